Source: an optimization exercise on an open RTL-to-GDS flow (aim: small area and a short achievable clock period). Production flows keep margins and buffers that such runs may drop. At most, simulation tests tie the RTL to the original design; equivalence was not proved. Order is by start time. A run may have started before the one above it ended, and the first run may already hold edits. The series may have gaps, and a smaller design here may also do less where the tests do not look. No functional check of the RTL was part of runs 1, 2, 5 to 11, 17 and 23 to 26. Power is estimated from default activity; no workload was simulated.

==> design/flow/design.v <==
`default_nettype none
module pipe_mul #(
    parameter int XLEN   = 32,
    parameter int STAGES = 4,
    parameter int TAG_W  = 4
) (
    input  logic                clk_i,
    input  logic                rst_i,
    input  logic                req_i,
    input  logic                flush_i,
    input  logic [1:0]          op_i,
    input  logic [XLEN-1:0]     a_i,
    input  logic [XLEN-1:0]     b_i,
    input  logic [TAG_W-1:0]    tag_i,
    output logic                ready_o,
    output logic [XLEN-1:0]     result_o,
    output logic [2*XLEN-1:0]   product_o,
    output logic [TAG_W-1:0]    tag_o,
    output logic                busy_o
);
    logic [31:0] ra, rb;
    logic [1:0]  rop;
    logic [3:1]  r_vld;
    logic [3:0]  r_tag [1:3];
    logic [3:2]  r_mul;
    always_ff @(posedge clk_i) begin
        if (!rst_i || flush_i) begin
            r_vld <= '0;
        end else begin
            r_vld <= {r_vld[2:1], req_i};
        end
    end
    always_ff @(posedge clk_i) begin
        ra       <= a_i;
        rb       <= b_i;
        rop      <= op_i;
        r_tag[1] <= tag_i;
        r_tag[2] <= r_tag[1];
        r_tag[3] <= r_tag[2];
        r_mul[2] <= (rop == 2'b00);
        r_mul[3] <= r_mul[2];
    end
    assign busy_o = |r_vld;
    logic w0;
    logic w1;
    logic w2;
    logic w3;
    logic w4;
    logic w5;
    logic w6;
    logic w7;
    logic w8;
    logic w9;
    logic w10;
    logic w11;
    logic w12;
    logic w13;
    logic w14;
    logic w15;
    logic w16;
    logic w17;
    logic w18;
    logic w19;
    logic w20;
    logic w21;
    logic w22;
    logic w23;
    logic w24;
    logic w25;
    logic w26;
    logic w27;
    logic w28;
    logic w29;
    logic w30;
    logic w31;
    logic w32;
    logic w33;
    logic w34;
    logic w35;
    logic w36;
    logic w37;
    logic w38;
    logic w39;
    logic w40;
    logic w41;
    logic w42;
    logic w43;
    logic w44;
    logic w45;
    logic w46;
    logic w47;
    logic w48;
    logic w49;
    logic w50;
    logic w51;
    logic w52;
    logic w53;
    logic w54;
    logic w55;
    logic w56;
    logic w57;
    logic w58;
    logic w59;
    logic w60;
    logic w61;
    logic w62;
    logic w63;
    logic w64;
    logic w65;
    logic w66;
    logic w67;
    logic w68;
    logic w69;
    logic w70;
    logic w71;
    logic w72;
    logic w73;
    logic w74;
    logic w75;
    logic w76;
    logic w77;
    logic w78;
    logic w79;
    logic w80;
    logic w81;
    logic w82;
    logic w83;
    logic w84;
    logic w85;
    logic w86;
    logic w87;
    logic w88;
    logic w89;
    logic w90;
    logic w91;
    logic w92;
    logic w93;
    logic w94;
    logic w95;
    logic w96;
    logic w97;
    logic w98;
    logic w99;
    logic w100;
    logic w101;
    logic w102;
    logic w103;
    logic w104;
    logic w105;
    logic w106;
    logic w107;
    logic w108;
    logic w109;
    logic w110;
    logic w111;
    logic w112;
    logic w113;
    logic w114;
    logic w115;
    logic w116;
    logic w117;
    logic w118;
    logic w119;
    logic w120;
    logic w121;
    logic w122;
    logic w123;
    logic w124;
    logic w125;
    logic w126;
    logic w127;
    logic w128;
    logic w129;
    logic w130;
    logic w131;
    logic w132;
    logic w133;
    logic w134;
    logic w135;
    logic w136;
    logic w137;
    logic w138;
    logic w139;
    logic w140;
    logic w141;
    logic w142;
    logic w143;
    logic w144;
    logic w145;
    logic w146;
    logic w147;
    logic w148;
    logic w149;
    logic w150;
    logic w151;
    logic w152;
    logic w153;
    logic w154;
    logic w155;
    logic w156;
    logic w157;
    logic w158;
    logic w159;
    logic w160;
    logic w161;
    logic w162;
    logic w163;
    logic w164;
    logic w165;
    logic w166;
    logic w167;
    logic w168;
    logic w169;
    logic w170;
    logic w171;
    logic w172;
    logic w173;
    logic w174;
    logic w175;
    logic w176;
    logic w177;
    logic w178;
    logic w179;
    logic w180;
    logic w181;
    logic w182;
    logic w183;
    logic w184;
    logic w185;
    logic w186;
    logic w187;
    logic w188;
    logic w189;
    logic w190;
    logic w191;
    logic w192;
    logic w193;
    logic w194;
    logic w195;
    logic w196;
    logic w197;
    logic w198;
    logic w199;
    logic w200;
    logic w201;
    logic w202;
    logic w203;
    logic w204;
    logic w205;
    logic w206;
    logic w207;
    logic w208;
    logic w209;
    logic w210;
    logic w211;
    logic w212;
    logic w213;
    logic w214;
    logic w215;
    logic w216;
    logic w217;
    logic w218;
    logic w219;
    logic w220;
    logic w221;
    logic w222;
    logic w223;
    logic w224;
    logic w225;
    logic w226;
    logic w227;
    logic w228;
    logic w229;
    logic w230;
    logic w231;
    logic w232;
    logic w233;
    logic w234;
    logic w235;
    logic w236;
    logic w237;
    logic w238;
    logic w239;
    logic w240;
    logic w241;
    logic w242;
    logic w243;
    logic w244;
    logic w245;
    logic w246;
    logic w247;
    logic w248;
    logic w249;
    logic w250;
    logic w251;
    logic w252;
    logic w253;
    logic w254;
    logic w255;
    logic w256;
    logic w257;
    logic w258;
    logic w259;
    logic w260;
    logic w261;
    logic w262;
    logic w263;
    logic w264;
    logic w265;
    logic w266;
    logic w267;
    logic w268;
    logic w269;
    logic w270;
    logic w271;
    logic w272;
    logic w273;
    logic w274;
    logic w275;
    logic w276;
    logic w277;
    logic w278;
    logic w279;
    logic w280;
    logic w281;
    logic w282;
    logic w283;
    logic w284;
    logic w285;
    logic w286;
    logic w287;
    logic w288;
    logic w289;
    logic w290;
    logic w291;
    logic w292;
    logic w293;
    logic w294;
    logic w295;
    logic w296;
    logic w297;
    logic w298;
    logic w299;
    logic w300;
    logic w301;
    logic w302;
    logic w303;
    logic w304;
    logic w305;
    logic w306;
    logic w307;
    logic w308;
    logic w309;
    logic w310;
    logic w311;
    logic w312;
    logic w313;
    logic w314;
    logic w315;
    logic w316;
    logic w317;
    logic w318;
    logic w319;
    logic w320;
    logic w321;
    logic w322;
    logic w323;
    logic w324;
    logic w325;
    logic w326;
    logic w327;
    logic w328;
    logic w329;
    logic w330;
    logic w331;
    logic w332;
    logic w333;
    logic w334;
    logic w335;
    logic w336;
    logic w337;
    logic w338;
    logic w339;
    logic w340;
    logic w341;
    logic w342;
    logic w343;
    logic w344;
    logic w345;
    logic w346;
    logic w347;
    logic w348;
    logic w349;
    logic w350;
    logic w351;
    logic w352;
    logic w353;
    logic w354;
    logic w355;
    logic w356;
    logic w357;
    logic w358;
    logic w359;
    logic w360;
    logic w361;
    logic w362;
    logic w363;
    logic w364;
    logic w365;
    logic w366;
    logic w367;
    logic w368;
    logic w369;
    logic w370;
    logic w371;
    logic w372;
    logic w373;
    logic w374;
    logic w375;
    logic w376;
    logic w377;
    logic w378;
    logic w379;
    logic w380;
    logic w381;
    logic w382;
    logic w383;
    logic w384;
    logic w385;
    logic w386;
    logic w387;
    logic w388;
    logic w389;
    logic w390;
    logic w391;
    logic w392;
    logic w393;
    logic w394;
    logic w395;
    logic w396;
    logic w397;
    logic w398;
    logic w399;
    logic w400;
    logic w401;
    logic w402;
    logic w403;
    logic w404;
    logic w405;
    logic w406;
    logic w407;
    logic w408;
    logic w409;
    logic w410;
    logic w411;
    logic w412;
    logic w413;
    logic w414;
    logic w415;
    logic w416;
    logic w417;
    logic w418;
    logic w419;
    logic w420;
    logic w421;
    logic w422;
    logic w423;
    logic w424;
    logic w425;
    logic w426;
    logic w427;
    logic w428;
    logic w429;
    logic w430;
    logic w431;
    logic w432;
    logic w433;
    logic w434;
    logic w435;
    logic w436;
    logic w437;
    logic w438;
    logic w439;
    logic w440;
    logic w441;
    logic w442;
    logic w443;
    logic w444;
    logic w445;
    logic w446;
    logic w447;
    logic w448;
    logic w449;
    logic w450;
    logic w451;
    logic w452;
    logic w453;
    logic w454;
    logic w455;
    logic w456;
    logic w457;
    logic w458;
    logic w459;
    logic w460;
    logic w461;
    logic w462;
    logic w463;
    logic w464;
    logic w465;
    logic w466;
    logic w467;
    logic w468;
    logic w469;
    logic w470;
    logic w471;
    logic w472;
    logic w473;
    logic w474;
    logic w475;
    logic w476;
    logic w477;
    logic w478;
    logic w479;
    logic w480;
    logic w481;
    logic w482;
    logic w483;
    logic w484;
    logic w485;
    logic w486;
    logic w487;
    logic w488;
    logic w489;
    logic w490;
    logic w491;
    logic w492;
    logic w493;
    logic w494;
    logic w495;
    logic w496;
    logic w497;
    logic w498;
    logic w499;
    logic w500;
    logic w501;
    logic w502;
    logic w503;
    logic w504;
    logic w505;
    logic w506;
    logic w507;
    logic w508;
    logic w509;
    logic w510;
    logic w511;
    logic w512;
    logic w513;
    logic w514;
    logic w515;
    logic w516;
    logic w517;
    logic w518;
    logic w519;
    logic w520;
    logic w521;
    logic w522;
    logic w523;
    logic w524;
    logic w525;
    logic w526;
    logic w527;
    logic w528;
    logic w529;
    logic w530;
    logic w531;
    logic w532;
    logic w533;
    logic w534;
    logic w535;
    logic w536;
    logic w537;
    logic w538;
    logic w539;
    logic w540;
    logic w541;
    logic w542;
    logic w543;
    logic w544;
    logic w545;
    logic w546;
    logic w547;
    logic w548;
    logic w549;
    logic w550;
    logic w551;
    logic w552;
    logic w553;
    logic w554;
    logic w555;
    logic w556;
    logic w557;
    logic w558;
    logic w559;
    logic w560;
    logic w561;
    logic w562;
    logic w563;
    logic w564;
    logic w565;
    logic w566;
    logic w567;
    logic w568;
    logic w569;
    logic w570;
    logic w571;
    logic w572;
    logic w573;
    logic w574;
    logic w575;
    logic w576;
    logic w577;
    logic w578;
    logic w579;
    logic w580;
    logic w581;
    logic w582;
    logic w583;
    logic w584;
    logic w585;
    logic w586;
    logic w587;
    logic w588;
    logic w589;
    logic w590;
    logic w591;
    logic w592;
    logic w593;
    logic w594;
    logic w595;
    logic w596;
    logic w597;
    logic w598;
    logic w599;
    logic w600;
    logic w601;
    logic w602;
    logic w603;
    logic w604;
    logic w605;
    logic w606;
    logic w607;
    logic w608;
    logic w609;
    logic w610;
    logic w611;
    logic w612;
    logic w613;
    logic w614;
    logic w615;
    logic w616;
    logic w617;
    logic w618;
    logic w619;
    logic w620;
    logic w621;
    logic w622;
    logic w623;
    logic w624;
    logic w625;
    logic w626;
    logic w627;
    logic w628;
    logic w629;
    logic w630;
    logic w631;
    logic w632;
    logic w633;
    logic w634;
    logic w635;
    logic w636;
    logic w637;
    logic w638;
    logic w639;
    logic w640;
    logic w641;
    logic w642;
    logic w643;
    logic w644;
    logic w645;
    logic w646;
    logic w647;
    logic w648;
    logic w649;
    logic w650;
    logic w651;
    logic w652;
    logic w653;
    logic w654;
    logic w655;
    logic w656;
    logic w657;
    logic w658;
    logic w659;
    logic w660;
    logic w661;
    logic w662;
    logic w663;
    logic w664;
    logic w665;
    logic w666;
    logic w667;
    logic w668;
    logic w669;
    logic w670;
    logic w671;
    logic w672;
    logic w673;
    logic w674;
    logic w675;
    logic w676;
    logic w677;
    logic w678;
    logic w679;
    logic w680;
    logic w681;
    logic w682;
    logic w683;
    logic w684;
    logic w685;
    logic w686;
    logic w687;
    logic w688;
    logic w689;
    logic w690;
    logic w691;
    logic w692;
    logic w693;
    logic w694;
    logic w695;
    logic w696;
    logic w697;
    logic w698;
    logic w699;
    logic w700;
    logic w701;
    logic w702;
    logic w703;
    logic w704;
    logic w705;
    logic w706;
    logic w707;
    logic w708;
    logic w709;
    logic w710;
    logic w711;
    logic w712;
    logic w713;
    logic w714;
    logic w715;
    logic w716;
    logic w717;
    logic w718;
    logic w719;
    logic w720;
    logic w721;
    logic w722;
    logic w723;
    logic w724;
    logic w725;
    logic w726;
    logic w727;
    logic w728;
    logic w729;
    logic w730;
    logic w731;
    logic w732;
    logic w733;
    logic w734;
    logic w735;
    logic w736;
    logic w737;
    logic w738;
    logic w739;
    logic w740;
    logic w741;
    logic w742;
    logic w743;
    logic w744;
    logic w745;
    logic w746;
    logic w747;
    logic w748;
    logic w749;
    logic w750;
    logic w751;
    logic w752;
    logic w753;
    logic w754;
    logic w755;
    logic w756;
    logic w757;
    logic w758;
    logic w759;
    logic w760;
    logic w761;
    logic w762;
    logic w763;
    logic w764;
    logic w765;
    logic w766;
    logic w767;
    logic w768;
    logic w769;
    logic w770;
    logic w771;
    logic w772;
    logic w773;
    logic w774;
    logic w775;
    logic w776;
    logic w777;
    logic w778;
    logic w779;
    logic w780;
    logic w781;
    logic w782;
    logic w783;
    logic w784;
    logic w785;
    logic w786;
    logic w787;
    logic w788;
    logic w789;
    logic w790;
    logic w791;
    logic w792;
    logic w793;
    logic w794;
    logic w795;
    logic w796;
    logic w797;
    logic w798;
    logic w799;
    logic w800;
    logic w801;
    logic w802;
    logic w803;
    logic w804;
    logic w805;
    logic w806;
    logic w807;
    logic w808;
    logic w809;
    logic w810;
    logic w811;
    logic w812;
    logic w813;
    logic w814;
    logic w815;
    logic w816;
    logic w817;
    logic w818;
    logic w819;
    logic w820;
    logic w821;
    logic w822;
    logic w823;
    logic w824;
    logic w825;
    logic w826;
    logic w827;
    logic w828;
    logic w829;
    logic w830;
    logic w831;
    logic w832;
    logic w833;
    logic w834;
    logic w835;
    logic w836;
    logic w837;
    logic w838;
    logic w839;
    logic w840;
    logic w841;
    logic w842;
    logic w843;
    logic w844;
    logic w845;
    logic w846;
    logic w847;
    logic w848;
    logic w849;
    logic w850;
    logic w851;
    logic w852;
    logic w853;
    logic w854;
    logic w855;
    logic w856;
    logic w857;
    logic w858;
    logic w859;
    logic w860;
    logic w861;
    logic w862;
    logic w863;
    logic w864;
    logic w865;
    logic w866;
    logic w867;
    logic w868;
    logic w869;
    logic w870;
    logic w871;
    logic w872;
    logic w873;
    logic w874;
    logic w875;
    logic w876;
    logic w877;
    logic w878;
    logic w879;
    logic w880;
    logic w881;
    logic w882;
    logic w883;
    logic w884;
    logic w885;
    logic w886;
    logic w887;
    logic w888;
    logic w889;
    logic w890;
    logic w891;
    logic w892;
    logic w893;
    logic w894;
    logic w895;
    logic w896;
    logic w897;
    logic w898;
    logic w899;
    logic w900;
    logic w901;
    logic w902;
    logic w903;
    logic w904;
    logic w905;
    logic w906;
    logic w907;
    logic w908;
    logic w909;
    logic w910;
    logic w911;
    logic w912;
    logic w913;
    logic w914;
    logic w915;
    logic w916;
    logic w917;
    logic w918;
    logic w919;
    logic w920;
    logic w921;
    logic w922;
    logic w923;
    logic w924;
    logic w925;
    logic w926;
    logic w927;
    logic w928;
    logic w929;
    logic w930;
    logic w931;
    logic w932;
    logic w933;
    logic w934;
    logic w935;
    logic w936;
    logic w937;
    logic w938;
    logic w939;
    logic w940;
    logic w941;
    logic w942;
    logic w943;
    logic w944;
    logic w945;
    logic w946;
    logic w947;
    logic w948;
    logic w949;
    logic w950;
    logic w951;
    logic w952;
    logic w953;
    logic w954;
    logic w955;
    logic w956;
    logic w957;
    logic w958;
    logic w959;
    logic w960;
    logic w961;
    logic w962;
    logic w963;
    logic w964;
    logic w965;
    logic w966;
    logic w967;
    logic w968;
    logic w969;
    logic w970;
    logic w971;
    logic w972;
    logic w973;
    logic w974;
    logic w975;
    logic w976;
    logic w977;
    logic w978;
    logic w979;
    logic w980;
    logic w981;
    logic w982;
    logic w983;
    logic w984;
    logic w985;
    logic w986;
    logic w987;
    logic w988;
    logic w989;
    logic w990;
    logic w991;
    logic w992;
    logic w993;
    logic w994;
    logic w995;
    logic w996;
    logic w997;
    logic w998;
    logic w999;
    logic w1000;
    logic w1001;
    logic w1002;
    logic w1003;
    logic w1004;
    logic w1005;
    logic w1006;
    logic w1007;
    logic w1008;
    logic w1009;
    logic w1010;
    logic w1011;
    logic w1012;
    logic w1013;
    logic w1014;
    logic w1015;
    logic w1016;
    logic w1017;
    logic w1018;
    logic w1019;
    logic w1020;
    logic w1021;
    logic w1022;
    logic w1023;
    logic w1024;
    logic w1025;
    logic w1026;
    logic w1027;
    logic w1028;
    logic w1029;
    logic w1030;
    logic w1031;
    logic w1032;
    logic w1033;
    logic w1034;
    logic w1035;
    logic w1036;
    logic w1037;
    logic w1038;
    logic w1039;
    logic w1040;
    logic w1041;
    logic w1042;
    logic w1043;
    logic w1044;
    logic w1045;
    logic w1046;
    logic w1047;
    logic w1048;
    logic w1049;
    logic w1050;
    logic w1051;
    logic w1052;
    logic w1053;
    logic w1054;
    logic w1055;
    logic w1056;
    logic w1057;
    logic w1058;
    logic w1059;
    logic w1060;
    logic w1061;
    logic w1062;
    logic w1063;
    logic w1064;
    logic w1065;
    logic w1066;
    logic w1067;
    logic w1068;
    logic w1069;
    logic w1070;
    logic w1071;
    logic w1072;
    logic w1073;
    logic w1074;
    logic w1075;
    logic w1076;
    logic w1077;
    logic w1078;
    logic w1079;
    logic w1080;
    logic w1081;
    logic w1082;
    logic w1083;
    logic w1084;
    logic w1085;
    logic w1086;
    logic w1087;
    logic w1088;
    logic w1089;
    logic w1090;
    logic w1091;
    logic w1092;
    logic w1093;
    logic w1094;
    logic w1095;
    logic w1096;
    logic w1097;
    logic w1098;
    logic w1099;
    logic w1100;
    logic w1101;
    logic w1102;
    logic w1103;
    logic w1104;
    logic w1105;
    logic w1106;
    logic w1107;
    logic w1108;
    logic w1109;
    logic w1110;
    logic w1111;
    logic w1112;
    logic w1113;
    logic w1114;
    logic w1115;
    logic w1116;
    logic w1117;
    logic w1118;
    logic w1119;
    logic w1120;
    logic w1121;
    logic w1122;
    logic w1123;
    logic w1124;
    logic w1125;
    logic w1126;
    logic w1127;
    logic w1128;
    logic w1129;
    logic w1130;
    logic w1131;
    logic w1132;
    logic w1133;
    logic w1134;
    logic w1135;
    logic w1136;
    logic w1137;
    logic w1138;
    logic w1139;
    logic w1140;
    logic w1141;
    logic w1142;
    logic w1143;
    logic w1144;
    logic w1145;
    logic w1146;
    logic w1147;
    logic w1148;
    logic w1149;
    logic w1150;
    logic w1151;
    logic w1152;
    logic w1153;
    logic w1154;
    logic w1155;
    logic w1156;
    logic w1157;
    logic w1158;
    logic w1159;
    logic w1160;
    logic w1161;
    logic w1162;
    logic w1163;
    logic w1164;
    logic w1165;
    logic w1166;
    logic w1167;
    logic w1168;
    logic w1169;
    logic w1170;
    logic w1171;
    logic w1172;
    logic w1173;
    logic w1174;
    logic w1175;
    logic w1176;
    logic w1177;
    logic w1178;
    logic w1179;
    logic w1180;
    logic w1181;
    logic w1182;
    logic w1183;
    logic w1184;
    logic w1185;
    logic w1186;
    logic w1187;
    logic w1188;
    logic w1189;
    logic w1190;
    logic w1191;
    logic w1192;
    logic w1193;
    logic w1194;
    logic w1195;
    logic w1196;
    logic w1197;
    logic w1198;
    logic w1199;
    logic w1200;
    logic w1201;
    logic w1202;
    logic w1203;
    logic w1204;
    logic w1205;
    logic w1206;
    logic w1207;
    logic w1208;
    logic w1209;
    logic w1210;
    logic w1211;
    logic w1212;
    logic w1213;
    logic w1214;
    logic w1215;
    logic w1216;
    logic w1217;
    logic w1218;
    logic w1219;
    logic w1220;
    logic w1221;
    logic w1222;
    logic w1223;
    logic w1224;
    logic w1225;
    logic w1226;
    logic w1227;
    logic w1228;
    logic w1229;
    logic w1230;
    logic w1231;
    logic w1232;
    logic w1233;
    logic w1234;
    logic w1235;
    logic w1236;
    logic w1237;
    logic w1238;
    logic w1239;
    logic w1240;
    logic w1241;
    logic w1242;
    logic w1243;
    logic w1244;
    logic w1245;
    logic w1246;
    logic w1247;
    logic w1248;
    logic w1249;
    logic w1250;
    logic w1251;
    logic w1252;
    logic w1253;
    logic w1254;
    logic w1255;
    logic w1256;
    logic w1257;
    logic w1258;
    logic w1259;
    logic w1260;
    logic w1261;
    logic w1262;
    logic w1263;
    logic w1264;
    logic w1265;
    logic w1266;
    logic w1267;
    logic w1268;
    logic w1269;
    logic w1270;
    logic w1271;
    logic w1272;
    logic w1273;
    logic w1274;
    logic w1275;
    logic w1276;
    logic w1277;
    logic w1278;
    logic w1279;
    logic w1280;
    logic w1281;
    logic w1282;
    logic w1283;
    logic w1284;
    logic w1285;
    logic w1286;
    logic w1287;
    logic w1288;
    logic w1289;
    logic w1290;
    logic w1291;
    logic w1292;
    logic w1293;
    logic w1294;
    logic w1295;
    logic w1296;
    logic w1297;
    logic w1298;
    logic w1299;
    logic w1300;
    logic w1301;
    logic w1302;
    logic w1303;
    logic w1304;
    logic w1305;
    logic w1306;
    logic w1307;
    logic w1308;
    logic w1309;
    logic w1310;
    logic w1311;
    logic w1312;
    logic w1313;
    logic w1314;
    logic w1315;
    logic w1316;
    logic w1317;
    logic w1318;
    logic w1319;
    logic w1320;
    logic w1321;
    logic w1322;
    logic w1323;
    logic w1324;
    logic w1325;
    logic w1326;
    logic w1327;
    logic w1328;
    logic w1329;
    logic w1330;
    logic w1331;
    logic w1332;
    logic w1333;
    logic w1334;
    logic w1335;
    logic w1336;
    logic w1337;
    logic w1338;
    logic w1339;
    logic w1340;
    logic w1341;
    logic w1342;
    logic w1343;
    logic w1344;
    logic w1345;
    logic w1346;
    logic w1347;
    logic w1348;
    logic w1349;
    logic w1350;
    logic w1351;
    logic w1352;
    logic w1353;
    logic w1354;
    logic w1355;
    logic w1356;
    logic w1357;
    logic w1358;
    logic w1359;
    logic w1360;
    logic w1361;
    logic w1362;
    logic w1363;
    logic w1364;
    logic w1365;
    logic w1366;
    logic w1367;
    logic w1368;
    logic w1369;
    logic w1370;
    logic w1371;
    logic w1372;
    logic w1373;
    logic w1374;
    logic w1375;
    logic w1376;
    logic w1377;
    logic w1378;
    logic w1379;
    logic w1380;
    logic w1381;
    logic w1382;
    logic w1383;
    logic w1384;
    logic w1385;
    logic w1386;
    logic w1387;
    logic w1388;
    logic w1389;
    logic w1390;
    logic w1391;
    logic w1392;
    logic w1393;
    logic w1394;
    logic w1395;
    logic w1396;
    logic w1397;
    logic w1398;
    logic w1399;
    logic w1400;
    logic w1401;
    logic w1402;
    logic w1403;
    logic w1404;
    logic w1405;
    logic w1406;
    logic w1407;
    logic w1408;
    logic w1409;
    logic w1410;
    logic w1411;
    logic w1412;
    logic w1413;
    logic w1414;
    logic w1415;
    logic w1416;
    logic w1417;
    logic w1418;
    logic w1419;
    logic w1420;
    logic w1421;
    logic w1422;
    logic w1423;
    logic w1424;
    logic w1425;
    logic w1426;
    logic w1427;
    logic w1428;
    logic w1429;
    logic w1430;
    logic w1431;
    logic w1432;
    logic w1433;
    logic w1434;
    logic w1435;
    logic w1436;
    logic w1437;
    logic w1438;
    logic w1439;
    logic w1440;
    logic w1441;
    logic w1442;
    logic w1443;
    logic w1444;
    logic w1445;
    logic w1446;
    logic w1447;
    logic w1448;
    logic w1449;
    logic w1450;
    logic w1451;
    logic w1452;
    logic w1453;
    logic w1454;
    logic w1455;
    logic w1456;
    logic w1457;
    logic w1458;
    logic w1459;
    logic w1460;
    logic w1461;
    logic w1462;
    logic w1463;
    logic w1464;
    logic w1465;
    logic w1466;
    logic w1467;
    logic w1468;
    logic w1469;
    logic w1470;
    logic w1471;
    logic w1472;
    logic w1473;
    logic w1474;
    logic w1475;
    logic w1476;
    logic w1477;
    logic w1478;
    logic w1479;
    logic w1480;
    logic w1481;
    logic w1482;
    logic w1483;
    logic w1484;
    logic w1485;
    logic w1486;
    logic w1487;
    logic w1488;
    logic w1489;
    logic w1490;
    logic w1491;
    logic w1492;
    logic w1493;
    logic w1494;
    logic w1495;
    logic w1496;
    logic w1497;
    logic w1498;
    logic w1499;
    logic w1500;
    logic w1501;
    logic w1502;
    logic w1503;
    logic w1504;
    logic w1505;
    logic w1506;
    logic w1507;
    logic w1508;
    logic w1509;
    logic w1510;
    logic w1511;
    logic w1512;
    logic w1513;
    logic w1514;
    logic w1515;
    logic w1516;
    logic w1517;
    logic w1518;
    logic w1519;
    logic w1520;
    logic w1521;
    logic w1522;
    logic w1523;
    logic w1524;
    logic w1525;
    logic w1526;
    logic w1527;
    logic w1528;
    logic w1529;
    logic w1530;
    logic w1531;
    logic w1532;
    logic w1533;
    logic w1534;
    logic w1535;
    logic w1536;
    logic w1537;
    logic w1538;
    logic w1539;
    logic w1540;
    logic w1541;
    logic w1542;
    logic w1543;
    logic w1544;
    logic w1545;
    logic w1546;
    logic w1547;
    logic w1548;
    logic w1549;
    logic w1550;
    logic w1551;
    logic w1552;
    logic w1553;
    logic w1554;
    logic w1555;
    logic w1556;
    logic w1557;
    logic w1558;
    logic w1559;
    logic w1560;
    logic w1561;
    logic w1562;
    logic w1563;
    logic w1564;
    logic w1565;
    logic w1566;
    logic w1567;
    logic w1568;
    logic w1569;
    logic w1570;
    logic w1571;
    logic w1572;
    logic w1573;
    logic w1574;
    logic w1575;
    logic w1576;
    logic w1577;
    logic w1578;
    logic w1579;
    logic w1580;
    logic w1581;
    logic w1582;
    logic w1583;
    logic w1584;
    logic w1585;
    logic w1586;
    logic w1587;
    logic w1588;
    logic w1589;
    logic w1590;
    logic w1591;
    logic w1592;
    logic w1593;
    logic w1594;
    logic w1595;
    logic w1596;
    logic w1597;
    logic w1598;
    logic w1599;
    logic w1600;
    logic w1601;
    logic w1602;
    logic w1603;
    logic w1604;
    logic w1605;
    logic w1606;
    logic w1607;
    logic w1608;
    logic w1609;
    logic w1610;
    logic w1611;
    logic w1612;
    logic w1613;
    logic w1614;
    logic w1615;
    logic w1616;
    logic w1617;
    logic w1618;
    logic w1619;
    logic w1620;
    logic w1621;
    logic w1622;
    logic w1623;
    logic w1624;
    logic w1625;
    logic w1626;
    logic w1627;
    logic w1628;
    logic w1629;
    logic w1630;
    logic w1631;
    logic w1632;
    logic w1633;
    logic w1634;
    logic w1635;
    logic w1636;
    logic w1637;
    logic w1638;
    logic w1639;
    logic w1640;
    logic w1641;
    logic w1642;
    logic w1643;
    logic w1644;
    logic w1645;
    logic w1646;
    logic w1647;
    logic w1648;
    logic w1649;
    logic w1650;
    logic w1651;
    logic w1652;
    logic w1653;
    logic w1654;
    logic w1655;
    logic w1656;
    logic w1657;
    logic w1658;
    logic w1659;
    logic w1660;
    logic w1661;
    logic w1662;
    logic w1663;
    logic w1664;
    logic w1665;
    logic w1666;
    logic w1667;
    logic w1668;
    logic w1669;
    logic w1670;
    logic w1671;
    logic w1672;
    logic w1673;
    logic w1674;
    logic w1675;
    logic w1676;
    logic w1677;
    logic w1678;
    logic w1679;
    logic w1680;
    logic w1681;
    logic w1682;
    logic w1683;
    logic w1684;
    logic w1685;
    logic w1686;
    logic w1687;
    logic w1688;
    logic w1689;
    logic w1690;
    logic w1691;
    logic w1692;
    logic w1693;
    logic w1694;
    logic w1695;
    logic w1696;
    logic w1697;
    logic w1698;
    logic w1699;
    logic w1700;
    logic w1701;
    logic w1702;
    logic w1703;
    logic w1704;
    logic w1705;
    logic w1706;
    logic w1707;
    logic w1708;
    logic w1709;
    logic w1710;
    logic w1711;
    logic w1712;
    logic w1713;
    logic w1714;
    logic w1715;
    logic w1716;
    logic w1717;
    logic w1718;
    logic w1719;
    logic w1720;
    logic w1721;
    logic w1722;
    logic w1723;
    logic w1724;
    logic w1725;
    logic w1726;
    logic w1727;
    logic w1728;
    logic w1729;
    logic w1730;
    logic w1731;
    logic w1732;
    logic w1733;
    logic w1734;
    logic w1735;
    logic w1736;
    logic w1737;
    logic w1738;
    logic w1739;
    logic w1740;
    logic w1741;
    logic w1742;
    logic w1743;
    logic w1744;
    logic w1745;
    logic w1746;
    logic w1747;
    logic w1748;
    logic w1749;
    logic w1750;
    logic w1751;
    logic w1752;
    logic w1753;
    logic w1754;
    logic w1755;
    logic w1756;
    logic w1757;
    logic w1758;
    logic w1759;
    logic w1760;
    logic w1761;
    logic w1762;
    logic w1763;
    logic w1764;
    logic w1765;
    logic w1766;
    logic w1767;
    logic w1768;
    logic w1769;
    logic w1770;
    logic w1771;
    logic w1772;
    logic w1773;
    logic w1774;
    logic w1775;
    logic w1776;
    logic w1777;
    logic w1778;
    logic w1779;
    logic w1780;
    logic w1781;
    logic w1782;
    logic w1783;
    logic w1784;
    logic w1785;
    logic w1786;
    logic w1787;
    logic w1788;
    logic w1789;
    logic w1790;
    logic w1791;
    logic w1792;
    logic w1793;
    logic w1794;
    logic w1795;
    logic w1796;
    logic w1797;
    logic w1798;
    logic w1799;
    logic w1800;
    logic w1801;
    logic w1802;
    logic w1803;
    logic w1804;
    logic w1805;
    logic w1806;
    logic w1807;
    logic w1808;
    logic w1809;
    logic w1810;
    logic w1811;
    logic w1812;
    logic w1813;
    logic w1814;
    logic w1815;
    logic w1816;
    logic w1817;
    logic w1818;
    logic w1819;
    logic w1820;
    logic w1821;
    logic w1822;
    logic w1823;
    logic w1824;
    logic w1825;
    logic w1826;
    logic w1827;
    logic w1828;
    logic w1829;
    logic w1830;
    logic w1831;
    logic w1832;
    logic w1833;
    logic w1834;
    logic w1835;
    logic w1836;
    logic w1837;
    logic w1838;
    logic w1839;
    logic w1840;
    logic w1841;
    logic w1842;
    logic w1843;
    logic w1844;
    logic w1845;
    logic w1846;
    logic w1847;
    logic w1848;
    logic w1849;
    logic w1850;
    logic w1851;
    logic w1852;
    logic w1853;
    logic w1854;
    logic w1855;
    logic w1856;
    logic w1857;
    logic w1858;
    logic w1859;
    logic w1860;
    logic w1861;
    logic w1862;
    logic w1863;
    logic w1864;
    logic w1865;
    logic w1866;
    logic w1867;
    logic w1868;
    logic w1869;
    logic w1870;
    logic w1871;
    logic w1872;
    logic w1873;
    logic w1874;
    logic w1875;
    logic w1876;
    logic w1877;
    logic w1878;
    logic w1879;
    logic w1880;
    logic w1881;
    logic w1882;
    logic w1883;
    logic w1884;
    logic w1885;
    logic w1886;
    logic w1887;
    logic w1888;
    logic w1889;
    logic w1890;
    logic w1891;
    logic w1892;
    logic w1893;
    logic w1894;
    logic w1895;
    logic w1896;
    logic w1897;
    logic w1898;
    logic w1899;
    logic w1900;
    logic w1901;
    logic w1902;
    logic w1903;
    logic w1904;
    logic w1905;
    logic w1906;
    logic w1907;
    logic w1908;
    logic w1909;
    logic w1910;
    logic w1911;
    logic w1912;
    logic w1913;
    logic w1914;
    logic w1915;
    logic w1916;
    logic w1917;
    logic w1918;
    logic w1919;
    logic w1920;
    logic w1921;
    logic w1922;
    logic w1923;
    logic w1924;
    logic w1925;
    logic w1926;
    logic w1927;
    logic w1928;
    logic w1929;
    logic w1930;
    logic w1931;
    logic w1932;
    logic w1933;
    logic w1934;
    logic w1935;
    logic w1936;
    logic w1937;
    logic w1938;
    logic w1939;
    logic w1940;
    logic w1941;
    logic w1942;
    logic w1943;
    logic w1944;
    logic w1945;
    logic w1946;
    logic w1947;
    logic w1948;
    logic w1949;
    logic w1950;
    logic w1951;
    logic w1952;
    logic w1953;
    logic w1954;
    logic w1955;
    logic w1956;
    logic w1957;
    logic w1958;
    logic w1959;
    logic w1960;
    logic w1961;
    logic w1962;
    logic w1963;
    logic w1964;
    logic w1965;
    logic w1966;
    logic w1967;
    logic w1968;
    logic w1969;
    logic w1970;
    logic w1971;
    logic w1972;
    logic w1973;
    logic w1974;
    logic w1975;
    logic w1976;
    logic w1977;
    logic w1978;
    logic w1979;
    logic w1980;
    logic w1981;
    logic w1982;
    logic w1983;
    logic w1984;
    logic w1985;
    logic w1986;
    logic w1987;
    logic w1988;
    logic w1989;
    logic w1990;
    logic w1991;
    logic w1992;
    logic w1993;
    logic w1994;
    logic w1995;
    logic w1996;
    logic w1997;
    logic w1998;
    logic w1999;
    logic w2000;
    logic w2001;
    logic w2002;
    logic w2003;
    logic w2004;
    logic w2005;
    logic w2006;
    logic w2007;
    logic w2008;
    logic w2009;
    logic w2010;
    logic w2011;
    logic w2012;
    logic w2013;
    logic w2014;
    logic w2015;
    logic w2016;
    logic w2017;
    logic w2018;
    logic w2019;
    logic w2020;
    logic w2021;
    logic w2022;
    logic w2023;
    logic w2024;
    logic w2025;
    logic w2026;
    logic w2027;
    logic w2028;
    logic w2029;
    logic w2030;
    logic w2031;
    logic w2032;
    logic w2033;
    logic w2034;
    logic w2035;
    logic w2036;
    logic w2037;
    logic w2038;
    logic w2039;
    logic w2040;
    logic w2041;
    logic w2042;
    logic w2043;
    logic w2044;
    logic r2_rb_17;
    logic r2_rb_16;
    logic r2_rb_15;
    logic r2_ra_0;
    logic r2_ra_1;
    logic r2_ra_2;
    logic r2_ra_3;
    logic r2_ra_4;
    logic r2_ra_5;
    logic r2_ra_6;
    logic r2_ra_7;
    logic r2_ra_8;
    logic r2_ra_9;
    logic r2_ra_10;
    logic r2_ra_11;
    logic r2_ra_12;
    logic r2_ra_13;
    logic r2_ra_14;
    logic r2_ra_15;
    logic r2_ra_16;
    logic r2_ra_17;
    logic r2_ra_18;
    logic r2_ra_19;
    logic r2_ra_20;
    logic r2_ra_21;
    logic r2_ra_22;
    logic r2_ra_23;
    logic r2_ra_24;
    logic r2_ra_25;
    logic r2_ra_26;
    logic r2_ra_27;
    logic r2_ra_28;
    logic r2_ra_29;
    logic r2_ra_30;
    logic r2_ra_31;
    logic r2_w0;
    logic r2_rb_19;
    logic r2_rb_18;
    logic r2_rb_21;
    logic r2_rb_20;
    logic r2_rb_23;
    logic r2_rb_22;
    logic r2_rb_25;
    logic r2_rb_24;
    logic r2_rb_27;
    logic r2_rb_26;
    logic r2_rb_29;
    logic r2_rb_28;
    logic r2_rb_31;
    logic r2_rb_30;
    logic r2_rop_1;
    logic r2_w1001;
    logic r2_w1003;
    logic r2_w1005;
    logic r2_w1007;
    logic r2_w1009;
    logic r2_w619;
    logic r2_w621;
    logic r2_w1010;
    logic r2_w625;
    logic r2_w627;
    logic r2_w631;
    logic r2_w633;
    logic r2_w634;
    logic r2_w641;
    logic r2_w647;
    logic r2_w649;
    logic r2_w657;
    logic r2_w659;
    logic r2_w660;
    logic r2_w669;
    logic r2_w670;
    logic r2_w681;
    logic r2_w680;
    logic r2_w682;
    logic r2_w691;
    logic r2_w692;
    logic r2_w703;
    logic r2_w711;
    logic r2_w702;
    logic r2_w713;
    logic r2_w704;
    logic r2_w723;
    logic r2_w725;
    logic r2_w733;
    logic r2_w724;
    logic r2_w735;
    logic r2_w726;
    logic r2_w745;
    logic r2_w747;
    logic r2_w755;
    logic r2_w746;
    logic r2_w757;
    logic r2_w748;
    logic r2_w767;
    logic r2_w769;
    logic r2_w777;
    logic r2_w768;
    logic r2_w779;
    logic r2_w770;
    logic r2_w789;
    logic r2_w791;
    logic r2_w799;
    logic r2_w790;
    logic r2_w801;
    logic r2_w792;
    logic r2_w811;
    logic r2_w813;
    logic r2_w821;
    logic r2_w812;
    logic r2_w823;
    logic r2_w814;
    logic r2_w833;
    logic r2_w835;
    logic r2_w843;
    logic r2_w834;
    logic r2_w845;
    logic r2_w836;
    logic r2_w855;
    logic r2_w857;
    logic r2_w865;
    logic r2_w856;
    logic r2_w867;
    logic r2_w858;
    logic r2_w877;
    logic r2_w879;
    logic r2_w887;
    logic r2_w878;
    logic r2_w889;
    logic r2_w880;
    logic r2_w899;
    logic r2_w901;
    logic r2_w900;
    logic r2_w902;
    logic r2_w913;
    logic r2_w921;
    logic r2_w912;
    logic r2_w923;
    logic r2_w914;
    logic r2_w924;
    logic r2_w933;
    logic r2_w934;
    logic r2_w943;
    logic r2_w944;
    logic r2_w953;
    logic r2_w954;
    logic r2_w963;
    logic r2_w967;
    logic r2_w962;
    logic r2_w969;
    logic r2_w964;
    logic r2_w970;
    logic r2_w975;
    logic r2_w981;
    logic r2_w976;
    logic r2_w982;
    logic r2_w987;
    logic r2_w988;
    logic r2_w991;
    logic r2_w995;
    logic r2_w992;
    logic r2_w996;
    logic r2_w997;
    logic r2_w999;
    logic r2_w998;
    logic r2_w289;
    logic r2_w1000;
    logic r3_r2_w1001;
    logic r3_r2_w1003;
    logic r3_r2_w1005;
    logic r3_r2_w1007;
    logic r3_r2_w1009;
    logic r3_w1617;
    logic r3_w1619;
    logic r3_w1621;
    logic r3_w1623;
    logic r3_w1625;
    logic r3_w1020;
    logic r3_w1021;
    logic r3_w1626;
    logic r3_w1022;
    logic r3_w1023;
    logic r3_w1024;
    logic r3_w1025;
    logic r3_w1026;
    logic r3_w1027;
    logic r3_w1029;
    logic r3_w1028;
    logic r3_w1031;
    logic r3_w1033;
    logic r3_w292;
    logic r3_w1037;
    logic r3_w1041;
    logic r3_w1043;
    logic r3_w1047;
    logic r3_w1049;
    logic r3_w1050;
    logic r3_w1057;
    logic r3_w1058;
    logic r3_w1065;
    logic r3_w1066;
    logic r3_w1075;
    logic r3_w1076;
    logic r3_w1085;
    logic r3_w1095;
    logic r3_w1097;
    logic r3_w1098;
    logic r3_w1109;
    logic r3_w1123;
    logic r3_w1110;
    logic r3_w1133;
    logic r3_w1122;
    logic r3_w1135;
    logic r3_w1124;
    logic r3_w1136;
    logic r3_w1149;
    logic r3_w1150;
    logic r3_w1165;
    logic r3_w1175;
    logic r3_w1177;
    logic r3_w1164;
    logic r3_w1179;
    logic r3_w1166;
    logic r3_w1193;
    logic r3_w1195;
    logic r3_w1209;
    logic r3_w1194;
    logic r3_w1211;
    logic r3_w1196;
    logic r3_w1227;
    logic r3_w1229;
    logic r3_w1226;
    logic r3_w1243;
    logic r3_w1245;
    logic r3_w1228;
    logic r3_w1230;
    logic r3_w1265;
    logic r3_w1263;
    logic r3_w1279;
    logic r3_w1262;
    logic r3_w1281;
    logic r3_w1266;
    logic r3_w1264;
    logic r3_w1299;
    logic r3_w1297;
    logic r3_w1313;
    logic r3_w1300;
    logic r3_w1298;
    logic r3_w1315;
    logic r3_w1329;
    logic r3_w1316;
    logic r3_w1331;
    logic r3_w1347;
    logic r3_w1332;
    logic r3_w1349;
    logic r3_w1363;
    logic r3_w1348;
    logic r3_w1365;
    logic r3_w1350;
    logic r3_w1383;
    logic r3_w1381;
    logic r3_w1397;
    logic r3_w1384;
    logic r3_w1382;
    logic r3_w1399;
    logic r3_w1413;
    logic r3_w1400;
    logic r3_w1415;
    logic r3_w1429;
    logic r3_w1416;
    logic r3_w1431;
    logic r3_w1445;
    logic r3_w1432;
    logic r3_w1447;
    logic r3_w1461;
    logic r3_w1448;
    logic r3_w1463;
    logic r3_w1477;
    logic r3_w1464;
    logic r3_w1479;
    logic r3_w1491;
    logic r3_w1478;
    logic r3_w1493;
    logic r3_w1480;
    logic r3_w1503;
    logic r3_w1492;
    logic r3_w1494;
    logic r3_w1505;
    logic r3_w1517;
    logic r3_w1519;
    logic r3_w1529;
    logic r3_w1520;
    logic r3_w1531;
    logic r3_w1539;
    logic r3_w1530;
    logic r3_w1541;
    logic r3_w1532;
    logic r3_w1542;
    logic r3_w1551;
    logic r3_w1552;
    logic r3_w1561;
    logic r3_w1562;
    logic r3_w1571;
    logic r3_w1572;
    logic r3_w1581;
    logic r3_w1585;
    logic r3_w1580;
    logic r3_w1587;
    logic r3_w1582;
    logic r3_w1588;
    logic r3_w1593;
    logic r3_w1599;
    logic r3_w1594;
    logic r3_w1600;
    logic r3_w1605;
    logic r3_w1606;
    logic r3_w1609;
    logic r3_w1613;
    logic r3_w1610;
    logic r3_w1614;
    logic r3_w1615;
    assign w0 = ~(rop[0] & rop[1]) & ra[31];
    assign w1 = ~rop[1] & rb[31];
    assign w2 = rb[0];
    assign w3 = rb[1] & ~rb[0];
    assign w4 = (w2 & ra[0]) ^ rb[1];
    assign w5 = ((w2 & ra[1]) | (w3 & ra[0])) ^ rb[1];
    assign w6 = ((w2 & ra[2]) | (w3 & ra[1])) ^ rb[1];
    assign w7 = ((w2 & ra[3]) | (w3 & ra[2])) ^ rb[1];
    assign w8 = ((w2 & ra[4]) | (w3 & ra[3])) ^ rb[1];
    assign w9 = ((w2 & ra[5]) | (w3 & ra[4])) ^ rb[1];
    assign w10 = ((w2 & ra[6]) | (w3 & ra[5])) ^ rb[1];
    assign w11 = ((w2 & ra[7]) | (w3 & ra[6])) ^ rb[1];
    assign w12 = ((w2 & ra[8]) | (w3 & ra[7])) ^ rb[1];
    assign w13 = ((w2 & ra[9]) | (w3 & ra[8])) ^ rb[1];
    assign w14 = ((w2 & ra[10]) | (w3 & ra[9])) ^ rb[1];
    assign w15 = ((w2 & ra[11]) | (w3 & ra[10])) ^ rb[1];
    assign w16 = ((w2 & ra[12]) | (w3 & ra[11])) ^ rb[1];
    assign w17 = ((w2 & ra[13]) | (w3 & ra[12])) ^ rb[1];
    assign w18 = ((w2 & ra[14]) | (w3 & ra[13])) ^ rb[1];
    assign w19 = ((w2 & ra[15]) | (w3 & ra[14])) ^ rb[1];
    assign w20 = ((w2 & ra[16]) | (w3 & ra[15])) ^ rb[1];
    assign w21 = ((w2 & ra[17]) | (w3 & ra[16])) ^ rb[1];
    assign w22 = ((w2 & ra[18]) | (w3 & ra[17])) ^ rb[1];
    assign w23 = ((w2 & ra[19]) | (w3 & ra[18])) ^ rb[1];
    assign w24 = ((w2 & ra[20]) | (w3 & ra[19])) ^ rb[1];
    assign w25 = ((w2 & ra[21]) | (w3 & ra[20])) ^ rb[1];
    assign w26 = ((w2 & ra[22]) | (w3 & ra[21])) ^ rb[1];
    assign w27 = ((w2 & ra[23]) | (w3 & ra[22])) ^ rb[1];
    assign w28 = ((w2 & ra[24]) | (w3 & ra[23])) ^ rb[1];
    assign w29 = ((w2 & ra[25]) | (w3 & ra[24])) ^ rb[1];
    assign w30 = ((w2 & ra[26]) | (w3 & ra[25])) ^ rb[1];
    assign w31 = ((w2 & ra[27]) | (w3 & ra[26])) ^ rb[1];
    assign w32 = ((w2 & ra[28]) | (w3 & ra[27])) ^ rb[1];
    assign w33 = ((w2 & ra[29]) | (w3 & ra[28])) ^ rb[1];
    assign w34 = ((w2 & ra[30]) | (w3 & ra[29])) ^ rb[1];
    assign w35 = ((w2 & ra[31]) | (w3 & ra[30])) ^ rb[1];
    assign w36 = ((w2 & w0) | (w3 & ra[31])) ^ rb[1];
    assign w37 = ~(((w2 & w0) | (w3 & w0)) ^ rb[1]);
    assign w38 = rb[2] ^ rb[1];
    assign w39 = (rb[3] & ~rb[2] & ~rb[1]) | (~rb[3] & rb[2] & rb[1]);
    assign w40 = (w38 & ra[0]) ^ rb[3];
    assign w41 = ((w38 & ra[1]) | (w39 & ra[0])) ^ rb[3];
    assign w42 = ((w38 & ra[2]) | (w39 & ra[1])) ^ rb[3];
    assign w43 = ((w38 & ra[3]) | (w39 & ra[2])) ^ rb[3];
    assign w44 = ((w38 & ra[4]) | (w39 & ra[3])) ^ rb[3];
    assign w45 = ((w38 & ra[5]) | (w39 & ra[4])) ^ rb[3];
    assign w46 = ((w38 & ra[6]) | (w39 & ra[5])) ^ rb[3];
    assign w47 = ((w38 & ra[7]) | (w39 & ra[6])) ^ rb[3];
    assign w48 = ((w38 & ra[8]) | (w39 & ra[7])) ^ rb[3];
    assign w49 = ((w38 & ra[9]) | (w39 & ra[8])) ^ rb[3];
    assign w50 = ((w38 & ra[10]) | (w39 & ra[9])) ^ rb[3];
    assign w51 = ((w38 & ra[11]) | (w39 & ra[10])) ^ rb[3];
    assign w52 = ((w38 & ra[12]) | (w39 & ra[11])) ^ rb[3];
    assign w53 = ((w38 & ra[13]) | (w39 & ra[12])) ^ rb[3];
    assign w54 = ((w38 & ra[14]) | (w39 & ra[13])) ^ rb[3];
    assign w55 = ((w38 & ra[15]) | (w39 & ra[14])) ^ rb[3];
    assign w56 = ((w38 & ra[16]) | (w39 & ra[15])) ^ rb[3];
    assign w57 = ((w38 & ra[17]) | (w39 & ra[16])) ^ rb[3];
    assign w58 = ((w38 & ra[18]) | (w39 & ra[17])) ^ rb[3];
    assign w59 = ((w38 & ra[19]) | (w39 & ra[18])) ^ rb[3];
    assign w60 = ((w38 & ra[20]) | (w39 & ra[19])) ^ rb[3];
    assign w61 = ((w38 & ra[21]) | (w39 & ra[20])) ^ rb[3];
    assign w62 = ((w38 & ra[22]) | (w39 & ra[21])) ^ rb[3];
    assign w63 = ((w38 & ra[23]) | (w39 & ra[22])) ^ rb[3];
    assign w64 = ((w38 & ra[24]) | (w39 & ra[23])) ^ rb[3];
    assign w65 = ((w38 & ra[25]) | (w39 & ra[24])) ^ rb[3];
    assign w66 = ((w38 & ra[26]) | (w39 & ra[25])) ^ rb[3];
    assign w67 = ((w38 & ra[27]) | (w39 & ra[26])) ^ rb[3];
    assign w68 = ((w38 & ra[28]) | (w39 & ra[27])) ^ rb[3];
    assign w69 = ((w38 & ra[29]) | (w39 & ra[28])) ^ rb[3];
    assign w70 = ((w38 & ra[30]) | (w39 & ra[29])) ^ rb[3];
    assign w71 = ((w38 & ra[31]) | (w39 & ra[30])) ^ rb[3];
    assign w72 = ((w38 & w0) | (w39 & ra[31])) ^ rb[3];
    assign w73 = ~(((w38 & w0) | (w39 & w0)) ^ rb[3]);
    assign w74 = rb[4] ^ rb[3];
    assign w75 = (rb[5] & ~rb[4] & ~rb[3]) | (~rb[5] & rb[4] & rb[3]);
    assign w76 = (w74 & ra[0]) ^ rb[5];
    assign w77 = ((w74 & ra[1]) | (w75 & ra[0])) ^ rb[5];
    assign w78 = ((w74 & ra[2]) | (w75 & ra[1])) ^ rb[5];
    assign w79 = ((w74 & ra[3]) | (w75 & ra[2])) ^ rb[5];
    assign w80 = ((w74 & ra[4]) | (w75 & ra[3])) ^ rb[5];
    assign w81 = ((w74 & ra[5]) | (w75 & ra[4])) ^ rb[5];
    assign w82 = ((w74 & ra[6]) | (w75 & ra[5])) ^ rb[5];
    assign w83 = ((w74 & ra[7]) | (w75 & ra[6])) ^ rb[5];
    assign w84 = ((w74 & ra[8]) | (w75 & ra[7])) ^ rb[5];
    assign w85 = ((w74 & ra[9]) | (w75 & ra[8])) ^ rb[5];
    assign w86 = ((w74 & ra[10]) | (w75 & ra[9])) ^ rb[5];
    assign w87 = ((w74 & ra[11]) | (w75 & ra[10])) ^ rb[5];
    assign w88 = ((w74 & ra[12]) | (w75 & ra[11])) ^ rb[5];
    assign w89 = ((w74 & ra[13]) | (w75 & ra[12])) ^ rb[5];
    assign w90 = ((w74 & ra[14]) | (w75 & ra[13])) ^ rb[5];
    assign w91 = ((w74 & ra[15]) | (w75 & ra[14])) ^ rb[5];
    assign w92 = ((w74 & ra[16]) | (w75 & ra[15])) ^ rb[5];
    assign w93 = ((w74 & ra[17]) | (w75 & ra[16])) ^ rb[5];
    assign w94 = ((w74 & ra[18]) | (w75 & ra[17])) ^ rb[5];
    assign w95 = ((w74 & ra[19]) | (w75 & ra[18])) ^ rb[5];
    assign w96 = ((w74 & ra[20]) | (w75 & ra[19])) ^ rb[5];
    assign w97 = ((w74 & ra[21]) | (w75 & ra[20])) ^ rb[5];
    assign w98 = ((w74 & ra[22]) | (w75 & ra[21])) ^ rb[5];
    assign w99 = ((w74 & ra[23]) | (w75 & ra[22])) ^ rb[5];
    assign w100 = ((w74 & ra[24]) | (w75 & ra[23])) ^ rb[5];
    assign w101 = ((w74 & ra[25]) | (w75 & ra[24])) ^ rb[5];
    assign w102 = ((w74 & ra[26]) | (w75 & ra[25])) ^ rb[5];
    assign w103 = ((w74 & ra[27]) | (w75 & ra[26])) ^ rb[5];
    assign w104 = ((w74 & ra[28]) | (w75 & ra[27])) ^ rb[5];
    assign w105 = ((w74 & ra[29]) | (w75 & ra[28])) ^ rb[5];
    assign w106 = ((w74 & ra[30]) | (w75 & ra[29])) ^ rb[5];
    assign w107 = ((w74 & ra[31]) | (w75 & ra[30])) ^ rb[5];
    assign w108 = ((w74 & w0) | (w75 & ra[31])) ^ rb[5];
    assign w109 = ~(((w74 & w0) | (w75 & w0)) ^ rb[5]);
    assign w110 = rb[6] ^ rb[5];
    assign w111 = (rb[7] & ~rb[6] & ~rb[5]) | (~rb[7] & rb[6] & rb[5]);
    assign w112 = (w110 & ra[0]) ^ rb[7];
    assign w113 = ((w110 & ra[1]) | (w111 & ra[0])) ^ rb[7];
    assign w114 = ((w110 & ra[2]) | (w111 & ra[1])) ^ rb[7];
    assign w115 = ((w110 & ra[3]) | (w111 & ra[2])) ^ rb[7];
    assign w116 = ((w110 & ra[4]) | (w111 & ra[3])) ^ rb[7];
    assign w117 = ((w110 & ra[5]) | (w111 & ra[4])) ^ rb[7];
    assign w118 = ((w110 & ra[6]) | (w111 & ra[5])) ^ rb[7];
    assign w119 = ((w110 & ra[7]) | (w111 & ra[6])) ^ rb[7];
    assign w120 = ((w110 & ra[8]) | (w111 & ra[7])) ^ rb[7];
    assign w121 = ((w110 & ra[9]) | (w111 & ra[8])) ^ rb[7];
    assign w122 = ((w110 & ra[10]) | (w111 & ra[9])) ^ rb[7];
    assign w123 = ((w110 & ra[11]) | (w111 & ra[10])) ^ rb[7];
    assign w124 = ((w110 & ra[12]) | (w111 & ra[11])) ^ rb[7];
    assign w125 = ((w110 & ra[13]) | (w111 & ra[12])) ^ rb[7];
    assign w126 = ((w110 & ra[14]) | (w111 & ra[13])) ^ rb[7];
    assign w127 = ((w110 & ra[15]) | (w111 & ra[14])) ^ rb[7];
    assign w128 = ((w110 & ra[16]) | (w111 & ra[15])) ^ rb[7];
    assign w129 = ((w110 & ra[17]) | (w111 & ra[16])) ^ rb[7];
    assign w130 = ((w110 & ra[18]) | (w111 & ra[17])) ^ rb[7];
    assign w131 = ((w110 & ra[19]) | (w111 & ra[18])) ^ rb[7];
    assign w132 = ((w110 & ra[20]) | (w111 & ra[19])) ^ rb[7];
    assign w133 = ((w110 & ra[21]) | (w111 & ra[20])) ^ rb[7];
    assign w134 = ((w110 & ra[22]) | (w111 & ra[21])) ^ rb[7];
    assign w135 = ((w110 & ra[23]) | (w111 & ra[22])) ^ rb[7];
    assign w136 = ((w110 & ra[24]) | (w111 & ra[23])) ^ rb[7];
    assign w137 = ((w110 & ra[25]) | (w111 & ra[24])) ^ rb[7];
    assign w138 = ((w110 & ra[26]) | (w111 & ra[25])) ^ rb[7];
    assign w139 = ((w110 & ra[27]) | (w111 & ra[26])) ^ rb[7];
    assign w140 = ((w110 & ra[28]) | (w111 & ra[27])) ^ rb[7];
    assign w141 = ((w110 & ra[29]) | (w111 & ra[28])) ^ rb[7];
    assign w142 = ((w110 & ra[30]) | (w111 & ra[29])) ^ rb[7];
    assign w143 = ((w110 & ra[31]) | (w111 & ra[30])) ^ rb[7];
    assign w144 = ((w110 & w0) | (w111 & ra[31])) ^ rb[7];
    assign w145 = ~(((w110 & w0) | (w111 & w0)) ^ rb[7]);
    assign w146 = rb[8] ^ rb[7];
    assign w147 = (rb[9] & ~rb[8] & ~rb[7]) | (~rb[9] & rb[8] & rb[7]);
    assign w148 = (w146 & ra[0]) ^ rb[9];
    assign w149 = ((w146 & ra[1]) | (w147 & ra[0])) ^ rb[9];
    assign w150 = ((w146 & ra[2]) | (w147 & ra[1])) ^ rb[9];
    assign w151 = ((w146 & ra[3]) | (w147 & ra[2])) ^ rb[9];
    assign w152 = ((w146 & ra[4]) | (w147 & ra[3])) ^ rb[9];
    assign w153 = ((w146 & ra[5]) | (w147 & ra[4])) ^ rb[9];
    assign w154 = ((w146 & ra[6]) | (w147 & ra[5])) ^ rb[9];
    assign w155 = ((w146 & ra[7]) | (w147 & ra[6])) ^ rb[9];
    assign w156 = ((w146 & ra[8]) | (w147 & ra[7])) ^ rb[9];
    assign w157 = ((w146 & ra[9]) | (w147 & ra[8])) ^ rb[9];
    assign w158 = ((w146 & ra[10]) | (w147 & ra[9])) ^ rb[9];
    assign w159 = ((w146 & ra[11]) | (w147 & ra[10])) ^ rb[9];
    assign w160 = ((w146 & ra[12]) | (w147 & ra[11])) ^ rb[9];
    assign w161 = ((w146 & ra[13]) | (w147 & ra[12])) ^ rb[9];
    assign w162 = ((w146 & ra[14]) | (w147 & ra[13])) ^ rb[9];
    assign w163 = ((w146 & ra[15]) | (w147 & ra[14])) ^ rb[9];
    assign w164 = ((w146 & ra[16]) | (w147 & ra[15])) ^ rb[9];
    assign w165 = ((w146 & ra[17]) | (w147 & ra[16])) ^ rb[9];
    assign w166 = ((w146 & ra[18]) | (w147 & ra[17])) ^ rb[9];
    assign w167 = ((w146 & ra[19]) | (w147 & ra[18])) ^ rb[9];
    assign w168 = ((w146 & ra[20]) | (w147 & ra[19])) ^ rb[9];
    assign w169 = ((w146 & ra[21]) | (w147 & ra[20])) ^ rb[9];
    assign w170 = ((w146 & ra[22]) | (w147 & ra[21])) ^ rb[9];
    assign w171 = ((w146 & ra[23]) | (w147 & ra[22])) ^ rb[9];
    assign w172 = ((w146 & ra[24]) | (w147 & ra[23])) ^ rb[9];
    assign w173 = ((w146 & ra[25]) | (w147 & ra[24])) ^ rb[9];
    assign w174 = ((w146 & ra[26]) | (w147 & ra[25])) ^ rb[9];
    assign w175 = ((w146 & ra[27]) | (w147 & ra[26])) ^ rb[9];
    assign w176 = ((w146 & ra[28]) | (w147 & ra[27])) ^ rb[9];
    assign w177 = ((w146 & ra[29]) | (w147 & ra[28])) ^ rb[9];
    assign w178 = ((w146 & ra[30]) | (w147 & ra[29])) ^ rb[9];
    assign w179 = ((w146 & ra[31]) | (w147 & ra[30])) ^ rb[9];
    assign w180 = ((w146 & w0) | (w147 & ra[31])) ^ rb[9];
    assign w181 = ~(((w146 & w0) | (w147 & w0)) ^ rb[9]);
    assign w182 = rb[10] ^ rb[9];
    assign w183 = (rb[11] & ~rb[10] & ~rb[9]) | (~rb[11] & rb[10] & rb[9]);
    assign w184 = (w182 & ra[0]) ^ rb[11];
    assign w185 = ((w182 & ra[1]) | (w183 & ra[0])) ^ rb[11];
    assign w186 = ((w182 & ra[2]) | (w183 & ra[1])) ^ rb[11];
    assign w187 = ((w182 & ra[3]) | (w183 & ra[2])) ^ rb[11];
    assign w188 = ((w182 & ra[4]) | (w183 & ra[3])) ^ rb[11];
    assign w189 = ((w182 & ra[5]) | (w183 & ra[4])) ^ rb[11];
    assign w190 = ((w182 & ra[6]) | (w183 & ra[5])) ^ rb[11];
    assign w191 = ((w182 & ra[7]) | (w183 & ra[6])) ^ rb[11];
    assign w192 = ((w182 & ra[8]) | (w183 & ra[7])) ^ rb[11];
    assign w193 = ((w182 & ra[9]) | (w183 & ra[8])) ^ rb[11];
    assign w194 = ((w182 & ra[10]) | (w183 & ra[9])) ^ rb[11];
    assign w195 = ((w182 & ra[11]) | (w183 & ra[10])) ^ rb[11];
    assign w196 = ((w182 & ra[12]) | (w183 & ra[11])) ^ rb[11];
    assign w197 = ((w182 & ra[13]) | (w183 & ra[12])) ^ rb[11];
    assign w198 = ((w182 & ra[14]) | (w183 & ra[13])) ^ rb[11];
    assign w199 = ((w182 & ra[15]) | (w183 & ra[14])) ^ rb[11];
    assign w200 = ((w182 & ra[16]) | (w183 & ra[15])) ^ rb[11];
    assign w201 = ((w182 & ra[17]) | (w183 & ra[16])) ^ rb[11];
    assign w202 = ((w182 & ra[18]) | (w183 & ra[17])) ^ rb[11];
    assign w203 = ((w182 & ra[19]) | (w183 & ra[18])) ^ rb[11];
    assign w204 = ((w182 & ra[20]) | (w183 & ra[19])) ^ rb[11];
    assign w205 = ((w182 & ra[21]) | (w183 & ra[20])) ^ rb[11];
    assign w206 = ((w182 & ra[22]) | (w183 & ra[21])) ^ rb[11];
    assign w207 = ((w182 & ra[23]) | (w183 & ra[22])) ^ rb[11];
    assign w208 = ((w182 & ra[24]) | (w183 & ra[23])) ^ rb[11];
    assign w209 = ((w182 & ra[25]) | (w183 & ra[24])) ^ rb[11];
    assign w210 = ((w182 & ra[26]) | (w183 & ra[25])) ^ rb[11];
    assign w211 = ((w182 & ra[27]) | (w183 & ra[26])) ^ rb[11];
    assign w212 = ((w182 & ra[28]) | (w183 & ra[27])) ^ rb[11];
    assign w213 = ((w182 & ra[29]) | (w183 & ra[28])) ^ rb[11];
    assign w214 = ((w182 & ra[30]) | (w183 & ra[29])) ^ rb[11];
    assign w215 = ((w182 & ra[31]) | (w183 & ra[30])) ^ rb[11];
    assign w216 = ((w182 & w0) | (w183 & ra[31])) ^ rb[11];
    assign w217 = ~(((w182 & w0) | (w183 & w0)) ^ rb[11]);
    assign w218 = rb[12] ^ rb[11];
    assign w219 = (rb[13] & ~rb[12] & ~rb[11]) | (~rb[13] & rb[12] & rb[11]);
    assign w220 = (w218 & ra[0]) ^ rb[13];
    assign w221 = ((w218 & ra[1]) | (w219 & ra[0])) ^ rb[13];
    assign w222 = ((w218 & ra[2]) | (w219 & ra[1])) ^ rb[13];
    assign w223 = ((w218 & ra[3]) | (w219 & ra[2])) ^ rb[13];
    assign w224 = ((w218 & ra[4]) | (w219 & ra[3])) ^ rb[13];
    assign w225 = ((w218 & ra[5]) | (w219 & ra[4])) ^ rb[13];
    assign w226 = ((w218 & ra[6]) | (w219 & ra[5])) ^ rb[13];
    assign w227 = ((w218 & ra[7]) | (w219 & ra[6])) ^ rb[13];
    assign w228 = ((w218 & ra[8]) | (w219 & ra[7])) ^ rb[13];
    assign w229 = ((w218 & ra[9]) | (w219 & ra[8])) ^ rb[13];
    assign w230 = ((w218 & ra[10]) | (w219 & ra[9])) ^ rb[13];
    assign w231 = ((w218 & ra[11]) | (w219 & ra[10])) ^ rb[13];
    assign w232 = ((w218 & ra[12]) | (w219 & ra[11])) ^ rb[13];
    assign w233 = ((w218 & ra[13]) | (w219 & ra[12])) ^ rb[13];
    assign w234 = ((w218 & ra[14]) | (w219 & ra[13])) ^ rb[13];
    assign w235 = ((w218 & ra[15]) | (w219 & ra[14])) ^ rb[13];
    assign w236 = ((w218 & ra[16]) | (w219 & ra[15])) ^ rb[13];
    assign w237 = ((w218 & ra[17]) | (w219 & ra[16])) ^ rb[13];
    assign w238 = ((w218 & ra[18]) | (w219 & ra[17])) ^ rb[13];
    assign w239 = ((w218 & ra[19]) | (w219 & ra[18])) ^ rb[13];
    assign w240 = ((w218 & ra[20]) | (w219 & ra[19])) ^ rb[13];
    assign w241 = ((w218 & ra[21]) | (w219 & ra[20])) ^ rb[13];
    assign w242 = ((w218 & ra[22]) | (w219 & ra[21])) ^ rb[13];
    assign w243 = ((w218 & ra[23]) | (w219 & ra[22])) ^ rb[13];
    assign w244 = ((w218 & ra[24]) | (w219 & ra[23])) ^ rb[13];
    assign w245 = ((w218 & ra[25]) | (w219 & ra[24])) ^ rb[13];
    assign w246 = ((w218 & ra[26]) | (w219 & ra[25])) ^ rb[13];
    assign w247 = ((w218 & ra[27]) | (w219 & ra[26])) ^ rb[13];
    assign w248 = ((w218 & ra[28]) | (w219 & ra[27])) ^ rb[13];
    assign w249 = ((w218 & ra[29]) | (w219 & ra[28])) ^ rb[13];
    assign w250 = ((w218 & ra[30]) | (w219 & ra[29])) ^ rb[13];
    assign w251 = ((w218 & ra[31]) | (w219 & ra[30])) ^ rb[13];
    assign w252 = ((w218 & w0) | (w219 & ra[31])) ^ rb[13];
    assign w253 = ~(((w218 & w0) | (w219 & w0)) ^ rb[13]);
    assign w254 = rb[14] ^ rb[13];
    assign w255 = (rb[15] & ~rb[14] & ~rb[13]) | (~rb[15] & rb[14] & rb[13]);
    assign w256 = (w254 & ra[0]) ^ rb[15];
    assign w257 = ((w254 & ra[1]) | (w255 & ra[0])) ^ rb[15];
    assign w258 = ((w254 & ra[2]) | (w255 & ra[1])) ^ rb[15];
    assign w259 = ((w254 & ra[3]) | (w255 & ra[2])) ^ rb[15];
    assign w260 = ((w254 & ra[4]) | (w255 & ra[3])) ^ rb[15];
    assign w261 = ((w254 & ra[5]) | (w255 & ra[4])) ^ rb[15];
    assign w262 = ((w254 & ra[6]) | (w255 & ra[5])) ^ rb[15];
    assign w263 = ((w254 & ra[7]) | (w255 & ra[6])) ^ rb[15];
    assign w264 = ((w254 & ra[8]) | (w255 & ra[7])) ^ rb[15];
    assign w265 = ((w254 & ra[9]) | (w255 & ra[8])) ^ rb[15];
    assign w266 = ((w254 & ra[10]) | (w255 & ra[9])) ^ rb[15];
    assign w267 = ((w254 & ra[11]) | (w255 & ra[10])) ^ rb[15];
    assign w268 = ((w254 & ra[12]) | (w255 & ra[11])) ^ rb[15];
    assign w269 = ((w254 & ra[13]) | (w255 & ra[12])) ^ rb[15];
    assign w270 = ((w254 & ra[14]) | (w255 & ra[13])) ^ rb[15];
    assign w271 = ((w254 & ra[15]) | (w255 & ra[14])) ^ rb[15];
    assign w272 = ((w254 & ra[16]) | (w255 & ra[15])) ^ rb[15];
    assign w273 = ((w254 & ra[17]) | (w255 & ra[16])) ^ rb[15];
    assign w274 = ((w254 & ra[18]) | (w255 & ra[17])) ^ rb[15];
    assign w275 = ((w254 & ra[19]) | (w255 & ra[18])) ^ rb[15];
    assign w276 = ((w254 & ra[20]) | (w255 & ra[19])) ^ rb[15];
    assign w277 = ((w254 & ra[21]) | (w255 & ra[20])) ^ rb[15];
    assign w278 = ((w254 & ra[22]) | (w255 & ra[21])) ^ rb[15];
    assign w279 = ((w254 & ra[23]) | (w255 & ra[22])) ^ rb[15];
    assign w280 = ((w254 & ra[24]) | (w255 & ra[23])) ^ rb[15];
    assign w281 = ((w254 & ra[25]) | (w255 & ra[24])) ^ rb[15];
    assign w282 = ((w254 & ra[26]) | (w255 & ra[25])) ^ rb[15];
    assign w283 = ((w254 & ra[27]) | (w255 & ra[26])) ^ rb[15];
    assign w284 = ((w254 & ra[28]) | (w255 & ra[27])) ^ rb[15];
    assign w285 = ((w254 & ra[29]) | (w255 & ra[28])) ^ rb[15];
    assign w286 = ((w254 & ra[30]) | (w255 & ra[29])) ^ rb[15];
    assign w287 = ((w254 & ra[31]) | (w255 & ra[30])) ^ rb[15];
    assign w288 = ((w254 & w0) | (w255 & ra[31])) ^ rb[15];
    assign w289 = ~(((w254 & w0) | (w255 & w0)) ^ rb[15]);
    assign w290 = r2_rb_16 ^ r2_rb_15;
    assign w291 = (r2_rb_17 & ~r2_rb_16 & ~r2_rb_15) | (~r2_rb_17 & r2_rb_16 & r2_rb_15);
    assign w292 = (w290 & r2_ra_0) ^ r2_rb_17;
    assign w293 = ((w290 & r2_ra_1) | (w291 & r2_ra_0)) ^ r2_rb_17;
    assign w294 = ((w290 & r2_ra_2) | (w291 & r2_ra_1)) ^ r2_rb_17;
    assign w295 = ((w290 & r2_ra_3) | (w291 & r2_ra_2)) ^ r2_rb_17;
    assign w296 = ((w290 & r2_ra_4) | (w291 & r2_ra_3)) ^ r2_rb_17;
    assign w297 = ((w290 & r2_ra_5) | (w291 & r2_ra_4)) ^ r2_rb_17;
    assign w298 = ((w290 & r2_ra_6) | (w291 & r2_ra_5)) ^ r2_rb_17;
    assign w299 = ((w290 & r2_ra_7) | (w291 & r2_ra_6)) ^ r2_rb_17;
    assign w300 = ((w290 & r2_ra_8) | (w291 & r2_ra_7)) ^ r2_rb_17;
    assign w301 = ((w290 & r2_ra_9) | (w291 & r2_ra_8)) ^ r2_rb_17;
    assign w302 = ((w290 & r2_ra_10) | (w291 & r2_ra_9)) ^ r2_rb_17;
    assign w303 = ((w290 & r2_ra_11) | (w291 & r2_ra_10)) ^ r2_rb_17;
    assign w304 = ((w290 & r2_ra_12) | (w291 & r2_ra_11)) ^ r2_rb_17;
    assign w305 = ((w290 & r2_ra_13) | (w291 & r2_ra_12)) ^ r2_rb_17;
    assign w306 = ((w290 & r2_ra_14) | (w291 & r2_ra_13)) ^ r2_rb_17;
    assign w307 = ((w290 & r2_ra_15) | (w291 & r2_ra_14)) ^ r2_rb_17;
    assign w308 = ((w290 & r2_ra_16) | (w291 & r2_ra_15)) ^ r2_rb_17;
    assign w309 = ((w290 & r2_ra_17) | (w291 & r2_ra_16)) ^ r2_rb_17;
    assign w310 = ((w290 & r2_ra_18) | (w291 & r2_ra_17)) ^ r2_rb_17;
    assign w311 = ((w290 & r2_ra_19) | (w291 & r2_ra_18)) ^ r2_rb_17;
    assign w312 = ((w290 & r2_ra_20) | (w291 & r2_ra_19)) ^ r2_rb_17;
    assign w313 = ((w290 & r2_ra_21) | (w291 & r2_ra_20)) ^ r2_rb_17;
    assign w314 = ((w290 & r2_ra_22) | (w291 & r2_ra_21)) ^ r2_rb_17;
    assign w315 = ((w290 & r2_ra_23) | (w291 & r2_ra_22)) ^ r2_rb_17;
    assign w316 = ((w290 & r2_ra_24) | (w291 & r2_ra_23)) ^ r2_rb_17;
    assign w317 = ((w290 & r2_ra_25) | (w291 & r2_ra_24)) ^ r2_rb_17;
    assign w318 = ((w290 & r2_ra_26) | (w291 & r2_ra_25)) ^ r2_rb_17;
    assign w319 = ((w290 & r2_ra_27) | (w291 & r2_ra_26)) ^ r2_rb_17;
    assign w320 = ((w290 & r2_ra_28) | (w291 & r2_ra_27)) ^ r2_rb_17;
    assign w321 = ((w290 & r2_ra_29) | (w291 & r2_ra_28)) ^ r2_rb_17;
    assign w322 = ((w290 & r2_ra_30) | (w291 & r2_ra_29)) ^ r2_rb_17;
    assign w323 = ((w290 & r2_ra_31) | (w291 & r2_ra_30)) ^ r2_rb_17;
    assign w324 = ((w290 & r2_w0) | (w291 & r2_ra_31)) ^ r2_rb_17;
    assign w325 = ~(((w290 & r2_w0) | (w291 & r2_w0)) ^ r2_rb_17);
    assign w326 = r2_rb_18 ^ r2_rb_17;
    assign w327 = (r2_rb_19 & ~r2_rb_18 & ~r2_rb_17) | (~r2_rb_19 & r2_rb_18 & r2_rb_17);
    assign w328 = (w326 & r2_ra_0) ^ r2_rb_19;
    assign w329 = ((w326 & r2_ra_1) | (w327 & r2_ra_0)) ^ r2_rb_19;
    assign w330 = ((w326 & r2_ra_2) | (w327 & r2_ra_1)) ^ r2_rb_19;
    assign w331 = ((w326 & r2_ra_3) | (w327 & r2_ra_2)) ^ r2_rb_19;
    assign w332 = ((w326 & r2_ra_4) | (w327 & r2_ra_3)) ^ r2_rb_19;
    assign w333 = ((w326 & r2_ra_5) | (w327 & r2_ra_4)) ^ r2_rb_19;
    assign w334 = ((w326 & r2_ra_6) | (w327 & r2_ra_5)) ^ r2_rb_19;
    assign w335 = ((w326 & r2_ra_7) | (w327 & r2_ra_6)) ^ r2_rb_19;
    assign w336 = ((w326 & r2_ra_8) | (w327 & r2_ra_7)) ^ r2_rb_19;
    assign w337 = ((w326 & r2_ra_9) | (w327 & r2_ra_8)) ^ r2_rb_19;
    assign w338 = ((w326 & r2_ra_10) | (w327 & r2_ra_9)) ^ r2_rb_19;
    assign w339 = ((w326 & r2_ra_11) | (w327 & r2_ra_10)) ^ r2_rb_19;
    assign w340 = ((w326 & r2_ra_12) | (w327 & r2_ra_11)) ^ r2_rb_19;
    assign w341 = ((w326 & r2_ra_13) | (w327 & r2_ra_12)) ^ r2_rb_19;
    assign w342 = ((w326 & r2_ra_14) | (w327 & r2_ra_13)) ^ r2_rb_19;
    assign w343 = ((w326 & r2_ra_15) | (w327 & r2_ra_14)) ^ r2_rb_19;
    assign w344 = ((w326 & r2_ra_16) | (w327 & r2_ra_15)) ^ r2_rb_19;
    assign w345 = ((w326 & r2_ra_17) | (w327 & r2_ra_16)) ^ r2_rb_19;
    assign w346 = ((w326 & r2_ra_18) | (w327 & r2_ra_17)) ^ r2_rb_19;
    assign w347 = ((w326 & r2_ra_19) | (w327 & r2_ra_18)) ^ r2_rb_19;
    assign w348 = ((w326 & r2_ra_20) | (w327 & r2_ra_19)) ^ r2_rb_19;
    assign w349 = ((w326 & r2_ra_21) | (w327 & r2_ra_20)) ^ r2_rb_19;
    assign w350 = ((w326 & r2_ra_22) | (w327 & r2_ra_21)) ^ r2_rb_19;
    assign w351 = ((w326 & r2_ra_23) | (w327 & r2_ra_22)) ^ r2_rb_19;
    assign w352 = ((w326 & r2_ra_24) | (w327 & r2_ra_23)) ^ r2_rb_19;
    assign w353 = ((w326 & r2_ra_25) | (w327 & r2_ra_24)) ^ r2_rb_19;
    assign w354 = ((w326 & r2_ra_26) | (w327 & r2_ra_25)) ^ r2_rb_19;
    assign w355 = ((w326 & r2_ra_27) | (w327 & r2_ra_26)) ^ r2_rb_19;
    assign w356 = ((w326 & r2_ra_28) | (w327 & r2_ra_27)) ^ r2_rb_19;
    assign w357 = ((w326 & r2_ra_29) | (w327 & r2_ra_28)) ^ r2_rb_19;
    assign w358 = ((w326 & r2_ra_30) | (w327 & r2_ra_29)) ^ r2_rb_19;
    assign w359 = ((w326 & r2_ra_31) | (w327 & r2_ra_30)) ^ r2_rb_19;
    assign w360 = ((w326 & r2_w0) | (w327 & r2_ra_31)) ^ r2_rb_19;
    assign w361 = ~(((w326 & r2_w0) | (w327 & r2_w0)) ^ r2_rb_19);
    assign w362 = r2_rb_20 ^ r2_rb_19;
    assign w363 = (r2_rb_21 & ~r2_rb_20 & ~r2_rb_19) | (~r2_rb_21 & r2_rb_20 & r2_rb_19);
    assign w364 = (w362 & r2_ra_0) ^ r2_rb_21;
    assign w365 = ((w362 & r2_ra_1) | (w363 & r2_ra_0)) ^ r2_rb_21;
    assign w366 = ((w362 & r2_ra_2) | (w363 & r2_ra_1)) ^ r2_rb_21;
    assign w367 = ((w362 & r2_ra_3) | (w363 & r2_ra_2)) ^ r2_rb_21;
    assign w368 = ((w362 & r2_ra_4) | (w363 & r2_ra_3)) ^ r2_rb_21;
    assign w369 = ((w362 & r2_ra_5) | (w363 & r2_ra_4)) ^ r2_rb_21;
    assign w370 = ((w362 & r2_ra_6) | (w363 & r2_ra_5)) ^ r2_rb_21;
    assign w371 = ((w362 & r2_ra_7) | (w363 & r2_ra_6)) ^ r2_rb_21;
    assign w372 = ((w362 & r2_ra_8) | (w363 & r2_ra_7)) ^ r2_rb_21;
    assign w373 = ((w362 & r2_ra_9) | (w363 & r2_ra_8)) ^ r2_rb_21;
    assign w374 = ((w362 & r2_ra_10) | (w363 & r2_ra_9)) ^ r2_rb_21;
    assign w375 = ((w362 & r2_ra_11) | (w363 & r2_ra_10)) ^ r2_rb_21;
    assign w376 = ((w362 & r2_ra_12) | (w363 & r2_ra_11)) ^ r2_rb_21;
    assign w377 = ((w362 & r2_ra_13) | (w363 & r2_ra_12)) ^ r2_rb_21;
    assign w378 = ((w362 & r2_ra_14) | (w363 & r2_ra_13)) ^ r2_rb_21;
    assign w379 = ((w362 & r2_ra_15) | (w363 & r2_ra_14)) ^ r2_rb_21;
    assign w380 = ((w362 & r2_ra_16) | (w363 & r2_ra_15)) ^ r2_rb_21;
    assign w381 = ((w362 & r2_ra_17) | (w363 & r2_ra_16)) ^ r2_rb_21;
    assign w382 = ((w362 & r2_ra_18) | (w363 & r2_ra_17)) ^ r2_rb_21;
    assign w383 = ((w362 & r2_ra_19) | (w363 & r2_ra_18)) ^ r2_rb_21;
    assign w384 = ((w362 & r2_ra_20) | (w363 & r2_ra_19)) ^ r2_rb_21;
    assign w385 = ((w362 & r2_ra_21) | (w363 & r2_ra_20)) ^ r2_rb_21;
    assign w386 = ((w362 & r2_ra_22) | (w363 & r2_ra_21)) ^ r2_rb_21;
    assign w387 = ((w362 & r2_ra_23) | (w363 & r2_ra_22)) ^ r2_rb_21;
    assign w388 = ((w362 & r2_ra_24) | (w363 & r2_ra_23)) ^ r2_rb_21;
    assign w389 = ((w362 & r2_ra_25) | (w363 & r2_ra_24)) ^ r2_rb_21;
    assign w390 = ((w362 & r2_ra_26) | (w363 & r2_ra_25)) ^ r2_rb_21;
    assign w391 = ((w362 & r2_ra_27) | (w363 & r2_ra_26)) ^ r2_rb_21;
    assign w392 = ((w362 & r2_ra_28) | (w363 & r2_ra_27)) ^ r2_rb_21;
    assign w393 = ((w362 & r2_ra_29) | (w363 & r2_ra_28)) ^ r2_rb_21;
    assign w394 = ((w362 & r2_ra_30) | (w363 & r2_ra_29)) ^ r2_rb_21;
    assign w395 = ((w362 & r2_ra_31) | (w363 & r2_ra_30)) ^ r2_rb_21;
    assign w396 = ((w362 & r2_w0) | (w363 & r2_ra_31)) ^ r2_rb_21;
    assign w397 = ~(((w362 & r2_w0) | (w363 & r2_w0)) ^ r2_rb_21);
    assign w398 = r2_rb_22 ^ r2_rb_21;
    assign w399 = (r2_rb_23 & ~r2_rb_22 & ~r2_rb_21) | (~r2_rb_23 & r2_rb_22 & r2_rb_21);
    assign w400 = (w398 & r2_ra_0) ^ r2_rb_23;
    assign w401 = ((w398 & r2_ra_1) | (w399 & r2_ra_0)) ^ r2_rb_23;
    assign w402 = ((w398 & r2_ra_2) | (w399 & r2_ra_1)) ^ r2_rb_23;
    assign w403 = ((w398 & r2_ra_3) | (w399 & r2_ra_2)) ^ r2_rb_23;
    assign w404 = ((w398 & r2_ra_4) | (w399 & r2_ra_3)) ^ r2_rb_23;
    assign w405 = ((w398 & r2_ra_5) | (w399 & r2_ra_4)) ^ r2_rb_23;
    assign w406 = ((w398 & r2_ra_6) | (w399 & r2_ra_5)) ^ r2_rb_23;
    assign w407 = ((w398 & r2_ra_7) | (w399 & r2_ra_6)) ^ r2_rb_23;
    assign w408 = ((w398 & r2_ra_8) | (w399 & r2_ra_7)) ^ r2_rb_23;
    assign w409 = ((w398 & r2_ra_9) | (w399 & r2_ra_8)) ^ r2_rb_23;
    assign w410 = ((w398 & r2_ra_10) | (w399 & r2_ra_9)) ^ r2_rb_23;
    assign w411 = ((w398 & r2_ra_11) | (w399 & r2_ra_10)) ^ r2_rb_23;
    assign w412 = ((w398 & r2_ra_12) | (w399 & r2_ra_11)) ^ r2_rb_23;
    assign w413 = ((w398 & r2_ra_13) | (w399 & r2_ra_12)) ^ r2_rb_23;
    assign w414 = ((w398 & r2_ra_14) | (w399 & r2_ra_13)) ^ r2_rb_23;
    assign w415 = ((w398 & r2_ra_15) | (w399 & r2_ra_14)) ^ r2_rb_23;
    assign w416 = ((w398 & r2_ra_16) | (w399 & r2_ra_15)) ^ r2_rb_23;
    assign w417 = ((w398 & r2_ra_17) | (w399 & r2_ra_16)) ^ r2_rb_23;
    assign w418 = ((w398 & r2_ra_18) | (w399 & r2_ra_17)) ^ r2_rb_23;
    assign w419 = ((w398 & r2_ra_19) | (w399 & r2_ra_18)) ^ r2_rb_23;
    assign w420 = ((w398 & r2_ra_20) | (w399 & r2_ra_19)) ^ r2_rb_23;
    assign w421 = ((w398 & r2_ra_21) | (w399 & r2_ra_20)) ^ r2_rb_23;
    assign w422 = ((w398 & r2_ra_22) | (w399 & r2_ra_21)) ^ r2_rb_23;
    assign w423 = ((w398 & r2_ra_23) | (w399 & r2_ra_22)) ^ r2_rb_23;
    assign w424 = ((w398 & r2_ra_24) | (w399 & r2_ra_23)) ^ r2_rb_23;
    assign w425 = ((w398 & r2_ra_25) | (w399 & r2_ra_24)) ^ r2_rb_23;
    assign w426 = ((w398 & r2_ra_26) | (w399 & r2_ra_25)) ^ r2_rb_23;
    assign w427 = ((w398 & r2_ra_27) | (w399 & r2_ra_26)) ^ r2_rb_23;
    assign w428 = ((w398 & r2_ra_28) | (w399 & r2_ra_27)) ^ r2_rb_23;
    assign w429 = ((w398 & r2_ra_29) | (w399 & r2_ra_28)) ^ r2_rb_23;
    assign w430 = ((w398 & r2_ra_30) | (w399 & r2_ra_29)) ^ r2_rb_23;
    assign w431 = ((w398 & r2_ra_31) | (w399 & r2_ra_30)) ^ r2_rb_23;
    assign w432 = ((w398 & r2_w0) | (w399 & r2_ra_31)) ^ r2_rb_23;
    assign w433 = ~(((w398 & r2_w0) | (w399 & r2_w0)) ^ r2_rb_23);
    assign w434 = r2_rb_24 ^ r2_rb_23;
    assign w435 = (r2_rb_25 & ~r2_rb_24 & ~r2_rb_23) | (~r2_rb_25 & r2_rb_24 & r2_rb_23);
    assign w436 = (w434 & r2_ra_0) ^ r2_rb_25;
    assign w437 = ((w434 & r2_ra_1) | (w435 & r2_ra_0)) ^ r2_rb_25;
    assign w438 = ((w434 & r2_ra_2) | (w435 & r2_ra_1)) ^ r2_rb_25;
    assign w439 = ((w434 & r2_ra_3) | (w435 & r2_ra_2)) ^ r2_rb_25;
    assign w440 = ((w434 & r2_ra_4) | (w435 & r2_ra_3)) ^ r2_rb_25;
    assign w441 = ((w434 & r2_ra_5) | (w435 & r2_ra_4)) ^ r2_rb_25;
    assign w442 = ((w434 & r2_ra_6) | (w435 & r2_ra_5)) ^ r2_rb_25;
    assign w443 = ((w434 & r2_ra_7) | (w435 & r2_ra_6)) ^ r2_rb_25;
    assign w444 = ((w434 & r2_ra_8) | (w435 & r2_ra_7)) ^ r2_rb_25;
    assign w445 = ((w434 & r2_ra_9) | (w435 & r2_ra_8)) ^ r2_rb_25;
    assign w446 = ((w434 & r2_ra_10) | (w435 & r2_ra_9)) ^ r2_rb_25;
    assign w447 = ((w434 & r2_ra_11) | (w435 & r2_ra_10)) ^ r2_rb_25;
    assign w448 = ((w434 & r2_ra_12) | (w435 & r2_ra_11)) ^ r2_rb_25;
    assign w449 = ((w434 & r2_ra_13) | (w435 & r2_ra_12)) ^ r2_rb_25;
    assign w450 = ((w434 & r2_ra_14) | (w435 & r2_ra_13)) ^ r2_rb_25;
    assign w451 = ((w434 & r2_ra_15) | (w435 & r2_ra_14)) ^ r2_rb_25;
    assign w452 = ((w434 & r2_ra_16) | (w435 & r2_ra_15)) ^ r2_rb_25;
    assign w453 = ((w434 & r2_ra_17) | (w435 & r2_ra_16)) ^ r2_rb_25;
    assign w454 = ((w434 & r2_ra_18) | (w435 & r2_ra_17)) ^ r2_rb_25;
    assign w455 = ((w434 & r2_ra_19) | (w435 & r2_ra_18)) ^ r2_rb_25;
    assign w456 = ((w434 & r2_ra_20) | (w435 & r2_ra_19)) ^ r2_rb_25;
    assign w457 = ((w434 & r2_ra_21) | (w435 & r2_ra_20)) ^ r2_rb_25;
    assign w458 = ((w434 & r2_ra_22) | (w435 & r2_ra_21)) ^ r2_rb_25;
    assign w459 = ((w434 & r2_ra_23) | (w435 & r2_ra_22)) ^ r2_rb_25;
    assign w460 = ((w434 & r2_ra_24) | (w435 & r2_ra_23)) ^ r2_rb_25;
    assign w461 = ((w434 & r2_ra_25) | (w435 & r2_ra_24)) ^ r2_rb_25;
    assign w462 = ((w434 & r2_ra_26) | (w435 & r2_ra_25)) ^ r2_rb_25;
    assign w463 = ((w434 & r2_ra_27) | (w435 & r2_ra_26)) ^ r2_rb_25;
    assign w464 = ((w434 & r2_ra_28) | (w435 & r2_ra_27)) ^ r2_rb_25;
    assign w465 = ((w434 & r2_ra_29) | (w435 & r2_ra_28)) ^ r2_rb_25;
    assign w466 = ((w434 & r2_ra_30) | (w435 & r2_ra_29)) ^ r2_rb_25;
    assign w467 = ((w434 & r2_ra_31) | (w435 & r2_ra_30)) ^ r2_rb_25;
    assign w468 = ((w434 & r2_w0) | (w435 & r2_ra_31)) ^ r2_rb_25;
    assign w469 = ~(((w434 & r2_w0) | (w435 & r2_w0)) ^ r2_rb_25);
    assign w470 = r2_rb_26 ^ r2_rb_25;
    assign w471 = (r2_rb_27 & ~r2_rb_26 & ~r2_rb_25) | (~r2_rb_27 & r2_rb_26 & r2_rb_25);
    assign w472 = (w470 & r2_ra_0) ^ r2_rb_27;
    assign w473 = ((w470 & r2_ra_1) | (w471 & r2_ra_0)) ^ r2_rb_27;
    assign w474 = ((w470 & r2_ra_2) | (w471 & r2_ra_1)) ^ r2_rb_27;
    assign w475 = ((w470 & r2_ra_3) | (w471 & r2_ra_2)) ^ r2_rb_27;
    assign w476 = ((w470 & r2_ra_4) | (w471 & r2_ra_3)) ^ r2_rb_27;
    assign w477 = ((w470 & r2_ra_5) | (w471 & r2_ra_4)) ^ r2_rb_27;
    assign w478 = ((w470 & r2_ra_6) | (w471 & r2_ra_5)) ^ r2_rb_27;
    assign w479 = ((w470 & r2_ra_7) | (w471 & r2_ra_6)) ^ r2_rb_27;
    assign w480 = ((w470 & r2_ra_8) | (w471 & r2_ra_7)) ^ r2_rb_27;
    assign w481 = ((w470 & r2_ra_9) | (w471 & r2_ra_8)) ^ r2_rb_27;
    assign w482 = ((w470 & r2_ra_10) | (w471 & r2_ra_9)) ^ r2_rb_27;
    assign w483 = ((w470 & r2_ra_11) | (w471 & r2_ra_10)) ^ r2_rb_27;
    assign w484 = ((w470 & r2_ra_12) | (w471 & r2_ra_11)) ^ r2_rb_27;
    assign w485 = ((w470 & r2_ra_13) | (w471 & r2_ra_12)) ^ r2_rb_27;
    assign w486 = ((w470 & r2_ra_14) | (w471 & r2_ra_13)) ^ r2_rb_27;
    assign w487 = ((w470 & r2_ra_15) | (w471 & r2_ra_14)) ^ r2_rb_27;
    assign w488 = ((w470 & r2_ra_16) | (w471 & r2_ra_15)) ^ r2_rb_27;
    assign w489 = ((w470 & r2_ra_17) | (w471 & r2_ra_16)) ^ r2_rb_27;
    assign w490 = ((w470 & r2_ra_18) | (w471 & r2_ra_17)) ^ r2_rb_27;
    assign w491 = ((w470 & r2_ra_19) | (w471 & r2_ra_18)) ^ r2_rb_27;
    assign w492 = ((w470 & r2_ra_20) | (w471 & r2_ra_19)) ^ r2_rb_27;
    assign w493 = ((w470 & r2_ra_21) | (w471 & r2_ra_20)) ^ r2_rb_27;
    assign w494 = ((w470 & r2_ra_22) | (w471 & r2_ra_21)) ^ r2_rb_27;
    assign w495 = ((w470 & r2_ra_23) | (w471 & r2_ra_22)) ^ r2_rb_27;
    assign w496 = ((w470 & r2_ra_24) | (w471 & r2_ra_23)) ^ r2_rb_27;
    assign w497 = ((w470 & r2_ra_25) | (w471 & r2_ra_24)) ^ r2_rb_27;
    assign w498 = ((w470 & r2_ra_26) | (w471 & r2_ra_25)) ^ r2_rb_27;
    assign w499 = ((w470 & r2_ra_27) | (w471 & r2_ra_26)) ^ r2_rb_27;
    assign w500 = ((w470 & r2_ra_28) | (w471 & r2_ra_27)) ^ r2_rb_27;
    assign w501 = ((w470 & r2_ra_29) | (w471 & r2_ra_28)) ^ r2_rb_27;
    assign w502 = ((w470 & r2_ra_30) | (w471 & r2_ra_29)) ^ r2_rb_27;
    assign w503 = ((w470 & r2_ra_31) | (w471 & r2_ra_30)) ^ r2_rb_27;
    assign w504 = ((w470 & r2_w0) | (w471 & r2_ra_31)) ^ r2_rb_27;
    assign w505 = ~(((w470 & r2_w0) | (w471 & r2_w0)) ^ r2_rb_27);
    assign w506 = r2_rb_28 ^ r2_rb_27;
    assign w507 = (r2_rb_29 & ~r2_rb_28 & ~r2_rb_27) | (~r2_rb_29 & r2_rb_28 & r2_rb_27);
    assign w508 = (w506 & r2_ra_0) ^ r2_rb_29;
    assign w509 = ((w506 & r2_ra_1) | (w507 & r2_ra_0)) ^ r2_rb_29;
    assign w510 = ((w506 & r2_ra_2) | (w507 & r2_ra_1)) ^ r2_rb_29;
    assign w511 = ((w506 & r2_ra_3) | (w507 & r2_ra_2)) ^ r2_rb_29;
    assign w512 = ((w506 & r2_ra_4) | (w507 & r2_ra_3)) ^ r2_rb_29;
    assign w513 = ((w506 & r2_ra_5) | (w507 & r2_ra_4)) ^ r2_rb_29;
    assign w514 = ((w506 & r2_ra_6) | (w507 & r2_ra_5)) ^ r2_rb_29;
    assign w515 = ((w506 & r2_ra_7) | (w507 & r2_ra_6)) ^ r2_rb_29;
    assign w516 = ((w506 & r2_ra_8) | (w507 & r2_ra_7)) ^ r2_rb_29;
    assign w517 = ((w506 & r2_ra_9) | (w507 & r2_ra_8)) ^ r2_rb_29;
    assign w518 = ((w506 & r2_ra_10) | (w507 & r2_ra_9)) ^ r2_rb_29;
    assign w519 = ((w506 & r2_ra_11) | (w507 & r2_ra_10)) ^ r2_rb_29;
    assign w520 = ((w506 & r2_ra_12) | (w507 & r2_ra_11)) ^ r2_rb_29;
    assign w521 = ((w506 & r2_ra_13) | (w507 & r2_ra_12)) ^ r2_rb_29;
    assign w522 = ((w506 & r2_ra_14) | (w507 & r2_ra_13)) ^ r2_rb_29;
    assign w523 = ((w506 & r2_ra_15) | (w507 & r2_ra_14)) ^ r2_rb_29;
    assign w524 = ((w506 & r2_ra_16) | (w507 & r2_ra_15)) ^ r2_rb_29;
    assign w525 = ((w506 & r2_ra_17) | (w507 & r2_ra_16)) ^ r2_rb_29;
    assign w526 = ((w506 & r2_ra_18) | (w507 & r2_ra_17)) ^ r2_rb_29;
    assign w527 = ((w506 & r2_ra_19) | (w507 & r2_ra_18)) ^ r2_rb_29;
    assign w528 = ((w506 & r2_ra_20) | (w507 & r2_ra_19)) ^ r2_rb_29;
    assign w529 = ((w506 & r2_ra_21) | (w507 & r2_ra_20)) ^ r2_rb_29;
    assign w530 = ((w506 & r2_ra_22) | (w507 & r2_ra_21)) ^ r2_rb_29;
    assign w531 = ((w506 & r2_ra_23) | (w507 & r2_ra_22)) ^ r2_rb_29;
    assign w532 = ((w506 & r2_ra_24) | (w507 & r2_ra_23)) ^ r2_rb_29;
    assign w533 = ((w506 & r2_ra_25) | (w507 & r2_ra_24)) ^ r2_rb_29;
    assign w534 = ((w506 & r2_ra_26) | (w507 & r2_ra_25)) ^ r2_rb_29;
    assign w535 = ((w506 & r2_ra_27) | (w507 & r2_ra_26)) ^ r2_rb_29;
    assign w536 = ((w506 & r2_ra_28) | (w507 & r2_ra_27)) ^ r2_rb_29;
    assign w537 = ((w506 & r2_ra_29) | (w507 & r2_ra_28)) ^ r2_rb_29;
    assign w538 = ((w506 & r2_ra_30) | (w507 & r2_ra_29)) ^ r2_rb_29;
    assign w539 = ((w506 & r2_ra_31) | (w507 & r2_ra_30)) ^ r2_rb_29;
    assign w540 = ((w506 & r2_w0) | (w507 & r2_ra_31)) ^ r2_rb_29;
    assign w541 = ~(((w506 & r2_w0) | (w507 & r2_w0)) ^ r2_rb_29);
    assign w542 = r2_rb_30 ^ r2_rb_29;
    assign w543 = (r2_rb_31 & ~r2_rb_30 & ~r2_rb_29) | (~r2_rb_31 & r2_rb_30 & r2_rb_29);
    assign w544 = (w542 & r2_ra_0) ^ r2_rb_31;
    assign w545 = ((w542 & r2_ra_1) | (w543 & r2_ra_0)) ^ r2_rb_31;
    assign w546 = ((w542 & r2_ra_2) | (w543 & r2_ra_1)) ^ r2_rb_31;
    assign w547 = ((w542 & r2_ra_3) | (w543 & r2_ra_2)) ^ r2_rb_31;
    assign w548 = ((w542 & r2_ra_4) | (w543 & r2_ra_3)) ^ r2_rb_31;
    assign w549 = ((w542 & r2_ra_5) | (w543 & r2_ra_4)) ^ r2_rb_31;
    assign w550 = ((w542 & r2_ra_6) | (w543 & r2_ra_5)) ^ r2_rb_31;
    assign w551 = ((w542 & r2_ra_7) | (w543 & r2_ra_6)) ^ r2_rb_31;
    assign w552 = ((w542 & r2_ra_8) | (w543 & r2_ra_7)) ^ r2_rb_31;
    assign w553 = ((w542 & r2_ra_9) | (w543 & r2_ra_8)) ^ r2_rb_31;
    assign w554 = ((w542 & r2_ra_10) | (w543 & r2_ra_9)) ^ r2_rb_31;
    assign w555 = ((w542 & r2_ra_11) | (w543 & r2_ra_10)) ^ r2_rb_31;
    assign w556 = ((w542 & r2_ra_12) | (w543 & r2_ra_11)) ^ r2_rb_31;
    assign w557 = ((w542 & r2_ra_13) | (w543 & r2_ra_12)) ^ r2_rb_31;
    assign w558 = ((w542 & r2_ra_14) | (w543 & r2_ra_13)) ^ r2_rb_31;
    assign w559 = ((w542 & r2_ra_15) | (w543 & r2_ra_14)) ^ r2_rb_31;
    assign w560 = ((w542 & r2_ra_16) | (w543 & r2_ra_15)) ^ r2_rb_31;
    assign w561 = ((w542 & r2_ra_17) | (w543 & r2_ra_16)) ^ r2_rb_31;
    assign w562 = ((w542 & r2_ra_18) | (w543 & r2_ra_17)) ^ r2_rb_31;
    assign w563 = ((w542 & r2_ra_19) | (w543 & r2_ra_18)) ^ r2_rb_31;
    assign w564 = ((w542 & r2_ra_20) | (w543 & r2_ra_19)) ^ r2_rb_31;
    assign w565 = ((w542 & r2_ra_21) | (w543 & r2_ra_20)) ^ r2_rb_31;
    assign w566 = ((w542 & r2_ra_22) | (w543 & r2_ra_21)) ^ r2_rb_31;
    assign w567 = ((w542 & r2_ra_23) | (w543 & r2_ra_22)) ^ r2_rb_31;
    assign w568 = ((w542 & r2_ra_24) | (w543 & r2_ra_23)) ^ r2_rb_31;
    assign w569 = ((w542 & r2_ra_25) | (w543 & r2_ra_24)) ^ r2_rb_31;
    assign w570 = ((w542 & r2_ra_26) | (w543 & r2_ra_25)) ^ r2_rb_31;
    assign w571 = ((w542 & r2_ra_27) | (w543 & r2_ra_26)) ^ r2_rb_31;
    assign w572 = ((w542 & r2_ra_28) | (w543 & r2_ra_27)) ^ r2_rb_31;
    assign w573 = ((w542 & r2_ra_29) | (w543 & r2_ra_28)) ^ r2_rb_31;
    assign w574 = ((w542 & r2_ra_30) | (w543 & r2_ra_29)) ^ r2_rb_31;
    assign w575 = ((w542 & r2_ra_31) | (w543 & r2_ra_30)) ^ r2_rb_31;
    assign w576 = ((w542 & r2_w0) | (w543 & r2_ra_31)) ^ r2_rb_31;
    assign w577 = ~(((w542 & r2_w0) | (w543 & r2_w0)) ^ r2_rb_31);
    assign w578 = r2_rb_31 & r2_rop_1;
    assign w579 = r2_ra_0 & w578;
    assign w580 = r2_ra_1 & w578;
    assign w581 = r2_ra_2 & w578;
    assign w582 = r2_ra_3 & w578;
    assign w583 = r2_ra_4 & w578;
    assign w584 = r2_ra_5 & w578;
    assign w585 = r2_ra_6 & w578;
    assign w586 = r2_ra_7 & w578;
    assign w587 = r2_ra_8 & w578;
    assign w588 = r2_ra_9 & w578;
    assign w589 = r2_ra_10 & w578;
    assign w590 = r2_ra_11 & w578;
    assign w591 = r2_ra_12 & w578;
    assign w592 = r2_ra_13 & w578;
    assign w593 = r2_ra_14 & w578;
    assign w594 = r2_ra_15 & w578;
    assign w595 = r2_ra_16 & w578;
    assign w596 = r2_ra_17 & w578;
    assign w597 = r2_ra_18 & w578;
    assign w598 = r2_ra_19 & w578;
    assign w599 = r2_ra_20 & w578;
    assign w600 = r2_ra_21 & w578;
    assign w601 = r2_ra_22 & w578;
    assign w602 = r2_ra_23 & w578;
    assign w603 = r2_ra_24 & w578;
    assign w604 = r2_ra_25 & w578;
    assign w605 = r2_ra_26 & w578;
    assign w606 = r2_ra_27 & w578;
    assign w607 = r2_ra_28 & w578;
    assign w608 = r2_ra_29 & w578;
    assign w609 = r2_ra_30 & w578;
    assign w610 = r2_ra_31 & w578;
    assign w611 = rb[3] ^ w6;
    assign w612 = rb[3] & w6;
    assign w613 = w7 ^ w41;
    assign w614 = w7 & w41;
    assign w615 = rb[5] ^ w8 ^ w42;
    assign w616 = (rb[5] & w8) | (rb[5] & w42) | (w8 & w42);
    assign w617 = w76 ^ w614;
    assign w618 = w76 & w614;
    assign w619 = w9 ^ w43 ^ w77;
    assign w620 = (w9 & w43) | (w9 & w77) | (w43 & w77);
    assign w621 = w616 ^ w618;
    assign w622 = w616 & w618;
    assign w623 = rb[7] ^ w10 ^ w44;
    assign w624 = (rb[7] & w10) | (rb[7] & w44) | (w10 & w44);
    assign w625 = w78 ^ w112 ^ w620;
    assign w626 = (w78 & w112) | (w78 & w620) | (w112 & w620);
    assign w627 = w623 ^ w622;
    assign w628 = w623 & w622;
    assign w629 = w11 ^ w45 ^ w79;
    assign w630 = (w11 & w45) | (w11 & w79) | (w45 & w79);
    assign w631 = w113 ^ w624 ^ w629;
    assign w632 = (w113 & w624) | (w113 & w629) | (w624 & w629);
    assign w633 = w626 ^ w628;
    assign w634 = w626 & w628;
    assign w635 = rb[9] ^ w12 ^ w46;
    assign w636 = (rb[9] & w12) | (rb[9] & w46) | (w12 & w46);
    assign w637 = w80 ^ w114 ^ w148;
    assign w638 = (w80 & w114) | (w80 & w148) | (w114 & w148);
    assign w639 = w630 ^ w635 ^ w637;
    assign w640 = (w630 & w635) | (w630 & w637) | (w635 & w637);
    assign w641 = w632 ^ w639;
    assign w642 = w632 & w639;
    assign w643 = w13 ^ w47 ^ w81;
    assign w644 = (w13 & w47) | (w13 & w81) | (w47 & w81);
    assign w645 = w115 ^ w149 ^ w636;
    assign w646 = (w115 & w149) | (w115 & w636) | (w149 & w636);
    assign w647 = w638 ^ w643 ^ w640;
    assign w648 = (w638 & w643) | (w638 & w640) | (w643 & w640);
    assign w649 = w645 ^ w642;
    assign w650 = w645 & w642;
    assign w651 = rb[11] ^ w14 ^ w48;
    assign w652 = (rb[11] & w14) | (rb[11] & w48) | (w14 & w48);
    assign w653 = w82 ^ w116 ^ w150;
    assign w654 = (w82 & w116) | (w82 & w150) | (w116 & w150);
    assign w655 = w184 ^ w644 ^ w651;
    assign w656 = (w184 & w644) | (w184 & w651) | (w644 & w651);
    assign w657 = w653 ^ w646 ^ w655;
    assign w658 = (w653 & w646) | (w653 & w655) | (w646 & w655);
    assign w659 = w648 ^ w650;
    assign w660 = w648 & w650;
    assign w661 = w15 ^ w49 ^ w83;
    assign w662 = (w15 & w49) | (w15 & w83) | (w49 & w83);
    assign w663 = w117 ^ w151 ^ w185;
    assign w664 = (w117 & w151) | (w117 & w185) | (w151 & w185);
    assign w665 = w652 ^ w654 ^ w661;
    assign w666 = (w652 & w654) | (w652 & w661) | (w654 & w661);
    assign w667 = w663 ^ w656 ^ w665;
    assign w668 = (w663 & w656) | (w663 & w665) | (w656 & w665);
    assign w669 = w658 ^ w667;
    assign w670 = w658 & w667;
    assign w671 = rb[13] ^ w16 ^ w50;
    assign w672 = (rb[13] & w16) | (rb[13] & w50) | (w16 & w50);
    assign w673 = w84 ^ w118 ^ w152;
    assign w674 = (w84 & w118) | (w84 & w152) | (w118 & w152);
    assign w675 = w186 ^ w220 ^ w662;
    assign w676 = (w186 & w220) | (w186 & w662) | (w220 & w662);
    assign w677 = w664 ^ w671 ^ w673;
    assign w678 = (w664 & w671) | (w664 & w673) | (w671 & w673);
    assign w679 = w666 ^ w675 ^ w677;
    assign w680 = (w666 & w675) | (w666 & w677) | (w675 & w677);
    assign w681 = w668 ^ w679;
    assign w682 = w668 & w679;
    assign w683 = w17 ^ w51 ^ w85;
    assign w684 = (w17 & w51) | (w17 & w85) | (w51 & w85);
    assign w685 = w119 ^ w153 ^ w187;
    assign w686 = (w119 & w153) | (w119 & w187) | (w153 & w187);
    assign w687 = w221 ^ w672 ^ w674;
    assign w688 = (w221 & w672) | (w221 & w674) | (w672 & w674);
    assign w689 = w683 ^ w685 ^ w676;
    assign w690 = (w683 & w685) | (w683 & w676) | (w685 & w676);
    assign w691 = w678 ^ w687 ^ w689;
    assign w692 = (w678 & w687) | (w678 & w689) | (w687 & w689);
    assign w693 = rb[15] ^ w18 ^ w52;
    assign w694 = (rb[15] & w18) | (rb[15] & w52) | (w18 & w52);
    assign w695 = w86 ^ w120 ^ w154;
    assign w696 = (w86 & w120) | (w86 & w154) | (w120 & w154);
    assign w697 = w188 ^ w222 ^ w256;
    assign w698 = (w188 & w222) | (w188 & w256) | (w222 & w256);
    assign w699 = w684 ^ w686 ^ w693;
    assign w700 = (w684 & w686) | (w684 & w693) | (w686 & w693);
    assign w701 = w695 ^ w697 ^ w688;
    assign w702 = (w695 & w697) | (w695 & w688) | (w697 & w688);
    assign w703 = w699 ^ w690 ^ w701;
    assign w704 = (w699 & w690) | (w699 & w701) | (w690 & w701);
    assign w705 = w19 ^ w53 ^ w87;
    assign w706 = (w19 & w53) | (w19 & w87) | (w53 & w87);
    assign w707 = w121 ^ w155 ^ w189;
    assign w708 = (w121 & w155) | (w121 & w189) | (w155 & w189);
    assign w709 = w223 ^ w257 ^ w694;
    assign w710 = (w223 & w257) | (w223 & w694) | (w257 & w694);
    assign w711 = w696 ^ w698 ^ w705;
    assign w712 = (w696 & w698) | (w696 & w705) | (w698 & w705);
    assign w713 = w707 ^ w700 ^ w709;
    assign w714 = (w707 & w700) | (w707 & w709) | (w700 & w709);
    assign w715 = w20 ^ w54 ^ w88;
    assign w716 = (w20 & w54) | (w20 & w88) | (w54 & w88);
    assign w717 = w122 ^ w156 ^ w190;
    assign w718 = (w122 & w156) | (w122 & w190) | (w156 & w190);
    assign w719 = w224 ^ w258 ^ w706;
    assign w720 = (w224 & w258) | (w224 & w706) | (w258 & w706);
    assign w721 = w708 ^ w715 ^ w717;
    assign w722 = (w708 & w715) | (w708 & w717) | (w715 & w717);
    assign w723 = w710 ^ w712 ^ w719;
    assign w724 = (w710 & w712) | (w710 & w719) | (w712 & w719);
    assign w725 = w721 ^ w714;
    assign w726 = w721 & w714;
    assign w727 = w21 ^ w55 ^ w89;
    assign w728 = (w21 & w55) | (w21 & w89) | (w55 & w89);
    assign w729 = w123 ^ w157 ^ w191;
    assign w730 = (w123 & w157) | (w123 & w191) | (w157 & w191);
    assign w731 = w225 ^ w259 ^ w716;
    assign w732 = (w225 & w259) | (w225 & w716) | (w259 & w716);
    assign w733 = w718 ^ w727 ^ w729;
    assign w734 = (w718 & w727) | (w718 & w729) | (w727 & w729);
    assign w735 = w720 ^ w722 ^ w731;
    assign w736 = (w720 & w722) | (w720 & w731) | (w722 & w731);
    assign w737 = w22 ^ w56 ^ w90;
    assign w738 = (w22 & w56) | (w22 & w90) | (w56 & w90);
    assign w739 = w124 ^ w158 ^ w192;
    assign w740 = (w124 & w158) | (w124 & w192) | (w158 & w192);
    assign w741 = w226 ^ w260 ^ w728;
    assign w742 = (w226 & w260) | (w226 & w728) | (w260 & w728);
    assign w743 = w730 ^ w737 ^ w739;
    assign w744 = (w730 & w737) | (w730 & w739) | (w737 & w739);
    assign w745 = w732 ^ w734 ^ w741;
    assign w746 = (w732 & w734) | (w732 & w741) | (w734 & w741);
    assign w747 = w743 ^ w736;
    assign w748 = w743 & w736;
    assign w749 = w23 ^ w57 ^ w91;
    assign w750 = (w23 & w57) | (w23 & w91) | (w57 & w91);
    assign w751 = w125 ^ w159 ^ w193;
    assign w752 = (w125 & w159) | (w125 & w193) | (w159 & w193);
    assign w753 = w227 ^ w261 ^ w738;
    assign w754 = (w227 & w261) | (w227 & w738) | (w261 & w738);
    assign w755 = w740 ^ w749 ^ w751;
    assign w756 = (w740 & w749) | (w740 & w751) | (w749 & w751);
    assign w757 = w742 ^ w744 ^ w753;
    assign w758 = (w742 & w744) | (w742 & w753) | (w744 & w753);
    assign w759 = w24 ^ w58 ^ w92;
    assign w760 = (w24 & w58) | (w24 & w92) | (w58 & w92);
    assign w761 = w126 ^ w160 ^ w194;
    assign w762 = (w126 & w160) | (w126 & w194) | (w160 & w194);
    assign w763 = w228 ^ w262 ^ w750;
    assign w764 = (w228 & w262) | (w228 & w750) | (w262 & w750);
    assign w765 = w752 ^ w759 ^ w761;
    assign w766 = (w752 & w759) | (w752 & w761) | (w759 & w761);
    assign w767 = w754 ^ w756 ^ w763;
    assign w768 = (w754 & w756) | (w754 & w763) | (w756 & w763);
    assign w769 = w765 ^ w758;
    assign w770 = w765 & w758;
    assign w771 = w25 ^ w59 ^ w93;
    assign w772 = (w25 & w59) | (w25 & w93) | (w59 & w93);
    assign w773 = w127 ^ w161 ^ w195;
    assign w774 = (w127 & w161) | (w127 & w195) | (w161 & w195);
    assign w775 = w229 ^ w263 ^ w760;
    assign w776 = (w229 & w263) | (w229 & w760) | (w263 & w760);
    assign w777 = w762 ^ w771 ^ w773;
    assign w778 = (w762 & w771) | (w762 & w773) | (w771 & w773);
    assign w779 = w764 ^ w766 ^ w775;
    assign w780 = (w764 & w766) | (w764 & w775) | (w766 & w775);
    assign w781 = w26 ^ w60 ^ w94;
    assign w782 = (w26 & w60) | (w26 & w94) | (w60 & w94);
    assign w783 = w128 ^ w162 ^ w196;
    assign w784 = (w128 & w162) | (w128 & w196) | (w162 & w196);
    assign w785 = w230 ^ w264 ^ w772;
    assign w786 = (w230 & w264) | (w230 & w772) | (w264 & w772);
    assign w787 = w774 ^ w781 ^ w783;
    assign w788 = (w774 & w781) | (w774 & w783) | (w781 & w783);
    assign w789 = w776 ^ w778 ^ w785;
    assign w790 = (w776 & w778) | (w776 & w785) | (w778 & w785);
    assign w791 = w787 ^ w780;
    assign w792 = w787 & w780;
    assign w793 = w27 ^ w61 ^ w95;
    assign w794 = (w27 & w61) | (w27 & w95) | (w61 & w95);
    assign w795 = w129 ^ w163 ^ w197;
    assign w796 = (w129 & w163) | (w129 & w197) | (w163 & w197);
    assign w797 = w231 ^ w265 ^ w782;
    assign w798 = (w231 & w265) | (w231 & w782) | (w265 & w782);
    assign w799 = w784 ^ w793 ^ w795;
    assign w800 = (w784 & w793) | (w784 & w795) | (w793 & w795);
    assign w801 = w786 ^ w788 ^ w797;
    assign w802 = (w786 & w788) | (w786 & w797) | (w788 & w797);
    assign w803 = w28 ^ w62 ^ w96;
    assign w804 = (w28 & w62) | (w28 & w96) | (w62 & w96);
    assign w805 = w130 ^ w164 ^ w198;
    assign w806 = (w130 & w164) | (w130 & w198) | (w164 & w198);
    assign w807 = w232 ^ w266 ^ w794;
    assign w808 = (w232 & w266) | (w232 & w794) | (w266 & w794);
    assign w809 = w796 ^ w803 ^ w805;
    assign w810 = (w796 & w803) | (w796 & w805) | (w803 & w805);
    assign w811 = w798 ^ w800 ^ w807;
    assign w812 = (w798 & w800) | (w798 & w807) | (w800 & w807);
    assign w813 = w809 ^ w802;
    assign w814 = w809 & w802;
    assign w815 = w29 ^ w63 ^ w97;
    assign w816 = (w29 & w63) | (w29 & w97) | (w63 & w97);
    assign w817 = w131 ^ w165 ^ w199;
    assign w818 = (w131 & w165) | (w131 & w199) | (w165 & w199);
    assign w819 = w233 ^ w267 ^ w804;
    assign w820 = (w233 & w267) | (w233 & w804) | (w267 & w804);
    assign w821 = w806 ^ w815 ^ w817;
    assign w822 = (w806 & w815) | (w806 & w817) | (w815 & w817);
    assign w823 = w808 ^ w810 ^ w819;
    assign w824 = (w808 & w810) | (w808 & w819) | (w810 & w819);
    assign w825 = w30 ^ w64 ^ w98;
    assign w826 = (w30 & w64) | (w30 & w98) | (w64 & w98);
    assign w827 = w132 ^ w166 ^ w200;
    assign w828 = (w132 & w166) | (w132 & w200) | (w166 & w200);
    assign w829 = w234 ^ w268 ^ w816;
    assign w830 = (w234 & w268) | (w234 & w816) | (w268 & w816);
    assign w831 = w818 ^ w825 ^ w827;
    assign w832 = (w818 & w825) | (w818 & w827) | (w825 & w827);
    assign w833 = w820 ^ w822 ^ w829;
    assign w834 = (w820 & w822) | (w820 & w829) | (w822 & w829);
    assign w835 = w831 ^ w824;
    assign w836 = w831 & w824;
    assign w837 = w31 ^ w65 ^ w99;
    assign w838 = (w31 & w65) | (w31 & w99) | (w65 & w99);
    assign w839 = w133 ^ w167 ^ w201;
    assign w840 = (w133 & w167) | (w133 & w201) | (w167 & w201);
    assign w841 = w235 ^ w269 ^ w826;
    assign w842 = (w235 & w269) | (w235 & w826) | (w269 & w826);
    assign w843 = w828 ^ w837 ^ w839;
    assign w844 = (w828 & w837) | (w828 & w839) | (w837 & w839);
    assign w845 = w830 ^ w832 ^ w841;
    assign w846 = (w830 & w832) | (w830 & w841) | (w832 & w841);
    assign w847 = w32 ^ w66 ^ w100;
    assign w848 = (w32 & w66) | (w32 & w100) | (w66 & w100);
    assign w849 = w134 ^ w168 ^ w202;
    assign w850 = (w134 & w168) | (w134 & w202) | (w168 & w202);
    assign w851 = w236 ^ w270 ^ w838;
    assign w852 = (w236 & w270) | (w236 & w838) | (w270 & w838);
    assign w853 = w840 ^ w847 ^ w849;
    assign w854 = (w840 & w847) | (w840 & w849) | (w847 & w849);
    assign w855 = w842 ^ w844 ^ w851;
    assign w856 = (w842 & w844) | (w842 & w851) | (w844 & w851);
    assign w857 = w853 ^ w846;
    assign w858 = w853 & w846;
    assign w859 = w33 ^ w67 ^ w101;
    assign w860 = (w33 & w67) | (w33 & w101) | (w67 & w101);
    assign w861 = w135 ^ w169 ^ w203;
    assign w862 = (w135 & w169) | (w135 & w203) | (w169 & w203);
    assign w863 = w237 ^ w271 ^ w848;
    assign w864 = (w237 & w271) | (w237 & w848) | (w271 & w848);
    assign w865 = w850 ^ w859 ^ w861;
    assign w866 = (w850 & w859) | (w850 & w861) | (w859 & w861);
    assign w867 = w852 ^ w854 ^ w863;
    assign w868 = (w852 & w854) | (w852 & w863) | (w854 & w863);
    assign w869 = w34 ^ w68 ^ w102;
    assign w870 = (w34 & w68) | (w34 & w102) | (w68 & w102);
    assign w871 = w136 ^ w170 ^ w204;
    assign w872 = (w136 & w170) | (w136 & w204) | (w170 & w204);
    assign w873 = w238 ^ w272 ^ w860;
    assign w874 = (w238 & w272) | (w238 & w860) | (w272 & w860);
    assign w875 = w862 ^ w869 ^ w871;
    assign w876 = (w862 & w869) | (w862 & w871) | (w869 & w871);
    assign w877 = w864 ^ w866 ^ w873;
    assign w878 = (w864 & w866) | (w864 & w873) | (w866 & w873);
    assign w879 = w875 ^ w868;
    assign w880 = w875 & w868;
    assign w881 = w35 ^ w69 ^ w103;
    assign w882 = (w35 & w69) | (w35 & w103) | (w69 & w103);
    assign w883 = w137 ^ w171 ^ w205;
    assign w884 = (w137 & w171) | (w137 & w205) | (w171 & w205);
    assign w885 = w239 ^ w273 ^ w870;
    assign w886 = (w239 & w273) | (w239 & w870) | (w273 & w870);
    assign w887 = w872 ^ w881 ^ w883;
    assign w888 = (w872 & w881) | (w872 & w883) | (w881 & w883);
    assign w889 = w874 ^ w876 ^ w885;
    assign w890 = (w874 & w876) | (w874 & w885) | (w876 & w885);
    assign w891 = w36 ^ w70 ^ w104;
    assign w892 = (w36 & w70) | (w36 & w104) | (w70 & w104);
    assign w893 = w138 ^ w172 ^ w206;
    assign w894 = (w138 & w172) | (w138 & w206) | (w172 & w206);
    assign w895 = w240 ^ w274 ^ w882;
    assign w896 = (w240 & w274) | (w240 & w882) | (w274 & w882);
    assign w897 = w884 ^ w891 ^ w893;
    assign w898 = (w884 & w891) | (w884 & w893) | (w891 & w893);
    assign w899 = w886 ^ w888 ^ w895;
    assign w900 = (w886 & w888) | (w886 & w895) | (w888 & w895);
    assign w901 = w897 ^ w890;
    assign w902 = w897 & w890;
    assign w903 = 1'b1 ^ w37 ^ w71;
    assign w904 = (1'b1 & w37) | (1'b1 & w71) | (w37 & w71);
    assign w905 = w105 ^ w139 ^ w173;
    assign w906 = (w105 & w139) | (w105 & w173) | (w139 & w173);
    assign w907 = w207 ^ w241 ^ w275;
    assign w908 = (w207 & w241) | (w207 & w275) | (w241 & w275);
    assign w909 = w892 ^ w894 ^ w903;
    assign w910 = (w892 & w894) | (w892 & w903) | (w894 & w903);
    assign w911 = w905 ^ w907 ^ w896;
    assign w912 = (w905 & w907) | (w905 & w896) | (w907 & w896);
    assign w913 = w898 ^ w909 ^ w911;
    assign w914 = (w898 & w909) | (w898 & w911) | (w909 & w911);
    assign w915 = 1'b1 ^ w72 ^ w106;
    assign w916 = (1'b1 & w72) | (1'b1 & w106) | (w72 & w106);
    assign w917 = w140 ^ w174 ^ w208;
    assign w918 = (w140 & w174) | (w140 & w208) | (w174 & w208);
    assign w919 = w242 ^ w276 ^ w904;
    assign w920 = (w242 & w276) | (w242 & w904) | (w276 & w904);
    assign w921 = w906 ^ w908 ^ w915;
    assign w922 = (w906 & w908) | (w906 & w915) | (w908 & w915);
    assign w923 = w917 ^ w910 ^ w919;
    assign w924 = (w917 & w910) | (w917 & w919) | (w910 & w919);
    assign w925 = w73 ^ w107 ^ w141;
    assign w926 = (w73 & w107) | (w73 & w141) | (w107 & w141);
    assign w927 = w175 ^ w209 ^ w243;
    assign w928 = (w175 & w209) | (w175 & w243) | (w209 & w243);
    assign w929 = w277 ^ w916 ^ w918;
    assign w930 = (w277 & w916) | (w277 & w918) | (w916 & w918);
    assign w931 = w925 ^ w927 ^ w920;
    assign w932 = (w925 & w927) | (w925 & w920) | (w927 & w920);
    assign w933 = w922 ^ w929 ^ w931;
    assign w934 = (w922 & w929) | (w922 & w931) | (w929 & w931);
    assign w935 = 1'b1 ^ w108 ^ w142;
    assign w936 = (1'b1 & w108) | (1'b1 & w142) | (w108 & w142);
    assign w937 = w176 ^ w210 ^ w244;
    assign w938 = (w176 & w210) | (w176 & w244) | (w210 & w244);
    assign w939 = w278 ^ w926 ^ w928;
    assign w940 = (w278 & w926) | (w278 & w928) | (w926 & w928);
    assign w941 = w935 ^ w937 ^ w930;
    assign w942 = (w935 & w937) | (w935 & w930) | (w937 & w930);
    assign w943 = w939 ^ w932 ^ w941;
    assign w944 = (w939 & w932) | (w939 & w941) | (w932 & w941);
    assign w945 = w109 ^ w143 ^ w177;
    assign w946 = (w109 & w143) | (w109 & w177) | (w143 & w177);
    assign w947 = w211 ^ w245 ^ w279;
    assign w948 = (w211 & w245) | (w211 & w279) | (w245 & w279);
    assign w949 = w936 ^ w938 ^ w945;
    assign w950 = (w936 & w938) | (w936 & w945) | (w938 & w945);
    assign w951 = w947 ^ w940 ^ w949;
    assign w952 = (w947 & w940) | (w947 & w949) | (w940 & w949);
    assign w953 = w942 ^ w951;
    assign w954 = w942 & w951;
    assign w955 = 1'b1 ^ w144 ^ w178;
    assign w956 = (1'b1 & w144) | (1'b1 & w178) | (w144 & w178);
    assign w957 = w212 ^ w246 ^ w280;
    assign w958 = (w212 & w246) | (w212 & w280) | (w246 & w280);
    assign w959 = w946 ^ w948 ^ w955;
    assign w960 = (w946 & w948) | (w946 & w955) | (w948 & w955);
    assign w961 = w957 ^ w950 ^ w959;
    assign w962 = (w957 & w950) | (w957 & w959) | (w950 & w959);
    assign w963 = w952 ^ w961;
    assign w964 = w952 & w961;
    assign w965 = w145 ^ w179 ^ w213;
    assign w966 = (w145 & w179) | (w145 & w213) | (w179 & w213);
    assign w967 = w247 ^ w281 ^ w956;
    assign w968 = (w247 & w281) | (w247 & w956) | (w281 & w956);
    assign w969 = w958 ^ w965 ^ w960;
    assign w970 = (w958 & w965) | (w958 & w960) | (w965 & w960);
    assign w971 = 1'b1 ^ w180 ^ w214;
    assign w972 = (1'b1 & w180) | (1'b1 & w214) | (w180 & w214);
    assign w973 = w248 ^ w282 ^ w966;
    assign w974 = (w248 & w282) | (w248 & w966) | (w282 & w966);
    assign w975 = w971 ^ w968 ^ w973;
    assign w976 = (w971 & w968) | (w971 & w973) | (w968 & w973);
    assign w977 = w181 ^ w215 ^ w249;
    assign w978 = (w181 & w215) | (w181 & w249) | (w215 & w249);
    assign w979 = w283 ^ w972 ^ w977;
    assign w980 = (w283 & w972) | (w283 & w977) | (w972 & w977);
    assign w981 = w974 ^ w979;
    assign w982 = w974 & w979;
    assign w983 = 1'b1 ^ w216 ^ w250;
    assign w984 = (1'b1 & w216) | (1'b1 & w250) | (w216 & w250);
    assign w985 = w284 ^ w978 ^ w983;
    assign w986 = (w284 & w978) | (w284 & w983) | (w978 & w983);
    assign w987 = w980 ^ w985;
    assign w988 = w980 & w985;
    assign w989 = w217 ^ w251 ^ w285;
    assign w990 = (w217 & w251) | (w217 & w285) | (w251 & w285);
    assign w991 = w984 ^ w989 ^ w986;
    assign w992 = (w984 & w989) | (w984 & w986) | (w989 & w986);
    assign w993 = 1'b1 ^ w252 ^ w286;
    assign w994 = (1'b1 & w252) | (1'b1 & w286) | (w252 & w286);
    assign w995 = w990 ^ w993;
    assign w996 = w990 & w993;
    assign w997 = w253 ^ w287 ^ w994;
    assign w998 = (w253 & w287) | (w253 & w994) | (w287 & w994);
    assign w999 = 1'b1 ^ w288;
    assign w1000 = 1'b1 & w288;
    assign w1001 = rb[1] ^ w4;
    assign w1002 = rb[1] & w4;
    assign w1003 = w5 ^ w1002;
    assign w1004 = w5 & w1002;
    assign w1005 = w40 ^ w611 ^ w1004;
    assign w1006 = (w40 & w611) | (w40 & w1004) | (w611 & w1004);
    assign w1007 = w612 ^ w613 ^ w1006;
    assign w1008 = (w612 & w613) | (w612 & w1006) | (w613 & w1006);
    assign w1009 = w615 ^ w617 ^ w1008;
    assign w1010 = (w615 & w617) | (w615 & w1008) | (w617 & w1008);
    assign w1011 = r2_w619 ^ r2_w621;
    assign w1012 = r2_w619 & r2_w621;
    assign w1013 = r2_w625 ^ r2_w627;
    assign w1014 = r2_w625 & r2_w627;
    assign w1015 = r2_w631 ^ r2_w633;
    assign w1016 = r2_w631 & r2_w633;
    assign w1017 = r2_w634 ^ r2_w641;
    assign w1018 = r2_w634 & r2_w641;
    assign w1019 = r2_w647 ^ r2_w649;
    assign w1020 = r2_w647 & r2_w649;
    assign w1021 = r2_w657 ^ r2_w659;
    assign w1022 = r2_w657 & r2_w659;
    assign w1023 = r2_w660 ^ r2_w669;
    assign w1024 = r2_w660 & r2_w669;
    assign w1025 = r2_w670 ^ r2_w681;
    assign w1026 = r2_w670 & r2_w681;
    assign w1027 = r2_w680 ^ r2_w682 ^ r2_w691;
    assign w1028 = (r2_w680 & r2_w682) | (r2_w680 & r2_w691) | (r2_w682 & r2_w691);
    assign w1029 = r2_w692 ^ r2_w703;
    assign w1030 = r2_w692 & r2_w703;
    assign w1031 = r2_w711 ^ r2_w702 ^ r2_w713;
    assign w1032 = (r2_w711 & r2_w702) | (r2_w711 & r2_w713) | (r2_w702 & r2_w713);
    assign w1033 = r2_w704 ^ w1030;
    assign w1034 = r2_w704 & w1030;
    assign w1035 = r2_w723 ^ r2_w725 ^ r2_rb_17;
    assign w1036 = (r2_w723 & r2_w725) | (r2_w723 & r2_rb_17) | (r2_w725 & r2_rb_17);
    assign w1037 = w1032 ^ w1034 ^ w1035;
    assign w1038 = (w1032 & w1034) | (w1032 & w1035) | (w1034 & w1035);
    assign w1039 = r2_w733 ^ r2_w724 ^ r2_w735;
    assign w1040 = (r2_w733 & r2_w724) | (r2_w733 & r2_w735) | (r2_w724 & r2_w735);
    assign w1041 = r2_w726 ^ w1036 ^ w1039;
    assign w1042 = (r2_w726 & w1036) | (r2_w726 & w1039) | (w1036 & w1039);
    assign w1043 = w293 ^ w1038;
    assign w1044 = w293 & w1038;
    assign w1045 = r2_w745 ^ r2_w747 ^ r2_rb_19;
    assign w1046 = (r2_w745 & r2_w747) | (r2_w745 & r2_rb_19) | (r2_w747 & r2_rb_19);
    assign w1047 = w1040 ^ w1045 ^ w294;
    assign w1048 = (w1040 & w1045) | (w1040 & w294) | (w1045 & w294);
    assign w1049 = w328 ^ w1042 ^ w1044;
    assign w1050 = (w328 & w1042) | (w328 & w1044) | (w1042 & w1044);
    assign w1051 = r2_w755 ^ r2_w746 ^ r2_w757;
    assign w1052 = (r2_w755 & r2_w746) | (r2_w755 & r2_w757) | (r2_w746 & r2_w757);
    assign w1053 = r2_w748 ^ w1046 ^ w1051;
    assign w1054 = (r2_w748 & w1046) | (r2_w748 & w1051) | (w1046 & w1051);
    assign w1055 = w295 ^ w329 ^ w1053;
    assign w1056 = (w295 & w329) | (w295 & w1053) | (w329 & w1053);
    assign w1057 = w1048 ^ w1055;
    assign w1058 = w1048 & w1055;
    assign w1059 = r2_w767 ^ r2_w769 ^ r2_rb_21;
    assign w1060 = (r2_w767 & r2_w769) | (r2_w767 & r2_rb_21) | (r2_w769 & r2_rb_21);
    assign w1061 = w1052 ^ w1059 ^ w296;
    assign w1062 = (w1052 & w1059) | (w1052 & w296) | (w1059 & w296);
    assign w1063 = w330 ^ w364 ^ w1054;
    assign w1064 = (w330 & w364) | (w330 & w1054) | (w364 & w1054);
    assign w1065 = w1061 ^ w1056 ^ w1063;
    assign w1066 = (w1061 & w1056) | (w1061 & w1063) | (w1056 & w1063);
    assign w1067 = r2_w777 ^ r2_w768 ^ r2_w779;
    assign w1068 = (r2_w777 & r2_w768) | (r2_w777 & r2_w779) | (r2_w768 & r2_w779);
    assign w1069 = r2_w770 ^ w1060 ^ w1067;
    assign w1070 = (r2_w770 & w1060) | (r2_w770 & w1067) | (w1060 & w1067);
    assign w1071 = w297 ^ w331 ^ w365;
    assign w1072 = (w297 & w331) | (w297 & w365) | (w331 & w365);
    assign w1073 = w1069 ^ w1062 ^ w1071;
    assign w1074 = (w1069 & w1062) | (w1069 & w1071) | (w1062 & w1071);
    assign w1075 = w1064 ^ w1073;
    assign w1076 = w1064 & w1073;
    assign w1077 = r2_w789 ^ r2_w791 ^ r2_rb_23;
    assign w1078 = (r2_w789 & r2_w791) | (r2_w789 & r2_rb_23) | (r2_w791 & r2_rb_23);
    assign w1079 = w1068 ^ w1077 ^ w298;
    assign w1080 = (w1068 & w1077) | (w1068 & w298) | (w1077 & w298);
    assign w1081 = w332 ^ w366 ^ w400;
    assign w1082 = (w332 & w366) | (w332 & w400) | (w366 & w400);
    assign w1083 = w1070 ^ w1072 ^ w1079;
    assign w1084 = (w1070 & w1072) | (w1070 & w1079) | (w1072 & w1079);
    assign w1085 = w1081 ^ w1074 ^ w1083;
    assign w1086 = (w1081 & w1074) | (w1081 & w1083) | (w1074 & w1083);
    assign w1087 = r2_w799 ^ r2_w790 ^ r2_w801;
    assign w1088 = (r2_w799 & r2_w790) | (r2_w799 & r2_w801) | (r2_w790 & r2_w801);
    assign w1089 = r2_w792 ^ w1078 ^ w1087;
    assign w1090 = (r2_w792 & w1078) | (r2_w792 & w1087) | (w1078 & w1087);
    assign w1091 = w299 ^ w333 ^ w367;
    assign w1092 = (w299 & w333) | (w299 & w367) | (w333 & w367);
    assign w1093 = w401 ^ w1089 ^ w1080;
    assign w1094 = (w401 & w1089) | (w401 & w1080) | (w1089 & w1080);
    assign w1095 = w1082 ^ w1091 ^ w1084;
    assign w1096 = (w1082 & w1091) | (w1082 & w1084) | (w1091 & w1084);
    assign w1097 = w1093 ^ w1086;
    assign w1098 = w1093 & w1086;
    assign w1099 = r2_w811 ^ r2_w813 ^ r2_rb_25;
    assign w1100 = (r2_w811 & r2_w813) | (r2_w811 & r2_rb_25) | (r2_w813 & r2_rb_25);
    assign w1101 = w1088 ^ w1099 ^ w300;
    assign w1102 = (w1088 & w1099) | (w1088 & w300) | (w1099 & w300);
    assign w1103 = w334 ^ w368 ^ w402;
    assign w1104 = (w334 & w368) | (w334 & w402) | (w368 & w402);
    assign w1105 = w436 ^ w1090 ^ w1092;
    assign w1106 = (w436 & w1090) | (w436 & w1092) | (w1090 & w1092);
    assign w1107 = w1101 ^ w1103 ^ w1094;
    assign w1108 = (w1101 & w1103) | (w1101 & w1094) | (w1103 & w1094);
    assign w1109 = w1105 ^ w1107 ^ w1096;
    assign w1110 = (w1105 & w1107) | (w1105 & w1096) | (w1107 & w1096);
    assign w1111 = r2_w821 ^ r2_w812 ^ r2_w823;
    assign w1112 = (r2_w821 & r2_w812) | (r2_w821 & r2_w823) | (r2_w812 & r2_w823);
    assign w1113 = r2_w814 ^ w1100 ^ w1111;
    assign w1114 = (r2_w814 & w1100) | (r2_w814 & w1111) | (w1100 & w1111);
    assign w1115 = w301 ^ w335 ^ w369;
    assign w1116 = (w301 & w335) | (w301 & w369) | (w335 & w369);
    assign w1117 = w403 ^ w437 ^ w1113;
    assign w1118 = (w403 & w437) | (w403 & w1113) | (w437 & w1113);
    assign w1119 = w1102 ^ w1104 ^ w1115;
    assign w1120 = (w1102 & w1104) | (w1102 & w1115) | (w1104 & w1115);
    assign w1121 = w1117 ^ w1106 ^ w1119;
    assign w1122 = (w1117 & w1106) | (w1117 & w1119) | (w1106 & w1119);
    assign w1123 = w1108 ^ w1121;
    assign w1124 = w1108 & w1121;
    assign w1125 = r2_w833 ^ r2_w835 ^ r2_rb_27;
    assign w1126 = (r2_w833 & r2_w835) | (r2_w833 & r2_rb_27) | (r2_w835 & r2_rb_27);
    assign w1127 = w1112 ^ w1125 ^ w302;
    assign w1128 = (w1112 & w1125) | (w1112 & w302) | (w1125 & w302);
    assign w1129 = w336 ^ w370 ^ w404;
    assign w1130 = (w336 & w370) | (w336 & w404) | (w370 & w404);
    assign w1131 = w438 ^ w472 ^ w1114;
    assign w1132 = (w438 & w472) | (w438 & w1114) | (w472 & w1114);
    assign w1133 = w1116 ^ w1127 ^ w1129;
    assign w1134 = (w1116 & w1127) | (w1116 & w1129) | (w1127 & w1129);
    assign w1135 = w1118 ^ w1131 ^ w1120;
    assign w1136 = (w1118 & w1131) | (w1118 & w1120) | (w1131 & w1120);
    assign w1137 = r2_w843 ^ r2_w834 ^ r2_w845;
    assign w1138 = (r2_w843 & r2_w834) | (r2_w843 & r2_w845) | (r2_w834 & r2_w845);
    assign w1139 = r2_w836 ^ w1126 ^ w1137;
    assign w1140 = (r2_w836 & w1126) | (r2_w836 & w1137) | (w1126 & w1137);
    assign w1141 = w303 ^ w337 ^ w371;
    assign w1142 = (w303 & w337) | (w303 & w371) | (w337 & w371);
    assign w1143 = w405 ^ w439 ^ w473;
    assign w1144 = (w405 & w439) | (w405 & w473) | (w439 & w473);
    assign w1145 = w1139 ^ w1128 ^ w1130;
    assign w1146 = (w1139 & w1128) | (w1139 & w1130) | (w1128 & w1130);
    assign w1147 = w1141 ^ w1143 ^ w1132;
    assign w1148 = (w1141 & w1143) | (w1141 & w1132) | (w1143 & w1132);
    assign w1149 = w1134 ^ w1145 ^ w1147;
    assign w1150 = (w1134 & w1145) | (w1134 & w1147) | (w1145 & w1147);
    assign w1151 = r2_w855 ^ r2_w857 ^ r2_rb_29;
    assign w1152 = (r2_w855 & r2_w857) | (r2_w855 & r2_rb_29) | (r2_w857 & r2_rb_29);
    assign w1153 = w1138 ^ w1151 ^ w304;
    assign w1154 = (w1138 & w1151) | (w1138 & w304) | (w1151 & w304);
    assign w1155 = w338 ^ w372 ^ w406;
    assign w1156 = (w338 & w372) | (w338 & w406) | (w372 & w406);
    assign w1157 = w440 ^ w474 ^ w508;
    assign w1158 = (w440 & w474) | (w440 & w508) | (w474 & w508);
    assign w1159 = w1140 ^ w1142 ^ w1144;
    assign w1160 = (w1140 & w1142) | (w1140 & w1144) | (w1142 & w1144);
    assign w1161 = w1153 ^ w1155 ^ w1157;
    assign w1162 = (w1153 & w1155) | (w1153 & w1157) | (w1155 & w1157);
    assign w1163 = w1146 ^ w1159 ^ w1161;
    assign w1164 = (w1146 & w1159) | (w1146 & w1161) | (w1159 & w1161);
    assign w1165 = w1148 ^ w1163;
    assign w1166 = w1148 & w1163;
    assign w1167 = r2_w865 ^ r2_w856 ^ r2_w867;
    assign w1168 = (r2_w865 & r2_w856) | (r2_w865 & r2_w867) | (r2_w856 & r2_w867);
    assign w1169 = r2_w858 ^ w1152 ^ w1167;
    assign w1170 = (r2_w858 & w1152) | (r2_w858 & w1167) | (w1152 & w1167);
    assign w1171 = w305 ^ w339 ^ w373;
    assign w1172 = (w305 & w339) | (w305 & w373) | (w339 & w373);
    assign w1173 = w407 ^ w441 ^ w475;
    assign w1174 = (w407 & w441) | (w407 & w475) | (w441 & w475);
    assign w1175 = w509 ^ w1169 ^ w1154;
    assign w1176 = (w509 & w1169) | (w509 & w1154) | (w1169 & w1154);
    assign w1177 = w1156 ^ w1158 ^ w1171;
    assign w1178 = (w1156 & w1158) | (w1156 & w1171) | (w1158 & w1171);
    assign w1179 = w1173 ^ w1160 ^ w1162;
    assign w1180 = (w1173 & w1160) | (w1173 & w1162) | (w1160 & w1162);
    assign w1181 = r2_w877 ^ r2_w879 ^ r2_rb_31;
    assign w1182 = (r2_w877 & r2_w879) | (r2_w877 & r2_rb_31) | (r2_w879 & r2_rb_31);
    assign w1183 = w1168 ^ w1181 ^ w306;
    assign w1184 = (w1168 & w1181) | (w1168 & w306) | (w1181 & w306);
    assign w1185 = w340 ^ w374 ^ w408;
    assign w1186 = (w340 & w374) | (w340 & w408) | (w374 & w408);
    assign w1187 = w442 ^ w476 ^ w510;
    assign w1188 = (w442 & w476) | (w442 & w510) | (w476 & w510);
    assign w1189 = w544 ^ w1170 ^ w1172;
    assign w1190 = (w544 & w1170) | (w544 & w1172) | (w1170 & w1172);
    assign w1191 = w1174 ^ w1183 ^ w1185;
    assign w1192 = (w1174 & w1183) | (w1174 & w1185) | (w1183 & w1185);
    assign w1193 = w1187 ^ w1176 ^ w1178;
    assign w1194 = (w1187 & w1176) | (w1187 & w1178) | (w1176 & w1178);
    assign w1195 = w1189 ^ w1191 ^ w1180;
    assign w1196 = (w1189 & w1191) | (w1189 & w1180) | (w1191 & w1180);
    assign w1197 = r2_w887 ^ r2_w878 ^ r2_w889;
    assign w1198 = (r2_w887 & r2_w878) | (r2_w887 & r2_w889) | (r2_w878 & r2_w889);
    assign w1199 = r2_w880 ^ w1182 ^ w1197;
    assign w1200 = (r2_w880 & w1182) | (r2_w880 & w1197) | (w1182 & w1197);
    assign w1201 = w307 ^ w341 ^ w375;
    assign w1202 = (w307 & w341) | (w307 & w375) | (w341 & w375);
    assign w1203 = w409 ^ w443 ^ w477;
    assign w1204 = (w409 & w443) | (w409 & w477) | (w443 & w477);
    assign w1205 = w511 ^ w545 ^ w1199;
    assign w1206 = (w511 & w545) | (w511 & w1199) | (w545 & w1199);
    assign w1207 = w1184 ^ w1186 ^ w1188;
    assign w1208 = (w1184 & w1186) | (w1184 & w1188) | (w1186 & w1188);
    assign w1209 = w1201 ^ w1203 ^ w1205;
    assign w1210 = (w1201 & w1203) | (w1201 & w1205) | (w1203 & w1205);
    assign w1211 = w1190 ^ w1192 ^ w1207;
    assign w1212 = (w1190 & w1192) | (w1190 & w1207) | (w1192 & w1207);
    assign w1213 = r2_w899 ^ r2_w901 ^ w579;
    assign w1214 = (r2_w899 & r2_w901) | (r2_w899 & w579) | (r2_w901 & w579);
    assign w1215 = w1198 ^ w308 ^ w342;
    assign w1216 = (w1198 & w308) | (w1198 & w342) | (w308 & w342);
    assign w1217 = w376 ^ w410 ^ w444;
    assign w1218 = (w376 & w410) | (w376 & w444) | (w410 & w444);
    assign w1219 = w478 ^ w512 ^ w546;
    assign w1220 = (w478 & w512) | (w478 & w546) | (w512 & w546);
    assign w1221 = w1200 ^ w1213 ^ w1202;
    assign w1222 = (w1200 & w1213) | (w1200 & w1202) | (w1213 & w1202);
    assign w1223 = w1204 ^ w1215 ^ w1217;
    assign w1224 = (w1204 & w1215) | (w1204 & w1217) | (w1215 & w1217);
    assign w1225 = w1219 ^ w1206 ^ w1208;
    assign w1226 = (w1219 & w1206) | (w1219 & w1208) | (w1206 & w1208);
    assign w1227 = w1221 ^ w1223 ^ w1210;
    assign w1228 = (w1221 & w1223) | (w1221 & w1210) | (w1223 & w1210);
    assign w1229 = w1225 ^ w1212;
    assign w1230 = w1225 & w1212;
    assign w1231 = r2_w900 ^ r2_w902 ^ r2_w913;
    assign w1232 = (r2_w900 & r2_w902) | (r2_w900 & r2_w913) | (r2_w902 & r2_w913);
    assign w1233 = w580 ^ w1231 ^ w309;
    assign w1234 = (w580 & w1231) | (w580 & w309) | (w1231 & w309);
    assign w1235 = w343 ^ w377 ^ w411;
    assign w1236 = (w343 & w377) | (w343 & w411) | (w377 & w411);
    assign w1237 = w445 ^ w479 ^ w513;
    assign w1238 = (w445 & w479) | (w445 & w513) | (w479 & w513);
    assign w1239 = w547 ^ w1214 ^ w1216;
    assign w1240 = (w547 & w1214) | (w547 & w1216) | (w1214 & w1216);
    assign w1241 = w1218 ^ w1220 ^ w1233;
    assign w1242 = (w1218 & w1220) | (w1218 & w1233) | (w1220 & w1233);
    assign w1243 = w1235 ^ w1237 ^ w1222;
    assign w1244 = (w1235 & w1237) | (w1235 & w1222) | (w1237 & w1222);
    assign w1245 = w1224 ^ w1239 ^ w1241;
    assign w1246 = (w1224 & w1239) | (w1224 & w1241) | (w1239 & w1241);
    assign w1247 = r2_w921 ^ r2_w912 ^ r2_w923;
    assign w1248 = (r2_w921 & r2_w912) | (r2_w921 & r2_w923) | (r2_w912 & r2_w923);
    assign w1249 = r2_w914 ^ w581 ^ w1232;
    assign w1250 = (r2_w914 & w581) | (r2_w914 & w1232) | (w581 & w1232);
    assign w1251 = w1247 ^ w310 ^ w344;
    assign w1252 = (w1247 & w310) | (w1247 & w344) | (w310 & w344);
    assign w1253 = w378 ^ w412 ^ w446;
    assign w1254 = (w378 & w412) | (w378 & w446) | (w412 & w446);
    assign w1255 = w480 ^ w514 ^ w548;
    assign w1256 = (w480 & w514) | (w480 & w548) | (w514 & w548);
    assign w1257 = w1249 ^ w1234 ^ w1236;
    assign w1258 = (w1249 & w1234) | (w1249 & w1236) | (w1234 & w1236);
    assign w1259 = w1238 ^ w1251 ^ w1253;
    assign w1260 = (w1238 & w1251) | (w1238 & w1253) | (w1251 & w1253);
    assign w1261 = w1255 ^ w1240 ^ w1242;
    assign w1262 = (w1255 & w1240) | (w1255 & w1242) | (w1240 & w1242);
    assign w1263 = w1257 ^ w1259 ^ w1244;
    assign w1264 = (w1257 & w1259) | (w1257 & w1244) | (w1259 & w1244);
    assign w1265 = w1246 ^ w1261;
    assign w1266 = w1246 & w1261;
    assign w1267 = r2_w924 ^ r2_w933 ^ w582;
    assign w1268 = (r2_w924 & r2_w933) | (r2_w924 & w582) | (r2_w933 & w582);
    assign w1269 = w1248 ^ w311 ^ w345;
    assign w1270 = (w1248 & w311) | (w1248 & w345) | (w311 & w345);
    assign w1271 = w379 ^ w413 ^ w447;
    assign w1272 = (w379 & w413) | (w379 & w447) | (w413 & w447);
    assign w1273 = w481 ^ w515 ^ w549;
    assign w1274 = (w481 & w515) | (w481 & w549) | (w515 & w549);
    assign w1275 = w1250 ^ w1267 ^ w1252;
    assign w1276 = (w1250 & w1267) | (w1250 & w1252) | (w1267 & w1252);
    assign w1277 = w1254 ^ w1256 ^ w1269;
    assign w1278 = (w1254 & w1256) | (w1254 & w1269) | (w1256 & w1269);
    assign w1279 = w1271 ^ w1273 ^ w1258;
    assign w1280 = (w1271 & w1273) | (w1271 & w1258) | (w1273 & w1258);
    assign w1281 = w1260 ^ w1275 ^ w1277;
    assign w1282 = (w1260 & w1275) | (w1260 & w1277) | (w1275 & w1277);
    assign w1283 = r2_w934 ^ r2_w943 ^ w583;
    assign w1284 = (r2_w934 & r2_w943) | (r2_w934 & w583) | (r2_w943 & w583);
    assign w1285 = w312 ^ w346 ^ w380;
    assign w1286 = (w312 & w346) | (w312 & w380) | (w346 & w380);
    assign w1287 = w414 ^ w448 ^ w482;
    assign w1288 = (w414 & w448) | (w414 & w482) | (w448 & w482);
    assign w1289 = w516 ^ w550 ^ w1268;
    assign w1290 = (w516 & w550) | (w516 & w1268) | (w550 & w1268);
    assign w1291 = w1283 ^ w1270 ^ w1272;
    assign w1292 = (w1283 & w1270) | (w1283 & w1272) | (w1270 & w1272);
    assign w1293 = w1274 ^ w1285 ^ w1287;
    assign w1294 = (w1274 & w1285) | (w1274 & w1287) | (w1285 & w1287);
    assign w1295 = w1289 ^ w1276 ^ w1278;
    assign w1296 = (w1289 & w1276) | (w1289 & w1278) | (w1276 & w1278);
    assign w1297 = w1291 ^ w1293 ^ w1280;
    assign w1298 = (w1291 & w1293) | (w1291 & w1280) | (w1293 & w1280);
    assign w1299 = w1282 ^ w1295;
    assign w1300 = w1282 & w1295;
    assign w1301 = r2_w944 ^ r2_w953 ^ w584;
    assign w1302 = (r2_w944 & r2_w953) | (r2_w944 & w584) | (r2_w953 & w584);
    assign w1303 = w313 ^ w347 ^ w381;
    assign w1304 = (w313 & w347) | (w313 & w381) | (w347 & w381);
    assign w1305 = w415 ^ w449 ^ w483;
    assign w1306 = (w415 & w449) | (w415 & w483) | (w449 & w483);
    assign w1307 = w517 ^ w551 ^ w1284;
    assign w1308 = (w517 & w551) | (w517 & w1284) | (w551 & w1284);
    assign w1309 = w1301 ^ w1286 ^ w1288;
    assign w1310 = (w1301 & w1286) | (w1301 & w1288) | (w1286 & w1288);
    assign w1311 = w1290 ^ w1303 ^ w1305;
    assign w1312 = (w1290 & w1303) | (w1290 & w1305) | (w1303 & w1305);
    assign w1313 = w1307 ^ w1292 ^ w1294;
    assign w1314 = (w1307 & w1292) | (w1307 & w1294) | (w1292 & w1294);
    assign w1315 = w1309 ^ w1311 ^ w1296;
    assign w1316 = (w1309 & w1311) | (w1309 & w1296) | (w1311 & w1296);
    assign w1317 = r2_w954 ^ r2_w963 ^ w585;
    assign w1318 = (r2_w954 & r2_w963) | (r2_w954 & w585) | (r2_w963 & w585);
    assign w1319 = w314 ^ w348 ^ w382;
    assign w1320 = (w314 & w348) | (w314 & w382) | (w348 & w382);
    assign w1321 = w416 ^ w450 ^ w484;
    assign w1322 = (w416 & w450) | (w416 & w484) | (w450 & w484);
    assign w1323 = w518 ^ w552 ^ w1302;
    assign w1324 = (w518 & w552) | (w518 & w1302) | (w552 & w1302);
    assign w1325 = w1317 ^ w1304 ^ w1306;
    assign w1326 = (w1317 & w1304) | (w1317 & w1306) | (w1304 & w1306);
    assign w1327 = w1308 ^ w1319 ^ w1321;
    assign w1328 = (w1308 & w1319) | (w1308 & w1321) | (w1319 & w1321);
    assign w1329 = w1323 ^ w1310 ^ w1312;
    assign w1330 = (w1323 & w1310) | (w1323 & w1312) | (w1310 & w1312);
    assign w1331 = w1325 ^ w1327 ^ w1314;
    assign w1332 = (w1325 & w1327) | (w1325 & w1314) | (w1327 & w1314);
    assign w1333 = r2_w967 ^ r2_w962 ^ r2_w969;
    assign w1334 = (r2_w967 & r2_w962) | (r2_w967 & r2_w969) | (r2_w962 & r2_w969);
    assign w1335 = r2_w964 ^ w586 ^ w1333;
    assign w1336 = (r2_w964 & w586) | (r2_w964 & w1333) | (w586 & w1333);
    assign w1337 = w315 ^ w349 ^ w383;
    assign w1338 = (w315 & w349) | (w315 & w383) | (w349 & w383);
    assign w1339 = w417 ^ w451 ^ w485;
    assign w1340 = (w417 & w451) | (w417 & w485) | (w451 & w485);
    assign w1341 = w519 ^ w553 ^ w1318;
    assign w1342 = (w519 & w553) | (w519 & w1318) | (w553 & w1318);
    assign w1343 = w1335 ^ w1320 ^ w1322;
    assign w1344 = (w1335 & w1320) | (w1335 & w1322) | (w1320 & w1322);
    assign w1345 = w1324 ^ w1337 ^ w1339;
    assign w1346 = (w1324 & w1337) | (w1324 & w1339) | (w1337 & w1339);
    assign w1347 = w1341 ^ w1326 ^ w1328;
    assign w1348 = (w1341 & w1326) | (w1341 & w1328) | (w1326 & w1328);
    assign w1349 = w1343 ^ w1345 ^ w1330;
    assign w1350 = (w1343 & w1345) | (w1343 & w1330) | (w1345 & w1330);
    assign w1351 = r2_w970 ^ r2_w975 ^ w587;
    assign w1352 = (r2_w970 & r2_w975) | (r2_w970 & w587) | (r2_w975 & w587);
    assign w1353 = w1334 ^ w316 ^ w350;
    assign w1354 = (w1334 & w316) | (w1334 & w350) | (w316 & w350);
    assign w1355 = w384 ^ w418 ^ w452;
    assign w1356 = (w384 & w418) | (w384 & w452) | (w418 & w452);
    assign w1357 = w486 ^ w520 ^ w554;
    assign w1358 = (w486 & w520) | (w486 & w554) | (w520 & w554);
    assign w1359 = w1336 ^ w1351 ^ w1338;
    assign w1360 = (w1336 & w1351) | (w1336 & w1338) | (w1351 & w1338);
    assign w1361 = w1340 ^ w1342 ^ w1353;
    assign w1362 = (w1340 & w1342) | (w1340 & w1353) | (w1342 & w1353);
    assign w1363 = w1355 ^ w1357 ^ w1344;
    assign w1364 = (w1355 & w1357) | (w1355 & w1344) | (w1357 & w1344);
    assign w1365 = w1346 ^ w1359 ^ w1361;
    assign w1366 = (w1346 & w1359) | (w1346 & w1361) | (w1359 & w1361);
    assign w1367 = r2_w981 ^ r2_w976 ^ w588;
    assign w1368 = (r2_w981 & r2_w976) | (r2_w981 & w588) | (r2_w976 & w588);
    assign w1369 = w317 ^ w351 ^ w385;
    assign w1370 = (w317 & w351) | (w317 & w385) | (w351 & w385);
    assign w1371 = w419 ^ w453 ^ w487;
    assign w1372 = (w419 & w453) | (w419 & w487) | (w453 & w487);
    assign w1373 = w521 ^ w555 ^ w1352;
    assign w1374 = (w521 & w555) | (w521 & w1352) | (w555 & w1352);
    assign w1375 = w1367 ^ w1354 ^ w1356;
    assign w1376 = (w1367 & w1354) | (w1367 & w1356) | (w1354 & w1356);
    assign w1377 = w1358 ^ w1369 ^ w1371;
    assign w1378 = (w1358 & w1369) | (w1358 & w1371) | (w1369 & w1371);
    assign w1379 = w1373 ^ w1360 ^ w1362;
    assign w1380 = (w1373 & w1360) | (w1373 & w1362) | (w1360 & w1362);
    assign w1381 = w1375 ^ w1377 ^ w1364;
    assign w1382 = (w1375 & w1377) | (w1375 & w1364) | (w1377 & w1364);
    assign w1383 = w1366 ^ w1379;
    assign w1384 = w1366 & w1379;
    assign w1385 = r2_w982 ^ r2_w987 ^ w589;
    assign w1386 = (r2_w982 & r2_w987) | (r2_w982 & w589) | (r2_w987 & w589);
    assign w1387 = w318 ^ w352 ^ w386;
    assign w1388 = (w318 & w352) | (w318 & w386) | (w352 & w386);
    assign w1389 = w420 ^ w454 ^ w488;
    assign w1390 = (w420 & w454) | (w420 & w488) | (w454 & w488);
    assign w1391 = w522 ^ w556 ^ w1368;
    assign w1392 = (w522 & w556) | (w522 & w1368) | (w556 & w1368);
    assign w1393 = w1385 ^ w1370 ^ w1372;
    assign w1394 = (w1385 & w1370) | (w1385 & w1372) | (w1370 & w1372);
    assign w1395 = w1374 ^ w1387 ^ w1389;
    assign w1396 = (w1374 & w1387) | (w1374 & w1389) | (w1387 & w1389);
    assign w1397 = w1391 ^ w1376 ^ w1378;
    assign w1398 = (w1391 & w1376) | (w1391 & w1378) | (w1376 & w1378);
    assign w1399 = w1393 ^ w1395 ^ w1380;
    assign w1400 = (w1393 & w1395) | (w1393 & w1380) | (w1395 & w1380);
    assign w1401 = r2_w988 ^ r2_w991 ^ w590;
    assign w1402 = (r2_w988 & r2_w991) | (r2_w988 & w590) | (r2_w991 & w590);
    assign w1403 = w319 ^ w353 ^ w387;
    assign w1404 = (w319 & w353) | (w319 & w387) | (w353 & w387);
    assign w1405 = w421 ^ w455 ^ w489;
    assign w1406 = (w421 & w455) | (w421 & w489) | (w455 & w489);
    assign w1407 = w523 ^ w557 ^ w1386;
    assign w1408 = (w523 & w557) | (w523 & w1386) | (w557 & w1386);
    assign w1409 = w1401 ^ w1388 ^ w1390;
    assign w1410 = (w1401 & w1388) | (w1401 & w1390) | (w1388 & w1390);
    assign w1411 = w1392 ^ w1403 ^ w1405;
    assign w1412 = (w1392 & w1403) | (w1392 & w1405) | (w1403 & w1405);
    assign w1413 = w1407 ^ w1394 ^ w1396;
    assign w1414 = (w1407 & w1394) | (w1407 & w1396) | (w1394 & w1396);
    assign w1415 = w1409 ^ w1411 ^ w1398;
    assign w1416 = (w1409 & w1411) | (w1409 & w1398) | (w1411 & w1398);
    assign w1417 = r2_w995 ^ r2_w992 ^ w591;
    assign w1418 = (r2_w995 & r2_w992) | (r2_w995 & w591) | (r2_w992 & w591);
    assign w1419 = w320 ^ w354 ^ w388;
    assign w1420 = (w320 & w354) | (w320 & w388) | (w354 & w388);
    assign w1421 = w422 ^ w456 ^ w490;
    assign w1422 = (w422 & w456) | (w422 & w490) | (w456 & w490);
    assign w1423 = w524 ^ w558 ^ w1402;
    assign w1424 = (w524 & w558) | (w524 & w1402) | (w558 & w1402);
    assign w1425 = w1417 ^ w1404 ^ w1406;
    assign w1426 = (w1417 & w1404) | (w1417 & w1406) | (w1404 & w1406);
    assign w1427 = w1408 ^ w1419 ^ w1421;
    assign w1428 = (w1408 & w1419) | (w1408 & w1421) | (w1419 & w1421);
    assign w1429 = w1423 ^ w1410 ^ w1412;
    assign w1430 = (w1423 & w1410) | (w1423 & w1412) | (w1410 & w1412);
    assign w1431 = w1425 ^ w1427 ^ w1414;
    assign w1432 = (w1425 & w1427) | (w1425 & w1414) | (w1427 & w1414);
    assign w1433 = r2_w996 ^ r2_w997 ^ w592;
    assign w1434 = (r2_w996 & r2_w997) | (r2_w996 & w592) | (r2_w997 & w592);
    assign w1435 = w321 ^ w355 ^ w389;
    assign w1436 = (w321 & w355) | (w321 & w389) | (w355 & w389);
    assign w1437 = w423 ^ w457 ^ w491;
    assign w1438 = (w423 & w457) | (w423 & w491) | (w457 & w491);
    assign w1439 = w525 ^ w559 ^ w1418;
    assign w1440 = (w525 & w559) | (w525 & w1418) | (w559 & w1418);
    assign w1441 = w1433 ^ w1420 ^ w1422;
    assign w1442 = (w1433 & w1420) | (w1433 & w1422) | (w1420 & w1422);
    assign w1443 = w1424 ^ w1435 ^ w1437;
    assign w1444 = (w1424 & w1435) | (w1424 & w1437) | (w1435 & w1437);
    assign w1445 = w1439 ^ w1426 ^ w1428;
    assign w1446 = (w1439 & w1426) | (w1439 & w1428) | (w1426 & w1428);
    assign w1447 = w1441 ^ w1443 ^ w1430;
    assign w1448 = (w1441 & w1443) | (w1441 & w1430) | (w1443 & w1430);
    assign w1449 = r2_w999 ^ r2_w998 ^ w593;
    assign w1450 = (r2_w999 & r2_w998) | (r2_w999 & w593) | (r2_w998 & w593);
    assign w1451 = w322 ^ w356 ^ w390;
    assign w1452 = (w322 & w356) | (w322 & w390) | (w356 & w390);
    assign w1453 = w424 ^ w458 ^ w492;
    assign w1454 = (w424 & w458) | (w424 & w492) | (w458 & w492);
    assign w1455 = w526 ^ w560 ^ w1434;
    assign w1456 = (w526 & w560) | (w526 & w1434) | (w560 & w1434);
    assign w1457 = w1449 ^ w1436 ^ w1438;
    assign w1458 = (w1449 & w1436) | (w1449 & w1438) | (w1436 & w1438);
    assign w1459 = w1440 ^ w1451 ^ w1453;
    assign w1460 = (w1440 & w1451) | (w1440 & w1453) | (w1451 & w1453);
    assign w1461 = w1455 ^ w1442 ^ w1444;
    assign w1462 = (w1455 & w1442) | (w1455 & w1444) | (w1442 & w1444);
    assign w1463 = w1457 ^ w1459 ^ w1446;
    assign w1464 = (w1457 & w1459) | (w1457 & w1446) | (w1459 & w1446);
    assign w1465 = r2_w289 ^ r2_w1000 ^ w594;
    assign w1466 = (r2_w289 & r2_w1000) | (r2_w289 & w594) | (r2_w1000 & w594);
    assign w1467 = w323 ^ w357 ^ w391;
    assign w1468 = (w323 & w357) | (w323 & w391) | (w357 & w391);
    assign w1469 = w425 ^ w459 ^ w493;
    assign w1470 = (w425 & w459) | (w425 & w493) | (w459 & w493);
    assign w1471 = w527 ^ w561 ^ w1450;
    assign w1472 = (w527 & w561) | (w527 & w1450) | (w561 & w1450);
    assign w1473 = w1465 ^ w1452 ^ w1454;
    assign w1474 = (w1465 & w1452) | (w1465 & w1454) | (w1452 & w1454);
    assign w1475 = w1456 ^ w1467 ^ w1469;
    assign w1476 = (w1456 & w1467) | (w1456 & w1469) | (w1467 & w1469);
    assign w1477 = w1471 ^ w1458 ^ w1460;
    assign w1478 = (w1471 & w1458) | (w1471 & w1460) | (w1458 & w1460);
    assign w1479 = w1473 ^ w1475 ^ w1462;
    assign w1480 = (w1473 & w1475) | (w1473 & w1462) | (w1475 & w1462);
    assign w1481 = 1'b1 ^ w595 ^ w324;
    assign w1482 = (1'b1 & w595) | (1'b1 & w324) | (w595 & w324);
    assign w1483 = w358 ^ w392 ^ w426;
    assign w1484 = (w358 & w392) | (w358 & w426) | (w392 & w426);
    assign w1485 = w460 ^ w494 ^ w528;
    assign w1486 = (w460 & w494) | (w460 & w528) | (w494 & w528);
    assign w1487 = w562 ^ w1466 ^ w1468;
    assign w1488 = (w562 & w1466) | (w562 & w1468) | (w1466 & w1468);
    assign w1489 = w1470 ^ w1472 ^ w1481;
    assign w1490 = (w1470 & w1472) | (w1470 & w1481) | (w1472 & w1481);
    assign w1491 = w1483 ^ w1485 ^ w1474;
    assign w1492 = (w1483 & w1485) | (w1483 & w1474) | (w1485 & w1474);
    assign w1493 = w1476 ^ w1487 ^ w1489;
    assign w1494 = (w1476 & w1487) | (w1476 & w1489) | (w1487 & w1489);
    assign w1495 = w596 ^ w325 ^ w359;
    assign w1496 = (w596 & w325) | (w596 & w359) | (w325 & w359);
    assign w1497 = w393 ^ w427 ^ w461;
    assign w1498 = (w393 & w427) | (w393 & w461) | (w427 & w461);
    assign w1499 = w495 ^ w529 ^ w563;
    assign w1500 = (w495 & w529) | (w495 & w563) | (w529 & w563);
    assign w1501 = w1482 ^ w1484 ^ w1486;
    assign w1502 = (w1482 & w1484) | (w1482 & w1486) | (w1484 & w1486);
    assign w1503 = w1495 ^ w1497 ^ w1499;
    assign w1504 = (w1495 & w1497) | (w1495 & w1499) | (w1497 & w1499);
    assign w1505 = w1488 ^ w1490 ^ w1501;
    assign w1506 = (w1488 & w1490) | (w1488 & w1501) | (w1490 & w1501);
    assign w1507 = 1'b1 ^ w597 ^ w360;
    assign w1508 = (1'b1 & w597) | (1'b1 & w360) | (w597 & w360);
    assign w1509 = w394 ^ w428 ^ w462;
    assign w1510 = (w394 & w428) | (w394 & w462) | (w428 & w462);
    assign w1511 = w496 ^ w530 ^ w564;
    assign w1512 = (w496 & w530) | (w496 & w564) | (w530 & w564);
    assign w1513 = w1496 ^ w1498 ^ w1500;
    assign w1514 = (w1496 & w1498) | (w1496 & w1500) | (w1498 & w1500);
    assign w1515 = w1507 ^ w1509 ^ w1511;
    assign w1516 = (w1507 & w1509) | (w1507 & w1511) | (w1509 & w1511);
    assign w1517 = w1502 ^ w1504 ^ w1513;
    assign w1518 = (w1502 & w1504) | (w1502 & w1513) | (w1504 & w1513);
    assign w1519 = w1515 ^ w1506;
    assign w1520 = w1515 & w1506;
    assign w1521 = w598 ^ w361 ^ w395;
    assign w1522 = (w598 & w361) | (w598 & w395) | (w361 & w395);
    assign w1523 = w429 ^ w463 ^ w497;
    assign w1524 = (w429 & w463) | (w429 & w497) | (w463 & w497);
    assign w1525 = w531 ^ w565 ^ w1508;
    assign w1526 = (w531 & w565) | (w531 & w1508) | (w565 & w1508);
    assign w1527 = w1510 ^ w1512 ^ w1521;
    assign w1528 = (w1510 & w1512) | (w1510 & w1521) | (w1512 & w1521);
    assign w1529 = w1523 ^ w1514 ^ w1516;
    assign w1530 = (w1523 & w1514) | (w1523 & w1516) | (w1514 & w1516);
    assign w1531 = w1525 ^ w1527 ^ w1518;
    assign w1532 = (w1525 & w1527) | (w1525 & w1518) | (w1527 & w1518);
    assign w1533 = 1'b1 ^ w599 ^ w396;
    assign w1534 = (1'b1 & w599) | (1'b1 & w396) | (w599 & w396);
    assign w1535 = w430 ^ w464 ^ w498;
    assign w1536 = (w430 & w464) | (w430 & w498) | (w464 & w498);
    assign w1537 = w532 ^ w566 ^ w1522;
    assign w1538 = (w532 & w566) | (w532 & w1522) | (w566 & w1522);
    assign w1539 = w1524 ^ w1533 ^ w1535;
    assign w1540 = (w1524 & w1533) | (w1524 & w1535) | (w1533 & w1535);
    assign w1541 = w1526 ^ w1528 ^ w1537;
    assign w1542 = (w1526 & w1528) | (w1526 & w1537) | (w1528 & w1537);
    assign w1543 = w600 ^ w397 ^ w431;
    assign w1544 = (w600 & w397) | (w600 & w431) | (w397 & w431);
    assign w1545 = w465 ^ w499 ^ w533;
    assign w1546 = (w465 & w499) | (w465 & w533) | (w499 & w533);
    assign w1547 = w567 ^ w1534 ^ w1536;
    assign w1548 = (w567 & w1534) | (w567 & w1536) | (w1534 & w1536);
    assign w1549 = w1543 ^ w1545 ^ w1538;
    assign w1550 = (w1543 & w1545) | (w1543 & w1538) | (w1545 & w1538);
    assign w1551 = w1540 ^ w1547 ^ w1549;
    assign w1552 = (w1540 & w1547) | (w1540 & w1549) | (w1547 & w1549);
    assign w1553 = 1'b1 ^ w601 ^ w432;
    assign w1554 = (1'b1 & w601) | (1'b1 & w432) | (w601 & w432);
    assign w1555 = w466 ^ w500 ^ w534;
    assign w1556 = (w466 & w500) | (w466 & w534) | (w500 & w534);
    assign w1557 = w568 ^ w1544 ^ w1546;
    assign w1558 = (w568 & w1544) | (w568 & w1546) | (w1544 & w1546);
    assign w1559 = w1553 ^ w1555 ^ w1548;
    assign w1560 = (w1553 & w1555) | (w1553 & w1548) | (w1555 & w1548);
    assign w1561 = w1557 ^ w1550 ^ w1559;
    assign w1562 = (w1557 & w1550) | (w1557 & w1559) | (w1550 & w1559);
    assign w1563 = w602 ^ w433 ^ w467;
    assign w1564 = (w602 & w433) | (w602 & w467) | (w433 & w467);
    assign w1565 = w501 ^ w535 ^ w569;
    assign w1566 = (w501 & w535) | (w501 & w569) | (w535 & w569);
    assign w1567 = w1554 ^ w1556 ^ w1563;
    assign w1568 = (w1554 & w1556) | (w1554 & w1563) | (w1556 & w1563);
    assign w1569 = w1565 ^ w1558 ^ w1567;
    assign w1570 = (w1565 & w1558) | (w1565 & w1567) | (w1558 & w1567);
    assign w1571 = w1560 ^ w1569;
    assign w1572 = w1560 & w1569;
    assign w1573 = 1'b1 ^ w603 ^ w468;
    assign w1574 = (1'b1 & w603) | (1'b1 & w468) | (w603 & w468);
    assign w1575 = w502 ^ w536 ^ w570;
    assign w1576 = (w502 & w536) | (w502 & w570) | (w536 & w570);
    assign w1577 = w1564 ^ w1566 ^ w1573;
    assign w1578 = (w1564 & w1566) | (w1564 & w1573) | (w1566 & w1573);
    assign w1579 = w1575 ^ w1568 ^ w1577;
    assign w1580 = (w1575 & w1568) | (w1575 & w1577) | (w1568 & w1577);
    assign w1581 = w1570 ^ w1579;
    assign w1582 = w1570 & w1579;
    assign w1583 = w604 ^ w469 ^ w503;
    assign w1584 = (w604 & w469) | (w604 & w503) | (w469 & w503);
    assign w1585 = w537 ^ w571 ^ w1574;
    assign w1586 = (w537 & w571) | (w537 & w1574) | (w571 & w1574);
    assign w1587 = w1576 ^ w1583 ^ w1578;
    assign w1588 = (w1576 & w1583) | (w1576 & w1578) | (w1583 & w1578);
    assign w1589 = 1'b1 ^ w605 ^ w504;
    assign w1590 = (1'b1 & w605) | (1'b1 & w504) | (w605 & w504);
    assign w1591 = w538 ^ w572 ^ w1584;
    assign w1592 = (w538 & w572) | (w538 & w1584) | (w572 & w1584);
    assign w1593 = w1589 ^ w1586 ^ w1591;
    assign w1594 = (w1589 & w1586) | (w1589 & w1591) | (w1586 & w1591);
    assign w1595 = w606 ^ w505 ^ w539;
    assign w1596 = (w606 & w505) | (w606 & w539) | (w505 & w539);
    assign w1597 = w573 ^ w1590 ^ w1595;
    assign w1598 = (w573 & w1590) | (w573 & w1595) | (w1590 & w1595);
    assign w1599 = w1592 ^ w1597;
    assign w1600 = w1592 & w1597;
    assign w1601 = 1'b1 ^ w607 ^ w540;
    assign w1602 = (1'b1 & w607) | (1'b1 & w540) | (w607 & w540);
    assign w1603 = w574 ^ w1596 ^ w1601;
    assign w1604 = (w574 & w1596) | (w574 & w1601) | (w1596 & w1601);
    assign w1605 = w1598 ^ w1603;
    assign w1606 = w1598 & w1603;
    assign w1607 = w608 ^ w541 ^ w575;
    assign w1608 = (w608 & w541) | (w608 & w575) | (w541 & w575);
    assign w1609 = w1602 ^ w1607 ^ w1604;
    assign w1610 = (w1602 & w1607) | (w1602 & w1604) | (w1607 & w1604);
    assign w1611 = 1'b1 ^ w609 ^ w576;
    assign w1612 = (1'b1 & w609) | (1'b1 & w576) | (w609 & w576);
    assign w1613 = w1608 ^ w1611;
    assign w1614 = w1608 & w1611;
    assign w1615 = w610 ^ w577 ^ w1612;
    assign w1616 = (w610 & w577) | (w610 & w1612) | (w577 & w1612);
    assign w1617 = r2_w1010 ^ w1011;
    assign w1618 = r2_w1010 & w1011;
    assign w1619 = w1012 ^ w1013 ^ w1618;
    assign w1620 = (w1012 & w1013) | (w1012 & w1618) | (w1013 & w1618);
    assign w1621 = w1014 ^ w1015 ^ w1620;
    assign w1622 = (w1014 & w1015) | (w1014 & w1620) | (w1015 & w1620);
    assign w1623 = w1016 ^ w1017 ^ w1622;
    assign w1624 = (w1016 & w1017) | (w1016 & w1622) | (w1017 & w1622);
    assign w1625 = w1018 ^ w1019 ^ w1624;
    assign w1626 = (w1018 & w1019) | (w1018 & w1624) | (w1019 & w1624);
    assign w1627 = r3_w1133 ^ r3_w1122 ^ r3_w1135;
    assign w1628 = (r3_w1133 & r3_w1122) | (r3_w1133 & r3_w1135) | (r3_w1122 & r3_w1135);
    assign w1629 = r3_w1136 ^ r3_w1149;
    assign w1630 = r3_w1136 & r3_w1149;
    assign w1631 = r3_w1150 ^ r3_w1165;
    assign w1632 = r3_w1150 & r3_w1165;
    assign w1633 = r3_w1175 ^ r3_w1177 ^ r3_w1164;
    assign w1634 = (r3_w1175 & r3_w1177) | (r3_w1175 & r3_w1164) | (r3_w1177 & r3_w1164);
    assign w1635 = r3_w1179 ^ r3_w1166 ^ w1632;
    assign w1636 = (r3_w1179 & r3_w1166) | (r3_w1179 & w1632) | (r3_w1166 & w1632);
    assign w1637 = r3_w1193 ^ r3_w1195 ^ w1634;
    assign w1638 = (r3_w1193 & r3_w1195) | (r3_w1193 & w1634) | (r3_w1195 & w1634);
    assign w1639 = r3_w1209 ^ r3_w1194 ^ r3_w1211;
    assign w1640 = (r3_w1209 & r3_w1194) | (r3_w1209 & r3_w1211) | (r3_w1194 & r3_w1211);
    assign w1641 = r3_w1196 ^ w1639;
    assign w1642 = r3_w1196 & w1639;
    assign w1643 = r3_w1227 ^ r3_w1229 ^ w1640;
    assign w1644 = (r3_w1227 & r3_w1229) | (r3_w1227 & w1640) | (r3_w1229 & w1640);
    assign w1645 = r3_w1226 ^ r3_w1243 ^ r3_w1245;
    assign w1646 = (r3_w1226 & r3_w1243) | (r3_w1226 & r3_w1245) | (r3_w1243 & r3_w1245);
    assign w1647 = r3_w1228 ^ r3_w1230 ^ w1645;
    assign w1648 = (r3_w1228 & r3_w1230) | (r3_w1228 & w1645) | (r3_w1230 & w1645);
    assign w1649 = r3_w1265 ^ r3_w1263 ^ w1646;
    assign w1650 = (r3_w1265 & r3_w1263) | (r3_w1265 & w1646) | (r3_w1263 & w1646);
    assign w1651 = r3_w1279 ^ r3_w1262 ^ r3_w1281;
    assign w1652 = (r3_w1279 & r3_w1262) | (r3_w1279 & r3_w1281) | (r3_w1262 & r3_w1281);
    assign w1653 = r3_w1266 ^ r3_w1264 ^ w1651;
    assign w1654 = (r3_w1266 & r3_w1264) | (r3_w1266 & w1651) | (r3_w1264 & w1651);
    assign w1655 = r3_w1299 ^ r3_w1297 ^ w1652;
    assign w1656 = (r3_w1299 & r3_w1297) | (r3_w1299 & w1652) | (r3_w1297 & w1652);
    assign w1657 = r3_w1313 ^ r3_w1300 ^ r3_w1298;
    assign w1658 = (r3_w1313 & r3_w1300) | (r3_w1313 & r3_w1298) | (r3_w1300 & r3_w1298);
    assign w1659 = r3_w1315 ^ w1657;
    assign w1660 = r3_w1315 & w1657;
    assign w1661 = r3_w1329 ^ r3_w1316 ^ r3_w1331;
    assign w1662 = (r3_w1329 & r3_w1316) | (r3_w1329 & r3_w1331) | (r3_w1316 & r3_w1331);
    assign w1663 = w1658 ^ w1661;
    assign w1664 = w1658 & w1661;
    assign w1665 = r3_w1347 ^ r3_w1332 ^ r3_w1349;
    assign w1666 = (r3_w1347 & r3_w1332) | (r3_w1347 & r3_w1349) | (r3_w1332 & r3_w1349);
    assign w1667 = w1662 ^ w1665;
    assign w1668 = w1662 & w1665;
    assign w1669 = r3_w1363 ^ r3_w1348 ^ r3_w1365;
    assign w1670 = (r3_w1363 & r3_w1348) | (r3_w1363 & r3_w1365) | (r3_w1348 & r3_w1365);
    assign w1671 = r3_w1350 ^ w1666 ^ w1669;
    assign w1672 = (r3_w1350 & w1666) | (r3_w1350 & w1669) | (w1666 & w1669);
    assign w1673 = r3_w1383 ^ r3_w1381 ^ w1670;
    assign w1674 = (r3_w1383 & r3_w1381) | (r3_w1383 & w1670) | (r3_w1381 & w1670);
    assign w1675 = r3_w1397 ^ r3_w1384 ^ r3_w1382;
    assign w1676 = (r3_w1397 & r3_w1384) | (r3_w1397 & r3_w1382) | (r3_w1384 & r3_w1382);
    assign w1677 = r3_w1399 ^ w1675;
    assign w1678 = r3_w1399 & w1675;
    assign w1679 = r3_w1413 ^ r3_w1400 ^ r3_w1415;
    assign w1680 = (r3_w1413 & r3_w1400) | (r3_w1413 & r3_w1415) | (r3_w1400 & r3_w1415);
    assign w1681 = w1676 ^ w1679;
    assign w1682 = w1676 & w1679;
    assign w1683 = r3_w1429 ^ r3_w1416 ^ r3_w1431;
    assign w1684 = (r3_w1429 & r3_w1416) | (r3_w1429 & r3_w1431) | (r3_w1416 & r3_w1431);
    assign w1685 = w1680 ^ w1683;
    assign w1686 = w1680 & w1683;
    assign w1687 = r3_w1445 ^ r3_w1432 ^ r3_w1447;
    assign w1688 = (r3_w1445 & r3_w1432) | (r3_w1445 & r3_w1447) | (r3_w1432 & r3_w1447);
    assign w1689 = w1684 ^ w1687;
    assign w1690 = w1684 & w1687;
    assign w1691 = r3_w1461 ^ r3_w1448 ^ r3_w1463;
    assign w1692 = (r3_w1461 & r3_w1448) | (r3_w1461 & r3_w1463) | (r3_w1448 & r3_w1463);
    assign w1693 = w1688 ^ w1691;
    assign w1694 = w1688 & w1691;
    assign w1695 = r3_w1477 ^ r3_w1464 ^ r3_w1479;
    assign w1696 = (r3_w1477 & r3_w1464) | (r3_w1477 & r3_w1479) | (r3_w1464 & r3_w1479);
    assign w1697 = w1692 ^ w1695;
    assign w1698 = w1692 & w1695;
    assign w1699 = r3_w1491 ^ r3_w1478 ^ r3_w1493;
    assign w1700 = (r3_w1491 & r3_w1478) | (r3_w1491 & r3_w1493) | (r3_w1478 & r3_w1493);
    assign w1701 = r3_w1480 ^ w1696 ^ w1699;
    assign w1702 = (r3_w1480 & w1696) | (r3_w1480 & w1699) | (w1696 & w1699);
    assign w1703 = r3_w1503 ^ r3_w1492 ^ r3_w1494;
    assign w1704 = (r3_w1503 & r3_w1492) | (r3_w1503 & r3_w1494) | (r3_w1492 & r3_w1494);
    assign w1705 = r3_w1505 ^ w1700 ^ w1703;
    assign w1706 = (r3_w1505 & w1700) | (r3_w1505 & w1703) | (w1700 & w1703);
    assign w1707 = r3_w1517 ^ r3_w1519 ^ w1704;
    assign w1708 = (r3_w1517 & r3_w1519) | (r3_w1517 & w1704) | (r3_w1519 & w1704);
    assign w1709 = r3_w1529 ^ r3_w1520 ^ r3_w1531;
    assign w1710 = (r3_w1529 & r3_w1520) | (r3_w1529 & r3_w1531) | (r3_w1520 & r3_w1531);
    assign w1711 = r3_w1539 ^ r3_w1530 ^ r3_w1541;
    assign w1712 = (r3_w1539 & r3_w1530) | (r3_w1539 & r3_w1541) | (r3_w1530 & r3_w1541);
    assign w1713 = r3_w1532 ^ w1710;
    assign w1714 = r3_w1532 & w1710;
    assign w1715 = r3_w1542 ^ r3_w1551 ^ w1712;
    assign w1716 = (r3_w1542 & r3_w1551) | (r3_w1542 & w1712) | (r3_w1551 & w1712);
    assign w1717 = r3_w1552 ^ r3_w1561;
    assign w1718 = r3_w1552 & r3_w1561;
    assign w1719 = r3_w1562 ^ r3_w1571;
    assign w1720 = r3_w1562 & r3_w1571;
    assign w1721 = r3_w1572 ^ r3_w1581;
    assign w1722 = r3_w1572 & r3_w1581;
    assign w1723 = r3_w1585 ^ r3_w1580 ^ r3_w1587;
    assign w1724 = (r3_w1585 & r3_w1580) | (r3_w1585 & r3_w1587) | (r3_w1580 & r3_w1587);
    assign w1725 = r3_w1582 ^ w1722;
    assign w1726 = r3_w1582 & w1722;
    assign w1727 = r3_w1588 ^ r3_w1593 ^ w1724;
    assign w1728 = (r3_w1588 & r3_w1593) | (r3_w1588 & w1724) | (r3_w1593 & w1724);
    assign w1729 = r3_w1599 ^ r3_w1594;
    assign w1730 = r3_w1599 & r3_w1594;
    assign w1731 = r3_w1600 ^ r3_w1605;
    assign w1732 = r3_w1600 & r3_w1605;
    assign w1733 = r3_w1606 ^ r3_w1609;
    assign w1734 = r3_w1606 & r3_w1609;
    assign w1735 = r3_w1613 ^ r3_w1610;
    assign w1736 = r3_w1613 & r3_w1610;
    assign w1737 = r3_w1614 ^ r3_w1615;
    assign w1738 = r3_w1614 & r3_w1615;
    assign w1739 = r3_w1020 & r3_w1021;
    assign w1740 = r3_w1020 ^ r3_w1021;
    assign w1741 = r3_w1022 & r3_w1023;
    assign w1742 = r3_w1022 ^ r3_w1023;
    assign w1743 = r3_w1024 & r3_w1025;
    assign w1744 = r3_w1024 ^ r3_w1025;
    assign w1745 = r3_w1026 & r3_w1027;
    assign w1746 = r3_w1026 ^ r3_w1027;
    assign w1747 = r3_w1029 & r3_w1028;
    assign w1748 = r3_w1029 ^ r3_w1028;
    assign w1749 = r3_w1031 & r3_w1033;
    assign w1750 = r3_w1031 ^ r3_w1033;
    assign w1751 = r3_w292 & r3_w1037;
    assign w1752 = r3_w292 ^ r3_w1037;
    assign w1753 = r3_w1041 & r3_w1043;
    assign w1754 = r3_w1041 ^ r3_w1043;
    assign w1755 = r3_w1047 & r3_w1049;
    assign w1756 = r3_w1047 ^ r3_w1049;
    assign w1757 = r3_w1050 & r3_w1057;
    assign w1758 = r3_w1050 ^ r3_w1057;
    assign w1759 = r3_w1058 & r3_w1065;
    assign w1760 = r3_w1058 ^ r3_w1065;
    assign w1761 = r3_w1066 & r3_w1075;
    assign w1762 = r3_w1066 ^ r3_w1075;
    assign w1763 = r3_w1076 & r3_w1085;
    assign w1764 = r3_w1076 ^ r3_w1085;
    assign w1765 = r3_w1095 & r3_w1097;
    assign w1766 = r3_w1095 ^ r3_w1097;
    assign w1767 = r3_w1098 & r3_w1109;
    assign w1768 = r3_w1098 ^ r3_w1109;
    assign w1769 = r3_w1123 & r3_w1110;
    assign w1770 = r3_w1123 ^ r3_w1110;
    assign w1771 = r3_w1124 & w1627;
    assign w1772 = r3_w1124 ^ w1627;
    assign w1773 = w1629 & w1628;
    assign w1774 = w1629 ^ w1628;
    assign w1775 = w1630 & w1631;
    assign w1776 = w1630 ^ w1631;
    assign w1777 = w1633 & w1635;
    assign w1778 = w1633 ^ w1635;
    assign w1779 = w1636 & w1637;
    assign w1780 = w1636 ^ w1637;
    assign w1781 = w1641 & w1638;
    assign w1782 = w1641 ^ w1638;
    assign w1783 = w1642 & w1643;
    assign w1784 = w1642 ^ w1643;
    assign w1785 = w1644 & w1647;
    assign w1786 = w1644 ^ w1647;
    assign w1787 = w1648 & w1649;
    assign w1788 = w1648 ^ w1649;
    assign w1789 = w1650 & w1653;
    assign w1790 = w1650 ^ w1653;
    assign w1791 = w1654 & w1655;
    assign w1792 = w1654 ^ w1655;
    assign w1793 = w1659 & w1656;
    assign w1794 = w1659 ^ w1656;
    assign w1795 = w1660 & w1663;
    assign w1796 = w1660 ^ w1663;
    assign w1797 = w1664 & w1667;
    assign w1798 = w1664 ^ w1667;
    assign w1799 = w1668 & w1671;
    assign w1800 = w1668 ^ w1671;
    assign w1801 = w1672 & w1673;
    assign w1802 = w1672 ^ w1673;
    assign w1803 = w1677 & w1674;
    assign w1804 = w1677 ^ w1674;
    assign w1805 = w1678 & w1681;
    assign w1806 = w1678 ^ w1681;
    assign w1807 = w1682 & w1685;
    assign w1808 = w1682 ^ w1685;
    assign w1809 = w1686 & w1689;
    assign w1810 = w1686 ^ w1689;
    assign w1811 = w1690 & w1693;
    assign w1812 = w1690 ^ w1693;
    assign w1813 = w1694 & w1697;
    assign w1814 = w1694 ^ w1697;
    assign w1815 = w1698 & w1701;
    assign w1816 = w1698 ^ w1701;
    assign w1817 = w1702 & w1705;
    assign w1818 = w1702 ^ w1705;
    assign w1819 = w1706 & w1707;
    assign w1820 = w1706 ^ w1707;
    assign w1821 = w1709 & w1708;
    assign w1822 = w1709 ^ w1708;
    assign w1823 = w1711 & w1713;
    assign w1824 = w1711 ^ w1713;
    assign w1825 = w1714 & w1715;
    assign w1826 = w1714 ^ w1715;
    assign w1827 = w1717 & w1716;
    assign w1828 = w1717 ^ w1716;
    assign w1829 = w1718 & w1719;
    assign w1830 = w1718 ^ w1719;
    assign w1831 = w1720 & w1721;
    assign w1832 = w1720 ^ w1721;
    assign w1833 = w1723 & w1725;
    assign w1834 = w1723 ^ w1725;
    assign w1835 = w1726 & w1727;
    assign w1836 = w1726 ^ w1727;
    assign w1837 = w1729 & w1728;
    assign w1838 = w1729 ^ w1728;
    assign w1839 = w1730 & w1731;
    assign w1840 = w1730 ^ w1731;
    assign w1841 = w1732 & w1733;
    assign w1842 = w1732 ^ w1733;
    assign w1843 = w1734 & w1735;
    assign w1844 = w1734 ^ w1735;
    assign w1845 = w1736 & w1737;
    assign w1846 = w1736 ^ w1737;
    assign w1847 = w1739 | (w1740 & r3_w1626);
    assign w1848 = w1743 | (w1744 & w1741);
    assign w1849 = w1744 & w1742;
    assign w1850 = w1747 | (w1748 & w1745);
    assign w1851 = w1748 & w1746;
    assign w1852 = w1751 | (w1752 & w1749);
    assign w1853 = w1752 & w1750;
    assign w1854 = w1755 | (w1756 & w1753);
    assign w1855 = w1756 & w1754;
    assign w1856 = w1759 | (w1760 & w1757);
    assign w1857 = w1760 & w1758;
    assign w1858 = w1763 | (w1764 & w1761);
    assign w1859 = w1764 & w1762;
    assign w1860 = w1767 | (w1768 & w1765);
    assign w1861 = w1768 & w1766;
    assign w1862 = w1771 | (w1772 & w1769);
    assign w1863 = w1772 & w1770;
    assign w1864 = w1775 | (w1776 & w1773);
    assign w1865 = w1776 & w1774;
    assign w1866 = w1779 | (w1780 & w1777);
    assign w1867 = w1780 & w1778;
    assign w1868 = w1783 | (w1784 & w1781);
    assign w1869 = w1784 & w1782;
    assign w1870 = w1787 | (w1788 & w1785);
    assign w1871 = w1788 & w1786;
    assign w1872 = w1791 | (w1792 & w1789);
    assign w1873 = w1792 & w1790;
    assign w1874 = w1795 | (w1796 & w1793);
    assign w1875 = w1796 & w1794;
    assign w1876 = w1799 | (w1800 & w1797);
    assign w1877 = w1800 & w1798;
    assign w1878 = w1803 | (w1804 & w1801);
    assign w1879 = w1804 & w1802;
    assign w1880 = w1807 | (w1808 & w1805);
    assign w1881 = w1808 & w1806;
    assign w1882 = w1811 | (w1812 & w1809);
    assign w1883 = w1812 & w1810;
    assign w1884 = w1815 | (w1816 & w1813);
    assign w1885 = w1816 & w1814;
    assign w1886 = w1819 | (w1820 & w1817);
    assign w1887 = w1820 & w1818;
    assign w1888 = w1823 | (w1824 & w1821);
    assign w1889 = w1824 & w1822;
    assign w1890 = w1827 | (w1828 & w1825);
    assign w1891 = w1828 & w1826;
    assign w1892 = w1831 | (w1832 & w1829);
    assign w1893 = w1832 & w1830;
    assign w1894 = w1835 | (w1836 & w1833);
    assign w1895 = w1836 & w1834;
    assign w1896 = w1839 | (w1840 & w1837);
    assign w1897 = w1840 & w1838;
    assign w1898 = w1843 | (w1844 & w1841);
    assign w1899 = w1844 & w1842;
    assign w1900 = w1848 | (w1849 & w1847);
    assign w1901 = w1852 | (w1853 & w1850);
    assign w1902 = w1853 & w1851;
    assign w1903 = w1856 | (w1857 & w1854);
    assign w1904 = w1857 & w1855;
    assign w1905 = w1860 | (w1861 & w1858);
    assign w1906 = w1861 & w1859;
    assign w1907 = w1864 | (w1865 & w1862);
    assign w1908 = w1865 & w1863;
    assign w1909 = w1868 | (w1869 & w1866);
    assign w1910 = w1869 & w1867;
    assign w1911 = w1872 | (w1873 & w1870);
    assign w1912 = w1873 & w1871;
    assign w1913 = w1876 | (w1877 & w1874);
    assign w1914 = w1877 & w1875;
    assign w1915 = w1880 | (w1881 & w1878);
    assign w1916 = w1881 & w1879;
    assign w1917 = w1884 | (w1885 & w1882);
    assign w1918 = w1885 & w1883;
    assign w1919 = w1888 | (w1889 & w1886);
    assign w1920 = w1889 & w1887;
    assign w1921 = w1892 | (w1893 & w1890);
    assign w1922 = w1893 & w1891;
    assign w1923 = w1896 | (w1897 & w1894);
    assign w1924 = w1897 & w1895;
    assign w1925 = w1901 | (w1902 & w1900);
    assign w1926 = w1905 | (w1906 & w1903);
    assign w1927 = w1906 & w1904;
    assign w1928 = w1909 | (w1910 & w1907);
    assign w1929 = w1910 & w1908;
    assign w1930 = w1913 | (w1914 & w1911);
    assign w1931 = w1914 & w1912;
    assign w1932 = w1917 | (w1918 & w1915);
    assign w1933 = w1918 & w1916;
    assign w1934 = w1921 | (w1922 & w1919);
    assign w1935 = w1922 & w1920;
    assign w1936 = w1926 | (w1927 & w1925);
    assign w1937 = w1930 | (w1931 & w1928);
    assign w1938 = w1931 & w1929;
    assign w1939 = w1934 | (w1935 & w1932);
    assign w1940 = w1935 & w1933;
    assign w1941 = w1937 | (w1938 & w1936);
    assign w1942 = w1939 | (w1940 & w1941);
    assign w1943 = w1928 | (w1929 & w1936);
    assign w1944 = w1932 | (w1933 & w1941);
    assign w1945 = w1903 | (w1904 & w1925);
    assign w1946 = w1907 | (w1908 & w1936);
    assign w1947 = w1911 | (w1912 & w1943);
    assign w1948 = w1915 | (w1916 & w1941);
    assign w1949 = w1919 | (w1920 & w1944);
    assign w1950 = w1923 | (w1924 & w1942);
    assign w1951 = w1850 | (w1851 & w1900);
    assign w1952 = w1854 | (w1855 & w1925);
    assign w1953 = w1858 | (w1859 & w1945);
    assign w1954 = w1862 | (w1863 & w1936);
    assign w1955 = w1866 | (w1867 & w1946);
    assign w1956 = w1870 | (w1871 & w1943);
    assign w1957 = w1874 | (w1875 & w1947);
    assign w1958 = w1878 | (w1879 & w1941);
    assign w1959 = w1882 | (w1883 & w1948);
    assign w1960 = w1886 | (w1887 & w1944);
    assign w1961 = w1890 | (w1891 & w1949);
    assign w1962 = w1894 | (w1895 & w1942);
    assign w1963 = w1898 | (w1899 & w1950);
    assign w1964 = w1741 | (w1742 & w1847);
    assign w1965 = w1745 | (w1746 & w1900);
    assign w1966 = w1749 | (w1750 & w1951);
    assign w1967 = w1753 | (w1754 & w1925);
    assign w1968 = w1757 | (w1758 & w1952);
    assign w1969 = w1761 | (w1762 & w1945);
    assign w1970 = w1765 | (w1766 & w1953);
    assign w1971 = w1769 | (w1770 & w1936);
    assign w1972 = w1773 | (w1774 & w1954);
    assign w1973 = w1777 | (w1778 & w1946);
    assign w1974 = w1781 | (w1782 & w1955);
    assign w1975 = w1785 | (w1786 & w1943);
    assign w1976 = w1789 | (w1790 & w1956);
    assign w1977 = w1793 | (w1794 & w1947);
    assign w1978 = w1797 | (w1798 & w1957);
    assign w1979 = w1801 | (w1802 & w1941);
    assign w1980 = w1805 | (w1806 & w1958);
    assign w1981 = w1809 | (w1810 & w1948);
    assign w1982 = w1813 | (w1814 & w1959);
    assign w1983 = w1817 | (w1818 & w1944);
    assign w1984 = w1821 | (w1822 & w1960);
    assign w1985 = w1825 | (w1826 & w1949);
    assign w1986 = w1829 | (w1830 & w1961);
    assign w1987 = w1833 | (w1834 & w1942);
    assign w1988 = w1837 | (w1838 & w1962);
    assign w1989 = w1841 | (w1842 & w1950);
    assign w1990 = w1845 | (w1846 & w1963);
    assign w1991 = w1740 ^ r3_w1626;
    assign w1992 = w1742 ^ w1847;
    assign w1993 = w1744 ^ w1964;
    assign w1994 = w1746 ^ w1900;
    assign w1995 = w1748 ^ w1965;
    assign w1996 = w1750 ^ w1951;
    assign w1997 = w1752 ^ w1966;
    assign w1998 = w1754 ^ w1925;
    assign w1999 = w1756 ^ w1967;
    assign w2000 = w1758 ^ w1952;
    assign w2001 = w1760 ^ w1968;
    assign w2002 = w1762 ^ w1945;
    assign w2003 = w1764 ^ w1969;
    assign w2004 = w1766 ^ w1953;
    assign w2005 = w1768 ^ w1970;
    assign w2006 = w1770 ^ w1936;
    assign w2007 = w1772 ^ w1971;
    assign w2008 = w1774 ^ w1954;
    assign w2009 = w1776 ^ w1972;
    assign w2010 = w1778 ^ w1946;
    assign w2011 = w1780 ^ w1973;
    assign w2012 = w1782 ^ w1955;
    assign w2013 = w1784 ^ w1974;
    assign w2014 = w1786 ^ w1943;
    assign w2015 = w1788 ^ w1975;
    assign w2016 = w1790 ^ w1956;
    assign w2017 = w1792 ^ w1976;
    assign w2018 = w1794 ^ w1947;
    assign w2019 = w1796 ^ w1977;
    assign w2020 = w1798 ^ w1957;
    assign w2021 = w1800 ^ w1978;
    assign w2022 = w1802 ^ w1941;
    assign w2023 = w1804 ^ w1979;
    assign w2024 = w1806 ^ w1958;
    assign w2025 = w1808 ^ w1980;
    assign w2026 = w1810 ^ w1948;
    assign w2027 = w1812 ^ w1981;
    assign w2028 = w1814 ^ w1959;
    assign w2029 = w1816 ^ w1982;
    assign w2030 = w1818 ^ w1944;
    assign w2031 = w1820 ^ w1983;
    assign w2032 = w1822 ^ w1960;
    assign w2033 = w1824 ^ w1984;
    assign w2034 = w1826 ^ w1949;
    assign w2035 = w1828 ^ w1985;
    assign w2036 = w1830 ^ w1961;
    assign w2037 = w1832 ^ w1986;
    assign w2038 = w1834 ^ w1942;
    assign w2039 = w1836 ^ w1987;
    assign w2040 = w1838 ^ w1962;
    assign w2041 = w1840 ^ w1988;
    assign w2042 = w1842 ^ w1950;
    assign w2043 = w1844 ^ w1989;
    assign w2044 = w1846 ^ w1963;
    always_ff @(posedge clk_i) begin
        r2_rb_17 <= rb[17];
        r2_rb_16 <= rb[16];
        r2_rb_15 <= rb[15];
        r2_ra_0 <= ra[0];
        r2_ra_1 <= ra[1];
        r2_ra_2 <= ra[2];
        r2_ra_3 <= ra[3];
        r2_ra_4 <= ra[4];
        r2_ra_5 <= ra[5];
        r2_ra_6 <= ra[6];
        r2_ra_7 <= ra[7];
        r2_ra_8 <= ra[8];
        r2_ra_9 <= ra[9];
        r2_ra_10 <= ra[10];
        r2_ra_11 <= ra[11];
        r2_ra_12 <= ra[12];
        r2_ra_13 <= ra[13];
        r2_ra_14 <= ra[14];
        r2_ra_15 <= ra[15];
        r2_ra_16 <= ra[16];
        r2_ra_17 <= ra[17];
        r2_ra_18 <= ra[18];
        r2_ra_19 <= ra[19];
        r2_ra_20 <= ra[20];
        r2_ra_21 <= ra[21];
        r2_ra_22 <= ra[22];
        r2_ra_23 <= ra[23];
        r2_ra_24 <= ra[24];
        r2_ra_25 <= ra[25];
        r2_ra_26 <= ra[26];
        r2_ra_27 <= ra[27];
        r2_ra_28 <= ra[28];
        r2_ra_29 <= ra[29];
        r2_ra_30 <= ra[30];
        r2_ra_31 <= ra[31];
        r2_w0 <= w0;
        r2_rb_19 <= rb[19];
        r2_rb_18 <= rb[18];
        r2_rb_21 <= rb[21];
        r2_rb_20 <= rb[20];
        r2_rb_23 <= rb[23];
        r2_rb_22 <= rb[22];
        r2_rb_25 <= rb[25];
        r2_rb_24 <= rb[24];
        r2_rb_27 <= rb[27];
        r2_rb_26 <= rb[26];
        r2_rb_29 <= rb[29];
        r2_rb_28 <= rb[28];
        r2_rb_31 <= rb[31];
        r2_rb_30 <= rb[30];
        r2_rop_1 <= rop[1];
        r2_w1001 <= w1001;
        r2_w1003 <= w1003;
        r2_w1005 <= w1005;
        r2_w1007 <= w1007;
        r2_w1009 <= w1009;
        r2_w619 <= w619;
        r2_w621 <= w621;
        r2_w1010 <= w1010;
        r2_w625 <= w625;
        r2_w627 <= w627;
        r2_w631 <= w631;
        r2_w633 <= w633;
        r2_w634 <= w634;
        r2_w641 <= w641;
        r2_w647 <= w647;
        r2_w649 <= w649;
        r2_w657 <= w657;
        r2_w659 <= w659;
        r2_w660 <= w660;
        r2_w669 <= w669;
        r2_w670 <= w670;
        r2_w681 <= w681;
        r2_w680 <= w680;
        r2_w682 <= w682;
        r2_w691 <= w691;
        r2_w692 <= w692;
        r2_w703 <= w703;
        r2_w711 <= w711;
        r2_w702 <= w702;
        r2_w713 <= w713;
        r2_w704 <= w704;
        r2_w723 <= w723;
        r2_w725 <= w725;
        r2_w733 <= w733;
        r2_w724 <= w724;
        r2_w735 <= w735;
        r2_w726 <= w726;
        r2_w745 <= w745;
        r2_w747 <= w747;
        r2_w755 <= w755;
        r2_w746 <= w746;
        r2_w757 <= w757;
        r2_w748 <= w748;
        r2_w767 <= w767;
        r2_w769 <= w769;
        r2_w777 <= w777;
        r2_w768 <= w768;
        r2_w779 <= w779;
        r2_w770 <= w770;
        r2_w789 <= w789;
        r2_w791 <= w791;
        r2_w799 <= w799;
        r2_w790 <= w790;
        r2_w801 <= w801;
        r2_w792 <= w792;
        r2_w811 <= w811;
        r2_w813 <= w813;
        r2_w821 <= w821;
        r2_w812 <= w812;
        r2_w823 <= w823;
        r2_w814 <= w814;
        r2_w833 <= w833;
        r2_w835 <= w835;
        r2_w843 <= w843;
        r2_w834 <= w834;
        r2_w845 <= w845;
        r2_w836 <= w836;
        r2_w855 <= w855;
        r2_w857 <= w857;
        r2_w865 <= w865;
        r2_w856 <= w856;
        r2_w867 <= w867;
        r2_w858 <= w858;
        r2_w877 <= w877;
        r2_w879 <= w879;
        r2_w887 <= w887;
        r2_w878 <= w878;
        r2_w889 <= w889;
        r2_w880 <= w880;
        r2_w899 <= w899;
        r2_w901 <= w901;
        r2_w900 <= w900;
        r2_w902 <= w902;
        r2_w913 <= w913;
        r2_w921 <= w921;
        r2_w912 <= w912;
        r2_w923 <= w923;
        r2_w914 <= w914;
        r2_w924 <= w924;
        r2_w933 <= w933;
        r2_w934 <= w934;
        r2_w943 <= w943;
        r2_w944 <= w944;
        r2_w953 <= w953;
        r2_w954 <= w954;
        r2_w963 <= w963;
        r2_w967 <= w967;
        r2_w962 <= w962;
        r2_w969 <= w969;
        r2_w964 <= w964;
        r2_w970 <= w970;
        r2_w975 <= w975;
        r2_w981 <= w981;
        r2_w976 <= w976;
        r2_w982 <= w982;
        r2_w987 <= w987;
        r2_w988 <= w988;
        r2_w991 <= w991;
        r2_w995 <= w995;
        r2_w992 <= w992;
        r2_w996 <= w996;
        r2_w997 <= w997;
        r2_w999 <= w999;
        r2_w998 <= w998;
        r2_w289 <= w289;
        r2_w1000 <= w1000;
        r3_r2_w1001 <= r2_w1001;
        r3_r2_w1003 <= r2_w1003;
        r3_r2_w1005 <= r2_w1005;
        r3_r2_w1007 <= r2_w1007;
        r3_r2_w1009 <= r2_w1009;
        r3_w1617 <= w1617;
        r3_w1619 <= w1619;
        r3_w1621 <= w1621;
        r3_w1623 <= w1623;
        r3_w1625 <= w1625;
        r3_w1020 <= w1020;
        r3_w1021 <= w1021;
        r3_w1626 <= w1626;
        r3_w1022 <= w1022;
        r3_w1023 <= w1023;
        r3_w1024 <= w1024;
        r3_w1025 <= w1025;
        r3_w1026 <= w1026;
        r3_w1027 <= w1027;
        r3_w1029 <= w1029;
        r3_w1028 <= w1028;
        r3_w1031 <= w1031;
        r3_w1033 <= w1033;
        r3_w292 <= w292;
        r3_w1037 <= w1037;
        r3_w1041 <= w1041;
        r3_w1043 <= w1043;
        r3_w1047 <= w1047;
        r3_w1049 <= w1049;
        r3_w1050 <= w1050;
        r3_w1057 <= w1057;
        r3_w1058 <= w1058;
        r3_w1065 <= w1065;
        r3_w1066 <= w1066;
        r3_w1075 <= w1075;
        r3_w1076 <= w1076;
        r3_w1085 <= w1085;
        r3_w1095 <= w1095;
        r3_w1097 <= w1097;
        r3_w1098 <= w1098;
        r3_w1109 <= w1109;
        r3_w1123 <= w1123;
        r3_w1110 <= w1110;
        r3_w1133 <= w1133;
        r3_w1122 <= w1122;
        r3_w1135 <= w1135;
        r3_w1124 <= w1124;
        r3_w1136 <= w1136;
        r3_w1149 <= w1149;
        r3_w1150 <= w1150;
        r3_w1165 <= w1165;
        r3_w1175 <= w1175;
        r3_w1177 <= w1177;
        r3_w1164 <= w1164;
        r3_w1179 <= w1179;
        r3_w1166 <= w1166;
        r3_w1193 <= w1193;
        r3_w1195 <= w1195;
        r3_w1209 <= w1209;
        r3_w1194 <= w1194;
        r3_w1211 <= w1211;
        r3_w1196 <= w1196;
        r3_w1227 <= w1227;
        r3_w1229 <= w1229;
        r3_w1226 <= w1226;
        r3_w1243 <= w1243;
        r3_w1245 <= w1245;
        r3_w1228 <= w1228;
        r3_w1230 <= w1230;
        r3_w1265 <= w1265;
        r3_w1263 <= w1263;
        r3_w1279 <= w1279;
        r3_w1262 <= w1262;
        r3_w1281 <= w1281;
        r3_w1266 <= w1266;
        r3_w1264 <= w1264;
        r3_w1299 <= w1299;
        r3_w1297 <= w1297;
        r3_w1313 <= w1313;
        r3_w1300 <= w1300;
        r3_w1298 <= w1298;
        r3_w1315 <= w1315;
        r3_w1329 <= w1329;
        r3_w1316 <= w1316;
        r3_w1331 <= w1331;
        r3_w1347 <= w1347;
        r3_w1332 <= w1332;
        r3_w1349 <= w1349;
        r3_w1363 <= w1363;
        r3_w1348 <= w1348;
        r3_w1365 <= w1365;
        r3_w1350 <= w1350;
        r3_w1383 <= w1383;
        r3_w1381 <= w1381;
        r3_w1397 <= w1397;
        r3_w1384 <= w1384;
        r3_w1382 <= w1382;
        r3_w1399 <= w1399;
        r3_w1413 <= w1413;
        r3_w1400 <= w1400;
        r3_w1415 <= w1415;
        r3_w1429 <= w1429;
        r3_w1416 <= w1416;
        r3_w1431 <= w1431;
        r3_w1445 <= w1445;
        r3_w1432 <= w1432;
        r3_w1447 <= w1447;
        r3_w1461 <= w1461;
        r3_w1448 <= w1448;
        r3_w1463 <= w1463;
        r3_w1477 <= w1477;
        r3_w1464 <= w1464;
        r3_w1479 <= w1479;
        r3_w1491 <= w1491;
        r3_w1478 <= w1478;
        r3_w1493 <= w1493;
        r3_w1480 <= w1480;
        r3_w1503 <= w1503;
        r3_w1492 <= w1492;
        r3_w1494 <= w1494;
        r3_w1505 <= w1505;
        r3_w1517 <= w1517;
        r3_w1519 <= w1519;
        r3_w1529 <= w1529;
        r3_w1520 <= w1520;
        r3_w1531 <= w1531;
        r3_w1539 <= w1539;
        r3_w1530 <= w1530;
        r3_w1541 <= w1541;
        r3_w1532 <= w1532;
        r3_w1542 <= w1542;
        r3_w1551 <= w1551;
        r3_w1552 <= w1552;
        r3_w1561 <= w1561;
        r3_w1562 <= w1562;
        r3_w1571 <= w1571;
        r3_w1572 <= w1572;
        r3_w1581 <= w1581;
        r3_w1585 <= w1585;
        r3_w1580 <= w1580;
        r3_w1587 <= w1587;
        r3_w1582 <= w1582;
        r3_w1588 <= w1588;
        r3_w1593 <= w1593;
        r3_w1599 <= w1599;
        r3_w1594 <= w1594;
        r3_w1600 <= w1600;
        r3_w1605 <= w1605;
        r3_w1606 <= w1606;
        r3_w1609 <= w1609;
        r3_w1613 <= w1613;
        r3_w1610 <= w1610;
        r3_w1614 <= w1614;
        r3_w1615 <= w1615;
    end
    logic [63:0] w_prod;
    assign w_prod = {w2044, w2043, w2042, w2041, w2040, w2039, w2038, w2037, w2036, w2035, w2034, w2033, w2032, w2031, w2030, w2029, w2028, w2027, w2026, w2025, w2024, w2023, w2022, w2021, w2020, w2019, w2018, w2017, w2016, w2015, w2014, w2013, w2012, w2011, w2010, w2009, w2008, w2007, w2006, w2005, w2004, w2003, w2002, w2001, w2000, w1999, w1998, w1997, w1996, w1995, w1994, w1993, w1992, w1991, r3_w1625, r3_w1623, r3_w1621, r3_w1619, r3_w1617, r3_r2_w1009, r3_r2_w1007, r3_r2_w1005, r3_r2_w1003, r3_r2_w1001};
    always_ff @(posedge clk_i) begin
        if (!rst_i) begin
            ready_o   <= 1'b0;
            result_o  <= '0;
            product_o <= '0;
            tag_o     <= '0;
        end else begin
            ready_o <= r_vld[3] & ~flush_i;
            if (r_vld[3] && !flush_i) begin
                tag_o     <= r_tag[3];
                product_o <= w_prod;
                result_o  <= r_mul[3] ? w_prod[31:0] : w_prod[63:32];
            end
        end
    end
endmodule
`default_nettype wire
==> design/flow/run.sh <==
#!/bin/bash
# synth_recipe.tcl (not shown) runs the flow's synth.tcl, then flattens the netlist and writes it again
# the make line also repeats each setting of config.mk as NAME=value (left out here)
make -C /OpenROAD-flow-scripts/flow DESIGN_CONFIG=/design/flow/config.mk WORK_HOME=/design/flow/orfs CLKGATE_MAP_FILE= SYNTH_SCRIPT=/design/flow/synth_recipe.tcl finish
==> design/flow/config.mk <==
export PLATFORM = sky130hd
export DESIGN_NAME = pipe_mul
export DESIGN_NICKNAME = pipe_mul
export VERILOG_FILES = /design/flow/design.v
export SDC_FILE = /design/flow/constraint.sdc
export NUM_CORES = 4
export LEC_CHECK = 0
export ABC_AREA = 1
export CAP_MARGIN = 20
export CORE_MARGIN = 2
export CORE_UTILIZATION = 40
export SLEW_MARGIN = 20
==> design/flow/constraint.sdc <==
create_clock -name core_clock -period 8.5 [get_ports {clk_i}]
set_input_delay 1.7000 -clock core_clock [delete_from_list [all_inputs] [get_ports {clk_i}]]
set_output_delay 1.7000 -clock core_clock [all_outputs]
set_load 0.01 [all_outputs]
==> results of run 1 <==
[flip-flops by register name, indices dropped and copies added (netlist names), 2 cells and up]
register	flops
product_o	64
r_mul	2
r_tag	12
r_vld	3
ra	32
rb	32
result_o	32
rop	2
tag_o	4
[area by class of cell]
cell class                      instances  area [um2]
Fill cell                            8472       48700
Multi-Input combinational cell       2324       22750
Sequential cell                       505       10110
Inverter                              653        2451
Timing Repair Buffer                  236        2205
Clock buffer                           66        1531
Tap cell                             1176        1471
Clock inverter                         42       658.1
[synthesized netlist by cell type, drive strengths merged]
master	n	area, um2
inv	639	2399
xor2	543	4756
o22ai	511	3197
dfxtp	505	10110
fa	498	9970
clkbuf	212	795.8
nand2	180	698.2
nor2	152	573.1
ha	142	1777
o21ai	114	570.6
a21oi	93	473.0
buf	54	242.7
o211ai	21	157.7
nand3	19	95.09
clkinv	14	52.55
xnor2	14	122.6
a211oi	8	60.06
a21o	7	52.55
a31oi	7	43.79
o21bai	6	45.04
nand4	3	18.77
a31o	2	17.52
or2	2	12.52
and3	1	6.260
nor3	1	5.000
[critical path, stage by stage (launching register included)]
cell and delay [ns]:
dfxtp_1 0.31, buf_4 0.31, clkinv_1 0.47, buf_4 0.39
o21ai_4 0.77, o22ai_1 0.19, xor2_1 0.24, fa_1 0.21
inv_1 0.06, fa_1 0.45, fa_1 0.54, inv_1 0.05
fa_1 0.44
[worst max-delay path by stage]
stage	start	to	slack, ns	cells after the start
after floorplan	r3_w1363	result_o[24]	4.87	20
after global placement	rb[11]	r2_w953	4.04	11
after detailed placement	rb[11]	r2_w943	4.02	12
after CTS	rb[11]	r2_w943	3.95	12
after global routing	rb[11]	r2_w953	3.71	11
final	rb[11]	r2_w943	3.88	12
[kinds of logic after synthesis]
| kind of cell | synth area share |
|---|---|
| and+or+nand+nor | 0.03887 |
| AOI/OAI and AO/OA | 0.1274 |
| buffers and inverters | 0.09627 |
| xor gates and xnor gates | 0.1346 |
| adders and majority gates | 0.3240 |
| DFF | 0.2789 |
[per-layer routing]
layer / GRT usage / share of wire
met5: 0 / 0
met4: 0.06746 / 0.030
met3: 0.06703 / 0.11
met2: 0.3500 / 0.43
met1: 0.3342 / 0.43
[power by group]
group | leakage (uW) | total (uW) | switching (uW) | internal, uW
sequential | 0.00422 | 3580 | 361 | 3220
combinational | 0.0134 | 12000 | 7460 | 4510
clock | 0.00105 | 2800 | 1110 | 1690
total | 0.0187 | 18400 | 8930 | 9420
[metrics by stage]
stage | instance area [um2] | total power [uW] | utilization | setup WS (ns) | hold slack (ns)
2_1_floorplan | 36250 | 10680 | - | 4.868 | 0.3096
3_3_place_gp | 38990 | 15480 | 0.4338 | 4.045 | 0.3113
3_5_place_dp | 38990 | 15670 | 0.4338 | 4.017 | 0.3121
4_1_cts | 41180 | 18550 | 0.4582 | 3.947 | 0.3265
5_1_grt | 41180 | 19970 | 0.4582 | 3.708 | 0.3306
6_report | 41180 | 18350 | 0.4582 | 3.885 | 0.3260
==> results by group, run 1 <==
Run status
  – Status: no timing/DRC/antenna violations

Setup path
  – Worst setup EP type: flip-flop
  – R2R depth: 12
  – R2r setup slk: 3.88 ns
  – CP required: between 9 and 10 ns
  – RR Startpoint: rb[11]
  – Crit path kind: reg2reg
  – CP Data Arrival Time: 5.13 ns
  – Worst-path fanout max: 32
  – Worst Setup Start Kind: flip-flop
  – R2r endpoint: r2_w943

Drt
  – Remaining antenna violation count: 0
  – WL final: 111,200 um
  – Drt pass-1 iters: 6
  – DR vias: 26,680
  – Residual DRC: 0
  – Average wire per standard cell: 22.24 um
  – Vias/cell: 5.334
  – DR iter-0 viols: 2,700

Die
  – Chip height: approximately 310 um
  – Die Width: between 300 and 400 um
  – Die ar.: between 90,000 and 100,000 um2
  – Core area: 89,870 um2
  – I/O Pins: 176
  – Initial Utilization: 0.4033
  – FP Rows: 110

Finish
  – Area growth, synth to finish: 13.60%
  – Most frequent cells in the layout: inv_1 (631), xor2_1 (543), o22ai_1 (511), dfxtp_1 (505), fa_1 (498)
  – Fin nets: 4,492
  – Post-Layout Cell Count: 5,002
  – Share of layout cells above drive strength 1: 0.05332
  – Antenna Cells: 0
  – Most common cell after layout, fill and taps aside: inv_1

Placement
  – Detail Placement HPWL: around 81,000 um
  – Routability cong.: between 0.9 and 1
  – Port buffer count: 175
  – Dpl cells: 4,894

GRT
  – First-pass GRT wire length: 168,400 um
  – Grt ovf: 0
  – Initial antenna violation count: 3
  – Gr usage total: 0.2359
  – Largest net degree at the start of global routing: 99
  – Number of global-route vias before repair: approximately 26,000

STA
  – Worst slew pin tran: 1.117 ns
  – Slew Viols, Final: 0
  – # setup viols final: 0
  – Final Hold Vio Count: 0
  – Fin crit period: around 4.6 ns
  – Clock skew: 0.07696 ns
  – Upper clock frequency limit: around 220 MHz
  – Final period utilization: 0.5430
  – Unrepaired setup endpoints after global routing: false
  – Setup TNS: 0 ns
  – Slew HR: 0.2528

Power
  – VDD IR max: 0.4841 mV
  – Power per standard cell area: 445.6 nW/um2
  – Leak Pwr: between 0.015 and 0.02 uW

Yosys
  – Synth Area per Inst: 9.672 um2
  – Yosys warnings: 2
  – Post-synthesis sequential area ratio: 0.2789
  – Synth Cell Area: 36,250 um2
  – Seq cells post-synth: 505
  – Distinct cells, synth: 34
  – Syn Nets: 4,462
  – Synthesized instance count: 3,748

Clock network
  – Maximum clock path buffer count: 3
  – Hold-fix buffers, CTS: 0
  – Clock Latency Late Sink: between 0.6 and 0.7 ns
  – Clock transition at the registers of the reported paths: 0.06 ns
  – H-tree depth: 2
  – Clock sinks: 505
  – Clock root cell: clkbuf_16
  – Post-cts sizing count: 0
  – Postcts setup bufs: 0
  – CTS tree: built
  – TritonCTS Buffers: 58

Run
  – Max-Cap Viols: 0

Hold path
  – Hold path start: rb[26]
  – Hold EP: r2_rb_26
  – Hold-critical path depth: 0
  – Hold Path Class: reg2reg
--- run 2: outline of the changes from run 1 ---
design/flow/design.v: 4796 -> 4415 lines; modules unchanged: 0
  pipe_mul: edited, 4794 -> 4394 lines, shown in part
  pm_fa: new, 10 lines
  pm_ha: new, 9 lines
==> module pipe_mul, changes in run 2, first 75 of 4976 lines <==
@@ -18,27 +18,20 @@
     output logic                busy_o
 );
-    logic [31:0] ra, rb;
-    logic [1:0]  rop;
-    logic [3:1]  r_vld;
-    logic [3:0]  r_tag [1:3];
-    logic [3:2]  r_mul;
+    logic [3:1] r_vld;
+    logic [3:0] r_tag [1:3];
     always_ff @(posedge clk_i) begin
         if (!rst_i || flush_i) begin
-            r_vld <= '0;
+            r_vld  <= '0;
+            busy_o <= 1'b0;
         end else begin
-            r_vld <= {r_vld[2:1], req_i};
+            r_vld  <= {r_vld[2:1], req_i};
+            busy_o <= req_i | r_vld[1] | r_vld[2];
         end
     end
     always_ff @(posedge clk_i) begin
-        ra       <= a_i;
-        rb       <= b_i;
-        rop      <= op_i;
         r_tag[1] <= tag_i;
         r_tag[2] <= r_tag[1];
         r_tag[3] <= r_tag[2];
-        r_mul[2] <= (rop == 2'b00);
-        r_mul[3] <= r_mul[2];
     end
-    assign busy_o = |r_vld;
     logic w0;
     logic w1;
@@ -2086,2695 +2079,2302 @@
     logic w2043;
     logic w2044;
-    logic r2_rb_17;
-    logic r2_rb_16;
-    logic r2_rb_15;
-    logic r2_ra_0;
-    logic r2_ra_1;
-    logic r2_ra_2;
-    logic r2_ra_3;
-    logic r2_ra_4;
-    logic r2_ra_5;
-    logic r2_ra_6;
-    logic r2_ra_7;
-    logic r2_ra_8;
-    logic r2_ra_9;
-    logic r2_ra_10;
-    logic r2_ra_11;
-    logic r2_ra_12;
-    logic r2_ra_13;
-    logic r2_ra_14;
-    logic r2_ra_15;
-    logic r2_ra_16;
-    logic r2_ra_17;
-    logic r2_ra_18;
-    logic r2_ra_19;
-    logic r2_ra_20;
-    logic r2_ra_21;
-    logic r2_ra_22;
-    logic r2_ra_23;
-    logic r2_ra_24;
-    logic r2_ra_25;
-    logic r2_ra_26;
-    logic r2_ra_27;
-    logic r2_ra_28;
-    logic r2_ra_29;
-    logic r2_ra_30;
-    logic r2_ra_31;
-    logic r2_w0;
-    logic r2_rb_19;
-    logic r2_rb_18;
==> module pm_fa as of run 2 <==
module pm_fa (
    input  logic a,
    input  logic b,
    input  logic c,
    output logic s,
    output logic co
);
    assign s  = a ^ b ^ c;
    assign co = (a & b) | (a & c) | (b & c);
endmodule
==> module pm_ha as of run 2 <==
module pm_ha (
    input  logic a,
    input  logic b,
    output logic s,
    output logic co
);
    assign s  = a ^ b;
    assign co = a & b;
endmodule
--- a/design/flow/config.mk
+++ b/design/flow/config.mk
@@ -10,3 +10,5 @@
 export CORE_MARGIN = 2
 export CORE_UTILIZATION = 40
+export SETUP_SLACK_MARGIN = 5
 export SLEW_MARGIN = 20
+export SYNTH_HIERARCHICAL = 1
==> results by group, run 2 <==
Run status
  – Status: no timing/DRC/antenna violations

Setup path
  – Worst setup EP type: flip-flop
  – Slowest library cell on the worst path: fa_2
  – Crit path from: r1_w184
  – Worst-path fanout max: 13 (-59%)
  – Top delay family on crit path: adder cells
  – CP max stage delay: 0.55 ns (-0.22 ns)
  – R2r setup slk: 4.99 ns (+1.11 ns)
  – Crit path kind: reg2reg
  – Buffers & Inverters on Critical Path: 3 (-2)
  – R2R depth: 10 (-2)
  – Worst Setup Start Kind: flip-flop
  – R2r endpoint: r2_w770
  – CP required: 9.01 ns (about the same)
  – RR Startpoint: r1_w184
  – Cells along the critical path: clkinvlp_4 -> buf_4 -> buf_8 -> o22ai_1 -> xor2_1 -> fa_1 -> fa_2 -> fa_2 -> fa_1 -> ha_1
  – CP Data Arrival Time: 4.02 ns (-1.11 ns)

Clock network
  – Clock transition at the registers of the reported paths: 0.06 ns (about the same)
  – Maximum clock path buffer count: 3 (unchanged)
  – Clock sinks: 479 (-5.1%)
  – H-tree depth: 2 (unchanged)
  – Clock Latency Late Sink: 0.63 ns (-0.05 ns)
  – CTS tree: built
  – TritonCTS Buffers: 51 (-12%)
  – Clock root cell: clkbuf_16
  – Hold-fix buffers, CTS: 0 (unchanged)

Drt
  – Vias/cell: 5.584 (+4.7%)
  – DR iter-0 viols: 2,459 (-8.9%)
  – Residual DRC: 0 (unchanged)
  – WL final: 111,800 um (+0.56%)
  – Drt pass-1 iters: 8 (+2)
  – Remaining antenna violation count: 0 (unchanged)
  – Average wire per standard cell: 23.88 um (+7.4%)
  – DR vias: 26,150 (-2.0%)

Yosys
  – Yosys warnings: 8 (+6)
  – Post-synth EDFFs: 0 (unchanged)
  – Async set-reset flop share out of synthesis: 0 (unchanged)
  – Synth Cell Area: 34,680 um2 (-4.3%)
  – Syn Nets: 4,080 (-8.6%)
  – Cell taking the most area after synthesis: fa_1
  – Seq cells post-synth: 479 (-5.1%)
  – Synth Area per Inst: 10.40 um2 (+7.5%)
  – Top-area cell type share of the netlist area: 0.2886 (+0.009710)
  – Distinct cells, synth: 34 (unchanged)
  – Post-synthesis sequential area ratio: 0.2765 (-0.002411)
  – Synth top area cells: fa_1 (29%), dfxtp_1 (28%), xor2_1 (14%), o22ai_1 (9.2%), ha_1 (6.1%)
  – Most common cell in the netlist: xor2_1
  – Synth Flop Type: dfxtp_1
  – Synthesized instance count: 3,336 (-11%)
  – Most frequent cells after synthesis: xor2_1 (558), o22ai_1 (512), fa_1 (500)

Hold path
  – Hold EP: r_tag[3][3]
  – Hold Path Class: reg2reg
  – Hold path start: r_tag[2][3]
  – Hold-critical path depth: 0 (unchanged)

STA
  – Slew HR: 0.3319 (+0.07910)
  – Worst slew pin tran: 1.001 ns (-0.1158 ns)
  – Setup TNS: 0 ns (unchanged)
  – Fin crit period: 3.508 ns (-1.108 ns)
  – Clock skew: 0.03544 ns (-0.04152 ns)
  – Setup slack after layout: 4.992 ns (+1.108 ns)
  – Unrepaired setup endpoints after global routing: true
  – Slew Viols, Final: 0 (unchanged)
  – # setup viols final: 0 (unchanged)
  – Final Hold Vio Count: 0 (unchanged)
  – Final period utilization: 0.4126 (-0.1303)
  – Upper clock frequency limit: 285.1 MHz (+32%)

Finish
  – Most common cell after layout, fill and taps aside: xor2_1
  – Most frequent cells in the layout: xor2_1 (535), o22ai_1 (492), fa_1 (449), dfxtp_1 (434), inv_1 (192)
  – Biggest regs: product_o (64), result_o (32), r_tag (12)
  – Largest Register: product_o
  – Fin nets: 4,240 (-5.6%)
  – Share of layout cells above drive strength 1: 0.1534 (+0.1001)
  – Antenna Cells: 0 (unchanged)
  – Area growth, synth to finish: 19.71%
  – Largest register FFs: 64 (unchanged)

Die
  – Die Width: 298.5 um (-2.2%)
  – Initial Utilization: 0.4054 (+0.002082)
  – Chip height: 298.5 um (-2.2%)
  – Die ar.: 89,080 um2 (-4.3%)
  – Core area: 85,550 um2 (-4.8%)
  – FP Rows: 107 (-2.7%)
  – I/O Pins: 176 (unchanged)

GRT
  – Gr usage total: 0.2412 (+0.005327)
  – First-pass GRT wire length: 164,500 um (-2.4%)
  – Grt ovf: 0 (unchanged)
  – Initial antenna violation count: 1 (-2)
  – Number of global-route vias before repair: 25,550 (-2.9%)
  – Largest net degree at the start of global routing: 97 (-2.0%)

Placement
  – Port buffer count: 175 (unchanged)
  – Detail Placement HPWL: 77,770 um (-4.0%)
  – Worst slack at placement: 4.109 ns (+0.09242 ns)
  – Routability cong.: 0.9086 (-0.88%)

Run
  – Max-Cap Viols: 0 (unchanged)

Power
  – Leak Pwr: 0.01742 uW (-6.9%)
  – VDD IR max: 0.2680 mV (-45%)
  – Power per standard cell area: 398.2 nW/um2 (-11%)
[run 2: cell types whose count changed after synthesis, moves of 19 or more]
| cell | delta |
|---|---|
| ha_1 | +28 |
| dfxtp_1 | -26 |
| inv_1 | -405 |
| clkbuf_1 | +34 |
| clkinv_1 | +19 |
| buf_2 | -20 |
[run 2: Yosys stat by module (local to each module, per instance)]
module	cells inside	cell area, um2
pm_ha	1	12.51
pm_fa	1	20.02
pipe_mul	2757	23880
[run 2: layout make-up]
| class | instances | area, um2 |
|---|---|---|
| sequential | 479 | 9651 |
| inverter | 261 | 1234 |
| multi-input combinational | 2328 | 23730 |
| fill | 7716 | 44030 |
| timing repair buffer | 369 | 3652 |
| timing repair inverter | 6 | 32.53 |
| tap | 1144 | 1431 |
| clock buffer | 68 | 1420 |
| clock inverter | 28 | 365.4 |
[run 2: how the worst max path moves through the flow]
stage,end,slack (ns),depth (start not counted)
after floorplan,r2_w754,5.07,8
after global placement,product_o[63],4.14,8
after detailed placement,product_o[27],4.11,8
after CTS,r2_w882,4.95,10
after global routing,r2_w770,4.95,10
final,r2_w770,4.99,10
[run 2: cells by family (layout without fill, tap and decap cells)]
group	Yosys count	after routing	share of synthesized area
AO/OA/AOI/OAI	741	741	0.1285
XOR/XNOR	570	570	0.1439
adder cells (fa/ha/maj)	670	670	0.3499
buffers and inverters	529	732	0.05758
flip-flops	479	479	0.2765
multiplexers	15	15	0.004870
AND/OR/NAND/NOR	332	332	0.03867
[run 2: repair_timing]
action	in CTS	in global routing
endpoints found under the setup margin	142	119
resized for setup	144	197
pin swaps	22	54
setup buffers	23	118
gates cloned	1	6
[run 2: report_power, final]
part | switching [uW] | internal, uW
Clock | 981 | 1340
Sequential | 300 | 3050
Combinational | 6170 | 4690
[run 2: stage by stage]
step | std cells | power (uW) | utilization | hold slack (ns) | cell area, um2
floorplan | 3336 | 9452 | - | 0.3096 | 34680
global placement | 4439 | 13280 | 0.4355 | 0.3106 | 37260
detailed placement | 4439 | 13460 | 0.4355 | 0.3128 | 37260
CTS | 4559 | 16090 | 0.4647 | 0.3247 | 39760
global route | 4683 | 17860 | 0.4853 | 0.3327 | 41520
finish | 4683 | 16530 | 0.4853 | 0.3262 | 41520
[run 2: per-layer routing]
metal,vias up,wire length [um],global-route usage
li1,11420,-,-
met1,12910,45500,0.3335
met2,1543,48990,0.3645
met3,277,11760,0.05307
met4,0,5607,0.1025
met5,-,0,0
==> run 3: too many edits to list; what changed since run 2 <==
design/flow/design.v: 4415 -> 4372 lines; modules unchanged: 2
  pipe_mul: edited, 4394 -> 4351 lines, shown in part
==> module pipe_mul, changes in run 3, first 94 of 2601 lines <==
@@ -2079,56 +2079,4 @@
     logic w2043;
     logic w2044;
-    logic w2045;
-    logic w2046;
-    logic w2047;
-    logic w2048;
-    logic w2049;
-    logic w2050;
-    logic w2051;
-    logic w2052;
-    logic w2053;
-    logic w2054;
-    logic w2055;
-    logic w2056;
-    logic w2057;
-    logic w2058;
-    logic w2059;
-    logic w2060;
-    logic w2061;
-    logic w2062;
-    logic w2063;
-    logic w2064;
-    logic w2065;
-    logic w2066;
-    logic w2067;
-    logic w2068;
-    logic w2069;
-    logic w2070;
-    logic w2071;
-    logic w2072;
-    logic w2073;
-    logic w2074;
-    logic w2075;
-    logic w2076;
-    logic w2077;
-    logic w2078;
-    logic w2079;
-    logic w2080;
-    logic w2081;
-    logic w2082;
-    logic w2083;
-    logic w2084;
-    logic w2085;
-    logic w2086;
-    logic w2087;
-    logic w2088;
-    logic w2089;
-    logic w2090;
-    logic w2091;
-    logic w2092;
-    logic w2093;
-    logic w2094;
-    logic w2095;
-    logic w2096;
     logic r1_w4;
     logic r1_w5;
@@ -2268,13 +2216,14 @@
     logic r1_w2;
     logic r2_r1_w2;
-    logic r2_w1131;
-    logic r2_w1133;
-    logic r2_w1135;
-    logic r2_w1137;
-    logic r2_w1139;
-    logic r2_w1141;
+    logic r2_w1087;
+    logic r2_w1089;
+    logic r2_w1091;
+    logic r2_w1093;
+    logic r2_w1095;
+    logic r2_w620;
+    logic r2_w622;
+    logic r2_w1096;
     logic r2_w626;
     logic r2_w628;
-    logic r2_w1142;
     logic r2_w632;
     logic r2_w634;
@@ -2289,205 +2238,219 @@
     logic r2_w671;
     logic r2_w682;
+    logic r2_w681;
+    logic r2_w683;
     logic r2_w692;
-    logic r2_w694;
-    logic r2_w695;
-    logic r2_w708;
-    logic r2_w709;
-    logic r2_w722;
-    logic r2_w723;
-    logic r2_w738;
-    logic r2_w739;
-    logic r2_w754;
removed: design/flow/run.sh
==> design/flow/flow/run.sh (new file) <==
#!/bin/bash
# Standard layout, with plain buffers on the ports.
cp standard.sh standard_sh.txt
export BUFFER_PORTS_ARGS="-buffer_cell sky130_fd_sc_hd__buf_2"
bash standard.sh > standard.log 2>&1
==> design/flow/standard.sh (new file) <==
#!/bin/bash
# synth_recipe.tcl (not shown) runs the flow's synth.tcl, then flattens the netlist and writes it again
# the make line also repeats each setting of config.mk as NAME=value (left out here)
make -C /OpenROAD-flow-scripts/flow DESIGN_CONFIG=/design/flow/config.mk WORK_HOME=/design/flow/orfs CLKGATE_MAP_FILE= SYNTH_SCRIPT=/design/flow/synth_recipe.tcl "${@:-finish}"
==> results by group, run 3 <==
Run status
  – Status: no timing/DRC/antenna violations

Clock network
  – Clock transition at the registers of the reported paths: 0.06 ns (about the same)
  – Clock sinks: 494 (+3.1%)
  – Maximum clock path buffer count: 3 (unchanged)
  – CTS tree: built
  – H-tree depth: 2 (unchanged)
  – Clock Latency Late Sink: 0.64 ns (about the same)
  – Clock root cell: clkbuf_16
  – Hold-fix buffers, CTS: 0 (unchanged)
  – TritonCTS Buffers: 55 (+7.8%)

STA
  – Final Hold Vio Count: 0 (unchanged)
  – Final period utilization: 0.4204 (+0.007786)
  – Worst slew pin tran: 1.001 ns (-0.00002196 ns)
  – Slew Viols, Final: 0 (unchanged)
  – Upper clock frequency limit: 279.8 MHz (-1.9%)
  – # setup viols final: 0 (unchanged)
  – Clock skew: 0.03619 ns (+0.0007432 ns)
  – Setup TNS: 0 ns (unchanged)
  – Unrepaired setup endpoints after global routing: true
  – Fin crit period: 3.574 ns (+0.06618 ns)
  – Hold WS: 0.3214 ns (-0.004818 ns)
  – Slew HR: 0.3258 (-0.006124)

GRT
  – Grt ovf: 0 (unchanged)
  – First-pass GRT wire length: 166,700 um (+1.4%)
  – Largest net degree at the start of global routing: 94 (-3.1%)
  – Initial antenna violation count: 4 (+3)
  – Gr usage total: 0.2461 (+0.004895)
  – Number of global-route vias before repair: 25,460 (-0.36%)

Placement
  – Routability cong.: 0.9195 (+1.2%)
  – Detail Placement HPWL: 78,710 um (+1.2%)
  – Port buffer count: 175 (unchanged)
  – Dpl cells: 4,448 (+0.20%)

Drt
  – Average wire per standard cell: 24.42 um (+2.2%)
  – WL final: 111,900 um (about the same)
  – DR iter-0 viols: 2,582 (+5.0%)
  – Residual DRC: 0 (unchanged)
  – DR vias: 25,610 (-2.1%)
  – Drt pass-1 iters: 6 (-2)
  – Vias/cell: 5.590 (+0.11%)
  – Remaining antenna violation count: 0 (unchanged)

Setup path
  – R2R depth: 19 (+9)
  – Worst setup EP type: flip-flop
  – Crit path kind: reg2reg
  – Worst-path fanout max: 3 (-10)
  – Worst Setup Start Kind: flip-flop
  – CP Data Arrival Time: 4.16 ns (+0.14 ns)
  – CP required: 9.08 ns (+0.07 ns)

Yosys
  – Yosys warnings: 8 (unchanged)
  – Cell taking the most area after synthesis: fa_1
  – Syn Nets: 4,046 (-0.83%)
  – Synth Area per Inst: 10.44 um2 (+0.37%)
  – Synth Flop Type: dfxtp_1
  – Seq cells post-synth: 494 (+3.1%)
  – Post-synth EDFFs: 0 (unchanged)
  – Synthesized instance count: 3,330 (-0.18%)
  – Synth Cell Area: 34,750 um2 (+0.19%)
  – Post-synthesis sequential area ratio: 0.2846 (+0.008114)
  – Async set-reset flop share out of synthesis: 0 (unchanged)
  – Synth top area cells: fa_1 (29%), dfxtp_1 (28%), xor2_1 (14%), o22ai_1 (9.2%), ha_1 (5.1%)
  – Most common cell in the netlist: xor2_1
  – Top-area cell type share of the netlist area: 0.2875 (-0.001127)
  – Most frequent cells after synthesis: xor2_1 (559), o22ai_1 (512), fa_1 (499)
  – Distinct cells, synth: 38 (+12%)

Finish
  – Most frequent cells in the layout: xor2_1 (548), o22ai_1 (512), fa_1 (483), dfxtp_1 (474), inv_1 (218)
  – Post-Layout Cell Count: 4,581 (-2.2%)
  – Largest Register: product_o
  – Biggest regs: product_o (64), result_o (32), r_tag (12)
  – Fillers: 8,178 (+6.0%)
  – Antenna Cells: 0 (unchanged)
  – Share of layout cells above drive strength 1: 0.1492 (-0.004280)
  – Area growth, synth to finish: 12.45%
  – Largest register FFs: 64 (unchanged)
  – Most common cell after layout, fill and taps aside: xor2_1
  – Fin nets: 4,096 (-3.4%)

Power
  – Power per standard cell area: 435.6 nW/um2 (+9.4%)
  – Pwr Total: 17,020 uW (+3.0%)
  – VDD IR max: 0.4449 mV (+66%)
  – Leak Pwr: 0.01706 uW (-2.1%)

Die
  – Die Width: 298.7 um (about the same)
  – Initial Utilization: 0.4018 (-0.003615)
  – Die ar.: 89,250 um2 (+0.19%)
  – Core area: 86,480 um2 (+1.1%)
  – I/O Pins: 176 (unchanged)
  – Chip height: 298.7 um (about the same)
  – FP Rows: 108 (+0.93%)

Hold path
  – Hold-critical path depth: 0 (unchanged)
  – Hold Path Class: reg2reg

Run
  – Max-Cap Viols: 0 (unchanged)
run 3: changes by cell type after synthesis, moves of 6 or more:
cell / delta
a21oi_1: -11
buf_1: +9
dfxtp_1: +15
clkbuf_1: -8
nand3_1: +6
buf_2: -8
ha_1: -27
run 3: cell families (layout without fill, tap and decap cells):
group / count (synthesis) / after routing / synth area share
AND/OR/NAND/NOR: 349 / 349 / 0.04191
AO/OA/AOI/OAI: 731 / 731 / 0.1277
buffers and inverters: 528 / 624 / 0.05804
flip-flops: 494 / 494 / 0.2846
multiplexers: 15 / 15 / 0.004861
adder cells (fa/ha/maj): 642 / 642 / 0.3390
XOR/XNOR: 571 / 571 / 0.1439
run 3: report_power, final:
group / internal (uW) / switching (uW) / leakage (uW)
Sequential: 3120 / 340 / 0.00412
Combinational: 4680 / 6340 / 0.0120
Clock: 1500 / 1040 / 0.000955
run 3: layout make-up:
type / instances / area, um2 / share of cell area
clock buffers: 68 / 1485 / 0.03801
clock inverters: 35 / 465.4 / 0.01191
inverters: 263 / 1076 / 0.02754
multi-input cells: 2308 / 23160 / 0.5927
flip-flops and latches: 494 / 9917 / 0.2538
well taps: 1155 / 1445 / 0.03698
repair buffers: 257 / 1523 / 0.03897
repair inverters: 1 / 5.005 / 0.0001281
run 3: path summary, 6_finish.rpt:
| path | slack [ns] | endpoint | startpoint |
|---|---|---|---|
| hold / removal | 0.32 | r_tag[3][2] | r_tag[2][2] |
| setup / recovery | 4.93 | result_o[24] | r3_w1377 |
| hold reg to reg | 0.32 | r_tag[3][2] | r_tag[2][2] |
| setup reg to reg | 4.93 | result_o[24] | r3_w1377 |
run 3: timing repair:
item	4_1_cts	5_1_grt
gates resized for setup	62	52
cloned	0	1
endpoints found under the setup margin	85	107
setup buffers	10	19
pin swaps	16	18
run 3: critical path, cell delays in order, from the launching register on:
cell and delay (ns):
dfxtp_2 0.32, fa_2 0.38, fa_2 0.57, ha_4 0.21, a21o_1 0.16, nor2_1 0.10, nand2_1 0.09, a21oi_4 0.17
nand2_4 0.09, nand2_4 0.07, nand3_4 0.07, nand2_2 0.07, nand3_2 0.08, a31o_4 0.23, fa_2 0.35, xor2_2 0.21
nand2_1 0.08, nand3_1 0.09, o211ai_1 0.09, inv_1 0.08
run 3: metal layers:
layer	track usage	up-vias	routed length, um
met4	0.07345	2	3869
met5	0	-	13
li1	-	11150	-
met1	0.3451	12750	47340
met3	0.06194	210	12080
met2	0.3757	1499	48550
run 3: through the flow:
stage	setup slack [ns]	area [um2]	utilization
after floorplan	5.012	34750	-
after global placement	4.388	36460	0.4216
after detailed placement	4.348	36470	0.4216
after CTS	4.860	38740	0.4479
after global routing	4.781	39080	0.4519
final	4.926	39080	0.4519
run 3: modules after synthesis, one instance, submodules excluded:
module,copies in the design,area [um2],cells inside,flip-flops and latches
pm_fa,472,20.02,1,0
pipe_mul,1,24350,2782,494
pm_ha,76,12.51,1,0
==> inputs of run 4 (changes only) <==
==> design/flow/run.sh (new file) <==
#!/bin/bash
# synth_recipe.tcl (not shown) runs the flow's synth.tcl, then flattens the netlist and writes it again
# the make line also repeats each setting of config.mk as NAME=value (left out here)
make -C /OpenROAD-flow-scripts/flow DESIGN_CONFIG=/design/flow/config.mk WORK_HOME=/design/flow/orfs CLKGATE_MAP_FILE= SYNTH_SCRIPT=/design/flow/synth_recipe.tcl finish
removed: design/flow/flow/run.sh
removed: design/flow/standard.sh
==> results by group, run 4 <==
Run status
  – Status: no timing/DRC/antenna violations

Power
  – Net Sw Power: 7809 uW (+1.1%)
  – Clock share of power: 0.144 (-0.005)
  – Leak Pwr: 0.01681 uW (-1.5%)
  – P_int: 9411 uW (+1.2%)
  – VDD IR max: 0.3784 mV (-15%)
  – Power share of the combinational group: 0.655 (+0.007)
  – Power per standard cell area: 430.8 nW/um2 (-1.1%)
  – Sw Share: 0.4535 (about the same)
  – Reg power frac: 0.200 (-0.003)

Yosys
  – Largest family of logic cells by synthesized area: adder cells
  – Syn Nets: 4,046 (unchanged)
  – Yosys warnings: 8 (unchanged)
  – Adder-cell area share of the yosys netlist: 0.3390 (unchanged)
  – Cell taking the most area after synthesis: fa_1
  – Simple-Gate Fraction of Synth Area: 0.04191 (unchanged)
  – Synth top area cells: fa_1 (29%), dfxtp_1 (28%), xor2_1 (14%), o22ai_1 (9.2%), ha_1 (5.1%)
  – Synthesized instance count: 3,330 (unchanged)
  – Post-synthesis sequential area ratio: 0.2846 (unchanged)
  – Multiplexer share of the synthesized area: 0.004861 (unchanged)
  – Distinct cells, synth: 38 (unchanged)
  – Most common cell in the netlist: xor2_1
  – Most frequent cells after synthesis: xor2_1 (559), o22ai_1 (512), fa_1 (499)
  – Async set-reset flop share out of synthesis: 0 (unchanged)
  – Synth Cell Area: 34,750 um2 (unchanged)
  – Seq cells post-synth: 494 (unchanged)
  – Synth Area per Inst: 10.44 um2 (unchanged)
  – Post-synthesis compound-gate area fraction: 0.1277 (unchanged)
  – Synth Flop Type: dfxtp_1
  – Top-area cell type share of the netlist area: 0.2875 (unchanged)
  – Post-synth EDFFs: 0 (unchanged)
  – Post-synthesis xor/xnor area fraction: 0.1439 (unchanged)

STA
  – Slew Viols, Final: 0 (unchanged)
  – Final period utilization: 0.4263 (+0.005892)
  – Fin crit period: 3.624 ns (+0.05008 ns)
  – Hold WS: 0.3175 ns (-0.003849 ns)
  – Setup TNS: 0 ns (unchanged)
  – Clock skew: 0.04784 ns (+0.01165 ns)
  – Slew HR: 0.3199 (-0.005854)
  – # setup viols final: 0 (unchanged)
  – Upper clock frequency limit: 276.0 MHz (-1.4%)
  – Unrepaired setup endpoints after global routing: true
  – Worst slew pin tran: 1.009 ns (+0.008690 ns)
  – Final Hold Vio Count: 0 (unchanged)

Setup path
  – Crit path kind: reg2reg
  – CP Data Arrival Time: 4.22 ns (+0.06 ns)
  – Top delay family on crit path: adder cells
  – Cells along the critical path: fa_2 -> fa_2 -> ha_4 -> a21o_1 -> nor2_1 -> nand2_1 -> a21oi_4 -> nand2_4 -> buf_4 -> buf_6 -> a31o_4 -> fa_2 -> xor2_4 -> nand2_1 -> o211ai_1 -> o211ai_1 -> inv_1
  – Slowest library cell on the worst path: fa_2
  – Buffers & Inverters on Critical Path: 3 (+2)
  – Worst Setup Start Kind: flip-flop
  – Crit path top cell by count: fa_2
  – Worst setup EP type: flip-flop
  – Worst-path fanout max: 3 (unchanged)
  – CP required: 9.10 ns (+0.02 ns)
  – CP max stage delay: 0.58 ns (about the same)

Die
  – Die Width: 298.7 um (unchanged)
  – Initial Utilization: 0.4018 (unchanged)
  – Die ar.: 89,250 um2 (unchanged)
  – I/O Pins: 176 (unchanged)
  – Chip height: 298.7 um (unchanged)
  – Core area: 86,480 um2 (unchanged)
  – FP Rows: 108 (unchanged)

Hold path
  – Hold Path Class: reg2reg

Drt
  – Drt pass-1 iters: 5 (-1)
  – Residual DRC: 0 (unchanged)
  – Remaining antenna violation count: 0 (unchanged)
  – DR iter-0 viols: 2,585 (+0.12%)
  – Average wire per standard cell: 24.48 um (+0.24%)
  – WL final: 112,000 um (+0.11%)
  – Vias/cell: 5.583 (-0.13%)
  – DR vias: 25,540 (-0.27%)

Clock network
  – H-tree depth: 2 (unchanged)
  – Clock sinks: 494 (unchanged)
  – Maximum clock path buffer count: 3 (unchanged)
  – Clock transition at the registers of the reported paths: 0.06 ns (about the same)
  – Clock Latency Late Sink: 0.66 ns (+0.02 ns)
  – Clock root cell: clkbuf_16
  – CTS tree: built
  – Hold-fix buffers, CTS: 0 (unchanged)
  – TritonCTS Buffers: 55 (unchanged)

Placement
  – Routability cong.: 0.8904 (-3.2%)
  – Detail Placement HPWL: 78,500 um (-0.26%)
  – Port buffer count: 175 (unchanged)
  – Dpl cells: 4,448 (unchanged)

Finish
  – Area growth, synth to finish: 15.02%
  – Share of layout cells above drive strength 1: 0.09567 (-0.05348)
  – Final Util: 0.4622 (+0.01030)
  – Fin nets: 4,091 (-0.12%)
  – Most frequent cells in the layout: xor2_1 (548), o22ai_1 (512), fa_1 (481), dfxtp_1 (473), inv_1 (219)
  – Most common cell after layout, fill and taps aside: xor2_1
  – Post-Layout Cell Count: 4,575 (-0.13%)
  – Largest Register: product_o
  – Biggest regs: product_o (64), result_o (32), r_tag (12)
  – Largest register FFs: 64 (unchanged)

GRT
  – Number of global-route vias before repair: 25,760 (+1.2%)
  – First-pass GRT wire length: 167,400 um (+0.40%)
  – Initial antenna violation count: 6 (+2)
  – Grt ovf: 0 (unchanged)
  – Met3 usage: 0.06979 (+0.007852)
  – Busiest grt layer: met2
  – GR Util met1: 0.3374 (-0.007624)
  – Gr usage total: 0.2465 (+0.0004335)
  – Largest net degree at the start of global routing: 98 (+4.3%)
  – Grt met2 use: 0.3751 (-0.0006077)

Run
  – Max-Cap Viols: 0 (unchanged)
==> run 4: path summary, 6_finish.rpt <==
kind	start	endpoint	slack, ns	depth (start not counted)
max reg2reg	r3_w1377	result_o[12]	4.88	17
min	r1_b_i_27	r2_r1_b_i_27	0.32	0
min reg2reg	r1_b_i_27	r2_r1_b_i_27	0.32	0
max	r3_w1377	result_o[12]	4.88	17
==> run 4: cells by family after synthesis <==
logic type,count (synthesis)
xor gates and xnor gates,571
adders and majority gates,642
muxes,15
AOI/OAI and AO/OA,731
DFF,494
and+or+nand+nor,349
buffers and inverters,528
==> run 4: timing repair <==
item | CTS | global route
setup buffers | 11 | 14
setup endpoints to repair | 136 | 123
cloned | 0 | 0
endpoints found under the hold margin | 0 | 0
pin swaps | 21 | 27
gates resized for setup | 78 | 63
==> run 4: per-layer routing <==
| layer | vias to the layer above | share of wire | wire, um |
|---|---|---|---|
| met5 | - | 0.00029 | 32 |
| met4 | 4 | 0.037 | 4146 |
| met3 | 228 | 0.11 | 12170 |
| met2 | 1475 | 0.44 | 49010 |
| met1 | 12700 | 0.42 | 46630 |
| li1 | 11140 | - | - |
==> run 4: through the flow <==
stage / area (um2) / worst slack (ns) / power [uW]
after global placement: 37330 / 4.116 / 13400
after global routing: 39960 / 4.660 / 18420
final: 39970 / 4.876 / 17220
after CTS: 39640 / 4.833 / 16640
after floorplan: 34750 / 5.012 / 9462
after detailed placement: 37340 / 4.106 / 13540
==> run 4: area by class of cell <==
type                       count  area [um2]
timing repair buffer         253        2370
fill                        8122       46510
multi-input combinational   2308       23220
inverter                     263        1087
clock buffer                  74        1518
sequential                   494        9921
tap                         1155        1445
antenna                        2       5.005
clock inverter                26       397.9
==> run 4: power by group through the flow <==
| stage | Combinational (uW) | Clock, uW | Sequential, uW |
|---|---|---|---|
| finish | 11300 | 2490 | 3450 |
| global route | 12300 | 2640 | 3510 |
| CTS | 10600 | 2550 | 3450 |
| detailed placement | 10000 | 0 | 3500 |
| global placement | 9920 | 0 | 3490 |
| floorplan | 6080 | 0 | 3380 |
==> run 4: per-module statistics from Yosys (local to each module, per instance) <==
module	cells inside	flip-flops and latches
pipe_mul	2782	494
pm_fa	1	0
pm_ha	1	0
==> inputs of run 5 (changes only) <==
--- a/design/flow/design.v
+++ b/design/flow/design.v
@@ -4335,18 +4335,15 @@
     logic [63:0] w_prod;
     assign w_prod = {w2044, w2043, w2042, w2041, w2040, w2039, w2038, w2037, w2036, w2035, w2034, w2033, w2032, w2031, w2030, w2029, w2028, w2027, w2026, w2025, w2024, w2023, w2022, w2021, w2020, w2019, w2018, w2017, w2016, w2015, w2014, w2013, w2012, w2011, w2010, w2009, w2008, w2007, w2006, w2005, w2004, w2003, w2002, w2001, w2000, w1999, w1998, w1997, w1996, w1995, w1994, w1993, w1992, w1991, r3_w1655, r3_w1653, r3_w1651, r3_w1649, r3_w1647, r3_r2_w1095, r3_r2_w1093, r3_r2_w1091, r3_r2_w1089, r3_r2_w1087};
+    logic w_ld, w_ldl, w_ldh, w_hold;
+    assign w_ld   = rst_i & r_vld[3] & ~flush_i;
+    assign w_ldl  = w_ld & r3_r2_r1_w3;
+    assign w_ldh  = w_ld & ~r3_r2_r1_w3;
+    assign w_hold = rst_i & ~(r_vld[3] & ~flush_i);
     always_ff @(posedge clk_i) begin
-        if (!rst_i) begin
-            ready_o   <= 1'b0;
-            result_o  <= '0;
-            product_o <= '0;
-            tag_o     <= '0;
-        end else begin
-            ready_o <= r_vld[3] & ~flush_i;
-            if (r_vld[3] && !flush_i) begin
-                tag_o     <= r_tag[3];
-                product_o <= w_prod;
-                result_o  <= r3_r2_r1_w3 ? w_prod[31:0] : w_prod[63:32];
-            end
-        end
+        ready_o   <= w_ld;
+        tag_o     <= (r_tag[3] & {4{w_ld}}) | (tag_o & {4{w_hold}});
+        product_o <= (w_prod & {64{w_ld}}) | (product_o & {64{w_hold}});
+        result_o  <= (w_prod[31:0] & {32{w_ldl}}) | (w_prod[63:32] & {32{w_ldh}})
+                   | (result_o & {32{w_hold}});
     end
 endmodule
==> design/flow/flow/run.sh (new file) <==
#!/bin/bash
export BUFFER_PORTS_ARGS="-buffer_cell sky130_fd_sc_hd__buf_2"
bash standard.sh SETUP_SLACK_MARGIN=5.4 finish > standard.log 2>&1
==> design/flow/standard.sh (new file) <==
#!/bin/bash
# synth_recipe.tcl (not shown) runs the flow's synth.tcl, then flattens the netlist and writes it again
# the make line also repeats each setting of config.mk as NAME=value (left out here)
make -C /OpenROAD-flow-scripts/flow DESIGN_CONFIG=/design/flow/config.mk WORK_HOME=/design/flow/orfs CLKGATE_MAP_FILE= SYNTH_SCRIPT=/design/flow/synth_recipe.tcl "${@:-finish}"
removed: design/flow/run.sh
==> results by group, run 5 <==
Setup path
  – CP required: 9.09 ns (about the same)
  – Crit path kind: reg2reg
  – R2R depth: 15 (-2)
  – R2r setup slk: 4.99 ns (+0.11 ns)
  – Crit path from: r3_w1377
  – CP Data Arrival Time: 4.10 ns (-0.12 ns)
  – CP max stage delay: 0.65 ns (+0.07 ns)
  – Critical Path Sink: result_o[15]
  – R2r endpoint: result_o[15]
  – Slowest library cell on the worst path: fa_2
  – RR Startpoint: r3_w1377
  – Worst setup EP type: flip-flop
  – Cells along the critical path: fa_2 -> fa_2 -> ha_4 -> a21o_1 -> nor2_1 -> nand2_1 -> a21oi_2 -> nand2_4 -> buf_4 -> nand2_2 -> nand3_2 -> a31o_4 -> fa_2 -> nand2_1 -> o211ai_1
  – Crit path top cell by count: fa_2
  – Worst Setup Start Kind: flip-flop
  – Worst-path fanout max: 4 (+1)

Finish
  – Final Util: 0.5084 (+0.04630)
  – Biggest regs: product_o (64), result_o (32), r_tag (12)
  – Fillers: 7,508 (-7.6%)
  – Fin nets: 4,216 (+3.1%)
  – Most frequent cells in the layout: xor2_1 (513), o22ai_1 (425), dfxtp_1 (416), fa_1 (393), nand2_1 (203)
  – Antenna Cells: 0 (-2)
  – Most common cell after layout, fill and taps aside: xor2_1
  – Share of layout cells above drive strength 1: 0.2996 (+0.2039)
  – Largest Register: product_o
  – Largest register FFs: 64 (unchanged)
  – Area growth, synth to finish: 26.18%

Yosys
  – Seq cells post-synth: 494 (unchanged)
  – Async set-reset flop share out of synthesis: 0 (unchanged)
  – Most common cell in the netlist: xor2_1
  – Post-synth EDFFs: 0 (unchanged)
  – Synth Flop Type: dfxtp_1
  – Syn Nets: 3,919 (-3.1%)
  – Top-area cell type share of the netlist area: 0.2912 (+0.003690)
  – Distinct cells, synth: 39 (+2.6%)
  – Synth Area per Inst: 10.71 um2 (+2.6%)
  – Synth top area cells: fa_1 (29%), dfxtp_1 (29%), xor2_1 (14%), o22ai_1 (9.3%), ha_1 (5.2%)
  – Most frequent cells after synthesis: xor2_1 (552), o22ai_1 (512), fa_1 (499)
  – Yosys warnings: 8 (unchanged)
  – Post-synthesis sequential area ratio: 0.2882 (+0.003653)
  – Synthesized instance count: 3,203 (-3.8%)
  – Synth Cell Area: 34,310 um2 (-1.3%)
  – Cell taking the most area after synthesis: fa_1

STA
  – Upper clock frequency limit: 284.8 MHz (+3.2%)
  – Unrepaired setup endpoints after global routing: true
  – Clock skew: 0.05967 ns (+0.01183 ns)
  – Fin crit period: 3.511 ns (-0.1131 ns)
  – Slew Viols, Final: 0 (unchanged)
  – Slew HR: 0.3331 (+0.01312)
  – Final period utilization: 0.4130 (-0.01331)
  – Worst slew pin tran: 1.000 ns (-0.009013 ns)
  – Final Hold Vio Count: 0 (unchanged)
  – Setup TNS: 0 ns (unchanged)
  – # setup viols final: 0 (unchanged)
  – Hold WS: 0.3207 ns (+0.003146 ns)

Placement
  – Routability cong.: 0.8868 (-0.40%)
  – Detail Placement HPWL: 77,280 um (-1.5%)
  – Port buffer count: 175 (unchanged)

Power
  – Power per standard cell area: 416.0 nW/um2 (-3.4%)
  – VDD IR max: 0.3654 mV (-3.4%)
  – Leak Pwr: 0.01838 uW (+9.3%)

Drt
  – WL final: 123,100 um (+9.9%)
  – Residual DRC: 0 (unchanged)
  – Average wire per standard cell: 26.26 um (+7.3%)
  – DR vias: 27,030 (+5.8%)
  – Remaining antenna violation count: 0 (unchanged)
  – Drt pass-1 iters: 7 (+2)
  – Vias/cell: 5.765 (+3.3%)
  – DR iter-0 viols: 3,210 (+24%)

Clock network
  – Clock transition at the registers of the reported paths: 0.06 ns (about the same)
  – Clock Latency Late Sink: 0.66 ns (about the same)
  – Clock sinks: 494 (unchanged)
  – H-tree depth: 2 (unchanged)
  – CTS tree: built
  – TritonCTS Buffers: 55 (unchanged)
  – Clock root cell: clkbuf_16
  – Hold-fix buffers, CTS: 0 (unchanged)
  – Maximum clock path buffer count: 3 (unchanged)

Run status
  – Status: no timing/DRC/antenna violations

GRT
  – Gr usage total: 0.2586 (+0.01203)
  – Grt ovf: 0 (unchanged)
  – Number of global-route vias before repair: 26,000 (+0.92%)
  – First-pass GRT wire length: 172,200 um (+2.9%)
  – Largest net degree at the start of global routing: 101 (+3.1%)
  – Initial antenna violation count: 4 (-2)

Die
  – Initial Utilization: 0.4029 (+0.001133)
  – I/O Pins: 176 (unchanged)
  – Die Width: 296.9 um (-0.63%)
  – FP Rows: 107 (-0.93%)
  – Die ar.: 88,130 um2 (-1.3%)
  – Chip height: 296.9 um (-0.63%)
  – Core area: 85,150 um2 (-1.5%)

Hold path
  – Hold-critical path depth: 0 (unchanged)
  – Hold Path Class: reg2reg

Run
  – Max-Cap Viols: 0 (unchanged)
[run 5: cell count changes in the layout (fill, tap and decap cells not counted), sizes merged, moves of 27 or more]
| cell | previous run | this run |
|---|---|---|
| a22o | 0 | 33 |
| buf | 79 | 456 |
| nor2 | 150 | 56 |
| o21ai | 101 | 50 |
| nand2 | 174 | 220 |
| clkinvlp | 17 | 44 |
| a21oi | 72 | 20 |
| inv | 240 | 206 |
| clkdlybuf4s50 | 174 | 0 |
[run 5: cell families after synthesis]
group / after synthesis / synth area share
simple gates: 293 / 0.03534
compound gates: 675 / 0.1258
mux: 15 / 0.004923
buf+inv: 513 / 0.05660
fa+ha+maj: 642 / 0.3433
flops: 494 / 0.2882
xor+xnor: 571 / 0.1458
[run 5: where the power goes]
group	internal [uW]	switching [uW]	leakage, uW
combinational	5250	6710	0.0133
sequential	3120	381	0.00413
clock	1480	1060	0.000951
[run 5: how the worst min path moves through the flow]
| stage | startpoint | endpoint | slack (ns) |
|---|---|---|---|
| final | r1_w544 | r2_r1_w544 | 0.32 |
| after global routing | r2_w1087 | r3_r2_w1087 | 0.33 |
| after CTS | r1_w544 | r2_r1_w544 | 0.32 |
| after detailed placement | r1_b_i_21 | r2_r1_b_i_21 | 0.31 |
| after global placement | r1_w2 | r2_r1_w2 | 0.31 |
| after floorplan | r1_b_i_19 | r2_r1_b_i_19 | 0.31 |
[run 5: area by class of cell]
class | count | area [um2] | share of cell area
multi-input cells | 2196 | 24210 | 0.5593
flip-flops and latches | 494 | 10060 | 0.2324
repair buffers | 472 | 4188 | 0.09673
clock buffers | 75 | 1562 | 0.03607
well taps | 1144 | 1431 | 0.03306
inverters | 262 | 1319 | 0.03046
clock inverters | 27 | 391.6 | 0.009046
repair inverters | 19 | 130.1 | 0.003006
[run 5: worst max-delay path, delay by kind of cell (launching register included)]
kind,cells,cell delay [ns]
fa+ha+maj,4,1.82
buf+inv,1,0.14
simple gates,6,0.48
compound gates,4,0.68
flops,1,0.33
[run 5: what timing repair did]
| action | 4_1_cts | 5_1_grt |
|---|---|---|
| resized for setup | 303 | 421 |
| pin swaps | 50 | 137 |
| setup buffers | 115 | 113 |
| setup endpoints to repair | 191 | 144 |
| cloned | 16 | 18 |
[run 5: modules after synthesis (local to each module, per instance)]
| module | cells | copies in the design | flip-flops and latches |
|---|---|---|---|
| pipe_mul | 2655 | 1 | 494 |
| pm_ha | 1 | 76 | 0 |
| pm_fa | 1 | 472 | 0 |
[run 5: layer usage]
metal  part of all wire  global-route usage  vias up
met2               0.43              0.3838     2005
li1                   -                   -    11290
met5                  0                   0        -
met3               0.13             0.06583      431
met1               0.38              0.3530    13310
met4              0.061              0.1218        0
[run 5: metrics by stage]
step | setup slack, ns | total power (uW) | instance area (um2) | std cells
2_1_floorplan | 5.339 | 9362 | 34370 | 3203
3_3_place_gp | 4.253 | 13280 | 36130 | 4325
3_5_place_dp | 4.314 | 13410 | 36130 | 4325
4_1_cts | 4.995 | 17170 | 40400 | 4558
5_1_grt | 4.893 | 19100 | 43290 | 4689
6_report | 4.989 | 18010 | 43290 | 4689
==> inputs of run 6 (changes only) <==
==> design/flow/flow/run.sh (replaced) <==
#!/bin/bash
# Standard layout with plain buf_2 port buffers.
export BUFFER_PORTS_ARGS="-buffer_cell sky130_fd_sc_hd__buf_2"
bash standard.sh > standard.log 2>&1
--- a/design/flow/config.mk
+++ b/design/flow/config.mk
@@ -10,4 +10,5 @@
 export CORE_MARGIN = 2
 export CORE_UTILIZATION = 40
+export CTS_BUF_LIST = sky130_fd_sc_hd__clkbuf_4 sky130_fd_sc_hd__clkbuf_8
 export SETUP_SLACK_MARGIN = 5
 export SLEW_MARGIN = 20
==> results by group, run 6 <==
Clock network
  – Clock root cell: clkbuf_8
  – Clock transition at the registers of the reported paths: 0.06 ns (about the same)
  – TritonCTS Buffers: 87 (+58%)
  – H-tree depth: 3 (+1)
  – Clock Latency Late Sink: 0.73 ns (+0.07 ns)
  – CTS tree: built
  – Maximum clock path buffer count: 3 (unchanged)
  – Clock sinks: 494 (unchanged)

Finish
  – Biggest regs: product_o (64), result_o (32), r_tag (12)
  – Largest Register: product_o
  – Final instance area: 38,460 um2 (-11%)
  – Fin nets: 3,993 (-5.3%)
  – Post-Layout Cell Count: 4,489 (-4.3%)
  – Most common cell after layout, fill and taps aside: xor2_1
  – Area growth, synth to finish: 12.09%
  – Largest register FFs: 64 (unchanged)
  – Share of layout cells above drive strength 1: 0.1570 (-0.1425)
  – Most frequent cells in the layout: xor2_1 (550), o22ai_1 (512), fa_1 (488), dfxtp_1 (473), inv_1 (219)

Drt
  – WL final: 111,500 um (-9.4%)
  – DR iter-0 viols: 2,615 (-19%)
  – DR vias: 25,110 (-7.1%)
  – Drt pass-1 iters: 6 (-1)
  – Average wire per standard cell: 24.84 um (-5.4%)
  – Residual DRC: 0 (unchanged)
  – Remaining antenna violation count: 0 (unchanged)
  – Vias/cell: 5.594 (-3.0%)

GRT
  – First-pass GRT wire length: 165,100 um (-4.1%)
  – Grt ovf: 0 (unchanged)
  – Number of global-route vias before repair: 25,290 (-2.7%)
  – Largest net degree at the start of global routing: 101 (unchanged)
  – Gr usage total: 0.2478 (-0.01073)
  – Initial antenna violation count: 3 (-1)

Setup path
  – Worst setup EP type: flip-flop
  – Worst-path fanout max: 33 (+29)
  – Worst Setup Start Kind: flip-flop
  – R2r setup slk: 5.04 ns (+0.05 ns)
  – CP required: 9.07 ns (-0.02 ns)
  – Crit path kind: reg2reg
  – CP Data Arrival Time: 4.03 ns (-0.07 ns)

STA
  – # setup viols final: 0 (unchanged)
  – Setup TNS: 0 ns (unchanged)
  – Hold WS: 0.3086 ns (-0.01203 ns)
  – Final Hold Vio Count: 0 (unchanged)
  – Clock skew: 0.05119 ns (-0.008478 ns)
  – Slew HR: 0.3010 (-0.03208)
  – Upper clock frequency limit: 289.2 MHz (+1.5%)
  – Worst slew pin tran: 1.045 ns (+0.04426 ns)
  – Unrepaired setup endpoints after global routing: true
  – Fin crit period: 3.458 ns (-0.05303 ns)
  – Slew Viols, Final: 0 (unchanged)
  – Final period utilization: 0.4068 (-0.006239)

Placement
  – Port buffer count: 175 (unchanged)
  – Post-place instance area: 36,080 um2 (-0.15%)
  – Dpl cells: 4,323 (-0.046%)
  – Routability cong.: 0.9198 (+3.7%)
  – Detail Placement HPWL: 78,200 um (+1.2%)

Yosys
  – Adder-cell area share of the yosys netlist: 0.3433 (unchanged)
  – Synth Flop Type: dfxtp_1
  – Distinct cells, synth: 39 (unchanged)
  – Synth top area cells: fa_1 (29%), dfxtp_1 (29%), xor2_1 (14%), o22ai_1 (9.3%), ha_1 (5.2%)
  – Top-area cell type share of the netlist area: 0.2912 (unchanged)
  – Largest family of logic cells by synthesized area: adder cells
  – Synth Cell Area: 34,310 um2 (unchanged)
  – Multiplexer share of the synthesized area: 0.004923 (unchanged)
  – Post-synthesis sequential area ratio: 0.2882 (unchanged)
  – Most frequent cells after synthesis: xor2_1 (552), o22ai_1 (512), fa_1 (499)
  – Yosys warnings: 8 (unchanged)
  – Post-synth EDFFs: 0 (unchanged)
  – Syn Nets: 3,919 (unchanged)
  – Cell taking the most area after synthesis: fa_1
  – Post-synthesis xor/xnor area fraction: 0.1458 (unchanged)
  – Synth Area per Inst: 10.71 um2 (unchanged)
  – Async set-reset flop share out of synthesis: 0 (unchanged)
  – Post-synthesis compound-gate area fraction: 0.1258 (unchanged)
  – Seq cells post-synth: 494 (unchanged)
  – Synthesized instance count: 3,203 (unchanged)
  – Most common cell in the netlist: xor2_1
  – Simple-Gate Fraction of Synth Area: 0.03534 (unchanged)

Power
  – Power per standard cell area: 429.1 nW/um2 (+3.2%)
  – Pwr Total: 16,500 uW (-8.4%)
  – VDD IR max: 0.3287 mV (-10%)
  – Leak Pwr: 0.01675 uW (-8.9%)

Die
  – I/O Pins: 176 (unchanged)
  – FP Rows: 107 (unchanged)
  – Initial Utilization: 0.4029 (unchanged)
  – Chip height: 296.9 um (unchanged)
  – Core area: 85,150 um2 (unchanged)
  – Die Width: 296.9 um (unchanged)
  – Die ar.: 88,130 um2 (unchanged)

Run
  – Max-Cap Viols: 0 (unchanged)

Hold path
  – Hold Path Class: reg2reg

Run status
  – Status: no timing/DRC/antenna violations
==> run 6: cell types whose count changed in the layout (fill, tap and decap cells not counted), sizes merged, moves of 3 or more <==
cell / delta
buf: -220
clkbuf: +40
clkinvlp: -31
inv: +31
clkinv: -16
bufbuf: -3
==> run 6: worst paths after layout <==
path | start | to | cells after the start
hold / removal | r_tag[1][2] | r_tag[2][2] | 0
hold reg to reg | r_tag[1][2] | r_tag[2][2] | 0
setup / recovery | r1_b_i_7 | r2_w1054 | 6
setup reg to reg | r1_b_i_7 | r2_w1054 | 6
==> run 6: where the power goes <==
group	total, uW	switching [uW]	internal, uW
logic	10500	6130	4420
registers	3460	342	3120
clock network	2490	1080	1410
total	16500	7550	8950
==> run 6: cell families (layout without fill, tap and decap cells) <==
logic type | after synthesis | after routing
buf+inv | 513 | 653
mux | 15 | 15
flops | 494 | 494
other cells | 0 | 2
simple gates | 293 | 293
xor+xnor | 571 | 571
fa+ha+maj | 642 | 642
compound gates | 675 | 675
==> run 6: repair_timing <==
action	CTS	global route
resized for setup	56	37
setup buffers	4	5
hold buffers	0	0
pin swaps	4	3
setup endpoints to repair	84	55
==> run 6: layout make-up <==
cell class	count	area, um2
inverter	262	1055
tap	1144	1431
timing repair buffer	236	1345
multi-input combinational	2196	22720
fill	7995	46690
clock buffer	126	1634
antenna	2	5.005
sequential	494	9916
clock inverter	29	347.8
==> run 6: per-module statistics from Yosys (local to each module, per instance) <==
module	flops+latches	cells	area, um2
pipe_mul	494	2655	23910
pm_ha	0	1	12.51
pm_fa	0	1	20.02
==> run 6: worst max-delay path: stages (launching register included) <==
cell and delay [ns]:
dfxtp_2 0.31, buf_4 0.55, xor2_1 0.60, fa_1 0.54, fa_1 0.41, fa_1 0.42
fa_1 0.49
==> run 6: layer usage <==
metal	GRT usage	up-vias	share of wire
met4	0.08947	0	0.041
met5	0	-	0
met3	0.07139	246	0.11
met1	0.3380	12430	0.42
met2	0.3745	1584	0.44
li1	-	10850	-
==> run 6: metrics by stage <==
stage	util	setup slack [ns]
final	0.4517	5.042
after global routing	0.4516	4.889
after detailed placement	0.4237	4.227
after global placement	0.4237	4.288
after floorplan	-	5.229
after CTS	0.4497	5.007
--- run 7: outline of the changes from run 6 ---
design/flow/design.v: 4369 -> 4680 lines; modules unchanged: 2
  pipe_mul: edited, 4348 -> 4659 lines, shown in part
==> module pipe_mul, changes in run 7, first 99 of 2881 lines <==
@@ -2079,4 +2079,110 @@
     logic w2043;
     logic w2044;
+    logic w2045;
+    logic w2046;
+    logic w2047;
+    logic w2048;
+    logic w2049;
+    logic w2050;
+    logic w2051;
+    logic w2052;
+    logic w2053;
+    logic w2054;
+    logic w2055;
+    logic w2056;
+    logic w2057;
+    logic w2058;
+    logic w2059;
+    logic w2060;
+    logic w2061;
+    logic w2062;
+    logic w2063;
+    logic w2064;
+    logic w2065;
+    logic w2066;
+    logic w2067;
+    logic w2068;
+    logic w2069;
+    logic w2070;
+    logic w2071;
+    logic w2072;
+    logic w2073;
+    logic w2074;
+    logic w2075;
+    logic w2076;
+    logic w2077;
+    logic w2078;
+    logic w2079;
+    logic w2080;
+    logic w2081;
+    logic w2082;
+    logic w2083;
+    logic w2084;
+    logic w2085;
+    logic w2086;
+    logic w2087;
+    logic w2088;
+    logic w2089;
+    logic w2090;
+    logic w2091;
+    logic w2092;
+    logic w2093;
+    logic w2094;
+    logic w2095;
+    logic w2096;
+    logic w2097;
+    logic w2098;
+    logic w2099;
+    logic w2100;
+    logic w2101;
+    logic w2102;
+    logic w2103;
+    logic w2104;
+    logic w2105;
+    logic w2106;
+    logic w2107;
+    logic w2108;
+    logic w2109;
+    logic w2110;
+    logic w2111;
+    logic w2112;
+    logic w2113;
+    logic w2114;
+    logic w2115;
+    logic w2116;
+    logic w2117;
+    logic w2118;
+    logic w2119;
+    logic w2120;
+    logic w2121;
+    logic w2122;
+    logic w2123;
+    logic w2124;
+    logic w2125;
+    logic w2126;
+    logic w2127;
+    logic w2128;
+    logic w2129;
+    logic w2130;
+    logic w2131;
+    logic w2132;
+    logic w2133;
+    logic w2134;
+    logic w2135;
+    logic w2136;
+    logic w2137;
+    logic w2138;
+    logic w2139;
+    logic w2140;
==> design/flow/flow/run.sh (replaced) <==
#!/bin/bash
export BUFFER_PORTS_ARGS="-buffer_cell sky130_fd_sc_hd__buf_2"
bash standard.sh SETUP_SLACK_MARGIN=5.35 finish > standard.log 2>&1
==> results by group, run 7 <==
Drt
  – Drt pass-1 iters: 6 (unchanged)
  – Vias/cell: 5.503 (-1.6%)
  – WL final: 118,100 um (+5.9%)
  – Average wire per standard cell: 23.96 um (-3.5%)
  – Remaining antenna violation count: 0 (unchanged)
  – DR vias: 27,120 (+8.0%)
  – DR iter-0 viols: 3,011 (+15%)
  – Residual DRC: 0 (unchanged)

Finish
  – Largest register FFs: 64 (unchanged)
  – Share of layout cells above drive strength 1: 0.1736 (+0.01660)
  – Most frequent cells in the layout: xor2_1 (548), dfxtp_1 (521), o22ai_1 (512), fa_1 (473), nand2_1 (356)
  – Final instance area: 41,220 um2 (+7.2%)
  – Most common cell after layout, fill and taps aside: xor2_1
  – Largest Register: product_o
  – Biggest regs: product_o (64), result_o (32), r_tag (12)
  – Fin nets: 4,364 (+9.3%)
  – Area growth, synth to finish: 14.22%

Yosys
  – Most common cell in the netlist: xor2_1
  – Syn Nets: 4,256 (+8.6%)
  – Seq cells post-synth: 541 (+9.5%)
  – Post-synthesis sequential area ratio: 0.3001 (+0.01187)
  – Post-synth EDFFs: 0 (unchanged)
  – Distinct cells, synth: 49 (+26%)
  – Top-area cell type share of the netlist area: 0.3001 (+0.008954)
  – Most frequent cells after synthesis: xor2_1 (549), dfxtp_1 (541), o22ai_1 (512)
  – Synth Flop Type: dfxtp_1
  – Yosys warnings: 8 (unchanged)
  – Synth top area cells: dfxtp_1 (30%), fa_1 (26%), xor2_1 (13%), o22ai_1 (8.9%), ha_1 (4.9%)
  – Synthesized instance count: 3,565 (+11%)
  – Synth Area per Inst: 10.12 um2 (-5.5%)
  – Async set-reset flop share out of synthesis: 0 (unchanged)
  – Synth Cell Area: 36,090 um2 (+5.2%)
  – Cell taking the most area after synthesis: dfxtp_1

Setup path
  – Worst-path fanout max: 8 (-76%)
  – Cells along the critical path: fa_1 -> fa_1 -> ha_4 -> nand2_2 -> nand2_2 -> nand2_2 -> nand2_2 -> nand2_2 -> nand2_2 -> a21oi_4 -> nand2_8 -> fa_2 -> xnor2_4 -> o31ai_1
  – Crit path kind: reg2reg
  – CP required: 9.13 ns (+0.06 ns)
  – Crit path top cell by count: nand2_2
  – Buffers & Inverters on Critical Path: 0 (-1)
  – R2r setup slk: 5.29 ns (+0.25 ns)
  – CP Data Arrival Time: 3.84 ns (-0.19 ns)
  – Worst Setup Start Kind: flip-flop
  – Worst setup EP type: flip-flop
  – Slowest library cell on the worst path: fa_1
  – Top delay family on crit path: adder cells
  – CP max stage delay: 0.55 ns (-0.05 ns)

Die
  – Core area: 89,740 um2 (+5.4%)
  – I/O Pins: 176 (unchanged)
  – Die ar.: 92,640 um2 (+5.1%)
  – Initial Utilization: 0.4021 (-0.0007946)
  – Die Width: 304.4 um (+2.5%)
  – FP Rows: 110 (+2.8%)
  – Chip height: 304.4 um (+2.5%)

Hold path
  – Hold Path Class: reg2reg

Power
  – Clock share of power: 0.137 (-0.014)
  – Leak Pwr: 0.01829 uW (+9.2%)
  – Power share of the combinational group: 0.678 (+0.039)
  – Net Sw Power: 10,120 uW (+34%)
  – Reg power frac: 0.185 (-0.025)
  – Sw Share: 0.4886 (+0.03092)
  – VDD IR max: 0.3949 mV (+20%)
  – Pwr Total: 20,710 uW (+25%)
  – Power per standard cell area: 502.5 nW/um2 (+17%)
  – P_int: 10,590 uW (+18%)

Clock network
  – TritonCTS Buffers: 94 (+8.0%)
  – Hold-fix buffers, CTS: 0 (unchanged)
  – H-tree depth: 3 (unchanged)
  – Maximum clock path buffer count: 3 (unchanged)
  – Clock transition at the registers of the reported paths: 0.06 ns (about the same)
  – Clock Latency Late Sink: 0.75 ns (+0.02 ns)
  – CTS tree: built
  – Clock root cell: clkbuf_8
  – Clock sinks: 541 (+9.5%)

Placement
  – Detail Placement HPWL: 83,220 um (+6.4%)
  – Post-place instance area: 37,850 um2 (+4.9%)
  – Port buffer count: 175 (unchanged)
  – Routability cong.: 0.9388 (+2.1%)

STA
  – # setup viols final: 0 (unchanged)
  – Fin crit period: 3.208 ns (-0.2496 ns)
  – Final Hold Vio Count: 0 (unchanged)
  – Slew HR: 0.2680 (-0.03294)
  – Final period utilization: 0.3774 (-0.02936)
  – Unrepaired setup endpoints after global routing: true
  – Clock skew: 0.05389 ns (+0.002699 ns)
  – Setup TNS: 0 ns (unchanged)
  – Upper clock frequency limit: 311.7 MHz (+7.8%)
  – Worst slew pin tran: 1.098 ns (+0.05326 ns)
  – Slew Viols, Final: 0 (unchanged)

Run status
  – Status: no timing/DRC/antenna violations

GRT
  – Gr usage total: 0.2508 (+0.002957)
  – Initial antenna violation count: 2 (-1)
  – First-pass GRT wire length: 175,700 um (+6.4%)
  – Number of global-route vias before repair: 27,300 (+7.9%)
  – Grt ovf: 0 (unchanged)
  – Largest net degree at the start of global routing: 101 (unchanged)

Run
  – Max-Cap Viols: 0 (unchanged)
==> run 7: changes by cell type after synthesis, sizes merged, moves of 15 or more <==
| cell | before | now |
|---|---|---|
| buf | 22 | 37 |
| a22o | 33 | 11 |
| a21oi | 20 | 49 |
| nand3 | 12 | 126 |
| nand2 | 220 | 409 |
| nand3b | 0 | 17 |
| nor2 | 56 | 82 |
| fa | 499 | 477 |
| xnor2 | 19 | 3 |
| inv | 229 | 262 |
| dfxtp | 494 | 541 |
==> run 7: per-stage QoR <==
stage / cells / hold WS (ns) / setup WS, ns / utilization
global placement: 4716 / 0.3098 / 4.282 / 0.4218
CTS: 4906 / 0.3252 / 5.269 / 0.4529
floorplan: 3565 / 0.3096 / 5.359 / -
detailed placement: 4716 / 0.3121 / 4.278 / 0.4218
finish: 4927 / 0.3230 / 5.292 / 0.4593
global route: 4927 / 0.3233 / 5.206 / 0.4593
==> run 7: worst register-to-register path, cell delays in order (launching register included) <==
cell and delay, ns:
dfxtp_2 0.32, fa_1 0.55, fa_1 0.46, ha_4 0.29, nand2_2 0.06, nand2_2 0.06
nand2_2 0.07, nand2_2 0.07, nand2_2 0.08, nand2_2 0.06, a21oi_4 0.19, nand2_8 0.11
fa_2 0.40, xnor2_4 0.18, o31ai_1 0.25
==> run 7: routing by layer <==
metal  GRT usage  vias to the layer above  wire length (um)
li1            -                    12040                 -
met1      0.3232                    13290             47020
met2      0.3860                     1503             53250
met3     0.06003                      285             11060
met4      0.1430                        2              6710
met5           0                        -                 8
==> run 7: power by group through the flow <==
stage | logic (uW) | clock network (uW) | registers [uW]
final | 14000 | 2840 | 3820
after global placement | 11600 | 0 | 3860
after floorplan | 7530 | 0 | 3770
after global routing | 15200 | 3030 | 3910
after detailed placement | 11700 | 0 | 3880
after CTS | 12800 | 2910 | 3830
==> run 7: modules after synthesis (local to each module, per instance) <==
module    flops+latches  times used  cells inside
pm_ha                 0          72             1
pm_fa                 0         471             1
pipe_mul            541           1          3022
==> run 7: cell type report <==
| type | count | area, um2 |
|---|---|---|
| antenna | 2 | 5.005 |
| inverter | 296 | 1215 |
| timing repair buffer | 263 | 1592 |
| sequential | 541 | 10860 |
| fill | 8440 | 48520 |
| multi-input combinational | 2477 | 23790 |
| clock inverter | 42 | 590.6 |
| tap | 1176 | 1471 |
| clock buffer | 130 | 1695 |
==> run 7: final timing paths <==
path,from,end,depth (start not counted)
hold / removal,r2_w1055,r3_r2_w1055,0
hold reg to reg,r2_w1055,r3_r2_w1055,0
setup / recovery,r3_w1248,result_o[9],14
setup reg to reg,r3_w1248,result_o[9],14
==> run 7: kinds of logic after synthesis <==
kind of cell,after synthesis,share of synthesized area
compound gates,646,0.1114
mux,15,0.004681
buf+inv,549,0.05887
xor+xnor,552,0.1340
flops,541,0.3001
fa+ha+maj,617,0.3132
simple gates,645,0.07780
==> run 7: repair_timing <==
| action | 4_1_cts | 5_1_grt |
|---|---|---|
| resized for setup | 97 | 103 |
| endpoints found under the setup margin | 122 | 70 |
| setup buffers | 17 | 18 |
| gates cloned | 1 | 1 |
| pin swaps | 23 | 18 |
## Run 8: large edit since run 7, in outline
design/flow/design.v: 4680 -> 4367 lines; modules unchanged: 2
  pipe_mul: edited, 4659 -> 4346 lines, shown in part
==> module pipe_mul as of run 8, first 83 of 4346 lines <==
module pipe_mul #(
    parameter int XLEN   = 32,
    parameter int STAGES = 4,
    parameter int TAG_W  = 4
) (
    input  logic                clk_i,
    input  logic                rst_i,
    input  logic                req_i,
    input  logic                flush_i,
    input  logic [1:0]          op_i,
    input  logic [XLEN-1:0]     a_i,
    input  logic [XLEN-1:0]     b_i,
    input  logic [TAG_W-1:0]    tag_i,
    output logic                ready_o,
    output logic [XLEN-1:0]     result_o,
    output logic [2*XLEN-1:0]   product_o,
    output logic [TAG_W-1:0]    tag_o,
    output logic                busy_o
);
    logic [3:1] r_vld;
    logic [3:0] r_tag [1:3];
    always_ff @(posedge clk_i) begin
        if (!rst_i || flush_i) begin
            r_vld  <= '0;
            busy_o <= 1'b0;
        end else begin
            r_vld  <= {r_vld[2:1], req_i};
            busy_o <= req_i | r_vld[1] | r_vld[2];
        end
    end
    always_ff @(posedge clk_i) begin
        r_tag[1] <= tag_i;
        r_tag[2] <= r_tag[1];
        r_tag[3] <= r_tag[2];
    end
    logic w0;
    logic w1;
    logic w2;
    logic w3;
    logic w4;
    logic w5;
    logic w6;
    logic w7;
    logic w8;
    logic w9;
    logic w10;
    logic w11;
    logic w12;
    logic w13;
    logic w14;
    logic w15;
    logic w16;
    logic w17;
    logic w18;
    logic w19;
    logic w20;
    logic w21;
    logic w22;
    logic w23;
    logic w24;
    logic w25;
    logic w26;
    logic w27;
    logic w28;
    logic w29;
    logic w30;
    logic w31;
    logic w32;
    logic w33;
    logic w34;
    logic w35;
    logic w36;
    logic w37;
    logic w38;
    logic w39;
    logic w40;
    logic w41;
    logic w42;
    logic w43;
    logic w44;
    logic w45;
    logic w46;
    logic w47;
==> design/flow/flow/run.sh (replaced) <==
#!/bin/bash
# Standard layout with plain buf_2 port buffers.
export BUFFER_PORTS_ARGS="-buffer_cell sky130_fd_sc_hd__buf_2"
bash standard.sh > standard.log 2>&1
--- a/design/flow/config.mk
+++ b/design/flow/config.mk
@@ -10,5 +10,7 @@
 export CORE_MARGIN = 2
 export CORE_UTILIZATION = 40
-export CTS_BUF_LIST = sky130_fd_sc_hd__clkbuf_4 sky130_fd_sc_hd__clkbuf_8
+export CTS_BUF_LIST = sky130_fd_sc_hd__clkbuf_8 sky130_fd_sc_hd__clkbuf_16
+export CTS_CLUSTER_DIAMETER = 50
+export CTS_CLUSTER_SIZE = 24
 export SETUP_SLACK_MARGIN = 5
 export SLEW_MARGIN = 20
==> results by group, run 8 <==
STA
  – Final Hold Vio Count: 0 (unchanged)
  – Unrepaired setup endpoints after global routing: true
  – Setup slack after layout: 5.057 ns (-0.2350 ns)
  – Final period utilization: 0.4051 (+0.02764)
  – # setup viols final: 0 (unchanged)
  – Slew HR: 0.3544 (+0.08632)
  – Setup TNS: 0 ns (unchanged)
  – Slew Viols, Final: 0 (unchanged)
  – Fin crit period: 3.443 ns (+0.2350 ns)
  – Clock skew: 0.04572 ns (-0.008172 ns)
  – Worst slew pin tran: 0.9583 ns (-0.1396 ns)
  – Upper clock frequency limit: 290.4 MHz (-6.8%)

Run status
  – Status: no timing/DRC/antenna violations

Power
  – P_int: 8310 uW (-22%)
  – Clock share of power: 0.169 (+0.032)
  – Power per standard cell area: 401.1 nW/um2 (-20%)
  – Leak Pwr: 0.01662 uW (-9.1%)
  – Sw Share: 0.4550 (-0.03359)
  – Net Sw Power: 6939 uW (-31%)
  – Power share of the combinational group: 0.613 (-0.065)
  – Reg power frac: 0.218 (+0.033)
  – Pwr Total: 15,250 uW (-26%)
  – VDD IR max: 0.3060 mV (-23%)

Finish
  – Largest Register: product_o
  – Fillers: 7,852 (-7.0%)
  – Largest register FFs: 64 (unchanged)
  – Biggest regs: product_o (64), r_tag (12), tag_o (4)
  – Fin nets: 3,979 (-8.8%)
  – Share of layout cells above drive strength 1: 0.1503 (-0.02336)
  – Most frequent cells in the layout: xor2_1 (545), o22ai_1 (519), fa_1 (491), dfxtp_1 (445), inv_1 (272)
  – Final instance area: 38,010 um2 (-7.8%)
  – Area growth, synth to finish: 12.52%
  – Most common cell after layout, fill and taps aside: xor2_1

Clock network
  – Hold-fix buffers, CTS: 0 (unchanged)
  – Clock Latency Late Sink: 0.66 ns (-0.09 ns)
  – Clock sinks: 463 (-14%)
  – CTS tree: built
  – Maximum clock path buffer count: 3 (unchanged)
  – Clock root cell: clkbuf_16
  – H-tree depth: 2 (-1)
  – Clock transition at the registers of the reported paths: 0.07 ns (about the same)
  – TritonCTS Buffers: 53 (-44%)

Yosys
  – Simple-Gate Fraction of Synth Area: 0.04126 (-0.03655)
  – Post-synthesis sequential area ratio: 0.2744 (-0.02576)
  – Seq cells post-synth: 463 (-14%)
  – Top-area cell type share of the netlist area: 0.2957 (-0.004425)
  – Adder-cell area share of the yosys netlist: 0.3487 (+0.03550)
  – Distinct cells, synth: 40 (-18%)
  – Most common cell in the netlist: xor2_1
  – Largest family of logic cells by synthesized area: adder cells
  – Multiplexer share of the synthesized area: 0.005333 (+0.0006525)
  – Synth top area cells: fa_1 (30%), dfxtp_1 (27%), xor2_1 (14%), o22ai_1 (9.6%), ha_1 (5.3%)
  – Most frequent cells after synthesis: xor2_1 (546), o22ai_1 (520), fa_1 (499)
  – Synthesized instance count: 3,211 (-9.9%)
  – Post-synthesis xor/xnor area fraction: 0.1416 (+0.007579)
  – Cell taking the most area after synthesis: fa_1
  – Synth Area per Inst: 10.52 um2 (+3.9%)
  – Synth Flop Type: dfxtp_1
  – Post-synthesis compound-gate area fraction: 0.1251 (+0.01367)
  – Syn Nets: 3,927 (-7.7%)
  – Yosys warnings: 8 (unchanged)
  – Async set-reset flop share out of synthesis: 0 (unchanged)
  – Synth Cell Area: 33,780 um2 (-6.4%)
  – Post-synth EDFFs: 0 (unchanged)

Drt
  – Vias/cell: 5.590 (+1.6%)
  – Post-route met1 wirelength: 45,550 um (-3.1%)
  – Routed wl met2: 48,580 um (-8.8%)
  – DR top layer: met5
  – DR iter-0 viols: 2,331 (-23%)
  – DR vias: 24,830 (-8.4%)
  – Residual DRC: 0 (unchanged)
  – Remaining antenna violation count: 0 (unchanged)
  – WL final: 111,700 um (-5.4%)
  – Average wire per standard cell: 25.15 um (+5.0%)
  – Met3 wire length: 12,480 um (+13%)
  – Drt pass-1 iters: 6 (unchanged)

Setup path
  – CP required: 9.03 ns (-0.10 ns)
  – Crit path from: r1_b_i_15
  – Worst-path fanout max: 33 (+25)
  – CP Data Arrival Time: 3.97 ns (+0.13 ns)
  – RR Startpoint: r1_b_i_15
  – Crit path kind: reg2reg
  – Worst Setup Start Kind: flip-flop
  – Worst setup EP type: flip-flop

Placement
  – Detail Placement HPWL: 77,880 um (-6.4%)
  – Routability cong.: 0.9020 (-3.9%)
  – Worst slack at placement: 4.642 ns (+0.3634 ns)
  – Post-place instance area: 35,550 um2 (-6.1%)
  – Port buffer count: 175 (unchanged)

GRT
  – Gr usage total: 0.2564 (+0.005624)
  – First-pass GRT wire length: 165,100 um (-6.0%)
  – Largest net degree at the start of global routing: 40 (-60%)
  – Grt ovf: 0 (unchanged)
  – Initial antenna violation count: 5 (+3)
  – Number of global-route vias before repair: 25,330 (-7.2%)

Die
  – Core area: 83,690 um2 (-6.7%)
  – Die ar.: 86,800 um2 (-6.3%)
  – Die Width: 294.6 um (-3.2%)
  – I/O Pins: 176 (unchanged)
  – FP Rows: 106 (-3.6%)
  – Initial Utilization: 0.4037 (+0.001540)
  – Chip height: 294.6 um (-3.2%)

Run
  – Max-Cap Viols: 0 (unchanged)

Hold path
  – Hold Path Class: reg2reg
  – Hold path start: r1_w401
run 8: per-stage QoR:
step	hold WS, ns	util	cells
final	0.3202	0.4542	4442
after global routing	0.3197	0.4542	4441
after CTS	0.3173	0.4506	4426
after detailed placement	0.3120	0.4248	4324
after global placement	0.3097	0.4245	4323
after floorplan	0.3096	-	3211
run 8: per-layer routing:
| metal | up-vias | global-route usage |
|---|---|---|
| li1 | 10750 | - |
| met1 | 12330 | 0.3447 |
| met2 | 1490 | 0.3841 |
| met3 | 259 | 0.07300 |
| met4 | 2 | 0.1125 |
| met5 | - | 0 |
run 8: cells by family after synthesis:
| logic type | Yosys count |
|---|---|
| compound gates | 669 |
| xor+xnor | 546 |
| mux | 16 |
| simple gates | 311 |
| buf+inv | 564 |
| fa+ha+maj | 642 |
| flops | 463 |
run 8: power groups by stage:
stage	registers, uW	logic [uW]	clock network, uW
2_1_floorplan	3240	5740	0
3_3_place_gp	3360	8690	0
3_5_place_dp	3360	8840	0
4_1_cts	3320	9000	2630
5_1_grt	3380	10300	2720
6_report	3320	9340	2580
run 8: cell type report:
type	count	area, um2	share of cell area
Multi-Input combinational cell	2184	22540	0.5928
Timing Repair Buffer	245	1456	0.03831
Tap cell	1134	1419	0.03732
Clock inverter	43	665.6	0.01751
Antenna cell	1	2.502	0.00006583
Clock buffer	56	1368	0.03598
Sequential cell	463	9299	0.2446
Inverter	316	1269	0.03338
run 8: per-module statistics from Yosys (local to each module, per instance):
module | area [um2] | copies in the design | cells inside | flip-flops and latches
pm_fa | 20.02 | 472 | 1 | 0
pm_ha | 12.51 | 76 | 1 | 0
pipe_mul | 23380 | 1 | 2663 | 463
run 8: what timing repair did:
item                       CTS  global route
gates cloned                 0             0
setup buffers                3            15
pin swaps                    7             9
setup endpoints to repair   80            67
resized for setup           34            42
hold endpoints to repair     0             0
run 8: path summary, 6_finish.rpt:
kind / to / slack [ns] / cells after the start
worst max-delay path: r2_w730 / 5.06 / 7
worst min-delay path: r2_r1_w401 / 0.32 / 0
worst max register to register: r2_w730 / 5.06 / 7
worst min register to register: r2_r1_w401 / 0.32 / 0
run 8: critical path, cell delays in order (launching register included):
cell	delay (ns)
dfxtp_2	0.31
buf_4	0.57
inv_1	0.35
xor2_1	0.27
fa_1	0.41
fa_1	0.43
fa_1	0.54
fa_1	0.42
==> inputs of run 9 (changes only) <==
--- a/design/flow/config.mk
+++ b/design/flow/config.mk
@@ -10,7 +10,7 @@
 export CORE_MARGIN = 2
 export CORE_UTILIZATION = 40
-export CTS_BUF_LIST = sky130_fd_sc_hd__clkbuf_8 sky130_fd_sc_hd__clkbuf_16
-export CTS_CLUSTER_DIAMETER = 50
-export CTS_CLUSTER_SIZE = 24
+export CTS_BUF_LIST = sky130_fd_sc_hd__clkbuf_4 sky130_fd_sc_hd__clkbuf_8
+export CTS_CLUSTER_DIAMETER = 60
+export CTS_CLUSTER_SIZE = 20
 export SETUP_SLACK_MARGIN = 5
 export SLEW_MARGIN = 20
==> results by group, run 9 <==
Run status
  – Status: no timing/DRC/antenna violations

Placement
  – Dpl cells: 4,324 (unchanged)
  – Post-place instance area: 35,550 um2 (unchanged)
  – Detail Placement HPWL: 77,880 um (unchanged)
  – Port buffer count: 175 (unchanged)
  – Routability cong.: 0.9020 (unchanged)

STA
  – Final period utilization: 0.4031 (-0.002011)
  – Setup TNS: 0 ns (unchanged)
  – Hold WS: 0.3134 ns (-0.006735 ns)
  – Worst slew pin tran: 1.004 ns (+0.04598 ns)
  – Clock skew: 0.03661 ns (-0.009109 ns)
  – Final Hold Vio Count: 0 (unchanged)
  – Slew HR: 0.3234 (-0.03098)
  – Slew Viols, Final: 0 (unchanged)
  – Fin crit period: 3.426 ns (-0.01709 ns)
  – # setup viols final: 0 (unchanged)
  – Upper clock frequency limit: 291.9 MHz (+0.50%)
  – Unrepaired setup endpoints after global routing: true

Yosys
  – Largest family of logic cells by synthesized area: adder cells
  – Synth Area per Inst: 10.52 um2 (unchanged)
  – Post-synthesis compound-gate area fraction: 0.1251 (unchanged)
  – Post-synthesis xor/xnor area fraction: 0.1416 (unchanged)
  – Synth Cell Area: 33,780 um2 (unchanged)
  – Synth Flop Type: dfxtp_1
  – Post-synthesis sequential area ratio: 0.2744 (unchanged)
  – Cell taking the most area after synthesis: fa_1
  – Yosys warnings: 8 (unchanged)
  – Most frequent cells after synthesis: xor2_1 (546), o22ai_1 (520), fa_1 (499)
  – Most common cell in the netlist: xor2_1
  – Post-synth EDFFs: 0 (unchanged)
  – Seq cells post-synth: 463 (unchanged)
  – Synth top area cells: fa_1 (30%), dfxtp_1 (27%), xor2_1 (14%), o22ai_1 (9.6%), ha_1 (5.3%)
  – Async set-reset flop share out of synthesis: 0 (unchanged)
  – Simple-Gate Fraction of Synth Area: 0.04126 (unchanged)
  – Top-area cell type share of the netlist area: 0.2957 (unchanged)
  – Multiplexer share of the synthesized area: 0.005333 (unchanged)
  – Synthesized instance count: 3,211 (unchanged)
  – Distinct cells, synth: 40 (unchanged)
  – Adder-cell area share of the yosys netlist: 0.3487 (unchanged)
  – Syn Nets: 3,927 (unchanged)

Clock network
  – Clock sinks: 463 (unchanged)
  – H-tree depth: 2 (unchanged)
  – Hold-fix buffers, CTS: 0 (unchanged)
  – TritonCTS Buffers: 41 (-23%)
  – Clock transition at the registers of the reported paths: 0.11 ns (+0.04 ns)
  – Clock root cell: clkbuf_8
  – Maximum clock path buffer count: 3 (unchanged)
  – CTS tree: built
  – Clock Latency Late Sink: 0.67 ns (about the same)

Die
  – I/O Pins: 176 (unchanged)
  – FP Rows: 106 (unchanged)
  – Chip height: 294.6 um (unchanged)
  – Die Width: 294.6 um (unchanged)
  – Initial Utilization: 0.4037 (unchanged)
  – Die ar.: 86,800 um2 (unchanged)
  – Core area: 83,690 um2 (unchanged)

Drt
  – DR vias: 24,830 (+0.0081%)
  – WL final: 111,100 um (-0.56%)
  – Residual DRC: 0 (unchanged)
  – Vias/cell: 5.636 (+0.83%)
  – Average wire per standard cell: 25.21 um (+0.25%)
  – DR iter-0 viols: 2,445 (+4.9%)
  – Remaining antenna violation count: 0 (unchanged)
  – Drt pass-1 iters: 8 (+2)

Setup path
  – Worst-path fanout max: 33 (unchanged)
  – Worst Setup Start Kind: flip-flop
  – Crit path kind: reg2reg
  – CP Data Arrival Time: 3.99 ns (+0.02 ns)
  – CP required: 9.06 ns (+0.03 ns)
  – Worst setup EP type: flip-flop

GRT
  – Gr usage total: 0.2554 (-0.0009860)
  – Grt ovf: 0 (unchanged)
  – Largest net degree at the start of global routing: 40 (unchanged)
  – First-pass GRT wire length: 164,500 um (-0.37%)
  – Initial antenna violation count: 7 (+2)
  – Number of global-route vias before repair: 25,100 (-0.93%)

Finish
  – Most frequent cells in the layout: xor2_1 (545), o22ai_1 (519), fa_1 (491), dfxtp_1 (443), inv_1 (276)
  – Post-Layout Cell Count: 4,406 (-0.81%)
  – Largest Register: product_o
  – Final instance area: 36,860 um2 (-3.0%)
  – Most common cell after layout, fill and taps aside: xor2_1
  – Area growth, synth to finish: 9.107%
  – Largest register FFs: 64 (unchanged)
  – Fillers: 7,961 (+1.4%)
  – FF+latch area: 9301 um2 (about the same)
  – Fin nets: 3,959 (-0.50%)
  – Area of the multi-input gates: 22,540 um2 (about the same)
  – Share of layout cells above drive strength 1: 0.1398 (-0.01053)
  – Biggest regs: product_o (64), r_tag (12), tag_o (4)

Power
  – VDD IR max: 0.2844 mV (-7.0%)
  – Leak Pwr: 0.01608 uW (-3.3%)
  – Power per standard cell area: 383.3 nW/um2 (-4.4%)
  – Pwr Total: 14,130 uW (-7.3%)

Run
  – Max-Cap Viols: 0 (unchanged)

Hold path
  – Hold Path Class: reg2reg
run 9: cell counts after synthesis:
No cell type changed its count.
run 9: cell families after synthesis:
group / Yosys count
simple gates: 311
compound gates: 669
xor+xnor: 546
buf+inv: 564
mux: 16
flops: 463
fa+ha+maj: 642
run 9: per-module statistics from Yosys (local to each module, per instance):
module	cell area [um2]	cells inside	flops+latches
pipe_mul	23380	2663	463
pm_fa	20.02	1	0
pm_ha	12.51	1	0
run 9: metrics by stage:
| step | setup WS (ns) | util |
|---|---|---|
| after CTS | 5.006 | 0.4377 |
| after global routing | 4.976 | 0.4404 |
| after detailed placement | 4.642 | 0.4248 |
| after global placement | 4.599 | 0.4245 |
| final | 5.074 | 0.4405 |
| after floorplan | 5.288 | - |
run 9: worst max-delay path, stage by stage, from the launching register on:
cell and delay [ns]:
dfxtp_2 0.32, buf_4 0.58, inv_1 0.35, xor2_1 0.27, fa_1 0.41, fa_1 0.43
fa_1 0.55, fa_1 0.41
run 9: area by class of cell:
| type | count | area share |
|---|---|---|
| tap | 1134 | 0.03849 |
| clock inverter | 27 | 0.009233 |
| inverter | 316 | 0.03411 |
| sequential | 463 | 0.2523 |
| clock buffer | 43 | 0.01606 |
| timing repair buffer | 237 | 0.03822 |
| antenna | 2 | 0.0001358 |
| multi-input combinational | 2184 | 0.6114 |
run 9: path summary, 6_finish.rpt:
path,slack (ns),endpoint,depth (start not counted),startpoint
max,5.07,r2_w730,7,r1_b_i_15
min,0.31,r2_r1_w401,0,r1_w401
max reg2reg,5.07,r2_w730,7,r1_b_i_15
min reg2reg,0.31,r2_r1_w401,0,r1_w401
run 9: metal layers:
layer	up-vias	routed length, um	GRT usage
li1	10700	-	-
met5	-	12	0
met3	251	12180	0.07036
met1	12360	45960	0.3474
met2	1518	47760	0.3801
met4	2	5156	0.1112
run 9: timing repair:
item,4_1_cts,5_1_grt
cloned,0,0
setup endpoints to repair,78,65
pin swaps,7,8
endpoints found under the hold margin,0,0
setup buffers,4,6
resized for setup,36,39
run 9: power breakdown:
part           switching, uW  internal [uW]  total (uW)  leakage, uW
logic                   5360           3980        9330       0.0117
registers                349           2970        3310      0.00387
clock network            938            544        1480     0.000463
total                   6640           7490       14100       0.0161
==> run 10: too many edits to list; what changed since run 9 <==
design/flow/design.v: 4367 -> 4497 lines; modules unchanged: 2
  pipe_mul: edited, 4346 -> 4476 lines, shown in part
==> module pipe_mul, changes in run 10, first 94 of 4542 lines <==
@@ -2079,378 +2079,443 @@
     logic w2043;
     logic w2044;
+    logic w2045;
+    logic w2046;
+    logic w2047;
+    logic w2048;
+    logic w2049;
+    logic w2050;
+    logic w2051;
+    logic w2052;
+    logic w2053;
+    logic w2054;
+    logic w2055;
+    logic w2056;
+    logic w2057;
+    logic w2058;
+    logic w2059;
+    logic w2060;
+    logic w2061;
+    logic w2062;
+    logic w2063;
+    logic w2064;
+    logic w2065;
+    logic w2066;
+    logic w2067;
+    logic w2068;
+    logic w2069;
+    logic w2070;
+    logic w2071;
+    logic w2072;
+    logic w2073;
+    logic w2074;
+    logic w2075;
+    logic w2076;
+    logic w2077;
+    logic w2078;
+    logic w2079;
+    logic w2080;
+    logic w2081;
+    logic w2082;
+    logic w2083;
+    logic w2084;
+    logic w2085;
+    logic w2086;
+    logic w2087;
+    logic w2088;
+    logic w2089;
+    logic w2090;
+    logic w2091;
+    logic w2092;
+    logic w2093;
+    logic w2094;
+    logic w2095;
+    logic w2096;
+    logic w2097;
+    logic w2098;
+    logic w2099;
+    logic w2100;
+    logic w2101;
+    logic w2102;
+    logic w2103;
+    logic w2104;
+    logic w2105;
+    logic w2106;
+    logic w2107;
+    logic w2108;
+    logic w2109;
+    logic r1_w39;
+    logic r1_w40;
+    logic r1_b_i_1;
     logic r1_w4;
     logic r1_w5;
-    logic r1_b_i_1;
-    logic r1_a_i_0;
-    logic r1_a_i_1;
-    logic r1_a_i_2;
-    logic r1_a_i_3;
-    logic r1_a_i_4;
-    logic r1_a_i_5;
-    logic r1_a_i_6;
-    logic r1_a_i_7;
-    logic r1_a_i_8;
-    logic r1_a_i_9;
-    logic r1_a_i_10;
-    logic r1_a_i_11;
-    logic r1_a_i_12;
-    logic r1_a_i_13;
-    logic r1_a_i_14;
-    logic r1_a_i_15;
-    logic r1_a_i_16;
-    logic r1_a_i_17;
-    logic r1_a_i_18;
-    logic r1_a_i_19;
--- a/design/flow/config.mk
+++ b/design/flow/config.mk
@@ -9,7 +9,7 @@
 export CAP_MARGIN = 20
 export CORE_MARGIN = 2
-export CORE_UTILIZATION = 40
-export CTS_BUF_LIST = sky130_fd_sc_hd__clkbuf_4 sky130_fd_sc_hd__clkbuf_8
-export CTS_CLUSTER_DIAMETER = 60
+export CORE_UTILIZATION = 60
+export CTS_BUF_LIST = sky130_fd_sc_hd__clkbuf_8 sky130_fd_sc_hd__clkbuf_16
+export CTS_CLUSTER_DIAMETER = 45
 export CTS_CLUSTER_SIZE = 20
 export SETUP_SLACK_MARGIN = 5
==> results by group, run 10 <==
GRT
  – Number of global-route vias before repair: 26,050 (+3.8%)
  – Largest net degree at the start of global routing: 44 (+10%)
  – Gr usage total: 0.3520 (+0.09655)
  – Met3 usage: 0.09230 (+0.02195)
  – Grt met2 use: 0.5334 (+0.1533)
  – Busiest grt layer: met2
  – Grt ovf: 0 (unchanged)
  – GR Util met1: 0.4814 (+0.1340)
  – First-pass GRT wire length: 154,300 um (-6.2%)
  – Initial antenna violation count: 3 (-4)

Power
  – Clock share of power: 0.169 (+0.064)
  – Sw Share: 0.4540 (-0.01610)
  – Net Sw Power: 7265 uW (+9.4%)
  – Pwr Total: 16,000 uW (+13%)
  – Leak Pwr: 0.01617 uW (+0.52%)
  – Power share of the combinational group: 0.614 (-0.047)
  – VDD IR max: 0.3809 mV (+34%)
  – Power per standard cell area: 430.4 nW/um2 (+12%)
  – Reg power frac: 0.217 (-0.018)
  – P_int: 8739 uW (+17%)

Drt
  – DR iter-0 viols: 2,485 (+1.6%)
  – Drt pass-1 iters: 5 (-3)
  – Residual DRC: 0 (unchanged)
  – Vias/cell: 6.318 (+12%)
  – Remaining antenna violation count: 0 (unchanged)
  – Average wire per standard cell: 25.64 um (+1.7%)
  – WL final: 101,600 um (-8.5%)
  – DR vias: 25,030 (+0.80%)

STA
  – # setup viols final: 0 (unchanged)
  – Slew Viols, Final: 0 (unchanged)
  – Fin crit period: 3.478 ns (+0.05245 ns)
  – Final period utilization: 0.4092 (+0.006171)
  – Upper clock frequency limit: 287.5 MHz (-1.5%)
  – Final Hold Vio Count: 0 (unchanged)
  – Slew HR: 0.3390 (+0.01567)
  – Worst slew pin tran: 0.9903 ns (-0.01398 ns)
  – Clock skew: 0.02481 ns (-0.01180 ns)
  – Setup TNS: 0 ns (unchanged)
  – Unrepaired setup endpoints after global routing: true
  – Setup slack after layout: 5.022 ns (-0.05245 ns)

Yosys
  – Synth Area per Inst: 10.57 um2 (+0.45%)
  – Synth Flop Type: dfxtp_1
  – Synth top area cells: fa_1 (30%), dfxtp_1 (28%), xor2_1 (14%), o22ai_1 (9.7%), ha_1 (5.3%)
  – Cell taking the most area after synthesis: fa_1
  – Syn Nets: 3,903 (-0.61%)
  – Most frequent cells after synthesis: xor2_1 (546), o22ai_1 (520), fa_1 (499)
  – Post-synthesis sequential area ratio: 0.2752 (+0.0008153)
  – Seq cells post-synth: 463 (unchanged)
  – Top-area cell type share of the netlist area: 0.2966 (+0.0008787)
  – Most common cell in the netlist: xor2_1
  – Synthesized instance count: 3,187 (-0.75%)
  – Yosys warnings: 8 (unchanged)
  – Async set-reset flop share out of synthesis: 0 (unchanged)
  – Distinct cells, synth: 40 (unchanged)
  – Synth Cell Area: 33,680 um2 (-0.30%)
  – Post-synth EDFFs: 0 (unchanged)

Clock network
  – CTS tree: built
  – Clock root cell: clkbuf_16
  – TritonCTS Buffers: 61 (+49%)
  – Hold-fix buffers, CTS: 0 (unchanged)
  – Clock transition at the registers of the reported paths: 0.07 ns (-0.04 ns)
  – Clock sinks: 463 (unchanged)
  – H-tree depth: 2 (unchanged)
  – Maximum clock path buffer count: 3 (unchanged)
  – Clock Latency Late Sink: 0.65 ns (-0.02 ns)

Hold path
  – Hold Path Class: reg2reg

Setup path
  – CP Data Arrival Time: 4.01 ns (+0.02 ns)
  – Worst-path fanout max: 34 (+3.0%)
  – Worst Setup Start Kind: flip-flop
  – Slowest library cell on the worst path: buf_4
  – Crit path top cell by count: fa_1
  – Crit path kind: reg2reg
  – CP required: 9.03 ns (-0.03 ns)
  – Cells along the critical path: buf_4 -> fa_1 -> fa_1 -> fa_1 -> fa_1 -> fa_1 -> ha_1
  – CP max stage delay: 0.54 ns (-0.04 ns)
  – Worst setup EP type: flip-flop

Placement
  – Port buffer count: 175 (unchanged)
  – Detail Placement HPWL: 66,630 um (-14%)
  – Dpl cells: 3,838 (-11%)
  – Post-place instance area: 34,670 um2 (-2.5%)
  – Worst slack at placement: 4.883 ns (+0.2414 ns)
  – Routability cong.: 0.8966 (-0.60%)

Run
  – Max-Cap Viols: 0 (unchanged)

Finish
  – Area growth, synth to finish: 10.39%
  – Most common cell after layout, fill and taps aside: xor2_1
  – Biggest regs: product_o (64), r_tag (12), tag_o (4)
  – Largest register FFs: 64 (unchanged)
  – Fin nets: 3,878 (-2.0%)
  – Most frequent cells in the layout: xor2_1 (546), o22ai_1 (520), fa_1 (495), dfxtp_1 (413), inv_1 (205)
  – Antenna Cells: 0 (-2)
  – Final instance area: 37,180 um2 (+0.88%)
  – Share of layout cells above drive strength 1: 0.1472 (+0.007413)
  – Largest Register: product_o
  – Post-Layout Cell Count: 3,962 (-10%)

Die
  – Chip height: 240.9 um (-18%)
  – I/O Pins: 176 (unchanged)
  – Core area: 55,310 um2 (-34%)
  – Die ar.: 58,050 um2 (-33%)
  – Die Width: 240.9 um (-18%)
  – Initial Utilization: 0.6090 (+0.2053)
  – FP Rows: 86 (-19%)

Run status
  – Status: no timing/DRC/antenna violations
[run 10: worst paths after layout]
kind / start / end / slack [ns] / cells after the start
setup / recovery: r2_r1_b_i_27 / r3_w1280 / 5.02 / 7
hold / removal: r2_w1152 / r3_r2_w1152 / 0.32 / 0
setup reg to reg: r2_r1_b_i_27 / r3_w1280 / 5.02 / 7
hold reg to reg: r2_w1152 / r3_r2_w1152 / 0.32 / 0
[run 10: cells by family after synthesis]
kind of cell / share of synthesized area
AO/OA/AOI/OAI: 0.1274
flip-flops: 0.2752
XOR/XNOR: 0.1459
buffers and inverters: 0.05936
adder cells (fa/ha/maj): 0.3497
AND/OR/NAND/NOR: 0.04212
multiplexers: 0.0003343
[run 10: metrics by stage]
stage                     hold slack [ns]    util
after global placement             0.3095  0.6262
final                              0.3224  0.6723
after global routing               0.3312  0.6723
after floorplan                    0.3096       -
after CTS                          0.3267  0.6689
after detailed placement           0.3120  0.6268
[run 10: worst max-delay path: cells and delay by family, from the launching register on]
kind                       cells  cell delay (ns)
buffers and inverters          1             0.54
adders and majority gates      6             2.46
DFF                            1             0.31
[run 10: metal layers]
metal | vias up | routed length [um]
met5 | - | 0
met4 | 0 | 4032
met3 | 318 | 11750
met2 | 1749 | 45020
met1 | 12390 | 40780
li1 | 10570 | -
[run 10: layout make-up]
class                   instances  area (um2)
multi-input cells            2200       22560
fillers                      4393       18120
flip-flops and latches        463        9359
clock buffers                  61        1526
repair buffers                226        1313
well taps                     748       935.9
inverters                     210       788.3
clock inverters                54       700.7
[run 10: per-module statistics from Yosys (local to each module, per instance)]
module	cell area, um2	copies in the design
pipe_mul	23280	1
pm_fa	20.02	472
pm_ha	12.51	76
[run 10: repair_timing]
action / CTS / global route
setup buffers: 4 / 5
endpoints found under the hold margin: 0 / 0
endpoints found under the setup margin: 50 / 71
pin swaps: 5 / 7
cloned: 0 / 0
resized for setup: 17 / 47
[run 10: power by group through the flow]
| stage | combinational, uW | sequential [uW] | clock [uW] |
|---|---|---|---|
| 6_report | 9820 | 3470 | 2710 |
| 2_1_floorplan | 5900 | 3250 | 0 |
| 3_3_place_gp | 8910 | 3500 | 0 |
| 4_1_cts | 9400 | 3460 | 2750 |
| 3_5_place_dp | 9250 | 3510 | 0 |
| 5_1_grt | 10700 | 3520 | 2840 |
==> inputs of run 11 (changes only) <==
--- a/design/flow/config.mk
+++ b/design/flow/config.mk
@@ -9,5 +9,5 @@
 export CAP_MARGIN = 20
 export CORE_MARGIN = 2
-export CORE_UTILIZATION = 60
+export CORE_UTILIZATION = 40
 export CTS_BUF_LIST = sky130_fd_sc_hd__clkbuf_8 sky130_fd_sc_hd__clkbuf_16
 export CTS_CLUSTER_DIAMETER = 45
==> results by group, run 11 <==
Run status
  – Status: no timing/DRC/antenna violations

Hold path
  – Hold Path Class: reg2reg

Power
  – VDD IR max: 0.2389 mV (-37%)
  – P_int: 8662 uW (-0.88%)
  – Pwr Total: 15,310 uW (-4.4%)
  – Reg power frac: 0.229 (+0.012)
  – Power share of the combinational group: 0.583 (-0.031)
  – Leak Pwr: 0.01627 uW (+0.64%)
  – Clock share of power: 0.188 (+0.019)
  – Net Sw Power: 6643 uW (-8.6%)
  – Sw Share: 0.4341 (-0.01990)
  – Power per standard cell area: 405.2 nW/um2 (-5.8%)

Yosys
  – Async set-reset flop share out of synthesis: 0 (unchanged)
  – Yosys warnings: 8 (unchanged)
  – Post-synth EDFFs: 0 (unchanged)
  – Synth Area per Inst: 10.57 um2 (unchanged)
  – Most frequent cells after synthesis: xor2_1 (546), o22ai_1 (520), fa_1 (499)
  – Synth Cell Area: 33,680 um2 (unchanged)
  – Syn Nets: 3,903 (unchanged)
  – Synth top area cells: fa_1 (30%), dfxtp_1 (28%), xor2_1 (14%), o22ai_1 (9.7%), ha_1 (5.3%)
  – Most common cell in the netlist: xor2_1
  – Synthesized instance count: 3,187 (unchanged)
  – Seq cells post-synth: 463 (unchanged)
  – Synth Flop Type: dfxtp_1
  – Distinct cells, synth: 40 (unchanged)
  – Cell taking the most area after synthesis: fa_1
  – Top-area cell type share of the netlist area: 0.2966 (unchanged)
  – Post-synthesis sequential area ratio: 0.2752 (unchanged)

Finish
  – Fillers: 7,740 (+76%)
  – Final Util: 0.4520 (-0.2203)
  – Biggest regs: product_o (64), r_tag (12), tag_o (4)
  – Largest register FFs: 64 (unchanged)
  – Fin nets: 3,879 (+0.026%)
  – Share of layout cells above drive strength 1: 0.1492 (+0.001992)
  – Largest Register: product_o
  – Most common cell after layout, fill and taps aside: xor2_1
  – Post-Layout Cell Count: 4,300 (+8.5%)
  – Area growth, synth to finish: 12.13%
  – Most frequent cells in the layout: xor2_1 (545), o22ai_1 (520), fa_1 (493), dfxtp_1 (405), inv_1 (212)

STA
  – Slew HR: 0.2747 (-0.06431)
  – Setup slack after layout: 5.062 ns (+0.04041 ns)
  – Clock skew: 0.03171 ns (+0.006901 ns)
  – Fin crit period: 3.438 ns (-0.04041 ns)
  – Final Hold Vio Count: 0 (unchanged)
  – # setup viols final: 0 (unchanged)
  – Setup TNS: 0 ns (unchanged)
  – Upper clock frequency limit: 290.9 MHz (+1.2%)
  – Final period utilization: 0.4045 (-0.004754)
  – Slew Viols, Final: 0 (unchanged)
  – Unrepaired setup endpoints after global routing: true
  – Worst slew pin tran: 1.085 ns (+0.09514 ns)

GRT
  – First-pass GRT wire length: 152,200 um (-1.4%)
  – Initial antenna violation count: 3 (unchanged)
  – Gr usage total: 0.2303 (-0.1217)
  – Largest net degree at the start of global routing: 40 (-9.1%)
  – Number of global-route vias before repair: 24,630 (-5.5%)
  – Grt ovf: 0 (unchanged)

Clock network
  – CTS tree: built
  – Maximum clock path buffer count: 3 (unchanged)
  – H-tree depth: 3 (+1)
  – Clock root cell: clkbuf_16
  – Hold-fix buffers, CTS: 0 (unchanged)
  – Clock transition at the registers of the reported paths: 0.07 ns (about the same)
  – Clock sinks: 463 (unchanged)
  – Clock Latency Late Sink: 0.63 ns (-0.02 ns)
  – TritonCTS Buffers: 68 (+11%)

Die
  – Die Width: 294.2 um (+22%)
  – Core area: 83,560 um2 (+51%)
  – Chip height: 294.2 um (+22%)
  – I/O Pins: 176 (unchanged)
  – FP Rows: 106 (+23%)
  – Die ar.: 86,540 um2 (+49%)
  – Initial Utilization: 0.4031 (-0.2059)

Placement
  – Worst slack at placement: 4.585 ns (-0.2978 ns)
  – Routability cong.: 0.8257 (-7.9%)
  – Port buffer count: 175 (unchanged)
  – Detail Placement HPWL: 65,400 um (-1.9%)
  – Dpl cells: 4,167 (+8.6%)

Drt
  – Remaining antenna violation count: 0 (unchanged)
  – DR vias: 23,980 (-4.2%)
  – Vias/cell: 5.577 (-12%)
  – DR iter-0 viols: 2,156 (-13%)
  – Drt pass-1 iters: 5 (unchanged)
  – Average wire per standard cell: 23.38 um (-8.8%)
  – WL final: 100,500 um (-1.0%)
  – Residual DRC: 0 (unchanged)

Setup path
  – Worst-path fanout max: 34 (unchanged)
  – Crit path kind: reg2reg
  – CP required: 8.99 ns (-0.04 ns)
  – CP Data Arrival Time: 3.93 ns (-0.08 ns)
  – Worst setup EP type: flip-flop
  – Worst Setup Start Kind: flip-flop

Run
  – Max-Cap Viols: 0 (unchanged)
==> run 11: power by group through the flow <==
stage          Combinational [uW]  Clock [uW]  Sequential, uW
6_report                     8930        2870            3500
5_1_grt                     10100        3030            3560
4_1_cts                      8560        2940            3500
3_5_place_dp                 8490           0            3550
3_3_place_gp                 8340           0            3530
2_1_floorplan                5900           0            3250
==> run 11: modules after synthesis (local to each module, per instance) <==
module    cells inside  cell area (um2)
pm_ha                1            12.51
pm_fa                1            20.02
pipe_mul          2639            23280
==> run 11: per-layer routing <==
metal,routed length [um],part of all wire,global-route usage
met3,9925,0.099,0.05793
met4,2685,0.027,0.08163
met1,43170,0.43,0.3147
met2,44760,0.45,0.3539
met5,11,0.00011,0
==> run 11: stage by stage <==
| step | hold WS (ns) | instance area (um2) |
|---|---|---|
| 2_1_floorplan | 0.3096 | 33680 |
| 3_3_place_gp | 0.3109 | 35060 |
| 3_5_place_dp | 0.3120 | 35060 |
| 4_1_cts | 0.3210 | 37520 |
| 5_1_grt | 0.3234 | 37760 |
| 6_report | 0.3185 | 37770 |
==> run 11: cell families (layout without fill, tap and decap cells) <==
family / after synthesis / after routing / share of synthesized area
mux: 1 / 1 / 0.0003343
compound gates: 683 / 683 / 0.1274
flops: 463 / 463 / 0.2752
fa+ha+maj: 642 / 642 / 0.3497
xor+xnor: 561 / 561 / 0.1459
buf+inv: 524 / 555 / 0.05936
simple gates: 313 / 313 / 0.04212
other cells: 0 / 2 / 0
==> run 11: layout make-up <==
cell class | instances | area, um2 | area share
multi-input cells | 2200 | 22580 | 0.5978
diodes | 2 | 5.005 | 0.0001325
clock buffers | 71 | 1743 | 0.04615
well taps | 1080 | 1351 | 0.03578
repair buffers | 220 | 1245 | 0.03296
inverters | 210 | 788.3 | 0.02087
clock inverters | 54 | 664.4 | 0.01759
flip-flops and latches | 463 | 9394 | 0.2487
==> run 11: worst paths after layout <==
| check | slack (ns) | startpoint | cells after the start | endpoint |
|---|---|---|---|---|
| worst max-delay path | 5.06 | r2_r1_b_i_29 | 6 | r3_w1306 |
| worst min-delay path | 0.32 | r1_w533 | 0 | r2_r1_w533 |
| worst max register to register | 5.06 | r2_r1_b_i_29 | 6 | r3_w1306 |
| worst min register to register | 0.32 | r1_w533 | 0 | r2_r1_w533 |
==> run 11: timing repair <==
action,4_1_cts,5_1_grt
endpoints found under the setup margin,39,62
setup buffers,1,5
gates cloned,0,0
pin swaps,0,17
resized for setup,7,60
==> run 11: critical path, cell delays in order (launching register included) <==
cell and delay (ns):
dfxtp_2 0.32, buf_6 0.42, fa_1 0.60, fa_1 0.51, fa_1 0.47, fa_1 0.52
fa_1 0.41
## Run 12: large edit since run 11, in outline
design/flow/design.v: 4497 -> 4478 lines; modules unchanged: 2
  pipe_mul: edited, 4476 -> 4457 lines, shown in part
==> module pipe_mul, changes in run 12, first 89 of 2493 lines <==
@@ -2133,15 +2133,4 @@
     logic w2097;
     logic w2098;
-    logic w2099;
-    logic w2100;
-    logic w2101;
-    logic w2102;
-    logic w2103;
-    logic w2104;
-    logic w2105;
-    logic w2106;
-    logic w2107;
-    logic w2108;
-    logic w2109;
     logic r1_w39;
     logic r1_w40;
@@ -2281,32 +2270,33 @@
     logic r1_w2;
     logic r2_r1_w2;
-    logic r2_w1152;
-    logic r2_w1154;
-    logic r2_w1156;
-    logic r2_w1158;
-    logic r2_w1160;
-    logic r2_w685;
+    logic r2_w1131;
+    logic r2_w1133;
+    logic r2_w1135;
+    logic r2_w1137;
+    logic r2_w1139;
+    logic r2_w1140;
     logic r2_w687;
-    logic r2_w1161;
+    logic r2_w689;
     logic r2_w691;
-    logic r2_w693;
-    logic r2_w697;
-    logic r2_w699;
-    logic r2_w700;
+    logic r2_w688;
+    logic r2_w692;
+    logic r2_w695;
+    logic r2_w696;
+    logic r2_w701;
+    logic r2_w705;
     logic r2_w707;
-    logic r2_w713;
+    logic r2_w708;
     logic r2_w715;
+    logic r2_w716;
     logic r2_w723;
-    logic r2_w725;
-    logic r2_w726;
-    logic r2_w735;
-    logic r2_w736;
-    logic r2_w747;
-    logic r2_w746;
-    logic r2_w748;
-    logic r2_w757;
-    logic r2_w758;
-    logic r2_w769;
-    logic r2_w770;
+    logic r2_w724;
+    logic r2_w733;
+    logic r2_w734;
+    logic r2_w743;
+    logic r2_w744;
+    logic r2_w755;
+    logic r2_w756;
+    logic r2_w767;
+    logic r2_w768;
     logic r2_w781;
     logic r2_w782;
@@ -2342,180 +2332,167 @@
     logic r2_w992;
     logic r2_w1005;
+    logic r2_w1017;
     logic r2_w1006;
     logic r2_w1019;
-    logic r2_w1031;
     logic r2_w1020;
     logic r2_w1033;
+    logic r2_w1032;
+    logic r2_w1045;
     logic r2_w1034;
-    logic r2_w1047;
     logic r2_w1046;
-    logic r2_w1059;
-    logic r2_w1048;
--- a/design/flow/config.mk
+++ b/design/flow/config.mk
@@ -10,6 +10,6 @@
 export CORE_MARGIN = 2
 export CORE_UTILIZATION = 40
-export CTS_BUF_LIST = sky130_fd_sc_hd__clkbuf_8 sky130_fd_sc_hd__clkbuf_16
-export CTS_CLUSTER_DIAMETER = 45
+export CTS_BUF_LIST = sky130_fd_sc_hd__clkbuf_4 sky130_fd_sc_hd__clkbuf_8
+export CTS_CLUSTER_DIAMETER = 40
 export CTS_CLUSTER_SIZE = 20
 export SETUP_SLACK_MARGIN = 5
==> results by group, run 12 <==
Die
  – Die Width: 291.1 um (-1.1%)
  – Initial Utilization: 0.4028 (about the same)
  – Die ar.: 84,720 um2 (-2.1%)
  – Core area: 81,850 um2 (-2.0%)
  – FP Rows: 105 (-0.94%)
  – Chip height: 291.1 um (-1.1%)
  – I/O Pins: 176 (unchanged)

Yosys
  – Yosys warnings: 8 (unchanged)
  – Post-synthesis sequential area ratio: 0.2739 (-0.001282)
  – Distinct cells, synth: 32 (-20%)
  – Post-synth EDFFs: 0 (unchanged)
  – Async set-reset flop share out of synthesis: 0 (unchanged)
  – Synth Area per Inst: 10.48 um2 (-0.86%)
  – Synthesized instance count: 3,146 (-1.3%)
  – Seq cells post-synth: 451 (-2.6%)
  – Cell taking the most area after synthesis: fa_1
  – Synth Flop Type: dfxtp_1
  – Top-area cell type share of the netlist area: 0.3043 (+0.007687)
  – Most common cell in the netlist: xor2_1
  – Synth top area cells: fa_1 (30%), dfxtp_1 (27%), xor2_1 (15%), o22ai_1 (9.9%), ha_1 (4.3%)
  – Most frequent cells after synthesis: xor2_1 (546), o22ai_1 (520), fa_1 (501)
  – Synth Cell Area: 32,960 um2 (-2.1%)
  – Syn Nets: 3,833 (-1.8%)

Finish
  – Share of layout cells above drive strength 1: 0.1398 (-0.009400)
  – Fin nets: 3,813 (-1.7%)
  – Most frequent cells in the layout: xor2_1 (546), o22ai_1 (520), fa_1 (501), dfxtp_1 (399), inv_1 (213)
  – Largest register FFs: 64 (unchanged)
  – Fillers: 7,775 (+0.45%)
  – Post-Layout Cell Count: 4,257 (-1.0%)
  – Largest Register: product_o
  – Biggest regs: product_o (64), r_tag (12), tag_o (4)
  – Area growth, synth to finish: 10.02%
  – Final instance area: 36,270 um2 (-4.0%)
  – Most common cell after layout, fill and taps aside: xor2_1

GRT
  – Grt ovf: 0 (unchanged)
  – Met3 usage: 0.05780 (-0.0001310)
  – Busiest grt layer: met2
  – Grt met2 use: 0.3615 (+0.007599)
  – GR Util met1: 0.3160 (+0.001338)
  – Number of global-route vias before repair: 24,580 (-0.21%)
  – Largest net degree at the start of global routing: 44 (+10%)
  – Gr usage total: 0.2327 (+0.002443)
  – First-pass GRT wire length: 151,900 um (-0.20%)
  – Initial antenna violation count: 5 (+2)

Placement
  – Dpl cells: 4,118 (-1.2%)
  – Post-place instance area: 34,310 um2 (-2.1%)
  – Routability cong.: 0.8365 (+1.3%)
  – Detail Placement HPWL: 64,570 um (-1.3%)
  – Port buffer count: 175 (unchanged)

Setup path
  – R2r endpoint: r2_w781
  – Worst-path fanout max: 19 (-44%)
  – Cells along the critical path: o22ai_1 -> xor2_1 -> fa_1 -> fa_1 -> fa_1 -> fa_1
  – Slowest library cell on the worst path: dfxtp_1
  – CP required: 9.09 ns (+0.10 ns)
  – Crit path top cell by count: fa_1
  – Worst setup EP type: flip-flop
  – Crit path from: r1_w14
  – CP Data Arrival Time: 4.03 ns (+0.10 ns)
  – Crit path kind: reg2reg
  – Worst Setup Start Kind: flip-flop
  – R2R depth: 6 (unchanged)
  – Critical Path Sink: r2_w781
  – CP max stage delay: 0.98 ns (+0.38 ns)
  – RR Startpoint: r1_w14
  – R2r setup slk: 5.06 ns (about the same)

Clock network
  – Clock root cell: clkbuf_8
  – Clock Latency Late Sink: 0.71 ns (+0.08 ns)
  – Maximum clock path buffer count: 3 (unchanged)
  – Clock sinks: 451 (-2.6%)
  – CTS tree: built
  – H-tree depth: 3 (unchanged)
  – TritonCTS Buffers: 70 (+2.9%)
  – Hold-fix buffers, CTS: 0 (unchanged)
  – Clock transition at the registers of the reported paths: 0.08 ns (about the same)

Power
  – Leak Pwr: 0.01556 uW (-4.4%)
  – Pwr Total: 14,070 uW (-8.1%)
  – Power per standard cell area: 387.8 nW/um2 (-4.3%)
  – VDD IR max: 0.1745 mV (-27%)

Run status
  – Status: no timing/DRC/antenna violations

STA
  – Final period utilization: 0.4047 (about the same)
  – Setup TNS: 0 ns (unchanged)
  – # setup viols final: 0 (unchanged)
  – Slew HR: 0.3237 (+0.04894)
  – Clock skew: 0.06648 ns (+0.03477 ns)
  – Worst slew pin tran: 1.013 ns (-0.07238 ns)
  – Fin crit period: 3.440 ns (+0.002130 ns)
  – Unrepaired setup endpoints after global routing: true
  – Final Hold Vio Count: 0 (unchanged)
  – Slew Viols, Final: 0 (unchanged)
  – Upper clock frequency limit: 290.7 MHz (about the same)

Drt
  – DR vias: 23,840 (-0.60%)
  – Average wire per standard cell: 23.36 um (-0.12%)
  – Residual DRC: 0 (unchanged)
  – Drt pass-1 iters: 7 (+2)
  – WL final: 99,430 um (-1.1%)
  – Vias/cell: 5.600 (+0.40%)
  – Remaining antenna violation count: 0 (unchanged)
  – DR iter-0 viols: 2,101 (-2.6%)

Run
  – Max-Cap Viols: 0 (unchanged)

Hold path
  – Hold Path Class: reg2reg
## run 12: changes by cell type after synthesis, sizes merged, moves of 2 or more
cell | previous run | this run
or2 | 25 | 23
clkbuf | 264 | 242
fa | 499 | 501
buf | 50 | 72
dfxtp | 463 | 451
o211a | 2 | 0
nor2 | 101 | 103
ha | 143 | 112
nand2 | 163 | 165
inv | 209 | 213
## run 12: worst min-delay path by stage
stage	start	endpoint	slack, ns	depth (start not counted)
2_1_floorplan	r1_b_i_19	r2_r1_b_i_19	0.31	0
3_3_place_gp	r1_b_i_19	r2_r1_b_i_19	0.31	0
3_5_place_dp	r1_b_i_21	r2_r1_b_i_21	0.31	0
4_1_cts	r2_w782	r3_r2_w782	0.30	0
5_1_grt	r2_w782	r3_r2_w782	0.33	0
6_report	r2_w782	r3_r2_w782	0.31	0
## run 12: timing repair
action | in CTS | in global routing
endpoints found under the setup margin | 51 | 63
gates cloned | 0 | 0
setup buffers | 3 | 2
endpoints found under the hold margin | 0 | 0
resized for setup | 11 | 25
## run 12: kinds of logic after synthesis
| kind of cell | Yosys count | share of synthesized area |
|---|---|---|
| flip-flops | 451 | 0.2739 |
| AO/OA/AOI/OAI | 679 | 0.1286 |
| buffers and inverters | 528 | 0.06202 |
| multiplexers | 1 | 0.0003416 |
| XOR/XNOR | 561 | 0.1491 |
| AND/OR/NAND/NOR | 313 | 0.03936 |
| adder cells (fa/ha/maj) | 613 | 0.3468 |
## run 12: worst max-delay path: cells and delay by family (launching register included)
| kind | cells | cell delay (ns) |
|---|---|---|
| DFF | 1 | 0.98 |
| adders and majority gates | 4 | 1.97 |
| AOI/OAI and AO/OA | 1 | 0.18 |
| xor gates and xnor gates | 1 | 0.21 |
## run 12: layer usage
metal | routed length (um) | share of wire
met5 | 13 | 0.00013
met4 | 2589 | 0.026
met3 | 9963 | 0.10
met2 | 44980 | 0.45
met1 | 41880 | 0.42
## run 12: final cells by class
type                       instances  area, um2  area share
inverter                         214      803.3     0.02215
clock inverter                    54      737.0     0.02032
tap                             1070       1339     0.03691
clock buffer                      76       1040     0.02867
antenna                            3      7.507   0.0002070
multi-input combinational       2167      21910      0.6040
timing repair buffer             222       1284     0.03540
sequential                       451       9151      0.2523
## run 12: power breakdown
group | switching, uW | leakage (uW) | internal, uW
logic | 4680 | 0.0109 | 3760
registers | 513 | 0.00378 | 2900
clock network | 1130 | 0.000877 | 1080
total | 6320 | 0.0156 | 7740
## run 12: modules after synthesis, one instance, submodules excluded
module,times used,cells inside
pipe_mul,1,2625
pm_fa,475,1
pm_ha,46,1
## run 12: stage by stage
| stage | utilization | setup WS [ns] | hold WS (ns) |
|---|---|---|---|
| 3_3_place_gp | 0.4192 | 4.618 | 0.3100 |
| 3_5_place_dp | 0.4192 | 4.601 | 0.3120 |
| 6_report | 0.4431 | 5.060 | 0.3098 |
| 5_1_grt | 0.4431 | 4.971 | 0.3268 |
| 4_1_cts | 0.4418 | 5.005 | 0.3010 |
| 2_1_floorplan | - | 5.362 | 0.3096 |
==> inputs of run 13 (changes only) <==
==> design/flow/flow/run.sh (replaced) <==
#!/bin/bash
# Standard layout with plain buf_2 port buffers and a clock tree without
# dummy loads.
export BUFFER_PORTS_ARGS="-buffer_cell sky130_fd_sc_hd__buf_2"
export CTS_ARGS="-sink_clustering_enable -repair_clock_nets -sink_clustering_size 16 -sink_clustering_max_diameter 40 -buf_list {sky130_fd_sc_hd__clkbuf_4 sky130_fd_sc_hd__clkbuf_8} -dont_use_dummy_load"
bash standard.sh > standard.log 2>&1
--- a/design/flow/config.mk
+++ b/design/flow/config.mk
@@ -12,5 +12,5 @@
 export CTS_BUF_LIST = sky130_fd_sc_hd__clkbuf_4 sky130_fd_sc_hd__clkbuf_8
 export CTS_CLUSTER_DIAMETER = 40
-export CTS_CLUSTER_SIZE = 20
+export CTS_CLUSTER_SIZE = 16
 export SETUP_SLACK_MARGIN = 5
 export SLEW_MARGIN = 20
==> results by group, run 13 <==
Run status
  – Status: no timing/DRC/antenna violations

Finish
  – Largest register FFs: 64 (unchanged)
  – Fin nets: 3,811 (-0.052%)
  – Share of layout cells above drive strength 1: 0.1233 (-0.01644)
  – Most common cell after layout, fill and taps aside: xor2_1
  – Largest Register: product_o
  – Post-Layout Cell Count: 4,194 (-1.5%)
  – Biggest regs: product_o (64), r_tag (12), tag_o (4)
  – Area growth, synth to finish: 7.523%
  – Most frequent cells in the layout: xor2_1 (546), o22ai_1 (520), fa_1 (500), dfxtp_1 (398), inv_1 (213)

Yosys
  – Syn Nets: 3,833 (unchanged)
  – Synth Cell Area: 32,960 um2 (unchanged)
  – Post-synth EDFFs: 0 (unchanged)
  – Cell taking the most area after synthesis: fa_1
  – Async set-reset flop share out of synthesis: 0 (unchanged)
  – Distinct cells, synth: 32 (unchanged)
  – Synth Flop Type: dfxtp_1
  – Top-area cell type share of the netlist area: 0.3043 (unchanged)
  – Synthesized instance count: 3,146 (unchanged)
  – Synth Area per Inst: 10.48 um2 (unchanged)
  – Yosys warnings: 8 (unchanged)
  – Most frequent cells after synthesis: xor2_1 (546), o22ai_1 (520), fa_1 (501)
  – Synth top area cells: fa_1 (30%), dfxtp_1 (27%), xor2_1 (15%), o22ai_1 (9.9%), ha_1 (4.3%)
  – Most common cell in the netlist: xor2_1
  – Post-synthesis sequential area ratio: 0.2739 (unchanged)
  – Seq cells post-synth: 451 (unchanged)

Drt
  – DR iter-0 viols: 2,018 (-4.0%)
  – Average wire per standard cell: 23.66 um (+1.3%)
  – WL final: 99,250 um (-0.18%)
  – Remaining antenna violation count: 0 (unchanged)
  – Vias/cell: 5.633 (+0.60%)
  – Drt pass-1 iters: 8 (+1)
  – Residual DRC: 0 (unchanged)
  – DR vias: 23,630 (-0.89%)

Placement
  – Routability cong.: 0.8365 (unchanged)
  – Port buffer count: 175 (unchanged)
  – Dpl cells: 4,118 (unchanged)
  – Detail Placement HPWL: 64,570 um (unchanged)
  – Worst slack at placement: 4.601 ns (unchanged)

Setup path
  – CP Data Arrival Time: 3.95 ns (-0.08 ns)
  – Worst Setup Start Kind: flip-flop
  – CP max stage delay: 0.96 ns (-0.02 ns)
  – Cells along the critical path: o22ai_1 -> xor2_1 -> fa_1 -> fa_1 -> fa_1 -> fa_1
  – Slowest library cell on the worst path: dfxtp_2
  – Worst-path fanout max: 34 (+15)
  – Worst setup EP type: flip-flop
  – Crit path kind: reg2reg
  – Crit path top cell by count: fa_1
  – CP required: 8.99 ns (-0.10 ns)

Clock network
  – H-tree depth: 3 (unchanged)
  – Clock Latency Late Sink: 0.71 ns (about the same)
  – CTS tree: built
  – Clock transition at the registers of the reported paths: 0.07 ns (about the same)
  – Clock root cell: clkbuf_8
  – Clock sinks: 451 (unchanged)
  – Maximum clock path buffer count: 3 (unchanged)
  – TritonCTS Buffers: 70 (unchanged)

GRT
  – First-pass GRT wire length: 151,100 um (-0.52%)
  – Largest net degree at the start of global routing: 44 (unchanged)
  – Grt ovf: 0 (unchanged)
  – Gr usage total: 0.2319 (-0.0007764)
  – Initial antenna violation count: 5 (unchanged)
  – Number of global-route vias before repair: 24,360 (-0.89%)

STA
  – Slew Viols, Final: 0 (unchanged)
  – Slew HR: 0.3203 (-0.003376)
  – Unrepaired setup endpoints after global routing: true
  – Worst slew pin tran: 1.018 ns (+0.005057 ns)
  – Upper clock frequency limit: 289.3 MHz (-0.49%)
  – Setup TNS: 0 ns (unchanged)
  – Hold WS: 0.2597 ns (-0.05010 ns)
  – # setup viols final: 0 (unchanged)
  – Setup slack after layout: 5.043 ns (-0.01699 ns)
  – Final Hold Vio Count: 0 (unchanged)
  – Fin crit period: 3.457 ns (+0.01699 ns)
  – Final period utilization: 0.4067 (+0.001999)
  – Clock skew: 0.1127 ns (+0.04624 ns)

Die
  – Initial Utilization: 0.4028 (unchanged)
  – Die Width: 291.1 um (unchanged)
  – I/O Pins: 176 (unchanged)
  – Core area: 81,850 um2 (unchanged)
  – Die ar.: 84,720 um2 (unchanged)
  – FP Rows: 105 (unchanged)
  – Chip height: 291.1 um (unchanged)

Hold path
  – Hold Path Class: reg2reg

Run
  – Max-Cap Viols: 0 (unchanged)

Power
  – VDD IR max: 0.1705 mV (-2.3%)
  – Leak Pwr: 0.01517 uW (-2.5%)
  – Power per standard cell area: 376.1 nW/um2 (-3.0%)
[run 13: cell counts after synthesis]
No cell type changed its count.
[run 13: repair_timing]
item / in CTS / in global routing
resized for setup: 12 / 27
hold buffers: 0 / 0
setup buffers: 2 / 1
pin swaps: 0 / 0
setup endpoints to repair: 46 / 55
[run 13: report_power, final]
| group | total, uW | switching, uW | leakage (uW) | internal, uW |
|---|---|---|---|---|
| Sequential | 3420 | 512 | 0.00378 | 2910 |
| Combinational | 8440 | 4680 | 0.0109 | 3760 |
| Clock | 1480 | 754 | 0.000503 | 722 |
| Total | 13300 | 5940 | 0.0152 | 7390 |
[run 13: path summary, 6_finish.rpt]
kind | end | cells past startpoint | start | slack, ns
setup / recovery | r2_w991 | 6 | r1_w229 | 5.04
hold / removal | r3_r2_w782 | 0 | r2_w782 | 0.26
setup reg to reg | r2_w991 | 6 | r1_w229 | 5.04
hold reg to reg | r3_r2_w782 | 0 | r2_w782 | 0.26
[run 13: cell families (layout without fill, tap and decap cells)]
group           after synthesis  in the layout  synth area share
compound gates              679            679            0.1286
fa+ha+maj                   613            613            0.3468
xor+xnor                    561            561            0.1491
buf+inv                     528            504           0.06202
flops                       451            451            0.2739
simple gates                313            313           0.03936
mux                           1              1         0.0003416
other cells                   0              2                 0
[run 13: area by class of cell]
class	instances	area, um2
Clock buffer	70	963.4
Antenna cell	2	5.005
Multi-Input combinational cell	2167	21910
Fill cell	7874	46400
Timing Repair Buffer	220	1271
Sequential cell	451	9153
Tap cell	1070	1339
Inverter	214	803.3
[run 13: modules after synthesis (local to each module, per instance)]
module,flops+latches,cell area [um2],cells inside,times used
pipe_mul,451,22880,2625,1
pm_ha,0,12.51,1,46
pm_fa,0,20.02,1,475
[run 13: per-layer routing]
metal / track usage / routed length, um
met5: 0 / 13
met4: 0.07911 / 2624
met3: 0.05604 / 9639
met2: 0.3608 / 44970
met1: 0.3161 / 42010
[run 13: through the flow]
step	util	cell area [um2]	power, uW
6_report	0.4331	35440	13330
5_1_grt	0.4330	35440	14680
4_1_cts	0.4318	35340	13310
3_5_place_dp	0.4192	34310	11810
3_3_place_gp	0.4192	34310	11620
2_1_floorplan	-	32960	8923
[run 13: worst max-delay path, delay by kind of cell (launching register included)]
| family | cells | cell delay (ns) |
|---|---|---|
| xor gates and xnor gates | 1 | 0.23 |
| adders and majority gates | 4 | 1.88 |
| DFF | 1 | 0.96 |
| AOI/OAI and AO/OA | 1 | 0.23 |
==> inputs of run 14 (changes only) <==
==> design/flow/flow/run.sh (replaced) <==
#!/bin/bash
# Standard layout with plain buf_2 port buffers.
export BUFFER_PORTS_ARGS="-buffer_cell sky130_fd_sc_hd__buf_2"
bash standard.sh > standard.log 2>&1
==> results by group, run 14 <==
Clock network
  – Clock transition at the registers of the reported paths: 0.08 ns (about the same)
  – Clock root cell: clkbuf_8
  – TritonCTS Buffers: 70 (unchanged)
  – CTS tree: built
  – H-tree depth: 3 (unchanged)
  – Clock sinks: 451 (unchanged)
  – Clock Latency Late Sink: 0.71 ns (about the same)
  – Hold-fix buffers, CTS: 0 (unchanged)
  – Maximum clock path buffer count: 3 (unchanged)

Run
  – Max-Cap Viols: 0 (unchanged)

Setup path
  – R2r setup slk: 5.06 ns (about the same)
  – Crit path top cell by count: fa_1
  – CP max stage delay: 0.95 ns (about the same)
  – Crit path from: r1_w343
  – Worst Setup Start Kind: flip-flop
  – Worst setup EP type: flip-flop
  – Buffers & Inverters on Critical Path: 0 (unchanged)
  – Cells along the critical path: o22ai_1 -> xor2_1 -> fa_1 -> fa_1 -> fa_1 -> fa_1
  – Crit path kind: reg2reg
  – R2r endpoint: r2_w1005
  – Worst-path fanout max: 34 (unchanged)
  – Critical Path Sink: r2_w1005
  – CP Data Arrival Time: 4.01 ns (+0.06 ns)
  – Top delay family on crit path: adder cells
  – R2R depth: 6 (unchanged)
  – Levels on crit path: 6 (unchanged)
  – Slowest library cell on the worst path: dfxtp_2
  – CP required: 9.07 ns (+0.08 ns)
  – RR Startpoint: r1_w343

Yosys
  – Cell taking the most area after synthesis: fa_1
  – Post-synth EDFFs: 0 (unchanged)
  – Synth Flop Type: dfxtp_1
  – Multiplexer share of the synthesized area: 0.0003416 (unchanged)
  – Async set-reset flop share out of synthesis: 0 (unchanged)
  – Post-synthesis sequential area ratio: 0.2739 (unchanged)
  – Seq cells post-synth: 451 (unchanged)
  – Largest family of logic cells by synthesized area: adder cells
  – Syn Nets: 3,833 (unchanged)
  – Synth top area cells: fa_1 (30%), dfxtp_1 (27%), xor2_1 (15%), o22ai_1 (9.9%), ha_1 (4.3%)
  – Yosys warnings: 8 (unchanged)
  – Most common cell in the netlist: xor2_1
  – Post-synthesis xor/xnor area fraction: 0.1491 (unchanged)
  – Synthesized instance count: 3,146 (unchanged)
  – Top-area cell type share of the netlist area: 0.3043 (unchanged)
  – Adder-cell area share of the yosys netlist: 0.3468 (unchanged)
  – Post-synthesis compound-gate area fraction: 0.1286 (unchanged)
  – Synth Cell Area: 32,960 um2 (unchanged)
  – Simple-Gate Fraction of Synth Area: 0.03936 (unchanged)
  – Most frequent cells after synthesis: xor2_1 (546), o22ai_1 (520), fa_1 (501)
  – Distinct cells, synth: 32 (unchanged)
  – Synth Area per Inst: 10.48 um2 (unchanged)

Die
  – Die Width: 291.1 um (unchanged)
  – Die ar.: 84,720 um2 (unchanged)
  – FP Rows: 105 (unchanged)
  – Core area: 81,850 um2 (unchanged)
  – I/O Pins: 176 (unchanged)
  – Initial Utilization: 0.4028 (unchanged)
  – Chip height: 291.1 um (unchanged)

Power
  – Leak Pwr: 0.01555 uW (+2.5%)
  – VDD IR max: 0.1745 mV (+2.3%)
  – Power per standard cell area: 387.6 nW/um2 (+3.1%)

GRT
  – Number of global-route vias before repair: 24,610 (+1.0%)
  – First-pass GRT wire length: 151,800 um (+0.48%)
  – Gr usage total: 0.2328 (+0.0008555)
  – Largest net degree at the start of global routing: 44 (unchanged)
  – Initial antenna violation count: 5 (unchanged)
  – Grt ovf: 0 (unchanged)

Finish
  – Most frequent cells in the layout: xor2_1 (546), o22ai_1 (520), fa_1 (501), dfxtp_1 (399), inv_1 (213)
  – Final instance area: 36,230 um2 (+2.2%)
  – FF+latch area: 9149 um2 (about the same)
  – Biggest regs: product_o (64), r_tag (12), tag_o (4)
  – Largest register FFs: 64 (unchanged)
  – Fin nets: 3,813 (+0.052%)
  – Area of the multi-input gates: 21,910 um2 (about the same)
  – Share of layout cells above drive strength 1: 0.1398 (+0.01644)
  – Fillers: 7,781 (-1.2%)
  – Area growth, synth to finish: 9.922%
  – Largest Register: product_o
  – Most common cell after layout, fill and taps aside: xor2_1

Placement
  – Port buffer count: 175 (unchanged)
  – Detail Placement HPWL: 64,570 um (unchanged)
  – Routability cong.: 0.8365 (unchanged)
  – Post-place instance area: 34,310 um2 (unchanged)

STA
  – Slew Viols, Final: 0 (unchanged)
  – Upper clock frequency limit: 290.3 MHz (+0.37%)
  – Slew HR: 0.3268 (+0.006533)
  – Final Hold Vio Count: 0 (unchanged)
  – Worst slew pin tran: 1.008 ns (-0.009786 ns)
  – Final period utilization: 0.4052 (-0.001496)
  – # setup viols final: 0 (unchanged)
  – Clock skew: 0.06284 ns (-0.04988 ns)
  – Hold WS: 0.3105 ns (+0.05085 ns)
  – Unrepaired setup endpoints after global routing: true
  – Fin crit period: 3.444 ns (-0.01272 ns)
  – Setup TNS: 0 ns (unchanged)

Drt
  – DR vias: 23,800 (+0.73%)
  – Vias/cell: 5.592 (-0.74%)
  – DR iter-0 viols: 2,215 (+9.8%)
  – Average wire per standard cell: 23.45 um (-0.93%)
  – WL final: 99,780 um (+0.54%)
  – Remaining antenna violation count: 0 (unchanged)
  – Residual DRC: 0 (unchanged)
  – Drt pass-1 iters: 7 (-1)

Hold path
  – Hold Path Class: reg2reg

Run status
  – Status: no timing/DRC/antenna violations
run 14: cell counts after synthesis:
Identical to the previous run, type by type.
run 14: layout make-up:
class | instances | area share
inverters | 214 | 0.02217
clock inverters | 54 | 0.01954
multi-input cells | 2167 | 0.6046
diodes | 2 | 0.0001381
well taps | 1070 | 0.03695
repair buffers | 222 | 0.03543
flip-flops and latches | 451 | 0.2525
clock buffers | 76 | 0.02869
run 14: worst min path at each step:
stage                    from           end  slack, ns  cells past startpoint
floorplan           r1_b_i_19  r2_r1_b_i_19       0.31                      0
detailed placement  r1_b_i_21  r2_r1_b_i_21       0.31                      0
global placement    r1_b_i_19  r2_r1_b_i_19       0.31                      0
CTS                   r2_w782    r3_r2_w782       0.31                      0
finish                r2_w782    r3_r2_w782       0.31                      0
global route        r1_b_i_21  r2_r1_b_i_21       0.32                      0
run 14: metrics by stage:
stage / utilization / instances / total power (uW) / setup WS (ns)
5_1_grt: 0.4427 / 4255 / 15400 / 4.971
2_1_floorplan: - / 3146 / 8923 / 5.362
6_report: 0.4427 / 4256 / 14050 / 5.056
3_3_place_gp: 0.4192 / 4118 / 11620 / 4.618
4_1_cts: 0.4414 / 4251 / 14020 / 5.005
3_5_place_dp: 0.4192 / 4118 / 11810 / 4.601
run 14: metal layers:
metal	part of all wire	track usage	vias up
met4	0.024	0.08101	2
met5	0.00013	0	-
li1	-	-	10420
met1	0.42	0.3153	11800
met3	0.10	0.05917	206
met2	0.45	0.3615	1379
run 14: power by group:
group	switching, uW	total, uW	internal, uW
clock network	1090	2180	1090
registers	513	3420	2910
logic	4690	8450	3760
total	6290	14000	7760
run 14: per-module statistics from Yosys (local to each module, per instance):
module,flops+latches,copies in the design
pm_fa,0,475
pipe_mul,451,1
pm_ha,0,46
run 14: cells by family (layout without fill, tap and decap cells):
kind of cell	after synthesis	count (layout)
fa+ha+maj	613	613
flops	451	451
compound gates	679	679
other cells	0	2
xor+xnor	561	561
simple gates	313	313
mux	1	1
buf+inv	528	566
run 14: what timing repair did:
item | 4_1_cts | 5_1_grt
setup buffers | 3 | 2
endpoints found under the setup margin | 47 | 73
gates resized for setup | 8 | 27
pin swaps | 0 | 0
==> inputs of run 15 (changes only) <==
--- a/design/flow/design.v
+++ b/design/flow/design.v
@@ -2134,4 +2134,98 @@
     logic w2097;
     logic w2098;
+    logic w2099;
+    logic w2100;
+    logic w2101;
+    logic w2102;
+    logic w2103;
+    logic w2104;
+    logic w2105;
+    logic w2106;
+    logic w2107;
+    logic w2108;
+    logic w2109;
+    logic w2110;
+    logic w2111;
+    logic w2112;
+    logic w2113;
+    logic w2114;
+    logic w2115;
+    logic w2116;
+    logic w2117;
+    logic w2118;
+    logic w2119;
+    logic w2120;
+    logic w2121;
+    logic w2122;
+    logic w2123;
+    logic w2124;
+    logic w2125;
+    logic w2126;
+    logic w2127;
+    logic w2128;
+    logic w2129;
+    logic w2130;
+    logic w2131;
+    logic w2132;
+    logic w2133;
+    logic w2134;
+    logic w2135;
+    logic w2136;
+    logic w2137;
+    logic w2138;
+    logic w2139;
+    logic w2140;
+    logic w2141;
+    logic w2142;
+    logic w2143;
+    logic w2144;
+    logic w2145;
+    logic w2146;
+    logic w2147;
+    logic w2148;
+    logic w2149;
+    logic w2150;
+    logic w2151;
+    logic w2152;
+    logic w2153;
+    logic w2154;
+    logic w2155;
+    logic w2156;
+    logic w2157;
+    logic w2158;
+    logic w2159;
+    logic w2160;
+    logic w2161;
+    logic w2162;
+    logic w2163;
+    logic w2164;
+    logic w2165;
+    logic w2166;
+    logic w2167;
+    logic w2168;
+    logic w2169;
+    logic w2170;
+    logic w2171;
+    logic w2172;
+    logic w2173;
+    logic w2174;
+    logic w2175;
+    logic w2176;
+    logic w2177;
+    logic w2178;
+    logic w2179;
+    logic w2180;
+    logic w2181;
+    logic w2182;
+    logic w2183;
+    logic w2184;
+    logic w2185;
+    logic w2186;
+    logic w2187;
+    logic w2188;
+    logic w2189;
+    logic w2190;
+    logic w2191;
+    logic w2192;
     logic r1_w39;
     logic r1_w40;
@@ -3885,196 +3979,290 @@
     assign w1905 = r3_w1641 & w1851;
     assign w1906 = r3_w1641 & w1852;
-    assign w1907 = w1857 | (w1858 & w1855);
-    assign w1908 = w1858 & w1856;
-    assign w1909 = w1861 | (w1862 & w1859);
-    assign w1910 = w1862 & w1860;
-    assign w1911 = w1865 | (w1866 & w1863);
-    assign w1912 = w1866 & w1864;
-    assign w1913 = w1869 | (w1870 & w1867);
-    assign w1914 = w1870 & w1868;
-    assign w1915 = w1873 | (w1874 & w1871);
-    assign w1916 = w1874 & w1872;
-    assign w1917 = w1877 | (w1878 & w1875);
-    assign w1918 = w1878 & w1876;
-    assign w1919 = w1881 | (w1882 & w1879);
-    assign w1920 = w1882 & w1880;
-    assign w1921 = w1885 | (w1886 & w1883);
-    assign w1922 = w1886 & w1884;
-    assign w1923 = w1889 | (w1890 & w1887);
-    assign w1924 = w1890 & w1888;
-    assign w1925 = w1893 | (w1894 & w1891);
-    assign w1926 = w1894 & w1892;
-    assign w1927 = w1897 | (w1898 & w1895);
-    assign w1928 = w1898 & w1896;
-    assign w1929 = w1901 | (w1902 & w1899);
-    assign w1930 = w1902 & w1900;
-    assign w1931 = w1905 | (w1906 & w1903);
-    assign w1932 = w1906 & w1904;
-    assign w1933 = w1909 | (w1910 & w1907);
-    assign w1934 = w1910 & w1908;
-    assign w1935 = w1913 | (w1914 & w1911);
-    assign w1936 = w1914 & w1912;
-    assign w1937 = w1917 | (w1918 & w1915);
-    assign w1938 = w1918 & w1916;
-    assign w1939 = w1921 | (w1922 & w1919);
-    assign w1940 = w1922 & w1920;
-    assign w1941 = w1925 | (w1926 & w1923);
-    assign w1942 = w1926 & w1924;
-    assign w1943 = w1929 | (w1930 & w1927);
-    assign w1944 = w1930 & w1928;
-    assign w1945 = w1935 | (w1936 & w1933);
-    assign w1946 = w1936 & w1934;
-    assign w1947 = w1939 | (w1940 & w1937);
-    assign w1948 = w1940 & w1938;
-    assign w1949 = w1943 | (w1944 & w1941);
-    assign w1950 = w1944 & w1942;
-    assign w1951 = w1947 | (w1948 & w1945);
-    assign w1952 = w1948 & w1946;
-    assign w1953 = w1949 | (w1950 & w1951);
-    assign w1954 = w1950 & w1952;
-    assign w1955 = w1937 | (w1938 & w1945);
-    assign w1956 = w1938 & w1946;
-    assign w1957 = w1941 | (w1942 & w1951);
-    assign w1958 = w1942 & w1952;
-    assign w1959 = w1911 | (w1912 & w1933);
-    assign w1960 = w1912 & w1934;
-    assign w1961 = w1915 | (w1916 & w1945);
-    assign w1962 = w1916 & w1946;
-    assign w1963 = w1919 | (w1920 & w1955);
-    assign w1964 = w1920 & w1956;
-    assign w1965 = w1923 | (w1924 & w1951);
-    assign w1966 = w1924 & w1952;
-    assign w1967 = w1927 | (w1928 & w1957);
-    assign w1968 = w1928 & w1958;
-    assign w1969 = w1931 | (w1932 & w1953);
-    assign w1970 = w1932 & w1954;
-    assign w1971 = w1859 | (w1860 & w1907);
-    assign w1972 = w1860 & w1908;
-    assign w1973 = w1863 | (w1864 & w1933);
-    assign w1974 = w1864 & w1934;
-    assign w1975 = w1867 | (w1868 & w1959);
-    assign w1976 = w1868 & w1960;
-    assign w1977 = w1871 | (w1872 & w1945);
-    assign w1978 = w1872 & w1946;
-    assign w1979 = w1875 | (w1876 & w1961);
-    assign w1980 = w1876 & w1962;
-    assign w1981 = w1879 | (w1880 & w1955);
-    assign w1982 = w1880 & w1956;
-    assign w1983 = w1883 | (w1884 & w1963);
-    assign w1984 = w1884 & w1964;
-    assign w1985 = w1887 | (w1888 & w1951);
-    assign w1986 = w1888 & w1952;
-    assign w1987 = w1891 | (w1892 & w1965);
-    assign w1988 = w1892 & w1966;
-    assign w1989 = w1895 | (w1896 & w1957);
-    assign w1990 = w1896 & w1958;
-    assign w1991 = w1899 | (w1900 & w1967);
-    assign w1992 = w1900 & w1968;
-    assign w1993 = w1903 | (w1904 & w1953);
-    assign w1994 = w1904 & w1954;
-    assign w1995 = w1755 | (w1756 & w1855);
-    assign w1996 = w1756 & w1856;
-    assign w1997 = w1759 | (w1760 & w1907);
-    assign w1998 = w1760 & w1908;
-    assign w1999 = w1763 | (w1764 & w1971);
-    assign w2000 = w1764 & w1972;
-    assign w2001 = w1767 | (w1768 & w1933);
-    assign w2002 = w1768 & w1934;
-    assign w2003 = w1771 | (w1772 & w1973);
-    assign w2004 = w1772 & w1974;
-    assign w2005 = w1775 | (w1776 & w1959);
-    assign w2006 = w1776 & w1960;
-    assign w2007 = w1779 | (w1780 & w1975);
-    assign w2008 = w1780 & w1976;
-    assign w2009 = w1783 | (w1784 & w1945);
-    assign w2010 = w1784 & w1946;
-    assign w2011 = w1787 | (w1788 & w1977);
-    assign w2012 = w1788 & w1978;
-    assign w2013 = w1791 | (w1792 & w1961);
-    assign w2014 = w1792 & w1962;
-    assign w2015 = w1795 | (w1796 & w1979);
-    assign w2016 = w1796 & w1980;
-    assign w2017 = w1799 | (w1800 & w1955);
-    assign w2018 = w1800 & w1956;
-    assign w2019 = w1803 | (w1804 & w1981);
-    assign w2020 = w1804 & w1982;
-    assign w2021 = w1807 | (w1808 & w1963);
-    assign w2022 = w1808 & w1964;
-    assign w2023 = w1811 | (w1812 & w1983);
-    assign w2024 = w1812 & w1984;
-    assign w2025 = w1815 | (w1816 & w1951);
-    assign w2026 = w1816 & w1952;
-    assign w2027 = w1819 | (w1820 & w1985);
-    assign w2028 = w1820 & w1986;
-    assign w2029 = w1823 | (w1824 & w1965);
-    assign w2030 = w1824 & w1966;
-    assign w2031 = w1827 | (w1828 & w1987);
-    assign w2032 = w1828 & w1988;
-    assign w2033 = w1831 | (w1832 & w1957);
-    assign w2034 = w1832 & w1958;
-    assign w2035 = w1835 | (w1836 & w1989);
-    assign w2036 = w1836 & w1990;
-    assign w2037 = w1839 | (w1840 & w1967);
-    assign w2038 = w1840 & w1968;
-    assign w2039 = w1843 | (w1844 & w1991);
-    assign w2040 = w1844 & w1992;
-    assign w2041 = w1847 | (w1848 & w1953);
-    assign w2042 = w1848 & w1954;
-    assign w2043 = w1851 | (w1852 & w1993);
-    assign w2044 = w1852 & w1994;
-    assign w2045 = w1853 | (w1854 & w1969);
-    assign w2046 = w1854 & w1970;
-    assign w2047 = w1754 ^ w1751;
-    assign w2048 = w1756 ^ w1855;
-    assign w2049 = w1758 ^ w1995;
-    assign w2050 = w1760 ^ w1907;
-    assign w2051 = w1762 ^ w1997;
-    assign w2052 = w1764 ^ w1971;
-    assign w2053 = w1766 ^ w1999;
-    assign w2054 = w1768 ^ w1933;
-    assign w2055 = w1770 ^ w2001;
-    assign w2056 = w1772 ^ w1973;
-    assign w2057 = w1774 ^ w2003;
-    assign w2058 = w1776 ^ w1959;
-    assign w2059 = w1778 ^ w2005;
-    assign w2060 = w1780 ^ w1975;
-    assign w2061 = w1782 ^ w2007;
-    assign w2062 = w1784 ^ w1945;
-    assign w2063 = w1786 ^ w2009;
-    assign w2064 = w1788 ^ w1977;
-    assign w2065 = w1790 ^ w2011;
-    assign w2066 = w1792 ^ w1961;
-    assign w2067 = w1794 ^ w2013;
-    assign w2068 = w1796 ^ w1979;
-    assign w2069 = w1798 ^ w2015;
-    assign w2070 = w1800 ^ w1955;
-    assign w2071 = w1802 ^ w2017;
-    assign w2072 = w1804 ^ w1981;
-    assign w2073 = w1806 ^ w2019;
-    assign w2074 = w1808 ^ w1963;
-    assign w2075 = w1810 ^ w2021;
-    assign w2076 = w1812 ^ w1983;
-    assign w2077 = w1814 ^ w2023;
-    assign w2078 = w1816 ^ w1951;
-    assign w2079 = w1818 ^ w2025;
-    assign w2080 = w1820 ^ w1985;
-    assign w2081 = w1822 ^ w2027;
-    assign w2082 = w1824 ^ w1965;
-    assign w2083 = w1826 ^ w2029;
-    assign w2084 = w1828 ^ w1987;
-    assign w2085 = w1830 ^ w2031;
-    assign w2086 = w1832 ^ w1957;
-    assign w2087 = w1834 ^ w2033;
-    assign w2088 = w1836 ^ w1989;
-    assign w2089 = w1838 ^ w2035;
-    assign w2090 = w1840 ^ w1967;
-    assign w2091 = w1842 ^ w2037;
-    assign w2092 = w1844 ^ w1991;
-    assign w2093 = w1846 ^ w2039;
-    assign w2094 = w1848 ^ w1953;
-    assign w2095 = w1850 ^ w2041;
-    assign w2096 = w1852 ^ w1993;
-    assign w2097 = r3_w1641 ^ w2043;
-    assign w2098 = w1854 ^ w1969;
+    assign w1907 = w1755 | (w1756 & w1855);
+    assign w1908 = w1756 & w1856;
+    assign w1909 = w1857 | (w1858 & w1855);
+    assign w1910 = w1858 & w1856;
+    assign w1911 = w1763 | (w1764 & w1859);
+    assign w1912 = w1764 & w1860;
+    assign w1913 = w1861 | (w1862 & w1859);
+    assign w1914 = w1862 & w1860;
+    assign w1915 = w1771 | (w1772 & w1863);
+    assign w1916 = w1772 & w1864;
+    assign w1917 = w1865 | (w1866 & w1863);
+    assign w1918 = w1866 & w1864;
+    assign w1919 = w1779 | (w1780 & w1867);
+    assign w1920 = w1780 & w1868;
+    assign w1921 = w1869 | (w1870 & w1867);
+    assign w1922 = w1870 & w1868;
+    assign w1923 = w1787 | (w1788 & w1871);
+    assign w1924 = w1788 & w1872;
+    assign w1925 = w1873 | (w1874 & w1871);
+    assign w1926 = w1874 & w1872;
+    assign w1927 = w1795 | (w1796 & w1875);
+    assign w1928 = w1796 & w1876;
+    assign w1929 = w1877 | (w1878 & w1875);
+    assign w1930 = w1878 & w1876;
+    assign w1931 = w1803 | (w1804 & w1879);
+    assign w1932 = w1804 & w1880;
+    assign w1933 = w1881 | (w1882 & w1879);
+    assign w1934 = w1882 & w1880;
+    assign w1935 = w1811 | (w1812 & w1883);
+    assign w1936 = w1812 & w1884;
+    assign w1937 = w1885 | (w1886 & w1883);
+    assign w1938 = w1886 & w1884;
+    assign w1939 = w1819 | (w1820 & w1887);
+    assign w1940 = w1820 & w1888;
+    assign w1941 = w1889 | (w1890 & w1887);
+    assign w1942 = w1890 & w1888;
+    assign w1943 = w1827 | (w1828 & w1891);
+    assign w1944 = w1828 & w1892;
+    assign w1945 = w1893 | (w1894 & w1891);
+    assign w1946 = w1894 & w1892;
+    assign w1947 = w1835 | (w1836 & w1895);
+    assign w1948 = w1836 & w1896;
+    assign w1949 = w1897 | (w1898 & w1895);
+    assign w1950 = w1898 & w1896;
+    assign w1951 = w1843 | (w1844 & w1899);
+    assign w1952 = w1844 & w1900;
+    assign w1953 = w1901 | (w1902 & w1899);
+    assign w1954 = w1902 & w1900;
+    assign w1955 = w1851 | (w1852 & w1903);
+    assign w1956 = w1852 & w1904;
+    assign w1957 = w1905 | (w1906 & w1903);
+    assign w1958 = w1906 & w1904;
+    assign w1959 = w1759 | (w1760 & w1909);
+    assign w1960 = w1760 & w1910;
+    assign w1961 = w1859 | (w1860 & w1909);
+    assign w1962 = w1860 & w1910;
+    assign w1963 = w1911 | (w1912 & w1909);
+    assign w1964 = w1912 & w1910;
+    assign w1965 = w1913 | (w1914 & w1909);
+    assign w1966 = w1914 & w1910;
+    assign w1967 = w1775 | (w1776 & w1917);
+    assign w1968 = w1776 & w1918;
+    assign w1969 = w1867 | (w1868 & w1917);
+    assign w1970 = w1868 & w1918;
+    assign w1971 = w1919 | (w1920 & w1917);
+    assign w1972 = w1920 & w1918;
+    assign w1973 = w1921 | (w1922 & w1917);
+    assign w1974 = w1922 & w1918;
+    assign w1975 = w1791 | (w1792 & w1925);
+    assign w1976 = w1792 & w1926;
+    assign w1977 = w1875 | (w1876 & w1925);
+    assign w1978 = w1876 & w1926;
+    assign w1979 = w1927 | (w1928 & w1925);
+    assign w1980 = w1928 & w1926;
+    assign w1981 = w1929 | (w1930 & w1925);
+    assign w1982 = w1930 & w1926;
+    assign w1983 = w1807 | (w1808 & w1933);
+    assign w1984 = w1808 & w1934;
+    assign w1985 = w1883 | (w1884 & w1933);
+    assign w1986 = w1884 & w1934;
+    assign w1987 = w1935 | (w1936 & w1933);
+    assign w1988 = w1936 & w1934;
+    assign w1989 = w1937 | (w1938 & w1933);
+    assign w1990 = w1938 & w1934;
+    assign w1991 = w1823 | (w1824 & w1941);
+    assign w1992 = w1824 & w1942;
+    assign w1993 = w1891 | (w1892 & w1941);
+    assign w1994 = w1892 & w1942;
+    assign w1995 = w1943 | (w1944 & w1941);
+    assign w1996 = w1944 & w1942;
+    assign w1997 = w1945 | (w1946 & w1941);
+    assign w1998 = w1946 & w1942;
+    assign w1999 = w1839 | (w1840 & w1949);
+    assign w2000 = w1840 & w1950;
+    assign w2001 = w1899 | (w1900 & w1949);
+    assign w2002 = w1900 & w1950;
+    assign w2003 = w1951 | (w1952 & w1949);
+    assign w2004 = w1952 & w1950;
+    assign w2005 = w1953 | (w1954 & w1949);
+    assign w2006 = w1954 & w1950;
+    assign w2007 = w1853 | (w1854 & w1957);
+    assign w2008 = w1854 & w1958;
+    assign w2009 = w1767 | (w1768 & w1965);
+    assign w2010 = w1768 & w1966;
+    assign w2011 = w1863 | (w1864 & w1965);
+    assign w2012 = w1864 & w1966;
+    assign w2013 = w1915 | (w1916 & w1965);
+    assign w2014 = w1916 & w1966;
+    assign w2015 = w1917 | (w1918 & w1965);
+    assign w2016 = w1918 & w1966;
+    assign w2017 = w1967 | (w1968 & w1965);
+    assign w2018 = w1968 & w1966;
+    assign w2019 = w1969 | (w1970 & w1965);
+    assign w2020 = w1970 & w1966;
+    assign w2021 = w1971 | (w1972 & w1965);
+    assign w2022 = w1972 & w1966;
+    assign w2023 = w1973 | (w1974 & w1965);
+    assign w2024 = w1974 & w1966;
+    assign w2025 = w1799 | (w1800 & w1981);
+    assign w2026 = w1800 & w1982;
+    assign w2027 = w1879 | (w1880 & w1981);
+    assign w2028 = w1880 & w1982;
+    assign w2029 = w1931 | (w1932 & w1981);
+    assign w2030 = w1932 & w1982;
+    assign w2031 = w1933 | (w1934 & w1981);
+    assign w2032 = w1934 & w1982;
+    assign w2033 = w1983 | (w1984 & w1981);
+    assign w2034 = w1984 & w1982;
+    assign w2035 = w1985 | (w1986 & w1981);
+    assign w2036 = w1986 & w1982;
+    assign w2037 = w1987 | (w1988 & w1981);
+    assign w2038 = w1988 & w1982;
+    assign w2039 = w1989 | (w1990 & w1981);
+    assign w2040 = w1990 & w1982;
+    assign w2041 = w1831 | (w1832 & w1997);
+    assign w2042 = w1832 & w1998;
+    assign w2043 = w1895 | (w1896 & w1997);
+    assign w2044 = w1896 & w1998;
+    assign w2045 = w1947 | (w1948 & w1997);
+    assign w2046 = w1948 & w1998;
+    assign w2047 = w1949 | (w1950 & w1997);
+    assign w2048 = w1950 & w1998;
+    assign w2049 = w1999 | (w2000 & w1997);
+    assign w2050 = w2000 & w1998;
+    assign w2051 = w2001 | (w2002 & w1997);
+    assign w2052 = w2002 & w1998;
+    assign w2053 = w2003 | (w2004 & w1997);
+    assign w2054 = w2004 & w1998;
+    assign w2055 = w2005 | (w2006 & w1997);
+    assign w2056 = w2006 & w1998;
+    assign w2057 = w1783 | (w1784 & w2023);
+    assign w2058 = w1784 & w2024;
+    assign w2059 = w1871 | (w1872 & w2023);
+    assign w2060 = w1872 & w2024;
+    assign w2061 = w1923 | (w1924 & w2023);
+    assign w2062 = w1924 & w2024;
+    assign w2063 = w1925 | (w1926 & w2023);
+    assign w2064 = w1926 & w2024;
+    assign w2065 = w1975 | (w1976 & w2023);
+    assign w2066 = w1976 & w2024;
+    assign w2067 = w1977 | (w1978 & w2023);
+    assign w2068 = w1978 & w2024;
+    assign w2069 = w1979 | (w1980 & w2023);
+    assign w2070 = w1980 & w2024;
+    assign w2071 = w1981 | (w1982 & w2023);
+    assign w2072 = w1982 & w2024;
+    assign w2073 = w2025 | (w2026 & w2023);
+    assign w2074 = w2026 & w2024;
+    assign w2075 = w2027 | (w2028 & w2023);
+    assign w2076 = w2028 & w2024;
+    assign w2077 = w2029 | (w2030 & w2023);
+    assign w2078 = w2030 & w2024;
+    assign w2079 = w2031 | (w2032 & w2023);
+    assign w2080 = w2032 & w2024;
+    assign w2081 = w2033 | (w2034 & w2023);
+    assign w2082 = w2034 & w2024;
+    assign w2083 = w2035 | (w2036 & w2023);
+    assign w2084 = w2036 & w2024;
+    assign w2085 = w2037 | (w2038 & w2023);
+    assign w2086 = w2038 & w2024;
+    assign w2087 = w2039 | (w2040 & w2023);
+    assign w2088 = w2040 & w2024;
+    assign w2089 = w1847 | (w1848 & w2055);
+    assign w2090 = w1848 & w2056;
+    assign w2091 = w1903 | (w1904 & w2055);
+    assign w2092 = w1904 & w2056;
+    assign w2093 = w1955 | (w1956 & w2055);
+    assign w2094 = w1956 & w2056;
+    assign w2095 = w1957 | (w1958 & w2055);
+    assign w2096 = w1958 & w2056;
+    assign w2097 = w2007 | (w2008 & w2055);
+    assign w2098 = w2008 & w2056;
+    assign w2099 = w1815 | (w1816 & w2087);
+    assign w2100 = w1816 & w2088;
+    assign w2101 = w1887 | (w1888 & w2087);
+    assign w2102 = w1888 & w2088;
+    assign w2103 = w1939 | (w1940 & w2087);
+    assign w2104 = w1940 & w2088;
+    assign w2105 = w1941 | (w1942 & w2087);
+    assign w2106 = w1942 & w2088;
+    assign w2107 = w1991 | (w1992 & w2087);
+    assign w2108 = w1992 & w2088;
+    assign w2109 = w1993 | (w1994 & w2087);
+    assign w2110 = w1994 & w2088;
+    assign w2111 = w1995 | (w1996 & w2087);
+    assign w2112 = w1996 & w2088;
+    assign w2113 = w1997 | (w1998 & w2087);
+    assign w2114 = w1998 & w2088;
+    assign w2115 = w2041 | (w2042 & w2087);
+    assign w2116 = w2042 & w2088;
+    assign w2117 = w2043 | (w2044 & w2087);
+    assign w2118 = w2044 & w2088;
+    assign w2119 = w2045 | (w2046 & w2087);
+    assign w2120 = w2046 & w2088;
+    assign w2121 = w2047 | (w2048 & w2087);
+    assign w2122 = w2048 & w2088;
+    assign w2123 = w2049 | (w2050 & w2087);
+    assign w2124 = w2050 & w2088;
+    assign w2125 = w2051 | (w2052 & w2087);
+    assign w2126 = w2052 & w2088;
+    assign w2127 = w2053 | (w2054 & w2087);
+    assign w2128 = w2054 & w2088;
+    assign w2129 = w2055 | (w2056 & w2087);
+    assign w2130 = w2056 & w2088;
+    assign w2131 = w2089 | (w2090 & w2087);
+    assign w2132 = w2090 & w2088;
+    assign w2133 = w2091 | (w2092 & w2087);
+    assign w2134 = w2092 & w2088;
+    assign w2135 = w2093 | (w2094 & w2087);
+    assign w2136 = w2094 & w2088;
+    assign w2137 = w2095 | (w2096 & w2087);
+    assign w2138 = w2096 & w2088;
+    assign w2139 = w2097 | (w2098 & w2087);
+    assign w2140 = w2098 & w2088;
+    assign w2141 = w1754 ^ w1751;
+    assign w2142 = w1756 ^ w1855;
+    assign w2143 = w1758 ^ w1907;
+    assign w2144 = w1760 ^ w1909;
+    assign w2145 = w1762 ^ w1959;
+    assign w2146 = w1764 ^ w1961;
+    assign w2147 = w1766 ^ w1963;
+    assign w2148 = w1768 ^ w1965;
+    assign w2149 = w1770 ^ w2009;
+    assign w2150 = w1772 ^ w2011;
+    assign w2151 = w1774 ^ w2013;
+    assign w2152 = w1776 ^ w2015;
+    assign w2153 = w1778 ^ w2017;
+    assign w2154 = w1780 ^ w2019;
+    assign w2155 = w1782 ^ w2021;
+    assign w2156 = w1784 ^ w2023;
+    assign w2157 = w1786 ^ w2057;
+    assign w2158 = w1788 ^ w2059;
+    assign w2159 = w1790 ^ w2061;
+    assign w2160 = w1792 ^ w2063;
+    assign w2161 = w1794 ^ w2065;
+    assign w2162 = w1796 ^ w2067;
+    assign w2163 = w1798 ^ w2069;
+    assign w2164 = w1800 ^ w2071;
+    assign w2165 = w1802 ^ w2073;
+    assign w2166 = w1804 ^ w2075;
+    assign w2167 = w1806 ^ w2077;
+    assign w2168 = w1808 ^ w2079;
+    assign w2169 = w1810 ^ w2081;
+    assign w2170 = w1812 ^ w2083;
+    assign w2171 = w1814 ^ w2085;
+    assign w2172 = w1816 ^ w2087;
+    assign w2173 = w1818 ^ w2099;
+    assign w2174 = w1820 ^ w2101;
+    assign w2175 = w1822 ^ w2103;
+    assign w2176 = w1824 ^ w2105;
+    assign w2177 = w1826 ^ w2107;
+    assign w2178 = w1828 ^ w2109;
+    assign w2179 = w1830 ^ w2111;
+    assign w2180 = w1832 ^ w2113;
+    assign w2181 = w1834 ^ w2115;
+    assign w2182 = w1836 ^ w2117;
+    assign w2183 = w1838 ^ w2119;
+    assign w2184 = w1840 ^ w2121;
+    assign w2185 = w1842 ^ w2123;
+    assign w2186 = w1844 ^ w2125;
+    assign w2187 = w1846 ^ w2127;
+    assign w2188 = w1848 ^ w2129;
+    assign w2189 = w1850 ^ w2131;
+    assign w2190 = w1852 ^ w2133;
+    assign w2191 = r3_w1641 ^ w2135;
+    assign w2192 = w1854 ^ w2137;
     always_ff @(posedge clk_i) begin
         r1_w39 <= w39;
@@ -4445,5 +4633,5 @@
     end
     logic [63:0] w_prod;
-    assign w_prod = {w2098, w2097, w2096, w2095, w2094, w2093, w2092, w2091, w2090, w2089, w2088, w2087, w2086, w2085, w2084, w2083, w2082, w2081, w2080, w2079, w2078, w2077, w2076, w2075, w2074, w2073, w2072, w2071, w2070, w2069, w2068, w2067, w2066, w2065, w2064, w2063, w2062, w2061, w2060, w2059, w2058, w2057, w2056, w2055, w2054, w2053, w2052, w2051, w2050, w2049, w2048, w2047, w1752, r3_w1655, r3_w1653, r3_w1651, r3_w1649, r3_w1647, r3_w1645, r3_r2_w1139, r3_r2_w1137, r3_r2_w1135, r3_r2_w1133, r3_r2_w1131};
+    assign w_prod = {w2192, w2191, w2190, w2189, w2188, w2187, w2186, w2185, w2184, w2183, w2182, w2181, w2180, w2179, w2178, w2177, w2176, w2175, w2174, w2173, w2172, w2171, w2170, w2169, w2168, w2167, w2166, w2165, w2164, w2163, w2162, w2161, w2160, w2159, w2158, w2157, w2156, w2155, w2154, w2153, w2152, w2151, w2150, w2149, w2148, w2147, w2146, w2145, w2144, w2143, w2142, w2141, w1752, r3_w1655, r3_w1653, r3_w1651, r3_w1649, r3_w1647, r3_w1645, r3_r2_w1139, r3_r2_w1137, r3_r2_w1135, r3_r2_w1133, r3_r2_w1131};
     logic w_ld, w_hold, r_sel_lo;
     assign w_ld   = rst_i & r_vld[3] & ~flush_i;
==> design/flow/flow/run.sh (replaced) <==
#!/bin/bash
export BUFFER_PORTS_ARGS="-buffer_cell sky130_fd_sc_hd__buf_2"
bash standard.sh SETUP_SLACK_MARGIN=5.3 finish > standard.log 2>&1
==> results by group, run 15 <==
Die
  – Initial Utilization: 0.4020 (-0.0007717)
  – Die Width: 293.3 um (+0.77%)
  – I/O Pins: 176 (unchanged)
  – Die ar.: 86,030 um2 (+1.5%)
  – FP Rows: 106 (+0.95%)
  – Core area: 83,290 um2 (+1.8%)
  – Chip height: 293.3 um (+0.77%)

Setup path
  – Worst setup EP type: output port
  – Crit path kind: reg2out
  – CP Data Arrival Time: 1.61 ns (-2.40 ns)
  – Worst-path fanout max: 10 (-71%)
  – Worst Setup Start Kind: flip-flop
  – CP required: 6.80 ns (-2.27 ns)

STA
  – Unrepaired setup endpoints after global routing: true
  – Worst slew pin tran: 0.9425 ns (-0.06586 ns)
  – Setup slack after layout: 5.185 ns (+0.1295 ns)
  – Final period utilization: 0.3900 (-0.01524)
  – Upper clock frequency limit: 301.7 MHz (+3.9%)
  – Final Hold Vio Count: 0 (unchanged)
  – Setup TNS: 0 ns (unchanged)
  – # setup viols final: 0 (unchanged)
  – Fin crit period: 3.315 ns (-0.1295 ns)
  – Clock skew: 0.04646 ns (-0.01637 ns)
  – Slew Viols, Final: 0 (unchanged)
  – Slew HR: 0.3710 (+0.04413)

Yosys
  – Cell taking the most area after synthesis: fa_1
  – Most common cell in the netlist: xor2_1
  – Top-area cell type share of the netlist area: 0.2876 (-0.01665)
  – Synth Flop Type: dfxtp_1
  – Synth Area per Inst: 10.02 um2 (-4.4%)
  – Seq cells post-synth: 451 (unchanged)
  – Synthesized instance count: 3,343 (+6.3%)
  – Synth Cell Area: 33,480 um2 (+1.6%)
  – Async set-reset flop share out of synthesis: 0 (unchanged)
  – Distinct cells, synth: 42 (+31%)
  – Post-synth EDFFs: 0 (unchanged)
  – Post-synthesis sequential area ratio: 0.2697 (-0.004227)
  – Yosys warnings: 8 (unchanged)
  – Most frequent cells after synthesis: xor2_1 (545), o22ai_1 (522), fa_1 (481)
  – Synth top area cells: fa_1 (29%), dfxtp_1 (27%), xor2_1 (14%), o22ai_1 (9.8%), ha_1 (4.2%)
  – Syn Nets: 4,010 (+4.6%)

Run status
  – Status: no timing/DRC/antenna violations

Clock network
  – Clock root cell: clkbuf_8
  – CTS tree: built
  – TritonCTS Buffers: 69 (-1.4%)
  – Maximum clock path buffer count: 3 (unchanged)
  – H-tree depth: 3 (unchanged)
  – Clock transition at the registers of the reported paths: 0.09 ns (about the same)
  – Clock sinks: 451 (unchanged)
  – Clock Latency Late Sink: 0.71 ns (about the same)

Finish
  – Fillers: 7,804 (+0.30%)
  – Share of layout cells above drive strength 1: 0.1631 (+0.02336)
  – Area growth, synth to finish: 13.10%
  – Largest register FFs: 64 (unchanged)
  – Fin nets: 4,043 (+6.0%)
  – Biggest regs: product_o (64), r_tag (12), tag_o (4)
  – Most frequent cells in the layout: xor2_1 (544), o22ai_1 (521), fa_1 (479), dfxtp_1 (351), nand2_1 (289)
  – Most common cell after layout, fill and taps aside: xor2_1
  – Largest Register: product_o

Power
  – Leak Pwr: 0.01651 uW (+6.2%)
  – VDD IR max: 0.1691 mV (-3.1%)
  – Power per standard cell area: 388.6 nW/um2 (+0.25%)

GRT
  – Largest net degree at the start of global routing: 48 (+9.1%)
  – Gr usage total: 0.2354 (+0.002623)
  – Grt ovf: 0 (unchanged)
  – First-pass GRT wire length: 154,900 um (+2.0%)
  – Number of global-route vias before repair: 25,380 (+3.1%)
  – Initial antenna violation count: 3 (-2)

Drt
  – DR iter-0 viols: 2,448 (+11%)
  – DR top layer: met4
  – Met3 wire length: 11,020 um (+8.0%)
  – Drt pass-1 iters: 6 (-1)
  – Average wire per standard cell: 23.94 um (+2.1%)
  – Remaining antenna violation count: 0 (unchanged)
  – DR vias: 25,190 (+5.8%)
  – Routed wl met2: 48,780 um (+7.8%)
  – Post-route met1 wirelength: 44,100 um (+5.3%)
  – Vias/cell: 5.583 (-0.16%)
  – Residual DRC: 0 (unchanged)
  – WL final: 108,000 um (+8.2%)

Placement
  – Worst slack at placement: 4.277 ns (-0.3244 ns)
  – Detail Placement HPWL: 66,920 um (+3.6%)
  – Routability cong.: 0.8683 (+3.8%)
  – Port buffer count: 175 (unchanged)

Run
  – Max-Cap Viols: 0 (unchanged)

Hold path
  – Hold Path Class: reg2reg
[run 15: layout make-up]
cell class | instances | area [um2] | share of cell area
Timing Repair Buffer | 275 | 2364 | 0.06242
Tap cell | 1080 | 1351 | 0.03569
Clock inverter | 48 | 598.1 | 0.01579
Antenna cell | 5 | 12.51 | 0.0003304
Inverter | 212 | 808.3 | 0.02135
Clock buffer | 74 | 1006 | 0.02657
Sequential cell | 451 | 9261 | 0.2446
Multi-Input combinational cell | 2366 | 22460 | 0.5930
Timing Repair inverter | 1 | 8.758 | 0.0002313
[run 15: final timing paths]
path / from / to / slack, ns / cells after the start
hold / removal: r1_b_i_29 / r2_r1_b_i_29 / 0.32 / 0
setup / recovery: r_sel_lo / result_o[5] / 5.19 / 3
hold reg to reg: r1_b_i_29 / r2_r1_b_i_29 / 0.32 / 0
setup reg to reg: r1_w12 / r2_w781 / 5.32 / 6
[run 15: timing repair]
item / CTS / global route
gates cloned: 2 / 3
setup buffers: 5 / 52
pin swaps: 1 / 3
setup endpoints to repair: 150 / 80
gates resized for setup: 107 / 57
hold buffers: 0 / 0
[run 15: logic make-up (layout without fill, tap and decap cells)]
family | Yosys count | count (layout) | share of synthesized area
other cells | 0 | 5 | 0
compound gates | 677 | 677 | 0.1232
flops | 451 | 451 | 0.2697
xor+xnor | 560 | 560 | 0.1465
simple gates | 535 | 536 | 0.06932
buf+inv | 527 | 610 | 0.06185
fa+ha+maj | 593 | 593 | 0.3295
[run 15: layer usage]
layer,vias to the layer above,global-route usage
met4,0,0.08698
met5,-,0
li1,11140,-
met3,301,0.06059
met1,12240,0.3145
met2,1514,0.3682
[run 15: worst max-delay path, stage by stage, from the launching register on]
cell and delay [ns]:
dfxtp_4 0.40, buf_4 0.20, o21ai_0 0.16, buf_2 0.17
[run 15: power by group]
| part | internal [uW] | switching (uW) |
|---|---|---|
| clock network | 1040 | 1030 |
| registers | 2910 | 453 |
| logic | 3950 | 5330 |
[run 15: metrics by stage]
stage | area (um2) | hold slack (ns) | util | std cells | power [uW]
floorplan | 33480 | 0.3096 | - | 3343 | 9438
global placement | 34800 | 0.3108 | 0.4178 | 4323 | 12140
detailed placement | 34800 | 0.3120 | 0.4178 | 4323 | 12300
CTS | 36730 | 0.3192 | 0.4410 | 4452 | 14480
global route | 37860 | 0.3146 | 0.4545 | 4508 | 16020
finish | 37870 | 0.3198 | 0.4546 | 4512 | 14710
[run 15: modules after synthesis, one instance, submodules excluded]
module / times used / cell area (um2) / cells
pipe_mul: 1 / 23400 / 2822
pm_fa: 475 / 20.02 / 1
pm_ha: 46 / 12.51 / 1
==> inputs of run 16 (changes only) <==
==> design/flow/design.v: back to that of run 12 <==
==> results by group, run 16 <==
GRT
  – Initial antenna violation count: 5 (+2)
  – Largest net degree at the start of global routing: 44 (-8.3%)
  – First-pass GRT wire length: 152,600 um (-1.5%)
  – Number of global-route vias before repair: 24,650 (-2.8%)
  – Grt ovf: 0 (unchanged)
  – Gr usage total: 0.2342 (-0.001237)

Die
  – Chip height: 291.1 um (-0.77%)
  – Die ar.: 84,720 um2 (-1.5%)
  – Core area: 81,850 um2 (-1.7%)
  – FP Rows: 105 (-0.94%)
  – Initial Utilization: 0.4028 (+0.0007717)
  – Die Width: 291.1 um (-0.77%)
  – I/O Pins: 176 (unchanged)

Yosys
  – Yosys warnings: 8 (unchanged)
  – Cell taking the most area after synthesis: fa_1
  – Post-synth EDFFs: 0 (unchanged)
  – Top-area cell type share of the netlist area: 0.3043 (+0.01665)
  – Post-synthesis sequential area ratio: 0.2739 (+0.004227)
  – Synth Flop Type: dfxtp_1
  – Seq cells post-synth: 451 (unchanged)
  – Synth Area per Inst: 10.48 um2 (+4.6%)
  – Most common cell in the netlist: xor2_1
  – Synth Cell Area: 32,960 um2 (-1.5%)
  – Syn Nets: 3,833 (-4.4%)
  – Most frequent cells after synthesis: xor2_1 (546), o22ai_1 (520), fa_1 (501)
  – Synthesized instance count: 3,146 (-5.9%)
  – Synth top area cells: fa_1 (30%), dfxtp_1 (27%), xor2_1 (15%), o22ai_1 (9.9%), ha_1 (4.3%)
  – Async set-reset flop share out of synthesis: 0 (unchanged)
  – Distinct cells, synth: 32 (-24%)

Setup path
  – CP required: 6.80 ns (about the same)
  – CP max stage delay: 0.36 ns (-0.04 ns)
  – Worst setup EP type: output port
  – Crit path from: r_sel_lo
  – Cells along the critical path: buf_6 -> clkbuf_16 -> o21ai_0 -> buf_2
  – Worst Setup Start Kind: flip-flop
  – Slowest library cell on the worst path: dfxtp_4
  – R2r endpoint: r2_w1005
  – Crit path kind: reg2out
  – R2R depth: 6 (unchanged)
  – R2r setup slk: 5.34 ns (+0.02 ns)
  – Worst-path fanout max: 16 (+6)
  – RR Startpoint: r1_b_i_15
  – CP Data Arrival Time: 1.73 ns (+0.12 ns)

Placement
  – Detail Placement HPWL: 64,570 um (-3.5%)
  – Dpl cells: 4,118 (-4.7%)
  – Routability cong.: 0.8365 (-3.7%)
  – Worst slack at placement: 4.601 ns (+0.3244 ns)
  – Port buffer count: 175 (unchanged)

Hold path
  – Hold-critical path depth: 0 (unchanged)
  – Hold EP: r3_r2_w782
  – Hold path start: r2_w782
  – Hold Path Class: reg2reg

STA
  – Slew Viols, Final: 0 (unchanged)
  – Clock skew: 0.06191 ns (+0.01545 ns)
  – Final period utilization: 0.4036 (+0.01366)
  – Setup slack after layout: 5.069 ns (-0.1161 ns)
  – Setup TNS: 0 ns (unchanged)
  – Unrepaired setup endpoints after global routing: true
  – # setup viols final: 0 (unchanged)
  – Slew HR: 0.3936 (+0.02266)
  – Worst slew pin tran: 0.9085 ns (-0.03396 ns)
  – Final Hold Vio Count: 0 (unchanged)
  – Fin crit period: 3.431 ns (+0.1161 ns)
  – Upper clock frequency limit: 291.5 MHz (-3.4%)

Finish
  – Fin nets: 3,870 (-4.3%)
  – Largest register FFs: 64 (unchanged)
  – Area growth, synth to finish: 14.53%
  – Largest Register: product_o
  – Biggest regs: product_o (64), r_tag (12), tag_o (4)
  – Most common cell after layout, fill and taps aside: xor2_1
  – Most frequent cells in the layout: xor2_1 (545), o22ai_1 (515), fa_1 (495), dfxtp_1 (361), inv_1 (211)
  – Share of layout cells above drive strength 1: 0.1854 (+0.02232)
  – Post-Layout Cell Count: 4,313 (-4.4%)

Clock network
  – Clock transition at the registers of the reported paths: 0.08 ns (about the same)
  – CTS tree: built
  – H-tree depth: 3 (unchanged)
  – Clock root cell: clkbuf_8
  – Clock sinks: 451 (unchanged)
  – Hold-fix buffers, CTS: 0 (unchanged)
  – Maximum clock path buffer count: 3 (unchanged)
  – Clock Latency Late Sink: 0.71 ns (about the same)
  – TritonCTS Buffers: 70 (+1.4%)

Power
  – Leak Pwr: 0.01623 uW (-1.7%)
  – VDD IR max: 0.1742 mV (+3.0%)
  – Power per standard cell area: 382.7 nW/um2 (-1.5%)
  – Pwr Total: 14,450 uW (-1.8%)

Drt
  – Remaining antenna violation count: 0 (unchanged)
  – Residual DRC: 0 (unchanged)
  – Vias/cell: 5.660 (+1.4%)
  – DR vias: 24,410 (-3.1%)
  – Drt pass-1 iters: 5 (-1)
  – WL final: 105,200 um (-2.6%)
  – Average wire per standard cell: 24.39 um (+1.9%)
  – DR iter-0 viols: 2,350 (-4.0%)

Run status
  – Status: no timing/DRC/antenna violations

Run
  – Max-Cap Viols: 0 (unchanged)
-- run 16: layout make-up --
| class | instances | area, um2 |
|---|---|---|
| antenna | 2 | 5.005 |
| clock buffer | 76 | 1040 |
| clock inverter | 54 | 708.2 |
| sequential | 451 | 9224 |
| fill | 7593 | 44090 |
| inverter | 214 | 803.3 |
| tap | 1070 | 1339 |
| timing repair buffer | 279 | 2400 |
| multi-input combinational | 2167 | 22240 |
-- run 16: worst max path at each step --
| stage | depth (start not counted) | slack (ns) | endpoint |
|---|---|---|---|
| floorplan | 8 | 5.36 | r2_w977 |
| global placement | 5 | 4.62 | product_o[34] |
| detailed placement | 5 | 4.60 | product_o[40] |
| CTS | 3 | 5.08 | result_o[31] |
| global route | 4 | 5.03 | result_o[0] |
| finish | 4 | 5.07 | result_o[0] |
-- run 16: kinds of logic (layout without fill, tap and decap cells) --
kind of cell,after synthesis,after routing,synth area share
AOI/OAI and AO/OA,679,679,0.1286
adders and majority gates,613,613,0.3468
xor gates and xnor gates,561,561,0.1491
buffers and inverters,528,623,0.06202
DFF,451,451,0.2739
and+or+nand+nor,313,313,0.03936
muxes,1,1,0.0003416
other,0,2,0
-- run 16: per-module statistics from Yosys (local to each module, per instance) --
module,cells,copies in the design
pm_fa,1,475
pipe_mul,2625,1
pm_ha,1,46
-- run 16: what timing repair did --
action	4_1_cts	5_1_grt
endpoints found under the setup margin	142	109
setup buffers	12	46
pin swaps	2	18
cloned	1	3
gates resized for setup	114	121
-- run 16: critical path, delay by kind of cell (launching register included) --
family,cells,cell delay [ns]
flip-flops,1,0.36
AO/OA/AOI/OAI,1,0.20
buffers and inverters,3,0.50
-- run 16: per-layer routing --
| layer | wire [um] | GRT usage | vias to the layer above |
|---|---|---|---|
| li1 | - | - | 10530 |
| met1 | 42740 | 0.3142 | 12040 |
| met2 | 47150 | 0.3632 | 1564 |
| met3 | 11490 | 0.06215 | 283 |
| met4 | 3807 | 0.08581 | 2 |
| met5 | 13 | 0 | - |
-- run 16: where the power goes --
group / switching [uW] / internal, uW / total, uW
clock network: 1090 / 1090 / 2180
logic: 4900 / 4000 / 8900
registers: 461 / 2910 / 3370
-- run 16: metrics by stage --
step	hold WS [ns]	utilization	cell area [um2]
after floorplan	0.3096	-	32960
after global placement	0.3100	0.4192	34310
after detailed placement	0.3120	0.4192	34310
after CTS	0.3064	0.4456	36470
after global routing	0.3182	0.4613	37750
final	0.3092	0.4613	37760
==> inputs of run 17 (changes only) <==
--- a/design/flow/design.v
+++ b/design/flow/design.v
@@ -2134,4 +2134,98 @@
     logic w2097;
     logic w2098;
+    logic w2099;
+    logic w2100;
+    logic w2101;
+    logic w2102;
+    logic w2103;
+    logic w2104;
+    logic w2105;
+    logic w2106;
+    logic w2107;
+    logic w2108;
+    logic w2109;
+    logic w2110;
+    logic w2111;
+    logic w2112;
+    logic w2113;
+    logic w2114;
+    logic w2115;
+    logic w2116;
+    logic w2117;
+    logic w2118;
+    logic w2119;
+    logic w2120;
+    logic w2121;
+    logic w2122;
+    logic w2123;
+    logic w2124;
+    logic w2125;
+    logic w2126;
+    logic w2127;
+    logic w2128;
+    logic w2129;
+    logic w2130;
+    logic w2131;
+    logic w2132;
+    logic w2133;
+    logic w2134;
+    logic w2135;
+    logic w2136;
+    logic w2137;
+    logic w2138;
+    logic w2139;
+    logic w2140;
+    logic w2141;
+    logic w2142;
+    logic w2143;
+    logic w2144;
+    logic w2145;
+    logic w2146;
+    logic w2147;
+    logic w2148;
+    logic w2149;
+    logic w2150;
+    logic w2151;
+    logic w2152;
+    logic w2153;
+    logic w2154;
+    logic w2155;
+    logic w2156;
+    logic w2157;
+    logic w2158;
+    logic w2159;
+    logic w2160;
+    logic w2161;
+    logic w2162;
+    logic w2163;
+    logic w2164;
+    logic w2165;
+    logic w2166;
+    logic w2167;
+    logic w2168;
+    logic w2169;
+    logic w2170;
+    logic w2171;
+    logic w2172;
+    logic w2173;
+    logic w2174;
+    logic w2175;
+    logic w2176;
+    logic w2177;
+    logic w2178;
+    logic w2179;
+    logic w2180;
+    logic w2181;
+    logic w2182;
+    logic w2183;
+    logic w2184;
+    logic w2185;
+    logic w2186;
+    logic w2187;
+    logic w2188;
+    logic w2189;
+    logic w2190;
+    logic w2191;
+    logic w2192;
     logic r1_w39;
     logic r1_w40;
@@ -3885,196 +3979,290 @@
     assign w1905 = r3_w1641 & w1851;
     assign w1906 = r3_w1641 & w1852;
-    assign w1907 = w1857 | (w1858 & w1855);
-    assign w1908 = w1858 & w1856;
-    assign w1909 = w1861 | (w1862 & w1859);
-    assign w1910 = w1862 & w1860;
-    assign w1911 = w1865 | (w1866 & w1863);
-    assign w1912 = w1866 & w1864;
-    assign w1913 = w1869 | (w1870 & w1867);
-    assign w1914 = w1870 & w1868;
-    assign w1915 = w1873 | (w1874 & w1871);
-    assign w1916 = w1874 & w1872;
-    assign w1917 = w1877 | (w1878 & w1875);
-    assign w1918 = w1878 & w1876;
-    assign w1919 = w1881 | (w1882 & w1879);
-    assign w1920 = w1882 & w1880;
-    assign w1921 = w1885 | (w1886 & w1883);
-    assign w1922 = w1886 & w1884;
-    assign w1923 = w1889 | (w1890 & w1887);
-    assign w1924 = w1890 & w1888;
-    assign w1925 = w1893 | (w1894 & w1891);
-    assign w1926 = w1894 & w1892;
-    assign w1927 = w1897 | (w1898 & w1895);
-    assign w1928 = w1898 & w1896;
-    assign w1929 = w1901 | (w1902 & w1899);
-    assign w1930 = w1902 & w1900;
-    assign w1931 = w1905 | (w1906 & w1903);
-    assign w1932 = w1906 & w1904;
-    assign w1933 = w1909 | (w1910 & w1907);
-    assign w1934 = w1910 & w1908;
-    assign w1935 = w1913 | (w1914 & w1911);
-    assign w1936 = w1914 & w1912;
-    assign w1937 = w1917 | (w1918 & w1915);
-    assign w1938 = w1918 & w1916;
-    assign w1939 = w1921 | (w1922 & w1919);
-    assign w1940 = w1922 & w1920;
-    assign w1941 = w1925 | (w1926 & w1923);
-    assign w1942 = w1926 & w1924;
-    assign w1943 = w1929 | (w1930 & w1927);
-    assign w1944 = w1930 & w1928;
-    assign w1945 = w1935 | (w1936 & w1933);
-    assign w1946 = w1936 & w1934;
-    assign w1947 = w1939 | (w1940 & w1937);
-    assign w1948 = w1940 & w1938;
-    assign w1949 = w1943 | (w1944 & w1941);
-    assign w1950 = w1944 & w1942;
-    assign w1951 = w1947 | (w1948 & w1945);
-    assign w1952 = w1948 & w1946;
-    assign w1953 = w1949 | (w1950 & w1951);
-    assign w1954 = w1950 & w1952;
-    assign w1955 = w1937 | (w1938 & w1945);
-    assign w1956 = w1938 & w1946;
-    assign w1957 = w1941 | (w1942 & w1951);
-    assign w1958 = w1942 & w1952;
-    assign w1959 = w1911 | (w1912 & w1933);
-    assign w1960 = w1912 & w1934;
-    assign w1961 = w1915 | (w1916 & w1945);
-    assign w1962 = w1916 & w1946;
-    assign w1963 = w1919 | (w1920 & w1955);
-    assign w1964 = w1920 & w1956;
-    assign w1965 = w1923 | (w1924 & w1951);
-    assign w1966 = w1924 & w1952;
-    assign w1967 = w1927 | (w1928 & w1957);
-    assign w1968 = w1928 & w1958;
-    assign w1969 = w1931 | (w1932 & w1953);
-    assign w1970 = w1932 & w1954;
-    assign w1971 = w1859 | (w1860 & w1907);
-    assign w1972 = w1860 & w1908;
-    assign w1973 = w1863 | (w1864 & w1933);
-    assign w1974 = w1864 & w1934;
-    assign w1975 = w1867 | (w1868 & w1959);
-    assign w1976 = w1868 & w1960;
-    assign w1977 = w1871 | (w1872 & w1945);
-    assign w1978 = w1872 & w1946;
-    assign w1979 = w1875 | (w1876 & w1961);
-    assign w1980 = w1876 & w1962;
-    assign w1981 = w1879 | (w1880 & w1955);
-    assign w1982 = w1880 & w1956;
-    assign w1983 = w1883 | (w1884 & w1963);
-    assign w1984 = w1884 & w1964;
-    assign w1985 = w1887 | (w1888 & w1951);
-    assign w1986 = w1888 & w1952;
-    assign w1987 = w1891 | (w1892 & w1965);
-    assign w1988 = w1892 & w1966;
-    assign w1989 = w1895 | (w1896 & w1957);
-    assign w1990 = w1896 & w1958;
-    assign w1991 = w1899 | (w1900 & w1967);
-    assign w1992 = w1900 & w1968;
-    assign w1993 = w1903 | (w1904 & w1953);
-    assign w1994 = w1904 & w1954;
-    assign w1995 = w1755 | (w1756 & w1855);
-    assign w1996 = w1756 & w1856;
-    assign w1997 = w1759 | (w1760 & w1907);
-    assign w1998 = w1760 & w1908;
-    assign w1999 = w1763 | (w1764 & w1971);
-    assign w2000 = w1764 & w1972;
-    assign w2001 = w1767 | (w1768 & w1933);
-    assign w2002 = w1768 & w1934;
-    assign w2003 = w1771 | (w1772 & w1973);
-    assign w2004 = w1772 & w1974;
-    assign w2005 = w1775 | (w1776 & w1959);
-    assign w2006 = w1776 & w1960;
-    assign w2007 = w1779 | (w1780 & w1975);
-    assign w2008 = w1780 & w1976;
-    assign w2009 = w1783 | (w1784 & w1945);
-    assign w2010 = w1784 & w1946;
-    assign w2011 = w1787 | (w1788 & w1977);
-    assign w2012 = w1788 & w1978;
-    assign w2013 = w1791 | (w1792 & w1961);
-    assign w2014 = w1792 & w1962;
-    assign w2015 = w1795 | (w1796 & w1979);
-    assign w2016 = w1796 & w1980;
-    assign w2017 = w1799 | (w1800 & w1955);
-    assign w2018 = w1800 & w1956;
-    assign w2019 = w1803 | (w1804 & w1981);
-    assign w2020 = w1804 & w1982;
-    assign w2021 = w1807 | (w1808 & w1963);
-    assign w2022 = w1808 & w1964;
-    assign w2023 = w1811 | (w1812 & w1983);
-    assign w2024 = w1812 & w1984;
-    assign w2025 = w1815 | (w1816 & w1951);
-    assign w2026 = w1816 & w1952;
-    assign w2027 = w1819 | (w1820 & w1985);
-    assign w2028 = w1820 & w1986;
-    assign w2029 = w1823 | (w1824 & w1965);
-    assign w2030 = w1824 & w1966;
-    assign w2031 = w1827 | (w1828 & w1987);
-    assign w2032 = w1828 & w1988;
-    assign w2033 = w1831 | (w1832 & w1957);
-    assign w2034 = w1832 & w1958;
-    assign w2035 = w1835 | (w1836 & w1989);
-    assign w2036 = w1836 & w1990;
-    assign w2037 = w1839 | (w1840 & w1967);
-    assign w2038 = w1840 & w1968;
-    assign w2039 = w1843 | (w1844 & w1991);
-    assign w2040 = w1844 & w1992;
-    assign w2041 = w1847 | (w1848 & w1953);
-    assign w2042 = w1848 & w1954;
-    assign w2043 = w1851 | (w1852 & w1993);
-    assign w2044 = w1852 & w1994;
-    assign w2045 = w1853 | (w1854 & w1969);
-    assign w2046 = w1854 & w1970;
-    assign w2047 = w1754 ^ w1751;
-    assign w2048 = w1756 ^ w1855;
-    assign w2049 = w1758 ^ w1995;
-    assign w2050 = w1760 ^ w1907;
-    assign w2051 = w1762 ^ w1997;
-    assign w2052 = w1764 ^ w1971;
-    assign w2053 = w1766 ^ w1999;
-    assign w2054 = w1768 ^ w1933;
-    assign w2055 = w1770 ^ w2001;
-    assign w2056 = w1772 ^ w1973;
-    assign w2057 = w1774 ^ w2003;
-    assign w2058 = w1776 ^ w1959;
-    assign w2059 = w1778 ^ w2005;
-    assign w2060 = w1780 ^ w1975;
-    assign w2061 = w1782 ^ w2007;
-    assign w2062 = w1784 ^ w1945;
-    assign w2063 = w1786 ^ w2009;
-    assign w2064 = w1788 ^ w1977;
-    assign w2065 = w1790 ^ w2011;
-    assign w2066 = w1792 ^ w1961;
-    assign w2067 = w1794 ^ w2013;
-    assign w2068 = w1796 ^ w1979;
-    assign w2069 = w1798 ^ w2015;
-    assign w2070 = w1800 ^ w1955;
-    assign w2071 = w1802 ^ w2017;
-    assign w2072 = w1804 ^ w1981;
-    assign w2073 = w1806 ^ w2019;
-    assign w2074 = w1808 ^ w1963;
-    assign w2075 = w1810 ^ w2021;
-    assign w2076 = w1812 ^ w1983;
-    assign w2077 = w1814 ^ w2023;
-    assign w2078 = w1816 ^ w1951;
-    assign w2079 = w1818 ^ w2025;
-    assign w2080 = w1820 ^ w1985;
-    assign w2081 = w1822 ^ w2027;
-    assign w2082 = w1824 ^ w1965;
-    assign w2083 = w1826 ^ w2029;
-    assign w2084 = w1828 ^ w1987;
-    assign w2085 = w1830 ^ w2031;
-    assign w2086 = w1832 ^ w1957;
-    assign w2087 = w1834 ^ w2033;
-    assign w2088 = w1836 ^ w1989;
-    assign w2089 = w1838 ^ w2035;
-    assign w2090 = w1840 ^ w1967;
-    assign w2091 = w1842 ^ w2037;
-    assign w2092 = w1844 ^ w1991;
-    assign w2093 = w1846 ^ w2039;
-    assign w2094 = w1848 ^ w1953;
-    assign w2095 = w1850 ^ w2041;
-    assign w2096 = w1852 ^ w1993;
-    assign w2097 = r3_w1641 ^ w2043;
-    assign w2098 = w1854 ^ w1969;
+    assign w1907 = w1755 | (w1756 & w1855);
+    assign w1908 = w1756 & w1856;
+    assign w1909 = w1857 | (w1858 & w1855);
+    assign w1910 = w1858 & w1856;
+    assign w1911 = w1763 | (w1764 & w1859);
+    assign w1912 = w1764 & w1860;
+    assign w1913 = w1861 | (w1862 & w1859);
+    assign w1914 = w1862 & w1860;
+    assign w1915 = w1771 | (w1772 & w1863);
+    assign w1916 = w1772 & w1864;
+    assign w1917 = w1865 | (w1866 & w1863);
+    assign w1918 = w1866 & w1864;
+    assign w1919 = w1779 | (w1780 & w1867);
+    assign w1920 = w1780 & w1868;
+    assign w1921 = w1869 | (w1870 & w1867);
+    assign w1922 = w1870 & w1868;
+    assign w1923 = w1787 | (w1788 & w1871);
+    assign w1924 = w1788 & w1872;
+    assign w1925 = w1873 | (w1874 & w1871);
+    assign w1926 = w1874 & w1872;
+    assign w1927 = w1795 | (w1796 & w1875);
+    assign w1928 = w1796 & w1876;
+    assign w1929 = w1877 | (w1878 & w1875);
+    assign w1930 = w1878 & w1876;
+    assign w1931 = w1803 | (w1804 & w1879);
+    assign w1932 = w1804 & w1880;
+    assign w1933 = w1881 | (w1882 & w1879);
+    assign w1934 = w1882 & w1880;
+    assign w1935 = w1811 | (w1812 & w1883);
+    assign w1936 = w1812 & w1884;
+    assign w1937 = w1885 | (w1886 & w1883);
+    assign w1938 = w1886 & w1884;
+    assign w1939 = w1819 | (w1820 & w1887);
+    assign w1940 = w1820 & w1888;
+    assign w1941 = w1889 | (w1890 & w1887);
+    assign w1942 = w1890 & w1888;
+    assign w1943 = w1827 | (w1828 & w1891);
+    assign w1944 = w1828 & w1892;
+    assign w1945 = w1893 | (w1894 & w1891);
+    assign w1946 = w1894 & w1892;
+    assign w1947 = w1835 | (w1836 & w1895);
+    assign w1948 = w1836 & w1896;
+    assign w1949 = w1897 | (w1898 & w1895);
+    assign w1950 = w1898 & w1896;
+    assign w1951 = w1843 | (w1844 & w1899);
+    assign w1952 = w1844 & w1900;
+    assign w1953 = w1901 | (w1902 & w1899);
+    assign w1954 = w1902 & w1900;
+    assign w1955 = w1851 | (w1852 & w1903);
+    assign w1956 = w1852 & w1904;
+    assign w1957 = w1905 | (w1906 & w1903);
+    assign w1958 = w1906 & w1904;
+    assign w1959 = w1759 | (w1760 & w1909);
+    assign w1960 = w1760 & w1910;
+    assign w1961 = w1859 | (w1860 & w1909);
+    assign w1962 = w1860 & w1910;
+    assign w1963 = w1911 | (w1912 & w1909);
+    assign w1964 = w1912 & w1910;
+    assign w1965 = w1913 | (w1914 & w1909);
+    assign w1966 = w1914 & w1910;
+    assign w1967 = w1775 | (w1776 & w1917);
+    assign w1968 = w1776 & w1918;
+    assign w1969 = w1867 | (w1868 & w1917);
+    assign w1970 = w1868 & w1918;
+    assign w1971 = w1919 | (w1920 & w1917);
+    assign w1972 = w1920 & w1918;
+    assign w1973 = w1921 | (w1922 & w1917);
+    assign w1974 = w1922 & w1918;
+    assign w1975 = w1791 | (w1792 & w1925);
+    assign w1976 = w1792 & w1926;
+    assign w1977 = w1875 | (w1876 & w1925);
+    assign w1978 = w1876 & w1926;
+    assign w1979 = w1927 | (w1928 & w1925);
+    assign w1980 = w1928 & w1926;
+    assign w1981 = w1929 | (w1930 & w1925);
+    assign w1982 = w1930 & w1926;
+    assign w1983 = w1807 | (w1808 & w1933);
+    assign w1984 = w1808 & w1934;
+    assign w1985 = w1883 | (w1884 & w1933);
+    assign w1986 = w1884 & w1934;
+    assign w1987 = w1935 | (w1936 & w1933);
+    assign w1988 = w1936 & w1934;
+    assign w1989 = w1937 | (w1938 & w1933);
+    assign w1990 = w1938 & w1934;
+    assign w1991 = w1823 | (w1824 & w1941);
+    assign w1992 = w1824 & w1942;
+    assign w1993 = w1891 | (w1892 & w1941);
+    assign w1994 = w1892 & w1942;
+    assign w1995 = w1943 | (w1944 & w1941);
+    assign w1996 = w1944 & w1942;
+    assign w1997 = w1945 | (w1946 & w1941);
+    assign w1998 = w1946 & w1942;
+    assign w1999 = w1839 | (w1840 & w1949);
+    assign w2000 = w1840 & w1950;
+    assign w2001 = w1899 | (w1900 & w1949);
+    assign w2002 = w1900 & w1950;
+    assign w2003 = w1951 | (w1952 & w1949);
+    assign w2004 = w1952 & w1950;
+    assign w2005 = w1953 | (w1954 & w1949);
+    assign w2006 = w1954 & w1950;
+    assign w2007 = w1853 | (w1854 & w1957);
+    assign w2008 = w1854 & w1958;
+    assign w2009 = w1767 | (w1768 & w1965);
+    assign w2010 = w1768 & w1966;
+    assign w2011 = w1863 | (w1864 & w1965);
+    assign w2012 = w1864 & w1966;
+    assign w2013 = w1915 | (w1916 & w1965);
+    assign w2014 = w1916 & w1966;
+    assign w2015 = w1917 | (w1918 & w1965);
+    assign w2016 = w1918 & w1966;
+    assign w2017 = w1967 | (w1968 & w1965);
+    assign w2018 = w1968 & w1966;
+    assign w2019 = w1969 | (w1970 & w1965);
+    assign w2020 = w1970 & w1966;
+    assign w2021 = w1971 | (w1972 & w1965);
+    assign w2022 = w1972 & w1966;
+    assign w2023 = w1973 | (w1974 & w1965);
+    assign w2024 = w1974 & w1966;
+    assign w2025 = w1799 | (w1800 & w1981);
+    assign w2026 = w1800 & w1982;
+    assign w2027 = w1879 | (w1880 & w1981);
+    assign w2028 = w1880 & w1982;
+    assign w2029 = w1931 | (w1932 & w1981);
+    assign w2030 = w1932 & w1982;
+    assign w2031 = w1933 | (w1934 & w1981);
+    assign w2032 = w1934 & w1982;
+    assign w2033 = w1983 | (w1984 & w1981);
+    assign w2034 = w1984 & w1982;
+    assign w2035 = w1985 | (w1986 & w1981);
+    assign w2036 = w1986 & w1982;
+    assign w2037 = w1987 | (w1988 & w1981);
+    assign w2038 = w1988 & w1982;
+    assign w2039 = w1989 | (w1990 & w1981);
+    assign w2040 = w1990 & w1982;
+    assign w2041 = w1831 | (w1832 & w1997);
+    assign w2042 = w1832 & w1998;
+    assign w2043 = w1895 | (w1896 & w1997);
+    assign w2044 = w1896 & w1998;
+    assign w2045 = w1947 | (w1948 & w1997);
+    assign w2046 = w1948 & w1998;
+    assign w2047 = w1949 | (w1950 & w1997);
+    assign w2048 = w1950 & w1998;
+    assign w2049 = w1999 | (w2000 & w1997);
+    assign w2050 = w2000 & w1998;
+    assign w2051 = w2001 | (w2002 & w1997);
+    assign w2052 = w2002 & w1998;
+    assign w2053 = w2003 | (w2004 & w1997);
+    assign w2054 = w2004 & w1998;
+    assign w2055 = w2005 | (w2006 & w1997);
+    assign w2056 = w2006 & w1998;
+    assign w2057 = w1783 | (w1784 & w2023);
+    assign w2058 = w1784 & w2024;
+    assign w2059 = w1871 | (w1872 & w2023);
+    assign w2060 = w1872 & w2024;
+    assign w2061 = w1923 | (w1924 & w2023);
+    assign w2062 = w1924 & w2024;
+    assign w2063 = w1925 | (w1926 & w2023);
+    assign w2064 = w1926 & w2024;
+    assign w2065 = w1975 | (w1976 & w2023);
+    assign w2066 = w1976 & w2024;
+    assign w2067 = w1977 | (w1978 & w2023);
+    assign w2068 = w1978 & w2024;
+    assign w2069 = w1979 | (w1980 & w2023);
+    assign w2070 = w1980 & w2024;
+    assign w2071 = w1981 | (w1982 & w2023);
+    assign w2072 = w1982 & w2024;
+    assign w2073 = w2025 | (w2026 & w2023);
+    assign w2074 = w2026 & w2024;
+    assign w2075 = w2027 | (w2028 & w2023);
+    assign w2076 = w2028 & w2024;
+    assign w2077 = w2029 | (w2030 & w2023);
+    assign w2078 = w2030 & w2024;
+    assign w2079 = w2031 | (w2032 & w2023);
+    assign w2080 = w2032 & w2024;
+    assign w2081 = w2033 | (w2034 & w2023);
+    assign w2082 = w2034 & w2024;
+    assign w2083 = w2035 | (w2036 & w2023);
+    assign w2084 = w2036 & w2024;
+    assign w2085 = w2037 | (w2038 & w2023);
+    assign w2086 = w2038 & w2024;
+    assign w2087 = w2039 | (w2040 & w2023);
+    assign w2088 = w2040 & w2024;
+    assign w2089 = w1847 | (w1848 & w2055);
+    assign w2090 = w1848 & w2056;
+    assign w2091 = w1903 | (w1904 & w2055);
+    assign w2092 = w1904 & w2056;
+    assign w2093 = w1955 | (w1956 & w2055);
+    assign w2094 = w1956 & w2056;
+    assign w2095 = w1957 | (w1958 & w2055);
+    assign w2096 = w1958 & w2056;
+    assign w2097 = w2007 | (w2008 & w2055);
+    assign w2098 = w2008 & w2056;
+    assign w2099 = w1815 | (w1816 & w2087);
+    assign w2100 = w1816 & w2088;
+    assign w2101 = w1887 | (w1888 & w2087);
+    assign w2102 = w1888 & w2088;
+    assign w2103 = w1939 | (w1940 & w2087);
+    assign w2104 = w1940 & w2088;
+    assign w2105 = w1941 | (w1942 & w2087);
+    assign w2106 = w1942 & w2088;
+    assign w2107 = w1991 | (w1992 & w2087);
+    assign w2108 = w1992 & w2088;
+    assign w2109 = w1993 | (w1994 & w2087);
+    assign w2110 = w1994 & w2088;
+    assign w2111 = w1995 | (w1996 & w2087);
+    assign w2112 = w1996 & w2088;
+    assign w2113 = w1997 | (w1998 & w2087);
+    assign w2114 = w1998 & w2088;
+    assign w2115 = w2041 | (w2042 & w2087);
+    assign w2116 = w2042 & w2088;
+    assign w2117 = w2043 | (w2044 & w2087);
+    assign w2118 = w2044 & w2088;
+    assign w2119 = w2045 | (w2046 & w2087);
+    assign w2120 = w2046 & w2088;
+    assign w2121 = w2047 | (w2048 & w2087);
+    assign w2122 = w2048 & w2088;
+    assign w2123 = w2049 | (w2050 & w2087);
+    assign w2124 = w2050 & w2088;
+    assign w2125 = w2051 | (w2052 & w2087);
+    assign w2126 = w2052 & w2088;
+    assign w2127 = w2053 | (w2054 & w2087);
+    assign w2128 = w2054 & w2088;
+    assign w2129 = w2055 | (w2056 & w2087);
+    assign w2130 = w2056 & w2088;
+    assign w2131 = w2089 | (w2090 & w2087);
+    assign w2132 = w2090 & w2088;
+    assign w2133 = w2091 | (w2092 & w2087);
+    assign w2134 = w2092 & w2088;
+    assign w2135 = w2093 | (w2094 & w2087);
+    assign w2136 = w2094 & w2088;
+    assign w2137 = w2095 | (w2096 & w2087);
+    assign w2138 = w2096 & w2088;
+    assign w2139 = w2097 | (w2098 & w2087);
+    assign w2140 = w2098 & w2088;
+    assign w2141 = w1754 ^ w1751;
+    assign w2142 = w1756 ^ w1855;
+    assign w2143 = w1758 ^ w1907;
+    assign w2144 = w1760 ^ w1909;
+    assign w2145 = w1762 ^ w1959;
+    assign w2146 = w1764 ^ w1961;
+    assign w2147 = w1766 ^ w1963;
+    assign w2148 = w1768 ^ w1965;
+    assign w2149 = w1770 ^ w2009;
+    assign w2150 = w1772 ^ w2011;
+    assign w2151 = w1774 ^ w2013;
+    assign w2152 = w1776 ^ w2015;
+    assign w2153 = w1778 ^ w2017;
+    assign w2154 = w1780 ^ w2019;
+    assign w2155 = w1782 ^ w2021;
+    assign w2156 = w1784 ^ w2023;
+    assign w2157 = w1786 ^ w2057;
+    assign w2158 = w1788 ^ w2059;
+    assign w2159 = w1790 ^ w2061;
+    assign w2160 = w1792 ^ w2063;
+    assign w2161 = w1794 ^ w2065;
+    assign w2162 = w1796 ^ w2067;
+    assign w2163 = w1798 ^ w2069;
+    assign w2164 = w1800 ^ w2071;
+    assign w2165 = w1802 ^ w2073;
+    assign w2166 = w1804 ^ w2075;
+    assign w2167 = w1806 ^ w2077;
+    assign w2168 = w1808 ^ w2079;
+    assign w2169 = w1810 ^ w2081;
+    assign w2170 = w1812 ^ w2083;
+    assign w2171 = w1814 ^ w2085;
+    assign w2172 = w1816 ^ w2087;
+    assign w2173 = w1818 ^ w2099;
+    assign w2174 = w1820 ^ w2101;
+    assign w2175 = w1822 ^ w2103;
+    assign w2176 = w1824 ^ w2105;
+    assign w2177 = w1826 ^ w2107;
+    assign w2178 = w1828 ^ w2109;
+    assign w2179 = w1830 ^ w2111;
+    assign w2180 = w1832 ^ w2113;
+    assign w2181 = w1834 ^ w2115;
+    assign w2182 = w1836 ^ w2117;
+    assign w2183 = w1838 ^ w2119;
+    assign w2184 = w1840 ^ w2121;
+    assign w2185 = w1842 ^ w2123;
+    assign w2186 = w1844 ^ w2125;
+    assign w2187 = w1846 ^ w2127;
+    assign w2188 = w1848 ^ w2129;
+    assign w2189 = w1850 ^ w2131;
+    assign w2190 = w1852 ^ w2133;
+    assign w2191 = r3_w1641 ^ w2135;
+    assign w2192 = w1854 ^ w2137;
     always_ff @(posedge clk_i) begin
         r1_w39 <= w39;
@@ -4445,15 +4633,17 @@
     end
     logic [63:0] w_prod;
-    assign w_prod = {w2098, w2097, w2096, w2095, w2094, w2093, w2092, w2091, w2090, w2089, w2088, w2087, w2086, w2085, w2084, w2083, w2082, w2081, w2080, w2079, w2078, w2077, w2076, w2075, w2074, w2073, w2072, w2071, w2070, w2069, w2068, w2067, w2066, w2065, w2064, w2063, w2062, w2061, w2060, w2059, w2058, w2057, w2056, w2055, w2054, w2053, w2052, w2051, w2050, w2049, w2048, w2047, w1752, r3_w1655, r3_w1653, r3_w1651, r3_w1649, r3_w1647, r3_w1645, r3_r2_w1139, r3_r2_w1137, r3_r2_w1135, r3_r2_w1133, r3_r2_w1131};
-    logic w_ld, w_hold, r_sel_lo;
+    assign w_prod = {w2192, w2191, w2190, w2189, w2188, w2187, w2186, w2185, w2184, w2183, w2182, w2181, w2180, w2179, w2178, w2177, w2176, w2175, w2174, w2173, w2172, w2171, w2170, w2169, w2168, w2167, w2166, w2165, w2164, w2163, w2162, w2161, w2160, w2159, w2158, w2157, w2156, w2155, w2154, w2153, w2152, w2151, w2150, w2149, w2148, w2147, w2146, w2145, w2144, w2143, w2142, w2141, w1752, r3_w1655, r3_w1653, r3_w1651, r3_w1649, r3_w1647, r3_w1645, r3_r2_w1139, r3_r2_w1137, r3_r2_w1135, r3_r2_w1133, r3_r2_w1131};
+    logic w_ld, w_ldl, w_ldh, w_hold;
     assign w_ld   = rst_i & r_vld[3] & ~flush_i;
+    assign w_ldl  = w_ld & r3_r2_r1_w3;
+    assign w_ldh  = w_ld & ~r3_r2_r1_w3;
     assign w_hold = rst_i & ~(r_vld[3] & ~flush_i);
     always_ff @(posedge clk_i) begin
         ready_o   <= w_ld;
-        r_sel_lo  <= (r3_r2_r1_w3 & w_ld) | (r_sel_lo & w_hold);
         tag_o     <= (r_tag[3] & {4{w_ld}}) | (tag_o & {4{w_hold}});
         product_o <= (w_prod & {64{w_ld}}) | (product_o & {64{w_hold}});
+        result_o  <= (w_prod[31:0] & {32{w_ldl}}) | (w_prod[63:32] & {32{w_ldh}})
+                   | (result_o & {32{w_hold}});
     end
-    assign result_o = r_sel_lo ? product_o[31:0] : product_o[63:32];
 endmodule
 module pm_fa (
==> design/flow/flow/run.sh (replaced) <==
#!/bin/bash
# Standard layout with plain buf_2 port buffers and a clock tree without
# dummy loads; timing repair aims past the design's period (the SDC and its
# period are unchanged).
export BUFFER_PORTS_ARGS="-buffer_cell sky130_fd_sc_hd__buf_2"
export CTS_ARGS="-sink_clustering_enable -repair_clock_nets -sink_clustering_size 16 -sink_clustering_max_diameter 40 -buf_list {sky130_fd_sc_hd__clkbuf_4 sky130_fd_sc_hd__clkbuf_8} -dont_use_dummy_load"
bash standard.sh SETUP_SLACK_MARGIN=5.3 finish > standard.log 2>&1
==> results by group, run 17 <==
Yosys
  – Post-synth EDFFs: 0 (unchanged)
  – Synth Flop Type: dfxtp_1
  – Yosys warnings: 8 (unchanged)
  – Synth Area per Inst: 10.06 um2 (-4.0%)
  – Most frequent cells after synthesis: xor2_1 (549), o22ai_1 (513), dfxtp_1 (482)
  – Top-area cell type share of the netlist area: 0.2812 (-0.02310)
  – Most common cell in the netlist: xor2_1
  – Synth top area cells: dfxtp_1 (28%), fa_1 (28%), xor2_1 (14%), o22ai_1 (9.4%), ha_1 (4.1%)
  – Distinct cells, synth: 45 (+41%)
  – Synth Cell Area: 34,320 um2 (+4.1%)
  – Cell taking the most area after synthesis: dfxtp_1
  – Post-synthesis sequential area ratio: 0.2812 (+0.007269)
  – Synthesized instance count: 3,413 (+8.5%)
  – Syn Nets: 4,080 (+6.4%)
  – Async set-reset flop share out of synthesis: 0 (unchanged)
  – Seq cells post-synth: 482 (+6.9%)

GRT
  – First-pass GRT wire length: 160,000 um (+4.8%)
  – Initial antenna violation count: 6 (+1)
  – Largest net degree at the start of global routing: 101 (+130%)
  – Grt ovf: 0 (unchanged)
  – Gr usage total: 0.2334 (-0.0007652)
  – Number of global-route vias before repair: 26,270 (+6.6%)

Setup path
  – Cells along the critical path: o22ai_1 -> xor2_1 -> fa_1 -> fa_1 -> fa_1 -> fa_1
  – R2r endpoint: r2_w795
  – RR Startpoint: r1_w15
  – R2R depth: 6 (unchanged)
  – CP max stage delay: 0.71 ns (+0.35 ns)
  – R2r setup slk: 5.33 ns (about the same)
  – Worst-path fanout max: 19 (+3)
  – Slowest library cell on the worst path: dfxtp_2
  – Worst setup EP type: flip-flop
  – CP Data Arrival Time: 3.70 ns (+1.97 ns)
  – Crit path top cell by count: fa_1
  – Worst Setup Start Kind: flip-flop
  – Crit path kind: reg2reg
  – CP required: 9.03 ns (+2.23 ns)

Die
  – Die ar.: 88,160 um2 (+4.1%)
  – Die Width: 296.9 um (+2.0%)
  – Core area: 85,150 um2 (+4.0%)
  – Chip height: 296.9 um (+2.0%)
  – I/O Pins: 176 (unchanged)
  – Initial Utilization: 0.4031 (about the same)
  – FP Rows: 107 (+1.9%)

Clock network
  – Clock root cell: clkbuf_8
  – H-tree depth: 3 (unchanged)
  – Clock Latency Late Sink: 0.71 ns (about the same)
  – Clock transition at the registers of the reported paths: 0.08 ns (about the same)
  – TritonCTS Buffers: 79 (+13%)
  – Maximum clock path buffer count: 3 (unchanged)
  – Hold-fix buffers, CTS: 0 (unchanged)
  – CTS tree: built
  – Clock sinks: 482 (+6.9%)

Hold path
  – Hold Path Class: reg2reg
  – Hold path start: r2_w755
  – Hold-critical path depth: 0 (unchanged)
  – Hold EP: r3_r2_w755

STA
  – Final period utilization: 0.3729 (-0.03075)
  – Unrepaired setup endpoints after global routing: false
  – Fin crit period: 3.170 ns (-0.2614 ns)
  – Setup TNS: 0 ns (unchanged)
  – Clock skew: 0.1181 ns (+0.05623 ns)
  – Slew HR: 0.2915 (-0.1021)
  – Worst slew pin tran: 1.063 ns (+0.1542 ns)
  – Setup slack after layout: 5.330 ns (+0.2614 ns)
  – # setup viols final: 0 (unchanged)
  – Upper clock frequency limit: 315.5 MHz (+8.2%)
  – Hold WS: 0.2932 ns (-0.01600 ns)
  – Slew Viols, Final: 0 (unchanged)
  – Final Hold Vio Count: 0 (unchanged)

Drt
  – Drt pass-1 iters: 5 (unchanged)
  – Vias/cell: 5.686 (+0.45%)
  – DR iter-0 viols: 2,619 (+11%)
  – DR vias: 26,060 (+6.8%)
  – Remaining antenna violation count: 0 (unchanged)
  – Residual DRC: 0 (unchanged)
  – Average wire per standard cell: 24.03 um (-1.5%)
  – WL final: 110,100 um (+4.7%)

Placement
  – Routability cong.: 0.8592 (+2.7%)
  – Dpl cells: 4,456 (+8.2%)
  – Port buffer count: 175 (unchanged)
  – Detail Placement HPWL: 69,150 um (+7.1%)
  – Worst slack at placement: 4.818 ns (+0.2165 ns)

Run
  – Max-Cap Viols: 0 (unchanged)

Run status
  – Status: no timing/DRC/antenna violations

Finish
  – Fin nets: 4,107 (+6.1%)
  – Area growth, synth to finish: 10.98%
  – Largest Register: product_o
  – Post-Layout Cell Count: 4,584 (+6.3%)
  – Share of layout cells above drive strength 1: 0.1411 (-0.04437)
  – Final Util: 0.4473 (-0.01398)
  – Most frequent cells in the layout: xor2_1 (549), o22ai_1 (513), fa_1 (479), dfxtp_1 (391), nand2_1 (322)
  – Biggest regs: product_o (64), result_o (32), r_tag (12)
  – Fillers: 8,114 (+6.9%)
  – Largest register FFs: 64 (unchanged)
  – Most common cell after layout, fill and taps aside: xor2_1

Power
  – VDD IR max: 0.2295 mV (+32%)
  – Leak Pwr: 0.01658 uW (+2.2%)
  – Power per standard cell area: 387.3 nW/um2 (+1.2%)
==> run 17: cell types whose count changed after synthesis, moves of 8 or more <==
cell	before	now
nand2_1	157	323
dfxtp_1	451	482
a21oi_1	48	72
inv_1	213	190
clkbuf_1	242	265
nand3_2	0	9
buf_2	50	31
nand3_1	18	108
o32ai_1	8	0
o21ai_0	57	25
nand3b_1	0	14
fa_1	501	481
or2_2	23	8
==> run 17: worst max-delay path: cells and delay by family, from the launching register on <==
kind                       cells  cell delay (ns)
adders and majority gates      4             1.99
AOI/OAI and AO/OA              1             0.16
DFF                            1             0.71
xor gates and xnor gates       1             0.20
==> run 17: worst max path at each step <==
stage / endpoint / slack (ns) / startpoint
after detailed placement: result_o[24] / 4.82 / rst_i
after CTS: r3_w1249 / 5.27 / r2_r1_b_i_29
after floorplan: r2_w809 / 5.36 / r1_b_i_3
final: r2_w795 / 5.33 / r1_w15
after global routing: r3_w1549 / 5.28 / r2_r1_w36
after global placement: result_o[24] / 4.79 / rst_i
==> run 17: modules after synthesis (local to each module, per instance) <==
module    flops+latches  cells inside  area (um2)  copies in the design
pm_fa                 0             1       20.02                   475
pm_ha                 0             1       12.51                    46
pipe_mul            482          2892       24230                     1
==> run 17: layout make-up <==
type,count,area (um2),area share
antenna,2,5.005,0.0001314
tap,1144,1431,0.03758
timing repair buffer,265,2250,0.05907
sequential,482,9836,0.2582
multi-input combinational,2418,22750,0.5973
inverter,194,728.2,0.01912
clock buffer,79,1087,0.02855
==> run 17: cells by family after synthesis <==
group / after synthesis / synth area share
AO/OA/AOI/OAI: 657 / 0.1185
AND/OR/NAND/NOR: 600 / 0.07616
adder cells (fa/ha/maj): 593 / 0.3214
XOR/XNOR: 568 / 0.1450
buffers and inverters: 513 / 0.05779
flip-flops: 482 / 0.2812
==> run 17: timing repair <==
item	CTS	global route
setup buffers	4	42
gates resized for setup	86	32
gates cloned	0	1
pin swaps	0	1
setup endpoints to repair	107	56
==> run 17: metrics by stage <==
stage	power [uW]	area [um2]
after global routing	16040	38080
after floorplan	9809	34320
after detailed placement	12800	35760
after CTS	14480	37090
after global placement	12560	35760
final	14750	38090
==> run 17: where the power goes <==
part	internal (uW)	total (uW)	switching, uW
Combinational	4020	9600	5590
Clock	810	1630	819
Sequential	3060	3520	458
Total	7890	14800	6860
==> run 17: per-layer routing <==
metal / track usage / share of wire
met1: 0.3044 / 0.39
met2: 0.3690 / 0.46
met3: 0.05106 / 0.10
met4: 0.1106 / 0.050
met5: 0 / 0.00050
==> inputs of run 18 (changes only) <==
--- a/design/flow/design.v
+++ b/design/flow/design.v
@@ -4634,16 +4634,14 @@
     logic [63:0] w_prod;
     assign w_prod = {w2192, w2191, w2190, w2189, w2188, w2187, w2186, w2185, w2184, w2183, w2182, w2181, w2180, w2179, w2178, w2177, w2176, w2175, w2174, w2173, w2172, w2171, w2170, w2169, w2168, w2167, w2166, w2165, w2164, w2163, w2162, w2161, w2160, w2159, w2158, w2157, w2156, w2155, w2154, w2153, w2152, w2151, w2150, w2149, w2148, w2147, w2146, w2145, w2144, w2143, w2142, w2141, w1752, r3_w1655, r3_w1653, r3_w1651, r3_w1649, r3_w1647, r3_w1645, r3_r2_w1139, r3_r2_w1137, r3_r2_w1135, r3_r2_w1133, r3_r2_w1131};
-    logic w_ld, w_ldl, w_ldh, w_hold;
+    logic w_ld, w_hold, r_sel_lo;
     assign w_ld   = rst_i & r_vld[3] & ~flush_i;
-    assign w_ldl  = w_ld & r3_r2_r1_w3;
-    assign w_ldh  = w_ld & ~r3_r2_r1_w3;
     assign w_hold = rst_i & ~(r_vld[3] & ~flush_i);
     always_ff @(posedge clk_i) begin
         ready_o   <= w_ld;
+        r_sel_lo  <= (r3_r2_r1_w3 & w_ld) | (r_sel_lo & w_hold);
         tag_o     <= (r_tag[3] & {4{w_ld}}) | (tag_o & {4{w_hold}});
         product_o <= (w_prod & {64{w_ld}}) | (product_o & {64{w_hold}});
-        result_o  <= (w_prod[31:0] & {32{w_ldl}}) | (w_prod[63:32] & {32{w_ldh}})
-                   | (result_o & {32{w_hold}});
     end
+    assign result_o = r_sel_lo ? product_o[31:0] : product_o[63:32];
 endmodule
 module pm_fa (
--- a/design/flow/flow/run.sh
+++ b/design/flow/flow/run.sh
@@ -5,3 +5,3 @@
 export BUFFER_PORTS_ARGS="-buffer_cell sky130_fd_sc_hd__buf_2"
 export CTS_ARGS="-sink_clustering_enable -repair_clock_nets -sink_clustering_size 16 -sink_clustering_max_diameter 40 -buf_list {sky130_fd_sc_hd__clkbuf_4 sky130_fd_sc_hd__clkbuf_8} -dont_use_dummy_load"
-bash standard.sh SETUP_SLACK_MARGIN=5.3 finish > standard.log 2>&1
+bash standard.sh SETUP_SLACK_MARGIN=5.2 finish > standard.log 2>&1
==> results by group, run 18 <==
Yosys
  – Most frequent cells after synthesis: xor2_1 (545), o22ai_1 (522), fa_1 (481)
  – Synth top area cells: fa_1 (29%), dfxtp_1 (27%), xor2_1 (14%), o22ai_1 (9.8%), ha_1 (4.2%)
  – Top-area cell type share of the netlist area: 0.2876 (+0.006442)
  – Cell taking the most area after synthesis: fa_1
  – Synthesized instance count: 3,343 (-2.1%)
  – Post-synthesis sequential area ratio: 0.2697 (-0.01150)
  – Post-synth EDFFs: 0 (unchanged)
  – Seq cells post-synth: 451 (-6.4%)
  – Most common cell in the netlist: xor2_1
  – Synth Cell Area: 33,480 um2 (-2.4%)
  – Async set-reset flop share out of synthesis: 0 (unchanged)
  – Distinct cells, synth: 42 (-6.7%)
  – Syn Nets: 4,010 (-1.7%)
  – Synth Area per Inst: 10.02 um2 (-0.40%)
  – Yosys warnings: 8 (unchanged)
  – Synth Flop Type: dfxtp_1

Power
  – Pwr Total: 13,940 uW (-5.5%)
  – Net Sw Power: 6451 uW (-6.0%)
  – VDD IR max: 0.1662 mV (-28%)
  – Clock share of power: 0.105 (-0.005)
  – Power share of the combinational group: 0.651 (about the same)
  – Sw Share: 0.4627 (-0.002700)
  – Leak Pwr: 0.01587 uW (-4.3%)
  – P_int: 7491 uW (-5.0%)
  – Power per standard cell area: 381.9 nW/um2 (-1.4%)
  – Reg power frac: 0.244 (+0.006)

Clock network
  – Clock transition at the registers of the reported paths: 0.09 ns (about the same)
  – CTS tree: built
  – TritonCTS Buffers: 69 (-13%)
  – Clock Latency Late Sink: 0.69 ns (-0.02 ns)
  – Maximum clock path buffer count: 3 (unchanged)
  – Clock sinks: 451 (-6.4%)
  – Hold-fix buffers, CTS: 0 (unchanged)
  – H-tree depth: 3 (unchanged)
  – Clock root cell: clkbuf_8

STA
  – Slew Viols, Final: 0 (unchanged)
  – Clock skew: 0.1254 ns (+0.007281 ns)
  – # setup viols final: 0 (unchanged)
  – Unrepaired setup endpoints after global routing: true
  – Slew HR: 0.3637 (+0.07219)
  – Upper clock frequency limit: 301.7 MHz (-4.4%)
  – Final Hold Vio Count: 0 (unchanged)
  – Worst slew pin tran: 0.9534 ns (-0.1093 ns)
  – Setup TNS: 0 ns (unchanged)
  – Final period utilization: 0.3900 (+0.01711)
  – Fin crit period: 3.315 ns (+0.1454 ns)

Drt
  – Vias/cell: 5.637 (-0.85%)
  – Remaining antenna violation count: 0 (unchanged)
  – Residual DRC: 0 (unchanged)
  – DR vias: 24,960 (-4.2%)
  – DR iter-0 viols: 2,301 (-12%)
  – WL final: 103,900 um (-5.7%)
  – Average wire per standard cell: 23.46 um (-2.4%)
  – Drt pass-1 iters: 5 (unchanged)

Placement
  – Routability cong.: 0.8683 (+1.1%)
  – Detail Placement HPWL: 66,920 um (-3.2%)
  – Port buffer count: 175 (unchanged)

Finish
  – Biggest regs: product_o (64), r_tag (12), tag_o (4)
  – Area growth, synth to finish: 9.040%
  – Largest register FFs: 64 (unchanged)
  – Largest Register: product_o
  – Final Util: 0.4383 (-0.008986)
  – Share of layout cells above drive strength 1: 0.1415 (+0.0004193)
  – Fin nets: 4,012 (-2.3%)
  – Most frequent cells in the layout: xor2_1 (545), o22ai_1 (522), fa_1 (480), dfxtp_1 (365), nand2_1 (280)
  – Most common cell after layout, fill and taps aside: xor2_1

GRT
  – Number of global-route vias before repair: 25,370 (-3.4%)
  – First-pass GRT wire length: 154,700 um (-3.3%)
  – Largest net degree at the start of global routing: 48 (-52%)
  – Grt ovf: 0 (unchanged)
  – Gr usage total: 0.2352 (+0.001846)
  – Initial antenna violation count: 3 (-3)

Setup path
  – CP Data Arrival Time: 1.61 ns (-2.09 ns)
  – CP required: 6.80 ns (-2.23 ns)
  – CP max stage delay: 0.37 ns (-0.34 ns)
  – Worst Setup Start Kind: flip-flop
  – Worst-path fanout max: 6 (-13)
  – Worst setup EP type: output port
  – Slowest library cell on the worst path: dfxtp_4
  – Crit path kind: reg2out
  – Cells along the critical path: buf_12 -> clkbuf_16 -> nand2_2 -> o21ai_1 -> buf_2

Run
  – Max-Cap Viols: 0 (unchanged)

Die
  – FP Rows: 106 (-0.93%)
  – Die ar.: 86,030 um2 (-2.4%)
  – Chip height: 293.3 um (-1.2%)
  – Die Width: 293.3 um (-1.2%)
  – Initial Utilization: 0.4020 (-0.001079)
  – I/O Pins: 176 (unchanged)
  – Core area: 83,290 um2 (-2.2%)

Run status
  – Status: no timing/DRC/antenna violations

Hold path
  – Hold Path Class: reg2reg
==> run 18: kinds of logic after synthesis <==
group | share of synthesized area
buffers and inverters | 0.06185
adder cells (fa/ha/maj) | 0.3295
AND/OR/NAND/NOR | 0.06932
flip-flops | 0.2697
AO/OA/AOI/OAI | 0.1232
XOR/XNOR | 0.1465
==> run 18: routing by layer <==
layer / vias up / track usage / share of wire
met1: 12280 / 0.3160 / 0.41
li1: 11010 / - / -
met5: - / 0 / 0
met2: 1430 / 0.3664 / 0.45
met4: 0 / 0.08736 / 0.032
met3: 243 / 0.05976 / 0.10
==> run 18: critical path: cells and delay by family, from the launching register on <==
kind	cells	cell delay (ns)
buffers and inverters	3	0.49
DFF	1	0.37
AOI/OAI and AO/OA	1	0.07
and+or+nand+nor	1	0.04
==> run 18: timing repair <==
item | in CTS | in global routing
resized for setup | 85 | 57
cloned | 5 | 3
setup buffers | 5 | 18
setup endpoints to repair | 128 | 82
pin swaps | 0 | 5
==> run 18: per-module statistics from Yosys, one instance, submodules excluded <==
module / flops+latches / cells
pipe_mul: 451 / 2822
pm_fa: 0 / 1
pm_ha: 0 / 1
==> run 18: worst paths after layout <==
path                               endpoint  cells after the start  startpoint  slack [ns]
worst min register to register   r2_r1_w572                      0     r1_w572        0.28
worst min-delay path             r2_r1_w572                      0     r1_w572        0.28
worst max-delay path            result_o[3]                      5    r_sel_lo        5.19
worst max register to register     r3_w1405                      6   r2_r1_w22        5.24
==> run 18: metrics by stage <==
| step | hold slack (ns) | area, um2 | setup WS, ns | std cells |
|---|---|---|---|---|
| 6_report | 0.2770 | 36510 | 5.185 | 4428 |
| 5_1_grt | 0.2670 | 36510 | 5.105 | 4427 |
| 4_1_cts | 0.2768 | 36040 | 5.125 | 4402 |
| 3_5_place_dp | 0.3120 | 34800 | 4.277 | 4323 |
| 3_3_place_gp | 0.3108 | 34800 | 4.338 | 4323 |
| 2_1_floorplan | 0.3096 | 33480 | 5.362 | 3343 |
==> run 18: layout make-up <==
| class | count | area, um2 |
|---|---|---|
| Fill cell | 7936 | 46780 |
| Multi-Input combinational cell | 2366 | 22490 |
| Sequential cell | 451 | 9214 |
| Timing Repair Buffer | 240 | 1613 |
| Tap cell | 1080 | 1351 |
| Clock buffer | 69 | 949.7 |
| Inverter | 212 | 808.3 |
| Timing Repair inverter | 5 | 68.82 |
| Antenna cell | 5 | 12.51 |
==> run 18: power groups by stage <==
| stage | clock network [uW] | registers (uW) | logic, uW |
|---|---|---|---|
| finish | 1460 | 3410 | 9070 |
| global route | 1610 | 3460 | 10200 |
| CTS | 1520 | 3420 | 8880 |
| detailed placement | 0 | 3470 | 8840 |
| global placement | 0 | 3450 | 8690 |
| floorplan | 0 | 3160 | 6280 |
==> inputs of run 19 (changes only) <==
==> design/flow/flow/run.sh (replaced) <==
#!/bin/bash
# Standard layout with plain buf_2 port buffers and a clock tree without
# dummy loads; timing repair aims past the design's period (the SDC and its
# period are unchanged).
export BUFFER_PORTS_ARGS="-buffer_cell sky130_fd_sc_hd__buf_2"
export CTS_ARGS="-sink_clustering_enable -repair_clock_nets -sink_clustering_size 20 -sink_clustering_max_diameter 40 -buf_list {sky130_fd_sc_hd__clkbuf_4 sky130_fd_sc_hd__clkbuf_8} -dont_use_dummy_load"
bash standard.sh SETUP_SLACK_MARGIN=5.25 finish > standard.log 2>&1
==> results by group, run 19 <==
Finish
  – Largest register FFs: 64 (unchanged)
  – Post-Layout Cell Count: 4,443 (+0.34%)
  – Most common cell after layout, fill and taps aside: xor2_1
  – Biggest regs: product_o (64), r_tag (12), tag_o (4)
  – Fillers: 7,884 (-0.66%)
  – Largest Register: product_o
  – Area of the multi-input gates: 22,480 um2 (about the same)
  – FF+latch area: 9230 um2 (+0.18%)
  – Area growth, synth to finish: 10.40%
  – Share of layout cells above drive strength 1: 0.1453 (+0.003792)
  – Fin nets: 4,028 (+0.40%)
  – Most frequent cells in the layout: xor2_1 (545), o22ai_1 (522), fa_1 (480), dfxtp_1 (360), nand2_1 (284)

Setup path
  – CP Data Arrival Time: 1.57 ns (-0.04 ns)
  – Worst setup EP type: output port
  – RR Startpoint: r1_w22
  – Worst-path fanout max: 6 (unchanged)
  – Worst Setup Start Kind: flip-flop
  – CP required: 6.80 ns (about the same)
  – Crit path kind: reg2out
  – R2R depth: 6 (unchanged)
  – R2r endpoint: r2_w1005
  – R2r setup slk: 5.28 ns (+0.04 ns)

STA
  – # setup viols final: 0 (unchanged)
  – Fin crit period: 3.265 ns (-0.04957 ns)
  – Setup TNS: 0 ns (unchanged)
  – Clock skew: 0.1401 ns (+0.01471 ns)
  – Slew Viols, Final: 0 (unchanged)
  – Unrepaired setup endpoints after global routing: true
  – Final period utilization: 0.3842 (-0.005832)
  – Upper clock frequency limit: 306.2 MHz (+1.5%)
  – Slew HR: 0.3786 (+0.01488)
  – Final Hold Vio Count: 0 (unchanged)
  – Setup slack after layout: 5.235 ns (+0.04957 ns)
  – Hold WS: 0.2595 ns (-0.01748 ns)
  – Worst slew pin tran: 0.9311 ns (-0.02229 ns)

Drt
  – Drt pass-1 iters: 5 (unchanged)
  – Average wire per standard cell: 23.95 um (+2.1%)
  – Residual DRC: 0 (unchanged)
  – Remaining antenna violation count: 0 (unchanged)
  – DR vias: 25,000 (+0.15%)
  – WL final: 106,400 um (+2.5%)
  – DR iter-0 viols: 2,290 (-0.48%)
  – Vias/cell: 5.627 (-0.19%)

Clock network
  – Clock transition at the registers of the reported paths: 0.10 ns (about the same)
  – Maximum clock path buffer count: 3 (unchanged)
  – CTS tree: built
  – Clock Latency Late Sink: 0.70 ns (about the same)
  – TritonCTS Buffers: 69 (unchanged)
  – Clock sinks: 451 (unchanged)
  – H-tree depth: 3 (unchanged)
  – Clock root cell: clkbuf_8

Yosys
  – Synth top area cells: fa_1 (29%), dfxtp_1 (27%), xor2_1 (14%), o22ai_1 (9.8%), ha_1 (4.2%)
  – Post-synthesis sequential area ratio: 0.2697 (unchanged)
  – Syn Nets: 4,010 (unchanged)
  – Cell taking the most area after synthesis: fa_1
  – Synth Flop Type: dfxtp_1
  – Top-area cell type share of the netlist area: 0.2876 (unchanged)
  – Yosys warnings: 8 (unchanged)
  – Synthesized instance count: 3,343 (unchanged)
  – Async set-reset flop share out of synthesis: 0 (unchanged)
  – Most common cell in the netlist: xor2_1
  – Seq cells post-synth: 451 (unchanged)
  – Synth Cell Area: 33,480 um2 (unchanged)
  – Distinct cells, synth: 42 (unchanged)
  – Synth Area per Inst: 10.02 um2 (unchanged)
  – Post-synth EDFFs: 0 (unchanged)
  – Most frequent cells after synthesis: xor2_1 (545), o22ai_1 (522), fa_1 (481)

Hold path
  – Hold EP: r2_r1_w572
  – Hold path start: r1_w572
  – Hold Path Class: reg2reg
  – Hold-critical path depth: 0 (unchanged)

GRT
  – First-pass GRT wire length: 154,200 um (-0.33%)
  – Number of global-route vias before repair: 25,270 (-0.42%)
  – Largest net degree at the start of global routing: 48 (unchanged)
  – Grt ovf: 0 (unchanged)
  – Gr usage total: 0.2343 (-0.0009665)
  – Initial antenna violation count: 3 (unchanged)

Placement
  – Worst slack at placement: 4.277 ns (unchanged)
  – Routability cong.: 0.8683 (unchanged)
  – Port buffer count: 175 (unchanged)
  – Dpl cells: 4,323 (unchanged)
  – Detail Placement HPWL: 66,920 um (unchanged)

Die
  – Initial Utilization: 0.4020 (unchanged)
  – Chip height: 293.3 um (unchanged)
  – Die Width: 293.3 um (unchanged)
  – Die ar.: 86,030 um2 (unchanged)
  – FP Rows: 106 (unchanged)
  – Core area: 83,290 um2 (unchanged)
  – I/O Pins: 176 (unchanged)

Power
  – VDD IR max: 0.1687 mV (+1.5%)
  – Power per standard cell area: 378.8 nW/um2 (-0.79%)
  – Leak Pwr: 0.01608 uW (+1.3%)
  – Pwr Total: 14,000 uW (+0.44%)

Run status
  – Status: no timing/DRC/antenna violations

Run
  – Max-Cap Viols: 0 (unchanged)
run 19: cell count changes in the layout (fill, tap and decap cells not counted), sizes merged:
cell	delta
clkbuf	+6
bufbuf	+1
buf	+10
diode	-1
inv	+1
clkinv	-2
run 19: cells by family (layout without fill, tap and decap cells):
| group | after synthesis | in the layout | share of synthesized area |
|---|---|---|---|
| AOI/OAI and AO/OA | 677 | 677 | 0.1232 |
| adders and majority gates | 593 | 593 | 0.3295 |
| xor gates and xnor gates | 560 | 560 | 0.1465 |
| and+or+nand+nor | 535 | 536 | 0.06932 |
| buffers and inverters | 527 | 542 | 0.06185 |
| DFF | 451 | 451 | 0.2697 |
| other | 0 | 4 | 0 |
run 19: critical path, stage by stage, from the launching register on:
cell and delay [ns]:
dfxtp_4 0.40, buf_6 0.14, clkbuf_16 0.15, nand2_2 0.07
o21ai_4 0.07, buf_6 0.13
run 19: final cells by class:
cell class	instances	share of cell area
multi-input combinational	2366	0.6082
sequential	451	0.2497
timing repair buffer	257	0.05626
tap	1080	0.03656
clock buffer	69	0.02569
inverter	212	0.02187
timing repair inverter	4	0.001422
antenna	4	0.0002708
run 19: repair_timing:
action                                  4_1_cts  5_1_grt
pin swaps                                     1        9
gates cloned                                  3        6
hold buffers                                  0        0
setup buffers                                 4       34
gates resized for setup                      91       76
endpoints found under the setup margin      143       66
run 19: per-layer routing:
| metal | vias up | track usage | share of wire |
|---|---|---|---|
| met5 | - | 0 | 0 |
| met3 | 292 | 0.05575 | 0.099 |
| li1 | 11020 | - | - |
| met2 | 1498 | 0.3670 | 0.45 |
| met4 | 0 | 0.08960 | 0.035 |
| met1 | 12190 | 0.3144 | 0.41 |
run 19: where the power goes:
group,leakage [uW],internal (uW),switching (uW)
logic,0.0118,3900,5260
registers,0.00378,2910,475
clock network,0.000496,712,742
total,0.0161,7530,6480
run 19: Yosys stat by module (local to each module, per instance):
module    cells  times used
pipe_mul   2822           1
pm_fa         1         475
pm_ha         1          46
run 19: metrics by stage:
stage | util | instance area, um2
after detailed placement | 0.4178 | 34800
after floorplan | - | 33480
final | 0.4438 | 36960
after global placement | 0.4178 | 34800
after CTS | 0.4331 | 36070
after global routing | 0.4437 | 36960
run 19: worst max-delay path by stage:
stage	start	end	depth (start not counted)
detailed placement	r_sel_lo	result_o[15]	3
global route	r3_r2_w724	product_o[43]	15
floorplan	r1_w33	r2_w977	8
finish	r_sel_lo	result_o[3]	5
global placement	r_sel_lo	result_o[19]	3
CTS	r_sel_lo	result_o[15]	3
==> inputs of run 20 (changes only) <==
==> design/flow/flow/run.sh (replaced) <==
#!/bin/bash
# Standard layout with plain buf_2 port buffers and a clock tree without
# dummy loads.
export BUFFER_PORTS_ARGS="-buffer_cell sky130_fd_sc_hd__buf_2"
export CTS_ARGS="-sink_clustering_enable -repair_clock_nets -sink_clustering_size 16 -sink_clustering_max_diameter 40 -buf_list {sky130_fd_sc_hd__clkbuf_4 sky130_fd_sc_hd__clkbuf_8} -dont_use_dummy_load"
bash standard.sh > standard.log 2>&1
==> results by group, run 20 <==
Run status
  – Status: no timing/DRC/antenna violations

Setup path
  – R2R depth: 6 (unchanged)
  – Slowest library cell on the worst path: dfxtp_1
  – CP required: 9.03 ns (+2.23 ns)
  – CP max stage delay: 0.99 ns (+0.59 ns)
  – Worst-path fanout max: 19 (+13)
  – Levels on crit path: 6 (+1)
  – Worst setup EP type: flip-flop
  – Top delay family on crit path: adder cells
  – Buffers & Inverters on Critical Path: 0 (-3)
  – Cells along the critical path: o22ai_1 -> xor2_1 -> fa_1 -> fa_1 -> fa_1 -> fa_1
  – Crit path kind: reg2reg
  – Worst Setup Start Kind: flip-flop
  – CP Data Arrival Time: 3.99 ns (+2.42 ns)
  – Critical Path Sink: r2_w781
  – R2r setup slk: 5.04 ns (-0.24 ns)
  – Crit path top cell by count: fa_1
  – RR Startpoint: r1_w10
  – Crit path from: r1_w10
  – R2r endpoint: r2_w781

GRT
  – Initial antenna violation count: 3 (unchanged)
  – First-pass GRT wire length: 153,400 um (-0.56%)
  – Gr usage total: 0.2329 (-0.001332)
  – Largest net degree at the start of global routing: 48 (unchanged)
  – Number of global-route vias before repair: 25,360 (+0.36%)
  – Grt ovf: 0 (unchanged)

Die
  – Initial Utilization: 0.4020 (unchanged)
  – Die ar.: 86,030 um2 (unchanged)
  – I/O Pins: 176 (unchanged)
  – Chip height: 293.3 um (unchanged)
  – Core area: 83,290 um2 (unchanged)
  – Die Width: 293.3 um (unchanged)
  – FP Rows: 106 (unchanged)

Finish
  – Final Util: 0.4311 (-0.01265)
  – Largest register FFs: 64 (unchanged)
  – Fin nets: 3,983 (-1.1%)
  – Most common cell after layout, fill and taps aside: xor2_1
  – Most frequent cells in the layout: xor2_1 (545), o22ai_1 (522), fa_1 (481), dfxtp_1 (390), nand2_1 (291)
  – Share of layout cells above drive strength 1: 0.1210 (-0.02428)
  – Largest Register: product_o
  – Biggest regs: product_o (64), r_tag (12), tag_o (4)
  – Area growth, synth to finish: 7.250%
  – Fillers: 7,986 (+1.3%)

Power
  – Power share of the combinational group: 0.647 (-0.007)
  – Reg power frac: 0.247 (+0.005)
  – VDD IR max: 0.1930 mV (+14%)
  – P_int: 7450 uW (-1.0%)
  – Power per standard cell area: 385.5 nW/um2 (+1.8%)
  – Leak Pwr: 0.01561 uW (-3.0%)
  – Net Sw Power: 6393 uW (-1.3%)
  – Sw Share: 0.4618 (-0.0006409)
  – Clock share of power: 0.106 (+0.002)

Yosys
  – Async set-reset flop share out of synthesis: 0 (unchanged)
  – Most frequent cells after synthesis: xor2_1 (545), o22ai_1 (522), fa_1 (481)
  – Synth Cell Area: 33,480 um2 (unchanged)
  – Most common cell in the netlist: xor2_1
  – Synthesized instance count: 3,343 (unchanged)
  – Cell taking the most area after synthesis: fa_1
  – Synth Area per Inst: 10.02 um2 (unchanged)
  – Post-synthesis sequential area ratio: 0.2697 (unchanged)
  – Synth Flop Type: dfxtp_1
  – Top-area cell type share of the netlist area: 0.2876 (unchanged)
  – Post-synth EDFFs: 0 (unchanged)
  – Yosys warnings: 8 (unchanged)
  – Seq cells post-synth: 451 (unchanged)
  – Synth top area cells: fa_1 (29%), dfxtp_1 (27%), xor2_1 (14%), o22ai_1 (9.8%), ha_1 (4.2%)
  – Syn Nets: 4,010 (unchanged)
  – Distinct cells, synth: 42 (unchanged)

Drt
  – WL final: 101,400 um (-4.7%)
  – DR vias: 24,580 (-1.7%)
  – Remaining antenna violation count: 0 (unchanged)
  – DR iter-0 viols: 2,031 (-11%)
  – Residual DRC: 0 (unchanged)
  – Vias/cell: 5.589 (-0.67%)
  – Average wire per standard cell: 23.06 um (-3.7%)
  – Drt pass-1 iters: 7 (+2)

Clock network
  – H-tree depth: 3 (unchanged)
  – TritonCTS Buffers: 69 (unchanged)
  – Clock transition at the registers of the reported paths: 0.09 ns (about the same)
  – Clock sinks: 451 (unchanged)
  – CTS tree: built
  – Clock Latency Late Sink: 0.70 ns (about the same)
  – Clock root cell: clkbuf_8
  – Hold-fix buffers, CTS: 0 (unchanged)
  – Maximum clock path buffer count: 3 (unchanged)

STA
  – Unrepaired setup endpoints after global routing: false
  – Worst slew pin tran: 1.034 ns (+0.1031 ns)
  – Setup TNS: 0 ns (unchanged)
  – Final period utilization: 0.4071 (+0.02289)
  – Upper clock frequency limit: 289.0 MHz (-5.6%)
  – # setup viols final: 0 (unchanged)
  – Final Hold Vio Count: 0 (unchanged)
  – Slew Viols, Final: 0 (unchanged)
  – Fin crit period: 3.460 ns (+0.1946 ns)
  – Clock skew: 0.1227 ns (-0.01744 ns)
  – Slew HR: 0.3096 (-0.06900)

Hold path
  – Hold Path Class: reg2reg

Placement
  – Detail Placement HPWL: 66,920 um (unchanged)
  – Port buffer count: 175 (unchanged)
  – Routability cong.: 0.8683 (unchanged)

Run
  – Max-Cap Viols: 0 (unchanged)
-- run 20: changes by cell type in the layout (fill, tap and decap cells not counted), moves of 5 or more --
cell / before / now
buf_8: 5 / 0
buf_4: 34 / 39
dfxtp_1: 360 / 390
nand2_1: 284 / 291
o21ai_1: 19 / 4
buf_12: 6 / 0
o21ai_0: 31 / 50
buf_16: 12 / 0
clkbuf_16: 7 / 0
buf_6: 18 / 2
dfxtp_2: 56 / 31
nand2_2: 21 / 16
dfxtp_4: 35 / 30
-- run 20: per-module statistics from Yosys (local to each module, per instance) --
module	cells	cell area (um2)	times used	flops+latches
pm_ha	1	12.51	46	0
pipe_mul	2822	23400	1	451
pm_fa	1	20.02	475	0
-- run 20: how the worst min path moves through the flow --
stage / start / to / depth (start not counted)
after floorplan: r1_b_i_19 / r2_r1_b_i_19 / 0
after global placement: r1_b_i_23 / r2_r1_b_i_23 / 0
after detailed placement: r1_b_i_21 / r2_r1_b_i_21 / 0
after CTS: r2_w743 / r3_r2_w743 / 0
after global routing: r1_w572 / r2_r1_w572 / 0
final: r1_w572 / r2_r1_w572 / 0
-- run 20: power by group through the flow --
stage	Clock (uW)	Sequential (uW)	Combinational [uW]
2_1_floorplan	0	3160	6280
3_3_place_gp	0	3450	8690
3_5_place_dp	0	3470	8840
4_1_cts	1520	3420	8860
5_1_grt	1610	3480	10100
6_report	1460	3420	8960
-- run 20: worst reg2reg max path: stages, from the launching register on --
cell and delay (ns):
dfxtp_1 0.99, o22ai_1 0.19, xor2_1 0.20, fa_1 0.46
fa_1 0.46, fa_1 0.58, fa_1 0.47
-- run 20: what timing repair did --
action                                  in CTS  in global routing
endpoints found under the setup margin      41                 69
gates resized for setup                     14                 39
gates cloned                                 0                  1
pin swaps                                    0                  0
setup buffers                                0                  1
-- run 20: metrics by stage --
step | total power (uW) | hold slack, ns | setup slack, ns | cells | instance area [um2]
global route | 15210 | 0.2670 | 5.017 | 4396 | 35900
detailed placement | 12300 | 0.3120 | 4.277 | 4323 | 34800
CTS | 13810 | 0.2770 | 5.005 | 4392 | 35790
global placement | 12140 | 0.3108 | 4.338 | 4323 | 34800
finish | 13840 | 0.2756 | 5.040 | 4398 | 35910
floorplan | 9438 | 0.3096 | 5.362 | 3343 | 33480
-- run 20: cells by family after synthesis --
family	after synthesis	share of synthesized area
AO/OA/AOI/OAI	677	0.1232
adder cells (fa/ha/maj)	593	0.3295
XOR/XNOR	560	0.1465
AND/OR/NAND/NOR	535	0.06932
buffers and inverters	527	0.06185
flip-flops	451	0.2697
-- run 20: final cells by class --
| type | count | area [um2] | share of cell area |
|---|---|---|---|
| antenna | 4 | 10.01 | 0.0002788 |
| timing repair inverter | 1 | 8.758 | 0.0002439 |
| clock buffer | 69 | 949.7 | 0.02645 |
| tap | 1080 | 1351 | 0.03763 |
| timing repair buffer | 216 | 1191 | 0.03317 |
| multi-input combinational | 2365 | 22410 | 0.6241 |
| inverter | 212 | 808.3 | 0.02251 |
| sequential | 451 | 9180 | 0.2557 |
-- run 20: metal layers --
layer / vias up / track usage / wire [um]
met3: 234 / 0.06036 / 9589
met5: - / 0 / 0
li1: 10940 / - / -
met4: 0 / 0.08611 / 2941
met1: 12050 / 0.3107 / 42970
met2: 1358 / 0.3647 / 45920
==> inputs of run 21 (changes only) <==
==> design/flow/flow/run.sh (replaced) <==
#!/bin/bash
# Standard layout with plain buf_2 port buffers and a clock tree without
# dummy loads; timing repair aims past the design's period (the SDC and its
# period are unchanged).
export BUFFER_PORTS_ARGS="-buffer_cell sky130_fd_sc_hd__buf_2"
export CTS_ARGS="-sink_clustering_enable -repair_clock_nets -sink_clustering_size 16 -sink_clustering_max_diameter 40 -buf_list {sky130_fd_sc_hd__clkbuf_4 sky130_fd_sc_hd__clkbuf_8} -dont_use_dummy_load"
bash standard.sh SETUP_SLACK_MARGIN=5.3 finish > standard.log 2>&1
--- a/design/flow/config.mk
+++ b/design/flow/config.mk
@@ -16,2 +16,3 @@
 export SLEW_MARGIN = 20
 export SYNTH_HIERARCHICAL = 1
+export TNS_END_PERCENT = 10
==> results by group, run 21 <==
Setup path
  – CP required: 9.04 ns (about the same)
  – CP Data Arrival Time: 3.85 ns (-0.14 ns)
  – Cells along the critical path: buf_8 -> fa_1 -> fa_1 -> fa_1 -> fa_1 -> fa_1
  – Buffers & Inverters on Critical Path: 1 (+1)
  – Crit path kind: reg2reg
  – Top delay family on crit path: adder cells
  – Worst setup EP type: flip-flop
  – Worst Setup Start Kind: flip-flop
  – Worst-path fanout max: 34 (+15)
  – Slowest library cell on the worst path: fa_1
  – Crit path top cell by count: fa_1
  – CP max stage delay: 0.56 ns (-0.43 ns)

Clock network
  – Clock Latency Late Sink: 0.69 ns (about the same)
  – Hold-fix buffers, CTS: 0 (unchanged)
  – Maximum clock path buffer count: 3 (unchanged)
  – Clock transition at the registers of the reported paths: 0.09 ns (about the same)
  – Clock sinks: 451 (unchanged)
  – H-tree depth: 3 (unchanged)
  – TritonCTS Buffers: 69 (unchanged)
  – CTS tree: built
  – Clock root cell: clkbuf_8

Yosys
  – Post-synthesis sequential area ratio: 0.2697 (unchanged)
  – Synthesized instance count: 3,343 (unchanged)
  – Synth Cell Area: 33,480 um2 (unchanged)
  – Synth Area per Inst: 10.02 um2 (unchanged)
  – Async set-reset flop share out of synthesis: 0 (unchanged)
  – Seq cells post-synth: 451 (unchanged)
  – Synth Flop Type: dfxtp_1
  – Syn Nets: 4,010 (unchanged)
  – Most frequent cells after synthesis: xor2_1 (545), o22ai_1 (522), fa_1 (481)
  – Post-synth EDFFs: 0 (unchanged)
  – Most common cell in the netlist: xor2_1
  – Synth top area cells: fa_1 (29%), dfxtp_1 (27%), xor2_1 (14%), o22ai_1 (9.8%), ha_1 (4.2%)
  – Distinct cells, synth: 42 (unchanged)
  – Cell taking the most area after synthesis: fa_1
  – Top-area cell type share of the netlist area: 0.2876 (unchanged)
  – Yosys warnings: 8 (unchanged)

Placement
  – Detail Placement HPWL: 66,920 um (unchanged)
  – Routability cong.: 0.8683 (unchanged)
  – Worst slack at placement: 4.277 ns (unchanged)
  – Port buffer count: 175 (unchanged)

GRT
  – Grt ovf: 0 (unchanged)
  – Gr usage total: 0.2337 (+0.0007198)
  – Initial antenna violation count: 3 (unchanged)
  – First-pass GRT wire length: 153,900 um (+0.32%)
  – Largest net degree at the start of global routing: 48 (unchanged)
  – Number of global-route vias before repair: 25,360 (+0.020%)

Drt
  – Remaining antenna violation count: 0 (unchanged)
  – Vias/cell: 5.650 (+1.1%)
  – Drt pass-1 iters: 8 (+1)
  – Average wire per standard cell: 24.14 um (+4.7%)
  – DR vias: 25,130 (+2.2%)
  – Residual DRC: 0 (unchanged)
  – WL final: 107,400 um (+5.9%)
  – DR iter-0 viols: 2,415 (+19%)

Run
  – Max-Cap Viols: 0 (unchanged)

Finish
  – Share of layout cells above drive strength 1: 0.1443 (+0.02326)
  – Biggest regs: product_o (64), r_tag (12), tag_o (4)
  – Largest Register: product_o
  – Area growth, synth to finish: 10.64%
  – Largest register FFs: 64 (unchanged)
  – Fin nets: 4,031 (+1.2%)
  – Most frequent cells in the layout: xor2_1 (545), o22ai_1 (522), fa_1 (478), dfxtp_1 (359), nand2_1 (289)
  – Final Util: 0.4447 (+0.01362)
  – Fillers: 7,867 (-1.5%)
  – Most common cell after layout, fill and taps aside: xor2_1

STA
  – Hold WS: 0.2763 ns (+0.0007030 ns)
  – Slew Viols, Final: 0 (unchanged)
  – Slew HR: 0.3811 (+0.07154)
  – Final period utilization: 0.3890 (-0.01803)
  – Clock skew: 0.1237 ns (+0.001025 ns)
  – Setup slack after layout: 5.193 ns (+0.1532 ns)
  – Worst slew pin tran: 0.9273 ns (-0.1069 ns)
  – Unrepaired setup endpoints after global routing: true
  – Setup TNS: 0 ns (unchanged)
  – Upper clock frequency limit: 302.4 MHz (+4.6%)
  – Final Hold Vio Count: 0 (unchanged)
  – Fin crit period: 3.307 ns (-0.1532 ns)
  – # setup viols final: 0 (unchanged)

Die
  – Core area: 83,290 um2 (unchanged)
  – Die Width: 293.3 um (unchanged)
  – Initial Utilization: 0.4020 (unchanged)
  – I/O Pins: 176 (unchanged)
  – FP Rows: 106 (unchanged)
  – Chip height: 293.3 um (unchanged)
  – Die ar.: 86,030 um2 (unchanged)

Run status
  – Status: no timing/DRC/antenna violations

Power
  – P_int: 7636 uW (+2.5%)
  – VDD IR max: 0.1684 mV (-13%)
  – Net Sw Power: 6520 uW (+2.0%)
  – Power per standard cell area: 382.2 nW/um2 (-0.87%)
  – Sw Share: 0.4606 (-0.001227)
  – Power share of the combinational group: 0.659 (+0.012)
  – Clock share of power: 0.103 (-0.003)
  – Reg power frac: 0.238 (-0.009)
  – Leak Pwr: 0.01610 uW (+3.2%)
  – Pwr Total: 14,160 uW (+2.3%)

Hold path
  – Hold Path Class: reg2reg
-- run 21: changes by cell type in the layout (fill, tap and decap cells not counted), moves of 4 or more --
cell       previous run  this run
buf_12                0         6
buf_16                0        20
buf_4                39        31
buf_6                 2        15
buf_8                 0         8
clkbuf_16             0         4
dfxtp_1             390       359
dfxtp_2              31        53
dfxtp_4              30        39
o21ai_0              50        38
o21ai_1               4        16
-- run 21: cells by family after synthesis --
| logic type | synth area share |
|---|---|
| AOI/OAI and AO/OA | 0.1232 |
| buffers and inverters | 0.06185 |
| xor gates and xnor gates | 0.1465 |
| adders and majority gates | 0.3295 |
| and+or+nand+nor | 0.06932 |
| DFF | 0.2697 |
-- run 21: per-module statistics from Yosys, one instance, submodules excluded --
module | cell area, um2 | cells
pm_ha | 12.51 | 1
pm_fa | 20.02 | 1
pipe_mul | 23400 | 2822
-- run 21: stage by stage --
stage / instance area (um2) / std cells
2_1_floorplan: 33480 / 3343
3_3_place_gp: 34800 / 4323
3_5_place_dp: 34800 / 4323
4_1_cts: 35950 / 4395
5_1_grt: 37040 / 4446
6_report: 37040 / 4448
-- run 21: final timing paths --
path | slack, ns | depth (start not counted) | to | from
worst max-delay path | 5.19 | 6 | r3_w1249 | r2_r1_b_i_29
worst min-delay path | 0.28 | 0 | r2_r1_w572 | r1_w572
worst max register to register | 5.19 | 6 | r3_w1249 | r2_r1_b_i_29
worst min register to register | 0.28 | 0 | r2_r1_w572 | r1_w572
-- run 21: final cells by class --
class / instances / area [um2] / share of cell area
multi-input combinational: 2366 / 22450 / 0.6059
sequential: 451 / 9241 / 0.2495
timing repair buffer: 260 / 2182 / 0.05891
tap: 1080 / 1351 / 0.03648
clock buffer: 69 / 949.7 / 0.02564
inverter: 212 / 808.3 / 0.02182
timing repair inverter: 4 / 50.05 / 0.001351
antenna: 6 / 15.01 / 0.0004053
-- run 21: metal layers --
| layer | up-vias | part of all wire | GRT usage |
|---|---|---|---|
| met2 | 1548 | 0.45 | 0.3639 |
| met3 | 265 | 0.10 | 0.05961 |
| met5 | - | 0 | 0 |
| li1 | 11050 | - | - |
| met4 | 0 | 0.035 | 0.08785 |
| met1 | 12270 | 0.41 | 0.3133 |
-- run 21: power groups by stage --
| stage | registers, uW | logic [uW] | clock network [uW] |
|---|---|---|---|
| after global placement | 3450 | 8690 | 0 |
| after CTS | 3420 | 8880 | 1520 |
| after detailed placement | 3470 | 8840 | 0 |
| final | 3370 | 9330 | 1460 |
| after floorplan | 3160 | 6280 | 0 |
| after global routing | 3420 | 10500 | 1610 |
-- run 21: timing repair --
item,CTS,global route
resized for setup,64,87
setup endpoints to repair,148,132
setup buffers,2,43
gates cloned,1,4
pin swaps,0,2
==> inputs of run 22 (changes only) <==
--- a/design/flow/flow/run.sh
+++ b/design/flow/flow/run.sh
@@ -5,3 +5,3 @@
 export BUFFER_PORTS_ARGS="-buffer_cell sky130_fd_sc_hd__buf_2"
 export CTS_ARGS="-sink_clustering_enable -repair_clock_nets -sink_clustering_size 16 -sink_clustering_max_diameter 40 -buf_list {sky130_fd_sc_hd__clkbuf_4 sky130_fd_sc_hd__clkbuf_8} -dont_use_dummy_load"
-bash standard.sh SETUP_SLACK_MARGIN=5.3 finish > standard.log 2>&1
+bash standard.sh SETUP_SLACK_MARGIN=5.2 finish > standard.log 2>&1
==> results by group, run 22 <==
Drt
  – WL final: 103,100 um (-4.0%)
  – Routed wl met2: 46,610 um (-4.0%)
  – Vias/cell: 5.596 (-0.96%)
  – Post-route met1 wirelength: 43,340 um (-1.9%)
  – DR iter-0 viols: 2,336 (-3.3%)
  – Drt pass-1 iters: 6 (-2)
  – Average wire per standard cell: 23.35 um (-3.3%)
  – Met3 wire length: 9909 um (-8.5%)
  – DR top layer: met4
  – DR vias: 24,690 (-1.7%)
  – Residual DRC: 0 (unchanged)
  – Remaining antenna violation count: 0 (unchanged)

Yosys
  – Post-synth EDFFs: 0 (unchanged)
  – Cell taking the most area after synthesis: fa_1
  – Synth top area cells: fa_1 (29%), dfxtp_1 (27%), xor2_1 (14%), o22ai_1 (9.8%), ha_1 (4.2%)
  – Most common cell in the netlist: xor2_1
  – Synth Area per Inst: 10.02 um2 (unchanged)
  – Synthesized instance count: 3,343 (unchanged)
  – Post-synthesis sequential area ratio: 0.2697 (unchanged)
  – Distinct cells, synth: 42 (unchanged)
  – Syn Nets: 4,010 (unchanged)
  – Yosys warnings: 8 (unchanged)
  – Most frequent cells after synthesis: xor2_1 (545), o22ai_1 (522), fa_1 (481)
  – Synth Flop Type: dfxtp_1
  – Synth Cell Area: 33,480 um2 (unchanged)
  – Async set-reset flop share out of synthesis: 0 (unchanged)
  – Top-area cell type share of the netlist area: 0.2876 (unchanged)
  – Seq cells post-synth: 451 (unchanged)

Power
  – VDD IR max: 0.1648 mV (-2.1%)
  – Leak Pwr: 0.01575 uW (-2.2%)
  – Power per standard cell area: 383.3 nW/um2 (+0.31%)
  – Pwr Total: 13,900 uW (-1.8%)

Finish
  – Most common cell after layout, fill and taps aside: xor2_1
  – Share of layout cells above drive strength 1: 0.1328 (-0.01149)
  – Fin nets: 3,998 (-0.82%)
  – Largest Register: product_o
  – Most frequent cells in the layout: xor2_1 (545), o22ai_1 (522), fa_1 (481), dfxtp_1 (365), nand2_1 (290)
  – Area growth, synth to finish: 8.326%
  – Largest register FFs: 64 (unchanged)
  – Biggest regs: product_o (64), r_tag (12), tag_o (4)

STA
  – Setup TNS: 0 ns (unchanged)
  – Fin crit period: 3.388 ns (+0.08156 ns)
  – Final period utilization: 0.3986 (+0.009595)
  – # setup viols final: 0 (unchanged)
  – Upper clock frequency limit: 295.1 MHz (-2.4%)
  – Slew Viols, Final: 0 (unchanged)
  – Worst slew pin tran: 0.9446 ns (+0.01736 ns)
  – Clock skew: 0.1238 ns (+0.00006100 ns)
  – Slew HR: 0.3696 (-0.01159)
  – Hold WS: 0.2762 ns (-0.0001420 ns)
  – Unrepaired setup endpoints after global routing: true
  – Final Hold Vio Count: 0 (unchanged)

Clock network
  – Clock transition at the registers of the reported paths: 0.09 ns (about the same)
  – H-tree depth: 3 (unchanged)
  – Clock Latency Late Sink: 0.69 ns (about the same)
  – Clock sinks: 451 (unchanged)
  – Maximum clock path buffer count: 3 (unchanged)
  – CTS tree: built
  – TritonCTS Buffers: 69 (unchanged)
  – Hold-fix buffers, CTS: 0 (unchanged)
  – Clock root cell: clkbuf_8

Setup path
  – Buffers & Inverters on Critical Path: 1 (unchanged)
  – CP required: 9.00 ns (-0.04 ns)
  – Crit path kind: reg2reg
  – CP max stage delay: 0.58 ns (+0.02 ns)
  – Worst setup EP type: flip-flop
  – Slowest library cell on the worst path: fa_1
  – Top delay family on crit path: adder cells
  – R2R depth: 6 (unchanged)
  – Worst-path fanout max: 34 (unchanged)
  – Levels on crit path: 6 (unchanged)
  – Crit path top cell by count: fa_1
  – CP Data Arrival Time: 3.89 ns (+0.04 ns)
  – Worst Setup Start Kind: flip-flop
  – Cells along the critical path: clkbuf_8 -> fa_1 -> fa_1 -> fa_1 -> fa_1 -> fa_1

GRT
  – Number of global-route vias before repair: 25,370 (+0.032%)
  – Grt ovf: 0 (unchanged)
  – First-pass GRT wire length: 154,500 um (+0.42%)
  – Gr usage total: 0.2349 (+0.001217)
  – Largest net degree at the start of global routing: 48 (unchanged)
  – Initial antenna violation count: 3 (unchanged)

Die
  – Die Width: 293.3 um (unchanged)
  – I/O Pins: 176 (unchanged)
  – Die ar.: 86,030 um2 (unchanged)
  – FP Rows: 106 (unchanged)
  – Core area: 83,290 um2 (unchanged)
  – Initial Utilization: 0.4020 (unchanged)
  – Chip height: 293.3 um (unchanged)

Run status
  – Status: no timing/DRC/antenna violations

Placement
  – Port buffer count: 175 (unchanged)
  – Routability cong.: 0.8683 (unchanged)
  – Detail Placement HPWL: 66,920 um (unchanged)

Run
  – Max-Cap Viols: 0 (unchanged)

Hold path
  – Hold Path Class: reg2reg
  – Hold-critical path depth: 0 (unchanged)
## run 22: cell count changes in the layout (fill, tap and decap cells not counted), moves of 5 or more
| cell | before | now |
|---|---|---|
| o21ai_0 | 38 | 44 |
| buf_6 | 15 | 10 |
| dfxtp_4 | 39 | 31 |
| buf_16 | 20 | 4 |
| dfxtp_1 | 359 | 365 |
| buf_8 | 8 | 3 |
| o21ai_1 | 16 | 10 |
## run 22: modules after synthesis (local to each module, per instance)
module    flops+latches  copies in the design  cell area [um2]
pipe_mul            451                     1            23400
pm_fa                 0                   475            20.02
pm_ha                 0                    46            12.51
## run 22: logic make-up after synthesis
group | share of synthesized area
buffers and inverters | 0.06185
flip-flops | 0.2697
AO/OA/AOI/OAI | 0.1232
XOR/XNOR | 0.1465
AND/OR/NAND/NOR | 0.06932
adder cells (fa/ha/maj) | 0.3295
## run 22: power by group
group / total [uW] / internal [uW] / leakage, uW / switching, uW
clock network: 1460 / 712 / 0.000496 / 749
registers: 3410 / 2910 / 0.00378 / 497
logic: 9040 / 3850 / 0.0115 / 5190
total: 13900 / 7470 / 0.0157 / 6440
## run 22: worst paths after layout
kind	to	startpoint	slack [ns]
worst min-delay path	r2_r1_w572	r1_w572	0.28
worst max register to register	r3_w1263	r2_r1_b_i_31	5.11
worst max-delay path	r3_w1263	r2_r1_b_i_31	5.11
worst min register to register	r2_r1_w572	r1_w572	0.28
## run 22: through the flow
step	area, um2	setup WS (ns)	instances	utilization
after floorplan	33480	5.362	3343	-
after global placement	34800	4.338	4323	0.4178
after detailed placement	34800	4.277	4323	0.4178
after CTS	35990	5.088	4401	0.4321
after global routing	36260	5.068	4411	0.4354
final	36270	5.112	4413	0.4354
## run 22: worst reg2reg max path, cell delays in order (launching register included)
cell and delay (ns):
dfxtp_2 0.32, clkbuf_8 0.40, fa_1 0.62, fa_1 0.57
fa_1 0.41, fa_1 0.54, fa_1 0.41
## run 22: what timing repair did
item	4_1_cts	5_1_grt
setup buffers	5	7
resized for setup	55	47
pin swaps	0	1
endpoints found under the setup margin	128	124
gates cloned	4	1
## run 22: final cells by class
class                   instances  area (um2)
well taps                    1080        1351
multi-input cells            2366       22420
fillers                      7956       47020
clock buffers                  69       949.7
diodes                          4       10.01
flip-flops and latches        451        9214
repair inverters                4       57.56
inverters                     212       808.3
repair buffers                227        1455
## run 22: per-layer routing
metal,vias to the layer above,track usage
li1,10970,-
met1,12130,0.3147
met2,1365,0.3662
met3,236,0.06006
met4,0,0.08773
met5,-,0
==> inputs of run 23 (changes only) <==
--- a/design/flow/design.v
+++ b/design/flow/design.v
@@ -4634,14 +4634,17 @@
     logic [63:0] w_prod;
     assign w_prod = {w2192, w2191, w2190, w2189, w2188, w2187, w2186, w2185, w2184, w2183, w2182, w2181, w2180, w2179, w2178, w2177, w2176, w2175, w2174, w2173, w2172, w2171, w2170, w2169, w2168, w2167, w2166, w2165, w2164, w2163, w2162, w2161, w2160, w2159, w2158, w2157, w2156, w2155, w2154, w2153, w2152, w2151, w2150, w2149, w2148, w2147, w2146, w2145, w2144, w2143, w2142, w2141, w1752, r3_w1655, r3_w1653, r3_w1651, r3_w1649, r3_w1647, r3_w1645, r3_r2_w1139, r3_r2_w1137, r3_r2_w1135, r3_r2_w1133, r3_r2_w1131};
-    logic w_ld, w_hold, r_sel_lo;
+    logic w_ld, w_hold;
+    logic [3:0] r_sel_lo;
     assign w_ld   = rst_i & r_vld[3] & ~flush_i;
     assign w_hold = rst_i & ~(r_vld[3] & ~flush_i);
     always_ff @(posedge clk_i) begin
         ready_o   <= w_ld;
-        r_sel_lo  <= (r3_r2_r1_w3 & w_ld) | (r_sel_lo & w_hold);
+        r_sel_lo  <= ({4{r3_r2_r1_w3}} & {4{w_ld}}) | (r_sel_lo & {4{w_hold}});
         tag_o     <= (r_tag[3] & {4{w_ld}}) | (tag_o & {4{w_hold}});
         product_o <= (w_prod & {64{w_ld}}) | (product_o & {64{w_hold}});
     end
-    assign result_o = r_sel_lo ? product_o[31:0] : product_o[63:32];
+    for (genvar k = 0; k < 32; k++) begin : g_res
+        assign result_o[k] = r_sel_lo[k / 8] ? product_o[k] : product_o[k + 32];
+    end
 endmodule
 module pm_fa (
--- a/design/flow/flow/run.sh
+++ b/design/flow/flow/run.sh
@@ -5,3 +5,3 @@
 export BUFFER_PORTS_ARGS="-buffer_cell sky130_fd_sc_hd__buf_2"
 export CTS_ARGS="-sink_clustering_enable -repair_clock_nets -sink_clustering_size 16 -sink_clustering_max_diameter 40 -buf_list {sky130_fd_sc_hd__clkbuf_4 sky130_fd_sc_hd__clkbuf_8} -dont_use_dummy_load"
-bash standard.sh SETUP_SLACK_MARGIN=5.2 finish > standard.log 2>&1
+bash standard.sh SETUP_SLACK_MARGIN=5.3 finish > standard.log 2>&1
--- a/design/flow/config.mk
+++ b/design/flow/config.mk
@@ -16,3 +16,2 @@
 export SLEW_MARGIN = 20
 export SYNTH_HIERARCHICAL = 1
-export TNS_END_PERCENT = 10
==> results by group, run 23 <==
Yosys
  – Synth Area per Inst: 10.18 um2 (+1.6%)
  – Simple-Gate Fraction of Synth Area: 0.06644 (-0.002881)
  – Largest family of logic cells by synthesized area: adder cells
  – Adder-cell area share of the yosys netlist: 0.3278 (-0.001678)
  – Synth Cell Area: 33,650 um2 (+0.51%)
  – Cell taking the most area after synthesis: fa_1
  – Seq cells post-synth: 454 (+0.67%)
  – Yosys warnings: 8 (unchanged)
  – Synth Flop Type: dfxtp_1
  – Distinct cells, synth: 44 (+4.8%)
  – Synthesized instance count: 3,306 (-1.1%)
  – Synth top area cells: fa_1 (29%), dfxtp_1 (27%), xor2_1 (14%), o22ai_1 (9.6%), ha_1 (4.2%)
  – Post-synth EDFFs: 0 (unchanged)
  – Post-synthesis xor/xnor area fraction: 0.1457 (-0.0007462)
  – Top-area cell type share of the netlist area: 0.2861 (-0.001465)
  – Most frequent cells after synthesis: xor2_1 (545), o22ai_1 (519), fa_1 (481)
  – Async set-reset flop share out of synthesis: 0 (unchanged)
  – Post-synthesis sequential area ratio: 0.2701 (+0.0004111)
  – Post-synthesis compound-gate area fraction: 0.1234 (+0.0001532)
  – Syn Nets: 3,973 (-0.92%)
  – Most common cell in the netlist: xor2_1
  – Multiplexer share of the synthesized area: 0.006358 (+0.006358)

Power
  – Net Sw Power: 6391 uW (-0.68%)
  – Power share of the combinational group: 0.656 (+0.006)
  – Pwr Total: 13,800 uW (-0.76%)
  – Power per standard cell area: 370.9 nW/um2 (-3.2%)
  – VDD IR max: 0.2495 mV (+51%)
  – Leak Pwr: 0.01617 uW (+2.7%)
  – P_int: 7406 uW (-0.83%)
  – Reg power frac: 0.245 (about the same)
  – Sw Share: 0.4632 (about the same)
  – Clock share of power: 0.099 (-0.006)

Setup path
  – Worst Setup Start Kind: flip-flop
  – R2r endpoint: r3_w1309
  – CP required: 6.80 ns (-2.20 ns)
  – R2R depth: 6 (unchanged)
  – Worst-path fanout max: 5 (-85%)
  – Crit path kind: reg2out
  – Worst setup EP type: output port
  – RR Startpoint: r2_r1_w9
  – CP Data Arrival Time: 1.64 ns (-2.25 ns)
  – R2r setup slk: 5.33 ns (+0.22 ns)

Placement
  – Detail Placement HPWL: 67,250 um (+0.49%)
  – Routability cong.: 0.8324 (-4.1%)
  – Port buffer count: 175 (unchanged)
  – Dpl cells: 4,295 (-0.65%)

Clock network
  – Clock sinks: 454 (+0.67%)
  – Clock transition at the registers of the reported paths: 0.09 ns (about the same)
  – CTS tree: built
  – Clock root cell: clkbuf_8
  – Clock Latency Late Sink: 0.74 ns (+0.05 ns)
  – TritonCTS Buffers: 61 (-12%)
  – Maximum clock path buffer count: 3 (unchanged)
  – H-tree depth: 2 (-1)

Drt
  – Drt pass-1 iters: 5 (-1)
  – DR iter-0 viols: 2,498 (+6.9%)
  – DR vias: 24,950 (+1.1%)
  – Residual DRC: 0 (unchanged)
  – WL final: 106,700 um (+3.6%)
  – Remaining antenna violation count: 0 (unchanged)
  – Average wire per standard cell: 24.30 um (+4.0%)
  – Vias/cell: 5.680 (+1.5%)

STA
  – Hold WS: 0.2915 ns (+0.01532 ns)
  – Unrepaired setup endpoints after global routing: true
  – Fin crit period: 3.340 ns (-0.04841 ns)
  – Worst slew pin tran: 0.7356 ns (-0.2090 ns)
  – Slew Viols, Final: 0 (unchanged)
  – # setup viols final: 0 (unchanged)
  – Upper clock frequency limit: 299.4 MHz (+1.4%)
  – Slew HR: 0.5089 (+0.1394)
  – Final Hold Vio Count: 0 (unchanged)
  – Final period utilization: 0.3929 (-0.005695)
  – Setup TNS: 0 ns (unchanged)
  – Clock skew: 0.1382 ns (+0.01437 ns)

Finish
  – Post-Layout Cell Count: 4,393 (-0.45%)
  – Share of layout cells above drive strength 1: 0.1583 (+0.02554)
  – Largest register FFs: 64 (unchanged)
  – Biggest regs: product_o (64), r_tag (12)
  – Most common cell after layout, fill and taps aside: xor2_1
  – Most frequent cells in the layout: xor2_1 (545), o22ai_1 (516), fa_1 (480), dfxtp_1 (369), nand2_1 (238)
  – Largest Register: product_o
  – Area growth, synth to finish: 10.53%
  – Fin nets: 3,979 (-0.48%)

GRT
  – Grt ovf: 0 (unchanged)
  – Initial antenna violation count: 6 (+3)
  – First-pass GRT wire length: 155,100 um (+0.37%)
  – Largest net degree at the start of global routing: 61 (+27%)
  – Gr usage total: 0.2348 (about the same)
  – Number of global-route vias before repair: 25,270 (-0.38%)

Hold path
  – Hold-critical path depth: 0 (unchanged)
  – Hold Path Class: reg2reg
  – Hold EP: r3_r2_w734
  – Hold path start: r2_w734

Run status
  – Status: no timing/DRC/antenna violations

Die
  – I/O Pins: 176 (unchanged)
  – Initial Utilization: 0.4034 (+0.001416)
  – Core area: 83,420 um2 (+0.16%)
  – Die Width: 294.1 um (+0.25%)
  – Chip height: 294.1 um (+0.25%)
  – FP Rows: 106 (unchanged)
  – Die ar.: 86,470 um2 (+0.50%)

Run
  – Max-Cap Viols: 0 (unchanged)
-- run 23: cell count changes after synthesis, sizes merged, moves of 3 or more --
| cell | delta |
|---|---|
| nand2 | -30 |
| mux2 | +19 |
| o21ai | -19 |
| inv | -13 |
| a22o | +7 |
| buf | -7 |
| clkbuf | +6 |
| a32o | +4 |
| dfxtp | +3 |
| nor3 | -3 |
| o22ai | -3 |
-- run 23: worst max-delay path by stage --
stage                start             to
3_3_place_gp         rst_i  product_o[59]
3_5_place_dp         rst_i  product_o[59]
4_1_cts        r_sel_lo[3]   result_o[28]
2_1_floorplan       r1_w33        r2_w977
5_1_grt        r_sel_lo[3]   result_o[28]
6_report       r_sel_lo[3]   result_o[26]
-- run 23: cells by family after synthesis --
family          Yosys count
xor+xnor                560
flops                   454
fa+ha+maj               593
simple gates            501
compound gates          667
mux                      19
buf+inv                 512
-- run 23: timing repair --
item,CTS,global route
endpoints found under the setup margin,135,82
hold buffers,0,0
setup buffers,8,26
pin swaps,2,2
gates resized for setup,150,66
-- run 23: worst max-delay path: stages (launching register included) --
cell,delay (ns)
dfxtp_4,0.37
buf_12,0.12
mux2_4,0.30
buf_6,0.12
-- run 23: power by group through the flow --
stage | Sequential (uW) | Combinational (uW) | Clock (uW)
floorplan | 3170 | 6390 | 0
global placement | 3460 | 8640 | 0
CTS | 3420 | 8800 | 1410
detailed placement | 3470 | 8770 | 0
global route | 3440 | 10200 | 1490
finish | 3390 | 9050 | 1360
-- run 23: layout make-up --
cell class | instances | area (um2)
fillers | 7807 | 46230
repair buffers | 257 | 2261
flip-flops and latches | 454 | 9283
multi-input cells | 2340 | 22710
clock buffers | 61 | 839.6
diodes | 3 | 7.507
inverters | 198 | 743.2
well taps | 1080 | 1351
-- run 23: layer usage --
| layer | vias to the layer above | global-route usage | share of wire | routed length, um |
|---|---|---|---|---|
| met5 | - | 0 | 0.00012 | 13 |
| met4 | 2 | 0.08561 | 0.037 | 3943 |
| met3 | 252 | 0.04924 | 0.10 | 10660 |
| met2 | 1450 | 0.3747 | 0.46 | 49060 |
| met1 | 12320 | 0.3145 | 0.40 | 43060 |
| li1 | 10930 | - | - | - |
-- run 23: through the flow --
stage	cell area (um2)	setup WS, ns	util
after floorplan	33650	5.362	-
after global placement	35020	4.761	0.4198
after detailed placement	35020	4.785	0.4198
after CTS	36340	5.085	0.4356
after global routing	37200	5.095	0.4459
final	37200	5.160	0.4459
-- run 23: per-module statistics from Yosys, one instance, submodules excluded --
module | cells | times used
pipe_mul | 2785 | 1
pm_fa | 1 | 475
pm_ha | 1 | 46
==> inputs of run 24 (changes only) <==
--- a/design/flow/flow/run.sh
+++ b/design/flow/flow/run.sh
@@ -5,3 +5,3 @@
 export BUFFER_PORTS_ARGS="-buffer_cell sky130_fd_sc_hd__buf_2"
 export CTS_ARGS="-sink_clustering_enable -repair_clock_nets -sink_clustering_size 16 -sink_clustering_max_diameter 40 -buf_list {sky130_fd_sc_hd__clkbuf_4 sky130_fd_sc_hd__clkbuf_8} -dont_use_dummy_load"
-bash standard.sh SETUP_SLACK_MARGIN=5.3 finish > standard.log 2>&1
+bash standard.sh SETUP_SLACK_MARGIN=5.4 finish > standard.log 2>&1
==> results by group, run 24 <==
STA
  – Worst slew pin tran: 1.075 ns (+0.3395 ns)
  – Unrepaired setup endpoints after global routing: true
  – Slew HR: 0.2822 (-0.2267)
  – Setup TNS: 0 ns (unchanged)
  – Fin crit period: 3.295 ns (-0.04442 ns)
  – Final Hold Vio Count: 0 (unchanged)
  – Slew Viols, Final: 0 (unchanged)
  – # setup viols final: 0 (unchanged)
  – Clock skew: 0.1123 ns (-0.02581 ns)
  – Final period utilization: 0.3877 (-0.005226)
  – Upper clock frequency limit: 303.4 MHz (+1.3%)

GRT
  – Largest net degree at the start of global routing: 61 (unchanged)
  – Gr usage total: 0.2478 (+0.01299)
  – First-pass GRT wire length: 161,800 um (+4.3%)
  – Grt ovf: 0 (unchanged)
  – Number of global-route vias before repair: 25,710 (+1.7%)
  – Initial antenna violation count: 5 (-1)

Yosys
  – Top-area cell type share of the netlist area: 0.2861 (unchanged)
  – Seq cells post-synth: 454 (unchanged)
  – Post-synthesis sequential area ratio: 0.2701 (unchanged)
  – Synthesized instance count: 3,306 (unchanged)
  – Synth Area per Inst: 10.18 um2 (unchanged)
  – Most common cell in the netlist: xor2_1
  – Cell taking the most area after synthesis: fa_1
  – Syn Nets: 3,973 (unchanged)
  – Yosys warnings: 8 (unchanged)
  – Most frequent cells after synthesis: xor2_1 (545), o22ai_1 (519), fa_1 (481)
  – Async set-reset flop share out of synthesis: 0 (unchanged)
  – Synth Cell Area: 33,650 um2 (unchanged)
  – Synth top area cells: fa_1 (29%), dfxtp_1 (27%), xor2_1 (14%), o22ai_1 (9.6%), ha_1 (4.2%)
  – Post-synth EDFFs: 0 (unchanged)
  – Distinct cells, synth: 44 (unchanged)
  – Synth Flop Type: dfxtp_1

Setup path
  – Crit path kind: reg2out
  – R2r setup slk: 5.43 ns (+0.10 ns)
  – RR Startpoint: r1_w191
  – Worst-path fanout max: 4 (-1)
  – R2R depth: 7 (+1)
  – R2r endpoint: r2_w921
  – Worst setup EP type: output port
  – Worst Setup Start Kind: flip-flop
  – CP required: 6.80 ns (about the same)
  – CP Data Arrival Time: 1.60 ns (-0.04 ns)

Drt
  – Residual DRC: 0 (unchanged)
  – Average wire per standard cell: 24.91 um (+2.5%)
  – Drt pass-1 iters: 5 (unchanged)
  – DR iter-0 viols: 2,795 (+12%)
  – Remaining antenna violation count: 0 (unchanged)
  – WL final: 112,600 um (+5.5%)
  – Vias/cell: 5.725 (+0.79%)
  – DR vias: 25,880 (+3.7%)

Clock network
  – TritonCTS Buffers: 73 (+20%)
  – Clock sinks: 454 (unchanged)
  – Clock root cell: clkbuf_8
  – Maximum clock path buffer count: 3 (unchanged)
  – Clock Latency Late Sink: 0.69 ns (-0.05 ns)
  – CTS tree: built
  – Clock transition at the registers of the reported paths: 0.09 ns (about the same)
  – H-tree depth: 3 (+1)

Placement
  – Port buffer count: 175 (unchanged)
  – Routability cong.: 0.8561 (+2.8%)
  – Detail Placement HPWL: 67,930 um (+1.0%)

Die
  – Initial Utilization: 0.4034 (unchanged)
  – Core area: 83,420 um2 (unchanged)
  – I/O Pins: 176 (unchanged)
  – Die Width: 294.1 um (unchanged)
  – FP Rows: 106 (unchanged)
  – Chip height: 294.1 um (unchanged)
  – Die ar.: 86,470 um2 (unchanged)

Hold path
  – Hold Path Class: reg2reg
  – Hold-critical path depth: 0 (unchanged)
  – Hold EP: r2_r1_w381
  – Hold path start: r1_w381

Finish
  – Largest register FFs: 64 (unchanged)
  – Most common cell after layout, fill and taps aside: xor2_1
  – Fin nets: 4,108 (+3.2%)
  – Biggest regs: product_o (64), r_tag (12)
  – Most frequent cells in the layout: xor2_1 (542), o22ai_1 (498), fa_1 (465), dfxtp_1 (344), nand2_1 (238)
  – Largest Register: product_o
  – Share of layout cells above drive strength 1: 0.2067 (+0.04844)
  – Area growth, synth to finish: 15.62%

Run
  – Max-Cap Viols: 0 (unchanged)

Power
  – Leak Pwr: 0.01703 uW (+5.3%)
  – Power per standard cell area: 368.2 nW/um2 (-0.73%)
  – Pwr Total: 14,330 uW (+3.8%)
  – VDD IR max: 0.1830 mV (-27%)

Run status
  – Status: no timing/DRC/antenna violations
[run 24: logic make-up (layout without fill, tap and decap cells)]
family                     after synthesis  in the layout  synth area share
AOI/OAI and AO/OA                      667            667            0.1234
xor gates and xnor gates               560            560            0.1457
adders and majority gates              593            593            0.3278
buffers and inverters                  512            644           0.06023
DFF                                    454            454            0.2701
muxes                                   19             19          0.006358
other                                    0              1                 0
and+or+nand+nor                        501            502           0.06644
[run 24: layout make-up]
type	count	area, um2
flip-flops and latches	454	9397
well taps	1080	1351
inverters	198	743.2
multi-input cells	2341	22900
clock buffers	73	1005
diodes	1	2.502
repair buffers	373	3515
fillers	7619	44510
[run 24: report_power, final]
group | switching (uW) | leakage, uW | internal [uW]
clock network | 777 | 0.000525 | 751
logic | 5370 | 0.0127 | 4070
registers | 442 | 0.00382 | 2920
total | 6590 | 0.0170 | 7740
[run 24: worst max-delay path by stage]
stage,slack [ns],to,from
floorplan,5.41,r2_w809,r1_w14
global placement,4.91,product_o[59],rst_i
detailed placement,4.93,product_o[50],rst_i
CTS,5.13,result_o[30],r_sel_lo[3]
global route,5.13,result_o[30],r_sel_lo[3]
finish,5.20,result_o[30],r_sel_lo[3]
[run 24: modules after synthesis, one instance, submodules excluded]
module	cells	times used	flip-flops and latches	cell area, um2
pm_ha	1	46	0	12.51
pipe_mul	2785	1	454	23570
pm_fa	1	475	0	20.02
[run 24: through the flow]
stage | hold slack [ns] | cells | cell area, um2 | utilization | setup WS (ns)
2_1_floorplan | 0.3096 | 3306 | 33670 | - | 5.405
3_3_place_gp | 0.3105 | 4288 | 34970 | 0.4192 | 4.910
3_5_place_dp | 0.3120 | 4288 | 34970 | 0.4192 | 4.931
4_1_cts | 0.2565 | 4414 | 37300 | 0.4471 | 5.129
5_1_grt | 0.2577 | 4520 | 38910 | 0.4664 | 5.135
6_report | 0.2564 | 4520 | 38910 | 0.4664 | 5.205
[run 24: critical path: stages (launching register included)]
cell	delay, ns
dfxtp_4	0.37
buf_8	0.13
mux2_4	0.31
buf_6	0.12
[run 24: routing by layer]
layer,part of all wire,global-route usage
met1,0.40,0.3259
met5,0.00020,0.002269
met4,0.043,0.1017
met2,0.45,0.3904
met3,0.11,0.06073
[run 24: repair_timing]
action / in CTS / in global routing
resized for setup: 216 / 117
setup buffers: 51 / 98
pin swaps: 7 / 39
gates cloned: 2 / 7
hold buffers: 0 / 0
endpoints found under the hold margin: 0 / 0
setup endpoints to repair: 154 / 97
==> inputs of run 25 (changes only) <==
--- a/design/flow/design.v
+++ b/design/flow/design.v
@@ -4634,17 +4634,15 @@
     logic [63:0] w_prod;
     assign w_prod = {w2192, w2191, w2190, w2189, w2188, w2187, w2186, w2185, w2184, w2183, w2182, w2181, w2180, w2179, w2178, w2177, w2176, w2175, w2174, w2173, w2172, w2171, w2170, w2169, w2168, w2167, w2166, w2165, w2164, w2163, w2162, w2161, w2160, w2159, w2158, w2157, w2156, w2155, w2154, w2153, w2152, w2151, w2150, w2149, w2148, w2147, w2146, w2145, w2144, w2143, w2142, w2141, w1752, r3_w1655, r3_w1653, r3_w1651, r3_w1649, r3_w1647, r3_w1645, r3_r2_w1139, r3_r2_w1137, r3_r2_w1135, r3_r2_w1133, r3_r2_w1131};
-    logic w_ld, w_hold;
-    logic [3:0] r_sel_lo;
+    logic w_ld, w_hold, r_sel_lo, r_sel_hi;
     assign w_ld   = rst_i & r_vld[3] & ~flush_i;
     assign w_hold = rst_i & ~(r_vld[3] & ~flush_i);
     always_ff @(posedge clk_i) begin
         ready_o   <= w_ld;
-        r_sel_lo  <= ({4{r3_r2_r1_w3}} & {4{w_ld}}) | (r_sel_lo & {4{w_hold}});
+        r_sel_lo  <= (r3_r2_r1_w3 & w_ld) | (r_sel_lo & w_hold);
+        r_sel_hi  <= (~r3_r2_r1_w3 & w_ld) | (r_sel_hi & w_hold);
         tag_o     <= (r_tag[3] & {4{w_ld}}) | (tag_o & {4{w_hold}});
         product_o <= (w_prod & {64{w_ld}}) | (product_o & {64{w_hold}});
     end
-    for (genvar k = 0; k < 32; k++) begin : g_res
-        assign result_o[k] = r_sel_lo[k / 8] ? product_o[k] : product_o[k + 32];
-    end
+    assign result_o = (product_o[31:0] & {32{r_sel_lo}}) | (product_o[63:32] & {32{r_sel_hi}});
 endmodule
 module pm_fa (
--- a/design/flow/flow/run.sh
+++ b/design/flow/flow/run.sh
@@ -5,3 +5,3 @@
 export BUFFER_PORTS_ARGS="-buffer_cell sky130_fd_sc_hd__buf_2"
 export CTS_ARGS="-sink_clustering_enable -repair_clock_nets -sink_clustering_size 16 -sink_clustering_max_diameter 40 -buf_list {sky130_fd_sc_hd__clkbuf_4 sky130_fd_sc_hd__clkbuf_8} -dont_use_dummy_load"
-bash standard.sh SETUP_SLACK_MARGIN=5.4 finish > standard.log 2>&1
+bash standard.sh SETUP_SLACK_MARGIN=5.3 finish > standard.log 2>&1
==> results by group, run 25 <==
Setup path
  – R2r setup slk: 5.31 ns (-0.12 ns)
  – CP Data Arrival Time: 1.70 ns (+0.10 ns)
  – R2r endpoint: r3_w1263
  – CP required: 6.80 ns (about the same)
  – Crit path kind: reg2out
  – RR Startpoint: r2_r1_w420
  – Worst setup EP type: output port
  – R2R depth: 7 (unchanged)
  – Crit path from: r_sel_lo
  – Worst-path fanout max: 5 (+1)
  – Worst Setup Start Kind: flip-flop

Finish
  – Largest Register: product_o
  – Most frequent cells in the layout: xor2_1 (543), o22ai_1 (525), fa_1 (479), dfxtp_1 (362), nand2_1 (280)
  – Area growth, synth to finish: 11.41%
  – Biggest regs: product_o (64), r_tag (12), tag_o (4)
  – Share of layout cells above drive strength 1: 0.1517 (-0.05502)
  – Fin nets: 4,050 (-1.4%)
  – Largest register FFs: 64 (unchanged)
  – Most common cell after layout, fill and taps aside: xor2_1

Clock network
  – Clock Latency Late Sink: 0.70 ns (about the same)
  – TritonCTS Buffers: 78 (+6.8%)
  – Maximum clock path buffer count: 3 (unchanged)
  – H-tree depth: 3 (unchanged)
  – Clock root cell: clkbuf_8
  – Clock sinks: 452 (-0.44%)
  – CTS tree: built
  – Clock transition at the registers of the reported paths: 0.09 ns (about the same)

Run status
  – Status: no timing/DRC/antenna violations

Placement
  – Worst slack at placement: 4.669 ns (-0.2617 ns)
  – Detail Placement HPWL: 66,510 um (-2.1%)
  – Port buffer count: 175 (unchanged)
  – Routability cong.: 0.8699 (+1.6%)

GRT
  – Grt ovf: 0 (unchanged)
  – First-pass GRT wire length: 156,700 um (-3.1%)
  – Largest net degree at the start of global routing: 39 (-36%)
  – Number of global-route vias before repair: 25,850 (+0.55%)
  – Initial antenna violation count: 8 (+3)
  – Gr usage total: 0.2369 (-0.01093)

Power
  – P_int: 7586 uW (-1.9%)
  – Power per standard cell area: 379.3 nW/um2 (+3.0%)
  – Sw Share: 0.4623 (+0.002170)
  – Leak Pwr: 0.01604 uW (-5.8%)
  – Clock share of power: 0.112 (+0.005)
  – VDD IR max: 0.1855 mV (+1.4%)
  – Reg power frac: 0.239 (+0.004)
  – Net Sw Power: 6521 uW (-1.1%)
  – Power share of the combinational group: 0.649 (-0.010)

Die
  – Initial Utilization: 0.4053 (+0.001906)
  – Die Width: 292.9 um (-0.39%)
  – Core area: 82,370 um2 (-1.3%)
  – FP Rows: 105 (-0.94%)
  – Chip height: 292.9 um (-0.39%)
  – I/O Pins: 176 (unchanged)
  – Die ar.: 85,790 um2 (-0.78%)

Yosys
  – Yosys warnings: 8 (unchanged)
  – Post-synth EDFFs: 0 (unchanged)
  – Synthesized instance count: 3,342 (+1.1%)
  – Most frequent cells after synthesis: xor2_1 (545), o22ai_1 (533), fa_1 (481)
  – Synth Area per Inst: 9.990 um2 (-1.9%)
  – Synth Flop Type: dfxtp_1
  – Post-synthesis sequential area ratio: 0.2710 (+0.0009567)
  – Distinct cells, synth: 39 (-11%)
  – Async set-reset flop share out of synthesis: 0 (unchanged)
  – Top-area cell type share of the netlist area: 0.2884 (+0.002284)
  – Cell taking the most area after synthesis: fa_1
  – Synth Cell Area: 33,390 um2 (-0.79%)
  – Synth top area cells: fa_1 (29%), dfxtp_1 (27%), xor2_1 (14%), o22ai_1 (10%), ha_1 (4.2%)
  – Seq cells post-synth: 452 (-0.44%)
  – Syn Nets: 4,009 (+0.91%)
  – Most common cell in the netlist: xor2_1

STA
  – Clock skew: 0.1183 ns (+0.005940 ns)
  – Final Hold Vio Count: 0 (unchanged)
  – Slew HR: 0.5328 (+0.2506)
  – Fin crit period: 3.401 ns (+0.1053 ns)
  – Setup slack after layout: 5.099 ns (-0.1053 ns)
  – # setup viols final: 0 (unchanged)
  – Final period utilization: 0.4001 (+0.01239)
  – Setup TNS: 0 ns (unchanged)
  – Unrepaired setup endpoints after global routing: true
  – Hold WS: 0.2793 ns (+0.02286 ns)
  – Slew Viols, Final: 0 (unchanged)
  – Upper clock frequency limit: 294.0 MHz (-3.1%)
  – Worst slew pin tran: 0.6998 ns (-0.3753 ns)

Drt
  – Average wire per standard cell: 23.84 um (-4.3%)
  – Residual DRC: 0 (unchanged)
  – Vias/cell: 5.673 (-0.91%)
  – DR vias: 25,290 (-2.3%)
  – Remaining antenna violation count: 0 (unchanged)
  – WL final: 106,300 um (-5.6%)
  – Drt pass-1 iters: 5 (unchanged)
  – DR iter-0 viols: 2,458 (-12%)

Hold path
  – Hold-critical path depth: 0 (unchanged)
  – Hold EP: r2_r1_b_i_29
  – Hold path start: r1_b_i_29
  – Hold Path Class: reg2reg

Run
  – Max-Cap Viols: 0 (unchanged)
[run 25: repair_timing]
| item | in CTS | in global routing |
|---|---|---|
| setup endpoints to repair | 137 | 108 |
| setup buffers | 19 | 36 |
| cloned | 4 | 0 |
| hold buffers | 0 | 0 |
| gates resized for setup | 129 | 63 |
| pin swaps | 15 | 1 |
[run 25: metal layers]
layer,GRT usage,vias up,share of wire
met5,0,-,0.00076
met4,0.08018,6,0.035
met3,0.06694,267,0.11
met2,0.3690,1558,0.45
met1,0.3166,12380,0.41
li1,-,11080,-
[run 25: modules after synthesis (local to each module, per instance)]
module,flops+latches,cells inside,area (um2)
pipe_mul,452,2821,23300
pm_fa,0,1,20.02
pm_ha,0,1,12.51
[run 25: stage by stage]
stage	cell area [um2]	std cells	utilization	total power, uW
after floorplan	33390	3342	-	9306
after global placement	34730	4314	0.4216	12090
after detailed placement	34730	4314	0.4216	12240
after CTS	36300	4415	0.4407	13870
after global routing	37180	4452	0.4514	15420
final	37200	4457	0.4516	14110
[run 25: area by class of cell]
cell class	count	area, um2
Fill cell	7794	45180
Multi-Input combinational cell	2348	22390
Sequential cell	452	9261
Timing Repair Buffer	277	2253
Tap cell	1070	1339
Clock buffer	78	1074
Inverter	225	857.1
Antenna cell	6	15.01
Timing Repair inverter	1	7.507
[run 25: worst max path at each step]
stage                   endpoint  slack [ns]  cells past startpoint
floorplan                r2_w809        5.36                      7
global placement        tag_o[2]        4.71                      8
detailed placement      tag_o[2]        4.67                      8
CTS                  result_o[6]        5.05                      4
global route        result_o[11]        5.03                      5
finish              result_o[11]        5.10                      5
[run 25: power groups by stage]
stage | Clock, uW | Sequential (uW) | Combinational, uW
4_1_cts | 1630 | 3410 | 8830
6_report | 1580 | 3370 | 9160
2_1_floorplan | 0 | 3160 | 6150
5_1_grt | 1720 | 3420 | 10300
3_5_place_dp | 0 | 3460 | 8780
3_3_place_gp | 0 | 3450 | 8640
[run 25: logic make-up after synthesis]
family / count (synthesis) / share of synthesized area
AOI/OAI and AO/OA: 686 / 0.1251
xor gates and xnor gates: 560 / 0.1469
adders and majority gates: 593 / 0.3304
buffers and inverters: 542 / 0.06300
DFF: 452 / 0.2710
and+or+nand+nor: 509 / 0.06352
[run 25: worst max-delay path, cell delays in order (launching register included)]
cell and delay, ns:
dfxtp_4 0.36, clkinvlp_4 0.12, buf_6 0.16, buf_6 0.12, o22ai_2 0.14, buf_2 0.15
==> inputs of run 26 (changes only) <==
--- a/design/flow/flow/run.sh
+++ b/design/flow/flow/run.sh
@@ -5,3 +5,3 @@
 export BUFFER_PORTS_ARGS="-buffer_cell sky130_fd_sc_hd__buf_2"
 export CTS_ARGS="-sink_clustering_enable -repair_clock_nets -sink_clustering_size 16 -sink_clustering_max_diameter 40 -buf_list {sky130_fd_sc_hd__clkbuf_4 sky130_fd_sc_hd__clkbuf_8} -dont_use_dummy_load"
-bash standard.sh SETUP_SLACK_MARGIN=5.3 finish > standard.log 2>&1
+bash standard.sh SETUP_SLACK_MARGIN=5.2 finish > standard.log 2>&1
==> results by group, run 26 <==
Drt
  – DR top layer: met5
  – Vias/cell: 5.645 (-0.50%)
  – DR iter-0 viols: 2,284 (-7.1%)
  – Drt pass-1 iters: 7 (+2)
  – Post-route met1 wirelength: 42,890 um (-1.3%)
  – Remaining antenna violation count: 0 (unchanged)
  – DR vias: 24,930 (-1.4%)
  – Average wire per standard cell: 23.36 um (-2.0%)
  – Met3 wire length: 11,260 um (-3.4%)
  – Residual DRC: 0 (unchanged)
  – Routed wl met2: 46,550 um (-1.7%)
  – WL final: 103,200 um (-2.9%)

Die
  – Chip height: 292.9 um (unchanged)
  – Core area: 82,370 um2 (unchanged)
  – Die ar.: 85,790 um2 (unchanged)
  – I/O Pins: 176 (unchanged)
  – Initial Utilization: 0.4053 (unchanged)
  – Die Width: 292.9 um (unchanged)
  – FP Rows: 105 (unchanged)

GRT
  – Largest net degree at the start of global routing: 39 (unchanged)
  – Number of global-route vias before repair: 25,840 (-0.066%)
  – Grt ovf: 0 (unchanged)
  – First-pass GRT wire length: 155,900 um (-0.55%)
  – Initial antenna violation count: 7 (-1)
  – Gr usage total: 0.2353 (-0.001580)

Yosys
  – Most frequent cells after synthesis: xor2_1 (545), o22ai_1 (533), fa_1 (481)
  – Synth Area per Inst: 9.990 um2 (unchanged)
  – Synth top area cells: fa_1 (29%), dfxtp_1 (27%), xor2_1 (14%), o22ai_1 (10%), ha_1 (4.2%)
  – Async set-reset flop share out of synthesis: 0 (unchanged)
  – Distinct cells, synth: 39 (unchanged)
  – Top-area cell type share of the netlist area: 0.2884 (unchanged)
  – Synthesized instance count: 3,342 (unchanged)
  – Syn Nets: 4,009 (unchanged)
  – Yosys warnings: 8 (unchanged)
  – Post-synth EDFFs: 0 (unchanged)
  – Synth Flop Type: dfxtp_1
  – Synth Cell Area: 33,390 um2 (unchanged)
  – Most common cell in the netlist: xor2_1
  – Cell taking the most area after synthesis: fa_1
  – Post-synthesis sequential area ratio: 0.2710 (unchanged)
  – Seq cells post-synth: 452 (unchanged)

Power
  – Net Sw Power: 6461 uW (-0.92%)
  – Power per standard cell area: 383.7 nW/um2 (+1.2%)
  – Power share of the combinational group: 0.643 (-0.006)
  – Reg power frac: 0.244 (+0.005)
  – Pwr Total: 13,980 uW (-0.91%)
  – Leak Pwr: 0.01568 uW (-2.2%)
  – P_int: 7518 uW (-0.90%)
  – Clock share of power: 0.113 (about the same)
  – Sw Share: 0.4622 (about the same)
  – VDD IR max: 0.1789 mV (-3.5%)

STA
  – Fin crit period: 3.405 ns (+0.004560 ns)
  – Slew Viols, Final: 0 (unchanged)
  – Setup TNS: 0 ns (unchanged)
  – Slew HR: 0.5164 (-0.01646)
  – Final period utilization: 0.4006 (+0.0005365)
  – Final Hold Vio Count: 0 (unchanged)
  – # setup viols final: 0 (unchanged)
  – Upper clock frequency limit: 293.7 MHz (-0.13%)
  – Worst slew pin tran: 0.7244 ns (+0.02466 ns)
  – Unrepaired setup endpoints after global routing: true
  – Clock skew: 0.1181 ns (-0.0001610 ns)

Run
  – Max-Cap Viols: 0 (unchanged)

Clock network
  – Clock transition at the registers of the reported paths: 0.09 ns (about the same)
  – H-tree depth: 3 (unchanged)
  – Clock root cell: clkbuf_8
  – TritonCTS Buffers: 78 (unchanged)
  – CTS tree: built
  – Clock sinks: 452 (unchanged)
  – Maximum clock path buffer count: 3 (unchanged)
  – Clock Latency Late Sink: 0.70 ns (about the same)

Setup path
  – Worst-path fanout max: 4 (-1)
  – Cells along the critical path: buf_6 -> clkinvlp_4 -> buf_6 -> o22ai_2 -> buf_2
  – Crit path top cell by count: buf_6
  – Top delay family on crit path: buffers and inverters
  – Buffers & Inverters on Critical Path: 4 (unchanged)
  – CP max stage delay: 0.36 ns (about the same)
  – CP Data Arrival Time: 1.71 ns (about the same)
  – Worst Setup Start Kind: flip-flop
  – Crit path kind: reg2out
  – Slowest library cell on the worst path: dfxtp_4
  – CP required: 6.80 ns (about the same)
  – Worst setup EP type: output port

Finish
  – Largest register FFs: 64 (unchanged)
  – Biggest regs: product_o (64), r_tag (12), tag_o (4)
  – Most common cell after layout, fill and taps aside: xor2_1
  – Share of layout cells above drive strength 1: 0.1394 (-0.01233)
  – Fillers: 7,855 (+0.78%)
  – Largest Register: product_o
  – Final instance area: 36,430 um2 (-2.0%)
  – Area growth, synth to finish: 9.129%
  – Most frequent cells in the layout: xor2_1 (545), o22ai_1 (527), fa_1 (480), dfxtp_1 (365), nand2_1 (281)
  – Fin nets: 4,012 (-0.94%)

Placement
  – Post-place instance area: 34,730 um2 (unchanged)
  – Port buffer count: 175 (unchanged)
  – Routability cong.: 0.8699 (unchanged)
  – Detail Placement HPWL: 66,510 um (unchanged)

Run status
  – Status: no timing/DRC/antenna violations

Hold path
  – Hold Path Class: reg2reg
==> run 26: final timing paths <==
check	startpoint	end	slack [ns]	depth (start not counted)
max	r_sel_lo	result_o[5]	5.09	5
min	r1_b_i_29	r2_r1_b_i_29	0.28	0
max reg2reg	r2_r1_w6	r3_w1309	5.24	6
min reg2reg	r1_b_i_29	r2_r1_b_i_29	0.28	0
==> run 26: kinds of logic (layout without fill, tap and decap cells) <==
family / Yosys count / in the layout / share of synthesized area
AOI/OAI and AO/OA: 686 / 686 / 0.1251
adders and majority gates: 593 / 593 / 0.3304
xor gates and xnor gates: 560 / 560 / 0.1469
buffers and inverters: 542 / 543 / 0.06300
and+or+nand+nor: 509 / 509 / 0.06352
DFF: 452 / 452 / 0.2710
other: 0 / 3 / 0
==> run 26: power groups by stage <==
stage	Sequential (uW)	Combinational, uW	Clock [uW]
3_5_place_dp	3460	8780	0
2_1_floorplan	3160	6150	0
3_3_place_gp	3450	8640	0
5_1_grt	3470	10100	1720
6_report	3420	8990	1570
4_1_cts	3410	8800	1630
==> run 26: what timing repair did <==
item	CTS	global route
setup buffers	11	6
gates resized for setup	102	48
setup endpoints to repair	119	85
hold buffers	0	0
pin swaps	10	5
gates cloned	3	1
==> run 26: layout make-up <==
class / instances / area [um2] / area share
diodes: 3 / 7.507 / 0.0002061
clock buffers: 78 / 1074 / 0.02947
inverters: 225 / 857.1 / 0.02352
multi-input cells: 2348 / 22330 / 0.6129
flip-flops and latches: 452 / 9233 / 0.2534
well taps: 1070 / 1339 / 0.03675
repair buffers: 239 / 1587 / 0.04355
repair inverters: 1 / 7.507 / 0.0002061
==> run 26: metrics by stage <==
| stage | hold slack, ns | cells | util | worst slack (ns) |
|---|---|---|---|---|
| 6_report | 0.2792 | 4416 | 0.4423 | 5.095 |
| 5_1_grt | 0.2715 | 4414 | 0.4422 | 5.030 |
| 4_1_cts | 0.2750 | 4406 | 0.4385 | 5.066 |
| 3_5_place_dp | 0.3120 | 4314 | 0.4216 | 4.669 |
| 3_3_place_gp | 0.3116 | 4314 | 0.4216 | 4.708 |
| 2_1_floorplan | 0.3096 | 3342 | - | 5.356 |
==> run 26: layer usage <==
layer  global-route usage  vias up
met3              0.06778      188
met2               0.3653     1499
met5                    0        -
li1                     -    10990
met4              0.07767        4
met1               0.3154    12240
==> run 26: modules after synthesis (local to each module, per instance) <==
module	times used	area, um2	cells	flip-flops and latches
pipe_mul	1	23300	2821	452
pm_fa	475	20.02	1	0
pm_ha	46	12.51	1	0

==> re-timing with driven ports <==
No port has a modelled driver above. Below, the same layouts with a new extraction and two added sets of constraints. Step 1: set_driving_cell puts a clkbuf_16 on clk_i and a buf_2 on each other input, an assumption about the parent block. Step 2 times the ports against the registers' clock, not the clock port: input delays grow and output delays shrink by t, the midpoint of the rising clock arrivals with the driver on. a / b / c = ideal / step 1 / step 2; a / b = the first two.
| run | shift t [ns] | setup slack, ns | hold slack, ns | cell pins on the clock port's net |
|---|---|---|---|---|
| run 1 | 0.707 | 3.885 / 3.885 / 3.885 | 0.326 / 0.326 / 0.326 | 1 |
| run 2 | 0.676 | 4.992 / 4.992 / 4.679 | 0.326 / 0.326 / 0.326 | 1 |
| run 3 | 0.696 | 4.926 / 4.926 / 4.588 | 0.321 / 0.321 / 0.321 | 1 |
| run 4 | 0.695 | 4.876 / 4.876 / 4.445 | 0.318 / 0.318 / 0.318 | 1 |
| run 5 | 0.698 | 4.989 / 4.989 / 4.969 | 0.321 / 0.321 / 0.321 | 1 |
| run 6 | 0.760 | 5.042 / 5.042 / 4.694 | 0.309 / 0.309 / 0.309 | 1 |
| run 7 | 0.780 | 5.292 / 5.292 / 4.800 | 0.323 / 0.323 / 0.323 | 1 |
| run 8 | 0.698 | 5.057 / 5.036 / 4.665 | 0.320 / 0.320 / 0.320 | 1 |
| run 9 | 0.721 | 5.074 / 5.069 / 4.659 | 0.313 / 0.313 / 0.313 | 1 |
| run 10 | 0.704 | 5.022 / 5.022 / 4.878 | 0.322 / 0.322 / 0.322 | 1 |
| run 11 | 0.689 | 5.062 / 5.051 / 4.597 | 0.318 / 0.318 / 0.318 | 1 |
| run 12 | 0.748 | 5.060 / 4.995 / 5.060 | 0.310 / 0.310 / 0.310 | 1 |
| run 13 | 0.707 | 5.043 / 5.029 / 5.043 | 0.260 / 0.260 / 0.260 | 1 |
| run 14 | 0.742 | 5.056 / 4.998 / 5.056 | 0.311 / 0.311 / 0.311 | 1 |
| run 15 | 0.740 | 5.185 / 5.127 / 5.037 | 0.320 / 0.320 / 0.320 | 1 |
| run 16 | 0.743 | 5.069 / 5.002 / 5.258 | 0.309 / 0.309 / 0.309 | 1 |
| run 17 | 0.707 | 5.330 / 5.330 / 4.920 | 0.293 / 0.293 / 0.293 | 1 |
| run 18 | 0.699 | 5.185 / 5.117 / 5.056 | 0.277 / 0.277 / 0.277 | 1 |
| run 19 | 0.688 | 5.235 / 5.176 / 5.053 | 0.260 / 0.260 / 0.260 | 1 |
| run 20 | 0.703 | 5.040 / 5.040 / 5.040 | 0.276 / 0.276 / 0.276 | 1 |
| run 21 | 0.697 | 5.193 / 5.171 / 5.064 | 0.276 / 0.276 / 0.276 | 1 |
| run 22 | 0.692 | 5.112 / 5.112 / 5.054 | 0.276 / 0.276 / 0.276 | 1 |
| run 23 | 0.740 | 5.160 / 5.096 / 5.000 | 0.291 / 0.291 / 0.291 | 1 |
| run 24 | 0.699 | 5.205 / 5.141 / 4.902 | 0.256 / 0.256 / 0.256 | 1 |
| run 25 | 0.706 | 5.099 / 5.034 / 4.892 | 0.279 / 0.279 / 0.279 | 1 |
| run 26 | 0.704 | 5.095 / 5.028 / 4.899 | 0.279 / 0.279 / 0.279 | 1 |
After both steps setup and hold are still met in every run listed. For run 7, which loses most, drivers alone change the setup slack by 0.000 ns; drivers and shift together by -0.492 ns.
